Source: an optimization exercise on an open RTL-to-GDS flow (aim: small area, a short achievable clock period and few clock cycles per item). Production flows keep margins and buffers that such runs may drop. Where RTL was checked, it was by simulation tests only, not by an equivalence proof against the original. Runs are listed by start time; runs that overlapped did not see each other's results, and the first one shown may already differ from the original design. Not every run is shown, and edits may drop behaviour that the tests do not exercise. The RTL of runs 3, 4 and 12 was laid out without a check of its function. Power and IR drop assume default switching activity.

===== config.mk =====
export PLATFORM = sky130hd
export DESIGN_NAME = lattice_fermion_hop_sign
export DESIGN_NICKNAME = lattice_fermion_hop_sign
export VERILOG_FILES = /design/flow/design.v
export SDC_FILE = /design/flow/constraint.sdc
export NUM_CORES = 4
export LEC_CHECK = 0
export CAP_MARGIN = 20
export CORE_MARGIN = 2
export CORE_UTILIZATION = 40
export SLEW_MARGIN = 20

===== constraint.sdc =====
create_clock -name core_clock -period 5.0 [get_ports {clk}]
set_input_delay 1.0000 -clock core_clock [delete_from_list [all_inputs] [get_ports {clk}]]
set_output_delay 1.0000 -clock core_clock [all_outputs]
set_load 0.01 [all_outputs]

===== design.v =====
package lfhs_pkg;
    localparam int MODE_W = 2;
    localparam int IDX_W  = 6;
    localparam int CFG_W  = 7;
    localparam int CNT_W  = 7;
    localparam int OCC_W  = 2;
    localparam int ERR_W  = 2;
    localparam int ADDR_SPAN = 64;
    typedef enum logic [MODE_W-1:0] {
        MODE_HOP_UP      = 2'd0,
        MODE_HOP_DOWN    = 2'd1,
        MODE_CREATE_UP   = 2'd2,
        MODE_CREATE_DOWN = 2'd3
    } mode_t;
    typedef enum logic [ERR_W-1:0] {
        ERR_NONE     = 2'd0,
        ERR_PARTICLE = 2'd1,
        ERR_LIMIT    = 2'd2
    } err_t;
    localparam logic CFG_UP_LIMIT   = 1'b0;
    localparam logic CFG_DOWN_LIMIT = 1'b1;
    typedef enum logic [2:0] {
        ST_IDLE,
        ST_LOOKUP,
        ST_SCAN,
        ST_UPDATE,
        ST_DONE
    } state_t;
    typedef struct packed {
        logic [MODE_W-1:0] mode;
        logic [IDX_W-1:0]  particle;
        logic [IDX_W-1:0]  site;
    } in_item_t;
    typedef struct packed {
        logic              step_parity;
        logic              sign_negative;
        logic [OCC_W-1:0]  dest_occupancy;
        logic [ERR_W-1:0]  error;
    } out_item_t;
    typedef struct packed {
        logic             start;
        logic [CNT_W-1:0] lo;
        logic [CNT_W-1:0] hi;
    } scan_cmd_t;
    typedef struct packed {
        logic done;
        logic parity;
    } scan_res_t;
endpackage
module lfhs_ram #(
    parameter int WIDTH = 6,
    parameter int DEPTH = 128
) (
    input  logic                     clk,
    input  logic                     wr_en,
    input  logic [$clog2(DEPTH)-1:0] wr_addr,
    input  logic [WIDTH-1:0]         wr_data,
    input  logic [$clog2(DEPTH)-1:0] rd_addr,
    output logic [WIDTH-1:0]         rd_data
);
    logic [WIDTH-1:0] mem_reg [DEPTH];
    always_ff @(posedge clk)
    begin
        if (wr_en)
        begin
            mem_reg[wr_addr] <= wr_data;
        end
    end
    assign rd_data = mem_reg[rd_addr];
endmodule
module lfhs_scan #(
    parameter int SITE_CNT = 64
) (
    input  logic [SITE_CNT-1:0] mask,
    input  logic [SITE_CNT-1:0] map_a,
    input  logic [SITE_CNT-1:0] map_b,
    output logic                par_a,
    output logic                par_b
);
    assign par_a = ^(map_a & mask);
    assign par_b = ^(map_b & mask);
endmodule
module lattice_fermion_hop_sign #(
    parameter int SITES         = 64,
    parameter int MAX_PARTICLES = 64
) (
    input  logic             clk,
    input  logic             rst_n,
    input  logic             in_valid,
    output logic             in_stall,
    input  lfhs_pkg::in_item_t  in_data,
    output logic             out_valid,
    input  logic             out_stall,
    output lfhs_pkg::out_item_t out_data,
    input  logic             cfg_write,
    input  logic             cfg_index,
    input  logic [lfhs_pkg::CFG_W-1:0] cfg_data
);
    localparam int NS = 64;
    localparam int SW = 6;
    localparam int QD = 4;
    logic                 r1_v;
    lfhs_pkg::in_item_t   r1_d;
    logic                 in_accept;
    logic                 r2_v;
    logic                 r2_sp;
    logic                 r2_hop;
    logic [SW-1:0]        r2_p;
    logic [SW-1:0]        r2_s;
    logic [SW-1:0]        r2_o;
    logic [NS-1:0]        r2_mask;
    logic                 r2_corr;
    logic [NS-1:0]        occ_up_reg;
    logic [NS-1:0]        occ_dn_reg;
    logic [lfhs_pkg::CNT_W-1:0] created_up_reg;
    logic [lfhs_pkg::CNT_W-1:0] created_dn_reg;
    logic [lfhs_pkg::CFG_W-1:0] lim_up_reg;
    logic [lfhs_pkg::CFG_W-1:0] lim_dn_reg;
    logic                 sign_reg;
    logic [5:0]           q_mem [QD];
    logic [1:0]           q_wr;
    logic [1:0]           q_rd;
    logic [2:0]           q_cnt;
    logic [2:0]           pend;
    logic                 out_valid_reg;
    logic                 out_take;
    logic                 b_sp;
    logic                 b_hop;
    logic [SW-1:0]        b_p;
    logic [SW-1:0]        b_s;
    logic [SW-1:0]        b_o_raw;
    logic [SW-1:0]        b_o;
    logic                 b_fwd;
    logic [NS-1:0]        b_th_o;
    logic [NS-1:0]        b_th_s;
    logic [lfhs_pkg::CNT_W-1:0] c_created;
    logic [lfhs_pkg::CFG_W-1:0] c_lim;
    logic                 c_busy;
    logic                 c_err_part;
    logic                 c_err_lim;
    logic                 c_change;
    logic                 c_par_up;
    logic                 c_par_dn;
    logic                 c_flip;
    logic                 c_sign;
    logic [SW:0]          c_waddr;
    lfhs_pkg::out_item_t  c_res;
    assign in_accept = in_valid && !in_stall;
    always_ff @(posedge clk or negedge rst_n)
    begin
        if (!rst_n)
        begin
            r1_v <= 1'b0;
            r2_v <= 1'b0;
        end
        else
        begin
            r1_v <= in_accept;
            r2_v <= r1_v;
        end
    end
    always_ff @(posedge clk)
    begin
        r1_d <= in_data;
    end
    assign b_sp  = r1_d.mode[0];
    assign b_hop = !r1_d.mode[1];
    assign b_p   = r1_d.particle;
    assign b_s   = r1_d.site;
    lfhs_ram #(
        .WIDTH (SW),
        .DEPTH (2 * NS)
    ) u_site_list (
        .clk     (clk),
        .wr_en   (c_change),
        .wr_addr (c_waddr),
        .wr_data (r2_s),
        .rd_addr ({b_sp, b_p}),
        .rd_data (b_o_raw)
    );
    assign b_fwd = c_change && (c_waddr == {b_sp, b_p});
    assign b_o   = b_fwd ? r2_s : b_o_raw;
    always_comb
    begin
        for (int i = 0; i < NS; i++)
        begin
            b_th_o[i] = (i < int'(b_o));
            b_th_s[i] = (i < int'(b_s));
        end
    end
    always_ff @(posedge clk)
    begin
        r2_sp   <= b_sp;
        r2_hop  <= b_hop;
        r2_p    <= b_p;
        r2_s    <= b_s;
        r2_o    <= b_o;
        r2_mask <= b_hop ? (b_th_o ^ b_th_s) : b_th_s;
        r2_corr <= b_hop && (b_o < b_s);
    end
    assign c_created  = r2_sp ? created_dn_reg : created_up_reg;
    assign c_lim      = r2_sp ? lim_dn_reg : lim_up_reg;
    assign c_busy     = r2_sp ? occ_dn_reg[r2_s] : occ_up_reg[r2_s];
    assign c_err_part = r2_hop && ({1'b0, r2_p} >= c_created);
    assign c_err_lim  = !r2_hop && ((c_created >= c_lim) || c_created[6]);
    assign c_change   = r2_v && !c_err_part && !c_err_lim && !c_busy;
    assign c_waddr    = {r2_sp, r2_hop ? r2_p : c_created[SW-1:0]};
    lfhs_scan #(
        .SITE_CNT (NS)
    ) u_parity (
        .mask  (r2_mask),
        .map_a (occ_up_reg),
        .map_b (occ_dn_reg),
        .par_a (c_par_up),
        .par_b (c_par_dn)
    );
    assign c_flip = c_change && (((!r2_sp || !r2_hop) && c_par_up) ^ (r2_sp && c_par_dn) ^ r2_corr);
    assign c_sign = sign_reg ^ c_flip;
    assign c_res.step_parity    = c_flip;
    assign c_res.sign_negative  = c_sign;
    assign c_res.dest_occupancy = {occ_dn_reg[r2_s] || (c_change && r2_sp),
                                   occ_up_reg[r2_s] || (c_change && !r2_sp)};
    assign c_res.error          = {c_err_lim, c_err_part};
    always_ff @(posedge clk or negedge rst_n)
    begin
        if (!rst_n)
        begin
            occ_up_reg     <= '0;
            occ_dn_reg     <= '0;
            created_up_reg <= '0;
            created_dn_reg <= '0;
            lim_up_reg     <= '0;
            lim_dn_reg     <= '0;
            sign_reg       <= 1'b0;
        end
        else
        begin
            sign_reg <= c_sign;
            if (c_change)
            begin
                if (r2_sp)
                begin
                    if (r2_hop)
                    begin
                        occ_dn_reg[r2_o] <= 1'b0;
                    end
                    else
                    begin
                        created_dn_reg <= created_dn_reg + lfhs_pkg::CNT_W'(1);
                    end
                    occ_dn_reg[r2_s] <= 1'b1;
                end
                else
                begin
                    if (r2_hop)
                    begin
                        occ_up_reg[r2_o] <= 1'b0;
                    end
                    else
                    begin
                        created_up_reg <= created_up_reg + lfhs_pkg::CNT_W'(1);
                    end
                    occ_up_reg[r2_s] <= 1'b1;
                end
            end
            if (cfg_write && (cfg_index == lfhs_pkg::CFG_UP_LIMIT))
            begin
                lim_up_reg <= cfg_data;
            end
            if (cfg_write && (cfg_index == lfhs_pkg::CFG_DOWN_LIMIT))
            begin
                lim_dn_reg <= cfg_data;
            end
        end
    end
    assign out_take = out_valid_reg && !out_stall;
    always_ff @(posedge clk)
    begin
        if (r2_v)
        begin
            q_mem[q_wr] <= c_res;
        end
    end
    always_ff @(posedge clk or negedge rst_n)
    begin
        if (!rst_n)
        begin
            q_wr          <= '0;
            q_rd          <= '0;
            q_cnt         <= '0;
            pend          <= '0;
            out_valid_reg <= 1'b0;
        end
        else
        begin
            if (r2_v)
            begin
                q_wr <= q_wr + 2'd1;
            end
            if (out_take)
            begin
                q_rd <= q_rd + 2'd1;
            end
            q_cnt         <= q_cnt + {2'b00, r2_v} - {2'b00, out_take};
            out_valid_reg <= (q_cnt + {2'b00, r2_v} - {2'b00, out_take}) != 3'd0;
            pend          <= pend + {2'b00, in_accept} - {2'b00, out_take};
        end
    end
    assign in_stall  = pend[2];
    assign out_valid = out_valid_reg;
    assign out_data  = q_mem[q_rd];
endmodule

===== run.sh =====
#!/bin/bash
# synth_recipe.tcl (not shown) runs the flow's synth.tcl, then flattens the netlist and writes it again
# the make line also repeats each setting of config.mk as NAME=value (left out here)
make -C /OpenROAD-flow-scripts/flow DESIGN_CONFIG=/design/flow/config.mk WORK_HOME=/design/flow/orfs CLKGATE_MAP_FILE= SYNTH_SCRIPT=/design/flow/synth_recipe.tcl finish

==> results of run 1 <==
==> how the worst min path moves through the flow <==
stage	slack (ns)	endpoint	cells after the start	from
3_5_place_dp	0.34	r2_v	0	r1_v
3_3_place_gp	0.33	r2_v	0	r1_v
5_1_grt	0.37	r2_v	0	r1_v
4_1_cts	0.35	r2_v	0	r1_v
2_1_floorplan	0.32	r2_s[0]	0	r1_d[0]
6_report	0.35	r2_v	0	r1_v
==> layout by cell type (no fill, tap or decap), drive strengths merged, types with 8 or more instances in the layout <==
| cell | instances |
|---|---|
| edfxtp | 792 |
| xnor2 | 127 |
| xor2 | 68 |
| clkdlybuf4s50 | 33 |
| and2 | 33 |
| nor2b | 25 |
| xnor3 | 10 |
| clkbuf | 166 |
| dfrtp | 170 |
| nand2b | 18 |
| o21ai | 259 |
| or2 | 9 |
| ha | 36 |
| mux4 | 223 |
| mux2i | 94 |
| nand4 | 10 |
| a31oi | 17 |
| nor2 | 226 |
| dfxtp | 98 |
| mux2 | 40 |
| buf | 104 |
| a21oi | 62 |
| clkinv | 28 |
| a22oi | 39 |
| inv | 49 |
| o22ai | 8 |
| nor3 | 23 |
| nand3 | 35 |
| nand2 | 299 |
| a21o | 9 |
| a22o | 32 |
==> cell families (layout without fill, tap and decap cells) <==
kind of cell / after synthesis / count (layout)
adders and majority gates: 38 / 38
and+or+nand+nor: 700 / 700
muxes: 357 / 357
DFF: 1060 / 1060
buffers and inverters: 195 / 385
xor gates and xnor gates: 205 / 205
AOI/OAI and AO/OA: 477 / 477
==> where the power goes <==
part | switching, W | total (W) | internal (W)
clock network | 0.00340 | 0.00796 | 0.00456
logic | 0.00141 | 0.00246 | 0.00105
registers | 0.000428 | 0.0102 | 0.00981
==> metrics by stage <==
step	area, um^2	instances	power [W]	worst slack, ns
detailed placement	48200	4524	0.0129	0.443
CTS	51700	4722	0.0208	0.437
global route	51700	4722	0.0214	0.175
floorplan	45700	3032	0.0118	0.129
finish	51700	4722	0.0207	0.433
global placement	48200	4524	0.0128	0.429
==> cells in the mapped netlist, types with 5 or more instances <==
master and n:
edfxtp_1 792, nand2_1 297, o21ai_0 249, nor2_1 225
mux4_2 221, dfrtp_1 170, xnor2_1 127, dfxtp_1 98
mux2i_1 90, clkbuf_1 80, xor2_1 68, a21oi_1 60
inv_1 46, a22oi_1 39, mux2_2 39, buf_2 36
ha_1 36, nand3_1 35, and2_1 32, a22o_1 31
nor2b_1 24, nor3_1 21, nand2b_1 18, a31oi_1 17
buf_1 13, buf_4 12, nand4_1 10, xnor3_1 10
a21o_1 9, o22ai_1 8, a211o_1 7, a211oi_1 6
o21ai_1 6, or2_2 6, or3_1 6, and3_1 5
==> layout make-up <==
| class | instances | area [um^2] | share of cell area [%] |
|---|---|---|---|
| inverter | 50 | 188 | 0.363 |
| sequential | 1060 | 30000 | 58.1 |
| multi-input combinational | 1777 | 14800 | 28.7 |
| tap | 1500 | 1880 | 3.63 |
| clock inverter | 32 | 388 | 0.750 |
| clock buffer | 166 | 3150 | 6.08 |
| timing repair buffer | 137 | 1250 | 2.42 |
==> layer usage <==
| metal | GRT usage (%) | routed length, um | up-vias |
|---|---|---|---|
| li1 | - | - | 11700 |
| met1 | 29.9 | 53700 | 13700 |
| met2 | 35.3 | 61100 | 1102 |
| met3 | 4.04 | 8580 | 250 |
| met4 | 8.82 | 5330 | 2 |
| met5 | 0 | 34 | - |
==> worst max-delay path, delay by kind of cell (launching register included) <==
| family | cells | cell delay (ns) |
|---|---|---|
| adders and majority gates | 1 | 0.30 |
| buffers and inverters | 1 | 0.08 |
| and+or+nand+nor | 3 | 0.66 |
| AOI/OAI and AO/OA | 7 | 1.55 |
| DFF | 1 | 0.58 |
| muxes | 3 | 1.29 |
==> results by group, run 1 <==
Run status
  – Outcome: no timing/DRC/antenna violations

Final layout
  – Antenna diode instance count: 0
  – Share of layout cells above drive strength 1: 17.4%
  – Layout Utilization: between 40% and 50%
  – Flip-flop count of the largest register, all copies and words added: ~770
  – Relative area change from synthesis to final layout: 13.2%
  – Nets: 3196
  – # fillers: between 9000 and 10000

Logic synthesis
  – Flop and latch count out of synthesis: 1060
  – Most area-consuming cells after synthesis: edfxtp_1, mux4_2, dfrtp_1, dfxtp_1, o21ai_0
  – Largest area contributor in the synthesized netlist: edfxtp_1
  – Share of the synthesized area in compound gates (AO/OA/AOI/OAI): 6.34%
  – Share of synthesized registers carrying an async set or reset: 16.0%
  – Post-synthesis instance total: ~3000
  – Distinct cell type count after synthesis: 80
  – Post-synth top area share: about 52%
  – Syn_nets: slightly above 3000
  – Mux contribution to synthesized area: roughly 14%
  – Average footprint of a synthesized cell: ~15 um^2
  – Post-synthesis share of cell area spent on full adders, half adders and majority gates: 1.07%
  – Basic-gate share of the synthesized area counting and, or, nand and nor cells: between 6 and 7%
  – Post-synth EDFFs: ~790
  – Most used DFF post-synth: edfxtp_1
  – Number of warnings reported in the yosys synthesis log: 2
  – Dominant combinational cell family by area after synthesis: multiplexers
  – Post-synthesis instance area: roughly 0.046 mm^2
  – Fraction of the yosys area taken by sequential cells: ~66%
  – Share of the synthesized netlist area taken by xor and xnor gates: between 4 and 5%

Timing
  – Minimum clock period after layout: around 4.6 ns
  – Final hold slack: roughly 0.35 ns
  – Final setup TNS: 0 ns
  – Number of max-slew violations in the final report: 0
  – Final setup violating endpoints: 0
  – Fmax: ~0.22 GHz
  – RSZ-0062 raised after global routing: false
  – Hold Vio Cnt, Final: 0
  – Post-route clock period utilization: between 90% and 100%
  – Max transition margin: 30.1%
  – Transition time at the pin with the least slew margin: ~1.0 ns
  – Clock skew: between 0.05 and 0.06 ns

Floorplan
  – Overall die height: 342 um
  – Placeable core area: 0.113 mm^2
  – Number of placement rows: about 120
  – Die Outline Area: 0.117 mm^2
  – Die span in x: ~340 um
  – Number of top-level pins: 35
  – Initial standard-cell utilization of the core: between 40% and 50%

Route
  – Starting DRT DRC Count: approximately 2700
  – Drt via density: 5.67
  – Mean routed wirelength per cell: roughly 27 um
  – Detailed-route via count: 26800
  – Final antenna-violating net count: 0
  – Count of unresolved DRC violations after routing: 0
  – 1st-pass router iterations: 5
  – Final wirelength: ~130 mm

Critical path
  – Delay of the slowest critical-path stage: around 0.67 ns
  – Length in cells of the worst reg-to-reg path: 15
  – Worst setup startpoint: r2_s[1]
  – Data arrival at the endpoint of the critical path: between 5 and 6 ns
  – Critical R2R Capture: r2_corr
  – Data required, critical path: ~5.6 ns
  – Endpoint type of the worst setup path: register
  – Largest fanout of any net on the critical path: 19
  – Worst path most repeated cell: a21oi_1
  – Critical path start-end classification: reg2reg
  – Capturing element of the worst setup path: r2_corr
  – Startpoint class of the critical path: register
  – Critical Path Slowest Stage Cell: mux4_1
  – Start of the worst register-to-register path: r2_s[1]
  – Register-to-register path setup slack: ~0.43 ns
  – Cell-by-cell listing of the critical path: mux4_1 -> a221o_1 -> a21oi_1 -> a31oi_1 -> or3_1 -> a2111o_4 -> mux2i_2 -> inv_1 -> ha_1 -> a21o_1 -> a21oi_1 -> nor2_1 -> nor4_2 -> mux2_1 -> o22a_1

Power and ir drop
  – Pwr Density: roughly 400 mW/mm^2
  – Pleak: 17.5 nW
  – Maximum vdd drop: around 0.38 mV

Placement
  – Detailed Place HPWL: a little under 90 mm
  – Number of buffer cells added on primary ports: 34
  – Placer congestion estimate: ~1

Clocking
  – Total clock buffers created by CTS: approximately 110
  – H-Tree Depth: 3
  – Clk latency of the worst-skew pair: approximately 0.71 ns
  – TritonCTS sink count: 1060
  – Clock Path Buffers: 3
  – Buffer type at the clock tree root: clkbuf_16
  – Clock tree from TritonCTS: done
  – Post-cts gate resize count: 0
  – Number of buffers inserted to repair setup after CTS: 0
  – Register clock-pin slew on the reported worst setup and hold paths: ~0.06 ns
  – # hold bufs at CTS: 0

GRT
  – Global-route wire length before repair: 188 mm
  – Gr usage total: between 20 and 25%
  – GRT overflow: 0
  – Vias in the first global route: approximately 27000
  – Maximum number of pins on one net before global-route repair: approximately 100
  – Number of antenna violations at the first check in global routing: 1

Job
  – Number of max-cap violations: 0

Hold path
  – Worst min path class: reg2reg
Testbench counts, summed over its fixed seeds: cycles 9,624, items 9,600.
==> inputs of run 2 (changes only) <==
==> design.v (replaced) <==
package lfhs_pkg;
    localparam int MODE_W = 2;
    localparam int IDX_W  = 6;
    localparam int CFG_W  = 7;
    localparam int CNT_W  = 7;
    localparam int OCC_W  = 2;
    localparam int ERR_W  = 2;
    localparam int ADDR_SPAN = 64;
    typedef enum logic [MODE_W-1:0] {
        MODE_HOP_UP      = 2'd0,
        MODE_HOP_DOWN    = 2'd1,
        MODE_CREATE_UP   = 2'd2,
        MODE_CREATE_DOWN = 2'd3
    } mode_t;
    typedef enum logic [ERR_W-1:0] {
        ERR_NONE     = 2'd0,
        ERR_PARTICLE = 2'd1,
        ERR_LIMIT    = 2'd2
    } err_t;
    localparam logic CFG_UP_LIMIT   = 1'b0;
    localparam logic CFG_DOWN_LIMIT = 1'b1;
    typedef enum logic [2:0] {
        ST_IDLE,
        ST_LOOKUP,
        ST_SCAN,
        ST_UPDATE,
        ST_DONE
    } state_t;
    typedef struct packed {
        logic [MODE_W-1:0] mode;
        logic [IDX_W-1:0]  particle;
        logic [IDX_W-1:0]  site;
    } in_item_t;
    typedef struct packed {
        logic              step_parity;
        logic              sign_negative;
        logic [OCC_W-1:0]  dest_occupancy;
        logic [ERR_W-1:0]  error;
    } out_item_t;
    typedef struct packed {
        logic             start;
        logic [CNT_W-1:0] lo;
        logic [CNT_W-1:0] hi;
    } scan_cmd_t;
    typedef struct packed {
        logic done;
        logic parity;
    } scan_res_t;
endpackage
module lfhs_ram #(
    parameter int WIDTH = 6,
    parameter int ROWS  = 8,
    parameter int COLS  = 16
) (
    input  logic                             clk,
    input  logic                             wr_en,
    input  logic [$clog2(ROWS*COLS)-1:0]     wr_addr,
    input  logic [WIDTH-1:0]                 wr_data,
    input  logic [ROWS-1:0]                  rd_row,
    input  logic [COLS-1:0]                  rd_col,
    output logic [WIDTH-1:0]                 rd_data
);
    logic [WIDTH-1:0] mem_reg [ROWS*COLS];
    logic [WIDTH-1:0] row_data [ROWS];
    always_ff @(posedge clk)
    begin
        if (wr_en)
        begin
            mem_reg[wr_addr] <= wr_data;
        end
    end
    always_comb
    begin
        for (int r = 0; r < ROWS; r++)
        begin
            row_data[r] = '0;
            for (int c = 0; c < COLS; c++)
            begin
                row_data[r] = row_data[r] | (mem_reg[r*COLS+c] & {WIDTH{rd_col[c]}});
            end
        end
        rd_data = '0;
        for (int r = 0; r < ROWS; r++)
        begin
            rd_data = rd_data | (row_data[r] & {WIDTH{rd_row[r]}});
        end
    end
endmodule
module lfhs_scan #(
    parameter int SITE_CNT = 64
) (
    input  logic [SITE_CNT-1:0] mask,
    input  logic [SITE_CNT-1:0] map_a,
    input  logic [SITE_CNT-1:0] map_b,
    output logic                par_a,
    output logic                par_b
);
    assign par_a = ^(map_a & mask);
    assign par_b = ^(map_b & mask);
endmodule
module lattice_fermion_hop_sign #(
    parameter int SITES         = 64,
    parameter int MAX_PARTICLES = 64
) (
    input  logic             clk,
    input  logic             rst_n,
    input  logic             in_valid,
    output logic             in_stall,
    input  lfhs_pkg::in_item_t  in_data,
    output logic             out_valid,
    input  logic             out_stall,
    output lfhs_pkg::out_item_t out_data,
    input  logic             cfg_write,
    input  logic             cfg_index,
    input  logic [lfhs_pkg::CFG_W-1:0] cfg_data
);
    localparam int NS  = 64;
    localparam int SW  = 6;
    localparam int CW  = lfhs_pkg::CNT_W;
    localparam int QD  = 4;
    localparam int PMX = 5;
    logic                 in_accept;
    logic                 r1_v;
    lfhs_pkg::in_item_t   r1_d;
    logic [7:0]           r1_row;
    logic [15:0]          r1_col;
    logic                 r2_v;
    logic                 r2_sp;
    logic                 r2_hop;
    logic [SW-1:0]        r2_p;
    logic [SW-1:0]        r2_s;
    logic [SW-1:0]        r2_o;
    logic                 r3_v;
    logic                 r3_sp;
    logic                 r3_hop;
    logic [SW-1:0]        r3_p;
    logic [SW-1:0]        r3_s;
    logic [SW-1:0]        r3_o;
    logic [NS-1:0]        r3_mask;
    logic                 r3_corr;
    logic                 r3_occ_up;
    logic                 r3_occ_dn;
    logic                 r3_err_part;
    logic                 r3_err_lim;
    logic [NS-1:0]        occ_up_reg;
    logic [NS-1:0]        occ_dn_reg;
    logic [CW-1:0]        created_up_reg;
    logic [CW-1:0]        created_dn_reg;
    logic [lfhs_pkg::CFG_W-1:0] lim_up_reg;
    logic [lfhs_pkg::CFG_W-1:0] lim_dn_reg;
    logic                 sign_reg;
    logic [5:0]           head_reg;
    logic                 head_v;
    logic [5:0]           q_mem [QD];
    logic [1:0]           q_wr;
    logic [1:0]           q_rd;
    logic [2:0]           q_cnt;
    logic [2:0]           pend;
    logic [2:0]           pend_next;
    logic                 stall_reg;
    logic                 out_take;
    logic                 head_free;
    logic                 q_some;
    logic                 q_push;
    logic                 q_pop;
    logic                 b1_sp;
    logic                 b1_hop;
    logic [SW-1:0]        b1_p;
    logic [SW-1:0]        b1_s;
    logic [SW-1:0]        b1_o_raw;
    logic                 b1_fwd;
    logic                 b2_fwd;
    logic [SW-1:0]        b2_o;
    logic [NS-1:0]        b2_th_o;
    logic [NS-1:0]        b2_th_s;
    logic                 b2_up_raw;
    logic                 b2_dn_raw;
    logic                 b2_c_set;
    logic                 b2_c_clr;
    logic                 b2_occ_up;
    logic                 b2_occ_dn;
    logic [CW-1:0]        b2_created;
    logic [lfhs_pkg::CFG_W-1:0] b2_lim;
    logic                 b2_inc;
    logic                 b2_err_part;
    logic                 b2_err_lim;
    logic [CW-1:0]        c_created;
    logic                 c_busy;
    logic                 c_change;
    logic                 c_par_up;
    logic                 c_par_dn;
    logic                 c_flip;
    logic                 c_sign;
    logic [SW:0]          c_waddr;
    logic [5:0]           c_res;
    assign in_accept = in_valid && !stall_reg;
    always_ff @(posedge clk or negedge rst_n)
    begin
        if (!rst_n)
        begin
            r1_v <= 1'b0;
            r2_v <= 1'b0;
            r3_v <= 1'b0;
        end
        else
        begin
            r1_v <= in_accept;
            r2_v <= r1_v;
            r3_v <= r2_v;
        end
    end
    always_ff @(posedge clk)
    begin
        r1_d <= in_data;
        for (int i = 0; i < 8; i++)
        begin
            r1_row[i] <= ({in_data.mode[0], in_data.particle[5:4]} == 3'(i));
        end
        for (int i = 0; i < 16; i++)
        begin
            r1_col[i] <= (in_data.particle[3:0] == 4'(i));
        end
    end
    assign b1_sp  = r1_d.mode[0];
    assign b1_hop = !r1_d.mode[1];
    assign b1_p   = r1_d.particle;
    assign b1_s   = r1_d.site;
    lfhs_ram #(
        .WIDTH (SW),
        .ROWS  (8),
        .COLS  (16)
    ) u_site_list (
        .clk     (clk),
        .wr_en   (c_change),
        .wr_addr (c_waddr),
        .wr_data (r3_s),
        .rd_row  (r1_row),
        .rd_col  (r1_col),
        .rd_data (b1_o_raw)
    );
    assign b1_fwd = c_change && (c_waddr == {b1_sp, b1_p});
    always_ff @(posedge clk)
    begin
        r2_sp  <= b1_sp;
        r2_hop <= b1_hop;
        r2_p   <= b1_p;
        r2_s   <= b1_s;
        r2_o   <= b1_fwd ? r3_s : b1_o_raw;
    end
    assign b2_fwd = c_change && (c_waddr == {r2_sp, r2_p});
    assign b2_o   = b2_fwd ? r3_s : r2_o;
    always_comb
    begin
        for (int i = 0; i < NS; i++)
        begin
            b2_th_o[i] = (i < int'(b2_o));
            b2_th_s[i] = (i < int'(r2_s));
        end
    end
    assign b2_up_raw = occ_up_reg[r2_s];
    assign b2_dn_raw = occ_dn_reg[r2_s];
    assign b2_c_set  = (r3_s == r2_s);
    assign b2_c_clr  = r3_hop && (r3_o == r2_s);
    assign b2_occ_up = (c_change && !r3_sp) ? (b2_c_set || (b2_up_raw && !b2_c_clr)) : b2_up_raw;
    assign b2_occ_dn = (c_change && r3_sp) ? (b2_c_set || (b2_dn_raw && !b2_c_clr)) : b2_dn_raw;
    assign b2_created = r2_sp ? created_dn_reg : created_up_reg;
    assign b2_lim     = r2_sp ? lim_dn_reg : lim_up_reg;
    assign b2_inc     = c_change && !r3_hop && (r3_sp == r2_sp);
    assign b2_err_part = r2_hop && (b2_inc ? ({1'b0, r2_p} > b2_created)
                                          : ({1'b0, r2_p} >= b2_created));
    assign b2_err_lim  = !r2_hop && (b2_inc ? (({1'b0, b2_created} + 8'd1 >= {1'b0, b2_lim}) ||
                                               (b2_created >= CW'(63)))
                                            : ((b2_created >= b2_lim) || b2_created[6]));
    always_ff @(posedge clk)
    begin
        r3_sp       <= r2_sp;
        r3_hop      <= r2_hop;
        r3_p        <= r2_p;
        r3_s        <= r2_s;
        r3_o        <= b2_o;
        r3_mask     <= r2_hop ? (b2_th_o ^ b2_th_s) : b2_th_s;
        r3_corr     <= r2_hop && (b2_o < r2_s);
        r3_occ_up   <= b2_occ_up;
        r3_occ_dn   <= b2_occ_dn;
        r3_err_part <= b2_err_part;
        r3_err_lim  <= b2_err_lim;
    end
    assign c_created = r3_sp ? created_dn_reg : created_up_reg;
    assign c_busy    = r3_sp ? r3_occ_dn : r3_occ_up;
    assign c_change  = r3_v && !c_busy && !r3_err_part && !r3_err_lim;
    assign c_waddr   = {r3_sp, r3_hop ? r3_p : c_created[SW-1:0]};
    lfhs_scan #(
        .SITE_CNT (NS)
    ) u_parity (
        .mask  (r3_mask),
        .map_a (occ_up_reg),
        .map_b (occ_dn_reg),
        .par_a (c_par_up),
        .par_b (c_par_dn)
    );
    assign c_flip = c_change && (((!r3_sp || !r3_hop) && c_par_up) ^ (r3_sp && c_par_dn) ^ r3_corr);
    assign c_sign = sign_reg ^ c_flip;
    assign c_res  = {c_flip, c_sign,
                     r3_occ_dn || (c_change && r3_sp),
                     r3_occ_up || (c_change && !r3_sp),
                     r3_err_lim, r3_err_part};
    always_ff @(posedge clk or negedge rst_n)
    begin
        if (!rst_n)
        begin
            occ_up_reg     <= '0;
            occ_dn_reg     <= '0;
            created_up_reg <= '0;
            created_dn_reg <= '0;
            lim_up_reg     <= '0;
            lim_dn_reg     <= '0;
            sign_reg       <= 1'b0;
        end
        else
        begin
            sign_reg <= c_sign;
            if (c_change)
            begin
                if (r3_sp)
                begin
                    if (r3_hop)
                    begin
                        occ_dn_reg[r3_o] <= 1'b0;
                    end
                    else
                    begin
                        created_dn_reg <= created_dn_reg + CW'(1);
                    end
                    occ_dn_reg[r3_s] <= 1'b1;
                end
                else
                begin
                    if (r3_hop)
                    begin
                        occ_up_reg[r3_o] <= 1'b0;
                    end
                    else
                    begin
                        created_up_reg <= created_up_reg + CW'(1);
                    end
                    occ_up_reg[r3_s] <= 1'b1;
                end
            end
            if (cfg_write && (cfg_index == lfhs_pkg::CFG_UP_LIMIT))
            begin
                lim_up_reg <= cfg_data;
            end
            if (cfg_write && (cfg_index == lfhs_pkg::CFG_DOWN_LIMIT))
            begin
                lim_dn_reg <= cfg_data;
            end
        end
    end
    assign out_take  = head_v && !out_stall;
    assign head_free = !head_v || !out_stall;
    assign q_some    = (q_cnt != 3'd0);
    assign q_pop     = head_free && q_some;
    assign q_push    = r3_v && (!head_free || q_some);
    always_ff @(posedge clk)
    begin
        if (q_push)
        begin
            q_mem[q_wr] <= c_res;
        end
        if (head_free)
        begin
            head_reg <= q_some ? q_mem[q_rd] : c_res;
        end
    end
    assign pend_next = pend + {2'b00, in_accept} - {2'b00, out_take};
    always_ff @(posedge clk or negedge rst_n)
    begin
        if (!rst_n)
        begin
            head_v    <= 1'b0;
            q_wr      <= '0;
            q_rd      <= '0;
            q_cnt     <= '0;
            pend      <= '0;
            stall_reg <= 1'b0;
        end
        else
        begin
            if (head_free)
            begin
                head_v <= q_some || r3_v;
            end
            if (q_push)
            begin
                q_wr <= q_wr + 2'd1;
            end
            if (q_pop)
            begin
                q_rd <= q_rd + 2'd1;
            end
            q_cnt     <= q_cnt + {2'b00, q_push} - {2'b00, q_pop};
            pend      <= pend_next;
            stall_reg <= (pend_next >= 3'(PMX));
        end
    end
    assign in_stall  = stall_reg;
    assign out_valid = head_v;
    assign out_data  = head_reg;
endmodule
==> run 2 against run 1 <==
Compared with the run above:
- sequential cell count grew 56
- maximum frequency grew 10%
- routed wire length grew 8.1%
- still clean
- design area shrank 2.0%
- sequential share of layout area grew 3.5 points
- combinational power grew 18%
- final cell count grew 2.0%
==> results by group, run 2 <==
Power and ir drop
  – Pwr Density: 439 mW/mm^2 (+9.9%)
  – Maximum vdd drop: 0.318 mV (-16%)
  – Final Total Pwr: 0.0223 W (+7.7%)
  – Pleak: 17.1 nW (-2.8%)

Logic synthesis
  – Share of synthesized registers carrying an async set or reset: 15.4% (-0.63 points)
  – Most used DFF post-synth: edfxtp_1
  – Largest area contributor in the synthesized netlist: edfxtp_1
  – Post-synth top area share: 53.3% (+1.2 points)
  – Most area-consuming cells after synthesis: edfxtp_1, dfrtp_1, dfxtp_1, o21ai_0, a221oi_1
  – Dominant cell by count in the synthesized netlist: edfxtp_1
  – Post-synthesis instance total: 3185 (+5.0%)
  – Number of warnings reported in the yosys synthesis log: 3 (+1)
  – Flop and latch count out of synthesis: 1116 (+5.3%)
  – Post-synthesis instance area: 0.0449 mm^2 (-1.6%)
  – Syn_nets: 3258 (+5.2%)
  – Average footprint of a synthesized cell: 14.1 um^2 (-6.3%)
  – Fraction of the yosys area taken by sequential cells: 69.4% (+3.7 points)
  – Leading post-synthesis cells by instance count: edfxtp_1, o21ai_0, nand2_1
  – Distinct cell type count after synthesis: 55 (-31%)
  – Post-synth EDFFs: 798 (+0.76%)

GRT
  – Vias in the first global route: 28100 (+4.5%)
  – Maximum number of pins on one net before global-route repair: 96 (-6.8%)
  – Gr usage total: 23.8% (+1.7 points)
  – Global-route wire length before repair: 201 mm (+6.9%)
  – GRT overflow: 0 (unchanged)
  – Number of antenna violations at the first check in global routing: 3 (+2)

Timing
  – Fmax: 0.242 GHz (+10%)
  – Transition time at the pin with the least slew margin: 1.14 ns (+0.0931 ns)
  – Hold Vio Cnt, Final: 0 (unchanged)
  – Clock skew: 0.0557 ns (+0.00465 ns)
  – Minimum clock period after layout: 4.14 ns (-0.430 ns)
  – RSZ-0062 raised after global routing: false
  – Post-route clock period utilization: 82.7% (-8.6 points)
  – Final setup violating endpoints: 0 (unchanged)
  – Final setup TNS: 0 ns (unchanged)
  – Number of max-slew violations in the final report: 0 (unchanged)
  – Max transition margin: 23.8% (-6.2 points)

Critical path
  – Data arrival at the endpoint of the critical path: 4.74 ns (-0.40 ns)
  – Largest fanout of any net on the critical path: 26 (+7)
  – Critical Path Slowest Stage Cell: dfxtp_1
  – Critical path start-end classification: reg2reg
  – Delay of the slowest critical-path stage: 0.75 ns (+0.08 ns)
  – Data required, critical path: 5.60 ns (+0.02 ns)
  – Endpoint type of the worst setup path: register
  – Cell-by-cell listing of the critical path: buf_4 -> mux2i_1 -> o21ai_0 -> xnor2_1 -> nand4_1 -> nor4_4 -> buf_4 -> mux2i_1 -> inv_1 -> nor2_1 -> nand2_1 -> o21ai_0 -> xor2_1
  – Startpoint class of the critical path: register

Floorplan
  – Die span in x: 339 um (-0.79%)
  – Number of top-level pins: 35 (unchanged)
  – Number of placement rows: 122 (-0.81%)
  – Overall die height: 339 um (-0.79%)
  – Placeable core area: 0.111 mm^2 (-1.6%)
  – Initial standard-cell utilization of the core: 40.5% (about the same)
  – Die Outline Area: 0.115 mm^2 (-1.6%)

Route
  – Starting DRT DRC Count: 3494 (+30%)
  – 1st-pass router iterations: 6 (+1)
  – Final wirelength: 139 mm (+8.1%)
  – Detailed-route via count: 28800 (+7.5%)
  – Mean routed wirelength per cell: 28.9 um (+6.0%)
  – Final antenna-violating net count: 0 (unchanged)
  – Count of unresolved DRC violations after routing: 0 (unchanged)
  – Drt via density: 5.98 (+5.4%)

Final layout
  – Antenna diode instance count: 0 (unchanged)
  – Post-route cell area: 0.0507 mm^2 (-2.0%)
  – Highest-count cells in the layout ignoring fill and taps: edfxtp_1, o21ai_0, nand2_1
  – Most common cell after layout, fill and taps aside: edfxtp_1
  – Footprint of the flip-flops and latches: 0.0312 mm^2 (+4.0%)
  – Combined area of the multi-input logic cells: 0.0130 mm^2 (-12%)
  – Flip-flop count of the largest register, all copies and words added: 768 (unchanged)
  – Nets: 3306 (+3.4%)
  – Non-filler cells, final: 4816 (+2.0%)
  – # fillers: 9876 (+1.2%)
  – Relative area change from synthesis to final layout: 12.8%
  – Share of layout cells above drive strength 1: 9.95% (-7.5 points)

Clocking
  – Buffer type at the clock tree root: clkbuf_16
  – Clock Path Buffers: 3 (unchanged)
  – TritonCTS sink count: 1116 (+5.3%)
  – Post-cts gate resize count: 0 (unchanged)
  – Clock tree from TritonCTS: done
  – Register clock-pin slew on the reported worst setup and hold paths: 0.06 ns (about the same)
  – H-Tree Depth: 3 (unchanged)
  – Number of buffers inserted to repair setup after CTS: 0 (unchanged)
  – Clk latency of the worst-skew pair: 0.74 ns (+0.03 ns)
  – # hold bufs at CTS: 0 (unchanged)
  – Total clock buffers created by CTS: 109 (+3.8%)

Placement
  – Placer congestion estimate: 0.960 (-1.3%)
  – Post-Place Cell Area: 0.0470 mm^2 (-2.4%)
  – Instance count after placement with tap cells included: 4610 (+1.9%)
  – Number of buffer cells added on primary ports: 34 (unchanged)
  – Detailed Place HPWL: 91.2 mm (+3.9%)

Job
  – Number of max-cap violations: 0 (unchanged)

Hold path
  – Worst min path class: reg2reg

Run status
  – Outcome: no timing/DRC/antenna violations
==> run 2: cell types whose count changed in the layout (fill, tap and decap cells not counted), moves of 39 or more <==
cell,before,now
mux4_2,221,47
a221oi_1,4,162
buf_4,92,51
nand4_1,10,64
mux2i_1,90,24
o21ai_0,249,325
a22oi_1,39,78
a22o_1,31,162
==> run 2: final cells by class <==
cell class / instances / share of cell area, %
Clock buffer: 138 / 5.82
Tap cell: 1488 / 3.67
Sequential cell: 1116 / 61.6
Multi-Input combinational cell: 1882 / 25.7
Clock inverter: 68 / 1.40
Inverter: 38 / 0.281
Timing Repair Buffer: 86 / 1.47
==> run 2: worst paths after layout <==
path	from	endpoint	slack [ns]	cells past startpoint
setup / recovery	r3_sp	r3_mask[16]	0.86	13
hold / removal	r1_d[1]	r2_s[1]	0.32	0
setup reg to reg	r3_sp	r3_mask[16]	0.86	13
hold reg to reg	r1_d[1]	r2_s[1]	0.32	0
max in group asynchronous	rst_n	lim_up_reg[0]	3.60	2
min in group asynchronous	rst_n	occ_dn_reg[21]	0.42	1
==> run 2: power by group <==
group,leakage [nW],internal [W],total (W),switching [W]
sequential,10.7,0.0104,0.0110,0.000555
combinational,4.57,0.00123,0.00291,0.00168
clock,1.78,0.00472,0.00839,0.00367
==> run 2: kinds of logic after synthesis <==
group	count (synthesis)	synth area share, %
fa+ha+maj	46	1.31
buf+inv	187	1.57
simple gates	682	6.67
xor+xnor	236	4.93
compound gates	817	12.4
mux	101	3.68
flops	1116	69.4
==> run 2: routing by layer <==
| layer | vias up | share of wire [%] | GRT usage [%] |
|---|---|---|---|
| li1 | 12300 | - | - |
| met5 | - | 0.019 | 0 |
| met4 | 4 | 4.2 | 9.69 |
| met2 | 1468 | 47 | 38.3 |
| met1 | 14700 | 40 | 32.1 |
| met3 | 309 | 8.2 | 3.88 |
==> run 2: metrics by stage <==
stage | util, % | hold slack, ns | setup slack (ns)
after floorplan | - | 0.310 | 1.38
after global placement | 42.4 | 0.312 | 1.06
after detailed placement | 42.4 | 0.314 | 1.03
after CTS | 45.7 | 0.322 | 0.984
after global routing | 45.7 | 0.328 | 0.532
final | 45.7 | 0.320 | 0.863
==> run 2: worst max-delay path, delay by kind of cell (launching register included) <==
| kind | cells | cell delay [ns] |
|---|---|---|
| xor+xnor | 2 | 0.47 |
| buf+inv | 3 | 0.83 |
| mux | 2 | 0.42 |
| simple gates | 4 | 0.66 |
| flops | 1 | 0.75 |
| compound gates | 2 | 0.85 |
Testbench counts for the RTL of run 2, summed over its fixed seeds: cycles 9,632, items 9,600.
==> inputs of run 3 (changes only) <==
--- a/design.v
+++ b/design.v
@@ -130,10 +130,10 @@
     logic [SW-1:0]        r2_p;
     logic [SW-1:0]        r2_s;
     logic [SW-1:0]        r2_o;
+    logic                 r2_m;
     logic                 r3_v;
     logic                 r3_sp;
     logic                 r3_hop;
-    logic [SW-1:0]        r3_p;
     logic [SW-1:0]        r3_s;
     logic [SW-1:0]        r3_o;
     logic [NS-1:0]        r3_mask;
@@ -142,6 +142,7 @@
     logic                 r3_occ_dn;
     logic                 r3_err_part;
     logic                 r3_err_lim;
+    logic [SW:0]          r3_waddr;
     logic [NS-1:0]        occ_up_reg;
     logic [NS-1:0]        occ_dn_reg;
     logic [CW-1:0]        created_up_reg;
@@ -184,7 +185,8 @@
     logic                 b2_inc;
     logic                 b2_err_part;
     logic                 b2_err_lim;
-    logic [CW-1:0]        c_created;
+    logic [CW-1:0]        b2_created_eff;
+    logic [SW:0]          b2_waddr;
     logic                 c_busy;
     logic                 c_change;
     logic                 c_par_up;
@@ -246,8 +248,9 @@
         r2_p   <= b1_p;
         r2_s   <= b1_s;
         r2_o   <= b1_fwd ? r3_s : b1_o_raw;
+        r2_m   <= (b2_waddr == {b1_sp, b1_p});
     end
-    assign b2_fwd = c_change && (c_waddr == {r2_sp, r2_p});
+    assign b2_fwd = c_change && r2_m;
     assign b2_o   = b2_fwd ? r3_s : r2_o;
     always_comb
     begin
@@ -271,11 +274,13 @@
     assign b2_err_lim  = !r2_hop && (b2_inc ? (({1'b0, b2_created} + 8'd1 >= {1'b0, b2_lim}) ||
                                                (b2_created >= CW'(63)))
                                             : ((b2_created >= b2_lim) || b2_created[6]));
+    assign b2_created_eff = b2_created + {{(CW-1){1'b0}}, b2_inc};
+    assign b2_waddr       = {r2_sp, r2_hop ? r2_p : b2_created_eff[SW-1:0]};
     always_ff @(posedge clk)
     begin
+        r3_waddr    <= b2_waddr;
         r3_sp       <= r2_sp;
         r3_hop      <= r2_hop;
-        r3_p        <= r2_p;
         r3_s        <= r2_s;
         r3_o        <= b2_o;
         r3_mask     <= r2_hop ? (b2_th_o ^ b2_th_s) : b2_th_s;
@@ -285,10 +290,9 @@
         r3_err_part <= b2_err_part;
         r3_err_lim  <= b2_err_lim;
     end
-    assign c_created = r3_sp ? created_dn_reg : created_up_reg;
     assign c_busy    = r3_sp ? r3_occ_dn : r3_occ_up;
     assign c_change  = r3_v && !c_busy && !r3_err_part && !r3_err_lim;
-    assign c_waddr   = {r3_sp, r3_hop ? r3_p : c_created[SW-1:0]};
+    assign c_waddr   = r3_waddr;
     lfhs_scan #(
         .SITE_CNT (NS)
     ) u_parity (
--- a/config.mk
+++ b/config.mk
@@ -5,7 +5,9 @@
 export SDC_FILE = /design/flow/constraint.sdc
 export NUM_CORES = 4
 export LEC_CHECK = 0
+export ABC_CLOCK_PERIOD_IN_PS = 2500
 export CAP_MARGIN = 20
 export CORE_MARGIN = 2
-export CORE_UTILIZATION = 40
+export CORE_UTILIZATION = 60
+export SETUP_SLACK_MARGIN = 2.5
 export SLEW_MARGIN = 20
==> run 3 against run 2 <==
Compared with the run above:
- design area rose by 7.4%
- sequential share of layout area is 4.0 points lower
- die area shrank 33%
- synthesized cell count rose by 3.9%
- worst setup slack gained 0.81 ns
- core utilization grew 27 points
- maximum frequency rose by 24%
- final cell count shrank 5.1%
- critical path type unchanged
==> results by group, run 3 <==
Clocking
  – TritonCTS sink count: 1117 (+0.090%)
  – Clock Path Buffers: 3 (unchanged)
  – Clk latency of the worst-skew pair: 0.71 ns (-0.03 ns)
  – Clock tree from TritonCTS: done
  – Register clock-pin slew on the reported worst setup and hold paths: 0.06 ns (about the same)
  – Buffer type at the clock tree root: clkbuf_16
  – H-Tree Depth: 3 (unchanged)
  – Total clock buffers created by CTS: 109 (unchanged)
  – # hold bufs at CTS: 0 (unchanged)

Route
  – 1st-pass router iterations: 6 (unchanged)
  – Final antenna-violating net count: 0 (unchanged)
  – Final wirelength: 152 mm (+9.3%)
  – Mean routed wirelength per cell: 33.3 um (+15%)
  – Starting DRT DRC Count: 5074 (+45%)
  – Drt via density: 6.94 (+16%)
  – Detailed-route via count: 31700 (+10%)
  – Count of unresolved DRC violations after routing: 0 (unchanged)

Timing
  – Final setup TNS: 0 ns (unchanged)
  – Number of max-slew violations in the final report: 0 (unchanged)
  – Final setup violating endpoints: 0 (unchanged)
  – Post-route clock period utilization: 66.5% (-16 points)
  – Max transition margin: 31.5% (+7.7 points)
  – Final setup margin: 1.67 ns (+0.811 ns)
  – Transition time at the pin with the least slew margin: 1.03 ns (-0.113 ns)
  – Minimum clock period after layout: 3.33 ns (-0.811 ns)
  – RSZ-0062 raised after global routing: true
  – Clock skew: 0.0476 ns (-0.00811 ns)
  – Fmax: 0.301 GHz (+24%)
  – Hold Vio Cnt, Final: 0 (unchanged)

Floorplan
  – Number of top-level pins: 35 (unchanged)
  – Die Outline Area: 0.0776 mm^2 (-33%)
  – Die span in x: 279 um (-18%)
  – Number of placement rows: 100 (-18%)
  – Initial standard-cell utilization of the core: 60.7% (+20 points)
  – Placeable core area: 0.0746 mm^2 (-33%)
  – Overall die height: 279 um (-18%)

Logic synthesis
  – Fraction of the yosys area taken by sequential cells: 69.0% (-0.43 points)
  – Most used DFF post-synth: edfxtp_1
  – Most area-consuming cells after synthesis: edfxtp_1, dfrtp_1, dfxtp_1, nand2_1, xnor2_1
  – Dominant combinational cell family by area after synthesis: compound AO/OA/AOI/OAI gates
  – Post-synth EDFFs: 798 (unchanged)
  – Dominant cell by count in the synthesized netlist: edfxtp_1
  – Share of the synthesized area in compound gates (AO/OA/AOI/OAI): 11.3% (-1.1 points)
  – Distinct cell type count after synthesis: 50 (-9.1%)
  – Leading post-synthesis cells by instance count: edfxtp_1, nand2_1, o21ai_0
  – Post-synthesis instance area: 0.0452 mm^2 (+0.69%)
  – Average footprint of a synthesized cell: 13.7 um^2 (-3.1%)
  – Syn_nets: 3384 (+3.9%)
  – Mux contribution to synthesized area: 3.38% (-0.30 points)
  – Largest area contributor in the synthesized netlist: edfxtp_1
  – Post-synthesis share of cell area spent on full adders, half adders and majority gates: 1.36% (+0.046 points)
  – Share of synthesized registers carrying an async set or reset: 15.4% (about the same)
  – Share of the synthesized netlist area taken by xor and xnor gates: 5.03% (+0.10 points)
  – Post-synth top area share: 53.0% (-0.37 points)
  – Flop and latch count out of synthesis: 1117 (+0.090%)
  – Number of warnings reported in the yosys synthesis log: 3 (unchanged)
  – Post-synthesis instance total: 3309 (+3.9%)
  – Basic-gate share of the synthesized area counting and, or, nand and nor cells: 8.31% (+1.6 points)

Hold path
  – Worst min path class: in2async

Critical path
  – Start of the worst register-to-register path: r3_mask[37]
  – Endpoint type of the worst setup path: register
  – Register-to-register path setup slack: 1.67 ns (+0.81 ns)
  – Critical R2R Capture: head_reg[4]
  – Critical path start-end classification: reg2reg
  – Data required, critical path: 5.42 ns (-0.18 ns)
  – Largest fanout of any net on the critical path: 3 (-88%)
  – Worst setup startpoint: r3_mask[37]
  – Length in cells of the worst reg-to-reg path: 11 (-2)
  – Data arrival at the endpoint of the critical path: 3.74 ns (-1.00 ns)
  – Startpoint class of the critical path: register

Placement
  – Worst Setup Slack post-DPL: 1.31 ns (+0.277 ns)
  – Placer congestion estimate: 1.04 (+8.6%)
  – Detailed Place HPWL: 95.9 mm (+5.2%)
  – Number of buffer cells added on primary ports: 34 (unchanged)

Power and ir drop
  – Pwr Density: 424 mW/mm^2 (-3.4%)
  – Final Total Pwr: 0.0231 W (+3.7%)
  – Maximum vdd drop: 0.347 mV (+9.2%)
  – Pleak: 18.6 nW (+9.3%)

GRT
  – GRT overflow: 0 (unchanged)
  – Global-route wire length before repair: 212 mm (+5.3%)
  – Maximum number of pins on one net before global-route repair: 105 (+9.4%)
  – Gr usage total: 38.4% (+15 points)
  – Vias in the first global route: 29600 (+5.4%)
  – Number of antenna violations at the first check in global routing: 5 (+2)

Final layout
  – Footprint of the flip-flops and latches: 0.0313 mm^2 (+0.36%)
  – Most common cell after layout, fill and taps aside: edfxtp_1
  – Combined area of the multi-input logic cells: 0.0155 mm^2 (+19%)
  – Relative area change from synthesis to final layout: 20.3%
  – Nets: 3583 (+8.4%)
  – # fillers: 4751 (-52%)
  – Share of layout cells above drive strength 1: 24.7% (+15 points)
  – Flip-flop count of the largest register, all copies and words added: 768 (unchanged)
  – Highest-count cells in the layout ignoring fill and taps: edfxtp_1, nand2_1, o21ai_0
  – Layout Utilization: 73.0% (+27 points)

Job
  – Number of max-cap violations: 0 (unchanged)

Run status
  – Outcome: no timing/DRC/antenna violations
==> run 3: stage by stage <==
step	instance area, um^2	hold WS (ns)	std cells
finish	54400	0.308	4571
detailed placement	46800	0.314	4219
global route	54400	0.329	4569
CTS	52400	0.326	4472
global placement	46800	0.316	4219
floorplan	45400	0.310	3309
==> run 3: final cells by class <==
class                   instances  area share, %
well taps                     969           2.23
diodes                          2        0.00919
clock buffers                 148           5.46
multi-input cells            1991           28.4
flip-flops and latches       1117           57.6
clock inverters                55          0.951
repair buffers                248           5.02
inverters                      41          0.338
==> run 3: how the worst max path moves through the flow <==
stage,slack (ns),to,cells past startpoint
2_1_floorplan,2.00,head_reg[4],11
3_3_place_gp,1.43,r3_occ_up,6
3_5_place_dp,1.31,u_site_list.mem_reg[26][3],6
4_1_cts,1.77,head_reg[4],11
5_1_grt,1.65,head_reg[4],11
6_report,1.67,head_reg[4],11
==> run 3: critical path, stage by stage (launching register included) <==
cell	delay, ns
dfxtp_2	0.44
nand2_1	0.10
xor2_1	0.25
xnor2_1	0.15
xnor3_1	0.41
xnor3_1	0.24
xnor3_2	0.29
or3_4	0.41
and4_4	0.19
o21ai_4	0.19
xnor2_4	0.09
mux2_2	0.28
==> run 3: cells by family after synthesis <==
kind of cell / after synthesis
adders and majority gates: 48
xor gates and xnor gates: 244
muxes: 90
DFF: 1117
buffers and inverters: 201
and+or+nand+nor: 872
AOI/OAI and AO/OA: 737
==> run 3: where the power goes <==
part / switching, W / internal (W)
registers: 0.000558 / 0.0104
logic: 0.00234 / 0.00173
clock network: 0.00357 / 0.00445
total: 0.00646 / 0.0166
==> run 3: timing repair <==
action / 4_1_cts / 5_1_grt
setup endpoints to repair: 1004 / 620
cloned: 2 / 2
setup buffers: 48 / 95
hold endpoints to repair: 0 / 0
resized for setup: 408 / 277
pin swaps: 33 / 65
==> run 3: layer usage <==
metal / wire length (um) / vias to the layer above / track usage [%]
met5: 27 / - / 0
met4: 4770 / 4 / 11.1
met3: 23100 / 322 / 13.3
met2: 65700 / 2490 / 54.9
met1: 58400 / 16000 / 56.2
li1: - / 12900 / -
==> inputs of run 4 (changes only) <==
--- a/config.mk
+++ b/config.mk
@@ -5,7 +5,6 @@
 export SDC_FILE = /design/flow/constraint.sdc
 export NUM_CORES = 4
 export LEC_CHECK = 0
-export ABC_CLOCK_PERIOD_IN_PS = 2500
 export CAP_MARGIN = 20
 export CORE_MARGIN = 2
 export CORE_UTILIZATION = 60
==> run 4 against run 3 <==
Compared with the run above:
- combinational power hardly changed
- total power stayed put
- die area did not move
- global-route usage stayed put
- critical path depth stayed put
- design area is the same
- critical path type unchanged
- critical endpoint unchanged
- largest cell class unchanged
- largest power group unchanged
==> results by group, run 4 <==
Placement
  – Number of buffer cells added on primary ports: 34 (unchanged)
  – Detailed Place HPWL: 95.9 mm (unchanged)
  – Placer congestion estimate: 1.04 (unchanged)
  – Instance count after placement with tap cells included: 4219 (unchanged)

Floorplan
  – Number of placement rows: 100 (unchanged)
  – Placeable core area: 0.0746 mm^2 (unchanged)
  – Die span in x: 279 um (unchanged)
  – Number of top-level pins: 35 (unchanged)
  – Initial standard-cell utilization of the core: 60.7% (unchanged)
  – Die Outline Area: 0.0776 mm^2 (unchanged)
  – Overall die height: 279 um (unchanged)

GRT
  – Gr usage total: 38.4% (unchanged)
  – GRT overflow: 0 (unchanged)
  – Vias in the first global route: 29600 (unchanged)
  – Global-route wire length before repair: 212 mm (unchanged)
  – Maximum number of pins on one net before global-route repair: 105 (unchanged)
  – Number of antenna violations at the first check in global routing: 5 (unchanged)

Critical path
  – Critical Path Slowest Stage Cell: dfxtp_2
  – Critical R2R Capture: head_reg[4]
  – Length in cells of the worst reg-to-reg path: 11 (unchanged)
  – Endpoint type of the worst setup path: register
  – Data required, critical path: 5.42 ns (about the same)
  – Delay of the slowest critical-path stage: 0.44 ns (about the same)
  – Data arrival at the endpoint of the critical path: 3.74 ns (about the same)
  – Capturing element of the worst setup path: head_reg[4]
  – Register-to-register path setup slack: 1.67 ns (about the same)
  – Largest fanout of any net on the critical path: 3 (unchanged)
  – Worst setup startpoint: r3_mask[37]
  – CP Depth: 11 (unchanged)
  – Critical path start-end classification: reg2reg
  – Combined buffer and inverter count along the critical path: 0 (unchanged)
  – Startpoint class of the critical path: register
  – Worst path most repeated cell: xnor3_1
  – Cell family with the largest share of critical-path delay: XOR/XNOR gates
  – Start of the worst register-to-register path: r3_mask[37]
  – Cell-by-cell listing of the critical path: nand2_1 -> xor2_1 -> xnor2_1 -> xnor3_1 -> xnor3_1 -> xnor3_2 -> or3_4 -> and4_4 -> o21ai_4 -> xnor2_4 -> mux2_2

Clocking
  – Clock tree from TritonCTS: done
  – Register clock-pin slew on the reported worst setup and hold paths: 0.06 ns (about the same)
  – Clk latency of the worst-skew pair: 0.71 ns (about the same)
  – H-Tree Depth: 3 (unchanged)
  – Total clock buffers created by CTS: 109 (unchanged)
  – # hold bufs at CTS: 0 (unchanged)
  – Clock Path Buffers: 3 (unchanged)
  – Buffer type at the clock tree root: clkbuf_16
  – TritonCTS sink count: 1117 (unchanged)

Logic synthesis
  – Post-synth EDFFs: 798 (unchanged)
  – Post-synth top area share: 53.0% (unchanged)
  – Post-synthesis instance total: 3309 (unchanged)
  – Flop and latch count out of synthesis: 1117 (unchanged)
  – Post-synthesis instance area: 0.0452 mm^2 (unchanged)
  – Number of warnings reported in the yosys synthesis log: 3 (unchanged)
  – Leading post-synthesis cells by instance count: edfxtp_1, nand2_1, o21ai_0
  – Most used DFF post-synth: edfxtp_1
  – Most area-consuming cells after synthesis: edfxtp_1, dfrtp_1, dfxtp_1, nand2_1, xnor2_1
  – Share of synthesized registers carrying an async set or reset: 15.4% (unchanged)
  – Syn_nets: 3384 (unchanged)
  – Fraction of the yosys area taken by sequential cells: 69.0% (unchanged)
  – Dominant cell by count in the synthesized netlist: edfxtp_1
  – Average footprint of a synthesized cell: 13.7 um^2 (unchanged)
  – Distinct cell type count after synthesis: 50 (unchanged)
  – Largest area contributor in the synthesized netlist: edfxtp_1

Route
  – Drt via density: 6.94 (unchanged)
  – Detailed-route via count: 31700 (unchanged)
  – Final wirelength: 152 mm (unchanged)
  – Final antenna-violating net count: 0 (unchanged)
  – Mean routed wirelength per cell: 33.3 um (unchanged)
  – Starting DRT DRC Count: 5074 (unchanged)
  – 1st-pass router iterations: 6 (unchanged)
  – Count of unresolved DRC violations after routing: 0 (unchanged)

Timing
  – Minimum clock period after layout: 3.33 ns (unchanged)
  – Transition time at the pin with the least slew margin: 1.03 ns (unchanged)
  – RSZ-0062 raised after global routing: true
  – Post-route clock period utilization: 66.5% (unchanged)
  – Max transition margin: 31.5% (unchanged)
  – Number of max-slew violations in the final report: 0 (unchanged)
  – Hold Vio Cnt, Final: 0 (unchanged)
  – Final setup violating endpoints: 0 (unchanged)
  – Final setup TNS: 0 ns (unchanged)
  – Clock skew: 0.0476 ns (unchanged)
  – Fmax: 0.301 GHz (unchanged)

Power and ir drop
  – Pwr Density: 424 mW/mm^2 (unchanged)
  – Pleak: 18.6 nW (unchanged)
  – Maximum vdd drop: 0.347 mV (unchanged)

Final layout
  – Share of layout cells above drive strength 1: 24.7% (unchanged)
  – Nets: 3583 (unchanged)
  – Flip-flop count of the largest register, all copies and words added: 768 (unchanged)
  – Footprint of the flip-flops and latches: 0.0313 mm^2 (unchanged)
  – Highest-count cells in the layout ignoring fill and taps: edfxtp_1, nand2_1, o21ai_0
  – Most common cell after layout, fill and taps aside: edfxtp_1
  – # fillers: 4751 (unchanged)
  – Combined area of the multi-input logic cells: 0.0155 mm^2 (unchanged)
  – Relative area change from synthesis to final layout: 20.3% (unchanged)
  – Non-filler cells, final: 4571 (unchanged)
  – Layout Utilization: 73.0% (unchanged)

Job
  – Number of max-cap violations: 0 (unchanged)

Run status
  – Outcome: no timing/DRC/antenna violations

Hold path
  – Worst min path class: in2async
[run 4: repair_timing]
item / in CTS / in global routing
setup buffers: 48 / 95
hold endpoints to repair: 0 / 0
cloned: 2 / 2
setup endpoints to repair: 1004 / 620
gates resized for setup: 408 / 277
pin swaps: 33 / 65
[run 4: worst reg2reg max path: cells and delay by family (launching register included)]
| kind | cells | cell delay (ns) |
|---|---|---|
| XOR/XNOR | 6 | 1.44 |
| AND/OR/NAND/NOR | 3 | 0.70 |
| multiplexers | 1 | 0.28 |
| AO/OA/AOI/OAI | 1 | 0.20 |
| flip-flops | 1 | 0.44 |
[run 4: routing by layer]
metal  GRT usage [%]  wire, um  vias to the layer above
met4            11.1      4770                        4
met2            54.9     65700                     2490
li1                -         -                    12900
met1            56.2     58400                    16000
met3            13.3     23100                      322
met5               0        27                        -
[run 4: worst min-delay path by stage]
stage,from,slack (ns),end
after detailed placement,r1_d[0],0.31,r2_s[0]
after global placement,r1_d[3],0.32,r2_s[3]
after floorplan,r1_d[0],0.31,r2_s[0]
after global routing,r1_d[0],0.33,r2_s[0]
final,rst_n,0.31,q_rd[0]
after CTS,r1_d[0],0.33,r2_s[0]
[run 4: cell type report]
cell class / count / share of cell area (%)
Inverter: 41 / 0.338
Clock buffer: 148 / 5.46
Tap cell: 969 / 2.23
Clock inverter: 55 / 0.951
Antenna cell: 2 / 0.00919
Timing Repair Buffer: 248 / 5.02
Multi-Input combinational cell: 1991 / 28.4
Sequential cell: 1117 / 57.6
[run 4: cells by family (layout without fill, tap and decap cells)]
| family | count (synthesis) | count (layout) | share of synthesized area [%] |
|---|---|---|---|
| flops | 1117 | 1117 | 69.0 |
| fa+ha+maj | 48 | 48 | 1.36 |
| other cells | 0 | 2 | 0 |
| xor+xnor | 244 | 244 | 5.03 |
| compound gates | 737 | 737 | 11.3 |
| simple gates | 872 | 872 | 8.31 |
| mux | 90 | 90 | 3.38 |
| buf+inv | 201 | 492 | 1.67 |
[run 4: through the flow]
stage / cell area (um^2) / power [W] / worst slack (ns) / hold slack [ns]
6_report: 54400 / 0.0231 / 1.67 / 0.308
5_1_grt: 54400 / 0.0237 / 1.65 / 0.329
4_1_cts: 52400 / 0.0225 / 1.77 / 0.326
2_1_floorplan: 45400 / 0.0130 / 2.00 / 0.310
3_3_place_gp: 46800 / 0.0142 / 1.43 / 0.316
3_5_place_dp: 46800 / 0.0142 / 1.31 / 0.314
[run 4: report_power, final]
part / total (W) / leakage [nW] / switching, W / internal [W]
registers: 0.0110 / 10.7 / 0.000558 / 0.0104
logic: 0.00407 / 6.24 / 0.00234 / 0.00173
clock network: 0.00802 / 1.69 / 0.00357 / 0.00445
==> inputs of run 5 (changes only) <==
--- a/design.v
+++ b/design.v
@@ -117,8 +117,8 @@
     localparam int NS  = 64;
     localparam int SW  = 6;
     localparam int CW  = lfhs_pkg::CNT_W;
-    localparam int QD  = 4;
-    localparam int PMX = 5;
+    localparam int QD  = 5;
+    localparam int PMX = 6;
     logic                 in_accept;
     logic                 r1_v;
     lfhs_pkg::in_item_t   r1_d;
@@ -132,6 +132,7 @@
     logic [SW-1:0]        r2_o;
     logic                 r2_m;
     logic                 r3_v;
+    logic                 r3_chg;
     logic                 r3_sp;
     logic                 r3_hop;
     logic [SW-1:0]        r3_s;
@@ -143,6 +144,17 @@
     logic                 r3_err_part;
     logic                 r3_err_lim;
     logic [SW:0]          r3_waddr;
+    logic                 r4_v;
+    logic                 r4_chg;
+    logic                 r4_sp;
+    logic                 r4_hop;
+    logic                 r4_corr;
+    logic                 r4_par_up;
+    logic                 r4_par_dn;
+    logic                 r4_occ_up;
+    logic                 r4_occ_dn;
+    logic                 r4_err_part;
+    logic                 r4_err_lim;
     logic [NS-1:0]        occ_up_reg;
     logic [NS-1:0]        occ_dn_reg;
     logic [CW-1:0]        created_up_reg;
@@ -153,8 +165,8 @@
     logic [5:0]           head_reg;
     logic                 head_v;
     logic [5:0]           q_mem [QD];
-    logic [1:0]           q_wr;
-    logic [1:0]           q_rd;
+    logic [2:0]           q_wr;
+    logic [2:0]           q_rd;
     logic [2:0]           q_cnt;
     logic [2:0]           pend;
     logic [2:0]           pend_next;
@@ -185,16 +197,16 @@
     logic                 b2_inc;
     logic                 b2_err_part;
     logic                 b2_err_lim;
+    logic                 b2_busy;
     logic [CW-1:0]        b2_created_eff;
     logic [SW:0]          b2_waddr;
-    logic                 c_busy;
     logic                 c_change;
     logic                 c_par_up;
     logic                 c_par_dn;
-    logic                 c_flip;
-    logic                 c_sign;
     logic [SW:0]          c_waddr;
-    logic [5:0]           c_res;
+    logic                 d_flip;
+    logic                 d_sign;
+    logic [5:0]           d_res;
     assign in_accept = in_valid && !stall_reg;
     always_ff @(posedge clk or negedge rst_n)
     begin
@@ -203,12 +215,18 @@
             r1_v <= 1'b0;
             r2_v <= 1'b0;
             r3_v <= 1'b0;
+            r4_v <= 1'b0;
+            r3_chg <= 1'b0;
+            r4_chg <= 1'b0;
         end
         else
         begin
             r1_v <= in_accept;
             r2_v <= r1_v;
             r3_v <= r2_v;
+            r4_v <= r3_v;
+            r3_chg <= r2_v && !b2_busy && !b2_err_part && !b2_err_lim;
+            r4_chg <= r3_chg;
         end
     end
     always_ff @(posedge clk)
@@ -274,6 +292,7 @@
     assign b2_err_lim  = !r2_hop && (b2_inc ? (({1'b0, b2_created} + 8'd1 >= {1'b0, b2_lim}) ||
                                                (b2_created >= CW'(63)))
                                             : ((b2_created >= b2_lim) || b2_created[6]));
+    assign b2_busy = r2_sp ? b2_occ_dn : b2_occ_up;
     assign b2_created_eff = b2_created + {{(CW-1){1'b0}}, b2_inc};
     assign b2_waddr       = {r2_sp, r2_hop ? r2_p : b2_created_eff[SW-1:0]};
     always_ff @(posedge clk)
@@ -290,8 +309,7 @@
         r3_err_part <= b2_err_part;
         r3_err_lim  <= b2_err_lim;
     end
-    assign c_busy    = r3_sp ? r3_occ_dn : r3_occ_up;
-    assign c_change  = r3_v && !c_busy && !r3_err_part && !r3_err_lim;
+    assign c_change  = r3_chg;
     assign c_waddr   = r3_waddr;
     lfhs_scan #(
         .SITE_CNT (NS)
@@ -302,12 +320,24 @@
         .par_a (c_par_up),
         .par_b (c_par_dn)
     );
-    assign c_flip = c_change && (((!r3_sp || !r3_hop) && c_par_up) ^ (r3_sp && c_par_dn) ^ r3_corr);
-    assign c_sign = sign_reg ^ c_flip;
-    assign c_res  = {c_flip, c_sign,
-                     r3_occ_dn || (c_change && r3_sp),
-                     r3_occ_up || (c_change && !r3_sp),
-                     r3_err_lim, r3_err_part};
+    always_ff @(posedge clk)
+    begin
+        r4_sp       <= r3_sp;
+        r4_hop      <= r3_hop;
+        r4_corr     <= r3_corr;
+        r4_par_up   <= c_par_up;
+        r4_par_dn   <= c_par_dn;
+        r4_occ_up   <= r3_occ_up;
+        r4_occ_dn   <= r3_occ_dn;
+        r4_err_part <= r3_err_part;
+        r4_err_lim  <= r3_err_lim;
+    end
+    assign d_flip = r4_chg && (((!r4_sp || !r4_hop) && r4_par_up) ^ (r4_sp && r4_par_dn) ^ r4_corr);
+    assign d_sign = sign_reg ^ d_flip;
+    assign d_res  = {d_flip, d_sign,
+                     r4_occ_dn || (r4_chg && r4_sp),
+                     r4_occ_up || (r4_chg && !r4_sp),
+                     r4_err_lim, r4_err_part};
     always_ff @(posedge clk or negedge rst_n)
     begin
         if (!rst_n)
@@ -322,7 +352,7 @@
         end
         else
         begin
-            sign_reg <= c_sign;
+            sign_reg <= d_sign;
             if (c_change)
             begin
                 if (r3_sp)
@@ -364,16 +394,16 @@
     assign head_free = !head_v || !out_stall;
     assign q_some    = (q_cnt != 3'd0);
     assign q_pop     = head_free && q_some;
-    assign q_push    = r3_v && (!head_free || q_some);
+    assign q_push    = r4_v && (!head_free || q_some);
     always_ff @(posedge clk)
     begin
         if (q_push)
         begin
-            q_mem[q_wr] <= c_res;
+            q_mem[q_wr] <= d_res;
         end
         if (head_free)
         begin
-            head_reg <= q_some ? q_mem[q_rd] : c_res;
+            head_reg <= q_some ? q_mem[q_rd] : d_res;
         end
     end
     assign pend_next = pend + {2'b00, in_accept} - {2'b00, out_take};
@@ -392,15 +422,15 @@
         begin
             if (head_free)
             begin
-                head_v <= q_some || r3_v;
+                head_v <= q_some || r4_v;
             end
             if (q_push)
             begin
-                q_wr <= q_wr + 2'd1;
+                q_wr <= (q_wr == 3'(QD - 1)) ? 3'd0 : q_wr + 3'd1;
             end
             if (q_pop)
             begin
-                q_rd <= q_rd + 2'd1;
+                q_rd <= (q_rd == 3'(QD - 1)) ? 3'd0 : q_rd + 3'd1;
             end
             q_cnt     <= q_cnt + {2'b00, q_push} - {2'b00, q_pop};
             pend      <= pend_next;
--- a/config.mk
+++ b/config.mk
@@ -7,6 +7,5 @@
 export LEC_CHECK = 0
 export CAP_MARGIN = 20
 export CORE_MARGIN = 2
-export CORE_UTILIZATION = 60
-export SETUP_SLACK_MARGIN = 2.5
+export CORE_UTILIZATION = 40
 export SLEW_MARGIN = 20
==> run 5 against run 4 <==
Compared with the run above:
- die area up 51%
- worst setup slack better by 0.078 ns
- maximum frequency up 2.4%
- total power down 4.1%
- area after synthesis up 0.97%
- via count down 7.6%
- clock-buffer cell count down 6
- worst hold slack better by 0.018 ns
- design area down 5.6%
- sequential cell count up 20
- core utilization down 27 points
- critical endpoint is now r3_chg
- critical path type unchanged
- sequential share of layout area up 4.2 points
- largest power group unchanged
- still clean
- highest routed layer is now met4
==> results by group, run 5 <==
Run status
  – Outcome: no timing/DRC/antenna violations

Timing
  – Transition time at the pin with the least slew margin: 1.13 ns (+0.105 ns)
  – Final setup TNS: 0 ns (unchanged)
  – Final setup violating endpoints: 0 (unchanged)
  – Hold Vio Cnt, Final: 0 (unchanged)
  – Fmax: 0.308 GHz (+2.4%)
  – Max transition margin: 24.3% (-7.2 points)
  – Number of max-slew violations in the final report: 0 (unchanged)
  – Clock skew: 0.0572 ns (+0.00953 ns)
  – RSZ-0062 raised after global routing: false
  – Minimum clock period after layout: 3.25 ns (-0.0775 ns)
  – Post-route clock period utilization: 65.0% (-1.6 points)

Clocking
  – # hold bufs at CTS: 0 (unchanged)
  – Buffer type at the clock tree root: clkbuf_16
  – H-Tree Depth: 3 (unchanged)
  – Number of buffers inserted to repair setup after CTS: 0 (-100%)
  – Total clock buffers created by CTS: 110 (+0.92%)
  – Post-cts gate resize count: 0 (-100%)
  – Clock Path Buffers: 3 (unchanged)
  – TritonCTS sink count: 1137 (+1.8%)
  – Clk latency of the worst-skew pair: 0.73 ns (+0.02 ns)
  – Register clock-pin slew on the reported worst setup and hold paths: 0.07 ns (about the same)
  – Clock tree from TritonCTS: done

Route
  – 1st-pass router iterations: 6 (unchanged)
  – Count of unresolved DRC violations after routing: 0 (unchanged)
  – Starting DRT DRC Count: 3570 (-30%)
  – Final wirelength: 136 mm (-10%)
  – Final antenna-violating net count: 0 (unchanged)
  – Detailed-route via count: 29300 (-7.6%)
  – Drt via density: 5.99 (-14%)
  – Mean routed wirelength per cell: 27.8 um (-16%)

GRT
  – Number of antenna violations at the first check in global routing: 2 (-3)
  – Vias in the first global route: 28700 (-2.8%)
  – GRT overflow: 0 (unchanged)
  – Gr usage total: 23.1% (-15 points)
  – Maximum number of pins on one net before global-route repair: 98 (-6.7%)
  – Global-route wire length before repair: 200 mm (-5.5%)

Critical path
  – Data required, critical path: 5.61 ns (+0.19 ns)
  – Register-to-register path setup slack: 1.75 ns (+0.08 ns)
  – Length in cells of the worst reg-to-reg path: 11 (unchanged)
  – Critical path start-end classification: reg2reg
  – Cell-by-cell listing of the critical path: buf_4 -> mux2i_1 -> xnor2_1 -> ha_1 -> a21o_1 -> a211oi_1 -> o311ai_1 -> a21oi_1 -> o221a_2 -> nand4b_1 -> o21ai_2
  – Startpoint class of the critical path: register
  – Cell family with the largest share of critical-path delay: compound AO/OA/AOI/OAI gates
  – Data arrival at the endpoint of the critical path: 3.85 ns (+0.11 ns)
  – Critical Path Slowest Stage Cell: mux2i_1
  – Delay of the slowest critical-path stage: 0.62 ns (+0.18 ns)
  – Endpoint type of the worst setup path: register
  – Start of the worst register-to-register path: r2_sp
  – Combined buffer and inverter count along the critical path: 1 (+1)
  – Largest fanout of any net on the critical path: 20 (+17)
  – Critical R2R Capture: r3_chg

Hold path
  – Hold Crit Start: r3_occ_dn
  – Worst min path class: reg2reg
  – Hold EP: r4_occ_dn
  – Depth of the worst hold-timing path: 0

Final layout
  – Antenna diode instance count: 0 (-2)
  – Highest-count cells in the layout ignoring fill and taps: edfxtp_1, nand2_1, o21ai_0
  – # fillers: 10000 (+110%)
  – Nets: 3375 (-5.8%)
  – Relative area change from synthesis to final layout: 12.5%
  – Flip-flop count of the largest register, all copies and words added: 768 (unchanged)
  – Most common cell after layout, fill and taps aside: edfxtp_1
  – Share of layout cells above drive strength 1: 9.37% (-15 points)
  – Non-filler cells, final: 4895 (+7.1%)

Floorplan
  – Number of placement rows: 123 (+23%)
  – Placeable core area: 0.113 mm^2 (+51%)
  – Die Outline Area: 0.117 mm^2 (+51%)
  – Number of top-level pins: 35 (unchanged)
  – Initial standard-cell utilization of the core: 40.5% (-20 points)
  – Die span in x: 342 um (+23%)
  – Overall die height: 342 um (+23%)

Placement
  – Instance count after placement with tap cells included: 4688 (+11%)
  – Placer congestion estimate: 0.972 (-6.7%)
  – Number of buffer cells added on primary ports: 34 (unchanged)
  – Detailed Place HPWL: 88.9 mm (-7.3%)

Logic synthesis
  – Largest area contributor in the synthesized netlist: edfxtp_1
  – Post-synthesis instance total: 3258 (-1.5%)
  – Post-synthesis instance area: 0.0457 mm^2 (+0.97%)
  – Share of synthesized registers carrying an async set or reset: 15.6% (+0.17 points)
  – Flop and latch count out of synthesis: 1137 (+1.8%)
  – Post-synth top area share: 52.9% (-0.11 points)
  – Post-synth EDFFs: 804 (+0.75%)
  – Fraction of the yosys area taken by sequential cells: 69.4% (+0.40 points)
  – Distinct cell type count after synthesis: 72 (+44%)
  – Most area-consuming cells after synthesis: edfxtp_1, dfrtp_1, dfxtp_1, a22o_1, xnor2_1
  – Leading post-synthesis cells by instance count: edfxtp_1, nand2_1, o21ai_0
  – Most used DFF post-synth: edfxtp_1
  – Syn_nets: 3333 (-1.5%)
  – Dominant cell by count in the synthesized netlist: edfxtp_1
  – Average footprint of a synthesized cell: 14.0 um^2 (+2.5%)
  – Number of warnings reported in the yosys synthesis log: 3 (unchanged)

Power and ir drop
  – Pleak: 17.3 nW (-7.5%)
  – Maximum vdd drop: 0.306 mV (-12%)
  – Pwr Density: 431 mW/mm^2 (+1.6%)

Job
  – Number of max-cap violations: 0 (unchanged)
-- run 5: cell types whose count changed after synthesis, sizes merged, moves of 11 or more --
cell	delta
a22o	+42
nand2	-155
mux2i	+13
nand3	-11
a221oi	+41
a22oi	-66
mux4	-14
clkbuf	-43
xnor2	+24
o21ai	+72
buf	+36
-- run 5: report_power, final --
| part | total, W | internal (W) | switching, W |
|---|---|---|---|
| Sequential | 0.0111 | 0.0106 | 0.000553 |
| Combinational | 0.00251 | 0.00100 | 0.00151 |
| Clock | 0.00850 | 0.00476 | 0.00373 |
| Total | 0.0221 | 0.0163 | 0.00579 |
-- run 5: final cells by class --
class	instances	area [um^2]	area share, %
sequential	1137	31700	61.8
multi-input combinational	1927	13200	25.6
clock buffer	142	3020	5.87
tap	1500	1880	3.65
timing repair buffer	83	722	1.40
clock inverter	65	707	1.38
inverter	41	154	0.299
-- run 5: how the worst max path moves through the flow --
stage | from | end | slack (ns) | depth (start not counted)
global placement | out_stall | q_cnt[2] | 1.48 | 11
finish | r2_sp | r3_chg | 1.75 | 11
floorplan | r3_s[1] | r3_corr | 1.08 | 11
detailed placement | out_stall | q_mem[3][5] | 1.35 | 6
global route | r2_sp | r3_chg | 1.51 | 11
CTS | r2_sp | r3_chg | 1.74 | 11
-- run 5: kinds of logic (layout without fill, tap and decap cells) --
group,Yosys count,count (layout),share of synthesized area [%]
xor gates and xnor gates,250,250,4.79
buffers and inverters,194,331,1.79
DFF,1137,1137,69.4
AOI/OAI and AO/OA,840,840,12.8
and+or+nand+nor,694,694,6.74
muxes,95,95,3.15
adders and majority gates,48,48,1.35
-- run 5: per-stage QoR --
stage | setup WS (ns) | instance area (um^2) | power (W) | hold WS, ns | util, %
finish | 1.75 | 51400 | 0.0221 | 0.326 | 45.6
global route | 1.51 | 51400 | 0.0229 | 0.340 | 45.6
global placement | 1.48 | 47600 | 0.0138 | 0.312 | 42.2
floorplan | 1.08 | 45700 | 0.0128 | 0.310 | -
CTS | 1.74 | 51400 | 0.0222 | 0.329 | 45.5
detailed placement | 1.35 | 47700 | 0.0138 | 0.313 | 42.2
-- run 5: layer usage --
layer | global-route usage [%] | wire [um] | part of all wire [%]
met5 | 0 | 0 | 0
met3 | 3.60 | 11100 | 8.1
met4 | 8.56 | 4930 | 3.6
met1 | 32.5 | 57200 | 42
met2 | 36.3 | 63100 | 46
Testbench counts for the RTL of run 5, summed over its fixed seeds: cycles 9,640, items 9,600.
==> inputs of run 6 (changes only) <==
--- a/config.mk
+++ b/config.mk
@@ -7,5 +7,6 @@
 export LEC_CHECK = 0
 export CAP_MARGIN = 20
 export CORE_MARGIN = 2
-export CORE_UTILIZATION = 40
+export CORE_UTILIZATION = 60
+export SETUP_SLACK_MARGIN = 2.5
 export SLEW_MARGIN = 20
==> run 6 against run 5 <==
Compared with the run above:
- clock power rose by 2%
- global-route usage rose by 13 points
- largest cell class unchanged
- worst setup slack improved by 0.61 ns
- worst hold slack barely moved
- still clean
- area after synthesis did not move
==> results by group, run 6 <==
Floorplan
  – Initial standard-cell utilization of the core: 60.3% (+20 points)
  – Number of placement rows: 101 (-18%)
  – Number of top-level pins: 35 (unchanged)
  – Die span in x: 280 um (-18%)
  – Overall die height: 280 um (-18%)
  – Placeable core area: 0.0757 mm^2 (-33%)
  – Die Outline Area: 0.0783 mm^2 (-33%)

GRT
  – Global-route wire length before repair: 205 mm (+2.6%)
  – Met2 capacity usage during global routing: 57.9% (+22 points)
  – GRT overflow: 0 (unchanged)
  – Number of antenna violations at the first check in global routing: 0 (-2)
  – Most utilized layer in the global route result: met2
  – Gr usage total: 36.3% (+13 points)
  – Maximum number of pins on one net before global-route repair: 112 (+14%)
  – Met3 capacity usage during global routing: 6.48% (+2.9 points)
  – GR Layer Usage met1: 48.4% (+16 points)
  – Vias in the first global route: 29900 (+4.2%)

Clocking
  – Buffer type at the clock tree root: clkbuf_16
  – TritonCTS sink count: 1137 (unchanged)
  – Total clock buffers created by CTS: 112 (+1.8%)
  – Clock Path Buffers: 3 (unchanged)
  – Clk latency of the worst-skew pair: 0.71 ns (-0.02 ns)
  – Clock tree from TritonCTS: done
  – H-Tree Depth: 3 (unchanged)
  – Register clock-pin slew on the reported worst setup and hold paths: 0.06 ns (about the same)
  – # hold bufs at CTS: 0 (unchanged)

Critical path
  – Combined buffer and inverter count along the critical path: 0 (-1)
  – Endpoint type of the worst setup path: register
  – Critical path start-end classification: reg2reg
  – Delay of the slowest critical-path stage: 0.71 ns (+0.09 ns)
  – Largest fanout of any net on the critical path: 14 (-30%)
  – Data arrival at the endpoint of the critical path: 2.94 ns (-0.91 ns)
  – Critical Path Slowest Stage Cell: nand3_2
  – Data required, critical path: 5.30 ns (-0.31 ns)
  – Cell family with the largest share of critical-path delay: simple AND/OR/NAND/NOR gates
  – Startpoint class of the critical path: register
  – Cell-by-cell listing of the critical path: nor2b_1 -> nand3_2 -> nor2_2

Timing
  – Number of max-slew violations in the final report: 0 (unchanged)
  – Final setup violating endpoints: 0 (unchanged)
  – Final setup TNS: 0 ns (unchanged)
  – Clock skew: 0.0595 ns (+0.00235 ns)
  – Max transition margin: 27.9% (+3.5 points)
  – RSZ-0062 raised after global routing: true
  – Final setup margin: 2.36 ns (+0.607 ns)
  – Post-route clock period utilization: 52.8% (-12 points)
  – Fmax: 0.379 GHz (+23%)
  – Transition time at the pin with the least slew margin: 1.08 ns (-0.0502 ns)
  – Hold Vio Cnt, Final: 0 (unchanged)
  – Minimum clock period after layout: 2.64 ns (-0.607 ns)

Power and ir drop
  – Pwr Density: 431 mW/mm^2 (about the same)
  – Portion of total power attributed to the clock network: 38.3% (about the same)
  – Maximum vdd drop: 0.382 mV (+25%)
  – Portion of total power attributed to sequential cells: 49.2% (-1.1 points)
  – Final Total Pwr: 0.0227 W (+2.4%)
  – Pleak: 17.9 nW (+3.6%)
  – Internal power component: 0.0167 W (+2.4%)
  – Power share of the combinational group: 12.6% (+1.3 points)
  – Sw frac: 26.2% (about the same)
  – Net load switching power: 0.00594 W (+2.4%)

Placement
  – Number of buffer cells added on primary ports: 34 (unchanged)
  – Placer congestion estimate: 0.999 (+2.8%)
  – Worst Setup Slack post-DPL: 1.63 ns (+0.286 ns)
  – Detailed Place HPWL: 90.5 mm (+1.8%)

Route
  – Final wirelength: 142 mm (+4.1%)
  – Final antenna-violating net count: 0 (unchanged)
  – Starting DRT DRC Count: 3955 (+11%)
  – Drt via density: 6.89 (+15%)
  – Detailed-route via count: 30400 (+3.9%)
  – Mean routed wirelength per cell: 32.1 um (+15%)
  – 1st-pass router iterations: 6 (unchanged)
  – Count of unresolved DRC violations after routing: 0 (unchanged)

Logic synthesis
  – Dominant cell by count in the synthesized netlist: edfxtp_1
  – Number of warnings reported in the yosys synthesis log: 3 (unchanged)
  – Syn_nets: 3333 (unchanged)
  – Largest area contributor in the synthesized netlist: edfxtp_1
  – Post-synthesis instance total: 3258 (unchanged)
  – Distinct cell type count after synthesis: 72 (unchanged)
  – Fraction of the yosys area taken by sequential cells: 69.4% (unchanged)
  – Average footprint of a synthesized cell: 14.0 um^2 (unchanged)
  – Post-synth EDFFs: 804 (unchanged)
  – Most area-consuming cells after synthesis: edfxtp_1, dfrtp_1, dfxtp_1, a22o_1, xnor2_1
  – Post-synth top area share: 52.9% (unchanged)
  – Most used DFF post-synth: edfxtp_1
  – Flop and latch count out of synthesis: 1137 (unchanged)
  – Share of synthesized registers carrying an async set or reset: 15.6% (unchanged)
  – Post-synthesis instance area: 0.0457 mm^2 (unchanged)
  – Leading post-synthesis cells by instance count: edfxtp_1, nand2_1, o21ai_0

Job
  – Number of max-cap violations: 0 (unchanged)

Final layout
  – Highest-count cells in the layout ignoring fill and taps: edfxtp_1, o21ai_0, nand2_1
  – Share of layout cells above drive strength 1: 17.2% (+7.8 points)
  – Nets: 3417 (+1.2%)
  – Layout Utilization: 69.5% (+24 points)
  – Relative area change from synthesis to final layout: 15.1%
  – Flip-flop count of the largest register, all copies and words added: 768 (unchanged)
  – Most common cell after layout, fill and taps aside: edfxtp_1
  – Antenna diode instance count: 0 (unchanged)

Run status
  – Outcome: no timing/DRC/antenna violations

Hold path
  – Worst min path class: reg2reg
## run 6: what timing repair did
action,4_1_cts,5_1_grt
setup buffers,36,16
resized for setup,197,125
endpoints found under the setup margin,794,606
pin swaps,18,19
## run 6: worst reg2reg max path, delay by kind of cell (launching register included)
family | cells | cell delay [ns]
AND/OR/NAND/NOR | 3 | 1.75
flip-flops | 1 | 0.52
## run 6: cell families after synthesis
logic type / synth area share (%)
AOI/OAI and AO/OA: 12.8
xor gates and xnor gates: 4.79
adders and majority gates: 1.35
buffers and inverters: 1.79
DFF: 69.4
muxes: 3.15
and+or+nand+nor: 6.74
## run 6: power by group through the flow
stage / Combinational, W / Clock [W] / Sequential, W
3_3_place_gp: 0.00250 / 0 / 0.0113
5_1_grt: 0.00308 / 0.00908 / 0.0112
3_5_place_dp: 0.00256 / 0 / 0.0113
4_1_cts: 0.00273 / 0.00871 / 0.0111
6_report: 0.00285 / 0.00867 / 0.0111
2_1_floorplan: 0.00175 / 0 / 0.0110
## run 6: area by class of cell
type                    instances  area (um^2)
well taps                     978         1220
flip-flops and latches       1137        31800
clock inverters                65          751
repair buffers                123         1300
fillers                      5080        23100
clock buffers                 145         3100
inverters                      41          166
multi-input cells            1927        14200
## run 6: metal layers
| layer | up-vias | wire (um) | part of all wire (%) |
|---|---|---|---|
| li1 | 12700 | - | - |
| met2 | 1970 | 67200 | 47 |
| met1 | 15400 | 53500 | 38 |
| met5 | - | 0 | 0 |
| met4 | 0 | 7840 | 5.5 |
| met3 | 357 | 13400 | 9.5 |
## run 6: path summary, 6_finish.rpt
path	start	end	slack, ns	cells after the start
worst max-delay path	r3_chg	u_site_list.mem_reg[94][2]	2.36	3
worst min-delay path	r1_d[1]	r2_s[1]	0.33	0
worst max register to register	r3_chg	u_site_list.mem_reg[94][2]	2.36	3
worst min register to register	r1_d[1]	r2_s[1]	0.33	0
max in group asynchronous	rst_n	created_up_reg[4]	3.48	2
min in group asynchronous	rst_n	occ_dn_reg[25]	0.40	1
## run 6: stage by stage
stage	cell area (um^2)	hold WS (ns)	cells
2_1_floorplan	45800	0.310	3258
3_5_place_dp	47000	0.315	4154
5_1_grt	52600	0.330	4416
6_report	52600	0.326	4416
4_1_cts	51900	0.328	4400
3_3_place_gp	47000	0.312	4153
==> inputs of run 7 (changes only) <==
--- a/config.mk
+++ b/config.mk
@@ -7,6 +7,6 @@
 export LEC_CHECK = 0
 export CAP_MARGIN = 20
 export CORE_MARGIN = 2
-export CORE_UTILIZATION = 60
+export CORE_UTILIZATION = 70
 export SETUP_SLACK_MARGIN = 2.5
 export SLEW_MARGIN = 20
==> run 7 against run 6 <==
Compared with the run above:
- largest power group unchanged
- total power is 1.2% lower
- still clean on timing, DRC and antenna
- via count up 4.6%
- non-clock buffer count up 14
- largest cell class unchanged
==> results by group, run 7 <==
Run status
  – Outcome: no timing/DRC/antenna violations

Timing
  – Final setup TNS: 0 ns (unchanged)
  – Final hold slack: 0.325 ns (-0.00142 ns)
  – Minimum clock period after layout: 2.69 ns (+0.0520 ns)
  – Number of max-slew violations in the final report: 0 (unchanged)
  – Post-route clock period utilization: 53.9% (+1.0 points)
  – Fmax: 0.371 GHz (-1.9%)
  – Hold Vio Cnt, Final: 0 (unchanged)
  – RSZ-0062 raised after global routing: true
  – Clock skew: 0.0600 ns (+0.000437 ns)
  – Final setup violating endpoints: 0 (unchanged)
  – Transition time at the pin with the least slew margin: 1.11 ns (+0.0298 ns)
  – Max transition margin: 25.2% (-2.7 points)

Power and ir drop
  – Pwr Density: 425 mW/mm^2 (-1.3%)
  – Sw frac: 26.6% (+0.40 points)
  – Portion of total power attributed to sequential cells: 49.8% (+0.6 points)
  – Internal power component: 0.0164 W (-1.8%)
  – Net load switching power: 0.00595 W (+0.25%)
  – Maximum vdd drop: 0.351 mV (-8.0%)
  – Pleak: 17.9 nW (+0.37%)
  – Portion of total power attributed to the clock network: 37.3% (-1.0 points)
  – Power share of the combinational group: 12.9% (+0.3 points)

Critical path
  – Combined buffer and inverter count along the critical path: 2 (+2)
  – Start of the worst register-to-register path: r2_sp
  – Data required, critical path: 5.60 ns (+0.30 ns)
  – Cell-by-cell listing of the critical path: buf_6 -> buf_4 -> mux2_2 -> ha_1 -> nand2b_1 -> a21o_1 -> a211o_1 -> a21oi_1 -> o221a_2 -> nand4b_1 -> o21ai_2
  – Delay of the slowest critical-path stage: 0.41 ns (-0.30 ns)
  – Length in cells of the worst reg-to-reg path: 11 (+8)
  – Data arrival at the endpoint of the critical path: 3.29 ns (+0.35 ns)
  – Register-to-register path setup slack: 2.31 ns (-0.05 ns)
  – Cell family with the largest share of critical-path delay: compound AO/OA/AOI/OAI gates
  – Endpoint type of the worst setup path: register
  – Critical path start-end classification: reg2reg
  – Critical R2R Capture: r3_chg
  – Startpoint class of the critical path: register
  – Critical Path Slowest Stage Cell: dfxtp_4
  – Largest fanout of any net on the critical path: 6 (-8)

Clocking
  – Clk latency of the worst-skew pair: 0.72 ns (about the same)
  – Total clock buffers created by CTS: 109 (-2.7%)
  – Clock Path Buffers: 3 (unchanged)
  – Register clock-pin slew on the reported worst setup and hold paths: 0.06 ns (about the same)
  – H-Tree Depth: 3 (unchanged)
  – TritonCTS sink count: 1137 (unchanged)
  – Buffer type at the clock tree root: clkbuf_16
  – Clock tree from TritonCTS: done

GRT
  – GRT overflow: 0 (unchanged)
  – Vias in the first global route: 30700 (+2.4%)
  – Gr usage total: 41.5% (+5.1 points)
  – Maximum number of pins on one net before global-route repair: 94 (-16%)
  – Number of antenna violations at the first check in global routing: 4 (+4)
  – Global-route wire length before repair: 203 mm (-1.3%)

Logic synthesis
  – Dominant cell by count in the synthesized netlist: edfxtp_1
  – Syn_nets: 3333 (unchanged)
  – Share of synthesized registers carrying an async set or reset: 15.6% (unchanged)
  – Flop and latch count out of synthesis: 1137 (unchanged)
  – Post-synthesis instance total: 3258 (unchanged)
  – Post-synthesis instance area: 0.0457 mm^2 (unchanged)
  – Post-synth top area share: 52.9% (unchanged)
  – Leading post-synthesis cells by instance count: edfxtp_1, nand2_1, o21ai_0
  – Distinct cell type count after synthesis: 72 (unchanged)
  – Number of warnings reported in the yosys synthesis log: 3 (unchanged)
  – Fraction of the yosys area taken by sequential cells: 69.4% (unchanged)
  – Average footprint of a synthesized cell: 14.0 um^2 (unchanged)
  – Most area-consuming cells after synthesis: edfxtp_1, dfrtp_1, dfxtp_1, a22o_1, xnor2_1
  – Post-synth EDFFs: 804 (unchanged)
  – Most used DFF post-synth: edfxtp_1
  – Largest area contributor in the synthesized netlist: edfxtp_1

Placement
  – Number of buffer cells added on primary ports: 34 (unchanged)
  – Placer congestion estimate: 1.01 (+1.3%)
  – Detailed Place HPWL: 85.0 mm (-6.1%)

Floorplan
  – Placeable core area: 0.0645 mm^2 (-15%)
  – Number of placement rows: 93 (-7.9%)
  – Die Outline Area: 0.0673 mm^2 (-14%)
  – Initial standard-cell utilization of the core: 70.9% (+11 points)
  – Die span in x: 259 um (-7.3%)
  – Number of top-level pins: 35 (unchanged)
  – Overall die height: 259 um (-7.3%)

Final layout
  – Highest-count cells in the layout ignoring fill and taps: edfxtp_1, o21ai_0, nand2_1
  – Nets: 3429 (+0.35%)
  – Relative area change from synthesis to final layout: 15.2%
  – Most common cell after layout, fill and taps aside: edfxtp_1
  – Share of layout cells above drive strength 1: 17.9% (+0.74 points)
  – Flip-flop count of the largest register, all copies and words added: 768 (unchanged)

Route
  – Detailed-route via count: 31800 (+4.6%)
  – 1st-pass router iterations: 8 (+2)
  – Mean routed wirelength per cell: 33.4 um (+4.0%)
  – Drt via density: 7.39 (+7.3%)
  – Final wirelength: 144 mm (+1.4%)
  – Starting DRT DRC Count: 6228 (+57%)
  – Count of unresolved DRC violations after routing: 0 (unchanged)
  – Final antenna-violating net count: 0 (unchanged)

Hold path
  – Hold Crit Start: r1_d[0]
  – Hold EP: r2_s[0]
  – Worst min path class: reg2reg
  – Depth of the worst hold-timing path: 0 (unchanged)

Job
  – Number of max-cap violations: 0 (unchanged)
==> run 7: cell count changes in the layout (fill, tap and decap cells not counted), sizes merged <==
| cell | before | now |
|---|---|---|
| bufinv | 12 | 8 |
| buf | 90 | 100 |
| clkbuf | 145 | 157 |
| nand2 | 272 | 273 |
| clkinvlp | 4 | 7 |
| clkinv | 51 | 39 |
| diode | 0 | 3 |
| inv | 39 | 38 |
==> run 7: per-layer routing <==
metal	track usage, %	share of wire [%]	vias up
met5	0	0	-
met1	55.0	34	15500
li1	-	-	12700
met4	24.6	7.6	0
met2	63.9	46	2949
met3	9.16	13	694
==> run 7: kinds of logic after synthesis <==
group	Yosys count	share of synthesized area [%]
buffers and inverters	194	1.79
and+or+nand+nor	694	6.74
adders and majority gates	48	1.35
AOI/OAI and AO/OA	840	12.8
xor gates and xnor gates	250	4.79
muxes	95	3.15
DFF	1137	69.4
==> run 7: worst max-delay path by stage <==
stage,slack [ns],depth (start not counted),from,endpoint
2_1_floorplan,2.45,11,out_stall,q_cnt[2]
3_3_place_gp,1.64,11,out_stall,q_cnt[2]
3_5_place_dp,1.59,11,out_stall,q_cnt[2]
4_1_cts,2.18,13,r2_sp,r3_chg
5_1_grt,2.20,13,r2_sp,r3_chg
6_report,2.31,11,r2_sp,r3_chg
==> run 7: area by class of cell <==
cell class              count  area, um^2
inverters                  41         164
multi-input cells        1928       14300
flip-flops and latches   1137       31800
clock inverters            51         576
diodes                      3        7.51
clock buffers             153        3070
well taps                 855        1070
fillers                  3335       11800
repair buffers            137        1640
==> run 7: power by group through the flow <==
| stage | combinational, W | sequential [W] | clock (W) |
|---|---|---|---|
| after CTS | 0.00267 | 0.0111 | 0.00830 |
| final | 0.00290 | 0.0111 | 0.00835 |
| after global placement | 0.00246 | 0.0113 | 0 |
| after global routing | 0.00308 | 0.0112 | 0.00868 |
| after detailed placement | 0.00253 | 0.0113 | 0 |
| after floorplan | 0.00175 | 0.0110 | 0 |
==> run 7: metrics by stage <==
stage	instance area [um^2]	power (W)	instances	setup slack [ns]	utilization, %
after CTS	51400	0.0221	4254	2.18	79.8
final	52600	0.0224	4305	2.31	81.6
after global placement	46800	0.0137	4032	1.64	72.7
after global routing	52600	0.0229	4303	2.20	81.6
after detailed placement	46800	0.0138	4032	1.59	72.7
after floorplan	45800	0.0128	3258	2.45	-
==> run 7: repair_timing <==
| item | CTS | global route |
|---|---|---|
| resized for setup | 197 | 148 |
| setup buffers | 18 | 44 |
| pin swaps | 10 | 29 |
| hold buffers | 0 | 0 |
| cloned | 0 | 4 |
| setup endpoints to repair | 783 | 718 |
==> run 7: worst reg2reg max path: stages, from the launching register on <==
cell      delay [ns]
dfxtp_4         0.41
buf_6           0.14
buf_4           0.15
mux2_2          0.36
ha_1            0.29
nand2b_1        0.15
a21o_1          0.18
a211o_1         0.30
a21oi_1         0.20
o221a_2         0.26
nand4b_1        0.11
o21ai_2         0.09
==> inputs of run 8 (changes only) <==
--- a/config.mk
+++ b/config.mk
@@ -7,6 +7,6 @@
 export LEC_CHECK = 0
 export CAP_MARGIN = 20
 export CORE_MARGIN = 2
-export CORE_UTILIZATION = 70
-export SETUP_SLACK_MARGIN = 2.5
+export CORE_UTILIZATION = 60
+export SETUP_SLACK_MARGIN = 3.0
 export SLEW_MARGIN = 20
==> run 8 against run 7 <==
Compared with the run above:
- clock-buffer cell count is 3 higher
- sequential share of layout area is 5.3 points lower
- design area is 9.8% higher
- largest cell class unchanged
==> results by group, run 8 <==
Logic synthesis
  – Number of warnings reported in the yosys synthesis log: 3 (unchanged)
  – Fraction of the yosys area taken by sequential cells: 69.4% (unchanged)
  – Share of synthesized registers carrying an async set or reset: 15.6% (unchanged)
  – Distinct cell type count after synthesis: 72 (unchanged)
  – Post-synthesis instance total: 3258 (unchanged)
  – Average footprint of a synthesized cell: 14.0 um^2 (unchanged)
  – Post-synth EDFFs: 804 (unchanged)
  – Flop and latch count out of synthesis: 1137 (unchanged)
  – Post-synth top area share: 52.9% (unchanged)
  – Dominant cell by count in the synthesized netlist: edfxtp_1
  – Largest area contributor in the synthesized netlist: edfxtp_1
  – Post-synthesis instance area: 0.0457 mm^2 (unchanged)
  – Most area-consuming cells after synthesis: edfxtp_1, dfrtp_1, dfxtp_1, a22o_1, xnor2_1
  – Most used DFF post-synth: edfxtp_1
  – Leading post-synthesis cells by instance count: edfxtp_1, nand2_1, o21ai_0
  – Syn_nets: 3333 (unchanged)

Placement
  – Number of buffer cells added on primary ports: 34 (unchanged)
  – Placer congestion estimate: 1.01 (-0.72%)
  – Detailed Place HPWL: 89.2 mm (+4.9%)
  – Instance count after placement with tap cells included: 4156 (+3.1%)

Critical path
  – Cell-by-cell listing of the critical path: buf_12 -> a22o_1 -> a221oi_2 -> nand4_1 -> a22oi_1 -> nand4_1 -> nor2_2 -> a21oi_2
  – Critical path start-end classification: reg2reg
  – Data required, critical path: 5.56 ns (-0.04 ns)
  – Worst path most repeated cell: nand4_1
  – Endpoint type of the worst setup path: register
  – Largest fanout of any net on the critical path: 29 (+23)
  – Startpoint class of the critical path: register
  – Data arrival at the endpoint of the critical path: 3.28 ns (about the same)
  – Delay of the slowest critical-path stage: 0.44 ns (+0.03 ns)
  – Critical Path Slowest Stage Cell: dfxtp_4

Clocking
  – Clock tree from TritonCTS: done
  – Buffer type at the clock tree root: clkbuf_16
  – # hold bufs at CTS: 0 (unchanged)
  – H-Tree Depth: 3 (unchanged)
  – Register clock-pin slew on the reported worst setup and hold paths: 0.06 ns (about the same)
  – Clk latency of the worst-skew pair: 0.71 ns (about the same)
  – TritonCTS sink count: 1137 (unchanged)
  – Clock Path Buffers: 3 (unchanged)
  – Total clock buffers created by CTS: 109 (unchanged)

Route
  – Starting DRT DRC Count: 4750 (-24%)
  – Final antenna-violating net count: 0 (unchanged)
  – Drt via density: 7.06 (-4.5%)
  – 1st-pass router iterations: 6 (-2)
  – Detailed-route via count: 32600 (+2.4%)
  – Count of unresolved DRC violations after routing: 0 (unchanged)
  – Mean routed wirelength per cell: 35.0 um (+4.7%)
  – Final wirelength: 162 mm (+12%)

Floorplan
  – Initial standard-cell utilization of the core: 60.3% (-11 points)
  – Die Outline Area: 0.0783 mm^2 (+16%)
  – Placeable core area: 0.0757 mm^2 (+17%)
  – Die span in x: 280 um (+7.9%)
  – Number of placement rows: 101 (+8.6%)
  – Number of top-level pins: 35 (unchanged)
  – Overall die height: 280 um (+7.9%)

GRT
  – Maximum number of pins on one net before global-route repair: 91 (-3.2%)
  – GRT overflow: 0 (unchanged)
  – Global-route wire length before repair: 220 mm (+8.6%)
  – Gr usage total: 39.4% (-2.0 points)
  – Number of antenna violations at the first check in global routing: 1 (-3)
  – Vias in the first global route: 31400 (+2.3%)

Final layout
  – Most common cell after layout, fill and taps aside: edfxtp_1
  – Highest-count cells in the layout ignoring fill and taps: edfxtp_1, nand2_1, o21ai_1
  – Flip-flop count of the largest register, all copies and words added: 768 (unchanged)
  – Footprint of the flip-flops and latches: 0.0318 mm^2 (+0.13%)
  – Relative area change from synthesis to final layout: 26.5%
  – Antenna diode instance count: 0 (-3)
  – Share of layout cells above drive strength 1: 31.4% (+14 points)
  – Layout Utilization: 76.4% (-5.3 points)
  – Non-filler cells, final: 4616 (+7.2%)
  – # fillers: 4355 (+31%)
  – Nets: 3617 (+5.5%)
  – Combined area of the multi-input logic cells: 0.0170 mm^2 (+19%)

Power and ir drop
  – Internal power component: 0.0170 W (+3.2%)
  – Power share of the combinational group: 16.0% (+3.1 points)
  – Pwr Density: 404 mW/mm^2 (-5.0%)
  – Pleak: 19.6 nW (+9.3%)
  – Net load switching power: 0.00639 W (+7.4%)
  – Maximum vdd drop: 0.344 mV (-2.0%)
  – Sw frac: 27.4% (+0.78 points)
  – Portion of total power attributed to sequential cells: 47.8% (-2.0 points)
  – Portion of total power attributed to the clock network: 36.2% (-1.1 points)

Timing
  – Final setup TNS: 0 ns (unchanged)
  – Number of max-slew violations in the final report: 0 (unchanged)
  – Fmax: 0.368 GHz (-0.81%)
  – Post-route clock period utilization: 54.3% (+0.44 points)
  – Final setup violating endpoints: 0 (unchanged)
  – Hold Vio Cnt, Final: 0 (unchanged)
  – Minimum clock period after layout: 2.72 ns (+0.0221 ns)
  – Clock skew: 0.0606 ns (+0.000667 ns)
  – Max transition margin: 24.7% (-0.47 points)
  – Transition time at the pin with the least slew margin: 1.12 ns (+0.0131 ns)
  – RSZ-0062 raised after global routing: true

Job
  – Number of max-cap violations: 0 (unchanged)

Run status
  – Outcome: no timing/DRC/antenna violations

Hold path
  – Worst min path class: reg2reg
[run 8: cell counts after synthesis]
No cell type changed its count.
[run 8: worst paths after layout]
check | slack, ns | cells past startpoint | to | from
min in group asynchronous | 0.43 | 1 | occ_dn_reg[40] | rst_n
max in group asynchronous | 3.52 | 2 | q_cnt[1] | rst_n
min reg2reg | 0.32 | 0 | r2_s[0] | r1_d[0]
max reg2reg | 2.28 | 8 | r2_o[0] | r1_col[9]
max | 2.28 | 8 | r2_o[0] | r1_col[9]
min | 0.32 | 0 | r2_s[0] | r1_d[0]
[run 8: what timing repair did]
action                     4_1_cts  5_1_grt
setup buffers                  156       70
pin swaps                      116      116
gates cloned                    20        7
setup endpoints to repair     1201      888
resized for setup              666      378
[run 8: worst max-delay path, delay by kind of cell (launching register included)]
kind / cells / cell delay (ns)
AO/OA/AOI/OAI: 4 / 0.96
AND/OR/NAND/NOR: 3 / 0.93
flip-flops: 1 / 0.44
buffers and inverters: 1 / 0.23
[run 8: per-stage QoR]
| stage | power, W | setup WS, ns | hold slack (ns) | area (um^2) |
|---|---|---|---|---|
| 2_1_floorplan | 0.0129 | 2.45 | 0.310 | 46200 |
| 3_3_place_gp | 0.0138 | 1.64 | 0.311 | 47300 |
| 3_5_place_dp | 0.0139 | 1.60 | 0.312 | 47300 |
| 4_1_cts | 0.0228 | 2.30 | 0.324 | 55800 |
| 5_1_grt | 0.0239 | 2.19 | 0.337 | 57800 |
| 6_report | 0.0234 | 2.28 | 0.321 | 57800 |
[run 8: metal layers]
metal	vias to the layer above	part of all wire [%]	wire (um)	global-route usage (%)
met5	-	0	0	0
met4	0	8.1	13100	23.9
met3	704	12	18800	8.51
met2	2626	46	74700	62.5
met1	16100	34	55000	50.3
li1	13200	-	-	-
[run 8: power by group through the flow]
stage / combinational (W) / clock [W] / sequential (W)
after floorplan: 0.00181 / 0 / 0.0110
after global placement: 0.00254 / 0 / 0.0113
after detailed placement: 0.00261 / 0 / 0.0113
after CTS: 0.00325 / 0.00843 / 0.0111
after global routing: 0.00392 / 0.00883 / 0.0112
final: 0.00373 / 0.00846 / 0.0112
[run 8: logic make-up after synthesis]
logic type	count (synthesis)	synth area share (%)
AOI/OAI and AO/OA	840	12.8
xor gates and xnor gates	250	4.79
adders and majority gates	48	1.35
buffers and inverters	194	1.79
DFF	1137	69.4
muxes	95	3.15
and+or+nand+nor	694	6.74
[run 8: area by class of cell]
cell class	count	area share, %
Sequential cell	1137	55.1
Multi-Input combinational cell	1935	29.4
Timing Repair Buffer	318	6.71
Clock buffer	156	5.45
Tap cell	978	2.12
Clock inverter	51	0.937
Inverter	41	0.305
==> inputs of run 9 (changes only) <==
--- a/design.v
+++ b/design.v
@@ -155,6 +155,8 @@
     logic                 r4_occ_dn;
     logic                 r4_err_part;
     logic                 r4_err_lim;
+    logic [SW:0]          r4_waddr;
+    logic [SW-1:0]        r4_s;
     logic [NS-1:0]        occ_up_reg;
     logic [NS-1:0]        occ_dn_reg;
     logic [CW-1:0]        created_up_reg;
@@ -181,7 +183,8 @@
     logic [SW-1:0]        b1_p;
     logic [SW-1:0]        b1_s;
     logic [SW-1:0]        b1_o_raw;
-    logic                 b1_fwd;
+    logic                 b1_fwd_c;
+    logic                 b1_fwd_d;
     logic                 b2_fwd;
     logic [SW-1:0]        b2_o;
     logic [NS-1:0]        b2_th_o;
@@ -203,7 +206,8 @@
     logic                 c_change;
     logic                 c_par_up;
     logic                 c_par_dn;
-    logic [SW:0]          c_waddr;
+    logic [NS-1:0]        c_set;
+    logic [NS-1:0]        c_clr;
     logic                 d_flip;
     logic                 d_sign;
     logic [5:0]           d_res;
@@ -251,21 +255,22 @@
         .COLS  (16)
     ) u_site_list (
         .clk     (clk),
-        .wr_en   (c_change),
-        .wr_addr (c_waddr),
-        .wr_data (r3_s),
+        .wr_en   (r4_chg),
+        .wr_addr (r4_waddr),
+        .wr_data (r4_s),
         .rd_row  (r1_row),
         .rd_col  (r1_col),
         .rd_data (b1_o_raw)
     );
-    assign b1_fwd = c_change && (c_waddr == {b1_sp, b1_p});
+    assign b1_fwd_c = r3_chg && (r3_waddr == {b1_sp, b1_p});
+    assign b1_fwd_d = r4_chg && (r4_waddr == {b1_sp, b1_p});
     always_ff @(posedge clk)
     begin
         r2_sp  <= b1_sp;
         r2_hop <= b1_hop;
         r2_p   <= b1_p;
         r2_s   <= b1_s;
-        r2_o   <= b1_fwd ? r3_s : b1_o_raw;
+        r2_o   <= b1_fwd_c ? r3_s : (b1_fwd_d ? r4_s : b1_o_raw);
         r2_m   <= (b2_waddr == {b1_sp, b1_p});
     end
     assign b2_fwd = c_change && r2_m;
@@ -310,7 +315,14 @@
         r3_err_lim  <= b2_err_lim;
     end
     assign c_change  = r3_chg;
-    assign c_waddr   = r3_waddr;
+    always_comb
+    begin
+        for (int i = 0; i < NS; i++)
+        begin
+            c_set[i] = c_change && (r3_s == SW'(i));
+            c_clr[i] = c_change && r3_hop && (r3_o == SW'(i));
+        end
+    end
     lfhs_scan #(
         .SITE_CNT (NS)
     ) u_parity (
@@ -331,6 +343,8 @@
         r4_occ_dn   <= r3_occ_dn;
         r4_err_part <= r3_err_part;
         r4_err_lim  <= r3_err_lim;
+        r4_waddr    <= r3_waddr;
+        r4_s        <= r3_s;
     end
     assign d_flip = r4_chg && (((!r4_sp || !r4_hop) && r4_par_up) ^ (r4_sp && r4_par_dn) ^ r4_corr);
     assign d_sign = sign_reg ^ d_flip;
@@ -353,32 +367,21 @@
         else
         begin
             sign_reg <= d_sign;
-            if (c_change)
+            if (r3_sp)
+            begin
+                occ_dn_reg <= (occ_dn_reg & ~c_clr) | c_set;
+            end
+            else
+            begin
+                occ_up_reg <= (occ_up_reg & ~c_clr) | c_set;
+            end
+            if (c_change && !r3_hop && r3_sp)
+            begin
+                created_dn_reg <= created_dn_reg + CW'(1);
+            end
+            if (c_change && !r3_hop && !r3_sp)
             begin
-                if (r3_sp)
-                begin
-                    if (r3_hop)
-                    begin
-                        occ_dn_reg[r3_o] <= 1'b0;
-                    end
-                    else
-                    begin
-                        created_dn_reg <= created_dn_reg + CW'(1);
-                    end
-                    occ_dn_reg[r3_s] <= 1'b1;
-                end
-                else
-                begin
-                    if (r3_hop)
-                    begin
-                        occ_up_reg[r3_o] <= 1'b0;
-                    end
-                    else
-                    begin
-                        created_up_reg <= created_up_reg + CW'(1);
-                    end
-                    occ_up_reg[r3_s] <= 1'b1;
-                end
+                created_up_reg <= created_up_reg + CW'(1);
             end
             if (cfg_write && (cfg_index == lfhs_pkg::CFG_UP_LIMIT))
             begin
--- a/config.mk
+++ b/config.mk
@@ -8,5 +8,5 @@
 export CAP_MARGIN = 20
 export CORE_MARGIN = 2
 export CORE_UTILIZATION = 60
-export SETUP_SLACK_MARGIN = 3.0
+export SETUP_SLACK_MARGIN = 2.5
 export SLEW_MARGIN = 20
==> run 9 against run 8 <==
Compared with the run above:
- design area fell by 9.4%
- via count shrank 6.6%
- still clean on timing, DRC and antenna
- total power decreased by 3.7%
- area after synthesis down 0.12%
- synthesized cell count decreased by 0.98%
- non-clock buffer count fell by 175
- critical path type unchanged
==> results by group, run 9 <==
Run status
  – Outcome: no timing/DRC/antenna violations

Route
  – Drt via density: 6.93 (-1.8%)
  – Detailed-route via count: 30400 (-6.6%)
  – Count of unresolved DRC violations after routing: 0 (unchanged)
  – Starting DRT DRC Count: 4341 (-8.6%)
  – Mean routed wirelength per cell: 32.5 um (-7.2%)
  – 1st-pass router iterations: 6 (unchanged)
  – Final wirelength: 143 mm (-12%)
  – Final antenna-violating net count: 0 (unchanged)

Logic synthesis
  – Most used DFF post-synth: edfxtp_1
  – Dominant cell by count in the synthesized netlist: edfxtp_1
  – Flop and latch count out of synthesis: 1149 (+1.1%)
  – Post-synth top area share: 52.9% (+0.065 points)
  – Post-synth EDFFs: 804 (unchanged)
  – Fraction of the yosys area taken by sequential cells: 70.0% (+0.61 points)
  – Syn_nets: 3293 (-1.2%)
  – Most area-consuming cells after synthesis: edfxtp_1, dfrtp_1, dfxtp_1, a22o_1, a221oi_1
  – Leading post-synthesis cells by instance count: edfxtp_1, o21ai_0, nand2_1
  – Distinct cell type count after synthesis: 62 (-14%)
  – Post-synthesis instance total: 3226 (-0.98%)
  – Share of synthesized registers carrying an async set or reset: 15.4% (-0.16 points)
  – Post-synthesis instance area: 0.0456 mm^2 (-0.12%)
  – Number of warnings reported in the yosys synthesis log: 3 (unchanged)
  – Largest area contributor in the synthesized netlist: edfxtp_1
  – Average footprint of a synthesized cell: 14.1 um^2 (+0.87%)

GRT
  – Maximum number of pins on one net before global-route repair: 91 (unchanged)
  – Gr usage total: 36.0% (-3.5 points)
  – GRT overflow: 0 (unchanged)
  – Vias in the first global route: 29500 (-5.9%)
  – Global-route wire length before repair: 203 mm (-7.8%)
  – Number of antenna violations at the first check in global routing: 6 (+5)

Timing
  – Final setup violating endpoints: 0 (unchanged)
  – Final setup TNS: 0 ns (unchanged)
  – RSZ-0062 raised after global routing: true
  – Transition time at the pin with the least slew margin: 1.04 ns (-0.0808 ns)
  – Post-route clock period utilization: 53.8% (-0.50 points)
  – Max transition margin: 30.4% (+5.7 points)
  – Fmax: 0.372 GHz (+0.94%)
  – Minimum clock period after layout: 2.69 ns (-0.0252 ns)
  – Hold Vio Cnt, Final: 0 (unchanged)
  – Number of max-slew violations in the final report: 0 (unchanged)
  – Clock skew: 0.0254 ns (-0.0352 ns)

Final layout
  – Antenna diode instance count: 0 (unchanged)
  – Flip-flop count of the largest register, all copies and words added: 768 (unchanged)
  – Share of layout cells above drive strength 1: 16.5% (-15 points)
  – Nets: 3386 (-6.4%)
  – Most common cell after layout, fill and taps aside: edfxtp_1
  – Highest-count cells in the layout ignoring fill and taps: edfxtp_1, o21ai_0, nand2_1
  – Relative area change from synthesis to final layout: 14.8%
  – Layout Utilization: 69.3% (-7.0 points)

Floorplan
  – Overall die height: 280 um (about the same)
  – Number of placement rows: 101 (unchanged)
  – Placeable core area: 0.0756 mm^2 (-0.17%)
  – Number of top-level pins: 35 (unchanged)
  – Die span in x: 280 um (about the same)
  – Die Outline Area: 0.0783 mm^2 (-0.12%)
  – Initial standard-cell utilization of the core: 60.4% (about the same)

Power and ir drop
  – Internal power component: 0.0166 W (-2.1%)
  – Power share of the combinational group: 11.7% (-4.3 points)
  – Portion of total power attributed to the clock network: 37.6% (+1.4 points)
  – Final Total Pwr: 0.0225 W (-3.7%)
  – Pleak: 17.7 nW (-9.7%)
  – Pwr Density: 429 mW/mm^2 (+6.2%)
  – Portion of total power attributed to sequential cells: 50.7% (+2.9 points)
  – Net load switching power: 0.00589 W (-7.9%)
  – Sw frac: 26.2% (-1.2 points)
  – Maximum vdd drop: 0.338 mV (-1.9%)

Critical path
  – Register-to-register path setup slack: 2.31 ns (+0.03 ns)
  – Startpoint class of the critical path: register
  – Endpoint type of the worst setup path: register
  – Data required, critical path: 5.58 ns (+0.02 ns)
  – Data arrival at the endpoint of the critical path: 3.28 ns (about the same)
  – Largest fanout of any net on the critical path: 6 (-79%)
  – Critical path start-end classification: reg2reg
  – Start of the worst register-to-register path: r2_sp
  – Worst setup startpoint: r2_sp

Hold path
  – Hold Crit Start: r1_d[5]
  – Worst min path class: reg2reg

Clocking
  – Clk latency of the worst-skew pair: 0.70 ns (about the same)
  – Clock Path Buffers: 3 (unchanged)
  – Total clock buffers created by CTS: 112 (+2.8%)
  – TritonCTS sink count: 1149 (+1.1%)
  – Register clock-pin slew on the reported worst setup and hold paths: 0.06 ns (about the same)
  – H-Tree Depth: 3 (unchanged)
  – Clock tree from TritonCTS: done
  – Buffer type at the clock tree root: clkbuf_16

Placement
  – Placer congestion estimate: 1.03 (+2.8%)
  – Detailed Place HPWL: 92.1 mm (+3.2%)
  – Number of buffer cells added on primary ports: 34 (unchanged)

Job
  – Number of max-cap violations: 0 (unchanged)
[run 9: logic make-up (layout without fill, tap and decap cells)]
| logic type | after synthesis | after routing | share of synthesized area, % |
|---|---|---|---|
| flops | 1149 | 1149 | 70.0 |
| compound gates | 820 | 820 | 12.5 |
| simple gates | 676 | 676 | 6.70 |
| xor+xnor | 247 | 247 | 4.74 |
| buf+inv | 203 | 390 | 1.74 |
| mux | 91 | 91 | 3.16 |
| fa+ha+maj | 40 | 40 | 1.13 |
[run 9: final timing paths]
| check | end | cells past startpoint |
|---|---|---|
| max | r3_chg | 10 |
| min in group asynchronous | r3_v | 1 |
| max in group asynchronous | created_up_reg[0] | 2 |
| max reg2reg | r3_chg | 10 |
| min | r2_s[5] | 0 |
| min reg2reg | r2_s[5] | 0 |
[run 9: area by class of cell]
class	count	area, um^2
Fill cell	5237	23200
Tap cell	978	1220
Timing Repair Buffer	143	1480
Sequential cell	1149	32000
Clock inverter	52	561
Multi-Input combinational cell	1874	13800
Clock buffer	156	3140
Inverter	39	158
[run 9: critical path, cell delays in order, from the launching register on]
cell	delay (ns)
dfxtp_4	0.43
buf_12	0.13
mux2i_1	0.38
ha_1	0.32
a21oi_1	0.15
nor2b_1	0.05
or4_1	0.40
o21bai_1	0.14
a41o_1	0.19
nand3b_1	0.19
o22ai_1	0.18
[run 9: per-layer routing]
metal	routed length, um	vias to the layer above	track usage (%)
met1	55000	15300	51.4
met4	5260	6	11.4
met5	126	-	0.688
li1	-	12600	-
met3	18900	351	10.1
met2	63300	2199	54.0
[run 9: per-stage QoR]
step           hold WS [ns]  setup slack (ns)  instance area (um^2)  instances
5_1_grt               0.339              2.22                 52400       4391
3_5_place_dp          0.314              1.60                 47000       4122
3_3_place_gp          0.310              1.62                 47000       4122
2_1_floorplan         0.310              2.45                 45700       3226
4_1_cts               0.328              2.29                 51700       4359
6_report              0.325              2.31                 52400       4391
[run 9: power groups by stage]
stage / Combinational [W] / Sequential (W) / Clock [W]
finish: 0.00263 / 0.0114 / 0.00846
global route: 0.00285 / 0.0114 / 0.00885
CTS: 0.00248 / 0.0114 / 0.00849
detailed placement: 0.00238 / 0.0115 / 0
global placement: 0.00233 / 0.0115 / 0
floorplan: 0.00171 / 0.0112 / 0
[run 9: what timing repair did]
action,in CTS,in global routing
pin swaps,20,26
resized for setup,174,105
setup buffers,29,30
endpoints found under the hold margin,0,0
endpoints found under the setup margin,575,638
gates cloned,0,2
hold buffers,0,0
Testbench counts for the RTL of run 9, summed over its fixed seeds: cycles 9,640, items 9,600.
==> inputs of run 10 (changes only) <==
--- a/design.v
+++ b/design.v
@@ -131,6 +131,8 @@
     logic [SW-1:0]        r2_s;
     logic [SW-1:0]        r2_o;
     logic                 r2_m;
+    logic                 r2_occ_up;
+    logic                 r2_occ_dn;
     logic                 r3_v;
     logic                 r3_chg;
     logic                 r3_sp;
@@ -185,12 +187,14 @@
     logic [SW-1:0]        b1_o_raw;
     logic                 b1_fwd_c;
     logic                 b1_fwd_d;
+    logic                 b1_up_raw;
+    logic                 b1_dn_raw;
+    logic                 b1_c_set;
+    logic                 b1_c_clr;
     logic                 b2_fwd;
     logic [SW-1:0]        b2_o;
     logic [NS-1:0]        b2_th_o;
     logic [NS-1:0]        b2_th_s;
-    logic                 b2_up_raw;
-    logic                 b2_dn_raw;
     logic                 b2_c_set;
     logic                 b2_c_clr;
     logic                 b2_occ_up;
@@ -264,6 +268,10 @@
     );
     assign b1_fwd_c = r3_chg && (r3_waddr == {b1_sp, b1_p});
     assign b1_fwd_d = r4_chg && (r4_waddr == {b1_sp, b1_p});
+    assign b1_up_raw = occ_up_reg[b1_s];
+    assign b1_dn_raw = occ_dn_reg[b1_s];
+    assign b1_c_set  = (r3_s == b1_s);
+    assign b1_c_clr  = r3_hop && (r3_o == b1_s);
     always_ff @(posedge clk)
     begin
         r2_sp  <= b1_sp;
@@ -271,6 +279,8 @@
         r2_p   <= b1_p;
         r2_s   <= b1_s;
         r2_o   <= b1_fwd_c ? r3_s : (b1_fwd_d ? r4_s : b1_o_raw);
+        r2_occ_up <= (c_change && !r3_sp) ? (b1_c_set || (b1_up_raw && !b1_c_clr)) : b1_up_raw;
+        r2_occ_dn <= (c_change && r3_sp) ? (b1_c_set || (b1_dn_raw && !b1_c_clr)) : b1_dn_raw;
         r2_m   <= (b2_waddr == {b1_sp, b1_p});
     end
     assign b2_fwd = c_change && r2_m;
@@ -283,12 +293,10 @@
             b2_th_s[i] = (i < int'(r2_s));
         end
     end
-    assign b2_up_raw = occ_up_reg[r2_s];
-    assign b2_dn_raw = occ_dn_reg[r2_s];
     assign b2_c_set  = (r3_s == r2_s);
     assign b2_c_clr  = r3_hop && (r3_o == r2_s);
-    assign b2_occ_up = (c_change && !r3_sp) ? (b2_c_set || (b2_up_raw && !b2_c_clr)) : b2_up_raw;
-    assign b2_occ_dn = (c_change && r3_sp) ? (b2_c_set || (b2_dn_raw && !b2_c_clr)) : b2_dn_raw;
+    assign b2_occ_up = (c_change && !r3_sp) ? (b2_c_set || (r2_occ_up && !b2_c_clr)) : r2_occ_up;
+    assign b2_occ_dn = (c_change && r3_sp) ? (b2_c_set || (r2_occ_dn && !b2_c_clr)) : r2_occ_dn;
     assign b2_created = r2_sp ? created_dn_reg : created_up_reg;
     assign b2_lim     = r2_sp ? lim_dn_reg : lim_up_reg;
     assign b2_inc     = c_change && !r3_hop && (r3_sp == r2_sp);
==> run 10 against run 9 <==
Compared with the run above:
- design area grew 2.8%
- sequential power is essentially flat
- global-route usage increased by 2.9 points
- still clean
- register-to-register slack lost 0.02 ns
- final cell count rose by 2.5%
- non-clock buffer count up 82
- largest cell class unchanged
- largest power group unchanged
==> results by group, run 10 <==
Logic synthesis
  – Post-synth EDFFs: 804 (unchanged)
  – Most area-consuming cells after synthesis: edfxtp_1, dfrtp_1, dfxtp_1, o21ai_1, xnor2_1
  – Syn_nets: 3311 (+0.55%)
  – Post-synthesis instance total: 3244 (+0.56%)
  – Distinct cell type count after synthesis: 55 (-11%)
  – Dominant cell by count in the synthesized netlist: edfxtp_1
  – Number of warnings reported in the yosys synthesis log: 3 (unchanged)
  – Share of synthesized registers carrying an async set or reset: 15.4% (-0.027 points)
  – Post-synthesis instance area: 0.0457 mm^2 (+0.25%)
  – Average footprint of a synthesized cell: 14.1 um^2 (-0.30%)
  – Post-synth top area share: 52.8% (-0.13 points)
  – Flop and latch count out of synthesis: 1151 (+0.17%)
  – Fraction of the yosys area taken by sequential cells: 69.9% (-0.089 points)
  – Leading post-synthesis cells by instance count: edfxtp_1, o21ai_1, nand2_1
  – Most used DFF post-synth: edfxtp_1
  – Largest area contributor in the synthesized netlist: edfxtp_1

Floorplan
  – Initial standard-cell utilization of the core: 60.4% (about the same)
  – Number of top-level pins: 35 (unchanged)
  – Die Outline Area: 0.0785 mm^2 (+0.25%)
  – Number of placement rows: 101 (unchanged)
  – Die span in x: 280 um (+0.13%)
  – Placeable core area: 0.0757 mm^2 (+0.17%)
  – Overall die height: 280 um (+0.13%)

Route
  – Starting DRT DRC Count: 5364 (+24%)
  – Detailed-route via count: 31300 (+3.0%)
  – Mean routed wirelength per cell: 33.8 um (+4.2%)
  – Final antenna-violating net count: 0 (unchanged)
  – 1st-pass router iterations: 6 (unchanged)
  – Drt via density: 6.96 (+0.48%)
  – Final wirelength: 152 mm (+6.8%)
  – Count of unresolved DRC violations after routing: 0 (unchanged)

GRT
  – Number of antenna violations at the first check in global routing: 9 (+3)
  – GRT overflow: 0 (unchanged)
  – GR Layer Usage met1: 56.2% (+4.8 points)
  – Global-route wire length before repair: 217 mm (+7.0%)
  – Maximum number of pins on one net before global-route repair: 120 (+32%)
  – Met3 capacity usage during global routing: 10.7% (+0.59 points)
  – Gr usage total: 38.9% (+2.9 points)
  – Most utilized layer in the global route result: met2
  – Vias in the first global route: 29700 (+0.71%)
  – Met2 capacity usage during global routing: 56.7% (+2.7 points)

Placement
  – Detailed Place HPWL: 96.3 mm (+4.5%)
  – Instance count after placement with tap cells included: 4159 (+0.90%)
  – Number of buffer cells added on primary ports: 34 (unchanged)
  – Placer congestion estimate: 1.02 (-1.5%)
  – Post-Place Cell Area: 0.0473 mm^2 (+0.61%)

Clocking
  – Clock tree from TritonCTS: done
  – TritonCTS sink count: 1151 (+0.17%)
  – H-Tree Depth: 3 (unchanged)
  – Buffer type at the clock tree root: clkbuf_16
  – Total clock buffers created by CTS: 113 (+0.89%)
  – Register clock-pin slew on the reported worst setup and hold paths: 0.06 ns (about the same)
  – # hold bufs at CTS: 0 (unchanged)
  – Clock Path Buffers: 3 (unchanged)
  – Clk latency of the worst-skew pair: 0.70 ns (about the same)

Timing
  – Final hold slack: 0.259 ns (-0.0656 ns)
  – Fmax: 0.369 GHz (-0.79%)
  – Hold Vio Cnt, Final: 0 (unchanged)
  – RSZ-0062 raised after global routing: true
  – Minimum clock period after layout: 2.71 ns (+0.0214 ns)
  – Final setup TNS: 0 ns (unchanged)
  – Final setup violating endpoints: 0 (unchanged)
  – Transition time at the pin with the least slew margin: 1.05 ns (+0.00512 ns)
  – Post-route clock period utilization: 54.2% (+0.43 points)
  – Max transition margin: 29.9% (-0.54 points)
  – Number of max-slew violations in the final report: 0 (unchanged)
  – Clock skew: 0.0415 ns (+0.0161 ns)

Critical path
  – Cell-by-cell listing of the critical path: buf_12 -> a22o_1 -> a221oi_2 -> nand4_1 -> a222oi_1 -> nand4_1 -> o22ai_2 -> o21ai_1
  – Data arrival at the endpoint of the critical path: 3.23 ns (-0.05 ns)
  – Endpoint type of the worst setup path: register
  – Critical path start-end classification: reg2reg
  – Delay of the slowest critical-path stage: 0.50 ns (+0.07 ns)
  – Data required, critical path: 5.52 ns (-0.06 ns)
  – Startpoint class of the critical path: register
  – Start of the worst register-to-register path: r1_col[8]
  – Worst path most repeated cell: nand4_1
  – Largest fanout of any net on the critical path: 21 (+15)
  – Critical Path Slowest Stage Cell: a222oi_1
  – Worst setup startpoint: r1_col[8]

Final layout
  – # fillers: 4941 (-5.7%)
  – Footprint of the flip-flops and latches: 0.0321 mm^2 (+0.18%)
  – Flip-flop count of the largest register, all copies and words added: 768 (unchanged)
  – Post-route cell area: 0.0539 mm^2 (+2.8%)
  – Relative area change from synthesis to final layout: 17.8%
  – Non-filler cells, final: 4500 (+2.5%)
  – Highest-count cells in the layout ignoring fill and taps: edfxtp_1, o21ai_1, nand2_1
  – Nets: 3486 (+3.0%)
  – Share of layout cells above drive strength 1: 20.4% (+3.9 points)
  – Combined area of the multi-input logic cells: 0.0141 mm^2 (+2.5%)
  – Most common cell after layout, fill and taps aside: edfxtp_1
  – Layout Utilization: 71.2% (+1.8 points)

Power and ir drop
  – Pleak: 18.5 nW (+4.4%)
  – Maximum vdd drop: 0.458 mV (+36%)
  – Pwr Density: 437 mW/mm^2 (+1.7%)

Job
  – Number of max-cap violations: 0 (unchanged)

Run status
  – Outcome: no timing/DRC/antenna violations

Hold path
  – Worst min path class: in2async
## run 10: cell count changes in the layout (fill, tap and decap cells not counted), sizes merged, moves of 6 or more
cell / previous run / this run
nor3: 31 / 21
a22oi: 12 / 91
nand3: 47 / 71
nand4: 74 / 66
xor2: 81 / 88
a21boi: 8 / 1
buf: 106 / 188
a22o: 193 / 151
mux4: 39 / 48
o21ai: 329 / 347
nand2: 255 / 249
a221oi: 192 / 150
## run 10: area by class of cell
class | count | area share, %
inverter | 38 | 0.274
timing repair buffer | 225 | 4.28
multi-input combinational | 1890 | 26.3
antenna | 3 | 0.0139
clock inverter | 53 | 1.12
sequential | 1151 | 59.6
tap | 978 | 2.27
clock buffer | 162 | 6.22
## run 10: power by group
| group | total [W] | internal [W] | leakage, nW | switching (W) |
|---|---|---|---|---|
| Sequential | 0.0116 | 0.0108 | 11.0 | 0.000798 |
| Clock | 0.00890 | 0.00515 | 1.93 | 0.00375 |
| Combinational | 0.00305 | 0.00128 | 5.55 | 0.00177 |
| Total | 0.0235 | 0.0172 | 18.5 | 0.00632 |
## run 10: path summary, 6_finish.rpt
path                                  end  slack [ns]  depth (start not counted)
worst max-delay path              r2_o[4]        2.29                          8
worst min-delay path              q_rd[2]        0.26                          1
worst max register to register    r2_o[4]        2.29                          8
worst min register to register  r4_occ_up        0.33                          0
max in group asynchronous          r4_chg        3.49                          2
min in group core_clock         r4_occ_up        0.33                          0
## run 10: what timing repair did
action	in CTS	in global routing
pin swaps	39	36
cloned	5	0
gates resized for setup	251	106
endpoints found under the setup margin	773	231
setup buffers	83	35
## run 10: cell families after synthesis
logic type	Yosys count	synth area share, %
and+or+nand+nor	671	6.60
muxes	93	3.41
adders and majority gates	40	1.13
buffers and inverters	203	1.72
DFF	1151	69.9
xor gates and xnor gates	259	4.96
AOI/OAI and AO/OA	827	12.3
## run 10: critical path, delay by kind of cell (launching register included)
family          cells  cell delay, ns
buf+inv             1            0.19
flops               1            0.42
compound gates      5            1.29
simple gates        2            0.64
## run 10: routing by layer
metal | part of all wire, % | vias up
met3 | 13 | 377
met2 | 44 | 2413
met1 | 38 | 15700
li1 | - | 12800
met5 | 0.059 | -
met4 | 4.3 | 14
## run 10: through the flow
stage / setup slack (ns) / power, W
floorplan: 2.36 / 0.0132
global placement: 1.46 / 0.0143
detailed placement: 1.49 / 0.0144
CTS: 2.31 / 0.0233
global route: 2.32 / 0.0241
finish: 2.29 / 0.0235
Testbench counts for the RTL of run 10, summed over its fixed seeds: cycles 9,640, items 9,600.
==> inputs of run 11 (changes only) <==
--- a/config.mk
+++ b/config.mk
@@ -8,5 +8,6 @@
 export CAP_MARGIN = 20
 export CORE_MARGIN = 2
 export CORE_UTILIZATION = 60
+export CTS_BUF_LIST = sky130_fd_sc_hd__clkbuf_8
 export SETUP_SLACK_MARGIN = 2.5
 export SLEW_MARGIN = 20
==> run 11 against run 10 <==
Compared with the run above:
- design area is 1.5% lower
- combinational power decreased by 2%
- first-iteration DRC count is 3.3% lower
- die area unchanged
- final cell count rose by 2.1%
- sequential share of layout area is 0.92 points higher
- critical path depth decreased by 1
- clock power decreased by 13%
- critical path type unchanged
- routed wire length fell by 0.67%
- worst hold slack got worse by 0.16 ns
- largest power group unchanged
==> results by group, run 11 <==
Run status
  – Outcome: no timing/DRC/antenna violations

Timing
  – Fmax: 0.363 GHz (-1.6%)
  – Number of max-slew violations in the final report: 0 (unchanged)
  – Final setup TNS: 0 ns (unchanged)
  – Final setup margin: 2.24 ns (-0.0454 ns)
  – Hold Vio Cnt, Final: 0 (unchanged)
  – Minimum clock period after layout: 2.76 ns (+0.0454 ns)
  – Transition time at the pin with the least slew margin: 1.11 ns (+0.0572 ns)
  – Post-route clock period utilization: 55.1% (+0.91 points)
  – Max transition margin: 26.0% (-3.8 points)
  – Final setup violating endpoints: 0 (unchanged)
  – Clock skew: 0.0447 ns (+0.00326 ns)
  – RSZ-0062 raised after global routing: true

Floorplan
  – Overall die height: 280 um (unchanged)
  – Die span in x: 280 um (unchanged)
  – Number of top-level pins: 35 (unchanged)
  – Placeable core area: 0.0757 mm^2 (unchanged)
  – Die Outline Area: 0.0785 mm^2 (unchanged)
  – Initial standard-cell utilization of the core: 60.4% (unchanged)
  – Number of placement rows: 101 (unchanged)

Placement
  – Number of buffer cells added on primary ports: 34 (unchanged)
  – Instance count after placement with tap cells included: 4159 (unchanged)
  – Worst Setup Slack post-DPL: 1.49 ns (unchanged)
  – Detailed Place HPWL: 96.3 mm (unchanged)
  – Placer congestion estimate: 1.02 (unchanged)

Hold path
  – Worst min path class: in2async

Route
  – Starting DRT DRC Count: 5185 (-3.3%)
  – Count of unresolved DRC violations after routing: 0 (unchanged)
  – Final wirelength: 151 mm (-0.67%)
  – Mean routed wirelength per cell: 32.9 um (-2.7%)
  – Final antenna-violating net count: 0 (unchanged)
  – Drt via density: 6.85 (-1.7%)
  – Detailed-route via count: 31500 (+0.39%)
  – 1st-pass router iterations: 7 (+1)

Clocking
  – Register clock-pin slew on the reported worst setup and hold paths: 0.06 ns (about the same)
  – Clock tree from TritonCTS: done
  – Total clock buffers created by CTS: 179 (+58%)
  – Clock Path Buffers: 3 (unchanged)
  – TritonCTS sink count: 1151 (unchanged)
  – Clk latency of the worst-skew pair: 0.85 ns (+0.15 ns)
  – Buffer type at the clock tree root: clkbuf_8
  – H-Tree Depth: 4 (+1)

GRT
  – GRT overflow: 0 (unchanged)
  – Maximum number of pins on one net before global-route repair: 120 (unchanged)
  – Gr usage total: 38.8% (-0.13 points)
  – Vias in the first global route: 30200 (+1.7%)
  – Global-route wire length before repair: 216 mm (-0.44%)
  – Number of antenna violations at the first check in global routing: 8 (-1)

Logic synthesis
  – Post-synthesis instance area: 0.0457 mm^2 (unchanged)
  – Largest area contributor in the synthesized netlist: edfxtp_1
  – Most used DFF post-synth: edfxtp_1
  – Most area-consuming cells after synthesis: edfxtp_1, dfrtp_1, dfxtp_1, o21ai_1, xnor2_1
  – Dominant cell by count in the synthesized netlist: edfxtp_1
  – Number of warnings reported in the yosys synthesis log: 3 (unchanged)
  – Post-synth EDFFs: 804 (unchanged)
  – Post-synthesis instance total: 3244 (unchanged)
  – Average footprint of a synthesized cell: 14.1 um^2 (unchanged)
  – Leading post-synthesis cells by instance count: edfxtp_1, o21ai_1, nand2_1
  – Fraction of the yosys area taken by sequential cells: 69.9% (unchanged)
  – Syn_nets: 3311 (unchanged)
  – Flop and latch count out of synthesis: 1151 (unchanged)
  – Distinct cell type count after synthesis: 55 (unchanged)
  – Post-synth top area share: 52.8% (unchanged)
  – Share of synthesized registers carrying an async set or reset: 15.4% (unchanged)

Power and ir drop
  – Internal power component: 0.0160 W (-7.1%)
  – Net load switching power: 0.00637 W (+0.79%)
  – Pwr Density: 421 mW/mm^2 (-3.5%)
  – Portion of total power attributed to the clock network: 34.8% (-3.1 points)
  – Final Total Pwr: 0.0224 W (-5.0%)
  – Power share of the combinational group: 13.4% (+0.4 points)
  – Sw frac: 28.5% (+1.6 points)
  – Portion of total power attributed to sequential cells: 51.7% (+2.5 points)
  – Maximum vdd drop: 0.352 mV (-23%)
  – Pleak: 18.4 nW (-0.39%)

Critical path
  – Data required, critical path: 5.68 ns (+0.16 ns)
  – CP Depth: 7 (-1)
  – Combined buffer and inverter count along the critical path: 1 (unchanged)
  – Length in cells of the worst reg-to-reg path: 7 (-1)
  – Worst path most repeated cell: nand4_1
  – Startpoint class of the critical path: register
  – Largest fanout of any net on the critical path: 11 (-48%)
  – Register-to-register path setup slack: 2.24 ns (-0.05 ns)
  – Start of the worst register-to-register path: r1_col[1]
  – Critical R2R Capture: r2_o[1]
  – Cell-by-cell listing of the critical path: buf_4 -> a221oi_2 -> nand4_1 -> a222oi_1 -> nand4_1 -> o22ai_1 -> o21ai_1
  – Cell family with the largest share of critical-path delay: compound AO/OA/AOI/OAI gates
  – Endpoint type of the worst setup path: register
  – Data arrival at the endpoint of the critical path: 3.43 ns (+0.20 ns)
  – Critical path start-end classification: reg2reg
  – Delay of the slowest critical-path stage: 0.71 ns (+0.21 ns)
  – Critical Path Slowest Stage Cell: a222oi_1

Final layout
  – Non-filler cells, final: 4595 (+2.1%)
  – Nets: 3525 (+1.1%)
  – Relative area change from synthesis to final layout: 16.0%
  – Flip-flop count of the largest register, all copies and words added: 768 (unchanged)
  – Most common cell after layout, fill and taps aside: edfxtp_1
  – # fillers: 5176 (+4.8%)
  – Share of layout cells above drive strength 1: 20.1% (-0.28 points)
  – Highest-count cells in the layout ignoring fill and taps: edfxtp_1, o21ai_1, nand2_1

Job
  – Number of max-cap violations: 0 (unchanged)
==> run 11: power groups by stage <==
stage / combinational [W] / clock [W] / sequential (W)
6_report: 0.00300 / 0.00778 / 0.0116
5_1_grt: 0.00324 / 0.00823 / 0.0116
4_1_cts: 0.00285 / 0.00781 / 0.0115
3_5_place_dp: 0.00270 / 0 / 0.0117
3_3_place_gp: 0.00264 / 0 / 0.0117
2_1_floorplan: 0.00194 / 0 / 0.0113
==> run 11: layout make-up <==
cell class / instances / area, um^2 / share of cell area [%]
clock buffers: 201 / 2770 / 5.22
multi-input cells: 1890 / 14000 / 26.4
repair buffers: 198 / 2020 / 3.80
clock inverters: 135 / 796 / 1.50
diodes: 4 / 10.0 / 0.0189
well taps: 978 / 1220 / 2.31
inverters: 38 / 150 / 0.283
flip-flops and latches: 1151 / 32100 / 60.5
==> run 11: kinds of logic (layout without fill, tap and decap cells) <==
logic type	after synthesis	after routing	synth area share [%]
compound gates	827	827	12.3
xor+xnor	259	259	4.96
fa+ha+maj	40	40	1.13
buf+inv	203	572	1.72
flops	1151	1151	69.9
mux	93	93	3.41
other cells	0	4	0
simple gates	671	671	6.60
==> run 11: what timing repair did <==
item | in CTS | in global routing
gates cloned | 5 | 0
setup buffers | 62 | 29
hold buffers | 0 | 0
endpoints found under the hold margin | 0 | 0
pin swaps | 40 | 37
resized for setup | 226 | 103
endpoints found under the setup margin | 782 | 337
==> run 11: how the worst max path moves through the flow <==
stage | slack [ns] | startpoint | to
after floorplan | 2.36 | out_stall | q_cnt[2]
after global placement | 1.46 | in_data[6] | r1_col[0]
after detailed placement | 1.49 | out_stall | q_cnt[2]
after CTS | 2.26 | r4_waddr[1] | u_site_list.mem_reg[46][0]
after global routing | 2.28 | r1_col[12] | r2_o[0]
final | 2.24 | r1_col[1] | r2_o[1]
==> run 11: stage by stage <==
step	hold WS, ns	util (%)	instance area, um^2
3_5_place_dp	0.322	62.5	47300
6_report	0.103	70.1	53000
5_1_grt	0.141	70.1	53000
2_1_floorplan	0.310	-	45800
4_1_cts	0.0956	69.2	52400
3_3_place_gp	0.318	62.4	47300
==> run 11: metal layers <==
layer  up-vias  part of all wire [%]  track usage, %
met3       410                    14            12.6
met2      2360                    44            56.3
li1      13000                     -               -
met5         -                 0.048               0
met1     15700                    38            54.7
met4        12                   4.4            15.2
==> inputs of run 12 (changes only) <==
--- a/design.v
+++ b/design.v
@@ -131,15 +131,12 @@
     logic [SW-1:0]        r2_s;
     logic [SW-1:0]        r2_o;
     logic                 r2_m;
-    logic                 r2_occ_up;
-    logic                 r2_occ_dn;
     logic                 r3_v;
     logic                 r3_chg;
     logic                 r3_sp;
     logic                 r3_hop;
     logic [SW-1:0]        r3_s;
     logic [SW-1:0]        r3_o;
-    logic [NS-1:0]        r3_mask;
     logic                 r3_corr;
     logic                 r3_occ_up;
     logic                 r3_occ_dn;
@@ -157,8 +154,6 @@
     logic                 r4_occ_dn;
     logic                 r4_err_part;
     logic                 r4_err_lim;
-    logic [SW:0]          r4_waddr;
-    logic [SW-1:0]        r4_s;
     logic [NS-1:0]        occ_up_reg;
     logic [NS-1:0]        occ_dn_reg;
     logic [CW-1:0]        created_up_reg;
@@ -185,16 +180,11 @@
     logic [SW-1:0]        b1_p;
     logic [SW-1:0]        b1_s;
     logic [SW-1:0]        b1_o_raw;
-    logic                 b1_fwd_c;
-    logic                 b1_fwd_d;
-    logic                 b1_up_raw;
-    logic                 b1_dn_raw;
-    logic                 b1_c_set;
-    logic                 b1_c_clr;
+    logic                 b1_fwd;
     logic                 b2_fwd;
     logic [SW-1:0]        b2_o;
-    logic [NS-1:0]        b2_th_o;
-    logic [NS-1:0]        b2_th_s;
+    logic                 b2_up_raw;
+    logic                 b2_dn_raw;
     logic                 b2_c_set;
     logic                 b2_c_clr;
     logic                 b2_occ_up;
@@ -210,8 +200,10 @@
     logic                 c_change;
     logic                 c_par_up;
     logic                 c_par_dn;
-    logic [NS-1:0]        c_set;
-    logic [NS-1:0]        c_clr;
+    logic [SW:0]          c_waddr;
+    logic [NS-1:0]        c_th_o;
+    logic [NS-1:0]        c_th_s;
+    logic [NS-1:0]        c_mask;
     logic                 d_flip;
     logic                 d_sign;
     logic [5:0]           d_res;
@@ -259,44 +251,31 @@
         .COLS  (16)
     ) u_site_list (
         .clk     (clk),
-        .wr_en   (r4_chg),
-        .wr_addr (r4_waddr),
-        .wr_data (r4_s),
+        .wr_en   (c_change),
+        .wr_addr (c_waddr),
+        .wr_data (r3_s),
         .rd_row  (r1_row),
         .rd_col  (r1_col),
         .rd_data (b1_o_raw)
     );
-    assign b1_fwd_c = r3_chg && (r3_waddr == {b1_sp, b1_p});
-    assign b1_fwd_d = r4_chg && (r4_waddr == {b1_sp, b1_p});
-    assign b1_up_raw = occ_up_reg[b1_s];
-    assign b1_dn_raw = occ_dn_reg[b1_s];
-    assign b1_c_set  = (r3_s == b1_s);
-    assign b1_c_clr  = r3_hop && (r3_o == b1_s);
+    assign b1_fwd = c_change && (c_waddr == {b1_sp, b1_p});
     always_ff @(posedge clk)
     begin
         r2_sp  <= b1_sp;
         r2_hop <= b1_hop;
         r2_p   <= b1_p;
         r2_s   <= b1_s;
-        r2_o   <= b1_fwd_c ? r3_s : (b1_fwd_d ? r4_s : b1_o_raw);
-        r2_occ_up <= (c_change && !r3_sp) ? (b1_c_set || (b1_up_raw && !b1_c_clr)) : b1_up_raw;
-        r2_occ_dn <= (c_change && r3_sp) ? (b1_c_set || (b1_dn_raw && !b1_c_clr)) : b1_dn_raw;
+        r2_o   <= b1_fwd ? r3_s : b1_o_raw;
         r2_m   <= (b2_waddr == {b1_sp, b1_p});
     end
     assign b2_fwd = c_change && r2_m;
     assign b2_o   = b2_fwd ? r3_s : r2_o;
-    always_comb
-    begin
-        for (int i = 0; i < NS; i++)
-        begin
-            b2_th_o[i] = (i < int'(b2_o));
-            b2_th_s[i] = (i < int'(r2_s));
-        end
-    end
+    assign b2_up_raw = occ_up_reg[r2_s];
+    assign b2_dn_raw = occ_dn_reg[r2_s];
     assign b2_c_set  = (r3_s == r2_s);
     assign b2_c_clr  = r3_hop && (r3_o == r2_s);
-    assign b2_occ_up = (c_change && !r3_sp) ? (b2_c_set || (r2_occ_up && !b2_c_clr)) : r2_occ_up;
-    assign b2_occ_dn = (c_change && r3_sp) ? (b2_c_set || (r2_occ_dn && !b2_c_clr)) : r2_occ_dn;
+    assign b2_occ_up = (c_change && !r3_sp) ? (b2_c_set || (b2_up_raw && !b2_c_clr)) : b2_up_raw;
+    assign b2_occ_dn = (c_change && r3_sp) ? (b2_c_set || (b2_dn_raw && !b2_c_clr)) : b2_dn_raw;
     assign b2_created = r2_sp ? created_dn_reg : created_up_reg;
     assign b2_lim     = r2_sp ? lim_dn_reg : lim_up_reg;
     assign b2_inc     = c_change && !r3_hop && (r3_sp == r2_sp);
@@ -315,7 +294,6 @@
         r3_hop      <= r2_hop;
         r3_s        <= r2_s;
         r3_o        <= b2_o;
-        r3_mask     <= r2_hop ? (b2_th_o ^ b2_th_s) : b2_th_s;
         r3_corr     <= r2_hop && (b2_o < r2_s);
         r3_occ_up   <= b2_occ_up;
         r3_occ_dn   <= b2_occ_dn;
@@ -323,18 +301,20 @@
         r3_err_lim  <= b2_err_lim;
     end
     assign c_change  = r3_chg;
+    assign c_waddr   = r3_waddr;
     always_comb
     begin
         for (int i = 0; i < NS; i++)
         begin
-            c_set[i] = c_change && (r3_s == SW'(i));
-            c_clr[i] = c_change && r3_hop && (r3_o == SW'(i));
+            c_th_o[i] = (i < int'(r3_o));
+            c_th_s[i] = (i < int'(r3_s));
         end
     end
+    assign c_mask = r3_hop ? (c_th_o ^ c_th_s) : c_th_s;
     lfhs_scan #(
         .SITE_CNT (NS)
     ) u_parity (
-        .mask  (r3_mask),
+        .mask  (c_mask),
         .map_a (occ_up_reg),
         .map_b (occ_dn_reg),
         .par_a (c_par_up),
@@ -351,8 +331,6 @@
         r4_occ_dn   <= r3_occ_dn;
         r4_err_part <= r3_err_part;
         r4_err_lim  <= r3_err_lim;
-        r4_waddr    <= r3_waddr;
-        r4_s        <= r3_s;
     end
     assign d_flip = r4_chg && (((!r4_sp || !r4_hop) && r4_par_up) ^ (r4_sp && r4_par_dn) ^ r4_corr);
     assign d_sign = sign_reg ^ d_flip;
@@ -375,21 +353,32 @@
         else
         begin
             sign_reg <= d_sign;
-            if (r3_sp)
-            begin
-                occ_dn_reg <= (occ_dn_reg & ~c_clr) | c_set;
-            end
-            else
-            begin
-                occ_up_reg <= (occ_up_reg & ~c_clr) | c_set;
-            end
-            if (c_change && !r3_hop && r3_sp)
-            begin
-                created_dn_reg <= created_dn_reg + CW'(1);
-            end
-            if (c_change && !r3_hop && !r3_sp)
+            if (c_change)
             begin
-                created_up_reg <= created_up_reg + CW'(1);
+                if (r3_sp)
+                begin
+                    if (r3_hop)
+                    begin
+                        occ_dn_reg[r3_o] <= 1'b0;
+                    end
+                    else
+                    begin
+                        created_dn_reg <= created_dn_reg + CW'(1);
+                    end
+                    occ_dn_reg[r3_s] <= 1'b1;
+                end
+                else
+                begin
+                    if (r3_hop)
+                    begin
+                        occ_up_reg[r3_o] <= 1'b0;
+                    end
+                    else
+                    begin
+                        created_up_reg <= created_up_reg + CW'(1);
+                    end
+                    occ_up_reg[r3_s] <= 1'b1;
+                end
             end
             if (cfg_write && (cfg_index == lfhs_pkg::CFG_UP_LIMIT))
             begin
--- a/config.mk
+++ b/config.mk
@@ -8,6 +8,7 @@
 export CAP_MARGIN = 20
 export CORE_MARGIN = 2
 export CORE_UTILIZATION = 60
-export CTS_BUF_LIST = sky130_fd_sc_hd__clkbuf_8
+export CTS_CLUSTER_DIAMETER = 60
+export CTS_CLUSTER_SIZE = 25
 export SETUP_SLACK_MARGIN = 2.5
 export SLEW_MARGIN = 20
==> run 12 against run 11 <==
Compared with the run above:
- global-route usage shrank 1.2 points
- core utilization grew 1.2 points
- die area shrank 2.5%
- routed wire length shrank 4.0%
- sequential cell count shrank 77
- combinational power grew 21%
- via count shrank 3.3%
- total power shrank 8.3%
- worst setup slack lost 0.39 ns
- first-iteration DRC count shrank 16%
- final cell count shrank 6.5%
- clock-buffer cell count shrank 128
==> results by group, run 12 <==
Timing
  – Transition time at the pin with the least slew margin: 1.05 ns (-0.0566 ns)
  – Post-route clock period utilization: 62.9% (+7.8 points)
  – Final setup violating endpoints: 0 (unchanged)
  – Fmax: 0.318 GHz (-12%)
  – Hold Vio Cnt, Final: 0 (unchanged)
  – Max transition margin: 29.9% (+3.9 points)
  – Final hold slack: 0.332 ns (+0.229 ns)
  – Final setup TNS: 0 ns (unchanged)
  – Number of max-slew violations in the final report: 0 (unchanged)
  – Minimum clock period after layout: 3.14 ns (+0.388 ns)
  – RSZ-0062 raised after global routing: true
  – Clock skew: 0.0342 ns (-0.0105 ns)

GRT
  – Vias in the first global route: 29600 (-2.2%)
  – Gr usage total: 37.5% (-1.2 points)
  – Maximum number of pins on one net before global-route repair: 107 (-11%)
  – Number of antenna violations at the first check in global routing: 3 (-5)
  – Global-route wire length before repair: 207 mm (-4.3%)
  – GRT overflow: 0 (unchanged)

Critical path
  – Start of the worst register-to-register path: r3_o[4]
  – Data required, critical path: 5.52 ns (-0.16 ns)
  – CP Depth: 11 (+4)
  – Capturing element of the worst setup path: r4_par_dn
  – Critical Path Slowest Stage Cell: xnor3_1
  – Critical path start-end classification: reg2reg
  – Data arrival at the endpoint of the critical path: 3.66 ns (+0.23 ns)
  – Startpoint class of the critical path: register
  – Register-to-register path setup slack: 1.86 ns (-0.39 ns)
  – Cell-by-cell listing of the critical path: buf_12 -> and3_4 -> clkbuf_4 -> buf_4 -> a211oi_4 -> o21ai_0 -> xnor2_1 -> xnor3_1 -> xnor2_1 -> xnor2_1 -> xnor3_1
  – Endpoint type of the worst setup path: register
  – Worst path most repeated cell: xnor2_1
  – Critical R2R Capture: r4_par_dn
  – Cell family with the largest share of critical-path delay: XOR/XNOR gates
  – Delay of the slowest critical-path stage: 0.42 ns (-0.29 ns)
  – Combined buffer and inverter count along the critical path: 3 (+2)
  – Worst setup startpoint: r3_o[4]
  – Largest fanout of any net on the critical path: 21 (+10)
  – Length in cells of the worst reg-to-reg path: 11 (+4)

Power and ir drop
  – Portion of total power attributed to sequential cells: 52.0% (+0.3 points)
  – Sw frac: 28.8% (+0.34 points)
  – Internal power component: 0.0146 W (-8.8%)
  – Power share of the combinational group: 17.8% (+4.4 points)
  – Maximum vdd drop: 0.375 mV (+6.7%)
  – Portion of total power attributed to the clock network: 30.3% (-4.5 points)
  – Pleak: 17.7 nW (-3.9%)
  – Pwr Density: 393 mW/mm^2 (-6.8%)
  – Net load switching power: 0.00591 W (-7.2%)

Floorplan
  – Overall die height: 277 um (-1.2%)
  – Die Outline Area: 0.0765 mm^2 (-2.5%)
  – Die span in x: 277 um (-1.2%)
  – Number of placement rows: 99 (-2.0%)
  – Number of top-level pins: 35 (unchanged)
  – Placeable core area: 0.0732 mm^2 (-3.3%)
  – Initial standard-cell utilization of the core: 60.9% (+0.49 points)

Placement
  – Detailed Place HPWL: 88.2 mm (-8.4%)
  – Placer congestion estimate: 1.04 (+2.3%)
  – Number of buffer cells added on primary ports: 34 (unchanged)

Logic synthesis
  – Post-synthesis instance total: 3167 (-2.4%)
  – Flop and latch count out of synthesis: 1074 (-6.7%)
  – Basic-gate share of the synthesized area counting and, or, nand and nor cells: 6.96% (+0.36 points)
  – Post-synth EDFFs: 804 (unchanged)
  – Share of the synthesized netlist area taken by xor and xnor gates: 4.99% (+0.035 points)
  – Distinct cell type count after synthesis: 69 (+25%)
  – Share of the synthesized area in compound gates (AO/OA/AOI/OAI): 12.9% (+0.60 points)
  – Number of warnings reported in the yosys synthesis log: 3 (unchanged)
  – Dominant combinational cell family by area after synthesis: compound AO/OA/AOI/OAI gates
  – Post-synthesis share of cell area spent on full adders, half adders and majority gates: 1.41% (+0.28 points)
  – Most area-consuming cells after synthesis: edfxtp_1, dfrtp_1, dfxtp_1, o21ai_0, a22o_1
  – Syn_nets: 3243 (-2.1%)
  – Most used DFF post-synth: edfxtp_1
  – Dominant cell by count in the synthesized netlist: edfxtp_1
  – Post-synth top area share: 54.1% (+1.4 points)
  – Post-synthesis instance area: 0.0446 mm^2 (-2.5%)
  – Share of synthesized registers carrying an async set or reset: 16.5% (+1.1 points)
  – Mux contribution to synthesized area: 3.56% (+0.15 points)
  – Average footprint of a synthesized cell: 14.1 um^2 (-0.13%)
  – Fraction of the yosys area taken by sequential cells: 68.3% (-1.7 points)
  – Largest area contributor in the synthesized netlist: edfxtp_1
  – Leading post-synthesis cells by instance count: edfxtp_1, o21ai_0, nand2_1

Route
  – Final wirelength: 145 mm (-4.0%)
  – Detailed-route via count: 30400 (-3.3%)
  – Mean routed wirelength per cell: 33.8 um (+2.7%)
  – Drt via density: 7.08 (+3.5%)
  – Starting DRT DRC Count: 4360 (-16%)
  – 1st-pass router iterations: 6 (-1)
  – Final antenna-violating net count: 0 (unchanged)
  – Count of unresolved DRC violations after routing: 0 (unchanged)

Clocking
  – H-Tree Depth: 3 (-1)
  – Register clock-pin slew on the reported worst setup and hold paths: 0.09 ns (+0.03 ns)
  – Clk latency of the worst-skew pair: 0.66 ns (-0.19 ns)
  – Total clock buffers created by CTS: 68 (-62%)
  – Buffer type at the clock tree root: clkbuf_16
  – Clock tree from TritonCTS: done
  – # hold bufs at CTS: 0 (unchanged)
  – Clock Path Buffers: 3 (unchanged)
  – TritonCTS sink count: 1074 (-6.7%)

Final layout
  – Combined area of the multi-input logic cells: 0.0153 mm^2 (+9.6%)
  – # fillers: 4691 (-9.4%)
  – Most common cell after layout, fill and taps aside: edfxtp_1
  – Footprint of the flip-flops and latches: 0.0305 mm^2 (-4.8%)
  – Relative area change from synthesis to final layout: 17.0%
  – Nets: 3363 (-4.6%)
  – Highest-count cells in the layout ignoring fill and taps: edfxtp_1, o21ai_0, nand2_1
  – Flip-flop count of the largest register, all copies and words added: 768 (unchanged)
  – Antenna diode instance count: 0 (-4)
  – Share of layout cells above drive strength 1: 23.0% (+2.9 points)

Run status
  – Outcome: no timing/DRC/antenna violations

Job
  – Number of max-cap violations: 0 (unchanged)

Hold path
  – Worst min path class: reg2reg
[run 12: power groups by stage]
| stage | Combinational, W | Clock (W) | Sequential [W] |
|---|---|---|---|
| final | 0.00364 | 0.00620 | 0.0106 |
| after floorplan | 0.00212 | 0 | 0.0105 |
| after detailed placement | 0.00291 | 0 | 0.0109 |
| after global routing | 0.00388 | 0.00653 | 0.0107 |
| after CTS | 0.00337 | 0.00621 | 0.0106 |
| after global placement | 0.00281 | 0 | 0.0108 |
[run 12: per-layer routing]
layer | GRT usage [%] | part of all wire (%) | vias up
met2 | 59.8 | 47 | 2302
met1 | 49.3 | 35 | 15200
met3 | 6.01 | 11 | 519
met4 | 22.4 | 7.2 | 2
met5 | 0 | 0.0062 | -
li1 | - | - | 12400
[run 12: area by class of cell]
class                           instances  share of cell area (%)
Multi-Input combinational cell       1880                    29.4
Tap cell                              959                    2.30
Inverter                               41                   0.312
Clock inverter                         48                    1.20
Sequential cell                      1074                    58.6
Timing Repair Buffer                  222                    4.84
Clock buffer                           73                    3.38
[run 12: worst min path at each step]
stage,startpoint,cells after the start,endpoint,slack (ns)
2_1_floorplan,r1_d[0],0,r2_s[0],0.31
4_1_cts,r3_corr,0,r4_corr,0.33
3_5_place_dp,r1_d[5],0,r2_s[5],0.31
5_1_grt,r3_corr,0,r4_corr,0.33
3_3_place_gp,r1_d[1],0,r2_s[1],0.31
6_report,r3_corr,0,r4_corr,0.33
[run 12: worst reg2reg max path, cell delays in order (launching register included)]
cell,delay (ns)
dfxtp_4,0.37
buf_12,0.17
and3_4,0.23
clkbuf_4,0.18
buf_4,0.15
a211oi_4,0.26
o21ai_0,0.24
xnor2_1,0.37
xnor3_1,0.42
xnor2_1,0.23
xnor2_1,0.18
xnor3_1,0.24
[run 12: what timing repair did]
item,CTS,global route
setup buffers,107,39
pin swaps,48,54
setup endpoints to repair,897,705
resized for setup,406,229
gates cloned,6,1
[run 12: cell families (layout without fill, tap and decap cells)]
group           after synthesis  count (layout)
buf+inv                     215             384
flops                      1074            1074
fa+ha+maj                    49              49
mux                          95              95
xor+xnor                    222             222
simple gates                671             673
compound gates              841             841
[run 12: per-stage QoR]
step | power, W | std cells | area, um^2 | util (%) | setup slack (ns)
after global placement | 0.0137 | 4023 | 46000 | 62.8 | 1.03
final | 0.0205 | 4297 | 52200 | 71.3 | 1.86
after detailed placement | 0.0138 | 4023 | 46000 | 62.8 | 1.01
after floorplan | 0.0126 | 3167 | 45000 | - | 1.80
after CTS | 0.0202 | 4257 | 50900 | 69.6 | 1.89
after global routing | 0.0211 | 4297 | 52200 | 71.3 | 1.79
==> inputs of run 13 (changes only) <==
--- a/design.v
+++ b/design.v
@@ -137,6 +137,7 @@
     logic                 r3_hop;
     logic [SW-1:0]        r3_s;
     logic [SW-1:0]        r3_o;
+    logic [NS-1:0]        r3_mask;
     logic                 r3_corr;
     logic                 r3_occ_up;
     logic                 r3_occ_dn;
@@ -183,6 +184,8 @@
     logic                 b1_fwd;
     logic                 b2_fwd;
     logic [SW-1:0]        b2_o;
+    logic [NS-1:0]        b2_th_o;
+    logic [NS-1:0]        b2_th_s;
     logic                 b2_up_raw;
     logic                 b2_dn_raw;
     logic                 b2_c_set;
@@ -201,9 +204,6 @@
     logic                 c_par_up;
     logic                 c_par_dn;
     logic [SW:0]          c_waddr;
-    logic [NS-1:0]        c_th_o;
-    logic [NS-1:0]        c_th_s;
-    logic [NS-1:0]        c_mask;
     logic                 d_flip;
     logic                 d_sign;
     logic [5:0]           d_res;
@@ -270,6 +270,14 @@
     end
     assign b2_fwd = c_change && r2_m;
     assign b2_o   = b2_fwd ? r3_s : r2_o;
+    always_comb
+    begin
+        for (int i = 0; i < NS; i++)
+        begin
+            b2_th_o[i] = (i < int'(b2_o));
+            b2_th_s[i] = (i < int'(r2_s));
+        end
+    end
     assign b2_up_raw = occ_up_reg[r2_s];
     assign b2_dn_raw = occ_dn_reg[r2_s];
     assign b2_c_set  = (r3_s == r2_s);
@@ -294,6 +302,7 @@
         r3_hop      <= r2_hop;
         r3_s        <= r2_s;
         r3_o        <= b2_o;
+        r3_mask     <= r2_hop ? (b2_th_o ^ b2_th_s) : b2_th_s;
         r3_corr     <= r2_hop && (b2_o < r2_s);
         r3_occ_up   <= b2_occ_up;
         r3_occ_dn   <= b2_occ_dn;
@@ -302,19 +311,10 @@
     end
     assign c_change  = r3_chg;
     assign c_waddr   = r3_waddr;
-    always_comb
-    begin
-        for (int i = 0; i < NS; i++)
-        begin
-            c_th_o[i] = (i < int'(r3_o));
-            c_th_s[i] = (i < int'(r3_s));
-        end
-    end
-    assign c_mask = r3_hop ? (c_th_o ^ c_th_s) : c_th_s;
     lfhs_scan #(
         .SITE_CNT (NS)
     ) u_parity (
-        .mask  (c_mask),
+        .mask  (r3_mask),
         .map_a (occ_up_reg),
         .map_b (occ_dn_reg),
         .par_a (c_par_up),
==> run 13 against run 12 <==
Compared with the run above:
- register-to-register slack improved by 0.43 ns
- still clean
- clock power increased by 8.2%
- via count decreased by 1.1%
- worst hold slack got worse by 0.0077 ns
- maximum frequency increased by 16%
- worst setup slack improved by 0.43 ns
- critical path type unchanged
- critical path depth decreased by 8
- routed wire length decreased by 2.2%
==> results by group, run 13 <==
GRT
  – Global-route wire length before repair: 202 mm (-2.1%)
  – Vias in the first global route: 29400 (-0.42%)
  – Number of antenna violations at the first check in global routing: 1 (-2)
  – Gr usage total: 35.8% (-1.7 points)
  – Maximum number of pins on one net before global-route repair: 112 (+4.7%)
  – GRT overflow: 0 (unchanged)

Critical path
  – Register-to-register path setup slack: 2.28 ns (+0.43 ns)
  – Data arrival at the endpoint of the critical path: 3.02 ns (-0.64 ns)
  – Length in cells of the worst reg-to-reg path: 3 (-8)
  – Largest fanout of any net on the critical path: 14 (-33%)
  – Endpoint type of the worst setup path: register
  – Critical path start-end classification: reg2reg
  – Data required, critical path: 5.30 ns (-0.22 ns)
  – Startpoint class of the critical path: register

Final layout
  – Share of layout cells above drive strength 1: 16.8% (-6.1 points)
  – Most common cell after layout, fill and taps aside: edfxtp_1
  – Flip-flop count of the largest register, all copies and words added: 768 (unchanged)
  – Relative area change from synthesis to final layout: 12.7%
  – Antenna diode instance count: 0 (unchanged)
  – Highest-count cells in the layout ignoring fill and taps: edfxtp_1, o21ai_0, nand2_1
  – Footprint of the flip-flops and latches: 0.0318 mm^2 (+4.1%)
  – # fillers: 5194 (+11%)
  – Combined area of the multi-input logic cells: 0.0143 mm^2 (-6.6%)
  – Nets: 3392 (+0.86%)

Clocking
  – H-Tree Depth: 3 (unchanged)
  – Clock tree from TritonCTS: done
  – Buffer type at the clock tree root: clkbuf_16
  – # hold bufs at CTS: 0 (unchanged)
  – Clock Path Buffers: 3 (unchanged)
  – TritonCTS sink count: 1137 (+5.9%)
  – Clk latency of the worst-skew pair: 0.67 ns (about the same)
  – Register clock-pin slew on the reported worst setup and hold paths: 0.09 ns (about the same)
  – Total clock buffers created by CTS: 77 (+13%)

Placement
  – Worst Setup Slack post-DPL: 1.63 ns (+0.625 ns)
  – Placer congestion estimate: 0.999 (-4.0%)
  – Number of buffer cells added on primary ports: 34 (unchanged)
  – Detailed Place HPWL: 90.5 mm (+2.6%)

Logic synthesis
  – Dominant cell by count in the synthesized netlist: edfxtp_1
  – Largest area contributor in the synthesized netlist: edfxtp_1
  – Syn_nets: 3333 (+2.8%)
  – Post-synth top area share: 52.9% (-1.3 points)
  – Fraction of the yosys area taken by sequential cells: 69.4% (+1.1 points)
  – Most area-consuming cells after synthesis: edfxtp_1, dfrtp_1, dfxtp_1, a22o_1, xnor2_1
  – Share of synthesized registers carrying an async set or reset: 15.6% (-0.91 points)
  – Post-synthesis instance total: 3258 (+2.9%)
  – Distinct cell type count after synthesis: 72 (+4.3%)
  – Leading post-synthesis cells by instance count: edfxtp_1, nand2_1, o21ai_0
  – Post-synthesis instance area: 0.0457 mm^2 (+2.4%)
  – Average footprint of a synthesized cell: 14.0 um^2 (-0.43%)
  – Post-synth EDFFs: 804 (unchanged)
  – Flop and latch count out of synthesis: 1137 (+5.9%)
  – Most used DFF post-synth: edfxtp_1
  – Number of warnings reported in the yosys synthesis log: 3 (unchanged)

Timing
  – Max transition margin: 27.4% (-2.5 points)
  – Number of max-slew violations in the final report: 0 (unchanged)
  – Minimum clock period after layout: 2.72 ns (-0.425 ns)
  – Clock skew: 0.0458 ns (+0.0116 ns)
  – Fmax: 0.368 GHz (+16%)
  – Final setup violating endpoints: 0 (unchanged)
  – Final setup margin: 2.28 ns (+0.425 ns)
  – Hold Vio Cnt, Final: 0 (unchanged)
  – Final setup TNS: 0 ns (unchanged)
  – Post-route clock period utilization: 54.4% (-8.5 points)
  – Transition time at the pin with the least slew margin: 1.09 ns (+0.0389 ns)
  – RSZ-0062 raised after global routing: true

Hold path
  – Depth of the worst hold-timing path: 0 (unchanged)
  – Worst min path class: reg2reg

Floorplan
  – Number of top-level pins: 35 (unchanged)
  – Initial standard-cell utilization of the core: 60.3% (-0.57 points)
  – Die Outline Area: 0.0783 mm^2 (+2.4%)
  – Number of placement rows: 101 (+2.0%)
  – Die span in x: 280 um (+1.2%)
  – Overall die height: 280 um (+1.2%)
  – Placeable core area: 0.0757 mm^2 (+3.4%)

Route
  – Final antenna-violating net count: 0 (unchanged)
  – Drt via density: 6.91 (-2.5%)
  – Starting DRT DRC Count: 4217 (-3.3%)
  – 1st-pass router iterations: 5 (-1)
  – Mean routed wirelength per cell: 32.6 um (-3.5%)
  – Detailed-route via count: 30100 (-1.1%)
  – Final wirelength: 142 mm (-2.2%)
  – Count of unresolved DRC violations after routing: 0 (unchanged)

Run status
  – Outcome: no timing/DRC/antenna violations

Job
  – Number of max-cap violations: 0 (unchanged)

Power and ir drop
  – Maximum vdd drop: 0.291 mV (-22%)
  – Pwr Density: 402 mW/mm^2 (+2.3%)
  – Pleak: 17.3 nW (-2.3%)
==> run 13: cell count changes after synthesis, sizes merged, moves of 16 or more <==
| cell | previous run | this run |
|---|---|---|
| a221oi | 133 | 172 |
| dfxtp | 93 | 156 |
| xnor3 | 20 | 0 |
| a22oi | 131 | 69 |
| nor2 | 198 | 214 |
| a22o | 134 | 174 |
| nand2 | 223 | 272 |
| a21oi | 31 | 50 |
| o21ai | 358 | 321 |
| clkbuf | 102 | 85 |
| xnor2 | 131 | 174 |
==> run 13: critical path, cell delays in order (launching register included) <==
cell and delay (ns):
dfrtp_4 0.54, nor2b_1 0.42, nand3_2 0.69, nor2_1 0.73
==> run 13: what timing repair did <==
| item | 4_1_cts | 5_1_grt |
|---|---|---|
| setup buffers | 21 | 41 |
| hold endpoints to repair | 0 | 0 |
| pin swaps | 9 | 29 |
| setup endpoints to repair | 810 | 542 |
| gates resized for setup | 181 | 155 |
==> run 13: per-stage QoR <==
| step | util, % | std cells | hold WS, ns | total power [W] | instance area [um^2] |
|---|---|---|---|---|---|
| finish | 68.0 | 4356 | 0.324 | 0.0207 | 51500 |
| global route | 68.0 | 4356 | 0.330 | 0.0213 | 51500 |
| CTS | 66.6 | 4315 | 0.328 | 0.0205 | 50400 |
| detailed placement | 62.1 | 4154 | 0.315 | 0.0139 | 47000 |
| global placement | 62.1 | 4153 | 0.312 | 0.0138 | 47000 |
| floorplan | - | 3258 | 0.310 | 0.0128 | 45800 |
==> run 13: path summary, 6_finish.rpt <==
path / from / end
min: r3_occ_up / r4_occ_up
min reg2reg: r3_occ_up / r4_occ_up
max in group asynchronous: rst_n / r3_chg
max: r3_chg / u_site_list.mem_reg[118][1]
max reg2reg: r3_chg / u_site_list.mem_reg[118][1]
min in group asynchronous: rst_n / occ_up_reg[1]
==> run 13: cell families after synthesis <==
kind of cell | Yosys count | share of synthesized area (%)
AOI/OAI and AO/OA | 840 | 12.8
DFF | 1137 | 69.4
and+or+nand+nor | 694 | 6.74
muxes | 95 | 3.15
xor gates and xnor gates | 250 | 4.79
buffers and inverters | 194 | 1.79
adders and majority gates | 48 | 1.35
==> run 13: cell type report <==
type	instances	share of cell area, %
Clock buffer	88	3.90
Tap cell	978	2.38
Multi-Input combinational cell	1927	27.8
Clock inverter	52	1.13
Sequential cell	1137	61.7
Inverter	41	0.318
Timing Repair Buffer	133	2.72
==> run 13: power breakdown <==
part / switching, W / internal (W) / leakage (nW)
clock network: 0.00356 / 0.00315 / 1.25
logic: 0.00172 / 0.00113 / 5.14
registers: 0.000568 / 0.0106 / 10.9
==> run 13: layer usage <==
layer | up-vias | track usage (%) | part of all wire, %
met3 | 350 | 6.40 | 10
met5 | - | 0 | 0
li1 | 12600 | - | -
met4 | 0 | 18.1 | 5.6
met1 | 15100 | 47.8 | 37
met2 | 1960 | 57.1 | 47
Testbench counts for the RTL of run 13, summed over its fixed seeds: cycles 9,640, items 9,600.
==> inputs of run 14 (changes only) <==
--- a/design.v
+++ b/design.v
@@ -53,8 +53,8 @@
     parameter int COLS  = 16
 ) (
     input  logic                             clk,
-    input  logic                             wr_en,
-    input  logic [$clog2(ROWS*COLS)-1:0]     wr_addr,
+    input  logic [ROWS-1:0]                  wr_row,
+    input  logic [COLS-1:0]                  wr_col,
     input  logic [WIDTH-1:0]                 wr_data,
     input  logic [ROWS-1:0]                  rd_row,
     input  logic [COLS-1:0]                  rd_col,
@@ -64,9 +64,15 @@
     logic [WIDTH-1:0] row_data [ROWS];
     always_ff @(posedge clk)
     begin
-        if (wr_en)
+        for (int r = 0; r < ROWS; r++)
         begin
-            mem_reg[wr_addr] <= wr_data;
+            for (int c = 0; c < COLS; c++)
+            begin
+                if (wr_row[r] && wr_col[c])
+                begin
+                    mem_reg[r*COLS+c] <= wr_data;
+                end
+            end
         end
     end
     always_comb
@@ -130,7 +136,11 @@
     logic [SW-1:0]        r2_p;
     logic [SW-1:0]        r2_s;
     logic [SW-1:0]        r2_o;
+    logic                 r2_fm;
+    logic [SW-1:0]        r2_fv;
     logic                 r2_m;
+    logic                 r2_occ_up;
+    logic                 r2_occ_dn;
     logic                 r3_v;
     logic                 r3_chg;
     logic                 r3_sp;
@@ -155,6 +165,9 @@
     logic                 r4_occ_dn;
     logic                 r4_err_part;
     logic                 r4_err_lim;
+    logic [7:0]           r4_wrow;
+    logic [15:0]          r4_wcol;
+    logic [SW-1:0]        r4_s;
     logic [NS-1:0]        occ_up_reg;
     logic [NS-1:0]        occ_dn_reg;
     logic [CW-1:0]        created_up_reg;
@@ -181,13 +194,16 @@
     logic [SW-1:0]        b1_p;
     logic [SW-1:0]        b1_s;
     logic [SW-1:0]        b1_o_raw;
-    logic                 b1_fwd;
+    logic                 b1_fwd_c;
+    logic                 b1_fwd_d;
+    logic                 b1_up_raw;
+    logic                 b1_dn_raw;
+    logic                 b1_c_set;
+    logic                 b1_c_clr;
     logic                 b2_fwd;
     logic [SW-1:0]        b2_o;
     logic [NS-1:0]        b2_th_o;
     logic [NS-1:0]        b2_th_s;
-    logic                 b2_up_raw;
-    logic                 b2_dn_raw;
     logic                 b2_c_set;
     logic                 b2_c_clr;
     logic                 b2_occ_up;
@@ -203,7 +219,8 @@
     logic                 c_change;
     logic                 c_par_up;
     logic                 c_par_dn;
-    logic [SW:0]          c_waddr;
+    logic [NS-1:0]        c_set;
+    logic [NS-1:0]        c_clr;
     logic                 d_flip;
     logic                 d_sign;
     logic [5:0]           d_res;
@@ -251,25 +268,34 @@
         .COLS  (16)
     ) u_site_list (
         .clk     (clk),
-        .wr_en   (c_change),
-        .wr_addr (c_waddr),
-        .wr_data (r3_s),
+        .wr_row  (r4_wrow),
+        .wr_col  (r4_wcol),
+        .wr_data (r4_s),
         .rd_row  (r1_row),
         .rd_col  (r1_col),
         .rd_data (b1_o_raw)
     );
-    assign b1_fwd = c_change && (c_waddr == {b1_sp, b1_p});
+    assign b1_fwd_c = r3_chg && (r3_waddr == {b1_sp, b1_p});
+    assign b1_fwd_d = (|(r4_wrow & r1_row)) && (|(r4_wcol & r1_col));
+    assign b1_up_raw = occ_up_reg[b1_s];
+    assign b1_dn_raw = occ_dn_reg[b1_s];
+    assign b1_c_set  = (r3_s == b1_s);
+    assign b1_c_clr  = r3_hop && (r3_o == b1_s);
     always_ff @(posedge clk)
     begin
         r2_sp  <= b1_sp;
         r2_hop <= b1_hop;
         r2_p   <= b1_p;
         r2_s   <= b1_s;
-        r2_o   <= b1_fwd ? r3_s : b1_o_raw;
+        r2_o   <= b1_o_raw;
+        r2_fm  <= b1_fwd_c || b1_fwd_d;
+        r2_fv  <= b1_fwd_c ? r3_s : r4_s;
+        r2_occ_up <= (c_change && !r3_sp) ? (b1_c_set || (b1_up_raw && !b1_c_clr)) : b1_up_raw;
+        r2_occ_dn <= (c_change && r3_sp) ? (b1_c_set || (b1_dn_raw && !b1_c_clr)) : b1_dn_raw;
         r2_m   <= (b2_waddr == {b1_sp, b1_p});
     end
     assign b2_fwd = c_change && r2_m;
-    assign b2_o   = b2_fwd ? r3_s : r2_o;
+    assign b2_o   = b2_fwd ? r3_s : (r2_fm ? r2_fv : r2_o);
     always_comb
     begin
         for (int i = 0; i < NS; i++)
@@ -278,12 +304,10 @@
             b2_th_s[i] = (i < int'(r2_s));
         end
     end
-    assign b2_up_raw = occ_up_reg[r2_s];
-    assign b2_dn_raw = occ_dn_reg[r2_s];
     assign b2_c_set  = (r3_s == r2_s);
     assign b2_c_clr  = r3_hop && (r3_o == r2_s);
-    assign b2_occ_up = (c_change && !r3_sp) ? (b2_c_set || (b2_up_raw && !b2_c_clr)) : b2_up_raw;
-    assign b2_occ_dn = (c_change && r3_sp) ? (b2_c_set || (b2_dn_raw && !b2_c_clr)) : b2_dn_raw;
+    assign b2_occ_up = (c_change && !r3_sp) ? (b2_c_set || (r2_occ_up && !b2_c_clr)) : r2_occ_up;
+    assign b2_occ_dn = (c_change && r3_sp) ? (b2_c_set || (r2_occ_dn && !b2_c_clr)) : r2_occ_dn;
     assign b2_created = r2_sp ? created_dn_reg : created_up_reg;
     assign b2_lim     = r2_sp ? lim_dn_reg : lim_up_reg;
     assign b2_inc     = c_change && !r3_hop && (r3_sp == r2_sp);
@@ -310,7 +334,14 @@
         r3_err_lim  <= b2_err_lim;
     end
     assign c_change  = r3_chg;
-    assign c_waddr   = r3_waddr;
+    always_comb
+    begin
+        for (int i = 0; i < NS; i++)
+        begin
+            c_set[i] = c_change && (r3_s == SW'(i));
+            c_clr[i] = c_change && r3_hop && (r3_o == SW'(i));
+        end
+    end
     lfhs_scan #(
         .SITE_CNT (NS)
     ) u_parity (
@@ -331,6 +362,15 @@
         r4_occ_dn   <= r3_occ_dn;
         r4_err_part <= r3_err_part;
         r4_err_lim  <= r3_err_lim;
+        for (int i = 0; i < 8; i++)
+        begin
+            r4_wrow[i] <= r3_chg && (r3_waddr[6:4] == 3'(i));
+        end
+        for (int i = 0; i < 16; i++)
+        begin
+            r4_wcol[i] <= (r3_waddr[3:0] == 4'(i));
+        end
+        r4_s        <= r3_s;
     end
     assign d_flip = r4_chg && (((!r4_sp || !r4_hop) && r4_par_up) ^ (r4_sp && r4_par_dn) ^ r4_corr);
     assign d_sign = sign_reg ^ d_flip;
@@ -353,32 +393,21 @@
         else
         begin
             sign_reg <= d_sign;
-            if (c_change)
+            if (r3_sp)
             begin
-                if (r3_sp)
-                begin
-                    if (r3_hop)
-                    begin
-                        occ_dn_reg[r3_o] <= 1'b0;
-                    end
-                    else
-                    begin
-                        created_dn_reg <= created_dn_reg + CW'(1);
-                    end
-                    occ_dn_reg[r3_s] <= 1'b1;
-                end
-                else
-                begin
-                    if (r3_hop)
-                    begin
-                        occ_up_reg[r3_o] <= 1'b0;
-                    end
-                    else
-                    begin
-                        created_up_reg <= created_up_reg + CW'(1);
-                    end
-                    occ_up_reg[r3_s] <= 1'b1;
-                end
+                occ_dn_reg <= (occ_dn_reg & ~c_clr) | c_set;
+            end
+            else
+            begin
+                occ_up_reg <= (occ_up_reg & ~c_clr) | c_set;
+            end
+            if (c_change && !r3_hop && r3_sp)
+            begin
+                created_dn_reg <= created_dn_reg + CW'(1);
+            end
+            if (c_change && !r3_hop && !r3_sp)
+            begin
+                created_up_reg <= created_up_reg + CW'(1);
             end
             if (cfg_write && (cfg_index == lfhs_pkg::CFG_UP_LIMIT))
             begin
==> run 14 against run 13 <==
Compared with the run above:
- register-to-register slack better by 0.098 ns
- critical path depth rose by 3
- synthesized cell count down 0.46%
- global-route usage fell by 0.16 points
- sequential power up 7%
- worst setup slack better by 0.098 ns
- first-iteration DRC count is 1.7% higher
- clock power rose by 7.2%
==> results by group, run 14 <==
Run status
  – Outcome: no timing/DRC/antenna violations

Critical path
  – Data required, critical path: 5.48 ns (+0.18 ns)
  – Critical path start-end classification: reg2reg
  – Largest fanout of any net on the critical path: 26 (+12)
  – Data arrival at the endpoint of the critical path: 3.10 ns (+0.08 ns)
  – Startpoint class of the critical path: register
  – Endpoint type of the worst setup path: register

Clocking
  – Buffer type at the clock tree root: clkbuf_16
  – Clock Path Buffers: 3 (unchanged)
  – Total clock buffers created by CTS: 76 (-1.3%)
  – Clock tree from TritonCTS: done
  – Register clock-pin slew on the reported worst setup and hold paths: 0.09 ns (about the same)
  – Clk latency of the worst-skew pair: 0.67 ns (about the same)
  – H-Tree Depth: 3 (unchanged)
  – TritonCTS sink count: 1176 (+3.4%)
  – # hold bufs at CTS: 0 (unchanged)

Route
  – Starting DRT DRC Count: 4289 (+1.7%)
  – Mean routed wirelength per cell: 32.4 um (-0.65%)
  – Drt via density: 6.89 (-0.23%)
  – 1st-pass router iterations: 6 (+1)
  – Final wirelength: 142 mm (-0.33%)
  – Final antenna-violating net count: 0 (unchanged)
  – Detailed-route via count: 30100 (+0.093%)
  – Count of unresolved DRC violations after routing: 0 (unchanged)

Final layout
  – Highest-count cells in the layout ignoring fill and taps: edfxtp_1, o21ai_0, nand2_1
  – Most common cell after layout, fill and taps aside: edfxtp_1
  – Relative area change from synthesis to final layout: 10.7%
  – Flip-flop count of the largest register, all copies and words added: 768 (unchanged)
  – Nets: 3330 (-1.8%)
  – Share of layout cells above drive strength 1: 11.1% (-5.7 points)

GRT
  – Gr usage total: 35.7% (-0.16 points)
  – GRT overflow: 0 (unchanged)
  – Met2 capacity usage during global routing: 50.2% (-6.9 points)
  – Number of antenna violations at the first check in global routing: 6 (+5)
  – Met3 capacity usage during global routing: 9.87% (+3.5 points)
  – Most utilized layer in the global route result: met1
  – Vias in the first global route: 28600 (-2.8%)
  – Global-route wire length before repair: 203 mm (about the same)
  – GR Layer Usage met1: 55.1% (+7.3 points)
  – Maximum number of pins on one net before global-route repair: 91 (-19%)

Logic synthesis
  – Syn_nets: 3310 (-0.69%)
  – Number of warnings reported in the yosys synthesis log: 4 (+1)
  – Share of synthesized registers carrying an async set or reset: 15.1% (-0.52 points)
  – Largest area contributor in the synthesized netlist: edfxtp_1
  – Distinct cell type count after synthesis: 51 (-29%)
  – Post-synthesis instance area: 0.0466 mm^2 (+2.0%)
  – Most used DFF post-synth: edfxtp_1
  – Average footprint of a synthesized cell: 14.4 um^2 (+2.5%)
  – Flop and latch count out of synthesis: 1176 (+3.4%)
  – Post-synth EDFFs: 804 (unchanged)
  – Most area-consuming cells after synthesis: edfxtp_1, dfrtp_1, dfxtp_1, a22o_1, a221oi_1
  – Leading post-synthesis cells by instance count: edfxtp_1, o21ai_0, nand2_1
  – Post-synth top area share: 51.8% (-1.0 points)
  – Dominant cell by count in the synthesized netlist: edfxtp_1
  – Post-synthesis instance total: 3243 (-0.46%)
  – Fraction of the yosys area taken by sequential cells: 69.7% (+0.32 points)

Floorplan
  – Initial standard-cell utilization of the core: 60.3% (about the same)
  – Placeable core area: 0.0772 mm^2 (+2.0%)
  – Overall die height: 283 um (+0.98%)
  – Number of top-level pins: 35 (unchanged)
  – Die Outline Area: 0.0799 mm^2 (+2.0%)
  – Die span in x: 283 um (+0.98%)
  – Number of placement rows: 102 (+0.99%)

Timing
  – Post-route clock period utilization: 52.4% (-2.0 points)
  – Clock skew: 0.0384 ns (-0.00740 ns)
  – Number of max-slew violations in the final report: 0 (unchanged)
  – Final setup TNS: 0 ns (unchanged)
  – Transition time at the pin with the least slew margin: 1.07 ns (-0.0169 ns)
  – Hold Vio Cnt, Final: 0 (unchanged)
  – Final setup violating endpoints: 0 (unchanged)
  – Fmax: 0.381 GHz (+3.7%)
  – Minimum clock period after layout: 2.62 ns (-0.0977 ns)
  – Final hold slack: 0.329 ns (+0.00518 ns)
  – RSZ-0062 raised after global routing: true
  – Max transition margin: 28.5% (+1.0 points)

Job
  – Number of max-cap violations: 0 (unchanged)

Placement
  – Number of buffer cells added on primary ports: 34 (unchanged)
  – Placer congestion estimate: 1.00 (+0.31%)
  – Detailed Place HPWL: 93.3 mm (+3.1%)

Power and ir drop
  – Maximum vdd drop: 0.397 mV (+36%)
  – Final Total Pwr: 0.0218 W (+5.6%)
  – Pwr Density: 424 mW/mm^2 (+5.5%)
  – Pleak: 17.4 nW (+0.60%)

Hold path
  – Worst min path class: reg2reg
[run 14: what timing repair did]
item | in CTS | in global routing
cloned | 1 | 1
pin swaps | 8 | 10
setup endpoints to repair | 136 | 60
setup buffers | 14 | 22
gates resized for setup | 63 | 29
[run 14: final cells by class]
cell class              instances  area [um^2]
diodes                          5         12.5
clock buffers                  85         2010
clock inverters                55          827
fillers                      5476        25700
inverters                      37          146
multi-input cells            1868        13700
flip-flops and latches       1176        32600
well taps                    1040         1300
repair buffers                104         1020
[run 14: through the flow]
step	util, %	cell area [um^2]	setup WS [ns]	cells
6_report	66.8	51600	2.38	4370
5_1_grt	66.8	51500	2.28	4365
4_1_cts	66.3	51200	2.35	4342
3_5_place_dp	62.1	48000	1.58	4187
3_3_place_gp	62.1	48000	1.62	4187
2_1_floorplan	-	46700	2.44	3243
[run 14: critical path, stage by stage, from the launching register on]
cell	delay [ns]
dfxtp_2	0.57
buf_4	0.38
a22o_1	0.25
a221oi_1	0.29
nand4_1	0.34
a22oi_1	0.35
nand4_1	0.21
[run 14: layer usage]
| layer | part of all wire [%] | vias to the layer above | wire length [um] |
|---|---|---|---|
| met1 | 42 | 15400 | 59000 |
| met5 | 0.0092 | - | 13 |
| li1 | - | 12500 | - |
| met2 | 43 | 2007 | 60600 |
| met4 | 2.3 | 2 | 3220 |
| met3 | 13 | 195 | 18700 |
[run 14: worst paths after layout]
path | depth (start not counted) | slack (ns) | start | end
worst max-delay path | 6 | 2.38 | r1_col[6] | r2_o[0]
worst min-delay path | 0 | 0.33 | r3_occ_up | r4_occ_up
worst max register to register | 6 | 2.38 | r1_col[6] | r2_o[0]
worst min register to register | 0 | 0.33 | r3_occ_up | r4_occ_up
max in group asynchronous | 2 | 3.62 | rst_n | occ_up_reg[62]
min in group asynchronous | 1 | 0.38 | rst_n | q_cnt[2]
[run 14: logic make-up after synthesis]
logic type / count (synthesis) / synth area share, %
buffers and inverters: 200 / 1.67
and+or+nand+nor: 639 / 6.80
DFF: 1176 / 69.7
muxes: 99 / 3.49
adders and majority gates: 40 / 1.11
AOI/OAI and AO/OA: 838 / 12.5
xor gates and xnor gates: 251 / 4.72
[run 14: where the power goes]
group	switching (W)	internal, W
registers	0.000928	0.0110
logic	0.00157	0.00119
clock network	0.00368	0.00351
total	0.00618	0.0157
Testbench counts for the RTL of run 14, summed over its fixed seeds: cycles 9,640, items 9,600.
==> inputs of run 15 (changes only) <==
--- a/config.mk
+++ b/config.mk
@@ -8,7 +8,5 @@
 export CAP_MARGIN = 20
 export CORE_MARGIN = 2
 export CORE_UTILIZATION = 60
-export CTS_CLUSTER_DIAMETER = 60
-export CTS_CLUSTER_SIZE = 25
 export SETUP_SLACK_MARGIN = 2.5
 export SLEW_MARGIN = 20
==> run 15 against run 14 <==
Compared with the run above:
- clock power increased by 18%
- still clean
- sequential cell count is the same
- clock skew up 0.019 ns
- total power increased by 5.7%
- largest cell class unchanged
==> results by group, run 15 <==
Power and ir drop
  – Pleak: 17.9 nW (+2.6%)
  – Pwr Density: 441 mW/mm^2 (+4.0%)
  – Power share of the combinational group: 11.7% (-1.0 points)
  – Maximum vdd drop: 0.435 mV (+9.4%)
  – Portion of total power attributed to sequential cells: 51.6% (-2.8 points)
  – Internal power component: 0.0169 W (+8.0%)
  – Sw frac: 26.7% (-1.6 points)
  – Portion of total power attributed to the clock network: 36.7% (+3.8 points)
  – Net load switching power: 0.00617 W (-0.28%)

Floorplan
  – Placeable core area: 0.0772 mm^2 (unchanged)
  – Die Outline Area: 0.0799 mm^2 (unchanged)
  – Overall die height: 283 um (unchanged)
  – Number of placement rows: 102 (unchanged)
  – Number of top-level pins: 35 (unchanged)
  – Die span in x: 283 um (unchanged)
  – Initial standard-cell utilization of the core: 60.3% (unchanged)

Timing
  – Post-route clock period utilization: 53.7% (+1.3 points)
  – Transition time at the pin with the least slew margin: 1.05 ns (-0.0210 ns)
  – Final setup margin: 2.31 ns (-0.0634 ns)
  – Hold Vio Cnt, Final: 0 (unchanged)
  – Fmax: 0.372 GHz (-2.4%)
  – Minimum clock period after layout: 2.69 ns (+0.0634 ns)
  – Final setup violating endpoints: 0 (unchanged)
  – Clock skew: 0.0573 ns (+0.0189 ns)
  – Number of max-slew violations in the final report: 0 (unchanged)
  – RSZ-0062 raised after global routing: true
  – Final hold slack: 0.330 ns (+0.000624 ns)
  – Final setup TNS: 0 ns (unchanged)
  – Max transition margin: 29.9% (+1.4 points)

GRT
  – GRT overflow: 0 (unchanged)
  – Number of antenna violations at the first check in global routing: 6 (unchanged)
  – Gr usage total: 35.7% (+0.080 points)
  – Maximum number of pins on one net before global-route repair: 91 (unchanged)
  – Vias in the first global route: 29000 (+1.3%)
  – Global-route wire length before repair: 202 mm (-0.13%)

Placement
  – Post-Place Cell Area: 0.0480 mm^2 (unchanged)
  – Number of buffer cells added on primary ports: 34 (unchanged)
  – Detailed Place HPWL: 93.3 mm (unchanged)
  – Worst Setup Slack post-DPL: 1.58 ns (unchanged)
  – Placer congestion estimate: 1.00 (unchanged)

Critical path
  – Data required, critical path: 5.59 ns (+0.11 ns)
  – Largest fanout of any net on the critical path: 12 (-54%)
  – Delay of the slowest critical-path stage: 0.42 ns (-0.15 ns)
  – Critical Path Slowest Stage Cell: dfxtp_4
  – Endpoint type of the worst setup path: register
  – Combined buffer and inverter count along the critical path: 2 (+1)
  – Cell family with the largest share of critical-path delay: compound AO/OA/AOI/OAI gates
  – Cell-by-cell listing of the critical path: buf_8 -> buf_6 -> mux2_4 -> xnor2_1 -> ha_1 -> a2111oi_4 -> o211ai_1 -> o311a_1 -> nor4b_2
  – Critical path start-end classification: reg2reg
  – Startpoint class of the critical path: register
  – Data arrival at the endpoint of the critical path: 3.28 ns (+0.18 ns)

Route
  – Final antenna-violating net count: 0 (unchanged)
  – Count of unresolved DRC violations after routing: 0 (unchanged)
  – Final wirelength: 142 mm (+0.62%)
  – Detailed-route via count: 30200 (+0.29%)
  – Mean routed wirelength per cell: 32.1 um (-0.90%)
  – Drt via density: 6.81 (-1.2%)
  – 1st-pass router iterations: 6 (unchanged)
  – Starting DRT DRC Count: 4060 (-5.3%)

Logic synthesis
  – Share of synthesized registers carrying an async set or reset: 15.1% (unchanged)
  – Flop and latch count out of synthesis: 1176 (unchanged)
  – Number of warnings reported in the yosys synthesis log: 4 (unchanged)
  – Mux contribution to synthesized area: 3.49% (unchanged)
  – Post-synthesis share of cell area spent on full adders, half adders and majority gates: 1.11% (unchanged)
  – Fraction of the yosys area taken by sequential cells: 69.7% (unchanged)
  – Most area-consuming cells after synthesis: edfxtp_1, dfrtp_1, dfxtp_1, a22o_1, a221oi_1
  – Share of the synthesized netlist area taken by xor and xnor gates: 4.72% (unchanged)
  – Syn_nets: 3310 (unchanged)
  – Most used DFF post-synth: edfxtp_1
  – Largest area contributor in the synthesized netlist: edfxtp_1
  – Basic-gate share of the synthesized area counting and, or, nand and nor cells: 6.80% (unchanged)
  – Distinct cell type count after synthesis: 51 (unchanged)
  – Post-synthesis instance total: 3243 (unchanged)
  – Dominant combinational cell family by area after synthesis: compound AO/OA/AOI/OAI gates
  – Share of the synthesized area in compound gates (AO/OA/AOI/OAI): 12.5% (unchanged)
  – Dominant cell by count in the synthesized netlist: edfxtp_1
  – Leading post-synthesis cells by instance count: edfxtp_1, o21ai_0, nand2_1
  – Post-synthesis instance area: 0.0466 mm^2 (unchanged)
  – Average footprint of a synthesized cell: 14.4 um^2 (unchanged)
  – Post-synth EDFFs: 804 (unchanged)
  – Post-synth top area share: 51.8% (unchanged)

Final layout
  – Post-route cell area: 0.0524 mm^2 (+1.6%)
  – Most common cell after layout, fill and taps aside: edfxtp_1
  – Highest-count cells in the layout ignoring fill and taps: edfxtp_1, o21ai_0, nand2_1
  – Share of layout cells above drive strength 1: 11.6% (+0.52 points)
  – Nets: 3360 (+0.90%)
  – Layout Utilization: 67.9% (+1.1 points)
  – Relative area change from synthesis to final layout: 12.5%
  – Flip-flop count of the largest register, all copies and words added: 768 (unchanged)

Clocking
  – Clk latency of the worst-skew pair: 0.70 ns (+0.03 ns)
  – Register clock-pin slew on the reported worst setup and hold paths: 0.07 ns (-0.02 ns)
  – Total clock buffers created by CTS: 114 (+50%)
  – # hold bufs at CTS: 0 (unchanged)
  – TritonCTS sink count: 1176 (unchanged)
  – H-Tree Depth: 3 (unchanged)
  – Clock tree from TritonCTS: done
  – Buffer type at the clock tree root: clkbuf_16
  – Clock Path Buffers: 3 (unchanged)

Run status
  – Outcome: no timing/DRC/antenna violations

Job
  – Number of max-cap violations: 0 (unchanged)

Hold path
  – Worst min path class: reg2reg
[run 15: cell count changes in the layout (fill, tap and decap cells not counted), sizes merged]
cell / before / now
buf: 69 / 62
bufinv: 7 / 6
clkbuf: 87 / 150
clkinv: 19 / 57
clkinvlp: 8 / 4
diode: 5 / 7
inv: 58 / 35
o21ai: 339 / 338
[run 15: layout make-up]
class	instances	area (um^2)
inverter	37	146
fill	5388	24800
multi-input combinational	1867	13700
tap	1040	1300
sequential	1176	32600
timing repair buffer	97	958
antenna	7	17.5
clock inverter	65	588
clock buffer	148	3160
[run 15: what timing repair did]
item | in CTS | in global routing
resized for setup | 56 | 29
setup endpoints to repair | 137 | 56
cloned | 0 | 1
pin swaps | 6 | 11
setup buffers | 20 | 9
[run 15: logic make-up (layout without fill, tap and decap cells)]
family	Yosys count	count (layout)
DFF	1176	1176
xor gates and xnor gates	251	251
buffers and inverters	200	347
and+or+nand+nor	639	639
adders and majority gates	40	40
other	0	7
AOI/OAI and AO/OA	838	838
muxes	99	99
[run 15: metrics by stage]
step	total power, W	std cells
floorplan	0.0134	3243
global placement	0.0145	4187
detailed placement	0.0146	4187
CTS	0.0230	4420
global route	0.0238	4431
finish	0.0231	4437
[run 15: worst paths after layout]
kind	from	to	slack, ns	depth (start not counted)
max	r2_sp	r3_chg	2.31	9
min	r3_occ_up	r4_occ_up	0.33	0
max reg2reg	r2_sp	r3_chg	2.31	9
min reg2reg	r3_occ_up	r4_occ_up	0.33	0
max in group asynchronous	rst_n	occ_up_reg[13]	3.64	2
min in group asynchronous	rst_n	q_cnt[2]	0.35	1
[run 15: worst register-to-register path, stage by stage, from the launching register on]
cell,delay [ns]
dfxtp_4,0.42
buf_8,0.15
buf_6,0.19
mux2_4,0.38
xnor2_1,0.22
ha_1,0.31
a2111oi_4,0.31
o211ai_1,0.15
o311a_1,0.19
nor4b_2,0.26
[run 15: layer usage]
layer / part of all wire, % / routed length, um / GRT usage (%)
met1: 41 / 58100 / 53.1
met2: 42 / 59900 / 49.7
met3: 14 / 20100 / 12.8
met4: 2.9 / 4190 / 10.3
met5: 0.015 / 21 / 0
[run 15: power groups by stage]
stage                     logic, W  registers (W)  clock network (W)
after detailed placement   0.00257         0.0120                  0
after CTS                  0.00264         0.0118            0.00853
after floorplan            0.00188         0.0115                  0
after global placement     0.00251         0.0120                  0
final                      0.00270         0.0119            0.00848
after global routing       0.00295         0.0119            0.00892
==> inputs of run 16 (changes only) <==
--- a/design.v
+++ b/design.v
@@ -209,7 +209,14 @@
     logic                 b2_occ_up;
     logic                 b2_occ_dn;
     logic [CW-1:0]        b2_created;
-    logic [lfhs_pkg::CFG_W-1:0] b2_lim;
+    logic                 b2_full_up;
+    logic                 b2_full_dn;
+    logic                 b2_near_up;
+    logic                 b2_near_dn;
+    logic                 b2_ge_up;
+    logic                 b2_ge_dn;
+    logic                 b2_gt_up;
+    logic                 b2_gt_dn;
     logic                 b2_inc;
     logic                 b2_err_part;
     logic                 b2_err_lim;
@@ -309,13 +316,19 @@
     assign b2_occ_up = (c_change && !r3_sp) ? (b2_c_set || (r2_occ_up && !b2_c_clr)) : r2_occ_up;
     assign b2_occ_dn = (c_change && r3_sp) ? (b2_c_set || (r2_occ_dn && !b2_c_clr)) : r2_occ_dn;
     assign b2_created = r2_sp ? created_dn_reg : created_up_reg;
-    assign b2_lim     = r2_sp ? lim_dn_reg : lim_up_reg;
     assign b2_inc     = c_change && !r3_hop && (r3_sp == r2_sp);
-    assign b2_err_part = r2_hop && (b2_inc ? ({1'b0, r2_p} > b2_created)
-                                          : ({1'b0, r2_p} >= b2_created));
-    assign b2_err_lim  = !r2_hop && (b2_inc ? (({1'b0, b2_created} + 8'd1 >= {1'b0, b2_lim}) ||
-                                               (b2_created >= CW'(63)))
-                                            : ((b2_created >= b2_lim) || b2_created[6]));
+    assign b2_full_up = (created_up_reg >= lim_up_reg) || created_up_reg[6];
+    assign b2_full_dn = (created_dn_reg >= lim_dn_reg) || created_dn_reg[6];
+    assign b2_near_up = ({1'b0, created_up_reg} + 8'd1 >= {1'b0, lim_up_reg}) || (created_up_reg >= CW'(63));
+    assign b2_near_dn = ({1'b0, created_dn_reg} + 8'd1 >= {1'b0, lim_dn_reg}) || (created_dn_reg >= CW'(63));
+    assign b2_ge_up   = ({1'b0, r2_p} >= created_up_reg);
+    assign b2_ge_dn   = ({1'b0, r2_p} >= created_dn_reg);
+    assign b2_gt_up   = ({1'b0, r2_p} > created_up_reg);
+    assign b2_gt_dn   = ({1'b0, r2_p} > created_dn_reg);
+    assign b2_err_part = r2_hop && (r2_sp ? (b2_inc ? b2_gt_dn : b2_ge_dn)
+                                          : (b2_inc ? b2_gt_up : b2_ge_up));
+    assign b2_err_lim  = !r2_hop && (r2_sp ? (b2_inc ? b2_near_dn : b2_full_dn)
+                                           : (b2_inc ? b2_near_up : b2_full_up));
     assign b2_busy = r2_sp ? b2_occ_dn : b2_occ_up;
     assign b2_created_eff = b2_created + {{(CW-1){1'b0}}, b2_inc};
     assign b2_waddr       = {r2_sp, r2_hop ? r2_p : b2_created_eff[SW-1:0]};
==> run 16 against run 15 <==
Compared with the run above:
- clock-buffer cell count did not move
- largest cell class unchanged
- first-iteration DRC count rose by 17%
- largest power group unchanged
- synthesized cell count rose by 2.7%
- critical path depth did not move
- clock skew rose by 0.014 ns
- sequential share of layout area fell by 0.59 points
- highest routed layer unchanged
==> results by group, run 16 <==
Run status
  – Outcome: no timing/DRC/antenna violations

Logic synthesis
  – Flop and latch count out of synthesis: 1176 (unchanged)
  – Syn_nets: 3415 (+3.2%)
  – Largest area contributor in the synthesized netlist: edfxtp_1
  – Most used DFF post-synth: edfxtp_1
  – Post-synth top area share: 51.3% (-0.56 points)
  – Distinct cell type count after synthesis: 54 (+5.9%)
  – Number of warnings reported in the yosys synthesis log: 4 (unchanged)
  – Most area-consuming cells after synthesis: edfxtp_1, dfrtp_1, dfxtp_1, o21ai_0, a22o_1
  – Share of synthesized registers carrying an async set or reset: 15.1% (unchanged)
  – Fraction of the yosys area taken by sequential cells: 69.0% (-0.75 points)
  – Dominant cell by count in the synthesized netlist: edfxtp_1
  – Post-synthesis instance total: 3329 (+2.7%)
  – Post-synth EDFFs: 804 (unchanged)
  – Leading post-synthesis cells by instance count: edfxtp_1, o21ai_0, nand2_1
  – Average footprint of a synthesized cell: 14.1 um^2 (-1.5%)
  – Post-synthesis instance area: 0.0471 mm^2 (+1.1%)

Timing
  – Fmax: 0.383 GHz (+2.9%)
  – Final setup violating endpoints: 0 (unchanged)
  – Number of max-slew violations in the final report: 0 (unchanged)
  – Final setup TNS: 0 ns (unchanged)
  – Post-route clock period utilization: 52.2% (-1.5 points)
  – Final hold slack: 0.320 ns (-0.00971 ns)
  – Transition time at the pin with the least slew margin: 1.19 ns (+0.136 ns)
  – RSZ-0062 raised after global routing: true
  – Hold Vio Cnt, Final: 0 (unchanged)
  – Max transition margin: 20.7% (-9.2 points)
  – Minimum clock period after layout: 2.61 ns (-0.0769 ns)
  – Clock skew: 0.0713 ns (+0.0140 ns)

Route
  – Detailed-route via count: 31100 (+2.9%)
  – Mean routed wirelength per cell: 31.5 um (-1.8%)
  – Final wirelength: 143 mm (+0.18%)
  – Starting DRT DRC Count: 4737 (+17%)
  – Drt via density: 6.86 (+0.81%)
  – Count of unresolved DRC violations after routing: 0 (unchanged)
  – 1st-pass router iterations: 6 (unchanged)
  – Final antenna-violating net count: 0 (unchanged)

Critical path
  – Cell family with the largest share of critical-path delay: compound AO/OA/AOI/OAI gates
  – Critical path start-end classification: reg2reg
  – Combined buffer and inverter count along the critical path: 0 (-2)
  – Data arrival at the endpoint of the critical path: 3.21 ns (-0.07 ns)
  – Cell-by-cell listing of the critical path: ha_4 -> ha_1 -> a21boi_0 -> o21a_1 -> o211ai_1 -> a21oi_1 -> or4_1 -> a32o_2 -> nor4b_4
  – Largest fanout of any net on the critical path: 4 (-8)
  – Endpoint type of the worst setup path: register
  – Critical Path Slowest Stage Cell: dfrtp_2
  – Delay of the slowest critical-path stage: 0.45 ns (+0.03 ns)
  – Startpoint class of the critical path: register
  – Data required, critical path: 5.60 ns (about the same)

Floorplan
  – Number of placement rows: 102 (unchanged)
  – Die span in x: 284 um (+0.53%)
  – Number of top-level pins: 35 (unchanged)
  – Placeable core area: 0.0776 mm^2 (+0.50%)
  – Die Outline Area: 0.0807 mm^2 (+1.1%)
  – Overall die height: 284 um (+0.53%)
  – Initial standard-cell utilization of the core: 60.7% (+0.36 points)

Placement
  – Number of buffer cells added on primary ports: 34 (unchanged)
  – Placer congestion estimate: 0.982 (-2.0%)
  – Detailed Place HPWL: 93.1 mm (-0.14%)

Clocking
  – Clk latency of the worst-skew pair: 0.72 ns (+0.02 ns)
  – TritonCTS sink count: 1176 (unchanged)
  – Clock tree from TritonCTS: done
  – Total clock buffers created by CTS: 115 (+0.88%)
  – Register clock-pin slew on the reported worst setup and hold paths: 0.06 ns (about the same)
  – Clock Path Buffers: 3 (unchanged)
  – Buffer type at the clock tree root: clkbuf_16
  – H-Tree Depth: 3 (unchanged)

Final layout
  – Flip-flop count of the largest register, all copies and words added: 768 (unchanged)
  – Most common cell after layout, fill and taps aside: edfxtp_1
  – Relative area change from synthesis to final layout: 12.3%
  – Nets: 3466 (+3.2%)
  – Highest-count cells in the layout ignoring fill and taps: edfxtp_1, o21ai_0, nand2_1
  – Share of layout cells above drive strength 1: 10.9% (-0.77 points)

Power and ir drop
  – Pleak: 18.1 nW (+1.5%)
  – Maximum vdd drop: 0.349 mV (-20%)
  – Pwr Density: 449 mW/mm^2 (+1.8%)

GRT
  – Global-route wire length before repair: 206 mm (+2.0%)
  – Gr usage total: 35.2% (-0.58 points)
  – Number of antenna violations at the first check in global routing: 9 (+3)
  – Maximum number of pins on one net before global-route repair: 126 (+38%)
  – GRT overflow: 0 (unchanged)
  – Vias in the first global route: 29700 (+2.3%)

Hold path
  – Worst min path class: reg2reg

Job
  – Number of max-cap violations: 0 (unchanged)
run 16: changes by cell type in the layout (fill, tap and decap cells not counted), moves of 9 or more:
cell / previous run / this run
inv_1: 30 / 48
o21ai_0: 328 / 351
nor2_1: 82 / 91
clkbuf_8: 15 / 4
ha_1: 35 / 55
run 16: per-layer routing:
layer	vias up	routed length, um	share of wire, %	global-route usage, %
li1	12900	-	-	-
met1	15700	58100	41	52.6
met2	2158	61300	43	50.4
met3	284	19400	14	10.9
met4	4	3830	2.7	8.89
met5	-	73	0.051	0
run 16: cell type report:
class / instances / area, um^2
antenna: 5 / 12.5
clock buffer: 148 / 3150
fill: 5433 / 24700
timing repair buffer: 101 / 967
clock inverter: 72 / 808
sequential: 1176 / 32600
tap: 1040 / 1300
multi-input combinational: 1930 / 13900
inverter: 56 / 214
run 16: timing repair:
action                                  in CTS  in global routing
hold buffers                                 0                  0
setup buffers                               25                  6
resized for setup                           40                 27
pin swaps                                    5                  7
endpoints found under the setup margin     126                 54
run 16: power by group:
| part | switching, W | internal, W |
|---|---|---|
| Clock | 0.00378 | 0.00511 |
| Combinational | 0.00164 | 0.00127 |
| Sequential | 0.000931 | 0.0110 |
| Total | 0.00635 | 0.0174 |
run 16: worst register-to-register path, cell delays in order, from the launching register on:
cell,delay [ns]
dfrtp_2,0.45
ha_4,0.26
ha_1,0.27
a21boi_0,0.13
o21a_1,0.18
o211ai_1,0.18
a21oi_1,0.08
or4_1,0.41
a32o_2,0.32
nor4b_4,0.24
run 16: logic make-up after synthesis:
logic type               count (synthesis)  share of synthesized area (%)
AO/OA/AOI/OAI                          862                           12.7
XOR/XNOR                               258                           4.80
adder cells (fa/ha/maj)                 59                           1.60
buffers and inverters                  223                           1.84
flip-flops                            1176                           69.0
multiplexers                            83                           3.09
AND/OR/NAND/NOR                        668                           7.04
run 16: per-stage QoR:
stage	cell area, um^2	setup slack, ns	utilization [%]	instances	total power, W
finish	52900	2.39	68.2	4528	0.0237
global placement	48400	1.69	62.4	4270	0.0147
CTS	52700	2.42	67.9	4516	0.0236
global route	52900	2.28	68.2	4523	0.0244
floorplan	47100	2.44	-	3329	0.0135
detailed placement	48400	1.73	62.4	4271	0.0147
run 16: final timing paths:
check | from | end | slack (ns) | cells past startpoint
worst max-delay path | created_up_reg[0] | r3_chg | 2.39 | 9
worst max register to register | created_up_reg[0] | r3_chg | 2.39 | 9
max in group asynchronous | rst_n | created_up_reg[0] | 3.60 | 2
worst min-delay path | r3_corr | r4_corr | 0.32 | 0
min in group asynchronous | rst_n | q_rd[1] | 0.43 | 1
worst min register to register | r3_corr | r4_corr | 0.32 | 0
Testbench counts for the RTL of run 16, summed over its fixed seeds: cycles 9,640, items 9,600.
==> inputs of run 17 (changes only) <==
--- a/config.mk
+++ b/config.mk
@@ -8,5 +8,7 @@
 export CAP_MARGIN = 20
 export CORE_MARGIN = 2
 export CORE_UTILIZATION = 60
+export CTS_CLUSTER_DIAMETER = 60
+export CTS_CLUSTER_SIZE = 25
 export SETUP_SLACK_MARGIN = 2.5
 export SLEW_MARGIN = 20
==> run 17 against run 16 <==
Compared with the run above:
- still clean
- final cell count shrank 1.9%
- area after synthesis is the same
- critical path depth is the same
- sequential cell count is the same
- combinational power is essentially flat
- worst hold slack gained 0.021 ns
- via count shrank 1.8%
- sequential power is essentially flat
- largest power group unchanged
==> results by group, run 17 <==
Critical path
  – Data required, critical path: 5.55 ns (-0.05 ns)
  – Startpoint class of the critical path: register
  – Endpoint type of the worst setup path: register
  – Data arrival at the endpoint of the critical path: 3.12 ns (-0.09 ns)
  – Largest fanout of any net on the critical path: 4 (unchanged)
  – Worst setup startpoint: created_up_reg[1]
  – Start of the worst register-to-register path: created_up_reg[1]
  – Critical path start-end classification: reg2reg

Timing
  – Transition time at the pin with the least slew margin: 1.15 ns (-0.0335 ns)
  – Final setup violating endpoints: 0 (unchanged)
  – Final setup margin: 2.43 ns (+0.0364 ns)
  – Post-route clock period utilization: 51.4% (-0.73 points)
  – Fmax: 0.389 GHz (+1.4%)
  – Number of max-slew violations in the final report: 0 (unchanged)
  – RSZ-0062 raised after global routing: true
  – Clock skew: 0.0320 ns (-0.0394 ns)
  – Max transition margin: 22.9% (+2.2 points)
  – Hold Vio Cnt, Final: 0 (unchanged)
  – Final setup TNS: 0 ns (unchanged)
  – Minimum clock period after layout: 2.57 ns (-0.0364 ns)

Route
  – Drt via density: 6.88 (+0.17%)
  – Final antenna-violating net count: 0 (unchanged)
  – Count of unresolved DRC violations after routing: 0 (unchanged)
  – 1st-pass router iterations: 6 (unchanged)
  – Detailed-route via count: 30500 (-1.8%)
  – Starting DRT DRC Count: 4587 (-3.2%)
  – Final wirelength: 141 mm (-0.86%)
  – Mean routed wirelength per cell: 31.8 um (+1.1%)

Floorplan
  – Die span in x: 284 um (unchanged)
  – Die Outline Area: 0.0807 mm^2 (unchanged)
  – Number of placement rows: 102 (unchanged)
  – Placeable core area: 0.0776 mm^2 (unchanged)
  – Overall die height: 284 um (unchanged)
  – Initial standard-cell utilization of the core: 60.7% (unchanged)
  – Number of top-level pins: 35 (unchanged)

Clocking
  – Clock tree from TritonCTS: done
  – H-Tree Depth: 3 (unchanged)
  – # hold bufs at CTS: 0 (unchanged)
  – Clk latency of the worst-skew pair: 0.66 ns (-0.06 ns)
  – Buffer type at the clock tree root: clkbuf_16
  – Clock Path Buffers: 3 (unchanged)
  – Register clock-pin slew on the reported worst setup and hold paths: 0.09 ns (+0.03 ns)
  – Total clock buffers created by CTS: 76 (-34%)
  – TritonCTS sink count: 1176 (unchanged)

GRT
  – Vias in the first global route: 29100 (-1.8%)
  – Maximum number of pins on one net before global-route repair: 126 (unchanged)
  – Number of antenna violations at the first check in global routing: 6 (-3)
  – GRT overflow: 0 (unchanged)
  – Global-route wire length before repair: 204 mm (-0.91%)
  – Gr usage total: 34.8% (-0.32 points)

Final layout
  – Share of layout cells above drive strength 1: 9.89% (-0.96 points)
  – Most common cell after layout, fill and taps aside: edfxtp_1
  – Highest-count cells in the layout ignoring fill and taps: edfxtp_1, o21ai_0, nand2_1
  – Flip-flop count of the largest register, all copies and words added: 768 (unchanged)
  – Nets: 3423 (-1.2%)
  – # fillers: 5552 (+2.2%)
  – Relative area change from synthesis to final layout: 9.76%

Logic synthesis
  – Syn_nets: 3415 (unchanged)
  – Number of warnings reported in the yosys synthesis log: 4 (unchanged)
  – Distinct cell type count after synthesis: 54 (unchanged)
  – Share of synthesized registers carrying an async set or reset: 15.1% (unchanged)
  – Dominant cell by count in the synthesized netlist: edfxtp_1
  – Post-synth EDFFs: 804 (unchanged)
  – Average footprint of a synthesized cell: 14.1 um^2 (unchanged)
  – Post-synthesis instance area: 0.0471 mm^2 (unchanged)
  – Most used DFF post-synth: edfxtp_1
  – Leading post-synthesis cells by instance count: edfxtp_1, o21ai_0, nand2_1
  – Post-synthesis instance total: 3329 (unchanged)
  – Fraction of the yosys area taken by sequential cells: 69.0% (unchanged)
  – Most area-consuming cells after synthesis: edfxtp_1, dfrtp_1, dfxtp_1, o21ai_0, a22o_1
  – Largest area contributor in the synthesized netlist: edfxtp_1
  – Flop and latch count out of synthesis: 1176 (unchanged)
  – Post-synth top area share: 51.3% (unchanged)

Placement
  – Number of buffer cells added on primary ports: 34 (unchanged)
  – Worst Setup Slack post-DPL: 1.73 ns (unchanged)
  – Placer congestion estimate: 0.982 (unchanged)
  – Detailed Place HPWL: 93.1 mm (unchanged)

Hold path
  – Hold Crit Start: r3_corr
  – Worst min path class: reg2reg

Power and ir drop
  – Pwr Density: 420 mW/mm^2 (-6.3%)
  – Maximum vdd drop: 0.455 mV (+30%)
  – Pleak: 17.5 nW (-3.4%)

Run status
  – Outcome: no timing/DRC/antenna violations

Job
  – Number of max-cap violations: 0 (unchanged)
==> run 17: cell counts after synthesis <==
Identical to the previous run, type by type.
==> run 17: metal layers <==
metal  global-route usage, %  vias to the layer above  share of wire, %
li1                        -                    12800                 -
met4                    8.75                        4               2.5
met3                    9.25                      217                13
met1                    52.9                    15500                41
met2                    50.2                     2028                43
met5                   0.774                        -             0.074
==> run 17: final timing paths <==
| check | to | slack (ns) | cells past startpoint |
|---|---|---|---|
| worst max-delay path | r3_chg | 2.43 | 9 |
| worst min-delay path | r4_corr | 0.34 | 0 |
| worst max register to register | r3_chg | 2.43 | 9 |
| worst min register to register | r4_corr | 0.34 | 0 |
| max in group asynchronous | created_up_reg[0] | 3.54 | 2 |
| min in group asynchronous | q_rd[1] | 0.46 | 1 |
==> run 17: report_power, final <==
group / internal, W / switching [W]
clock network: 0.00325 / 0.00367
logic: 0.00126 / 0.00163
registers: 0.0110 / 0.000923
==> run 17: cell families after synthesis <==
kind of cell | count (synthesis) | synth area share, %
adder cells (fa/ha/maj) | 59 | 1.60
flip-flops | 1176 | 69.0
AO/OA/AOI/OAI | 862 | 12.7
XOR/XNOR | 258 | 4.80
AND/OR/NAND/NOR | 668 | 7.04
buffers and inverters | 223 | 1.84
multiplexers | 83 | 3.09
==> run 17: per-stage QoR <==
stage	total power, W	hold slack [ns]	utilization (%)	area [um^2]	cells
2_1_floorplan	0.0135	0.310	-	47100	3329
3_3_place_gp	0.0147	0.318	62.4	48400	4270
3_5_place_dp	0.0147	0.312	62.4	48400	4271
6_report	0.0217	0.341	66.6	51700	4441
5_1_grt	0.0224	0.348	66.6	51700	4437
4_1_cts	0.0216	0.343	66.3	51500	4431
==> run 17: area by class of cell <==
cell class / count / area [um^2] / share of cell area [%]
flip-flops and latches: 1176 / 32600 / 63.0
well taps: 1040 / 1300 / 2.52
inverters: 56 / 216 / 0.419
clock buffers: 83 / 1960 / 3.79
multi-input cells: 1930 / 13900 / 26.9
repair buffers: 97 / 966 / 1.87
diodes: 4 / 10.0 / 0.0194
clock inverters: 55 / 763 / 1.48
==> run 17: worst max-delay path, cell delays in order (launching register included) <==
cell,delay [ns]
dfrtp_2,0.45
ha_4,0.25
ha_1,0.26
a21boi_0,0.12
o21a_1,0.17
o211ai_1,0.18
a21oi_1,0.08
or4_1,0.41
a32o_2,0.31
nor4b_2,0.24
==> run 17: what timing repair did <==
action,in CTS,in global routing
endpoints found under the setup margin,115,60
pin swaps,4,11
cloned,0,1
setup buffers,22,4
endpoints found under the hold margin,0,0
gates resized for setup,37,31
==> inputs of run 18 (changes only) <==
--- a/design.v
+++ b/design.v
@@ -174,6 +174,14 @@
     logic [CW-1:0]        created_dn_reg;
     logic [lfhs_pkg::CFG_W-1:0] lim_up_reg;
     logic [lfhs_pkg::CFG_W-1:0] lim_dn_reg;
+    logic [CW-1:0]        created_up_next;
+    logic [CW-1:0]        created_dn_next;
+    logic [lfhs_pkg::CFG_W-1:0] lim_up_next;
+    logic [lfhs_pkg::CFG_W-1:0] lim_dn_next;
+    logic                 full_up_reg;
+    logic                 full_dn_reg;
+    logic                 near_up_reg;
+    logic                 near_dn_reg;
     logic                 sign_reg;
     logic [5:0]           head_reg;
     logic                 head_v;
@@ -317,10 +325,10 @@
     assign b2_occ_dn = (c_change && r3_sp) ? (b2_c_set || (r2_occ_dn && !b2_c_clr)) : r2_occ_dn;
     assign b2_created = r2_sp ? created_dn_reg : created_up_reg;
     assign b2_inc     = c_change && !r3_hop && (r3_sp == r2_sp);
-    assign b2_full_up = (created_up_reg >= lim_up_reg) || created_up_reg[6];
-    assign b2_full_dn = (created_dn_reg >= lim_dn_reg) || created_dn_reg[6];
-    assign b2_near_up = ({1'b0, created_up_reg} + 8'd1 >= {1'b0, lim_up_reg}) || (created_up_reg >= CW'(63));
-    assign b2_near_dn = ({1'b0, created_dn_reg} + 8'd1 >= {1'b0, lim_dn_reg}) || (created_dn_reg >= CW'(63));
+    assign b2_full_up = full_up_reg;
+    assign b2_full_dn = full_dn_reg;
+    assign b2_near_up = near_up_reg;
+    assign b2_near_dn = near_dn_reg;
     assign b2_ge_up   = ({1'b0, r2_p} >= created_up_reg);
     assign b2_ge_dn   = ({1'b0, r2_p} >= created_dn_reg);
     assign b2_gt_up   = ({1'b0, r2_p} > created_up_reg);
@@ -391,6 +399,29 @@
                      r4_occ_dn || (r4_chg && r4_sp),
                      r4_occ_up || (r4_chg && !r4_sp),
                      r4_err_lim, r4_err_part};
+    assign created_up_next = created_up_reg + {{(CW-1){1'b0}}, c_change && !r3_hop && !r3_sp};
+    assign created_dn_next = created_dn_reg + {{(CW-1){1'b0}}, c_change && !r3_hop && r3_sp};
+    assign lim_up_next     = (cfg_write && (cfg_index == lfhs_pkg::CFG_UP_LIMIT)) ? cfg_data : lim_up_reg;
+    assign lim_dn_next     = (cfg_write && (cfg_index == lfhs_pkg::CFG_DOWN_LIMIT)) ? cfg_data : lim_dn_reg;
+    always_ff @(posedge clk or negedge rst_n)
+    begin
+        if (!rst_n)
+        begin
+            full_up_reg <= 1'b1;
+            full_dn_reg <= 1'b1;
+            near_up_reg <= 1'b1;
+            near_dn_reg <= 1'b1;
+        end
+        else
+        begin
+            full_up_reg <= (created_up_next >= lim_up_next) || created_up_next[6];
+            full_dn_reg <= (created_dn_next >= lim_dn_next) || created_dn_next[6];
+            near_up_reg <= ({1'b0, created_up_next} + 8'd1 >= {1'b0, lim_up_next}) ||
+                           (created_up_next >= CW'(63));
+            near_dn_reg <= ({1'b0, created_dn_next} + 8'd1 >= {1'b0, lim_dn_next}) ||
+                           (created_dn_next >= CW'(63));
+        end
+    end
     always_ff @(posedge clk or negedge rst_n)
     begin
         if (!rst_n)
@@ -414,22 +445,10 @@
             begin
                 occ_up_reg <= (occ_up_reg & ~c_clr) | c_set;
             end
-            if (c_change && !r3_hop && r3_sp)
-            begin
-                created_dn_reg <= created_dn_reg + CW'(1);
-            end
-            if (c_change && !r3_hop && !r3_sp)
-            begin
-                created_up_reg <= created_up_reg + CW'(1);
-            end
-            if (cfg_write && (cfg_index == lfhs_pkg::CFG_UP_LIMIT))
-            begin
-                lim_up_reg <= cfg_data;
-            end
-            if (cfg_write && (cfg_index == lfhs_pkg::CFG_DOWN_LIMIT))
-            begin
-                lim_dn_reg <= cfg_data;
-            end
+            created_up_reg <= created_up_next;
+            created_dn_reg <= created_dn_next;
+            lim_up_reg     <= lim_up_next;
+            lim_dn_reg     <= lim_dn_next;
         end
     end
     assign out_take  = head_v && !out_stall;
==> run 18 against run 17 <==
Compared with the run above:
- clock-buffer cell count grew 2
- maximum frequency shrank 5.4%
- total power grew 0.60%
- via count is 1.0% higher
==> results by group, run 18 <==
Route
  – Mean routed wirelength per cell: 31.9 um (+0.28%)
  – Starting DRT DRC Count: 4249 (-7.4%)
  – Count of unresolved DRC violations after routing: 0 (unchanged)
  – Final antenna-violating net count: 0 (unchanged)
  – 1st-pass router iterations: 6 (unchanged)
  – Detailed-route via count: 30800 (+1.0%)
  – Drt via density: 6.93 (+0.80%)
  – Final wirelength: 142 mm (+0.51%)

Final layout
  – Most common cell after layout, fill and taps aside: edfxtp_1
  – Post-route cell area: 0.0524 mm^2 (+1.3%)
  – Highest-count cells in the layout ignoring fill and taps: edfxtp_1, o21ai_0, nand2_1
  – Footprint of the flip-flops and latches: 0.0327 mm^2 (+0.30%)
  – Non-filler cells, final: 4451 (+0.23%)
  – # fillers: 5403 (-2.7%)
  – Combined area of the multi-input logic cells: 0.0144 mm^2 (+3.3%)
  – Nets: 3435 (+0.35%)
  – Share of layout cells above drive strength 1: 11.7% (+1.8 points)
  – Flip-flop count of the largest register, all copies and words added: 768 (unchanged)
  – Relative area change from synthesis to final layout: 10.9%

Logic synthesis
  – Share of synthesized registers carrying an async set or reset: 15.3% (+0.29 points)
  – Post-synth top area share: 51.1% (-0.14 points)
  – Average footprint of a synthesized cell: 14.2 um^2 (+0.66%)
  – Distinct cell type count after synthesis: 55 (+1.9%)
  – Largest area contributor in the synthesized netlist: edfxtp_1
  – Post-synthesis instance total: 3316 (-0.39%)
  – Dominant cell by count in the synthesized netlist: edfxtp_1
  – Most used DFF post-synth: edfxtp_1
  – Number of warnings reported in the yosys synthesis log: 4 (unchanged)
  – Flop and latch count out of synthesis: 1180 (+0.34%)
  – Leading post-synthesis cells by instance count: edfxtp_1, o21ai_0, nand2_1
  – Post-synth EDFFs: 804 (unchanged)
  – Fraction of the yosys area taken by sequential cells: 69.0% (about the same)
  – Post-synthesis instance area: 0.0472 mm^2 (+0.27%)
  – Syn_nets: 3406 (-0.26%)
  – Most area-consuming cells after synthesis: edfxtp_1, dfrtp_1, dfxtp_1, a221oi_1, a22o_1

Power and ir drop
  – Maximum vdd drop: 0.406 mV (-11%)
  – Pleak: 17.9 nW (+2.3%)
  – Pwr Density: 417 mW/mm^2 (-0.72%)

Placement
  – Number of buffer cells added on primary ports: 34 (unchanged)
  – Placer congestion estimate: 1.01 (+2.6%)
  – Post-Place Cell Area: 0.0488 mm^2 (+0.67%)
  – Detailed Place HPWL: 92.7 mm (-0.49%)
  – Worst Setup Slack post-DPL: 1.49 ns (-0.232 ns)
  – Instance count after placement with tap cells included: 4265 (-0.14%)

GRT
  – Gr usage total: 34.9% (+0.077 points)
  – Global-route wire length before repair: 206 mm (+0.54%)
  – GRT overflow: 0 (unchanged)
  – Maximum number of pins on one net before global-route repair: 96 (-24%)
  – Vias in the first global route: 29700 (+2.0%)
  – Number of antenna violations at the first check in global routing: 5 (-1)

Floorplan
  – Number of top-level pins: 35 (unchanged)
  – Placeable core area: 0.0777 mm^2 (+0.16%)
  – Initial standard-cell utilization of the core: 60.8% (+0.065 points)
  – Overall die height: 285 um (+0.13%)
  – Die Outline Area: 0.0810 mm^2 (+0.27%)
  – Number of placement rows: 102 (unchanged)
  – Die span in x: 285 um (+0.13%)

Timing
  – Hold Vio Cnt, Final: 0 (unchanged)
  – Fmax: 0.368 GHz (-5.4%)
  – Clock skew: 0.0274 ns (-0.00458 ns)
  – Final setup violating endpoints: 0 (unchanged)
  – Post-route clock period utilization: 54.4% (+2.9 points)
  – Transition time at the pin with the least slew margin: 1.11 ns (-0.0421 ns)
  – Minimum clock period after layout: 2.72 ns (+0.147 ns)
  – Final setup margin: 2.28 ns (-0.147 ns)
  – Final hold slack: 0.331 ns (-0.00985 ns)
  – RSZ-0062 raised after global routing: true
  – Number of max-slew violations in the final report: 0 (unchanged)
  – Max transition margin: 25.8% (+2.8 points)
  – Final setup TNS: 0 ns (unchanged)

Critical path
  – Largest fanout of any net on the critical path: 7 (+3)
  – Data required, critical path: 5.56 ns (about the same)
  – Worst setup startpoint: r3_chg
  – Startpoint class of the critical path: register
  – Endpoint type of the worst setup path: register
  – Capturing element of the worst setup path: near_dn_reg
  – Data arrival at the endpoint of the critical path: 3.28 ns (+0.16 ns)
  – Start of the worst register-to-register path: r3_chg
  – Critical path start-end classification: reg2reg
  – Length in cells of the worst reg-to-reg path: 13 (+4)
  – Critical R2R Capture: near_dn_reg
  – Register-to-register path setup slack: 2.28 ns (-0.15 ns)

Clocking
  – Clk latency of the worst-skew pair: 0.65 ns (about the same)
  – # hold bufs at CTS: 0 (unchanged)
  – Clock Path Buffers: 3 (unchanged)
  – H-Tree Depth: 3 (unchanged)
  – Total clock buffers created by CTS: 77 (+1.3%)
  – Register clock-pin slew on the reported worst setup and hold paths: 0.09 ns (about the same)
  – TritonCTS sink count: 1180 (+0.34%)
  – Buffer type at the clock tree root: clkbuf_16
  – Clock tree from TritonCTS: done

Hold path
  – Worst min path class: reg2reg

Run status
  – Outcome: no timing/DRC/antenna violations

Job
  – Number of max-cap violations: 0 (unchanged)
[run 18: kinds of logic after synthesis]
kind of cell	count (synthesis)	synth area share (%)
mux	90	3.22
fa+ha+maj	63	1.70
compound gates	858	12.7
simple gates	647	6.87
xor+xnor	257	4.77
buf+inv	221	1.79
flops	1180	69.0
[run 18: area by class of cell]
| type | count | area share, % |
|---|---|---|
| antenna | 6 | 0.0287 |
| clock buffer | 85 | 3.78 |
| clock inverter | 54 | 1.35 |
| inverter | 56 | 0.428 |
| multi-input combinational | 1915 | 27.5 |
| sequential | 1180 | 62.3 |
| tap | 1040 | 2.48 |
| timing repair buffer | 115 | 2.14 |
[run 18: through the flow]
stage | utilization (%) | total power, W
floorplan | - | 0.0135
global placement | 62.7 | 0.0147
detailed placement | 62.7 | 0.0148
CTS | 66.8 | 0.0217
global route | 67.4 | 0.0225
finish | 67.4 | 0.0218
[run 18: worst min-delay path by stage]
stage | endpoint | startpoint | cells after the start | slack [ns]
2_1_floorplan | r4_corr | r3_corr | 0 | 0.31
3_3_place_gp | r4_err_part | r3_err_part | 0 | 0.31
3_5_place_dp | r4_err_lim | r3_err_lim | 0 | 0.31
4_1_cts | r4_err_lim | r3_err_lim | 0 | 0.33
5_1_grt | r4_err_lim | r3_err_lim | 0 | 0.34
6_report | r4_err_lim | r3_err_lim | 0 | 0.33
[run 18: where the power goes]
| group | total [W] | leakage, nW | switching (W) | internal [W] |
|---|---|---|---|---|
| combinational | 0.00307 | 5.39 | 0.00174 | 0.00134 |
| sequential | 0.0118 | 11.3 | 0.000864 | 0.0110 |
| clock | 0.00693 | 1.29 | 0.00365 | 0.00328 |
[run 18: critical path: stages, from the launching register on]
cell      delay, ns
dfrtp_2        0.51
buf_12         0.16
nand2_8        0.09
nor2_4         0.06
ha_4           0.18
ha_4           0.18
xor2_4         0.21
xor2_1         0.19
ha_1           0.31
a21o_1         0.18
a21o_1         0.15
a21o_1         0.17
a21oi_2        0.12
o221ai_1       0.11
[run 18: layer usage]
metal / global-route usage (%) / routed length, um / vias up / part of all wire (%)
met5: 0 / 50 / - / 0.035
met4: 10.4 / 4280 / 6 / 3.0
met3: 10.1 / 18100 / 301 / 13
met2: 50.3 / 62000 / 2123 / 44
met1: 51.8 / 57700 / 15600 / 41
li1: - / - / 12800 / -
[run 18: timing repair]
item,in CTS,in global routing
gates resized for setup,71,64
gates cloned,3,0
pin swaps,9,21
setup endpoints to repair,76,88
setup buffers,18,20
Testbench counts for the RTL of run 18, summed over its fixed seeds: cycles 9,640, items 9,600.
==> inputs of run 19 (changes only) <==
==> design.v: back to that of run 16 <==
--- a/config.mk
+++ b/config.mk
@@ -12,3 +12,4 @@
 export CTS_CLUSTER_SIZE = 25
 export SETUP_SLACK_MARGIN = 2.5
 export SLEW_MARGIN = 20
+export TNS_END_PERCENT = 5
==> run 19 against run 18 <==
Compared with the run above:
- global-route usage is 0.081 points lower
- worst setup slack better by 0.11 ns
- maximum frequency is 4.3% higher
- synthesized cell count is 0.39% higher
- sequential share of layout area is 0.80 points higher
- die area is 0.27% lower
- clock-buffer cell count is 2 lower
- area after synthesis is 0.27% lower
- non-clock buffer count is 26 lower
- clock skew is 0.0058 ns higher
- first-iteration DRC count is 12% higher
- core utilization is 0.95 points lower
- critical path type is now reg2out
- largest cell class unchanged
- largest power group unchanged
==> results by group, run 19 <==
Logic synthesis
  – Post-synthesis instance area: 0.0471 mm^2 (-0.27%)
  – Dominant combinational cell family by area after synthesis: compound AO/OA/AOI/OAI gates
  – Share of synthesized registers carrying an async set or reset: 15.1% (-0.29 points)
  – Fraction of the yosys area taken by sequential cells: 69.0% (about the same)
  – Dominant cell by count in the synthesized netlist: edfxtp_1
  – Post-synth EDFFs: 804 (unchanged)
  – Largest area contributor in the synthesized netlist: edfxtp_1
  – Flop and latch count out of synthesis: 1176 (-0.34%)
  – Leading post-synthesis cells by instance count: edfxtp_1, o21ai_0, nand2_1
  – Basic-gate share of the synthesized area counting and, or, nand and nor cells: 7.04% (+0.16 points)
  – Most area-consuming cells after synthesis: edfxtp_1, dfrtp_1, dfxtp_1, o21ai_0, a22o_1
  – Post-synthesis instance total: 3329 (+0.39%)
  – Average footprint of a synthesized cell: 14.1 um^2 (-0.66%)
  – Post-synthesis share of cell area spent on full adders, half adders and majority gates: 1.60% (-0.10 points)
  – Most used DFF post-synth: edfxtp_1
  – Syn_nets: 3415 (+0.26%)
  – Post-synth top area share: 51.3% (+0.14 points)
  – Number of warnings reported in the yosys synthesis log: 4 (unchanged)
  – Mux contribution to synthesized area: 3.09% (-0.13 points)
  – Distinct cell type count after synthesis: 54 (-1.8%)
  – Share of the synthesized area in compound gates (AO/OA/AOI/OAI): 12.7% (+0.018 points)
  – Share of the synthesized netlist area taken by xor and xnor gates: 4.80% (+0.032 points)

Floorplan
  – Initial standard-cell utilization of the core: 60.7% (-0.065 points)
  – Die Outline Area: 0.0807 mm^2 (-0.27%)
  – Number of placement rows: 102 (unchanged)
  – Overall die height: 284 um (-0.13%)
  – Placeable core area: 0.0776 mm^2 (-0.16%)
  – Number of top-level pins: 35 (unchanged)
  – Die span in x: 284 um (-0.13%)

Timing
  – Minimum clock period after layout: 2.61 ns (-0.113 ns)
  – Number of max-slew violations in the final report: 0 (unchanged)
  – Clock skew: 0.0332 ns (+0.00580 ns)
  – Fmax: 0.384 GHz (+4.3%)
  – Final setup violating endpoints: 0 (unchanged)
  – Hold Vio Cnt, Final: 0 (unchanged)
  – Max transition margin: 20.3% (-5.5 points)
  – RSZ-0062 raised after global routing: true
  – Final setup TNS: 0 ns (unchanged)
  – Transition time at the pin with the least slew margin: 1.19 ns (+0.0821 ns)
  – Post-route clock period utilization: 52.1% (-2.3 points)

Critical path
  – Data required, critical path: 4.00 ns (-1.56 ns)
  – Critical R2R Capture: r3_chg
  – Data arrival at the endpoint of the critical path: 1.61 ns (-1.67 ns)
  – Cell family with the largest share of critical-path delay: buffers and inverters
  – Start of the worst register-to-register path: created_up_reg[1]
  – Startpoint class of the critical path: register
  – Largest fanout of any net on the critical path: 3 (-4)
  – Length in cells of the worst reg-to-reg path: 9 (-4)
  – Delay of the slowest critical-path stage: 0.56 ns (+0.05 ns)
  – Critical path start-end classification: reg2out
  – Combined buffer and inverter count along the critical path: 1 (unchanged)
  – Critical Path Slowest Stage Cell: clkdlybuf4s50_1
  – Register-to-register path setup slack: 2.43 ns (+0.15 ns)
  – Endpoint type of the worst setup path: primary output
  – Cell-by-cell listing of the critical path: clkdlybuf4s50_1
  – Worst setup startpoint: head_v

Clocking
  – TritonCTS sink count: 1176 (-0.34%)
  – H-Tree Depth: 3 (unchanged)
  – Buffer type at the clock tree root: clkbuf_16
  – Clk latency of the worst-skew pair: 0.66 ns (about the same)
  – Clock tree from TritonCTS: done
  – Clock Path Buffers: 3 (unchanged)
  – Register clock-pin slew on the reported worst setup and hold paths: 0.09 ns (about the same)
  – Total clock buffers created by CTS: 76 (-1.3%)

Route
  – Final wirelength: 142 mm (-0.41%)
  – Mean routed wirelength per cell: 31.9 um (about the same)
  – Detailed-route via count: 30500 (-1.1%)
  – 1st-pass router iterations: 6 (unchanged)
  – Final antenna-violating net count: 0 (unchanged)
  – Count of unresolved DRC violations after routing: 0 (unchanged)
  – Starting DRT DRC Count: 4756 (+12%)
  – Drt via density: 6.89 (-0.64%)

Placement
  – Placer congestion estimate: 0.982 (-2.5%)
  – Instance count after placement with tap cells included: 4271 (+0.14%)
  – Number of buffer cells added on primary ports: 34 (unchanged)
  – Detailed Place HPWL: 93.1 mm (+0.49%)

Hold path
  – Depth of the worst hold-timing path: 0 (unchanged)
  – Hold EP: r4_corr
  – Worst min path class: reg2reg
  – Hold Crit Start: r3_corr

Final layout
  – Non-filler cells, final: 4432 (-0.43%)
  – # fillers: 5555 (+2.8%)
  – Relative area change from synthesis to final layout: 9.47%
  – Most common cell after layout, fill and taps aside: edfxtp_1
  – Share of layout cells above drive strength 1: 9.41% (-2.3 points)
  – Nets: 3416 (-0.55%)
  – Highest-count cells in the layout ignoring fill and taps: edfxtp_1, o21ai_0, nand2_1
  – Flip-flop count of the largest register, all copies and words added: 768 (unchanged)

GRT
  – Gr usage total: 34.8% (-0.081 points)
  – Number of antenna violations at the first check in global routing: 5 (unchanged)
  – Met2 capacity usage during global routing: 50.0% (-0.34 points)
  – Met3 capacity usage during global routing: 9.47% (-0.62 points)
  – Global-route wire length before repair: 204 mm (-0.56%)
  – Most utilized layer in the global route result: met1
  – Vias in the first global route: 29100 (-2.2%)
  – GRT overflow: 0 (unchanged)
  – Maximum number of pins on one net before global-route repair: 126 (+31%)
  – GR Layer Usage met1: 52.9% (+1.1 points)

Run status
  – Outcome: no timing/DRC/antenna violations

Power and ir drop
  – Pwr Density: 421 mW/mm^2 (+0.99%)
  – Pleak: 17.4 nW (-2.8%)
  – Maximum vdd drop: 0.455 mV (+12%)

Job
  – Number of max-cap violations: 0 (unchanged)
run 19: cell types whose count changed in the layout (fill, tap and decap cells not counted), moves of 8 or more:
| cell | previous run | this run |
|---|---|---|
| xor2_1 | 80 | 71 |
| a221oi_2 | 10 | 2 |
| mux2i_1 | 26 | 16 |
| a22oi_1 | 22 | 33 |
| buf_4 | 62 | 43 |
| o21ai_0 | 320 | 351 |
| xnor2_1 | 167 | 187 |
| clkdlybuf4s50_1 | 22 | 33 |
| dlygate4sd2_1 | 9 | 0 |
| nand2_1 | 212 | 234 |
| nor2_1 | 68 | 92 |
run 19: timing repair:
action | in CTS | in global routing
setup buffers | 15 | 4
gates cloned | 0 | 1
setup endpoints to repair | 115 | 122
gates resized for setup | 18 | 25
pin swaps | 3 | 4
hold buffers | 0 | 0
run 19: layout make-up:
class / instances / area (um^2) / share of cell area, %
diodes: 2 / 5.00 / 0.00971
inverters: 56 / 214 / 0.415
repair inverters: 1 / 5.00 / 0.00971
clock buffers: 83 / 1960 / 3.80
flip-flops and latches: 1176 / 32600 / 63.1
clock inverters: 55 / 763 / 1.48
repair buffers: 89 / 881 / 1.71
multi-input cells: 1930 / 13900 / 26.9
well taps: 1040 / 1300 / 2.52
run 19: where the power goes:
group	switching (W)	internal, W	leakage, nW
clock	0.00368	0.00325	1.30
combinational	0.00163	0.00126	4.93
sequential	0.000926	0.0110	11.2
total	0.00623	0.0155	17.4
run 19: cell families after synthesis:
| group | Yosys count |
|---|---|
| buffers and inverters | 223 |
| multiplexers | 83 |
| AND/OR/NAND/NOR | 668 |
| flip-flops | 1176 |
| XOR/XNOR | 258 |
| AO/OA/AOI/OAI | 862 |
| adder cells (fa/ha/maj) | 59 |
run 19: routing by layer:
metal  routed length [um]  vias up
met5                  167        -
li1                     -    12700
met3                18000      229
met4                 3700        6
met1                58500    15500
met2                61100     2034
run 19: per-stage QoR:
| step | power (W) | instance area [um^2] | util [%] | worst slack (ns) | hold slack (ns) |
|---|---|---|---|---|---|
| after global placement | 0.0147 | 48400 | 62.4 | 1.69 | 0.318 |
| after detailed placement | 0.0147 | 48400 | 62.4 | 1.73 | 0.312 |
| after global routing | 0.0224 | 51500 | 66.4 | 2.28 | 0.348 |
| after CTS | 0.0216 | 51400 | 66.2 | 2.31 | 0.343 |
| after floorplan | 0.0135 | 47100 | - | 2.44 | 0.310 |
| final | 0.0217 | 51600 | 66.4 | 2.39 | 0.335 |
run 19: worst max-delay path by stage:
stage,end,slack (ns),depth (start not counted)
CTS,r3_mask[37],2.31,7
global placement,q_cnt[2],1.69,11
floorplan,q_cnt[2],2.44,10
global route,r3_chg,2.28,9
finish,out_valid,2.39,1
detailed placement,r2_occ_dn,1.73,6
Testbench counts for the RTL of run 19, summed over its fixed seeds: cycles 9,640, items 9,600.
==> inputs of run 20 (changes only) <==
--- a/config.mk
+++ b/config.mk
@@ -10,6 +10,6 @@
 export CORE_UTILIZATION = 60
 export CTS_CLUSTER_DIAMETER = 60
 export CTS_CLUSTER_SIZE = 25
-export SETUP_SLACK_MARGIN = 2.5
+export SETUP_SLACK_MARGIN = 2.7
 export SLEW_MARGIN = 20
 export TNS_END_PERCENT = 5
==> run 20 against run 19 <==
Compared with the run above:
- via count decreased by 0.25%
- synthesized cell count unchanged
- non-clock buffer count is 13 higher
- design area down 0.18%
- combinational power rose by 4%
- global-route usage shrank 0.32 points
- final cell count up 0.11%
- critical path depth unchanged
- area after synthesis did not move
- total power shrank 1.1%
- die area did not move
==> results by group, run 20 <==
Final layout
  – Nets: 3425 (+0.26%)
  – Share of layout cells above drive strength 1: 9.69% (+0.28 points)
  – Non-filler cells, final: 4437 (+0.11%)
  – Most common cell after layout, fill and taps aside: edfxtp_1
  – Relative area change from synthesis to final layout: 9.27%
  – Flip-flop count of the largest register, all copies and words added: 768 (unchanged)
  – Highest-count cells in the layout ignoring fill and taps: edfxtp_1, o21ai_0, nand2_1
  – Layout Utilization: 66.3% (-0.12 points)

Critical path
  – Start of the worst register-to-register path: r1_col[9]
  – Length in cells of the worst reg-to-reg path: 6 (-3)
  – Delay of the slowest critical-path stage: 0.58 ns (+0.02 ns)
  – Combined buffer and inverter count along the critical path: 1 (unchanged)
  – Critical Path Slowest Stage Cell: clkdlybuf4s50_1
  – Endpoint type of the worst setup path: primary output
  – Data arrival at the endpoint of the critical path: 1.66 ns (+0.05 ns)
  – Critical R2R Capture: r2_o[0]
  – Largest fanout of any net on the critical path: 3 (unchanged)
  – Critical path start-end classification: reg2out
  – Cell family with the largest share of critical-path delay: buffers and inverters
  – Data required, critical path: 4.00 ns (about the same)
  – Startpoint class of the critical path: register
  – Register-to-register path setup slack: 2.35 ns (-0.08 ns)
  – Cell-by-cell listing of the critical path: clkdlybuf4s50_1

Timing
  – Minimum clock period after layout: 2.66 ns (+0.0548 ns)
  – Number of max-slew violations in the final report: 0 (unchanged)
  – Final setup TNS: 0 ns (unchanged)
  – Transition time at the pin with the least slew margin: 1.12 ns (-0.0676 ns)
  – Fmax: 0.376 GHz (-2.1%)
  – Post-route clock period utilization: 53.2% (+1.1 points)
  – Hold Vio Cnt, Final: 0 (unchanged)
  – Clock skew: 0.0354 ns (+0.00217 ns)
  – Final setup violating endpoints: 0 (unchanged)
  – Max transition margin: 24.8% (+4.5 points)
  – RSZ-0062 raised after global routing: true

Clocking
  – Clock Path Buffers: 3 (unchanged)
  – Clock tree from TritonCTS: done
  – TritonCTS sink count: 1176 (unchanged)
  – Total clock buffers created by CTS: 73 (-3.9%)
  – Register clock-pin slew on the reported worst setup and hold paths: 0.09 ns (about the same)
  – H-Tree Depth: 3 (unchanged)
  – Clk latency of the worst-skew pair: 0.65 ns (about the same)
  – Buffer type at the clock tree root: clkbuf_16

Logic synthesis
  – Flop and latch count out of synthesis: 1176 (unchanged)
  – Average footprint of a synthesized cell: 14.1 um^2 (unchanged)
  – Share of synthesized registers carrying an async set or reset: 15.1% (unchanged)
  – Most used DFF post-synth: edfxtp_1
  – Number of warnings reported in the yosys synthesis log: 4 (unchanged)
  – Dominant cell by count in the synthesized netlist: edfxtp_1
  – Largest area contributor in the synthesized netlist: edfxtp_1
  – Fraction of the yosys area taken by sequential cells: 69.0% (unchanged)
  – Syn_nets: 3415 (unchanged)
  – Post-synthesis instance area: 0.0471 mm^2 (unchanged)
  – Leading post-synthesis cells by instance count: edfxtp_1, o21ai_0, nand2_1
  – Post-synth EDFFs: 804 (unchanged)
  – Post-synth top area share: 51.3% (unchanged)
  – Most area-consuming cells after synthesis: edfxtp_1, dfrtp_1, dfxtp_1, o21ai_0, a22o_1
  – Post-synthesis instance total: 3329 (unchanged)
  – Distinct cell type count after synthesis: 54 (unchanged)

Floorplan
  – Overall die height: 284 um (unchanged)
  – Placeable core area: 0.0776 mm^2 (unchanged)
  – Number of top-level pins: 35 (unchanged)
  – Die span in x: 284 um (unchanged)
  – Initial standard-cell utilization of the core: 60.7% (unchanged)
  – Die Outline Area: 0.0807 mm^2 (unchanged)
  – Number of placement rows: 102 (unchanged)

Placement
  – Detailed Place HPWL: 94.2 mm (+1.1%)
  – Placer congestion estimate: 1.02 (+3.8%)
  – Instance count after placement with tap cells included: 4273 (+0.047%)
  – Number of buffer cells added on primary ports: 34 (unchanged)

GRT
  – Global-route wire length before repair: 202 mm (-0.96%)
  – GRT overflow: 0 (unchanged)
  – Vias in the first global route: 29100 (+0.096%)
  – Number of antenna violations at the first check in global routing: 4 (-1)
  – Gr usage total: 34.5% (-0.32 points)
  – Maximum number of pins on one net before global-route repair: 92 (-27%)

Route
  – Count of unresolved DRC violations after routing: 0 (unchanged)
  – Drt via density: 6.86 (-0.36%)
  – Starting DRT DRC Count: 4164 (-12%)
  – Detailed-route via count: 30400 (-0.25%)
  – Final wirelength: 140 mm (-0.90%)
  – Mean routed wirelength per cell: 31.6 um (-1.0%)
  – Final antenna-violating net count: 0 (unchanged)
  – 1st-pass router iterations: 6 (unchanged)

Hold path
  – Hold Crit Start: r3_corr
  – Hold EP: r4_corr
  – Worst min path class: reg2reg
  – Depth of the worst hold-timing path: 0 (unchanged)

Power and ir drop
  – Pleak: 17.4 nW (-0.13%)
  – Final Total Pwr: 0.0215 W (-1.1%)
  – Maximum vdd drop: 0.391 mV (-14%)
  – Pwr Density: 417 mW/mm^2 (-0.92%)

Run status
  – Outcome: no timing/DRC/antenna violations

Job
  – Number of max-cap violations: 0 (unchanged)
-- run 20: cell counts after synthesis --
Identical to the previous run, type by type.
-- run 20: logic make-up (layout without fill, tap and decap cells) --
group / after synthesis / count (layout) / share of synthesized area, %
adders and majority gates: 59 / 59 / 1.60
AOI/OAI and AO/OA: 862 / 862 / 12.7
muxes: 83 / 83 / 3.09
DFF: 1176 / 1176 / 69.0
buffers and inverters: 223 / 288 / 1.84
xor gates and xnor gates: 258 / 258 / 4.80
and+or+nand+nor: 668 / 668 / 7.04
other: 0 / 3 / 0
-- run 20: what timing repair did --
action | in CTS | in global routing
setup endpoints to repair | 164 | 157
hold endpoints to repair | 0 | 0
pin swaps | 2 | 0
gates resized for setup | 16 | 35
gates cloned | 1 | 0
setup buffers | 8 | 21
hold buffers | 0 | 0
-- run 20: power by group --
group | leakage [nW] | switching, W | internal [W]
combinational | 5.00 | 0.00166 | 0.00134
sequential | 11.2 | 0.000939 | 0.0110
clock | 1.22 | 0.00351 | 0.00305
total | 17.4 | 0.00611 | 0.0154
-- run 20: cell type report --
class                   count  area, um^2
repair buffers            102         942
inverters                  56         221
clock inverters            41         520
well taps                1040        1300
fillers                  5581       26100
multi-input cells        1930       13900
clock buffers              89        1990
flip-flops and latches   1176       32500
diodes                      3        7.51
-- run 20: through the flow --
step	setup slack (ns)	hold slack [ns]	cell area, um^2
after floorplan	2.48	0.310	47200
after global placement	1.67	0.319	48500
after detailed placement	1.71	0.314	48500
after CTS	2.15	0.334	51200
after global routing	2.29	0.337	51400
final	2.34	0.333	51500
-- run 20: worst max-delay path by stage --
stage | from | end | slack, ns | cells past startpoint
4_1_cts | created_up_reg[2] | r3_chg | 2.15 | 9
3_3_place_gp | out_stall | q_cnt[2] | 1.67 | 11
6_report | head_v | out_valid | 2.34 | 1
5_1_grt | head_v | out_valid | 2.29 | 1
2_1_floorplan | out_stall | q_cnt[2] | 2.48 | 10
3_5_place_dp | out_stall | q_cnt[2] | 1.71 | 11
-- run 20: layer usage --
metal,part of all wire (%),wire length (um),GRT usage [%]
met1,42,58400,53.1
met2,43,60500,49.5
met3,13,18000,9.25
met4,2.4,3430,7.76
met5,0,0,0
==> inputs of run 21 (changes only) <==
--- a/design.v
+++ b/design.v
@@ -174,6 +174,18 @@
     logic [CW-1:0]        created_dn_reg;
     logic [lfhs_pkg::CFG_W-1:0] lim_up_reg;
     logic [lfhs_pkg::CFG_W-1:0] lim_dn_reg;
+    logic [CW-1:0]        created_up_next;
+    logic [CW-1:0]        created_dn_next;
+    logic [lfhs_pkg::CFG_W-1:0] lim_up_next;
+    logic [lfhs_pkg::CFG_W-1:0] lim_dn_next;
+    logic                 inc_up;
+    logic                 inc_dn;
+    logic [2:0]           room_up;
+    logic [2:0]           room_dn;
+    logic                 full_up_reg;
+    logic                 full_dn_reg;
+    logic                 near_up_reg;
+    logic                 near_dn_reg;
     logic                 sign_reg;
     logic [5:0]           head_reg;
     logic                 head_v;
@@ -223,6 +235,10 @@
     logic                 b2_busy;
     logic [CW-1:0]        b2_created_eff;
     logic [SW:0]          b2_waddr;
+    logic [SW-1:0]        b1_up_inc;
+    logic [SW-1:0]        b1_dn_inc;
+    logic                 b1_cr_eq;
+    logic                 b1_cr_eq_inc;
     logic                 c_change;
     logic                 c_par_up;
     logic                 c_par_dn;
@@ -288,6 +304,10 @@
     assign b1_dn_raw = occ_dn_reg[b1_s];
     assign b1_c_set  = (r3_s == b1_s);
     assign b1_c_clr  = r3_hop && (r3_o == b1_s);
+    assign b1_up_inc    = created_up_reg[SW-1:0] + SW'(1);
+    assign b1_dn_inc    = created_dn_reg[SW-1:0] + SW'(1);
+    assign b1_cr_eq     = r2_sp ? (created_dn_reg[SW-1:0] == b1_p) : (created_up_reg[SW-1:0] == b1_p);
+    assign b1_cr_eq_inc = r2_sp ? (b1_dn_inc == b1_p) : (b1_up_inc == b1_p);
     always_ff @(posedge clk)
     begin
         r2_sp  <= b1_sp;
@@ -299,7 +319,7 @@
         r2_fv  <= b1_fwd_c ? r3_s : r4_s;
         r2_occ_up <= (c_change && !r3_sp) ? (b1_c_set || (b1_up_raw && !b1_c_clr)) : b1_up_raw;
         r2_occ_dn <= (c_change && r3_sp) ? (b1_c_set || (b1_dn_raw && !b1_c_clr)) : b1_dn_raw;
-        r2_m   <= (b2_waddr == {b1_sp, b1_p});
+        r2_m   <= (r2_sp == b1_sp) && (r2_hop ? (r2_p == b1_p) : (b2_inc ? b1_cr_eq_inc : b1_cr_eq));
     end
     assign b2_fwd = c_change && r2_m;
     assign b2_o   = b2_fwd ? r3_s : (r2_fm ? r2_fv : r2_o);
@@ -317,10 +337,10 @@
     assign b2_occ_dn = (c_change && r3_sp) ? (b2_c_set || (r2_occ_dn && !b2_c_clr)) : r2_occ_dn;
     assign b2_created = r2_sp ? created_dn_reg : created_up_reg;
     assign b2_inc     = c_change && !r3_hop && (r3_sp == r2_sp);
-    assign b2_full_up = (created_up_reg >= lim_up_reg) || created_up_reg[6];
-    assign b2_full_dn = (created_dn_reg >= lim_dn_reg) || created_dn_reg[6];
-    assign b2_near_up = ({1'b0, created_up_reg} + 8'd1 >= {1'b0, lim_up_reg}) || (created_up_reg >= CW'(63));
-    assign b2_near_dn = ({1'b0, created_dn_reg} + 8'd1 >= {1'b0, lim_dn_reg}) || (created_dn_reg >= CW'(63));
+    assign b2_full_up = full_up_reg;
+    assign b2_full_dn = full_dn_reg;
+    assign b2_near_up = near_up_reg;
+    assign b2_near_dn = near_dn_reg;
     assign b2_ge_up   = ({1'b0, r2_p} >= created_up_reg);
     assign b2_ge_dn   = ({1'b0, r2_p} >= created_dn_reg);
     assign b2_gt_up   = ({1'b0, r2_p} > created_up_reg);
@@ -391,6 +411,39 @@
                      r4_occ_dn || (r4_chg && r4_sp),
                      r4_occ_up || (r4_chg && !r4_sp),
                      r4_err_lim, r4_err_part};
+    assign inc_up          = c_change && !r3_hop && !r3_sp;
+    assign inc_dn          = c_change && !r3_hop && r3_sp;
+    assign created_up_next = created_up_reg + {{(CW-1){1'b0}}, inc_up};
+    assign created_dn_next = created_dn_reg + {{(CW-1){1'b0}}, inc_dn};
+    always_comb
+    begin
+        for (int k = 0; k < 3; k++)
+        begin
+            room_up[k] = ({1'b0, created_up_reg} + 8'(k) >= {1'b0, lim_up_next}) ||
+                         ({1'b0, created_up_reg} + 8'(k) >= 8'd64);
+            room_dn[k] = ({1'b0, created_dn_reg} + 8'(k) >= {1'b0, lim_dn_next}) ||
+                         ({1'b0, created_dn_reg} + 8'(k) >= 8'd64);
+        end
+    end
+    assign lim_up_next     = (cfg_write && (cfg_index == lfhs_pkg::CFG_UP_LIMIT)) ? cfg_data : lim_up_reg;
+    assign lim_dn_next     = (cfg_write && (cfg_index == lfhs_pkg::CFG_DOWN_LIMIT)) ? cfg_data : lim_dn_reg;
+    always_ff @(posedge clk or negedge rst_n)
+    begin
+        if (!rst_n)
+        begin
+            full_up_reg <= 1'b1;
+            full_dn_reg <= 1'b1;
+            near_up_reg <= 1'b1;
+            near_dn_reg <= 1'b1;
+        end
+        else
+        begin
+            full_up_reg <= inc_up ? room_up[1] : room_up[0];
+            full_dn_reg <= inc_dn ? room_dn[1] : room_dn[0];
+            near_up_reg <= inc_up ? room_up[2] : room_up[1];
+            near_dn_reg <= inc_dn ? room_dn[2] : room_dn[1];
+        end
+    end
     always_ff @(posedge clk or negedge rst_n)
     begin
         if (!rst_n)
@@ -414,22 +467,10 @@
             begin
                 occ_up_reg <= (occ_up_reg & ~c_clr) | c_set;
             end
-            if (c_change && !r3_hop && r3_sp)
-            begin
-                created_dn_reg <= created_dn_reg + CW'(1);
-            end
-            if (c_change && !r3_hop && !r3_sp)
-            begin
-                created_up_reg <= created_up_reg + CW'(1);
-            end
-            if (cfg_write && (cfg_index == lfhs_pkg::CFG_UP_LIMIT))
-            begin
-                lim_up_reg <= cfg_data;
-            end
-            if (cfg_write && (cfg_index == lfhs_pkg::CFG_DOWN_LIMIT))
-            begin
-                lim_dn_reg <= cfg_data;
-            end
+            created_up_reg <= created_up_next;
+            created_dn_reg <= created_dn_next;
+            lim_up_reg     <= lim_up_next;
+            lim_dn_reg     <= lim_dn_next;
         end
     end
     assign out_take  = head_v && !out_stall;
--- a/config.mk
+++ b/config.mk
@@ -10,6 +10,6 @@
 export CORE_UTILIZATION = 60
 export CTS_CLUSTER_DIAMETER = 60
 export CTS_CLUSTER_SIZE = 25
-export SETUP_SLACK_MARGIN = 2.7
+export SETUP_SLACK_MARGIN = 2.5
 export SLEW_MARGIN = 20
 export TNS_END_PERCENT = 5
==> run 21 against run 20 <==
Compared with the run above:
- clock-buffer cell count shrank 6
- design area grew 2.1%
- combinational power is essentially flat
- sequential power is essentially flat
- highest routed layer is now met5
- critical path type is now reg2reg
- clock skew shrank 0.0018 ns
- core utilization grew 0.32 points
- worst hold slack lost 0.11 ns
- clock power grew 8.7%
- routed wire length grew 0.80%
- critical path depth grew 5
- final cell count grew 1.8%
- worst setup slack lost 0.10 ns
==> results by group, run 21 <==
Final layout
  – Relative area change from synthesis to final layout: 10.1%
  – Layout Utilization: 66.6% (+0.32 points)
  – Nets: 3510 (+2.5%)
  – Most common cell after layout, fill and taps aside: edfxtp_1
  – Share of layout cells above drive strength 1: 10.2% (+0.55 points)
  – Non-filler cells, final: 4518 (+1.8%)
  – Highest-count cells in the layout ignoring fill and taps: edfxtp_1, o21ai_0, nand2_1
  – Flip-flop count of the largest register, all copies and words added: 768 (unchanged)

Critical path
  – Critical Path Slowest Stage Cell: dfxtp_4
  – Length in cells of the worst reg-to-reg path: 6 (unchanged)
  – Cell-by-cell listing of the critical path: buf_4 -> a22o_1 -> a221oi_1 -> nand4_1 -> a22oi_1 -> nand4_1
  – Cell family with the largest share of critical-path delay: compound AO/OA/AOI/OAI gates
  – Worst path most repeated cell: nand4_1
  – Startpoint class of the critical path: register
  – Critical path start-end classification: reg2reg
  – Critical R2R Capture: r2_o[1]
  – Register-to-register path setup slack: 2.24 ns (-0.11 ns)
  – Endpoint type of the worst setup path: register
  – Worst setup startpoint: r1_col[5]
  – Largest fanout of any net on the critical path: 27 (+24)
  – Combined buffer and inverter count along the critical path: 1 (unchanged)
  – Start of the worst register-to-register path: r1_col[5]
  – Delay of the slowest critical-path stage: 0.50 ns (-0.08 ns)
  – Data required, critical path: 5.48 ns (+1.48 ns)
  – Data arrival at the endpoint of the critical path: 3.24 ns (+1.58 ns)

GRT
  – Maximum number of pins on one net before global-route repair: 122 (+33%)
  – Global-route wire length before repair: 204 mm (+0.90%)
  – GRT overflow: 0 (unchanged)
  – Number of antenna violations at the first check in global routing: 7 (+3)
  – Vias in the first global route: 29400 (+1.2%)
  – Gr usage total: 34.5% (-0.037 points)

Floorplan
  – Initial standard-cell utilization of the core: 60.5% (-0.18 points)
  – Number of top-level pins: 35 (unchanged)
  – Die span in x: 286 um (+0.66%)
  – Placeable core area: 0.0789 mm^2 (+1.6%)
  – Number of placement rows: 103 (+0.98%)
  – Overall die height: 286 um (+0.66%)
  – Die Outline Area: 0.0818 mm^2 (+1.3%)

Route
  – Final wirelength: 141 mm (+0.80%)
  – Final antenna-violating net count: 0 (unchanged)
  – 1st-pass router iterations: 7 (+1)
  – Drt via density: 6.81 (-0.80%)
  – Mean routed wirelength per cell: 31.3 um (-1.0%)
  – Detailed-route via count: 30800 (+1.0%)
  – Count of unresolved DRC violations after routing: 0 (unchanged)
  – Starting DRT DRC Count: 4642 (+11%)

Logic synthesis
  – Dominant cell by count in the synthesized netlist: edfxtp_1
  – Number of warnings reported in the yosys synthesis log: 4 (unchanged)
  – Post-synth EDFFs: 804 (unchanged)
  – Fraction of the yosys area taken by sequential cells: 68.3% (-0.70 points)
  – Post-synthesis instance total: 3393 (+1.9%)
  – Share of synthesized registers carrying an async set or reset: 15.3% (+0.29 points)
  – Most area-consuming cells after synthesis: edfxtp_1, dfrtp_1, dfxtp_1, o21ai_0, a221oi_1
  – Syn_nets: 3498 (+2.4%)
  – Leading post-synthesis cells by instance count: edfxtp_1, o21ai_0, nand2_1
  – Post-synthesis instance area: 0.0477 mm^2 (+1.3%)
  – Distinct cell type count after synthesis: 59 (+9.3%)
  – Largest area contributor in the synthesized netlist: edfxtp_1
  – Flop and latch count out of synthesis: 1180 (+0.34%)
  – Most used DFF post-synth: edfxtp_1
  – Post-synth top area share: 50.6% (-0.68 points)
  – Average footprint of a synthesized cell: 14.1 um^2 (-0.56%)

Clocking
  – # hold bufs at CTS: 0 (unchanged)
  – Clock tree from TritonCTS: done
  – H-Tree Depth: 3 (unchanged)
  – Clk latency of the worst-skew pair: 0.68 ns (+0.03 ns)
  – Buffer type at the clock tree root: clkbuf_16
  – Clock Path Buffers: 3 (unchanged)
  – TritonCTS sink count: 1180 (+0.34%)
  – Register clock-pin slew on the reported worst setup and hold paths: 0.09 ns (about the same)
  – Total clock buffers created by CTS: 76 (+4.1%)

Placement
  – Placer congestion estimate: 0.983 (-3.6%)
  – Worst Setup Slack post-DPL: 1.39 ns (-0.320 ns)
  – Detailed Place HPWL: 92.9 mm (-1.3%)
  – Instance count after placement with tap cells included: 4341 (+1.6%)
  – Number of buffer cells added on primary ports: 34 (unchanged)

Timing
  – Hold Vio Cnt, Final: 0 (unchanged)
  – RSZ-0062 raised after global routing: true
  – Fmax: 0.362 GHz (-3.6%)
  – Clock skew: 0.0336 ns (-0.00181 ns)
  – Max transition margin: 29.8% (+5.0 points)
  – Minimum clock period after layout: 2.76 ns (+0.101 ns)
  – Final setup margin: 2.24 ns (-0.101 ns)
  – Final setup TNS: 0 ns (unchanged)
  – Final setup violating endpoints: 0 (unchanged)
  – Post-route clock period utilization: 55.2% (+2.0 points)
  – Transition time at the pin with the least slew margin: 1.05 ns (-0.0744 ns)
  – Number of max-slew violations in the final report: 0 (unchanged)

Power and ir drop
  – Maximum vdd drop: 0.307 mV (-22%)
  – Final Total Pwr: 0.0220 W (+2.3%)
  – Pwr Density: 418 mW/mm^2 (+0.16%)
  – Pleak: 18.0 nW (+3.4%)

Job
  – Number of max-cap violations: 0 (unchanged)

Run status
  – Outcome: no timing/DRC/antenna violations

Hold path
  – Worst min path class: in2async
-- run 21: changes by cell type after synthesis, moves of 5 or more --
cell     before  now
ha_1         57   76
a21oi_1      35   50
mux2i_1      16   30
nor2_1       94   84
o21ai_0     352  342
mux2_2       19   11
nand2_1     235  243
o21a_1        6   12
nor3_1       21   26
xor2_1       71   76
-- run 21: power by group --
group          internal [W]  switching (W)  leakage, nW
Combinational       0.00131        0.00168         5.40
Sequential           0.0110       0.000873         11.3
Clock               0.00339        0.00374         1.34
Total                0.0157        0.00629         18.0
-- run 21: worst max path at each step --
| stage | depth (start not counted) | slack (ns) | end |
|---|---|---|---|
| 2_1_floorplan | 11 | 2.14 | near_up_reg |
| 6_report | 6 | 2.24 | r2_o[1] |
| 3_3_place_gp | 11 | 1.37 | near_dn_reg |
| 4_1_cts | 7 | 2.04 | r2_m |
| 5_1_grt | 8 | 2.24 | r2_m |
| 3_5_place_dp | 11 | 1.39 | near_up_reg |
-- run 21: cells by family after synthesis --
kind of cell | count (synthesis) | share of synthesized area (%)
DFF | 1180 | 68.3
adders and majority gates | 78 | 2.08
buffers and inverters | 228 | 1.85
and+or+nand+nor | 676 | 7.04
AOI/OAI and AO/OA | 875 | 12.7
xor gates and xnor gates | 267 | 4.90
muxes | 89 | 3.15
-- run 21: routing by layer --
layer	share of wire (%)	track usage (%)
met1	40	51.4
met2	44	50.3
met3	13	9.70
met4	2.8	8.81
met5	0.021	0
-- run 21: what timing repair did --
action | 4_1_cts | 5_1_grt
endpoints found under the setup margin | 168 | 142
pin swaps | 0 | 14
setup buffers | 5 | 29
resized for setup | 17 | 75
-- run 21: layout make-up --
class | count | area [um^2]
Sequential cell | 1180 | 32700
Fill cell | 5561 | 26300
Multi-Input combinational cell | 1985 | 14600
Clock buffer | 83 | 1970
Tap cell | 1050 | 1310
Timing Repair Buffer | 104 | 963
Clock inverter | 55 | 842
Inverter | 58 | 225
Antenna cell | 3 | 7.51
-- run 21: stage by stage --
step	hold slack, ns	instance area, um^2
2_1_floorplan	0.310	47800
3_3_place_gp	0.316	49100
3_5_place_dp	0.312	49100
4_1_cts	0.334	52000
5_1_grt	0.206	52500
6_report	0.225	52600
Testbench counts for the RTL of run 21, summed over its fixed seeds: cycles 9,640, items 9,600.
==> inputs of run 22 (changes only) <==
==> design.v: back to that of run 16 <==
--- a/config.mk
+++ b/config.mk
@@ -8,8 +8,8 @@
 export CAP_MARGIN = 20
 export CORE_MARGIN = 2
 export CORE_UTILIZATION = 60
-export CTS_CLUSTER_DIAMETER = 60
-export CTS_CLUSTER_SIZE = 25
+export CTS_CLUSTER_DIAMETER = 70
+export CTS_CLUSTER_SIZE = 30
 export SETUP_SLACK_MARGIN = 2.5
 export SLEW_MARGIN = 20
 export TNS_END_PERCENT = 5
==> run 22 against run 21 <==
Compared with the run above:
- still clean on timing, DRC and antenna
- area after synthesis shrank 1.3%
- synthesized cell count shrank 1.9%
- via count down 2.1%
- die area is 1.3% lower
- combinational power down 4%
- final cell count is 3.0% lower
- worst setup slack improved by 0.12 ns
- worst hold slack improved by 0.12 ns
- clock skew is 0.00077 ns higher
- clock-buffer cell count decreased by 17
- maximum frequency up 4.6%
==> results by group, run 22 <==
Run status
  – Outcome: no timing/DRC/antenna violations

Timing
  – RSZ-0062 raised after global routing: true
  – Transition time at the pin with the least slew margin: 1.20 ns (+0.150 ns)
  – Fmax: 0.379 GHz (+4.6%)
  – Minimum clock period after layout: 2.64 ns (-0.122 ns)
  – Final setup violating endpoints: 0 (unchanged)
  – Hold Vio Cnt, Final: 0 (unchanged)
  – Final setup margin: 2.36 ns (+0.122 ns)
  – Max transition margin: 19.7% (-10 points)
  – Clock skew: 0.0343 ns (+0.000772 ns)
  – Final setup TNS: 0 ns (unchanged)
  – Post-route clock period utilization: 52.8% (-2.4 points)
  – Number of max-slew violations in the final report: 0 (unchanged)

Floorplan
  – Overall die height: 284 um (-0.66%)
  – Initial standard-cell utilization of the core: 60.7% (+0.18 points)
  – Number of top-level pins: 35 (unchanged)
  – Placeable core area: 0.0776 mm^2 (-1.6%)
  – Die Outline Area: 0.0807 mm^2 (-1.3%)
  – Number of placement rows: 102 (-0.97%)
  – Die span in x: 284 um (-0.66%)

Clocking
  – Clock Path Buffers: 3 (unchanged)
  – Clk latency of the worst-skew pair: 0.67 ns (about the same)
  – Total clock buffers created by CTS: 52 (-32%)
  – Register clock-pin slew on the reported worst setup and hold paths: 0.11 ns (+0.02 ns)
  – Clock tree from TritonCTS: done
  – TritonCTS sink count: 1176 (-0.34%)
  – # hold bufs at CTS: 0 (unchanged)
  – Buffer type at the clock tree root: clkbuf_16
  – H-Tree Depth: 2 (-1)

Critical path
  – Startpoint class of the critical path: register
  – Data required, critical path: 5.48 ns (about the same)
  – Largest fanout of any net on the critical path: 26 (-3.7%)
  – Data arrival at the endpoint of the critical path: 3.12 ns (-0.12 ns)
  – Critical path start-end classification: reg2reg
  – Endpoint type of the worst setup path: register
  – Length in cells of the worst reg-to-reg path: 6 (unchanged)

Power and ir drop
  – Pwr Density: 399 mW/mm^2 (-4.7%)
  – Pleak: 17.0 nW (-5.8%)
  – Maximum vdd drop: 0.455 mV (+48%)

Route
  – DRT met1 WL: 57.6 mm (+0.80%)
  – Mean routed wirelength per cell: 31.8 um (+1.7%)
  – Final antenna-violating net count: 0 (unchanged)
  – Count of unresolved DRC violations after routing: 0 (unchanged)
  – Detailed route wirelength on metal3: 18.6 mm (+2.9%)
  – Drt via density: 6.87 (+0.94%)
  – Final wirelength: 140 mm (-1.3%)
  – Top routing layer used: met5
  – 1st-pass router iterations: 5 (-2)
  – Detailed-route via count: 30100 (-2.1%)
  – Met2 routed wirelength: 60.2 mm (-3.3%)
  – Starting DRT DRC Count: 4506 (-2.9%)

GRT
  – Global-route wire length before repair: 202 mm (-1.2%)
  – GRT overflow: 0 (unchanged)
  – Vias in the first global route: 28800 (-2.1%)
  – Gr usage total: 34.3% (-0.13 points)
  – Maximum number of pins on one net before global-route repair: 126 (+3.3%)
  – Number of antenna violations at the first check in global routing: 6 (-1)

Logic synthesis
  – Most used DFF post-synth: edfxtp_1
  – Post-synthesis instance area: 0.0471 mm^2 (-1.3%)
  – Leading post-synthesis cells by instance count: edfxtp_1, o21ai_0, nand2_1
  – Post-synth EDFFs: 804 (unchanged)
  – Share of synthesized registers carrying an async set or reset: 15.1% (-0.29 points)
  – Most area-consuming cells after synthesis: edfxtp_1, dfrtp_1, dfxtp_1, o21ai_0, a22o_1
  – Number of warnings reported in the yosys synthesis log: 4 (unchanged)
  – Fraction of the yosys area taken by sequential cells: 69.0% (+0.70 points)
  – Post-synthesis instance total: 3329 (-1.9%)
  – Dominant cell by count in the synthesized netlist: edfxtp_1
  – Flop and latch count out of synthesis: 1176 (-0.34%)
  – Distinct cell type count after synthesis: 54 (-8.5%)
  – Syn_nets: 3415 (-2.4%)
  – Largest area contributor in the synthesized netlist: edfxtp_1
  – Average footprint of a synthesized cell: 14.1 um^2 (+0.57%)
  – Post-synth top area share: 51.3% (+0.68 points)

Placement
  – Worst Setup Slack post-DPL: 1.73 ns (+0.335 ns)
  – Detailed Place HPWL: 93.1 mm (+0.25%)
  – Number of buffer cells added on primary ports: 34 (unchanged)
  – Placer congestion estimate: 0.982 (-0.12%)

Final layout
  – Highest-count cells in the layout ignoring fill and taps: edfxtp_1, o21ai_0, nand2_1
  – Flip-flop count of the largest register, all copies and words added: 768 (unchanged)
  – Nets: 3391 (-3.4%)
  – Most common cell after layout, fill and taps aside: edfxtp_1
  – Share of layout cells above drive strength 1: 8.02% (-2.2 points)
  – Relative area change from synthesis to final layout: 7.29%

Job
  – Number of max-cap violations: 0 (unchanged)

Hold path
  – Depth of the worst hold-timing path: 0
  – Worst min path class: reg2reg
run 22: cell count changes in the layout (fill, tap and decap cells not counted), moves of 8 or more:
cell	previous run	this run
mux2i_1	26	16
buf_4	62	46
ha_1	71	55
nor2_1	80	91
mux2_2	9	19
clkinv_8	10	2
o21ai_0	340	351
clkbuf_16	78	55
a21oi_1	50	35
run 22: per-layer routing:
| metal | GRT usage (%) | vias to the layer above |
|---|---|---|
| met5 | 0 | - |
| met4 | 8.04 | 2 |
| met3 | 10.4 | 194 |
| met2 | 49.2 | 1901 |
| met1 | 51.8 | 15400 |
| li1 | - | 12700 |
run 22: kinds of logic after synthesis:
logic type	synth area share, %
flip-flops	69.0
adder cells (fa/ha/maj)	1.60
XOR/XNOR	4.80
AND/OR/NAND/NOR	7.04
multiplexers	3.09
AO/OA/AOI/OAI	12.7
buffers and inverters	1.84
run 22: area by class of cell:
cell class / count / area (um^2)
Inverter: 56 / 214
Clock buffer: 66 / 1420
Antenna cell: 2 / 5.00
Timing Repair Buffer: 88 / 833
Timing Repair inverter: 1 / 5.00
Multi-Input combinational cell: 1930 / 13900
Fill cell: 5644 / 27100
Sequential cell: 1176 / 32500
Clock inverter: 25 / 343
Tap cell: 1040 / 1300
run 22: repair_timing:
action                                  4_1_cts  5_1_grt
pin swaps                                     3        2
cloned                                        0        1
gates resized for setup                      19       18
endpoints found under the setup margin      109      122
setup buffers                                15        3
run 22: final timing paths:
check | start | to | slack, ns
min in group asynchronous | rst_n | q_rd[1] | 0.47
min reg2reg | r3_corr | r4_corr | 0.34
min | r3_corr | r4_corr | 0.34
max reg2reg | r1_col[14] | r2_o[5] | 2.36
max | r1_col[14] | r2_o[5] | 2.36
max in group asynchronous | rst_n | r3_chg | 3.55
run 22: worst max-delay path: stages (launching register included):
cell      delay, ns
dfxtp_2        0.60
buf_4          0.39
a22o_1         0.25
a221oi_1       0.30
nand4_1        0.31
a22oi_1        0.34
nand4_1        0.23
run 22: report_power, final:
group,switching (W),internal [W],total (W)
registers,0.000919,0.0110,0.0119
clock network,0.00313,0.00225,0.00537
logic,0.00161,0.00125,0.00286
total,0.00566,0.0145,0.0201
run 22: stage by stage:
step                area, um^2  std cells  power, W  hold slack (ns)  util, %
global placement         48400       4270    0.0147            0.318     62.4
finish                   50500       4384    0.0201            0.342     65.1
floorplan                47100       3329    0.0135            0.310        -
CTS                      50400       4377    0.0201            0.344     65.0
detailed placement       48400       4271    0.0147            0.312     62.4
global route             50500       4382    0.0208            0.345     65.1
Testbench counts for the RTL of run 22, summed over its fixed seeds: cycles 9,640, items 9,600.
==> inputs of run 23 (changes only) <==
--- a/config.mk
+++ b/config.mk
@@ -7,9 +7,9 @@
 export LEC_CHECK = 0
 export CAP_MARGIN = 20
 export CORE_MARGIN = 2
-export CORE_UTILIZATION = 60
-export CTS_CLUSTER_DIAMETER = 70
-export CTS_CLUSTER_SIZE = 30
+export CORE_UTILIZATION = 65
+export CTS_CLUSTER_DIAMETER = 60
+export CTS_CLUSTER_SIZE = 25
 export SETUP_SLACK_MARGIN = 2.5
 export SLEW_MARGIN = 20
 export TNS_END_PERCENT = 5
==> run 23 against run 22 <==
Compared with the run above:
- still clean on timing, DRC and antenna
- critical path depth is the same
- worst setup slack worse by 0.048 ns
- maximum frequency shrank 1.8%
- sequential share of layout area down 0.82 points
- final cell count decreased by 0.73%
- worst hold slack worse by 0.0057 ns
- die area is 7.6% lower
- global-route usage grew 3.4 points
- via count increased by 2.3%
- synthesized cell count is the same
- critical endpoint is now r2_o[2]
==> results by group, run 23 <==
Timing
  – Minimum clock period after layout: 2.69 ns (+0.0481 ns)
  – Hold Vio Cnt, Final: 0 (unchanged)
  – Final setup violating endpoints: 0 (unchanged)
  – Transition time at the pin with the least slew margin: 1.14 ns (-0.0579 ns)
  – RSZ-0062 raised after global routing: true
  – Post-route clock period utilization: 53.7% (+0.96 points)
  – Clock skew: 0.0317 ns (-0.00266 ns)
  – Fmax: 0.372 GHz (-1.8%)
  – Number of max-slew violations in the final report: 0 (unchanged)
  – Final setup TNS: 0 ns (unchanged)
  – Max transition margin: 23.6% (+3.9 points)

Placement
  – Number of buffer cells added on primary ports: 34 (unchanged)
  – Placer congestion estimate: 1.00 (+1.8%)
  – Post-Place Cell Area: 0.0483 mm^2 (-0.29%)
  – Detailed Place HPWL: 92.3 mm (-0.92%)

Floorplan
  – Initial standard-cell utilization of the core: 65.8% (+5.1 points)
  – Number of placement rows: 98 (-3.9%)
  – Placeable core area: 0.0716 mm^2 (-7.7%)
  – Overall die height: 273 um (-3.9%)
  – Die span in x: 273 um (-3.9%)
  – Die Outline Area: 0.0746 mm^2 (-7.6%)
  – Number of top-level pins: 35 (unchanged)

Logic synthesis
  – Leading post-synthesis cells by instance count: edfxtp_1, o21ai_0, nand2_1
  – Average footprint of a synthesized cell: 14.1 um^2 (unchanged)
  – Most used DFF post-synth: edfxtp_1
  – Post-synthesis instance total: 3329 (unchanged)
  – Post-synthesis instance area: 0.0471 mm^2 (unchanged)
  – Syn_nets: 3415 (unchanged)
  – Fraction of the yosys area taken by sequential cells: 69.0% (unchanged)
  – Most area-consuming cells after synthesis: edfxtp_1, dfrtp_1, dfxtp_1, o21ai_0, a22o_1
  – Dominant cell by count in the synthesized netlist: edfxtp_1
  – Number of warnings reported in the yosys synthesis log: 4 (unchanged)
  – Distinct cell type count after synthesis: 54 (unchanged)
  – Largest area contributor in the synthesized netlist: edfxtp_1
  – Flop and latch count out of synthesis: 1176 (unchanged)
  – Post-synth EDFFs: 804 (unchanged)
  – Share of synthesized registers carrying an async set or reset: 15.1% (unchanged)
  – Post-synth top area share: 51.3% (unchanged)

Final layout
  – Highest-count cells in the layout ignoring fill and taps: edfxtp_1, o21ai_0, nand2_1
  – Relative area change from synthesis to final layout: 8.66%
  – Most common cell after layout, fill and taps aside: edfxtp_1
  – Post-route cell area: 0.0512 mm^2 (+1.3%)
  – Flip-flop count of the largest register, all copies and words added: 768 (unchanged)
  – Share of layout cells above drive strength 1: 9.01% (+0.99 points)
  – Nets: 3416 (+0.74%)

Route
  – Count of unresolved DRC violations after routing: 0 (unchanged)
  – Detailed-route via count: 30800 (+2.3%)
  – Final wirelength: 140 mm (+0.52%)
  – Mean routed wirelength per cell: 32.2 um (+1.3%)
  – Starting DRT DRC Count: 4726 (+4.9%)
  – 1st-pass router iterations: 6 (+1)
  – Drt via density: 7.08 (+3.1%)
  – Final antenna-violating net count: 0 (unchanged)

Clocking
  – Clk latency of the worst-skew pair: 0.66 ns (about the same)
  – Clock Path Buffers: 3 (unchanged)
  – Clock tree from TritonCTS: done
  – Register clock-pin slew on the reported worst setup and hold paths: 0.10 ns (about the same)
  – H-Tree Depth: 3 (+1)
  – Total clock buffers created by CTS: 68 (+31%)
  – Buffer type at the clock tree root: clkbuf_16
  – TritonCTS sink count: 1176 (unchanged)

Hold path
  – Worst min path class: in2async

GRT
  – Number of antenna violations at the first check in global routing: 8 (+2)
  – Global-route wire length before repair: 202 mm (+0.28%)
  – Gr usage total: 37.8% (+3.4 points)
  – GRT overflow: 0 (unchanged)
  – Vias in the first global route: 29600 (+2.7%)
  – Maximum number of pins on one net before global-route repair: 109 (-13%)

Run status
  – Outcome: no timing/DRC/antenna violations

Critical path
  – Critical Path Slowest Stage Cell: dfxtp_2
  – Data required, critical path: 5.51 ns (+0.03 ns)
  – Data arrival at the endpoint of the critical path: 3.19 ns (+0.07 ns)
  – Largest fanout of any net on the critical path: 32 (+23%)
  – Cell family with the largest share of critical-path delay: compound AO/OA/AOI/OAI gates
  – Delay of the slowest critical-path stage: 0.51 ns (-0.09 ns)
  – Startpoint class of the critical path: register
  – Worst path most repeated cell: nand4_1
  – Combined buffer and inverter count along the critical path: 1 (unchanged)
  – Endpoint type of the worst setup path: register
  – Cell-by-cell listing of the critical path: buf_4 -> a22o_1 -> a221oi_1 -> nand4_1 -> a22oi_2 -> nand4_1
  – Critical path start-end classification: reg2reg

Power and ir drop
  – Pleak: 17.3 nW (+2.1%)
  – Maximum vdd drop: 0.393 mV (-14%)
  – Pwr Density: 418 mW/mm^2 (+4.8%)

Job
  – Number of max-cap violations: 0 (unchanged)
run 23: kinds of logic after synthesis:
| group | synth area share [%] |
|---|---|
| adders and majority gates | 1.60 |
| AOI/OAI and AO/OA | 12.7 |
| xor gates and xnor gates | 4.80 |
| buffers and inverters | 1.84 |
| DFF | 69.0 |
| muxes | 3.09 |
| and+or+nand+nor | 7.04 |
run 23: area by class of cell:
class / instances / area, um^2
Fill cell: 4696 / 20400
Clock buffer: 91 / 1870
Inverter: 56 / 214
Tap cell: 950 / 1190
Timing Repair Buffer: 98 / 881
Antenna cell: 16 / 40.0
Clock inverter: 35 / 537
Multi-Input combinational cell: 1930 / 13900
Sequential cell: 1176 / 32500
run 23: routing by layer:
metal	track usage [%]	vias to the layer above	wire, um
met2	54.5	2198	61700
met4	9.55	0	3550
met3	11.4	251	19200
met5	0	-	0
li1	-	12800	-
met1	56.7	15600	55800
run 23: path summary, 6_finish.rpt:
| path | from | end | slack, ns | cells past startpoint |
|---|---|---|---|---|
| max | r1_col[2] | r2_o[2] | 2.31 | 6 |
| min | rst_n | q_wr[0] | 0.34 | 1 |
| max reg2reg | r1_col[2] | r2_o[2] | 2.31 | 6 |
| min reg2reg | r3_occ_dn | r4_occ_dn | 0.35 | 0 |
| max in group asynchronous | rst_n | r3_chg | 3.46 | 2 |
| min in group core_clock | r3_occ_dn | r4_occ_dn | 0.35 | 0 |
run 23: power breakdown:
group | internal (W) | leakage (nW) | total, W | switching (W)
clock | 0.00308 | 1.16 | 0.00648 | 0.00340
combinational | 0.00129 | 4.95 | 0.00298 | 0.00170
sequential | 0.0110 | 11.2 | 0.0119 | 0.000933
run 23: repair_timing:
item,CTS,global route
setup buffers,17,15
pin swaps,5,2
hold buffers,0,0
gates resized for setup,26,16
endpoints found under the setup margin,135,101
run 23: metrics by stage:
step	hold slack (ns)	worst slack (ns)	utilization (%)	power, W	instances
after floorplan	0.310	2.44	-	0.0135	3329
after CTS	0.346	2.33	71.1	0.0212	4321
after detailed placement	0.324	1.71	67.4	0.0148	4178
final	0.336	2.31	71.5	0.0214	4352
after global placement	0.321	1.72	67.4	0.0147	4178
after global routing	0.351	2.30	71.4	0.0220	4339
run 23: worst reg2reg max path, stage by stage (launching register included):
cell and delay, ns:
dfxtp_2 0.51, buf_4 0.40, a22o_1 0.33, a221oi_1 0.40
nand4_1 0.38, a22oi_2 0.38, nand4_1 0.15
==> inputs of run 24 (changes only) <==
--- a/config.mk
+++ b/config.mk
@@ -7,9 +7,9 @@
 export LEC_CHECK = 0
 export CAP_MARGIN = 20
 export CORE_MARGIN = 2
-export CORE_UTILIZATION = 65
-export CTS_CLUSTER_DIAMETER = 60
-export CTS_CLUSTER_SIZE = 25
-export SETUP_SLACK_MARGIN = 2.5
+export CORE_UTILIZATION = 60
+export CTS_CLUSTER_DIAMETER = 70
+export CTS_CLUSTER_SIZE = 30
+export SETUP_SLACK_MARGIN = 2.6
 export SLEW_MARGIN = 20
 export TNS_END_PERCENT = 5
==> run 24 against run 23 <==
Compared with the run above:
- critical path depth unchanged
- non-clock buffer count shrank 4
- core utilization is 6.2 points lower
- final cell count rose by 0.87%
- maximum frequency is 0.35% higher
- worst setup slack improved by 0.0093 ns
- area after synthesis did not move
- sequential cell count unchanged
- critical path type unchanged
- first-iteration DRC count down 5.5%
- clock-buffer cell count down 25
- combinational power decreased by 3%
==> results by group, run 24 <==
Run status
  – Outcome: no timing/DRC/antenna violations

Route
  – 1st-pass router iterations: 8 (+2)
  – Final wirelength: 140 mm (-0.40%)
  – Detailed-route via count: 30200 (-1.9%)
  – Starting DRT DRC Count: 4464 (-5.5%)
  – Count of unresolved DRC violations after routing: 0 (unchanged)
  – Mean routed wirelength per cell: 31.8 um (-1.3%)
  – Drt via density: 6.89 (-2.8%)
  – Final antenna-violating net count: 0 (unchanged)

Critical path
  – Worst path most repeated cell: nand4_1
  – Data required, critical path: 5.48 ns (-0.03 ns)
  – Critical R2R Capture: r2_o[5]
  – Cell family with the largest share of critical-path delay: compound AO/OA/AOI/OAI gates
  – Cell-by-cell listing of the critical path: buf_4 -> a22o_1 -> a221oi_1 -> nand4_1 -> a22oi_1 -> nand4_1
  – Length in cells of the worst reg-to-reg path: 6 (unchanged)
  – Start of the worst register-to-register path: r1_col[14]
  – Startpoint class of the critical path: register
  – Critical path start-end classification: reg2reg
  – Combined buffer and inverter count along the critical path: 1 (unchanged)
  – Critical Path Slowest Stage Cell: dfxtp_2
  – Data arrival at the endpoint of the critical path: 3.16 ns (-0.03 ns)
  – Delay of the slowest critical-path stage: 0.60 ns (+0.09 ns)
  – Largest fanout of any net on the critical path: 26 (-19%)
  – Endpoint type of the worst setup path: register
  – Register-to-register path setup slack: 2.32 ns (about the same)

Final layout
  – Share of layout cells above drive strength 1: 8.30% (-0.70 points)
  – Post-route cell area: 0.0506 mm^2 (-1.1%)
  – Combined area of the multi-input logic cells: 0.0139 mm^2 (about the same)
  – Highest-count cells in the layout ignoring fill and taps: edfxtp_1, o21ai_0, nand2_1
  – Flip-flop count of the largest register, all copies and words added: 768 (unchanged)
  – Footprint of the flip-flops and latches: 0.0325 mm^2 (about the same)
  – Nets: 3397 (-0.56%)
  – Most common cell after layout, fill and taps aside: edfxtp_1
  – Relative area change from synthesis to final layout: 7.45%
  – # fillers: 5649 (+20%)

Clocking
  – TritonCTS sink count: 1176 (unchanged)
  – H-Tree Depth: 2 (-1)
  – Register clock-pin slew on the reported worst setup and hold paths: 0.11 ns (about the same)
  – Clk latency of the worst-skew pair: 0.67 ns (about the same)
  – Total clock buffers created by CTS: 52 (-24%)
  – Clock tree from TritonCTS: done
  – Buffer type at the clock tree root: clkbuf_16
  – Clock Path Buffers: 3 (unchanged)

Logic synthesis
  – Most area-consuming cells after synthesis: edfxtp_1, dfrtp_1, dfxtp_1, o21ai_0, a22o_1
  – Post-synthesis instance total: 3329 (unchanged)
  – Syn_nets: 3415 (unchanged)
  – Post-synthesis instance area: 0.0471 mm^2 (unchanged)
  – Leading post-synthesis cells by instance count: edfxtp_1, o21ai_0, nand2_1
  – Post-synth EDFFs: 804 (unchanged)
  – Most used DFF post-synth: edfxtp_1
  – Average footprint of a synthesized cell: 14.1 um^2 (unchanged)
  – Dominant cell by count in the synthesized netlist: edfxtp_1
  – Distinct cell type count after synthesis: 54 (unchanged)
  – Post-synth top area share: 51.3% (unchanged)
  – Fraction of the yosys area taken by sequential cells: 69.0% (unchanged)
  – Number of warnings reported in the yosys synthesis log: 4 (unchanged)
  – Share of synthesized registers carrying an async set or reset: 15.1% (unchanged)
  – Largest area contributor in the synthesized netlist: edfxtp_1
  – Flop and latch count out of synthesis: 1176 (unchanged)

GRT
  – Maximum number of pins on one net before global-route repair: 126 (+16%)
  – Global-route wire length before repair: 202 mm (-0.17%)
  – Number of antenna violations at the first check in global routing: 6 (-2)
  – Gr usage total: 34.4% (-3.4 points)
  – Vias in the first global route: 28900 (-2.6%)
  – GRT overflow: 0 (unchanged)

Floorplan
  – Placeable core area: 0.0776 mm^2 (+8.4%)
  – Number of top-level pins: 35 (unchanged)
  – Die Outline Area: 0.0807 mm^2 (+8.2%)
  – Initial standard-cell utilization of the core: 60.7% (-5.1 points)
  – Die span in x: 284 um (+4.0%)
  – Overall die height: 284 um (+4.0%)
  – Number of placement rows: 102 (+4.1%)

Hold path
  – Hold Crit Start: r3_occ_dn
  – Worst min path class: reg2reg
  – Depth of the worst hold-timing path: 0
  – Hold EP: r4_occ_dn

Timing
  – Post-route clock period utilization: 53.6% (-0.19 points)
  – Transition time at the pin with the least slew margin: 1.15 ns (+0.00642 ns)
  – Final setup violating endpoints: 0 (unchanged)
  – Number of max-slew violations in the final report: 0 (unchanged)
  – RSZ-0062 raised after global routing: true
  – Max transition margin: 23.3% (-0.32 points)
  – Minimum clock period after layout: 2.68 ns (-0.00934 ns)
  – Fmax: 0.373 GHz (+0.35%)
  – Hold Vio Cnt, Final: 0 (unchanged)
  – Clock skew: 0.0376 ns (+0.00591 ns)
  – Final setup margin: 2.32 ns (+0.00934 ns)
  – Final setup TNS: 0 ns (unchanged)
  – Final hold slack: 0.342 ns (+0.00558 ns)

Power and ir drop
  – Pwr Density: 399 mW/mm^2 (-4.6%)
  – Maximum vdd drop: 0.456 mV (+16%)
  – Pleak: 17.0 nW (-1.8%)

Placement
  – Post-Place Cell Area: 0.0484 mm^2 (+0.29%)
  – Detailed Place HPWL: 93.1 mm (+0.93%)
  – Number of buffer cells added on primary ports: 34 (unchanged)
  – Worst Setup Slack post-DPL: 1.73 ns (+0.0114 ns)
  – Placer congestion estimate: 0.982 (-1.8%)

Job
  – Number of max-cap violations: 0 (unchanged)
run 24: cell counts after synthesis:
No cell type changed its count.
run 24: how the worst max path moves through the flow:
stage	endpoint	cells past startpoint	slack [ns]	from
after floorplan	q_cnt[2]	10	2.44	out_stall
after global placement	q_cnt[2]	11	1.69	out_stall
after detailed placement	r2_occ_dn	6	1.73	r1_d[0]
after CTS	r2_m	10	2.32	r3_sp
after global routing	r3_chg	9	2.26	created_up_reg[0]
final	r2_o[5]	6	2.32	r1_col[14]
run 24: power breakdown:
part	switching, W	total (W)	internal (W)
Clock	0.00313	0.00538	0.00225
Combinational	0.00162	0.00289	0.00127
Sequential	0.000923	0.0119	0.0110
run 24: kinds of logic (layout without fill, tap and decap cells):
kind of cell             count (synthesis)  count (layout)  synth area share, %
multiplexers                            83              83                 3.09
XOR/XNOR                               258             258                 4.80
AO/OA/AOI/OAI                          862             862                 12.7
buffers and inverters                  223             242                 1.84
flip-flops                            1176            1176                 69.0
AND/OR/NAND/NOR                        668             668                 7.04
adder cells (fa/ha/maj)                 59              59                 1.60
other                                    0               2                    0
run 24: worst register-to-register path: stages (launching register included):
cell	delay, ns
dfxtp_2	0.60
buf_4	0.39
a22o_1	0.29
a221oi_1	0.30
nand4_1	0.33
a22oi_1	0.36
nand4_1	0.24
run 24: cell type report:
| type | count | share of cell area, % |
|---|---|---|
| multi-input cells | 1930 | 27.4 |
| repair inverters | 1 | 0.00989 |
| flip-flops and latches | 1176 | 64.3 |
| diodes | 2 | 0.00989 |
| clock buffers | 66 | 2.81 |
| repair buffers | 94 | 1.74 |
| clock inverters | 25 | 0.678 |
| inverters | 56 | 0.428 |
| well taps | 1040 | 2.57 |
run 24: repair_timing:
action                     4_1_cts  5_1_grt
resized for setup               22       22
hold buffers                     0        0
setup buffers                   21        3
pin swaps                        3        1
setup endpoints to repair      149      159
gates cloned                     0        1
run 24: per-stage QoR:
step / util [%] / std cells / power (W)
after CTS: 65.1 / 4383 / 0.0201
after global routing: 65.2 / 4388 / 0.0208
after floorplan: - / 3329 / 0.0135
after global placement: 62.4 / 4270 / 0.0147
after detailed placement: 62.4 / 4271 / 0.0147
final: 65.2 / 4390 / 0.0202
run 24: metal layers:
metal / GRT usage, % / up-vias / wire [um]
met3: 10.6 / 214 / 18400
li1: - / 12700 / -
met2: 49.4 / 1895 / 60100
met5: 0 / - / 13
met4: 8.12 / 2 / 3190
met1: 51.6 / 15400 / 58000
==> inputs of run 25 (changes only) <==
--- a/config.mk
+++ b/config.mk
@@ -10,6 +10,5 @@
 export CORE_UTILIZATION = 60
 export CTS_CLUSTER_DIAMETER = 70
 export CTS_CLUSTER_SIZE = 30
-export SETUP_SLACK_MARGIN = 2.6
+export SETUP_SLACK_MARGIN = 2.5
 export SLEW_MARGIN = 20
-export TNS_END_PERCENT = 5
==> run 25 against run 24 <==
Compared with the run above:
- still clean on timing, DRC and antenna
- routed wire length fell by 0.16%
- sequential share of layout area down 0.12 points
- critical path depth grew 3
- core utilization increased by 0.15 points
- non-clock buffer count increased by 9
- worst setup slack improved by 0.10 ns
- synthesized cell count stayed put
- first-iteration DRC count rose by 1.3%
- clock skew decreased by 0.0028 ns
- sequential cell count is the same
- critical endpoint is now r3_chg
- largest cell class unchanged
- largest power group unchanged
- highest routed layer unchanged
==> results by group, run 25 <==
Final layout
  – Nets: 3405 (+0.24%)
  – Most common cell after layout, fill and taps aside: edfxtp_1
  – Non-filler cells, final: 4398 (+0.18%)
  – Footprint of the flip-flops and latches: 0.0326 mm^2 (about the same)
  – Share of layout cells above drive strength 1: 8.67% (+0.37 points)
  – Combined area of the multi-input logic cells: 0.0139 mm^2 (about the same)
  – Relative area change from synthesis to final layout: 7.70%
  – # fillers: 5630 (-0.34%)
  – Highest-count cells in the layout ignoring fill and taps: edfxtp_1, o21ai_0, nand2_1
  – Flip-flop count of the largest register, all copies and words added: 768 (unchanged)

Floorplan
  – Die span in x: 284 um (unchanged)
  – Initial standard-cell utilization of the core: 60.7% (unchanged)
  – Overall die height: 284 um (unchanged)
  – Number of top-level pins: 35 (unchanged)
  – Placeable core area: 0.0776 mm^2 (unchanged)
  – Die Outline Area: 0.0807 mm^2 (unchanged)
  – Number of placement rows: 102 (unchanged)

Logic synthesis
  – Fraction of the yosys area taken by sequential cells: 69.0% (unchanged)
  – Share of the synthesized netlist area taken by xor and xnor gates: 4.80% (unchanged)
  – Dominant combinational cell family by area after synthesis: compound AO/OA/AOI/OAI gates
  – Most used DFF post-synth: edfxtp_1
  – Average footprint of a synthesized cell: 14.1 um^2 (unchanged)
  – Post-synth top area share: 51.3% (unchanged)
  – Basic-gate share of the synthesized area counting and, or, nand and nor cells: 7.04% (unchanged)
  – Flop and latch count out of synthesis: 1176 (unchanged)
  – Share of synthesized registers carrying an async set or reset: 15.1% (unchanged)
  – Distinct cell type count after synthesis: 54 (unchanged)
  – Share of the synthesized area in compound gates (AO/OA/AOI/OAI): 12.7% (unchanged)
  – Post-synthesis instance area: 0.0471 mm^2 (unchanged)
  – Syn_nets: 3415 (unchanged)
  – Post-synth EDFFs: 804 (unchanged)
  – Post-synthesis instance total: 3329 (unchanged)
  – Number of warnings reported in the yosys synthesis log: 4 (unchanged)
  – Post-synthesis share of cell area spent on full adders, half adders and majority gates: 1.60% (unchanged)
  – Largest area contributor in the synthesized netlist: edfxtp_1
  – Dominant cell by count in the synthesized netlist: edfxtp_1
  – Most area-consuming cells after synthesis: edfxtp_1, dfrtp_1, dfxtp_1, o21ai_0, a22o_1
  – Mux contribution to synthesized area: 3.09% (unchanged)
  – Leading post-synthesis cells by instance count: edfxtp_1, o21ai_0, nand2_1

Power and ir drop
  – Power share of the combinational group: 14.3% (about the same)
  – Net load switching power: 0.00568 W (about the same)
  – Pleak: 17.1 nW (+0.37%)
  – Portion of total power attributed to sequential cells: 59.0% (about the same)
  – Maximum vdd drop: 0.455 mV (-0.13%)
  – Pwr Density: 398 mW/mm^2 (-0.24%)
  – Sw frac: 28.1% (about the same)
  – Portion of total power attributed to the clock network: 26.7% (about the same)
  – Internal power component: 0.0145 W (about the same)

Route
  – Final antenna-violating net count: 0 (unchanged)
  – Final wirelength: 140 mm (-0.16%)
  – Detailed-route via count: 30200 (-0.21%)
  – 1st-pass router iterations: 6 (-2)
  – Starting DRT DRC Count: 4521 (+1.3%)
  – Drt via density: 6.86 (-0.39%)
  – Mean routed wirelength per cell: 31.7 um (-0.34%)
  – Count of unresolved DRC violations after routing: 0 (unchanged)

Critical path
  – Endpoint type of the worst setup path: register
  – Startpoint class of the critical path: register
  – Data required, critical path: 5.55 ns (+0.07 ns)
  – Largest fanout of any net on the critical path: 4 (-85%)
  – Data arrival at the endpoint of the critical path: 3.13 ns (-0.03 ns)
  – Critical path start-end classification: reg2reg

Timing
  – Hold Vio Cnt, Final: 0 (unchanged)
  – Minimum clock period after layout: 2.58 ns (-0.0998 ns)
  – RSZ-0062 raised after global routing: true
  – Final setup violating endpoints: 0 (unchanged)
  – Clock skew: 0.0348 ns (-0.00282 ns)
  – Final setup TNS: 0 ns (unchanged)
  – Transition time at the pin with the least slew margin: 1.18 ns (+0.0263 ns)
  – Post-route clock period utilization: 51.6% (-2.0 points)
  – Final hold slack: 0.341 ns (-0.000887 ns)
  – Fmax: 0.388 GHz (+3.9%)
  – Number of max-slew violations in the final report: 0 (unchanged)
  – Max transition margin: 21.4% (-1.9 points)

Clocking
  – Clock Path Buffers: 3 (unchanged)
  – Total clock buffers created by CTS: 52 (unchanged)
  – Buffer type at the clock tree root: clkbuf_16
  – # hold bufs at CTS: 0 (unchanged)
  – H-Tree Depth: 2 (unchanged)
  – Clock tree from TritonCTS: done
  – TritonCTS sink count: 1176 (unchanged)
  – Register clock-pin slew on the reported worst setup and hold paths: 0.11 ns (about the same)
  – Clk latency of the worst-skew pair: 0.67 ns (about the same)

Run status
  – Outcome: no timing/DRC/antenna violations

Hold path
  – Worst min path class: reg2reg

Placement
  – Number of buffer cells added on primary ports: 34 (unchanged)
  – Detailed Place HPWL: 93.1 mm (unchanged)
  – Placer congestion estimate: 0.982 (unchanged)
  – Instance count after placement with tap cells included: 4271 (unchanged)

GRT
  – Gr usage total: 34.4% (about the same)
  – GRT overflow: 0 (unchanged)
  – Maximum number of pins on one net before global-route repair: 126 (unchanged)
  – Number of antenna violations at the first check in global routing: 7 (+1)
  – Vias in the first global route: 28900 (+0.16%)
  – Global-route wire length before repair: 202 mm (about the same)

Job
  – Number of max-cap violations: 0 (unchanged)
[run 25: metal layers]
layer | GRT usage [%] | part of all wire, % | wire length (um)
met3 | 10.6 | 13 | 18200
met1 | 51.6 | 42 | 57900
met4 | 8.12 | 2.3 | 3260
met5 | 0 | 0.023 | 32
met2 | 49.5 | 43 | 60100
[run 25: logic make-up (layout without fill, tap and decap cells)]
group / Yosys count / count (layout)
mux: 83 / 83
flops: 1176 / 1176
xor+xnor: 258 / 258
simple gates: 668 / 668
fa+ha+maj: 59 / 59
compound gates: 862 / 862
other cells: 0 / 2
buf+inv: 223 / 250
[run 25: critical path, cell delays in order, from the launching register on]
cell,delay [ns]
dfrtp_2,0.46
ha_4,0.25
ha_1,0.26
a21boi_0,0.12
o21a_1,0.17
o211ai_1,0.18
a21oi_1,0.08
or4_1,0.41
a32o_2,0.30
nor4b_2,0.23
[run 25: area by class of cell]
| cell class | count | area share (%) |
|---|---|---|
| antenna | 2 | 0.00987 |
| clock buffer | 66 | 2.80 |
| clock inverter | 25 | 0.676 |
| inverter | 56 | 0.429 |
| multi-input combinational | 1930 | 27.4 |
| sequential | 1176 | 64.2 |
| tap | 1040 | 2.57 |
| timing repair buffer | 103 | 1.91 |
[run 25: path summary, 6_finish.rpt]
path | from | endpoint | slack [ns] | cells after the start
setup / recovery | created_up_reg[0] | r3_chg | 2.42 | 9
hold / removal | r3_corr | r4_corr | 0.34 | 0
setup reg to reg | created_up_reg[0] | r3_chg | 2.42 | 9
hold reg to reg | r3_corr | r4_corr | 0.34 | 0
max in group asynchronous | rst_n | created_up_reg[4] | 3.56 | 2
min in group asynchronous | rst_n | q_rd[1] | 0.46 | 1
[run 25: per-stage QoR]
step	area, um^2	setup slack [ns]	util, %	total power [W]
after CTS	50500	2.41	65.1	0.0201
after detailed placement	48400	1.73	62.4	0.0147
after global routing	50700	2.27	65.4	0.0208
after global placement	48400	1.69	62.4	0.0147
final	50700	2.42	65.4	0.0202
after floorplan	47100	2.44	-	0.0135
[run 25: repair_timing]
item                                   4_1_cts  5_1_grt
setup endpoints to repair                  109       58
setup buffers                               24        8
cloned                                       0        1
endpoints found under the hold margin        0        0
gates resized for setup                     36       30
pin swaps                                    4        9
[run 25: power groups by stage]
| stage | Clock [W] | Combinational, W | Sequential [W] |
|---|---|---|---|
| 2_1_floorplan | 0 | 0.00198 | 0.0115 |
| 3_3_place_gp | 0 | 0.00260 | 0.0121 |
| 3_5_place_dp | 0 | 0.00267 | 0.0121 |
| 4_1_cts | 0.00541 | 0.00283 | 0.0118 |
| 5_1_grt | 0.00575 | 0.00315 | 0.0119 |
| 6_report | 0.00538 | 0.00289 | 0.0119 |

-- separate check: timing with driven ports --
The flow's constraints put no driver on any port. The routed layouts listed below were extracted and timed again, unchanged, in two steps.
Step 1: set_driving_cell puts a clkbuf_16 on clk and a buf_2 on each other input, an assumption about the parent block.
Step 2 adds t to the input delays and takes it off the output delays; t is the mean of the earliest and latest rising clock arrival at the registers after step 1. Input paths then give back, and output paths get back, about the clock's delay inside the block.
Three values: ideal, step 1, step 2; two values: the first two.
| run | t, ns | slack for setup (ns) | worst hold slack (ns) | worst setup path after step 2 |
|---|---|---|---|---|
| run 1 | 0.758 | 0.433 / 0.433 / 0.433 | 0.349 / 0.336 / 0.349 | register to register |
| run 2 | 0.780 | 0.863 / 0.863 / 0.863 | 0.320 / 0.320 / 0.320 | register to register |
| run 3 | 0.754 | 1.674 / 1.674 / 1.674 | 0.308 / 0.274 / 0.327 | register to register |
| run 4 | 0.754 | 1.674 / 1.674 / 1.674 | 0.308 / 0.274 / 0.327 | register to register |
| run 5 | 0.772 | 1.752 / 1.752 / 1.467 | 0.326 / 0.307 / 0.326 | input to register |
| run 6 | 0.746 | 2.358 / 2.358 / 2.241 | 0.326 / 0.326 / 0.326 | input to register |
| run 7 | 0.758 | 2.306 / 2.306 / 2.114 | 0.325 / 0.325 / 0.325 | input to register |
| run 8 | 0.760 | 2.284 / 2.284 / 2.257 | 0.321 / 0.321 / 0.321 | input to register |
| run 9 | 0.748 | 2.310 / 2.310 / 1.911 | 0.325 / 0.325 / 0.325 | input to register |
| run 10 | 0.754 | 2.288 / 2.288 / 1.892 | 0.259 / 0.229 / 0.327 | input to register |
| run 11 | 0.891 | 2.243 / 2.243 / 1.814 | 0.103 / 0.079 / 0.338 | input to register |
| run 12 | 0.717 | 1.855 / 1.855 / 1.855 | 0.332 / 0.332 / 0.332 | register to register |
| run 13 | 0.712 | 2.281 / 2.281 / 2.230 | 0.324 / 0.324 / 0.324 | input to register |
| run 14 | 0.718 | 2.378 / 2.378 / 2.206 | 0.329 / 0.329 / 0.329 | input to register |
| run 15 | 0.748 | 2.315 / 2.315 / 2.195 | 0.330 / 0.330 / 0.330 | input to register |
| run 16 | 0.759 | 2.392 / 2.392 / 1.795 | 0.320 / 0.320 / 0.320 | input to register |
| run 17 | 0.714 | 2.428 / 2.428 / 2.232 | 0.341 / 0.341 / 0.341 | input to register |
| run 18 | 0.714 | 2.281 / 2.281 / 1.758 | 0.331 / 0.331 / 0.331 | input to register |
| run 19 | 0.714 | 2.394 / 2.324 / 1.813 | 0.335 / 0.335 / 0.335 | input to register |
| run 20 | 0.702 | 2.339 / 2.266 / 2.051 | 0.333 / 0.333 / 0.333 | input to register |
| run 21 | 0.728 | 2.239 / 2.239 / 1.865 | 0.225 / 0.213 / 0.335 | input to register |
| run 22 | 0.722 | 2.361 / 2.313 / 1.811 | 0.342 / 0.342 / 0.342 | input to register |
| run 23 | 0.710 | 2.313 / 2.313 / 1.818 | 0.336 / 0.330 / 0.346 | input to register |
| run 24 | 0.723 | 2.322 / 2.319 / 1.828 | 0.342 / 0.342 / 0.342 | input to register |
| run 25 | 0.723 | 2.422 / 2.422 / 1.904 | 0.341 / 0.341 / 0.341 | input to register |
After both steps every run listed still meets setup and hold. The setup slack of run 16, which loses most, moves by 0.000 ns with the drivers and by -0.597 ns with both steps.
